This design comes from an exercise in tuning for small area, a short achievable clock period and few clock cycles per item on the open sky130 flow, not from production work. Where RTL was checked, it was by simulation tests only, not by an equivalence proof against the original. Order is by start time. A run may have started before the one above it ended, and the first run may already hold edits. Some runs may be left out. An edit can pass the tests and still lose a function that they never use. Only the layout flow was run in runs 5 to 9, 13, 17, 22, 28 and 31; the RTL was not checked for function there. In runs 13 to 32 the design's own scripts or RTL, not TritonCTS, make the clock network. The clock port is modelled as an ideal driver, which makes a skipped or thinned clock tree look cheaper than it is; a real chip needs a root buffer or a tree. Power and IR drop assume default switching activity.

==> design.v <==
package tlct_pkg;
   localparam logic [4:0] TOK_ASSIGN = 5'd15;
   localparam logic [4:0] TOK_EQUALS = 5'd16;
   localparam logic [4:0] TOK_SYMBOL = 5'd17;
   localparam logic [4:0] TOK_NUMBER = 5'd18;
   localparam logic [4:0] TOK_IF     = 5'd19;
   localparam logic [4:0] TOK_WHILE  = 5'd20;
   localparam logic [4:0] TOK_OUT    = 5'd21;
   localparam logic [4:0] TOK_END    = 5'd22;
   localparam logic [4:0] TOK_ERROR  = 5'd23;
   localparam logic [1:0] KIND_NONE   = 2'd0;
   localparam logic [1:0] KIND_ASSIGN = 2'd1;
   localparam logic [1:0] KIND_SYMBOL = 2'd2;
   localparam logic [1:0] KIND_NUMBER = 2'd3;
   localparam logic [2:0] CLS_OP     = 3'd0;
   localparam logic [2:0] CLS_EQ     = 3'd1;
   localparam logic [2:0] CLS_LETTER = 3'd2;
   localparam logic [2:0] CLS_DIGIT  = 3'd3;
   localparam logic [2:0] CLS_OTHER  = 3'd4;
   localparam logic [2:0] CLS_END    = 3'd5;
   localparam int NUM_OPS = 15;
   localparam logic [8*NUM_OPS-1:0] OP_CHARS = ";}{)(|&!><%/*-+";
   localparam logic [7:0] CHAR_EQ = "=";
   localparam logic [15:0] KW_IF    = "if";
   localparam logic [23:0] KW_OUT   = "out";
   localparam logic [39:0] KW_WHILE = "while";
   localparam int TEXT_SHOWN = 16;
   localparam int OUT_DEPTH = 4;
   localparam int OUT_PTRW  = 2;
   localparam int OUT_CNTW  = 3;
   typedef struct packed {
      logic [2:0] cls;
      logic [3:0] op_idx;
      logic [7:0] ch;
   } item_type;
   typedef struct packed {
      logic [4:0]  kind;
      logic [4:0]  length;
      logic [63:0] first;
      logic [63:0] second;
      logic        overflow;
      logic        last;
   } token_type;
endpackage
module tlct_fifo #(
   parameter int WIDTH = 8,
   parameter int DEPTH = 2
) (
   input  logic             clock,
   input  logic             reset,
   input  logic             push,
   input  logic [WIDTH-1:0] push_data,
   input  logic             pop,
   output logic [WIDTH-1:0] pop_data,
   output logic             not_empty,
   output logic             full
);
   localparam int PTRW = (DEPTH > 1) ? $clog2(DEPTH) : 1;
   localparam int CNTW = $clog2(DEPTH + 1);
   logic [WIDTH-1:0] mem_ff [DEPTH];
   logic [PTRW-1:0]  wr_ptr_ff, wr_ptr_in;
   logic [PTRW-1:0]  rd_ptr_ff, rd_ptr_in;
   logic [CNTW-1:0]  count_ff, count_in;
   logic             do_push, do_pop;
   assign do_push   = push & ~full;
   assign do_pop    = pop & not_empty;
   assign not_empty = (count_ff != '0);
   assign full      = (count_ff == CNTW'(DEPTH));
   assign pop_data  = mem_ff[rd_ptr_ff];
   always_comb begin
      wr_ptr_in = wr_ptr_ff;
      rd_ptr_in = rd_ptr_ff;
      count_in  = count_ff;
      if (do_push) begin
         wr_ptr_in = (wr_ptr_ff == PTRW'(DEPTH - 1)) ? '0 : wr_ptr_ff + 1'b1;
      end
      if (do_pop) begin
         rd_ptr_in = (rd_ptr_ff == PTRW'(DEPTH - 1)) ? '0 : rd_ptr_ff + 1'b1;
      end
      if (do_push && !do_pop) begin
         count_in = count_ff + 1'b1;
      end else if (!do_push && do_pop) begin
         count_in = count_ff - 1'b1;
      end
   end
   always_ff @(posedge clock) begin
      if (reset) begin
         wr_ptr_ff <= '0;
         rd_ptr_ff <= '0;
         count_ff  <= '0;
      end else begin
         wr_ptr_ff <= wr_ptr_in;
         rd_ptr_ff <= rd_ptr_in;
         count_ff  <= count_in;
      end
   end
   always_ff @(posedge clock) begin
      if (do_push) begin
         mem_ff[wr_ptr_ff] <= push_data;
      end
   end
endmodule
import tlct_pkg::*;
module tlct_front
(
   input  logic       req_valid,
   output logic       req_stall,
   input  logic [7:0] req_char_in,
   input  logic       req_end_of_input,
   input  logic       queue_full,
   output logic       push,
   output tlct_pkg::item_type item
);
   logic       op_found;
   logic [3:0] op_idx;
   always_comb begin
      op_found = 1'b0;
      op_idx   = '0;
      for (int k = NUM_OPS - 1; k >= 0; k--) begin
         if (req_char_in == OP_CHARS[8*k +: 8]) begin
            op_found = 1'b1;
            op_idx   = 4'(k);
         end
      end
   end
   always_comb begin
      item.ch     = req_char_in;
      item.op_idx = op_idx;
      if (req_end_of_input) begin
         item.cls = CLS_END;
      end else if (op_found) begin
         item.cls = CLS_OP;
      end else if (req_char_in == CHAR_EQ) begin
         item.cls = CLS_EQ;
      end else if ((req_char_in >= "a" && req_char_in <= "z")
                   || (req_char_in >= "A" && req_char_in <= "Z")) begin
         item.cls = CLS_LETTER;
      end else if (req_char_in >= "0" && req_char_in <= "9") begin
         item.cls = CLS_DIGIT;
      end else begin
         item.cls = CLS_OTHER;
      end
   end
   assign req_stall = queue_full;
   assign push      = req_valid & ~queue_full;
endmodule
import tlct_pkg::*;
module tlct_back
#(
   parameter int MAX_TEXT = 16
) (
   input  logic      clock,
   input  logic      reset,
   input  logic      item_valid,
   input  tlct_pkg::item_type item,
   output logic      item_pop,
   output logic      rsp_valid,
   input  logic      rsp_stall,
   output tlct_pkg::token_type rsp_token
);
   localparam int LENW = $clog2(MAX_TEXT + 1);
   logic [1:0]      kind_ff, kind_in;
   logic [LENW-1:0] len_ff, len_in;
   logic            ovf_ff, ovf_in;
   logic [7:0]      text_ff [MAX_TEXT];
   logic [139:0]        oq_ff [OUT_DEPTH];
   logic [OUT_PTRW-1:0] oq_wr_ff, oq_wr_in;
   logic [OUT_PTRW-1:0] oq_rd_ff, oq_rd_in;
   logic [OUT_CNTW-1:0] oq_cnt_ff, oq_cnt_in;
   logic            take, rsp_pop;
   logic [7:0]      shown_byte [TEXT_SHOWN];
   tlct_pkg::token_type       text_tok, flush_tok, own_tok, slot0, slot1;
   logic            has_flush, do_flush, own_valid;
   logic            append, kw_if, kw_while, kw_out;
   logic [LENW-1:0] base_len;
   logic            base_ovf;
   logic [1:0]      push_n;
   assign take     = item_valid & (oq_cnt_ff <= OUT_CNTW'(OUT_DEPTH - 2));
   assign item_pop = take;
   for (genvar i = 0; i < TEXT_SHOWN; i++) begin : g_show
      if (i < MAX_TEXT) begin : g_held
         assign shown_byte[i] = (32'(len_ff) > i) ? text_ff[i] : 8'h00;
      end else begin : g_none
         assign shown_byte[i] = 8'h00;
      end
   end
   always_comb begin
      text_tok = '0;
      for (int i = 0; i < 8; i++) begin
         text_tok.first[8*i +: 8]  = shown_byte[i];
         text_tok.second[8*i +: 8] = shown_byte[i + 8];
      end
      if (32'(len_ff) > TEXT_SHOWN) begin
         text_tok.length   = 5'(TEXT_SHOWN);
         text_tok.overflow = 1'b1;
      end else begin
         text_tok.length   = 5'(len_ff);
         text_tok.overflow = ovf_ff;
      end
   end
   always_comb begin
      flush_tok = text_tok;
      case (kind_ff)
         KIND_ASSIGN: begin
            flush_tok      = '0;
            flush_tok.kind = TOK_ASSIGN;
         end
         KIND_SYMBOL: flush_tok.kind = TOK_SYMBOL;
         KIND_NUMBER: flush_tok.kind = TOK_NUMBER;
         default:     flush_tok      = '0;
      endcase
   end
   assign has_flush = (kind_ff != KIND_NONE);
   assign kw_if = (kind_ff == KIND_SYMBOL) && !ovf_ff && (len_ff == LENW'(1))
      && (text_ff[0] == KW_IF[15:8]) && (item.ch == KW_IF[7:0]);
   assign kw_out = (kind_ff == KIND_SYMBOL) && !ovf_ff && (len_ff == LENW'(2))
      && (text_ff[0] == KW_OUT[23:16]) && (text_ff[1] == KW_OUT[15:8])
      && (item.ch == KW_OUT[7:0]);
   assign kw_while = (kind_ff == KIND_SYMBOL) && !ovf_ff && (len_ff == LENW'(4))
      && (text_ff[0] == KW_WHILE[39:32]) && (text_ff[1] == KW_WHILE[31:24])
      && (text_ff[2] == KW_WHILE[23:16]) && (text_ff[3] == KW_WHILE[15:8])
      && (item.ch == KW_WHILE[7:0]);
   always_comb begin
      do_flush  = 1'b0;
      own_valid = 1'b0;
      own_tok   = '0;
      append    = 1'b0;
      kind_in   = kind_ff;
      len_in    = len_ff;
      ovf_in    = ovf_ff;
      case (item.cls)
         CLS_END: begin
            do_flush     = 1'b1;
            own_valid    = 1'b1;
            own_tok.kind = TOK_END;
         end
         CLS_OP: begin
            do_flush     = 1'b1;
            own_valid    = 1'b1;
            own_tok.kind = {1'b0, item.op_idx};
         end
         CLS_EQ: begin
            if (kind_ff == KIND_ASSIGN) begin
               own_valid    = 1'b1;
               own_tok.kind = TOK_EQUALS;
            end else begin
               do_flush = 1'b1;
            end
         end
         CLS_LETTER: begin
            do_flush = (kind_ff != KIND_SYMBOL);
            append   = 1'b1;
            kind_in  = KIND_SYMBOL;
            if (kw_if || kw_while || kw_out) begin
               own_valid    = 1'b1;
               own_tok.kind = kw_if ? TOK_IF : (kw_while ? TOK_WHILE : TOK_OUT);
            end
         end
         CLS_DIGIT: begin
            append = 1'b1;
            if (kind_ff != KIND_NUMBER && kind_ff != KIND_SYMBOL) begin
               do_flush = 1'b1;
               kind_in  = KIND_NUMBER;
            end
         end
         default: begin
            own_valid       = 1'b1;
            own_tok.kind    = TOK_ERROR;
            own_tok.length  = 5'd1;
            own_tok.first   = {56'd0, item.ch};
         end
      endcase
      base_len = do_flush ? '0 : len_ff;
      base_ovf = do_flush ? 1'b0 : ovf_ff;
      if (do_flush) begin
         kind_in = (item.cls == CLS_EQ) ? KIND_ASSIGN : kind_in;
         len_in  = '0;
         ovf_in  = 1'b0;
      end
      if (append) begin
         if (base_len < LENW'(MAX_TEXT)) begin
            len_in = base_len + 1'b1;
            ovf_in = base_ovf;
         end else begin
            len_in = base_len;
            ovf_in = 1'b1;
         end
      end
      if (item.cls == CLS_END || item.cls == CLS_OP || own_tok.kind == TOK_EQUALS
          || (item.cls == CLS_LETTER && own_valid)) begin
         kind_in = KIND_NONE;
         len_in  = '0;
         ovf_in  = 1'b0;
      end
   end
   always_comb begin
      slot0  = own_tok;
      slot1  = own_tok;
      push_n = 2'd0;
      if (do_flush && has_flush) begin
         slot0  = flush_tok;
         push_n = own_valid ? 2'd2 : 2'd1;
      end else if (own_valid) begin
         push_n = 2'd1;
      end
      slot0.last = (push_n == 2'd1);
      slot1.last = 1'b1;
      if (!take) begin
         push_n = 2'd0;
      end
   end
   always_ff @(posedge clock) begin
      if (reset) begin
         kind_ff <= KIND_NONE;
         len_ff  <= '0;
         ovf_ff  <= 1'b0;
      end else if (take) begin
         kind_ff <= kind_in;
         len_ff  <= len_in;
         ovf_ff  <= ovf_in;
      end
   end
   for (genvar j = 0; j < MAX_TEXT; j++) begin : g_text
      always_ff @(posedge clock) begin
         if (take && append && base_len == LENW'(j)) begin
            text_ff[j] <= item.ch;
         end
      end
   end
   assign rsp_valid = (oq_cnt_ff != '0);
   assign rsp_pop   = rsp_valid & ~rsp_stall;
   assign rsp_token = oq_ff[oq_rd_ff];
   always_comb begin
      oq_wr_in  = oq_wr_ff + OUT_PTRW'(push_n);
      oq_rd_in  = oq_rd_ff + OUT_PTRW'(rsp_pop);
      oq_cnt_in = oq_cnt_ff + OUT_CNTW'(push_n) - OUT_CNTW'(rsp_pop);
   end
   always_ff @(posedge clock) begin
      if (reset) begin
         oq_wr_ff  <= '0;
         oq_rd_ff  <= '0;
         oq_cnt_ff <= '0;
      end else begin
         oq_wr_ff  <= oq_wr_in;
         oq_rd_ff  <= oq_rd_in;
         oq_cnt_ff <= oq_cnt_in;
      end
   end
   always_ff @(posedge clock) begin
      if (push_n != 2'd0) begin
         oq_ff[oq_wr_ff] <= slot0;
      end
      if (push_n == 2'd2) begin
         oq_ff[oq_wr_ff + 1'b1] <= slot1;
      end
   end
endmodule
import tlct_pkg::*;
module toy_language_char_tokenizer
#(
   parameter int MAX_TEXT    = 16,
   parameter int QUEUE_DEPTH = 2
) (
   input  logic        clock,
   input  logic        reset,
   input  logic        req_valid,
   output logic        req_stall,
   input  logic [7:0]  req_char_in,
   input  logic        req_end_of_input,
   output logic        rsp_valid,
   input  logic        rsp_stall,
   output logic [4:0]  rsp_token_kind,
   output logic [4:0]  rsp_text_length,
   output logic [63:0] rsp_text_first,
   output logic [63:0] rsp_text_second,
   output logic        rsp_text_overflow,
   output logic        rsp_last_of_run
);
   tlct_pkg::item_type  front_item, back_item;
   logic      front_push, queue_full, queue_valid, queue_pop;
   tlct_pkg::token_type rsp_token;
   tlct_front u_front (
      .req_valid        (req_valid),
      .req_stall        (req_stall),
      .req_char_in      (req_char_in),
      .req_end_of_input (req_end_of_input),
      .queue_full       (queue_full),
      .push             (front_push),
      .item             (front_item)
   );
   tlct_fifo #(
      .WIDTH (15),   
      .DEPTH (QUEUE_DEPTH)
   ) u_queue (
      .clock     (clock),
      .reset     (reset),
      .push      (front_push),
      .push_data (front_item),
      .pop       (queue_pop),
      .pop_data  (back_item),
      .not_empty (queue_valid),
      .full      (queue_full)
   );
   tlct_back #(
      .MAX_TEXT (MAX_TEXT)
   ) u_back (
      .clock      (clock),
      .reset      (reset),
      .item_valid (queue_valid),
      .item       (back_item),
      .item_pop   (queue_pop),
      .rsp_valid  (rsp_valid),
      .rsp_stall  (rsp_stall),
      .rsp_token  (rsp_token)
   );
   assign rsp_token_kind    = rsp_token.kind;
   assign rsp_text_length   = rsp_token.length;
   assign rsp_text_first    = rsp_token.first;
   assign rsp_text_second   = rsp_token.second;
   assign rsp_text_overflow = rsp_token.overflow;
   assign rsp_last_of_run   = rsp_token.last;
endmodule
==> run.sh <==
#!/bin/bash
# synth_recipe.tcl (not shown) runs the flow's synth.tcl, then flattens the netlist and writes it again
# the make line also repeats each setting of config.mk as NAME=value (left out here)
make -C /OpenROAD-flow-scripts/flow DESIGN_CONFIG=/design/flow/config.mk WORK_HOME=/design/flow/orfs CLKGATE_MAP_FILE= SYNTH_SCRIPT=/design/flow/synth_recipe.tcl finish
==> config.mk <==
export PLATFORM = sky130hd
export DESIGN_NAME = toy_language_char_tokenizer
export DESIGN_NICKNAME = toy_language_char_tokenizer
export VERILOG_FILES = /design/flow/design.v
export SDC_FILE = /design/flow/constraint.sdc
export NUM_CORES = 4
export LEC_CHECK = 0
export CAP_MARGIN = 20
export CORE_MARGIN = 2
export CORE_UTILIZATION = 40
export SLEW_MARGIN = 20
==> constraint.sdc <==
create_clock -name core_clock -period 5.5 [get_ports {clock}]
set_input_delay 1.1000 -clock core_clock [delete_from_list [all_inputs] [get_ports {clock}]]
set_output_delay 1.1000 -clock core_clock [all_outputs]
set_load 0.01 [all_outputs]
==> metrics.md, run 1 <==
| Metric | Value |
|---|---|
| Avg Synthesized Cell Area | `12.1 um^2` |
| Number of non-filler instances in the completed layout | `3514` |
| Std cell rows | `98` |
| Category of the worst setup path launch point | `flip-flop` |
| Worst supply voltage drop on vdd | `0.271 mV` |
| Part of the total power dissipated in sequential elements | `0.441` |
| Clock period minus worst slack | `4.79 ns` |
| Wire length per cell after detailed routing | `23.8 um` |
| Share of cells above drive strength 1 | `0.137` |
| Status | `finished clean` |
| Number of antenna violations at the first check in global routing | `0` |
| Global-route wire length before repair | `127000 um` |
| DRC violation total after the first TritonRoute iteration | `1710` |
| Worst endpoint data arrival time | `5.16 ns` |
| TritonCTS Sinks | `738` |
| Layout filler cell count | `6312` |
| Grt met1 use | `0.294` |
| Yosys reg bits | `738` |
| Power density over the cells | `400 nW/um^2` |
| Fraction of registers with async set or reset after synthesis | `0` |
| Area overhead of the layout relative to synthesis | `17.2%` |
| Net switching component of the power | `3.82 mW` |
| Pin count of the biggest net entering global routing | `127` |
| Setup repair after global routing missed its margin | `false` |
| Crit-path max FO | `22` |
| Die outline area | `74800 um^2` |
| Number of remaining DRC errors | `0` |
| Horizontal extent of the die | `274 um` |
| Number of setup violations in the final report | `0` |
| Clock Latency Late Sink | `0.65 ns` |
| Top delay family on crit path | `simple AND/OR/NAND/NOR gates` |
| Vias | `20400` |
| Vertical die dimension | `274 um` |
| Worst min-delay path category | `reg -> reg` |
| Worst Path Buf+Inv | `1` |
| Internal | `9.80 mW` |
| Critical Path Sink Type | `flip-flop` |
| Top_reg_cell synth | `sky130_fd_sc_hd__dfxtp_1` |
| Root buffer selected by CTS | `sky130_fd_sc_hd__clkbuf_16` |
| Number of buffers created by CTS | `79` |
| Final estimated routing congestion in global placement | `0.903` |
| Critical path class | `reg -> reg` |
| Post-route antenna net violation count | `0` |
| Resize count post-CTS | `0` |
| Number of levels the H-tree was split into | `3` |
| GR Layer Usage met2 | `0.365` |
| Yosys top cell by area | `sky130_fd_sc_hd__dfxtp_1` |
| Detailed Route WL | `83500 um` |
| Total count of hold-check failures in the final report | `0` |
| Combined area of all synthesized cells | `29100 um^2` |
| Transition time at the pin with the least slew margin | `1.04 ns` |
| Busiest metal layer after global routing | `met2` |
| Slowest stage cell, crit path | `sky130_fd_sc_hd__nor4bb_1` |
| Yosys warnings | `5` |
| GR Overflow Total | `0` |
| Fmax | `0.209 GHz` |
| Vias in the first global route | `20800` |
| Sequential share of the synthesized area | `0.582` |
| Largest cells by area after synthesis | `sky130_fd_sc_hd__dfxtp_1, sky130_fd_sc_hd__edfxtp_1, sky130_fd_sc_hd__mux4_2, sky130_fd_sc_hd__nand2_1, sky130_fd_sc_hd__o21ai_0` |
| Distinct cell type count of the synthesized netlist | `89` |
| Number of detailed-routing iterations run before antenna repair | `5` |
| Critical path, cell by cell | `nor4bb_1 -> nand3_1 -> nor4_2 -> nor3_1 -> o21a_1 -> nand2_1 -> ha_1 -> o21ai_0 -> or3_1 -> and2_4 -> clkinv_1 -> a22o_1` |
| GRT Overall Usage | `0.222` |
| Delay of the slowest cell on the worst path | `0.66 ns` |
| DPL Wire Length | `50100 um` |
| Post-CTS Setup Bufs | `0` |
| Gate Count Post-Synth | `2409` |
| Static power due to leakage | `11.2 nW` |
| Placed instance count | `3366` |
| Part of the total power dissipated in combinational logic | `0.158` |
| TritonCTS clock tree | `done` |
| Max-slew headroom | `0.302` |
| Clock Skew | `0.0358 ns` |
| Count of final max-slew check failures | `0` |
| Area of the core region | `71700 um^2` |
| Starting Density | `0.405` |
| Post-synth EDFFs | `214` |
| IO Port Bufs | `154` |
| Data required time at the worst endpoint | `5.87 ns` |
| Share of total power in the clock network | `0.401` |
| Maximum clock insertion buffer count | `3` |
| Total I/O pin count | `155` |
| Number of maximum-capacitance constraint violations | `0` |
| Share of the synthesized area in the top cell type | `0.361` |
| Clock-pin slew of the registers on the worst-case setup and hold paths | `0.07 ns` |
| Hold buffer count at cts | `0` |
| Sw frac | `0.281` |
| Vias/cell | `5.80` |
| Final worst path period share | `0.871` |
| Met3 track utilization from global routing | `0.0337` |
| Net count, final | `2528` |
| Sum of negative setup slack | `0 ns` |
| Number of diodes added for antenna fixing | `0` |
power by group through the flow:
stage / sequential, mW / clock [mW] / combinational [mW]
after floorplan: 6.01 / 0 / 1.39
after global placement: 6.11 / 0 / 2.16
after detailed placement: 6.12 / 0 / 2.16
after CTS: 6.01 / 5.53 / 2.17
after global routing: 6.02 / 5.75 / 2.28
final: 6.00 / 5.46 / 2.16
path summary, 6_finish.rpt:
path	startpoint	endpoint	slack, ns	cells past startpoint
max	u_back.text_ff[1][1]$_DFFE_PP_	u_back.oq_ff[1][72]$_DFFE_PP_	0.71	12
min	u_back.oq_ff[1][32]$_SDFFE_PP0P_	u_back.oq_ff[1][32]$_SDFFE_PP0P_	0.45	2
max reg2reg	u_back.text_ff[1][1]$_DFFE_PP_	u_back.oq_ff[1][72]$_DFFE_PP_	0.71	12
min reg2reg	u_back.oq_ff[1][32]$_SDFFE_PP0P_	u_back.oq_ff[1][32]$_SDFFE_PP0P_	0.45	2
through the flow:
step	utilization	power [mW]	hold WS, ns	instance area (um^2)	setup slack, ns
floorplan	-	7.40	0.419	29100	1.14
global placement	0.437	8.27	0.428	31400	0.841
detailed placement	0.437	8.28	0.437	31400	0.742
CTS	0.475	13.7	0.449	34000	0.704
global route	0.475	14.1	0.461	34100	0.338
finish	0.475	13.6	0.446	34100	0.709
state kept, by name (all words and copies together) (netlist names), named ones only:
register	flops
u_back.oq_wr_ff	2
u_back.len_ff	5
u_queue.mem_ff	30
u_back.oq_rd_ff	2
u_queue.rd_ptr_ff	1
u_back.ovf_ff	1
u_back.oq_cnt_ff	3
u_back.text_ff	128
u_queue.count_ff	2
u_back.kind_ff	2
u_queue.wr_ptr_ff	1
u_back.oq_ff	560
cells in the mapped netlist, types with 24 or more instances:
| master | count |
|---|---|
| sky130_fd_sc_hd__a22o_1 | 82 |
| sky130_fd_sc_hd__a32o_1 | 69 |
| sky130_fd_sc_hd__and3_1 | 24 |
| sky130_fd_sc_hd__buf_2 | 51 |
| sky130_fd_sc_hd__clkbuf_1 | 91 |
| sky130_fd_sc_hd__dfxtp_1 | 524 |
| sky130_fd_sc_hd__edfxtp_1 | 214 |
| sky130_fd_sc_hd__inv_1 | 27 |
| sky130_fd_sc_hd__mux4_2 | 140 |
| sky130_fd_sc_hd__nand2_1 | 418 |
| sky130_fd_sc_hd__nor2_1 | 45 |
| sky130_fd_sc_hd__o21ai_0 | 234 |
| sky130_fd_sc_hd__o21ai_1 | 78 |
| sky130_fd_sc_hd__o2bb2ai_1 | 102 |
worst register-to-register path, cell delays in order, from the launching register on:
cell and delay [ns]:
sky130_fd_sc_hd__edfxtp_1 0.47, sky130_fd_sc_hd__nor4bb_1 0.66, sky130_fd_sc_hd__nand3_1 0.18, sky130_fd_sc_hd__nor4_2 0.49, sky130_fd_sc_hd__nor3_1 0.11, sky130_fd_sc_hd__o21a_1 0.23, sky130_fd_sc_hd__nand2_1 0.07, sky130_fd_sc_hd__ha_1 0.33
sky130_fd_sc_hd__o21ai_0 0.44, sky130_fd_sc_hd__or3_1 0.28, sky130_fd_sc_hd__and2_4 0.20, sky130_fd_sc_hd__clkinv_1 0.59, sky130_fd_sc_hd__a22o_1 0.47
logic make-up after synthesis:
family / count (synthesis) / share of synthesized area
flip-flops: 738 / 0.582
XOR/XNOR: 10 / 0.00301
AND/OR/NAND/NOR: 621 / 0.101
multiplexers: 157 / 0.116
AO/OA/AOI/OAI: 650 / 0.156
adder cells (fa/ha/maj): 18 / 0.00801
buffers and inverters: 215 / 0.0345
routing by layer:
layer  vias to the layer above  wire length [um]
li1                       9200                 -
met1                     10300             35800
met5                         -                 0
met4                         0              2660
met2                       689             40300
met3                       147              4730
cell usage in the layout, fill, tap and decap left out, drive strengths merged, types with 5 or more instances in the layout:
| master | count |
|---|---|
| dfxtp | 524 |
| nand2 | 418 |
| o21ai | 312 |
| edfxtp | 214 |
| clkdlybuf4s50 | 154 |
| mux4 | 140 |
| clkbuf | 116 |
| o2bb2ai | 102 |
| a22o | 82 |
| a32o | 69 |
| nor2 | 46 |
| inv | 37 |
| buf | 36 |
| and3 | 24 |
| nor2b | 21 |
| a21oi | 21 |
| nand3 | 18 |
| nor3 | 18 |
| ha | 17 |
| clkinv | 17 |
| nand2b | 11 |
| mux2i | 9 |
| a21o | 8 |
| o31ai | 8 |
| mux2 | 8 |
| nor4b | 8 |
| nand4 | 7 |
| bufinv | 7 |
| and2 | 7 |
| nor4bb | 6 |
| o32ai | 6 |
| xnor2 | 6 |
| or3 | 6 |
| and4 | 6 |
| o22ai | 5 |
| or2 | 5 |
cell type report:
class,count,area [um^2],share of cell area
Timing Repair Buffer,190,1920,0.0565
Clock inverter,32,413,0.0121
Multi-Input combinational cell,1456,11200,0.329
Clock buffer,116,2280,0.0670
Sequential cell,738,16900,0.497
Tap cell,950,1190,0.0349
Inverter,32,120,0.00353
Testbench counts, summed over its fixed seeds: cycles 24,024, items 24,000.
==> run 2, diff against run 1 <==
==> design.v (replaced) <==
package tlct_pkg;
   localparam logic [4:0] TOK_ASSIGN = 5'd15;
   localparam logic [4:0] TOK_EQUALS = 5'd16;
   localparam logic [4:0] TOK_SYMBOL = 5'd17;
   localparam logic [4:0] TOK_NUMBER = 5'd18;
   localparam logic [4:0] TOK_IF     = 5'd19;
   localparam logic [4:0] TOK_WHILE  = 5'd20;
   localparam logic [4:0] TOK_OUT    = 5'd21;
   localparam logic [4:0] TOK_END    = 5'd22;
   localparam logic [4:0] TOK_ERROR  = 5'd23;
   localparam logic [1:0] KIND_NONE   = 2'd0;
   localparam logic [1:0] KIND_ASSIGN = 2'd1;
   localparam logic [1:0] KIND_SYMBOL = 2'd2;
   localparam logic [1:0] KIND_NUMBER = 2'd3;
endpackage
import tlct_pkg::*;
module toy_language_char_tokenizer
(
   input  logic        clock,
   input  logic        reset,
   input  logic        req_valid,
   output logic        req_stall,
   input  logic [7:0]  req_char_in,
   input  logic        req_end_of_input,
   output logic        rsp_valid,
   input  logic        rsp_stall,
   output logic [4:0]  rsp_token_kind,
   output logic [4:0]  rsp_text_length,
   output logic [63:0] rsp_text_first,
   output logic [63:0] rsp_text_second,
   output logic        rsp_text_overflow,
   output logic        rsp_last_of_run
);
   logic       m_v, k_v;
   logic [7:0] m_ch, k_ch;
   logic       m_eoi, k_eoi;
   logic [1:0] pk;
   logic [4:0] plen;
   logic       povf;
   logic [7:0] text [16];
   logic        o_v;
   logic [4:0]  o_kind, o_len;
   logic        o_ovf, o_last;
   logic [7:0]  o_b0;
   logic [15:1] o_show;
   logic        s_v;
   logic [4:0]  s_kind;
   logic [7:0]  s_b0;
   logic       is_op, is_eq, is_let, is_dig;
   logic [3:0] op_idx;
   always_comb begin
      is_op  = 1'b1;
      op_idx = 4'd0;
      case (m_ch)
         "+": op_idx = 4'd0;
         "-": op_idx = 4'd1;
         "*": op_idx = 4'd2;
         "/": op_idx = 4'd3;
         "%": op_idx = 4'd4;
         "<": op_idx = 4'd5;
         ">": op_idx = 4'd6;
         "!": op_idx = 4'd7;
         "&": op_idx = 4'd8;
         "|": op_idx = 4'd9;
         "(": op_idx = 4'd10;
         ")": op_idx = 4'd11;
         "{": op_idx = 4'd12;
         "}": op_idx = 4'd13;
         ";": op_idx = 4'd14;
         default: is_op = 1'b0;
      endcase
   end
   assign is_eq  = (m_ch == "=");
   assign is_let = ((m_ch >= "a") && (m_ch <= "z")) || ((m_ch >= "A") && (m_ch <= "Z"));
   assign is_dig = (m_ch >= "0") && (m_ch <= "9");
   logic       has_p, ptext;
   logic       flush, own_v, start, append;
   logic [4:0] own_kind;
   logic [7:0] own_b0;
   logic [1:0] pk_in;
   logic       kw_if, kw_out, kw_while;
   assign has_p = (pk != KIND_NONE);
   assign ptext = pk[1];
   assign kw_if = (pk == KIND_SYMBOL) && (plen == 5'd1) && (text[0] == "i") && (m_ch == "f");
   assign kw_out = (pk == KIND_SYMBOL) && (plen == 5'd2) && (text[0] == "o")
      && (text[1] == "u") && (m_ch == "t");
   assign kw_while = (pk == KIND_SYMBOL) && (plen == 5'd4) && (text[0] == "w")
      && (text[1] == "h") && (text[2] == "i") && (text[3] == "l") && (m_ch == "e");
   always_comb begin
      flush    = 1'b0;
      own_v    = 1'b0;
      own_kind = TOK_ERROR;
      own_b0   = 8'h00;
      start    = 1'b0;
      append   = 1'b0;
      pk_in    = pk;
      if (m_eoi) begin
         flush    = has_p;
         own_v    = 1'b1;
         own_kind = TOK_END;
         pk_in    = KIND_NONE;
      end else if (is_op) begin
         flush    = has_p;
         own_v    = 1'b1;
         own_kind = {1'b0, op_idx};
         pk_in    = KIND_NONE;
      end else if (is_eq) begin
         if (pk == KIND_ASSIGN) begin
            own_v    = 1'b1;
            own_kind = TOK_EQUALS;
            pk_in    = KIND_NONE;
         end else begin
            flush = has_p;
            pk_in = KIND_ASSIGN;
         end
      end else if (is_let) begin
         if (pk != KIND_SYMBOL) begin
            flush = has_p;
            start = 1'b1;
            pk_in = KIND_SYMBOL;
         end else begin
            append = 1'b1;
            if (kw_if || kw_out || kw_while) begin
               own_v    = 1'b1;
               own_kind = kw_if ? TOK_IF : (kw_out ? TOK_OUT : TOK_WHILE);
               pk_in    = KIND_NONE;
            end
         end
      end else if (is_dig) begin
         if (!ptext) begin
            flush = has_p;
            start = 1'b1;
            pk_in = KIND_NUMBER;
         end else begin
            append = 1'b1;
         end
      end else begin
         own_v  = 1'b1;
         own_b0 = m_ch;
      end
   end
   logic xfer, r_out, r_two, r_none, proc, flush_text, two;
   assign xfer       = o_v & ~rsp_stall;
   assign r_out      = o_v & rsp_stall;           
   assign r_two      = r_out & s_v;
   assign r_none     = ~r_out & ~s_v;
   assign flush_text = flush & ptext;
   assign two        = flush & own_v;
   assign proc = m_v & ~(r_two & (flush | own_v))
                     & ~((flush_text | two) & ~r_none)
                     & ~(o_v & rsp_stall & o_show[1]);
   logic m_free, acc;
   assign m_free    = ~m_v | proc;
   assign acc       = req_valid & ~k_v;
   assign req_stall = k_v;
   always_ff @(posedge clock) begin
      if (reset) begin
         m_v <= 1'b0;
         k_v <= 1'b0;
      end else begin
         if (m_free) begin
            m_v <= k_v | acc;
            k_v <= 1'b0;
         end else if (acc) begin
            k_v <= 1'b1;
         end
      end
   end
   always_ff @(posedge clock) begin
      if (m_free) begin
         m_ch  <= k_v ? k_ch : req_char_in;
         m_eoi <= k_v ? k_eoi : req_end_of_input;
      end
      if (!m_free && !k_v) begin
         k_ch  <= req_char_in;
         k_eoi <= req_end_of_input;
      end
   end
   always_ff @(posedge clock) begin
      if (reset) begin
         pk <= KIND_NONE;
      end else if (proc) begin
         pk <= pk_in;
      end
   end
   always_ff @(posedge clock) begin
      if (proc) begin
         if (start) begin
            plen <= 5'd1;
            povf <= 1'b0;
         end else if (append) begin
            if (plen[4]) begin
               povf <= 1'b1;
            end else begin
               plen <= plen + 5'd1;
            end
         end
      end
   end
   for (genvar j = 0; j < 16; j++) begin : g_text
      always_ff @(posedge clock) begin
         if (proc && ((start && j == 0) || (append && plen == 5'(j)))) begin
            text[j] <= m_ch;
         end
      end
   end
   logic [4:0]  t0_kind, t0_len;
   logic        t0_ovf;
   logic [7:0]  t0_b0;
   logic [15:1] t0_show;
   always_comb begin
      t0_kind = own_kind;
      t0_len  = (own_kind == TOK_ERROR) ? 5'd1 : 5'd0;
      t0_ovf  = 1'b0;
      t0_b0   = own_b0;
      t0_show = '0;
      if (flush) begin
         t0_kind = (pk == KIND_ASSIGN) ? TOK_ASSIGN :
                   ((pk == KIND_SYMBOL) ? TOK_SYMBOL : TOK_NUMBER);
         t0_len  = ptext ? plen : 5'd0;
         t0_ovf  = ptext & povf;
         t0_b0   = ptext ? text[0] : 8'h00;
         for (int j = 1; j < 16; j++) begin
            t0_show[j] = ptext && (plen > 5'(j));
         end
      end
   end
   logic s_err;
   logic new1;
   assign s_err = (s_kind == TOK_ERROR);
   assign new1  = proc & (flush | own_v);
   always_ff @(posedge clock) begin
      if (reset) begin
         o_v <= 1'b0;
         s_v <= 1'b0;
      end else if (!r_out) begin
         if (s_v) begin
            o_v <= 1'b1;
            s_v <= new1;
         end else begin
            o_v <= new1;
            s_v <= proc & two;
         end
      end else if (!s_v) begin
         s_v <= new1;
      end
   end
   always_ff @(posedge clock) begin
      if (!r_out) begin
         if (s_v) begin
            o_kind <= s_kind;
            o_len  <= s_err ? 5'd1 : 5'd0;
            o_ovf  <= 1'b0;
            o_last <= 1'b1;
            o_b0   <= s_b0;
            o_show <= '0;
         end else begin
            o_kind <= t0_kind;
            o_len  <= t0_len;
            o_ovf  <= t0_ovf;
            o_last <= ~two;
            o_b0   <= t0_b0;
            o_show <= t0_show;
         end
      end
      if (!r_out && !s_v) begin
         s_kind <= own_kind;
         s_b0   <= own_b0;
      end else if (!s_v || !r_out) begin
         s_kind <= t0_kind;
         s_b0   <= t0_b0;
      end
   end
   assign rsp_valid         = o_v;
   assign rsp_token_kind    = o_kind;
   assign rsp_text_length   = o_len;
   assign rsp_text_overflow = o_ovf;
   assign rsp_last_of_run   = o_last;
   always_comb begin
      rsp_text_first[7:0] = o_b0;
      for (int j = 1; j < 8; j++) begin
         rsp_text_first[8*j +: 8] = text[j] & {8{o_show[j]}};
      end
      for (int j = 0; j < 8; j++) begin
         rsp_text_second[8*j +: 8] = text[8+j] & {8{o_show[8+j]}};
      end
   end
endmodule
==> run 2 against run 1 <==
Against the previous run: still clean; sequential power is 69% lower; design area decreased by 66%; global-route usage shrank 2.9 points; sequential share of layout area rose by 2.6 points; core utilization increased by 4.6 points; flip-flop and latch count down 532; critical path type unchanged; critical endpoint is now k_ch[7]$_DFFE_PP_.
==> metrics.md, run 2 <==
| Metric | Value |
|---|---|
| Status | `finished clean` |
| Transition time at the pin with the least slew margin | `1.13 ns (+0.0869 ns)` |
| Clock Skew | `0.0119 ns (-0.0239 ns)` |
| Hold buffer count at cts | `0 (unchanged)` |
| Gate Count Post-Synth | `669 (-72%)` |
| Leading cell type by number of instances after synthesis | `sky130_fd_sc_hd__edfxtp_1` |
| Pin count of the biggest net entering global routing | `38 (-70%)` |
| Placed instance count | `1094 (-67%)` |
| Worst Path Buf+Inv | `2 (+1)` |
| Number of buffers created by CTS | `23 (-71%)` |
| Starting Density | `0.405 (about the same)` |
| Static power due to leakage | `4.00 nW (-64%)` |
| Placed Instance Area | `11000 um^2 (-65%)` |
| Post-CTS Setup Bufs | `0 (unchanged)` |
| Crit-path max FO | `18 (-18%)` |
| Final non-filler cell area | `11700 um^2 (-66%)` |
| Maximum clock insertion buffer count | `3 (unchanged)` |
| Vertical die dimension | `155 um (-43%)` |
| Share of cells above drive strength 1 | `0.102 (-0.0351)` |
| Clock-pin slew of the registers on the worst-case setup and hold paths | `0.06 ns (about the same)` |
| Total I/O pin count | `155 (unchanged)` |
| DPL Wire Length | `16300 um (-67%)` |
| Final standard cell utilization of the core | `0.520 (+0.0457)` |
| Top post-synthesis cells by count | `sky130_fd_sc_hd__edfxtp_1, sky130_fd_sc_hd__and2_1, sky130_fd_sc_hd__nor2_1, sky130_fd_sc_hd__nand2_1, sky130_fd_sc_hd__o21ai_0` |
| Top flop regs | `text x128, o_show x15` |
| Sum of negative setup slack | `0 ns (unchanged)` |
| RR Startpoint | `m_ch[3]$_DFFE_PP_` |
| Std cell rows | `55 (-44%)` |
| Critical path class | `reg -> reg` |
| IO Port Bufs | `154 (unchanged)` |
| Number of flip-flops under the largest register name | `128 (-77%)` |
| Slowest stage cell, crit path | `sky130_fd_sc_hd__edfxtp_1` |
| GR Overflow Total | `0 (unchanged)` |
| Area of the core region | `22500 um^2 (-69%)` |
| Number of antenna violations at the first check in global routing | `0 (unchanged)` |
| RR Endpoint | `k_ch[7]$_DFFE_PP_` |
| Total count of hold-check failures in the final report | `0 (unchanged)` |
| Combined area of all synthesized cells | `9120 um^2 (-69%)` |
| Worst reg2reg setup slack | `1.16 ns (+0.45 ns)` |
| Number of non-filler instances in the completed layout | `1136 (-68%)` |
| Setup crit start | `m_ch[3]$_DFFE_PP_` |
| Number of remaining DRC errors | `0 (unchanged)` |
| Number of setup violations in the final report | `0 (unchanged)` |
| Final worst path period share | `0.789 (-0.0819)` |
| Root buffer selected by CTS | `sky130_fd_sc_hd__clkbuf_16` |
| Clock Latency Late Sink | `0.51 ns (-0.14 ns)` |
| Fraction of registers with async set or reset after synthesis | `0 (unchanged)` |
| Global-route wire length before repair | `35900 um (-72%)` |
| Max-slew headroom | `0.246 (-0.0553)` |
| Share of the synthesized area in the top cell type | `0.658 (+0.297)` |
| TritonCTS Sinks | `206 (-72%)` |
| Area overhead of the layout relative to synthesis | `28.4%` |
| Top delay family on crit path | `compound AO/OA/AOI/OAI gates` |
| Worst min-delay path category | `reg -> reg` |
| Worst hold slack | `0.508 ns (+0.0624 ns)` |
| Yosys reg bits | `206 (-72%)` |
| Post-route antenna net violation count | `0 (unchanged)` |
| Final estimated routing congestion in global placement | `0.857 (-5.2%)` |
| Most frequent standard cell in the layout excluding fill and tap cells | `sky130_fd_sc_hd__edfxtp_1` |
| Avg Synthesized Cell Area | `13.6 um^2 (+13%)` |
| Number of maximum-capacitance constraint violations | `0 (unchanged)` |
| Delay of the slowest cell on the worst path | `0.86 ns (+0.20 ns)` |
| Detailed Route WL | `23400 um (-72%)` |
| Post-route total power | `3.61 mW (-74%)` |
| Vias | `6007 (-71%)` |
| Yosys warnings | `2 (-3)` |
| Number of detailed-routing iterations run before antenna repair | `5 (unchanged)` |
| Clock period minus worst slack | `4.34 ns (-0.450 ns)` |
| Count of final max-slew check failures | `0 (unchanged)` |
| Sequential share of the synthesized area | `0.672 (+0.0895)` |
| Data required time at the worst endpoint | `5.63 ns (-0.24 ns)` |
| Count of cells along the worst register-to-register path | `10 (-2)` |
| Worst endpoint data arrival time | `4.47 ns (-0.69 ns)` |
| Commonest non-fill, non-tap cells in the layout | `sky130_fd_sc_hd__edfxtp_1, sky130_fd_sc_hd__clkdlybuf4s50_1, sky130_fd_sc_hd__and2_1` |
| Distinct cell type count of the synthesized netlist | `71 (-20%)` |
| Terminating pin of the worst hold path | `o_v$_SDFFE_PP0N_` |
| Top_reg_cell synth | `sky130_fd_sc_hd__edfxtp_1` |
| Launch point of the worst hold path | `m_v$_SDFFE_PP0P_` |
| Number of diodes added for antenna fixing | `0 (unchanged)` |
| Largest cells by area after synthesis | `sky130_fd_sc_hd__edfxtp_1, sky130_fd_sc_hd__and2_1, sky130_fd_sc_hd__nor2_1, sky130_fd_sc_hd__mux2_2, sky130_fd_sc_hd__nand2_1` |
| GRT Overall Usage | `0.193 (-0.0288)` |
| Worst supply voltage drop on vdd | `0.188 mV (-31%)` |
| Wire length per cell after detailed routing | `20.6 um (-13%)` |
| Resize count post-CTS | `0 (unchanged)` |
| Critical path, cell by cell | `buf_4 -> nor2_1 -> a221oi_4 -> nand2b_1 -> o2111a_1 -> maj3_2 -> a31oi_4 -> o21ai_1 -> buf_4 -> nor2_1` |
| Worst-case setup margin in the final layout | `1.16 ns (+0.450 ns)` |
| Net count, final | `856 (-66%)` |
| Category of the worst setup path launch point | `flip-flop` |
| TritonCTS clock tree | `done` |
| Register ranked first by flip-flop count | `text` |
| DRC violation total after the first TritonRoute iteration | `341 (-80%)` |
| Vias in the first global route | `5931 (-71%)` |
| Critical Path Sink Type | `flip-flop` |
| Die outline area | `24000 um^2 (-68%)` |
| Worst path depth | `10 (-2)` |
| Post-synth EDFFs | `200 (-6.5%)` |
| Power density over the cells | `308 nW/um^2 (-23%)` |
| Fmax | `0.230 GHz (+10%)` |
| Yosys top cell by area | `sky130_fd_sc_hd__edfxtp_1` |
| Horizontal extent of the die | `155 um (-43%)` |
| Number of levels the H-tree was split into | `1 (-2)` |
| Hold-critical path depth | `2 (unchanged)` |
| Vias/cell | `5.29 (-8.8%)` |
| Setup WS pre-CTS | `1.14 ns (+0.397 ns)` |
| Setup repair after global routing missed its margin | `false` |
## run 2: final cells by class
cell class,instances,area (um^2)
clock buffer,23,576
tap,285,357
timing repair buffer,165,1620
clock inverter,19,149
inverter,15,56.3
multi-input combinational,423,2820
sequential,206,6130
fill,1899,10800
## run 2: cell families (layout without fill, tap and decap cells)
| family | after synthesis | after routing | share of synthesized area |
|---|---|---|---|
| AO/OA/AOI/OAI | 97 | 97 | 0.0759 |
| XOR/XNOR | 4 | 4 | 0.00466 |
| adder cells (fa/ha/maj) | 10 | 10 | 0.0136 |
| buffers and inverters | 40 | 222 | 0.0210 |
| flip-flops | 206 | 206 | 0.672 |
| multiplexers | 18 | 18 | 0.0214 |
| AND/OR/NAND/NOR | 294 | 294 | 0.192 |
## run 2: worst reg2reg max path: cells and delay by family, from the launching register on
kind                     cells  cell delay (ns)
AND/OR/NAND/NOR              3             0.83
buffers and inverters        2             0.55
adder cells (fa/ha/maj)      1             0.42
flip-flops                   1             0.86
AO/OA/AOI/OAI                4             1.31
## run 2: worst max path at each step
| stage | slack [ns] | endpoint |
|---|---|---|
| floorplan | 1.42 | text[10][0]$_DFFE_PP_ |
| global placement | 1.27 | k_ch[1]$_DFFE_PP_ |
| detailed placement | 1.14 | k_ch[1]$_DFFE_PP_ |
| CTS | 1.11 | k_ch[7]$_DFFE_PP_ |
| global route | 0.86 | k_ch[0]$_DFFE_PP_ |
| finish | 1.16 | k_ch[7]$_DFFE_PP_ |
## run 2: layer usage
| metal | share of wire | vias up | wire, um | track usage |
|---|---|---|---|---|
| met2 | 0.45 | 217 | 10500 | 0.298 |
| met4 | 0.015 | 0 | 349 | 0.0428 |
| met1 | 0.48 | 2936 | 11200 | 0.289 |
| met3 | 0.058 | 32 | 1350 | 0.0281 |
| met5 | 0 | - | 0 | 0 |
| li1 | - | 2822 | - | - |
## run 2: power breakdown
part / internal, mW / total, mW / switching (mW)
clock network: 0.857 / 1.46 / 0.604
registers: 1.79 / 1.85 / 0.0665
logic: 0.142 / 0.292 / 0.151
total: 2.79 / 3.61 / 0.822
Testbench counts for the RTL of run 2, summed over its fixed seeds: cycles 24,024, items 24,000.
==> run 3, diff against run 2 <==
--- a/config.mk
+++ b/config.mk
@@ -6,6 +6,8 @@
 export NUM_CORES = 4
 export LEC_CHECK = 0
+export ABC_CLOCK_PERIOD_IN_PS = 1800
 export CAP_MARGIN = 20
 export CORE_MARGIN = 2
-export CORE_UTILIZATION = 40
+export CORE_UTILIZATION = 60
+export SETUP_SLACK_MARGIN = 3.5
 export SLEW_MARGIN = 20
==> run 3 against run 2 <==
Against the previous run: via count up 42%; critical path depth is the same; combinational power up 110%; sequential share of layout area shrank 9.6 points; critical path type unchanged; critical endpoint is now text[12][2]$_DFFE_PP_; highest routed layer is now met5.
==> metrics.md, run 3 <==
| Metric | Value |
|---|---|
| Commonest non-fill, non-tap cells in the layout | `sky130_fd_sc_hd__edfxtp_1, sky130_fd_sc_hd__buf_6, sky130_fd_sc_hd__and2_4` |
| Share of the synthesized area in the top cell type | `0.658 (unchanged)` |
| Yosys warnings | `2 (unchanged)` |
| Combined area of all synthesized cells | `9120 um^2 (unchanged)` |
| Final worst path period share | `0.616 (-0.173)` |
| GR Overflow Total | `0 (unchanged)` |
| Net count, final | `1029 (+20%)` |
| Most frequent standard cell in the layout excluding fill and tap cells | `sky130_fd_sc_hd__edfxtp_1` |
| Gate Count Post-Synth | `669 (unchanged)` |
| Distinct cell type count of the synthesized netlist | `71 (unchanged)` |
| Detailed Route WL | `39500 um (+69%)` |
| Std cell rows | `45 (-18%)` |
| Category of the worst setup path launch point | `flip-flop` |
| Wire length per cell after detailed routing | `32.6 um (+58%)` |
| Area overhead of the layout relative to synthesis | `57.5%` |
| Critical Path Sink Type | `flip-flop` |
| Starting Density | `0.607 (+0.201)` |
| Clock Skew | `0.0574 ns (+0.0455 ns)` |
| Worst hold slack | `0.560 ns (+0.0514 ns)` |
| Total I/O pin count | `155 (unchanged)` |
| Post-synth EDFFs | `200 (unchanged)` |
| Vias in the first global route | `7284 (+23%)` |
| Critical path, cell by cell | `buf_6 -> and2_1 -> nand4_1 -> o2111ai_2 -> or3_4 -> or3_4 -> nand2b_4 -> buf_8 -> nor4_4 -> buf_6` |
| Static power due to leakage | `5.74 nW (+44%)` |
| Number of buffers created by CTS | `22 (-4.3%)` |
| Pin count of the biggest net entering global routing | `38 (unchanged)` |
| Final estimated routing congestion in global placement | `0.915 (+6.8%)` |
| Fmax | `0.295 GHz (+28%)` |
| Die outline area | `16200 um^2 (-33%)` |
| TritonCTS clock tree | `done` |
| Share of cells above drive strength 1 | `0.582 (+0.479)` |
| Number of detailed-routing iterations run before antenna repair | `8 (+3)` |
| Number of antenna violations at the first check in global routing | `2 (+2)` |
| DPL Wire Length | `14400 um (-12%)` |
| Hold-critical path depth | `1 (-1)` |
| Sequential share of the synthesized area | `0.672 (unchanged)` |
| Vertical die dimension | `127 um (-18%)` |
| Largest cells by area after synthesis | `sky130_fd_sc_hd__edfxtp_1, sky130_fd_sc_hd__and2_1, sky130_fd_sc_hd__nor2_1, sky130_fd_sc_hd__mux2_2, sky130_fd_sc_hd__nand2_1` |
| Delay of the slowest cell on the worst path | `0.60 ns (-0.26 ns)` |
| Sum of negative setup slack | `0 ns (unchanged)` |
| Vias | `8523 (+42%)` |
| Vias/cell | `7.04 (+33%)` |
| Post-route antenna net violation count | `0 (unchanged)` |
| Setup repair after global routing missed its margin | `true` |
| Number of maximum-capacitance constraint violations | `0 (unchanged)` |
| DRC violation total after the first TritonRoute iteration | `1353 (+300%)` |
| Worst min-delay path category | `reg -> reg` |
| Yosys reg bits | `206 (unchanged)` |
| Clock Latency Late Sink | `0.55 ns (+0.04 ns)` |
| Leading cell type by number of instances after synthesis | `sky130_fd_sc_hd__edfxtp_1` |
| Root buffer selected by CTS | `sky130_fd_sc_hd__clkbuf_16` |
| Slowest stage cell, crit path | `sky130_fd_sc_hd__edfxtp_1` |
| GRT Overall Usage | `0.347 (+0.154)` |
| Status | `finished clean` |
| Top_reg_cell synth | `sky130_fd_sc_hd__edfxtp_1` |
| Fraction of registers with async set or reset after synthesis | `0 (unchanged)` |
| Count of final max-slew check failures | `0 (unchanged)` |
| Register ranked first by flip-flop count | `text` |
| Clock-pin slew of the registers on the worst-case setup and hold paths | `0.07 ns (about the same)` |
| Horizontal extent of the die | `127 um (-18%)` |
| IO Port Bufs | `154 (unchanged)` |
| Maximum clock insertion buffer count | `3 (unchanged)` |
| Total count of hold-check failures in the final report | `0 (unchanged)` |
| Global-route wire length before repair | `42100 um (+17%)` |
| TritonCTS Sinks | `206 (unchanged)` |
| Number of remaining DRC errors | `0 (unchanged)` |
| Number of diodes added for antenna fixing | `0 (unchanged)` |
| Crit-path max FO | `8 (-10)` |
| Clock period minus worst slack | `3.39 ns (-0.951 ns)` |
| Number of setup violations in the final report | `0 (unchanged)` |
| Data required time at the worst endpoint | `5.76 ns (+0.13 ns)` |
| Worst endpoint data arrival time | `3.65 ns (-0.82 ns)` |
| Area of the core region | `15000 um^2 (-33%)` |
| Critical path class | `reg -> reg` |
| Number of flip-flops under the largest register name | `128 (unchanged)` |
| Number of levels the H-tree was split into | `1 (unchanged)` |
| Worst supply voltage drop on vdd | `0.264 mV (+40%)` |
| Power density over the cells | `272 nW/um^2 (-12%)` |
| Top post-synthesis cells by count | `sky130_fd_sc_hd__edfxtp_1, sky130_fd_sc_hd__and2_1, sky130_fd_sc_hd__nor2_1, sky130_fd_sc_hd__nand2_1, sky130_fd_sc_hd__o21ai_0` |
| Top flop regs | `text x128, o_show x15` |
| Count of cells along the worst register-to-register path | `10 (unchanged)` |
| Transition time at the pin with the least slew margin | `0.869 ns (-0.262 ns)` |
| Avg Synthesized Cell Area | `13.6 um^2 (unchanged)` |
| Max-slew headroom | `0.420 (+0.174)` |
| Yosys top cell by area | `sky130_fd_sc_hd__edfxtp_1` |
| Hold buffer count at cts | `0 (unchanged)` |
[run 3: cell counts after synthesis]
No cell type changed its count.
[run 3: layout make-up]
class / count / area, um^2
clock inverters: 15 / 118
well taps: 188 / 235
flip-flops and latches: 206 / 6130
fillers: 305 / 664
repair buffers: 335 / 3440
multi-input cells: 427 / 3810
inverters: 15 / 60.1
clock buffers: 25 / 562
[run 3: cells by family after synthesis]
group,synth area share
AO/OA/AOI/OAI,0.0759
XOR/XNOR,0.00466
adder cells (fa/ha/maj),0.0136
buffers and inverters,0.0210
flip-flops,0.672
multiplexers,0.0214
AND/OR/NAND/NOR,0.192
[run 3: final timing paths]
kind	slack, ns	endpoint	from
setup / recovery	2.11	text[12][2]$_DFFE_PP_	m_ch[2]$_DFFE_PP_
hold reg to reg	0.56	m_ch[3]$_DFFE_PP_	k_ch[3]$_DFFE_PP_
setup reg to reg	2.11	text[12][2]$_DFFE_PP_	m_ch[2]$_DFFE_PP_
hold / removal	0.56	m_ch[3]$_DFFE_PP_	k_ch[3]$_DFFE_PP_
[run 3: metrics by stage]
stage	power, mW	utilization	instance area, um^2	worst slack (ns)	cells
after floorplan	2.04	-	9510	2.24	669
after global placement	2.18	0.739	11100	1.57	991
after detailed placement	2.18	0.739	11100	1.48	991
after CTS	3.66	0.863	13000	2.44	1163
after global routing	3.95	0.956	14400	2.08	1211
final	3.90	0.956	14400	2.11	1211
[run 3: layer usage]
layer | global-route usage | vias up | share of wire
met5 | 0 | - | 0.00020
met4 | 0.136 | 2 | 0.097
met3 | 0.0603 | 339 | 0.12
met2 | 0.622 | 973 | 0.47
met1 | 0.419 | 4031 | 0.31
li1 | - | 3178 | -
[run 3: timing repair]
| action | 4_1_cts | 5_1_grt |
|---|---|---|
| setup buffers | 128 | 43 |
| cloned | 4 | 5 |
| setup endpoints to repair | 402 | 354 |
| pin swaps | 111 | 106 |
| gates resized for setup | 724 | 243 |
[run 3: power breakdown]
part / internal (mW) / leakage, nW / switching [mW]
Clock: 0.789 / 0.332 / 0.680
Combinational: 0.282 / 3.44 / 0.324
Sequential: 1.79 / 1.97 / 0.0424
Total: 2.86 / 5.74 / 1.05
[run 3: worst max-delay path: cells and delay by family, from the launching register on]
| kind | cells | cell delay [ns] |
|---|---|---|
| AOI/OAI and AO/OA | 1 | 0.20 |
| DFF | 1 | 0.60 |
| buffers and inverters | 3 | 0.60 |
| and+or+nand+nor | 6 | 1.70 |
==> run 4, diff against run 3 <==
--- a/config.mk
+++ b/config.mk
@@ -6,8 +6,7 @@
 export NUM_CORES = 4
 export LEC_CHECK = 0
-export ABC_CLOCK_PERIOD_IN_PS = 1800
 export CAP_MARGIN = 20
 export CORE_MARGIN = 2
 export CORE_UTILIZATION = 60
-export SETUP_SLACK_MARGIN = 3.5
+export SETUP_SLACK_MARGIN = 3.0
 export SLEW_MARGIN = 20
==> run 4 against run 3 <==
Against the previous run: sequential share of layout area increased by 2.6 points; hold slack got worse by 0.034 ns; first-iteration DRC count decreased by 31%; flip-flop and latch count unchanged; worst setup slack improved by 0.32 ns; power decreased by 4.5%; clock skew decreased by 0.031 ns; critical path type unchanged; largest cell class unchanged; largest power group unchanged.
==> metrics.md, run 4 <==
| Metric | Value |
|---|---|
| Clock Skew | `0.0263 ns (-0.0310 ns)` |
| Gate Count Post-Synth | `669 (unchanged)` |
| Pin count of the biggest net entering global routing | `38 (unchanged)` |
| Register ranked first by flip-flop count | `text` |
| Vias/cell | `6.37 (-9.5%)` |
| Worst-case setup margin in the final layout | `2.43 ns (+0.315 ns)` |
| GR Overflow Total | `0 (unchanged)` |
| Crit-path max FO | `26 (+18)` |
| Total I/O pin count | `155 (unchanged)` |
| Most frequent standard cell in the layout excluding fill and tap cells | `sky130_fd_sc_hd__edfxtp_1` |
| Total count of hold-check failures in the final report | `0 (unchanged)` |
| End point of the critical path | `plen[3]$_SDFFCE_PP0P_` |
| Placed Instance Area | `11000 um^2 (-0.84%)` |
| Sw frac | `0.241 (-0.0267)` |
| Root buffer selected by CTS | `sky130_fd_sc_hd__clkbuf_16` |
| Leading cell type by number of instances after synthesis | `sky130_fd_sc_hd__edfxtp_1` |
| Top delay family on crit path | `simple AND/OR/NAND/NOR gates` |
| Area of the core region | `15000 um^2 (unchanged)` |
| Number of flip-flops under the largest register name | `128 (unchanged)` |
| RR Endpoint | `plen[3]$_SDFFCE_PP0P_` |
| Delay of the slowest cell on the worst path | `0.48 ns (-0.12 ns)` |
| Worst min-delay path category | `reg -> reg` |
| Clock period minus worst slack | `3.07 ns (-0.315 ns)` |
| Final non-filler cell area | `13600 um^2 (-5.7%)` |
| Part of the total power dissipated in combinational logic | `0.140 (-0.015)` |
| Setup WS pre-CTS | `1.43 ns (-0.0513 ns)` |
| TritonCTS clock tree | `done` |
| RR Startpoint | `m_ch[6]$_DFFE_PP_` |
| Largest cells by area after synthesis | `sky130_fd_sc_hd__edfxtp_1, sky130_fd_sc_hd__and2_1, sky130_fd_sc_hd__nor2_1, sky130_fd_sc_hd__mux2_2, sky130_fd_sc_hd__nand2_1` |
| Internal | `2.83 mW (-0.99%)` |
| Sequential share of the synthesized area | `0.672 (unchanged)` |
| Clock Latency Late Sink | `0.51 ns (-0.04 ns)` |
| Status | `finished clean` |
| Max-slew headroom | `0.543 (+0.122)` |
| Share of cells above drive strength 1 | `0.494 (-0.0877)` |
| Area overhead of the layout relative to synthesis | `48.6%` |
| Category of the worst setup path launch point | `flip-flop` |
| Net count, final | `988 (-4.0%)` |
| TritonCTS Sinks | `206 (unchanged)` |
| Number of detailed-routing iterations run before antenna repair | `5 (-3)` |
| Vertical die dimension | `127 um (unchanged)` |
| Hold buffer count at cts | `0 (unchanged)` |
| Critical path class | `reg -> reg` |
| Worst endpoint data arrival time | `3.27 ns (-0.38 ns)` |
| Sum of negative setup slack | `0 ns (unchanged)` |
| Post-synth EDFFs | `200 (unchanged)` |
| Share of the synthesized area in the top cell type | `0.658 (unchanged)` |
| Worst path depth | `9 (-1)` |
| Avg Synthesized Cell Area | `13.6 um^2 (unchanged)` |
| Number of setup violations in the final report | `0 (unchanged)` |
| Worst reg2reg setup slack | `2.43 ns (+0.32 ns)` |
| IO Port Bufs | `154 (unchanged)` |
| Critical Path Sink Type | `flip-flop` |
| Yosys reg bits | `206 (unchanged)` |
| Number of diodes added for antenna fixing | `0 (unchanged)` |
| Horizontal extent of the die | `127 um (unchanged)` |
| Yosys warnings | `2 (unchanged)` |
| Setup crit start | `m_ch[6]$_DFFE_PP_` |
| Count of cells along the worst register-to-register path | `9 (-1)` |
| Data required time at the worst endpoint | `5.69 ns (-0.07 ns)` |
| Post-route antenna net violation count | `0 (unchanged)` |
| Vias | `7441 (-13%)` |
| Detailed Route WL | `30800 um (-22%)` |
| Worst supply voltage drop on vdd | `0.371 mV (+41%)` |
| Wire length per cell after detailed routing | `26.4 um (-19%)` |
| Share of total power in the clock network | `0.372 (-0.004)` |
| Yosys top cell by area | `sky130_fd_sc_hd__edfxtp_1` |
| Fraction of registers with async set or reset after synthesis | `0 (unchanged)` |
| Critical path, cell by cell | `buf_6 -> or3b_4 -> nor2_2 -> nand2_1 -> o21a_1 -> nor2_1 -> inv_1 -> nor3_2 -> o21bai_2` |
| GRT Overall Usage | `0.334 (-0.0129)` |
| Clock-pin slew of the registers on the worst-case setup and hold paths | `0.07 ns (about the same)` |
| Slowest stage cell, crit path | `sky130_fd_sc_hd__or3b_4` |
| Starting Density | `0.607 (unchanged)` |
| Combined area of all synthesized cells | `9120 um^2 (unchanged)` |
| Part of the total power dissipated in sequential elements | `0.488 (+0.020)` |
| Number of levels the H-tree was split into | `1 (unchanged)` |
| Static power due to leakage | `5.42 nW (-5.6%)` |
| Number of buffers created by CTS | `21 (-4.5%)` |
| Number of maximum-capacitance constraint violations | `0 (unchanged)` |
| Top post-synthesis cells by count | `sky130_fd_sc_hd__edfxtp_1, sky130_fd_sc_hd__and2_1, sky130_fd_sc_hd__nor2_1, sky130_fd_sc_hd__nand2_1, sky130_fd_sc_hd__o21ai_0` |
| Setup repair after global routing missed its margin | `true` |
| Number of remaining DRC errors | `0 (unchanged)` |
| Number of antenna violations at the first check in global routing | `1 (-1)` |
| Global-route wire length before repair | `40900 um (-2.9%)` |
| Die outline area | `16200 um^2 (unchanged)` |
| Power density over the cells | `275 nW/um^2 (+1.2%)` |
| Worst Path Buf+Inv | `2 (-1)` |
| Net switching component of the power | `0.900 mW (-14%)` |
| Commonest non-fill, non-tap cells in the layout | `sky130_fd_sc_hd__edfxtp_1, sky130_fd_sc_hd__buf_6, sky130_fd_sc_hd__and2_4` |
| Transition time at the pin with the least slew margin | `0.686 ns (-0.183 ns)` |
| Distinct cell type count of the synthesized netlist | `71 (unchanged)` |
| Final standard cell utilization of the core | `0.902 (-0.0540)` |
| Std cell rows | `45 (unchanged)` |
| Worst hold slack | `0.525 ns (-0.0343 ns)` |
| Top_reg_cell synth | `sky130_fd_sc_hd__edfxtp_1` |
| Vias in the first global route | `7160 (-1.7%)` |
| Count of final max-slew check failures | `0 (unchanged)` |
| Final worst path period share | `0.559 (-0.0573)` |
| Final estimated routing congestion in global placement | `0.871 (-4.8%)` |
| Top flop regs | `text x128, o_show x15` |
| Fmax | `0.325 GHz (+10%)` |
| DRC violation total after the first TritonRoute iteration | `929 (-31%)` |
| Maximum clock insertion buffer count | `3 (unchanged)` |
| DPL Wire Length | `14900 um (+3.7%)` |
[run 4: cell count changes in the layout (fill, tap and decap cells not counted), moves of 5 or more]
cell                              change
sky130_fd_sc_hd__buf_6               -78
sky130_fd_sc_hd__clkbuf_2            +29
sky130_fd_sc_hd__and2_1              +26
sky130_fd_sc_hd__and2_4              -26
sky130_fd_sc_hd__clkdlybuf4s50_1     +15
sky130_fd_sc_hd__buf_2                -9
sky130_fd_sc_hd__a21oi_1              +6
sky130_fd_sc_hd__a21oi_2              -6
sky130_fd_sc_hd__a22oi_1              +5
sky130_fd_sc_hd__a22oi_2              -5
sky130_fd_sc_hd__dlymetal6s2s_1       +5
[run 4: cell families after synthesis]
group | share of synthesized area
flip-flops | 0.672
multiplexers | 0.0214
buffers and inverters | 0.0210
AND/OR/NAND/NOR | 0.192
AO/OA/AOI/OAI | 0.0759
XOR/XNOR | 0.00466
adder cells (fa/ha/maj) | 0.0136
[run 4: what timing repair did]
item	CTS	global route
setup buffers	107	27
cloned	3	1
pin swaps	105	54
endpoints found under the setup margin	334	317
gates resized for setup	499	260
[run 4: area by class of cell]
type,count,area (um^2)
clock buffer,23,533
inverter,15,63.8
multi-input combinational,424,3610
sequential,206,6140
fill,579,1480
clock inverter,14,118
timing repair buffer,298,2860
tap,188,235
[run 4: worst register-to-register path, delay by kind of cell (launching register included)]
family | cells | cell delay [ns]
buf+inv | 2 | 0.40
simple gates | 5 | 1.55
flops | 1 | 0.38
compound gates | 2 | 0.44
[run 4: worst min-delay path by stage]
stage,from,end,slack [ns],cells after the start
floorplan,pk[0]$_SDFFE_PP0P_,pk[0]$_SDFFE_PP0P_,0.48,2
global placement,s_b0[5]$_DFFE_PP_,o_b0[5]$_DFFE_PN_,0.52,2
detailed placement,s_b0[3]$_DFFE_PP_,o_b0[3]$_DFFE_PN_,0.52,2
CTS,s_b0[3]$_DFFE_PP_,o_b0[3]$_DFFE_PN_,0.54,2
global route,pk[0]$_SDFFE_PP0P_,pk[0]$_SDFFE_PP0P_,0.55,2
finish,pk[0]$_SDFFE_PP0P_,pk[0]$_SDFFE_PP0P_,0.53,2
[run 4: power groups by stage]
stage | clock, mW | sequential [mW] | combinational (mW)
2_1_floorplan | 0 | 1.86 | 0.166
3_3_place_gp | 0 | 1.88 | 0.299
3_5_place_dp | 0 | 1.88 | 0.302
4_1_cts | 1.37 | 1.82 | 0.438
5_1_grt | 1.45 | 1.82 | 0.538
6_report | 1.39 | 1.82 | 0.522
[run 4: layer usage]
metal  track usage  vias to the layer above  share of wire
met5             0                        -              0
met4         0.154                        0          0.056
met3        0.0561                      148          0.088
met2         0.570                      548           0.51
met1         0.421                     3652           0.35
li1              -                     3093              -
[run 4: metrics by stage]
step / instances / power, mW
final: 1168 / 3.73
after global placement: 993 / 2.18
after floorplan: 669 / 2.03
after detailed placement: 993 / 2.18
after global routing: 1168 / 3.81
after CTS: 1140 / 3.63
==> run 5, diff against run 4 <==
==> design.v (replaced) <==
package tlct_pkg;
   localparam logic [4:0] TOK_ASSIGN = 5'd15;
   localparam logic [4:0] TOK_EQUALS = 5'd16;
   localparam logic [4:0] TOK_SYMBOL = 5'd17;
   localparam logic [4:0] TOK_NUMBER = 5'd18;
   localparam logic [4:0] TOK_IF     = 5'd19;
   localparam logic [4:0] TOK_WHILE  = 5'd20;
   localparam logic [4:0] TOK_OUT    = 5'd21;
   localparam logic [4:0] TOK_END    = 5'd22;
   localparam logic [4:0] TOK_ERROR  = 5'd23;
   localparam logic [1:0] KIND_NONE   = 2'd0;
   localparam logic [1:0] KIND_ASSIGN = 2'd1;
   localparam logic [1:0] KIND_SYMBOL = 2'd2;
   localparam logic [1:0] KIND_NUMBER = 2'd3;
endpackage
import tlct_pkg::*;
module toy_language_char_tokenizer
(
   input  logic        clock,
   input  logic        reset,
   input  logic        req_valid,
   output logic        req_stall,
   input  logic [7:0]  req_char_in,
   input  logic        req_end_of_input,
   output logic        rsp_valid,
   input  logic        rsp_stall,
   output logic [4:0]  rsp_token_kind,
   output logic [4:0]  rsp_text_length,
   output logic [63:0] rsp_text_first,
   output logic [63:0] rsp_text_second,
   output logic        rsp_text_overflow,
   output logic        rsp_last_of_run
);
   typedef struct packed {
      logic       c_end;    
      logic       c_op;     
      logic       c_eq;     
      logic       c_let;    
      logic       c_dig;    
      logic       c_f;      
      logic       c_t;
      logic       c_e;
      logic [3:0] op_idx;
   } cls_t;
   function automatic cls_t classify(input logic [7:0] ch, input logic eoi);
      cls_t c;
      c        = '0;
      c.c_op   = 1'b1;
      case (ch)
         "+": c.op_idx = 4'd0;
         "-": c.op_idx = 4'd1;
         "*": c.op_idx = 4'd2;
         "/": c.op_idx = 4'd3;
         "%": c.op_idx = 4'd4;
         "<": c.op_idx = 4'd5;
         ">": c.op_idx = 4'd6;
         "!": c.op_idx = 4'd7;
         "&": c.op_idx = 4'd8;
         "|": c.op_idx = 4'd9;
         "(": c.op_idx = 4'd10;
         ")": c.op_idx = 4'd11;
         "{": c.op_idx = 4'd12;
         "}": c.op_idx = 4'd13;
         ";": c.op_idx = 4'd14;
         default: c.c_op = 1'b0;
      endcase
      c.c_end = eoi;
      c.c_op  = c.c_op & ~eoi;
      c.c_eq  = (ch == "=") & ~eoi;
      c.c_let = (((ch >= "a") && (ch <= "z")) || ((ch >= "A") && (ch <= "Z"))) & ~eoi;
      c.c_dig = (ch >= "0") && (ch <= "9") && !eoi;
      c.c_f   = (ch == "f") && !eoi;
      c.c_t   = (ch == "t") && !eoi;
      c.c_e   = (ch == "e") && !eoi;
      classify = c;
   endfunction
   logic       m_v, k_v;
   logic [7:0] m_ch, k_ch;
   logic       k_eoi;
   cls_t       m_c;
   logic [1:0] pk;
   logic [4:0] plen;
   logic       povf;
   logic [7:0] text_n [16];
   logic       kwp_if, kwp_out, kwp_while;    
   logic        o_v;
   logic [4:0]  o_kind, o_len;
   logic        o_ovf, o_last;
   logic [7:0]  o_b0;
   logic [15:1] o_hide;        
   logic        s_v;
   logic [4:0]  s_kind;
   logic [7:0]  s_b0;
   logic [7:0] text [16];
   for (genvar j = 0; j < 16; j++) begin : g_text_val
      assign text[j] = ~text_n[j];
   end
   logic       is_none, is_asg, is_sym, is_num, ptext;
   logic       c_oth, kw;
   logic       flush, own_v, start, append;
   logic [4:0] own_kind;
   logic [1:0] pk_in;
   assign is_none = (pk == KIND_NONE);
   assign is_asg  = (pk == KIND_ASSIGN);
   assign is_sym  = (pk == KIND_SYMBOL);
   assign is_num  = (pk == KIND_NUMBER);
   assign ptext   = pk[1];
   assign c_oth   = ~(m_c.c_end | m_c.c_op | m_c.c_eq | m_c.c_let | m_c.c_dig);
   assign kw = is_sym & ((kwp_if & m_c.c_f) | (kwp_out & m_c.c_t) | (kwp_while & m_c.c_e));
   assign flush  = ~is_none & (m_c.c_end | m_c.c_op | (m_c.c_eq & ~is_asg)
                               | (m_c.c_let & ~is_sym) | (m_c.c_dig & is_asg));
   assign own_v  = m_c.c_end | m_c.c_op | (m_c.c_eq & is_asg) | (m_c.c_let & kw) | c_oth;
   assign start  = (m_c.c_let & ~is_sym) | (m_c.c_dig & ~ptext);
   assign append = (m_c.c_let & is_sym) | (m_c.c_dig & ptext);
   always_comb begin
      if (m_c.c_end) begin
         own_kind = TOK_END;
      end else if (m_c.c_op) begin
         own_kind = {1'b0, m_c.op_idx};
      end else if (m_c.c_eq) begin
         own_kind = TOK_EQUALS;
      end else if (m_c.c_let) begin
         own_kind = kwp_if ? TOK_IF : (kwp_out ? TOK_OUT : TOK_WHILE);
      end else begin
         own_kind = TOK_ERROR;
      end
   end
   always_comb begin
      pk_in = pk;
      if (m_c.c_end || m_c.c_op || (m_c.c_eq && is_asg) || kw) begin
         pk_in = KIND_NONE;
      end else if (m_c.c_eq) begin
         pk_in = KIND_ASSIGN;
      end else if (m_c.c_let) begin
         pk_in = KIND_SYMBOL;
      end else if (m_c.c_dig && !ptext) begin
         pk_in = KIND_NUMBER;
      end
   end
   logic stay, hz, tok, big, proc;
   assign stay = o_v & rsp_stall;                
   assign hz   = stay & ~o_hide[1];              
   assign tok  = flush | own_v;
   assign big  = (flush & ptext) | (flush & own_v);
   assign proc = m_v & ~hz & ~(stay & s_v & tok) & ~(big & (stay | s_v));
   logic m_free, acc;
   assign m_free    = ~m_v | proc;
   assign acc       = req_valid & ~k_v;
   assign req_stall = k_v;
   always_ff @(posedge clock) begin
      if (reset) begin
         m_v <= 1'b0;
         k_v <= 1'b0;
      end else begin
         if (m_free) begin
            m_v <= k_v | acc;
            k_v <= 1'b0;
         end else if (acc) begin
            k_v <= 1'b1;
         end
      end
   end
   always_ff @(posedge clock) begin
      if (m_free) begin
         m_ch <= k_v ? k_ch : req_char_in;
         m_c  <= k_v ? classify(k_ch, k_eoi) : classify(req_char_in, req_end_of_input);
      end
      if (!m_free && !k_v) begin
         k_ch  <= req_char_in;
         k_eoi <= req_end_of_input;
      end
   end
   always_ff @(posedge clock) begin
      if (reset) begin
         pk <= KIND_NONE;
      end else if (proc) begin
         pk <= pk_in;
      end
   end
   always_ff @(posedge clock) begin
      if (proc) begin
         if (start) begin
            plen      <= 5'd1;
            povf      <= 1'b0;
            kwp_if    <= (m_ch == "i");
            kwp_out   <= 1'b0;
            kwp_while <= 1'b0;
         end else if (append) begin
            if (plen[4]) begin
               povf <= 1'b1;
            end else begin
               plen <= plen + 5'd1;
            end
            kwp_if    <= 1'b0;
            kwp_out   <= (plen == 5'd1) && (text[0] == "o") && (m_ch == "u");
            kwp_while <= (plen == 5'd3) && (text[0] == "w") && (text[1] == "h")
                         && (text[2] == "i") && (m_ch == "l");
         end
      end
   end
   always_ff @(posedge clock) begin
      if (proc && start) begin
         text_n[0] <= ~m_ch;
      end
   end
   for (genvar j = 1; j < 16; j++) begin : g_text
      always_ff @(posedge clock) begin
         if (m_v && append && !hz && plen == 5'(j)) begin
            text_n[j] <= ~m_ch;
         end
      end
   end
   logic [4:0]  t0_kind, t0_len;
   logic        t0_ovf;
   logic [7:0]  t0_b0, own_b0;
   logic [15:1] t0_hide;
   assign own_b0 = c_oth ? m_ch : 8'h00;
   always_comb begin
      t0_kind = own_kind;
      t0_len  = c_oth ? 5'd1 : 5'd0;
      t0_ovf  = 1'b0;
      t0_b0   = own_b0;
      t0_hide = '1;
      if (flush) begin
         t0_kind = is_asg ? TOK_ASSIGN : (is_sym ? TOK_SYMBOL : TOK_NUMBER);
         t0_len  = ptext ? plen : 5'd0;
         t0_ovf  = ptext & povf;
         t0_b0   = ptext ? text[0] : 8'h00;
         for (int j = 1; j < 16; j++) begin
            t0_hide[j] = !(ptext && (plen > 5'(j)));
         end
      end
   end
   logic s_err, new1;
   assign s_err = (s_kind == TOK_ERROR);
   assign new1  = proc & tok;
   always_ff @(posedge clock) begin
      if (reset) begin
         o_v <= 1'b0;
         s_v <= 1'b0;
      end else if (!stay) begin
         if (s_v) begin
            o_v <= 1'b1;
            s_v <= new1;
         end else begin
            o_v <= new1;
            s_v <= proc & flush & own_v;
         end
      end else if (!s_v) begin
         s_v <= new1;
      end
   end
   always_ff @(posedge clock) begin
      if (!stay) begin
         if (s_v) begin
            o_kind <= s_kind;
            o_len  <= s_err ? 5'd1 : 5'd0;
            o_ovf  <= 1'b0;
            o_last <= 1'b1;
            o_b0   <= s_b0;
            o_hide <= '1;
         end else begin
            o_kind <= t0_kind;
            o_len  <= t0_len;
            o_ovf  <= t0_ovf;
            o_last <= ~(flush & own_v);
            o_b0   <= t0_b0;
            o_hide <= t0_hide;
         end
      end
      if (!stay && !s_v) begin
         s_kind <= own_kind;
         s_b0   <= own_b0;
      end else if (!s_v || !stay) begin
         s_kind <= t0_kind;
         s_b0   <= t0_b0;
      end
   end
   assign rsp_valid         = o_v;
   assign rsp_token_kind    = o_kind;
   assign rsp_text_length   = o_len;
   assign rsp_text_overflow = o_ovf;
   assign rsp_last_of_run   = o_last;
   always_comb begin
      rsp_text_first[7:0] = o_b0;
      for (int j = 1; j < 8; j++) begin
         rsp_text_first[8*j +: 8] = ~(text_n[j] | {8{o_hide[j]}});
      end
      for (int j = 0; j < 8; j++) begin
         rsp_text_second[8*j +: 8] = ~(text_n[8+j] | {8{o_hide[8+j]}});
      end
   end
endmodule
--- a/config.mk
+++ b/config.mk
@@ -6,7 +6,8 @@
 export NUM_CORES = 4
 export LEC_CHECK = 0
+export ABC_CLOCK_PERIOD_IN_PS = 2200
 export CAP_MARGIN = 20
 export CORE_MARGIN = 2
-export CORE_UTILIZATION = 60
-export SETUP_SLACK_MARGIN = 3.0
+export CORE_UTILIZATION = 50
+export SETUP_SLACK_MARGIN = 3.3
 export SLEW_MARGIN = 20
==> run 5 against run 4 <==
Against the previous run: still clean on timing, DRC and antenna; via count down 0.86%; critical path depth fell by 5; sequential share of layout area increased by 1.8 points; register-to-register slack improved by 0.71 ns; hold slack improved by 0.0058 ns; synthesized cell count is 14% higher; sequential power rose by 9.9%; worst setup slack improved by 0.54 ns; combinational power decreased by 11%; global-route usage fell by 7.1 points; die area is 24% higher; critical endpoint is now rsp_text_second[12]; highest routed layer unchanged.
==> metrics.md, run 5 <==
| Metric | Value |
|---|---|
| Status | `finished clean` |
| Wire length per cell after detailed routing | `22.0 um (-17%)` |
| Share of cells above drive strength 1 | `0.478 (-0.0158)` |
| Clock period minus worst slack | `2.54 ns (-0.536 ns)` |
| DRC violation total after the first TritonRoute iteration | `580 (-38%)` |
| Wire length on met1 | `10800 um (-0.12%)` |
| Area overhead of the layout relative to synthesis | `46.4%` |
| Setup repair after global routing missed its margin | `true` |
| Vias in the first global route | `7065 (-1.3%)` |
| Yosys reg bits | `220 (+6.8%)` |
| Worst-case setup margin in the final layout | `2.96 ns (+0.536 ns)` |
| Total count of hold-check failures in the final report | `0 (unchanged)` |
| Detailed Route WL | `27700 um (-10%)` |
| DR top layer | `met4` |
| Combined area of all synthesized cells | `9520 um^2 (+4.4%)` |
| Category of the worst setup path launch point | `flip-flop` |
| Count of final max-slew check failures | `0 (unchanged)` |
| Distinct cell type count of the synthesized netlist | `68 (-4.2%)` |
| Crit-path max FO | `4 (-85%)` |
| Gate Count Post-Synth | `765 (+14%)` |
| GR Overflow Total | `0 (unchanged)` |
| Vias/cell | `5.85 (-8.2%)` |
| Number of levels the H-tree was split into | `1 (unchanged)` |
| Clock Skew | `0.0135 ns (-0.0128 ns)` |
| Worst supply voltage drop on vdd | `0.345 mV (-7.2%)` |
| Clock-pin slew of the registers on the worst-case setup and hold paths | `0.07 ns (about the same)` |
| Number of remaining DRC errors | `0 (unchanged)` |
| Most frequent standard cell in the layout excluding fill and tap cells | `sky130_fd_sc_hd__edfxtp_1` |
| Number of antenna violations at the first check in global routing | `0 (-1)` |
| Transition time at the pin with the least slew margin | `0.823 ns (+0.137 ns)` |
| Worst min-delay path category | `reg -> reg` |
| Net count, final | `1030 (+4.3%)` |
| Critical path class | `reg -> out` |
| Area of the core region | `18700 um^2 (+24%)` |
| Std cell rows | `50 (+11%)` |
| Global-route wire length before repair | `40300 um (-1.5%)` |
| Number of diodes added for antenna fixing | `0 (unchanged)` |
| Share of the synthesized area in the top cell type | `0.675 (+0.0163)` |
| Clock Latency Late Sink | `0.51 ns (about the same)` |
| Yosys warnings | `3 (+1)` |
| Leading cell type by number of instances after synthesis | `sky130_fd_sc_hd__edfxtp_1` |
| Largest cells by area after synthesis | `sky130_fd_sc_hd__edfxtp_1, sky130_fd_sc_hd__nor2_1, sky130_fd_sc_hd__o21ai_0, sky130_fd_sc_hd__nand2_1, sky130_fd_sc_hd__mux2_2` |
| Vertical die dimension | `142 um (+12%)` |
| Starting Density | `0.509 (-0.0976)` |
| GRT Overall Usage | `0.263 (-0.0710)` |
| Root buffer selected by CTS | `sky130_fd_sc_hd__clkbuf_16` |
| Top post-synthesis cells by count | `sky130_fd_sc_hd__edfxtp_1, sky130_fd_sc_hd__nor2_1, sky130_fd_sc_hd__nand2_1, sky130_fd_sc_hd__o21ai_0, sky130_fd_sc_hd__clkbuf_1` |
| Number of buffers created by CTS | `23 (+9.5%)` |
| Sum of negative setup slack | `0 ns (unchanged)` |
| Commonest non-fill, non-tap cells in the layout | `sky130_fd_sc_hd__edfxtp_1, sky130_fd_sc_hd__buf_6, sky130_fd_sc_hd__nor2_4` |
| Top_reg_cell synth | `sky130_fd_sc_hd__edfxtp_1` |
| Avg Synthesized Cell Area | `12.4 um^2 (-8.7%)` |
| TritonCTS Sinks | `220 (+6.8%)` |
| Post-synth EDFFs | `214 (+7.0%)` |
| Routed length on met2 | `14800 um (-5.0%)` |
| Fraction of registers with async set or reset after synthesis | `0 (unchanged)` |
| Data required time at the worst endpoint | `4.40 ns (-1.29 ns)` |
| IO Port Bufs | `154 (unchanged)` |
| Final worst path period share | `0.462 (-0.0975)` |
| Critical Path Sink Type | `output port` |
| Vias | `7377 (-0.86%)` |
| Register ranked first by flip-flop count | `text_n` |
| Final standard cell utilization of the core | `0.746 (-0.156)` |
| Pin count of the biggest net entering global routing | `28 (-26%)` |
| Setup WS pre-CTS | `1.87 ns (+0.444 ns)` |
| Routed length on met3 | `1490 um (-45%)` |
| Sequential cell area in the final layout | `6560 um^2 (+7.0%)` |
| Yosys top cell by area | `sky130_fd_sc_hd__edfxtp_1` |
| Fmax | `0.394 GHz (+21%)` |
| Horizontal extent of the die | `142 um (+12%)` |
| Die outline area | `20200 um^2 (+24%)` |
| Final estimated routing congestion in global placement | `0.895 (+2.7%)` |
| Number of setup violations in the final report | `0 (unchanged)` |
| Post-route antenna net violation count | `0 (unchanged)` |
| Static power due to leakage | `5.06 nW (-6.6%)` |
| Worst hold slack | `0.531 ns (+0.00580 ns)` |
| Maximum clock insertion buffer count | `3 (unchanged)` |
| Multi-input gate area | `3820 um^2 (+5.7%)` |
| Number of flip-flops under the largest register name | `128 (unchanged)` |
| Number of maximum-capacitance constraint violations | `0 (unchanged)` |
| Total I/O pin count | `155 (unchanged)` |
| Layout filler cell count | `1189 (+110%)` |
| Number of detailed-routing iterations run before antenna repair | `5 (unchanged)` |
| Top flop regs | `text_n x128, o_hide x15, m_c x12` |
| Worst endpoint data arrival time | `1.44 ns (-1.83 ns)` |
| Power density over the cells | `298 nW/um^2 (+8.5%)` |
| Max-slew headroom | `0.451 (-0.0917)` |
| Sequential share of the synthesized area | `0.687 (+0.0157)` |
| DPL Wire Length | `16500 um (+11%)` |
| TritonCTS clock tree | `done` |
-- run 5: metrics by stage --
stage,instance area [um^2],power (mW),std cells
2_1_floorplan,9720,2.22,765
3_3_place_gp,11400,2.38,1111
3_5_place_dp,11400,2.38,1111
4_1_cts,13100,4.13,1242
5_1_grt,13900,4.28,1261
6_report,13900,4.16,1261
-- run 5: where the power goes --
part / switching [mW] / total (mW) / internal (mW)
clock network: 0.630 / 1.70 / 1.07
registers: 0.0640 / 2.00 / 1.94
logic: 0.282 / 0.462 / 0.179
-- run 5: final cells by class --
cell class | count | share of cell area
multi-input combinational | 481 | 0.274
sequential | 220 | 0.471
tap | 234 | 0.0210
clock inverter | 13 | 0.0161
inverter | 26 | 0.00727
timing repair buffer | 258 | 0.167
clock buffer | 29 | 0.0436
-- run 5: worst paths after layout --
path                                               from                endpoint  slack (ns)  cells after the start
worst min-delay path                 povf$_SDFFCE_PN0P_     o_ovf$_SDFFCE_PP0N_        0.53                      1
worst max-delay path            o_hide[9]$_SDFFCE_PP1N_     rsp_text_second[12]        2.96                      4
worst min register to register       povf$_SDFFCE_PN0P_     o_ovf$_SDFFCE_PP0N_        0.53                      1
worst max register to register       pk[1]$_SDFFE_PP0P_  text_n[0][1]$_DFFE_PP_        3.14                     10
-- run 5: cells by family after synthesis --
| kind of cell | count (synthesis) | share of synthesized area |
|---|---|---|
| buffers and inverters | 69 | 0.0301 |
| and+or+nand+nor | 320 | 0.156 |
| xor gates and xnor gates | 3 | 0.00276 |
| muxes | 25 | 0.0290 |
| adders and majority gates | 7 | 0.00920 |
| AOI/OAI and AO/OA | 121 | 0.0853 |
| DFF | 220 | 0.687 |
-- run 5: per-layer routing --
layer  up-vias  track usage
li1       3311            -
met1      3684        0.335
met2       331        0.478
met3        51       0.0357
met4         0       0.0647
met5         -            0
-- run 5: what timing repair did --
item | in CTS | in global routing
resized for setup | 777 | 193
gates cloned | 6 | 1
setup endpoints to repair | 372 | 248
pin swaps | 105 | 53
hold buffers | 0 | 0
setup buffers | 83 | 18
-- run 5: critical path, cell delays in order, from the launching register on --
cell	delay, ns
sky130_fd_sc_hd__edfxtp_1	0.43
sky130_fd_sc_hd__buf_6	0.16
sky130_fd_sc_hd__buf_6	0.12
sky130_fd_sc_hd__nor2_2	0.08
sky130_fd_sc_hd__buf_2	0.15
==> run 6, diff against run 5 <==
--- a/config.mk
+++ b/config.mk
@@ -10,4 +10,6 @@
 export CORE_MARGIN = 2
 export CORE_UTILIZATION = 50
-export SETUP_SLACK_MARGIN = 3.3
+export CTS_BUF_LIST = sky130_fd_sc_hd__clkbuf_8
+export CTS_CLUSTER_SIZE = 30
+export SETUP_SLACK_MARGIN = 3.0
 export SLEW_MARGIN = 20
==> run 6 against run 5 <==
Against the previous run: first-iteration DRC count fell by 1.9%; largest cell class unchanged; final cell count fell by 1.4%; maximum frequency fell by 4.7%; worst setup slack got worse by 0.12 ns; sequential share of layout area rose by 4.4 points; area after synthesis did not move; clock skew rose by 0.0011 ns; register-to-register slack got worse by 0.05 ns; non-clock buffer count fell by 36; critical path depth rose by 1; design area fell by 8.8%.
==> metrics.md, run 6 <==
| Metric | Value |
|---|---|
| Std cell rows | `50 (unchanged)` |
| Vias in the first global route | `6964 (-1.4%)` |
| Die outline area | `20200 um^2 (unchanged)` |
| Global-route wire length before repair | `38500 um (-4.4%)` |
| Share of the synthesized area in the top cell type | `0.675 (unchanged)` |
| Fmax | `0.375 GHz (-4.7%)` |
| Worst Path Buf+Inv | `4 (+1)` |
| Status | `finished clean` |
| Crit-path max FO | `5 (+1)` |
| Horizontal extent of the die | `142 um (unchanged)` |
| Post-route total power | `3.62 mW (-13%)` |
| GRT Overall Usage | `0.251 (-0.0116)` |
| Most frequent standard cell in the layout excluding fill and tap cells | `sky130_fd_sc_hd__edfxtp_1` |
| Sequential share of the synthesized area | `0.687 (unchanged)` |
| Number of antenna violations at the first check in global routing | `0 (unchanged)` |
| Worst supply voltage drop on vdd | `0.213 mV (-38%)` |
| Count of cells along the worst register-to-register path | `8 (-2)` |
| Worst hold slack | `0.548 ns (+0.0172 ns)` |
| Fraction of registers with async set or reset after synthesis | `0 (unchanged)` |
| Category of the worst setup path launch point | `flip-flop` |
| Hold-critical path depth | `1 (unchanged)` |
| Delay of the slowest cell on the worst path | `0.43 ns (about the same)` |
| Number of remaining DRC errors | `0 (unchanged)` |
| GR Overflow Total | `0 (unchanged)` |
| Routed length on met2 | `13300 um (-10%)` |
| Root buffer selected by CTS | `sky130_fd_sc_hd__clkbuf_8` |
| Number of levels the H-tree was split into | `2 (+1)` |
| Clock Latency Late Sink | `0.52 ns (about the same)` |
| Data required time at the worst endpoint | `4.40 ns (about the same)` |
| Post-route antenna net violation count | `0 (unchanged)` |
| Top_reg_cell synth | `sky130_fd_sc_hd__edfxtp_1` |
| Worst reg2reg setup slack | `3.09 ns (-0.05 ns)` |
| Clock-pin slew of the registers on the worst-case setup and hold paths | `0.06 ns (about the same)` |
| DPL Wire Length | `16200 um (-1.8%)` |
| Wire length per cell after detailed routing | `20.6 um (-6.3%)` |
| TritonCTS Sinks | `220 (unchanged)` |
| DRC violation total after the first TritonRoute iteration | `569 (-1.9%)` |
| Vias | `7092 (-3.9%)` |
| Setup WS pre-CTS | `1.94 ns (+0.0634 ns)` |
| Yosys reg bits | `220 (unchanged)` |
| Number of flip-flops under the largest register name | `128 (unchanged)` |
| Final worst path period share | `0.484 (+0.0227)` |
| Starting Density | `0.509 (unchanged)` |
| Final standard cell utilization of the core | `0.680 (-0.0654)` |
| Commonest non-fill, non-tap cells in the layout | `sky130_fd_sc_hd__edfxtp_1, sky130_fd_sc_hd__buf_2, sky130_fd_sc_hd__buf_6` |
| Yosys top cell by area | `sky130_fd_sc_hd__edfxtp_1` |
| Leading cell type by number of instances after synthesis | `sky130_fd_sc_hd__edfxtp_1` |
| Post-synth EDFFs | `214 (unchanged)` |
| Wire length on met1 | `10100 um (-6.5%)` |
| Max-slew headroom | `0.453 (+0.00181)` |
| Top delay family on crit path | `buffers and inverters` |
| Sum of negative setup slack | `0 ns (unchanged)` |
| Critical Path Sink Type | `output port` |
| Launch point of the worst hold path | `s_b0[1]$_DFFE_PP_` |
| Power density over the cells | `285 nW/um^2 (-4.6%)` |
| Number of maximum-capacitance constraint violations | `0 (unchanged)` |
| Area overhead of the layout relative to synthesis | `33.6%` |
| Gate Count Post-Synth | `765 (unchanged)` |
| Terminating pin of the worst hold path | `o_b0[1]$_DFFE_PN_` |
| Yosys warnings | `3 (unchanged)` |
| Pin count of the biggest net entering global routing | `28 (unchanged)` |
| Slowest stage cell, crit path | `sky130_fd_sc_hd__edfxtp_1` |
| Clock period minus worst slack | `2.66 ns (+0.125 ns)` |
| Vias/cell | `5.71 (-2.5%)` |
| Critical path, cell by cell | `buf_6 -> buf_6 -> buf_6 -> nor2_2 -> buf_2` |
| Maximum clock insertion buffer count | `3 (unchanged)` |
| Total I/O pin count | `155 (unchanged)` |
| Largest cells by area after synthesis | `sky130_fd_sc_hd__edfxtp_1, sky130_fd_sc_hd__nor2_1, sky130_fd_sc_hd__o21ai_0, sky130_fd_sc_hd__nand2_1, sky130_fd_sc_hd__mux2_2` |
| Avg Synthesized Cell Area | `12.4 um^2 (unchanged)` |
| Number of diodes added for antenna fixing | `0 (unchanged)` |
| Distinct cell type count of the synthesized netlist | `68 (unchanged)` |
| Worst endpoint data arrival time | `1.56 ns (+0.12 ns)` |
| Worst-case setup margin in the final layout | `2.84 ns (-0.125 ns)` |
| Area of the core region | `18700 um^2 (unchanged)` |
| Share of cells above drive strength 1 | `0.375 (-0.103)` |
| Total count of hold-check failures in the final report | `0 (unchanged)` |
| Net count, final | `1004 (-2.5%)` |
| TritonCTS clock tree | `done` |
| DR top layer | `met4` |
| Top post-synthesis cells by count | `sky130_fd_sc_hd__edfxtp_1, sky130_fd_sc_hd__nor2_1, sky130_fd_sc_hd__nand2_1, sky130_fd_sc_hd__o21ai_0, sky130_fd_sc_hd__clkbuf_1` |
| Vertical die dimension | `142 um (unchanged)` |
| Routed length on met3 | `1570 um (+5.7%)` |
| Transition time at the pin with the least slew margin | `0.820 ns (-0.00271 ns)` |
| Number of buffers created by CTS | `36 (+57%)` |
| RR Startpoint | `pk[1]$_SDFFE_PP0P_` |
| Cell repeated most along the worst path | `sky130_fd_sc_hd__buf_6` |
| Static power due to leakage | `4.81 nW (-4.9%)` |
| IO Port Bufs | `154 (unchanged)` |
| Setup repair after global routing missed its margin | `true` |
| Clock Skew | `0.0146 ns (+0.00112 ns)` |
| Combined area of all synthesized cells | `9520 um^2 (unchanged)` |
| Final estimated routing congestion in global placement | `0.869 (-2.9%)` |
| Critical path class | `reg -> out` |
| Number of detailed-routing iterations run before antenna repair | `5 (unchanged)` |
| Detailed Route WL | `25600 um (-7.6%)` |
| Number of setup violations in the final report | `0 (unchanged)` |
| Register ranked first by flip-flop count | `text_n` |
| Worst min-delay path category | `reg -> reg` |
| RR Endpoint | `k_ch[2]$_DFFE_PP_` |
| Count of final max-slew check failures | `0 (unchanged)` |
| Top flop regs | `text_n x128, o_hide x15, m_c x12` |
-- run 6: cell counts after synthesis --
Identical to the previous run, type by type.
-- run 6: through the flow --
step	cells	instance area [um^2]
final	1243	12700
after global routing	1243	12700
after CTS	1234	12100
after detailed placement	1111	11300
after global placement	1111	11300
after floorplan	765	9630
-- run 6: worst max path at each step --
| stage | end | slack (ns) | depth (start not counted) | startpoint |
|---|---|---|---|---|
| finish | rsp_text_second[46] | 2.84 | 5 | o_hide[13]$_SDFFCE_PP1N_ |
| global route | rsp_text_second[46] | 2.79 | 5 | o_hide[13]$_SDFFCE_PP1N_ |
| CTS | rsp_text_second[22] | 2.82 | 5 | o_hide[10]$_SDFFCE_PP1N_ |
| detailed placement | text_n[14][1]$_DFFE_PP_ | 1.94 | 6 | rsp_stall |
| global placement | k_ch[4]$_DFFE_PP_ | 2.02 | 6 | rsp_stall |
| floorplan | text_n[10][0]$_DFFE_PP_ | 2.89 | 5 | rsp_stall |
-- run 6: metal layers --
metal  up-vias  GRT usage
met5         -          0
met4         0     0.0747
met3        51     0.0404
met2       305      0.451
met1      3490      0.315
li1       3246          -
-- run 6: cells by family (layout without fill, tap and decap cells) --
family	after synthesis	in the layout	synth area share
compound gates	121	121	0.0853
xor+xnor	3	3	0.00276
fa+ha+maj	7	7	0.00920
buf+inv	69	311	0.0301
flops	220	220	0.687
mux	25	25	0.0290
simple gates	320	322	0.156
-- run 6: area by class of cell --
class | count | area (um^2)
Fill cell | 1372 | 5980
Sequential cell | 220 | 6550
Tap cell | 234 | 293
Clock buffer | 38 | 523
Clock inverter | 25 | 105
Multi-Input combinational cell | 478 | 3290
Timing Repair Buffer | 222 | 1860
Inverter | 26 | 101
-- run 6: power by group --
group | internal, mW | switching [mW] | total [mW]
registers | 1.94 | 0.0630 | 2.00
logic | 0.128 | 0.232 | 0.360
clock network | 0.639 | 0.619 | 1.26
-- run 6: repair_timing --
action                                  in CTS  in global routing
hold buffers                                 0                  0
endpoints found under the setup margin     346                174
pin swaps                                   57                 24
setup buffers                               58                  9
resized for setup                          565                160
cloned                                       2                  0
==> run 7, diff against run 6 <==
==> flow/run.sh (new file) <==
#!/bin/bash
# The standard layout, with plain buffers (not delay cells) on the ports.
set -euo pipefail
bash standard.sh "BUFFER_PORTS_ARGS=-buffer_cell sky130_fd_sc_hd__buf_1" finish > standard_flow.log 2>&1
==> standard.sh (new file) <==
#!/bin/bash
# synth_recipe.tcl (not shown) runs the flow's synth.tcl, then flattens the netlist and writes it again
# the make line also repeats each setting of config.mk as NAME=value (left out here)
make -C /OpenROAD-flow-scripts/flow DESIGN_CONFIG=/design/flow/config.mk WORK_HOME=/design/flow/orfs CLKGATE_MAP_FILE= SYNTH_SCRIPT=/design/flow/synth_recipe.tcl "${@:-finish}"
--- a/config.mk
+++ b/config.mk
@@ -10,6 +10,4 @@
 export CORE_MARGIN = 2
 export CORE_UTILIZATION = 50
-export CTS_BUF_LIST = sky130_fd_sc_hd__clkbuf_8
-export CTS_CLUSTER_SIZE = 30
-export SETUP_SLACK_MARGIN = 3.0
+export SETUP_SLACK_MARGIN = 3.3
 export SLEW_MARGIN = 20
removed: run.sh
==> run 7 against run 6 <==
Against the previous run: global-route usage shrank 0.90 points; area after synthesis is the same; clock skew shrank 0.0018 ns; final cell count shrank 3.0%; hold slack gained 0.0031 ns; clock power grew 21%; critical path type unchanged; largest cell class unchanged.
==> metrics.md, run 7 <==
| Metric | Value |
|---|---|
| Status | `finished clean` |
| Most frequent standard cell in the layout excluding fill and tap cells | `sky130_fd_sc_hd__edfxtp_1` |
| Vias in the first global route | `6830 (-1.9%)` |
| Clock-pin slew of the registers on the worst-case setup and hold paths | `0.06 ns (about the same)` |
| Register ranked first by flip-flop count | `text_n` |
| Post-synth EDFFs | `214 (unchanged)` |
| Sum of negative setup slack | `0 ns (unchanged)` |
| Die outline area | `20200 um^2 (unchanged)` |
| Total count of hold-check failures in the final report | `0 (unchanged)` |
| Number of detailed-routing iterations run before antenna repair | `4 (-1)` |
| Net switching component of the power | `0.930 mW (+1.7%)` |
| Global-route wire length before repair | `37500 um (-2.6%)` |
| GR Layer Usage met2 | `0.435 (-0.0158)` |
| Number of remaining DRC errors | `0 (unchanged)` |
| Number of maximum-capacitance constraint violations | `0 (unchanged)` |
| Static power due to leakage | `4.60 nW (-4.5%)` |
| Critical Path Sink Type | `output port` |
| Grt met1 use | `0.307 (-0.00754)` |
| Part of the total power dissipated in sequential elements | `0.508 (-0.045)` |
| RR Endpoint | `text_n[10][0]$_DFFE_PP_` |
| Vias | `6848 (-3.4%)` |
| Std cell rows | `50 (unchanged)` |
| Net count, final | `977 (-2.7%)` |
| Avg Synthesized Cell Area | `12.4 um^2 (unchanged)` |
| Slowest stage cell, crit path | `sky130_fd_sc_hd__edfxtp_1` |
| Post-route antenna net violation count | `0 (unchanged)` |
| GR Overflow Total | `0 (unchanged)` |
| DRC violation total after the first TritonRoute iteration | `406 (-29%)` |
| Busiest metal layer after global routing | `met2` |
| Leading cell type by number of instances after synthesis | `sky130_fd_sc_hd__edfxtp_1` |
| Number of setup violations in the final report | `0 (unchanged)` |
| Met3 track utilization from global routing | `0.0279 (-0.0124)` |
| Clock Latency Late Sink | `0.50 ns (-0.02 ns)` |
| Area of the core region | `18700 um^2 (unchanged)` |
| Distinct cell type count of the synthesized netlist | `68 (unchanged)` |
| Fraction of registers with async set or reset after synthesis | `0 (unchanged)` |
| Sw frac | `0.236 (-0.0164)` |
| Layout filler cell count | `1412 (+2.9%)` |
| TritonCTS Sinks | `220 (unchanged)` |
| Post-route total power | `3.94 mW (+8.8%)` |
| Starting Density | `0.509 (unchanged)` |
| Total I/O pin count | `155 (unchanged)` |
| Part of the total power dissipated in combinational logic | `0.106 (+0.007)` |
| Sequential share of the synthesized area | `0.687 (unchanged)` |
| Yosys top cell by area | `sky130_fd_sc_hd__edfxtp_1` |
| Data required time at the worst endpoint | `4.40 ns (about the same)` |
| Category of the worst setup path launch point | `flip-flop` |
| Final estimated routing congestion in global placement | `0.873 (+0.39%)` |
| Number of levels the H-tree was split into | `1 (-1)` |
| Number of buffers created by CTS | `24 (-33%)` |
| Top flop regs | `text_n x128, o_hide x15, m_c x12` |
| Top delay family on crit path | `flip-flops` |
| Clock period minus worst slack | `2.46 ns (-0.199 ns)` |
| Count of final max-slew check failures | `0 (unchanged)` |
| Number of diodes added for antenna fixing | `0 (unchanged)` |
| Transition time at the pin with the least slew margin | `0.814 ns (-0.00596 ns)` |
| Final non-filler cell area | `12400 um^2 (-2.6%)` |
| Setup repair after global routing missed its margin | `true` |
| Placed Instance Area | `10400 um^2 (-8.0%)` |
| Vias/cell | `5.68 (-0.48%)` |
| Area overhead of the layout relative to synthesis | `30.1%` |
| GRT Overall Usage | `0.242 (-0.00896)` |
| Delay of the slowest cell on the worst path | `0.53 ns (+0.10 ns)` |
| Share of cells above drive strength 1 | `0.343 (-0.0320)` |
| Setup crit start | `o_hide[5]$_SDFFCE_PP1N_` |
| Final worst path period share | `0.448 (-0.0361)` |
| Worst supply voltage drop on vdd | `0.208 mV (-2.5%)` |
| Top post-synthesis cells by count | `sky130_fd_sc_hd__edfxtp_1, sky130_fd_sc_hd__nor2_1, sky130_fd_sc_hd__nand2_1, sky130_fd_sc_hd__o21ai_0, sky130_fd_sc_hd__clkbuf_1` |
| Power density over the cells | `318 nW/um^2 (+12%)` |
| Yosys reg bits | `220 (unchanged)` |
| Pin count of the biggest net entering global routing | `28 (unchanged)` |
| Critical path, cell by cell | `nor2_1 -> buf_2` |
| Yosys warnings | `3 (unchanged)` |
| Maximum clock insertion buffer count | `3 (unchanged)` |
| RR Startpoint | `m_v$_SDFFE_PP0P_` |
| Horizontal extent of the die | `142 um (unchanged)` |
| Number of antenna violations at the first check in global routing | `0 (unchanged)` |
| Vertical die dimension | `142 um (unchanged)` |
| Gate Count Post-Synth | `765 (unchanged)` |
| Max-slew headroom | `0.457 (+0.00398)` |
| DPL Wire Length | `15800 um (-2.7%)` |
| Worst min-delay path category | `reg -> reg` |
| Detailed Route WL | `25000 um (-2.3%)` |
| Clock Skew | `0.0129 ns (-0.00176 ns)` |
| Crit-path max FO | `8 (+3)` |
| Worst endpoint data arrival time | `1.36 ns (-0.20 ns)` |
| End point of the critical path | `rsp_text_first[45]` |
| Number of flip-flops under the largest register name | `128 (unchanged)` |
| Share of the synthesized area in the top cell type | `0.675 (unchanged)` |
| Internal | `3.01 mW (+11%)` |
| IO Port Bufs | `154 (unchanged)` |
| Top_reg_cell synth | `sky130_fd_sc_hd__edfxtp_1` |
| Share of total power in the clock network | `0.386 (+0.038)` |
| Critical path class | `reg -> out` |
| Worst reg2reg setup slack | `3.21 ns (+0.12 ns)` |
| Fmax | `0.406 GHz (+8.1%)` |
| Root buffer selected by CTS | `sky130_fd_sc_hd__clkbuf_16` |
| Largest cells by area after synthesis | `sky130_fd_sc_hd__edfxtp_1, sky130_fd_sc_hd__nor2_1, sky130_fd_sc_hd__o21ai_0, sky130_fd_sc_hd__nand2_1, sky130_fd_sc_hd__mux2_2` |
| Worst Path Buf+Inv | `1 (-3)` |
| Commonest non-fill, non-tap cells in the layout | `sky130_fd_sc_hd__edfxtp_1, sky130_fd_sc_hd__nor2_1, sky130_fd_sc_hd__buf_2` |
| Combined area of all synthesized cells | `9520 um^2 (unchanged)` |
| Count of cells along the worst register-to-register path | `4 (-4)` |
| Wire length per cell after detailed routing | `20.7 um (+0.68%)` |
| Worst path depth | `2 (-3)` |
| TritonCTS clock tree | `done` |
==> run 7: changes by cell type in the layout (fill, tap and decap cells not counted), moves of 15 or more <==
cell / delta
sky130_fd_sc_hd__buf_2: +28
sky130_fd_sc_hd__dlygate4sd2_1: -21
sky130_fd_sc_hd__nor2_2: -25
sky130_fd_sc_hd__clkbuf_16: +25
sky130_fd_sc_hd__nor2_1: +36
sky130_fd_sc_hd__buf_4: +15
sky130_fd_sc_hd__buf_6: -50
sky130_fd_sc_hd__buf_1: +25
sky130_fd_sc_hd__clkbuf_8: -38
==> run 7: kinds of logic (layout without fill, tap and decap cells) <==
kind of cell	Yosys count	in the layout	synth area share
simple gates	320	325	0.156
flops	220	220	0.687
compound gates	121	121	0.0853
buf+inv	69	271	0.0301
mux	25	25	0.0290
fa+ha+maj	7	7	0.00920
xor+xnor	3	3	0.00276
==> run 7: metrics by stage <==
step	cells	setup slack [ns]	util	hold WS (ns)
6_report	1206	3.04	0.663	0.551
3_3_place_gp	1111	2.32	0.556	0.527
3_5_place_dp	1111	2.29	0.556	0.545
4_1_cts	1191	3.03	0.639	0.547
5_1_grt	1206	2.99	0.663	0.576
2_1_floorplan	765	2.89	-	0.497
==> run 7: final cells by class <==
type	count	area, um^2	share of cell area
clock buffers	32	652	0.0526
clock inverters	9	90.1	0.00727
inverters	26	110	0.00888
multi-input cells	481	3320	0.267
flip-flops and latches	220	6570	0.530
well taps	234	293	0.0236
repair buffers	204	1370	0.111
==> run 7: layer usage <==
layer | share of wire | vias up
met5 | 0 | -
met4 | 0.029 | 0
met3 | 0.051 | 54
met2 | 0.52 | 273
met1 | 0.40 | 3327
li1 | - | 3194
==> run 7: power by group through the flow <==
stage,Combinational (mW),Sequential (mW),Clock [mW]
floorplan,0.205,2.01,0
global placement,0.302,2.04,0
detailed placement,0.303,2.04,0
CTS,0.383,2.00,1.54
global route,0.448,2.01,1.60
finish,0.417,2.00,1.52
==> run 7: worst min path at each step <==
stage	start	end	slack [ns]	cells past startpoint
finish	povf$_SDFFCE_PN0P_	o_ovf$_SDFFCE_PP0N_	0.55	1
global route	s_b0[1]$_DFFE_PP_	o_b0[1]$_DFFE_PN_	0.58	1
CTS	povf$_SDFFCE_PN0P_	o_ovf$_SDFFCE_PP0N_	0.55	1
detailed placement	s_b0[2]$_DFFE_PP_	o_b0[2]$_DFFE_PN_	0.54	1
global placement	povf$_SDFFCE_PN0P_	o_ovf$_SDFFCE_PP0N_	0.53	1
floorplan	povf$_SDFFCE_PN0P_	o_ovf$_SDFFCE_PP0N_	0.50	1
==> run 7: worst reg2reg max path: stages, from the launching register on <==
cell and delay (ns):
sky130_fd_sc_hd__dfxtp_1 0.80, sky130_fd_sc_hd__o21a_4 0.27, sky130_fd_sc_hd__nand2_4 0.05, sky130_fd_sc_hd__or4b_4 0.58, sky130_fd_sc_hd__nor2_4 0.27
==> run 7: repair_timing <==
action | CTS | global route
cloned | 5 | 2
resized for setup | 209 | 69
hold buffers | 0 | 0
pin swaps | 123 | 17
setup endpoints to repair | 344 | 218
setup buffers | 34 | 13
==> run 8, diff against run 7 <==
--- a/config.mk
+++ b/config.mk
@@ -10,4 +10,5 @@
 export CORE_MARGIN = 2
 export CORE_UTILIZATION = 50
-export SETUP_SLACK_MARGIN = 3.3
+export CTS_BUF_LIST = sky130_fd_sc_hd__clkbuf_4
+export SETUP_SLACK_MARGIN = 2.8
 export SLEW_MARGIN = 20
==> run 8 against run 7 <==
Against the previous run: critical path type unchanged; count of clock-buffer cells in the layout grew 39; power shrank 9.8%; still clean on timing, DRC and antenna; core utilization shrank 6.4 points; clock power shrank 18%; clock skew grew 0.044 ns; wire length shrank 5.0%.
==> metrics.md, run 8 <==
| Metric | Value |
|---|---|
| Number of antenna violations at the first check in global routing | `1 (+1)` |
| Placed instance count | `1112 (+0.090%)` |
| Number of setup violations in the final report | `0 (unchanged)` |
| Critical Path Sink Type | `output port` |
| Fmax | `0.374 GHz (-7.9%)` |
| Most frequent standard cell in the layout excluding fill and tap cells | `sky130_fd_sc_hd__edfxtp_1` |
| Area overhead of the layout relative to synthesis | `17.5%` |
| DRC violation total after the first TritonRoute iteration | `343 (-16%)` |
| Vias/cell | `5.64 (-0.73%)` |
| Clock-pin slew of the registers on the worst-case setup and hold paths | `0.07 ns (about the same)` |
| Yosys reg bits | `220 (unchanged)` |
| Transition time at the pin with the least slew margin | `0.824 ns (+0.00985 ns)` |
| Clock period minus worst slack | `2.67 ns (+0.211 ns)` |
| Worst hold slack | `0.539 ns (-0.0122 ns)` |
| Worst min-delay path category | `reg -> reg` |
| Detailed Route WL | `23800 um (-5.0%)` |
| GR Overflow Total | `0 (unchanged)` |
| Routed length on met3 | `1410 um (+12%)` |
| Commonest non-fill, non-tap cells in the layout | `sky130_fd_sc_hd__edfxtp_1, sky130_fd_sc_hd__nor2_1, sky130_fd_sc_hd__buf_1` |
| Leading cell type by number of instances after synthesis | `sky130_fd_sc_hd__edfxtp_1` |
| Yosys top cell by area | `sky130_fd_sc_hd__edfxtp_1` |
| Die outline area | `20200 um^2 (unchanged)` |
| Net count, final | `966 (-1.1%)` |
| Share of the synthesized area in the top cell type | `0.675 (unchanged)` |
| Top flop regs | `text_n x128, o_hide x15, m_c x12` |
| Number of flip-flops under the largest register name | `128 (unchanged)` |
| Distinct cell type count of the synthesized netlist | `68 (unchanged)` |
| GRT Overall Usage | `0.233 (-0.00959)` |
| Setup WS pre-CTS | `2.18 ns (-0.108 ns)` |
| Hold buffer count at cts | `0 (unchanged)` |
| Max-slew headroom | `0.450 (-0.00657)` |
| Status | `finished clean` |
| Routed length on met2 | `12100 um (-6.9%)` |
| IO Port Bufs | `154 (unchanged)` |
| Power density over the cells | `317 nW/um^2 (-0.11%)` |
| Static power due to leakage | `3.89 nW (-15%)` |
| Final standard cell utilization of the core | `0.598 (-0.0643)` |
| Horizontal extent of the die | `142 um (unchanged)` |
| Share of cells above drive strength 1 | `0.224 (-0.119)` |
| Register ranked first by flip-flop count | `text_n` |
| Top_reg_cell synth | `sky130_fd_sc_hd__edfxtp_1` |
| DPL Wire Length | `15800 um (-0.10%)` |
| Data required time at the worst endpoint | `4.40 ns (about the same)` |
| Total I/O pin count | `155 (unchanged)` |
| Number of buffers created by CTS | `54 (+130%)` |
| Final estimated routing congestion in global placement | `0.909 (+4.1%)` |
| Category of the worst setup path launch point | `flip-flop` |
| Number of non-filler instances in the completed layout | `1217 (+0.91%)` |
| Clock Skew | `0.0571 ns (+0.0442 ns)` |
| Maximum clock insertion buffer count | `3 (unchanged)` |
| Avg Synthesized Cell Area | `12.4 um^2 (unchanged)` |
| Vertical die dimension | `142 um (unchanged)` |
| Number of maximum-capacitance constraint violations | `0 (unchanged)` |
| Final non-filler cell area | `11200 um^2 (-9.7%)` |
| Total count of hold-check failures in the final report | `0 (unchanged)` |
| Post-route antenna net violation count | `0 (unchanged)` |
| Fraction of registers with async set or reset after synthesis | `0 (unchanged)` |
| Global-route wire length before repair | `35600 um (-5.0%)` |
| Crit-path max FO | `8 (unchanged)` |
| Sequential share of the synthesized area | `0.687 (unchanged)` |
| Setup repair after global routing missed its margin | `true` |
| Area of the core region | `18700 um^2 (unchanged)` |
| Sum of negative setup slack | `0 ns (unchanged)` |
| Wire length per cell after detailed routing | `19.5 um (-5.8%)` |
| Number of remaining DRC errors | `0 (unchanged)` |
| Top post-synthesis cells by count | `sky130_fd_sc_hd__edfxtp_1, sky130_fd_sc_hd__nor2_1, sky130_fd_sc_hd__nand2_1, sky130_fd_sc_hd__o21ai_0, sky130_fd_sc_hd__clkbuf_1` |
| Post-synth EDFFs | `214 (unchanged)` |
| Number of detailed-routing iterations run before antenna repair | `4 (unchanged)` |
| Worst endpoint data arrival time | `1.57 ns (+0.21 ns)` |
| Wire length on met1 | `9530 um (-5.3%)` |
| TritonCTS Sinks | `220 (unchanged)` |
| Root buffer selected by CTS | `sky130_fd_sc_hd__clkbuf_4` |
| Critical path class | `reg -> out` |
| Vias in the first global route | `6637 (-2.8%)` |
| Number of levels the H-tree was split into | `2 (+1)` |
| Combined area of all synthesized cells | `9520 um^2 (unchanged)` |
| Vias | `6860 (+0.18%)` |
| Final worst path period share | `0.486 (+0.0383)` |
| Post-route total power | `3.55 mW (-9.8%)` |
| Count of final max-slew check failures | `0 (unchanged)` |
| Largest cells by area after synthesis | `sky130_fd_sc_hd__edfxtp_1, sky130_fd_sc_hd__nor2_1, sky130_fd_sc_hd__o21ai_0, sky130_fd_sc_hd__nand2_1, sky130_fd_sc_hd__mux2_2` |
| Gate Count Post-Synth | `765 (unchanged)` |
| TritonCTS clock tree | `done` |
| Clock Latency Late Sink | `0.68 ns (+0.18 ns)` |
| Starting Density | `0.509 (unchanged)` |
| Worst-case setup margin in the final layout | `2.83 ns (-0.211 ns)` |
| Placed Instance Area | `10300 um^2 (-0.98%)` |
| Yosys warnings | `3 (unchanged)` |
| DR top layer | `met4` |
| Std cell rows | `50 (unchanged)` |
| Pin count of the biggest net entering global routing | `39 (+39%)` |
| Worst supply voltage drop on vdd | `0.201 mV (-3.4%)` |
run 8: layer usage:
metal,global-route usage,up-vias
met1,0.285,3319
met3,0.0481,47
li1,-,3203
met4,0.0979,0
met2,0.404,291
met5,0,-
run 8: path summary, 6_finish.rpt:
path                            startpoint                    end  slack [ns]  depth (start not counted)
hold reg to reg           m_v$_SDFFE_PP0P_         s_v$_SDFF_PP0_        0.54                          2
setup reg to reg        pk[1]$_SDFFE_PP0P_  plen[2]$_SDFFCE_PN0P_        2.93                          7
hold / removal            m_v$_SDFFE_PP0P_         s_v$_SDFF_PP0_        0.54                          2
setup / recovery  o_hide[13]$_SDFFCE_PP1N_    rsp_text_second[45]        2.83                          2
run 8: cells by family (layout without fill, tap and decap cells):
logic type	count (synthesis)	in the layout	share of synthesized area
other	0	1	0
AND/OR/NAND/NOR	320	321	0.156
AO/OA/AOI/OAI	121	121	0.0853
multiplexers	25	25	0.0290
adder cells (fa/ha/maj)	7	7	0.00920
buffers and inverters	69	285	0.0301
XOR/XNOR	3	3	0.00276
flip-flops	220	220	0.687
run 8: where the power goes:
part | total (mW) | internal [mW] | switching (mW)
combinational | 0.316 | 0.0943 | 0.222
clock | 1.24 | 0.604 | 0.633
sequential | 2.00 | 1.94 | 0.0621
total | 3.55 | 2.64 | 0.916
run 8: layout make-up:
| cell class | instances | area, um^2 |
|---|---|---|
| Inverter | 26 | 101 |
| Antenna cell | 1 | 2.50 |
| Fill cell | 1574 | 7510 |
| Tap cell | 234 | 293 |
| Clock buffer | 71 | 533 |
| Multi-Input combinational cell | 477 | 2870 |
| Timing Repair Buffer | 167 | 753 |
| Clock inverter | 21 | 95.1 |
| Sequential cell | 220 | 6550 |
run 8: what timing repair did:
item	4_1_cts	5_1_grt
endpoints found under the setup margin	74	169
resized for setup	6	94
cloned	0	1
setup buffers	4	7
pin swaps	4	34
run 8: critical path, stage by stage (launching register included):
cell,delay [ns]
sky130_fd_sc_hd__edfxtp_1,0.52
sky130_fd_sc_hd__nor2_1,0.21
sky130_fd_sc_hd__buf_1,0.18
==> run 9, diff against run 8 <==
--- a/config.mk
+++ b/config.mk
@@ -11,4 +11,4 @@
 export CORE_UTILIZATION = 50
 export CTS_BUF_LIST = sky130_fd_sc_hd__clkbuf_4
-export SETUP_SLACK_MARGIN = 2.8
+export SETUP_SLACK_MARGIN = 3.3
 export SLEW_MARGIN = 20
==> run 9 against run 8 <==
Against the previous run: final cell count up 1.9%; critical endpoint is now rsp_text_first[45]; still clean on timing, DRC and antenna; clock skew down 0.010 ns; global-route usage up 1.4 points; maximum frequency up 2.9%; via count up 1.4%; critical path type unchanged; highest routed layer unchanged; critical path depth unchanged.
==> metrics.md, run 9 <==
| Metric | Value |
|---|---|
| Share of cells above drive strength 1 | `0.384 (+0.160)` |
| Final worst path period share | `0.473 (-0.0138)` |
| Net count, final | `994 (+2.9%)` |
| Category of the worst setup path launch point | `flip-flop` |
| Total count of hold-check failures in the final report | `0 (unchanged)` |
| Area overhead of the layout relative to synthesis | `27.6%` |
| Post-route antenna net violation count | `0 (unchanged)` |
| Vertical die dimension | `142 um (unchanged)` |
| Register ranked first by flip-flop count | `text_n` |
| IO Port Bufs | `154 (unchanged)` |
| DRC violation total after the first TritonRoute iteration | `482 (+41%)` |
| Detailed Route WL | `25200 um (+5.9%)` |
| Yosys reg bits | `220 (unchanged)` |
| Avg Synthesized Cell Area | `12.4 um^2 (unchanged)` |
| DPL Wire Length | `15800 um (+0.10%)` |
| Crit-path max FO | `8 (unchanged)` |
| Placed instance count | `1111 (-0.090%)` |
| Share of the synthesized area in the top cell type | `0.675 (unchanged)` |
| Critical path class | `reg -> out` |
| Starting Density | `0.509 (unchanged)` |
| Number of levels the H-tree was split into | `2 (unchanged)` |
| Commonest non-fill, non-tap cells in the layout | `sky130_fd_sc_hd__edfxtp_1, sky130_fd_sc_hd__nor2_1, sky130_fd_sc_hd__buf_2` |
| Power density over the cells | `300 nW/um^2 (-5.5%)` |
| Top_reg_cell synth | `sky130_fd_sc_hd__edfxtp_1` |
| Data required time at the worst endpoint | `4.40 ns (about the same)` |
| Post-route total power | `3.65 mW (+2.6%)` |
| Yosys top cell by area | `sky130_fd_sc_hd__edfxtp_1` |
| Vias | `6956 (+1.4%)` |
| Critical Path Sink Type | `output port` |
| Count of final max-slew check failures | `0 (unchanged)` |
| Number of remaining DRC errors | `0 (unchanged)` |
| Sequential share of the synthesized area | `0.687 (unchanged)` |
| Horizontal extent of the die | `142 um (unchanged)` |
| Pin count of the biggest net entering global routing | `28 (-28%)` |
| Sum of negative setup slack | `0 ns (unchanged)` |
| Number of maximum-capacitance constraint violations | `0 (unchanged)` |
| Transition time at the pin with the least slew margin | `0.812 ns (-0.0112 ns)` |
| Worst supply voltage drop on vdd | `0.149 mV (-26%)` |
| Worst hold slack | `0.546 ns (+0.00644 ns)` |
| Number of setup violations in the final report | `0 (unchanged)` |
| Max-slew headroom | `0.458 (+0.00750)` |
| Maximum clock insertion buffer count | `3 (unchanged)` |
| Leading cell type by number of instances after synthesis | `sky130_fd_sc_hd__edfxtp_1` |
| Count of cells along the worst register-to-register path | `8 (+1)` |
| Number of detailed-routing iterations run before antenna repair | `5 (+1)` |
| Clock-pin slew of the registers on the worst-case setup and hold paths | `0.07 ns (about the same)` |
| Worst min-delay path category | `reg -> reg` |
| Distinct cell type count of the synthesized netlist | `68 (unchanged)` |
| Setup repair after global routing missed its margin | `true` |
| Post-synth EDFFs | `214 (unchanged)` |
| GR Overflow Total | `0 (unchanged)` |
| Wire length per cell after detailed routing | `20.3 um (+3.9%)` |
| TritonCTS clock tree | `done` |
| End point of the critical path | `rsp_text_first[45]` |
| Fmax | `0.385 GHz (+2.9%)` |
| Number of antenna violations at the first check in global routing | `2 (+1)` |
| Die outline area | `20200 um^2 (unchanged)` |
| Number of non-filler instances in the completed layout | `1240 (+1.9%)` |
| Combined area of all synthesized cells | `9520 um^2 (unchanged)` |
| Worst reg2reg setup slack | `3.22 ns (+0.29 ns)` |
| Gate Count Post-Synth | `765 (unchanged)` |
| Top flop regs | `text_n x128, o_hide x15, m_c x12` |
| GRT Overall Usage | `0.247 (+0.0141)` |
| Total I/O pin count | `155 (unchanged)` |
| Yosys warnings | `3 (unchanged)` |
| Clock period minus worst slack | `2.60 ns (-0.0760 ns)` |
| Top post-synthesis cells by count | `sky130_fd_sc_hd__edfxtp_1, sky130_fd_sc_hd__nor2_1, sky130_fd_sc_hd__nand2_1, sky130_fd_sc_hd__o21ai_0, sky130_fd_sc_hd__clkbuf_1` |
| TritonCTS Sinks | `220 (unchanged)` |
| Clock Skew | `0.0471 ns (-0.00996 ns)` |
| RR Endpoint | `k_ch[2]$_DFFE_PP_` |
| Vias in the first global route | `6946 (+4.7%)` |
| Area of the core region | `18700 um^2 (unchanged)` |
| Largest cells by area after synthesis | `sky130_fd_sc_hd__edfxtp_1, sky130_fd_sc_hd__nor2_1, sky130_fd_sc_hd__o21ai_0, sky130_fd_sc_hd__nand2_1, sky130_fd_sc_hd__mux2_2` |
| Static power due to leakage | `4.57 nW (+18%)` |
| Final estimated routing congestion in global placement | `0.873 (-4.0%)` |
| Number of flip-flops under the largest register name | `128 (unchanged)` |
| Clock Latency Late Sink | `0.67 ns (about the same)` |
| Vias/cell | `5.61 (-0.48%)` |
| Fraction of registers with async set or reset after synthesis | `0 (unchanged)` |
| Std cell rows | `50 (unchanged)` |
| Worst endpoint data arrival time | `1.50 ns (-0.07 ns)` |
| Most frequent standard cell in the layout excluding fill and tap cells | `sky130_fd_sc_hd__edfxtp_1` |
| Setup crit start | `o_hide[5]$_SDFFCE_PP1N_` |
| Status | `finished clean` |
| Number of buffers created by CTS | `55 (+1.9%)` |
| Root buffer selected by CTS | `sky130_fd_sc_hd__clkbuf_4` |
| RR Startpoint | `m_c[8]$_DFFE_PP_` |
| Global-route wire length before repair | `37800 um (+6.1%)` |
## run 9: worst max-delay path, stage by stage (launching register included)
cell	delay (ns)
sky130_fd_sc_hd__edfxtp_1	0.52
sky130_fd_sc_hd__nor2_1	0.19
sky130_fd_sc_hd__buf_2	0.16
## run 9: kinds of logic (layout without fill, tap and decap cells)
logic type,Yosys count,count (layout),synth area share
AND/OR/NAND/NOR,320,324,0.156
flip-flops,220,220,0.687
AO/OA/AOI/OAI,121,121,0.0853
buffers and inverters,69,305,0.0301
multiplexers,25,25,0.0290
adder cells (fa/ha/maj),7,7,0.00920
XOR/XNOR,3,3,0.00276
other,0,1,0
## run 9: how the worst min path moves through the flow
stage	startpoint	cells past startpoint	to
floorplan	povf$_SDFFCE_PN0P_	1	o_ovf$_SDFFCE_PP0N_
global placement	povf$_SDFFCE_PN0P_	1	o_ovf$_SDFFCE_PP0N_
detailed placement	s_b0[2]$_DFFE_PP_	1	o_b0[2]$_DFFE_PN_
CTS	povf$_SDFFCE_PN0P_	1	o_ovf$_SDFFCE_PP0N_
global route	s_b0[1]$_DFFE_PP_	1	o_b0[1]$_DFFE_PN_
finish	povf$_SDFFCE_PN0P_	1	o_ovf$_SDFFCE_PP0N_
## run 9: report_power, final
group / switching (mW) / leakage, nW / internal, mW / total (mW)
Clock: 0.618 / 0.372 / 0.631 / 1.25
Combinational: 0.255 / 2.13 / 0.140 / 0.394
Sequential: 0.0649 / 2.07 / 1.94 / 2.00
## run 9: metal layers
| metal | up-vias | GRT usage | share of wire |
|---|---|---|---|
| li1 | 3250 | - | - |
| met1 | 3381 | 0.306 | 0.40 |
| met2 | 271 | 0.425 | 0.52 |
| met3 | 54 | 0.0552 | 0.055 |
| met4 | 0 | 0.0947 | 0.028 |
| met5 | - | 0 | 0 |
## run 9: final cells by class
type	instances	area, um^2
well taps	234	293
multi-input cells	480	3290
diodes	1	2.50
repair buffers	191	1270
fillers	1472	6550
clock inverters	12	55.1
flip-flops and latches	220	6560
clock buffers	76	571
inverters	26	105
## run 9: metrics by stage
step,util,setup WS (ns),instance area (um^2)
CTS,0.629,2.85,11800
global route,0.650,2.79,12200
global placement,0.556,2.32,10400
floorplan,-,2.89,9720
detailed placement,0.556,2.29,10400
finish,0.650,2.90,12200
## run 9: repair_timing
item                       4_1_cts  5_1_grt
hold buffers                     0        0
resized for setup              213       76
setup endpoints to repair      363      257
pin swaps                      122       12
setup buffers                   22       13
cloned                           4        1
==> run 10, diff against run 9 <==
--- a/design.v
+++ b/design.v
@@ -89,7 +89,4 @@
    logic [7:0]  o_b0;
    logic [15:1] o_hide;        
-   logic        s_v;
-   logic [4:0]  s_kind;
-   logic [7:0]  s_b0;
    logic [7:0] text [16];
    for (genvar j = 0; j < 16; j++) begin : g_text_val
@@ -138,12 +135,17 @@
       end
    end
-   logic stay, hz, tok, big, proc;
-   assign stay = o_v & rsp_stall;                
-   assign hz   = stay & ~o_hide[1];              
-   assign tok  = flush | own_v;
-   assign big  = (flush & ptext) | (flush & own_v);
-   assign proc = m_v & ~hz & ~(stay & s_v & tok) & ~(big & (stay | s_v));
+   logic stay, hz, tok, step, split, proc;
+   assign stay  = o_v & rsp_stall;               
+   assign hz    = stay & ~o_hide[1];             
+   assign tok   = flush | own_v;
+   assign split = flush & own_v;
+   assign step = m_v & ~hz & ~(stay & tok);
+   assign proc = step & ~split;
    logic m_free, acc;
+   logic [7:0] in_ch;
+   logic       in_eoi;
    assign m_free    = ~m_v | proc;
+   assign in_ch     = k_v ? k_ch : req_char_in;
+   assign in_eoi    = k_v ? k_eoi : req_end_of_input;
    assign acc       = req_valid & ~k_v;
    assign req_stall = k_v;
@@ -163,6 +165,6 @@
    always_ff @(posedge clock) begin
       if (m_free) begin
-         m_ch <= k_v ? k_ch : req_char_in;
-         m_c  <= k_v ? classify(k_ch, k_eoi) : classify(req_char_in, req_end_of_input);
+         m_ch <= in_ch;
+         m_c  <= classify(in_ch, in_eoi);
       end
       if (!m_free && !k_v) begin
@@ -174,6 +176,6 @@
       if (reset) begin
          pk <= KIND_NONE;
-      end else if (proc) begin
-         pk <= pk_in;
+      end else if (step) begin
+         pk <= split ? KIND_NONE : pk_in;
       end
    end
@@ -200,5 +202,5 @@
    end
    always_ff @(posedge clock) begin
-      if (proc && start) begin
+      if (m_v && start && (!is_num || !stay)) begin
          text_n[0] <= ~m_ch;
       end
@@ -232,47 +234,19 @@
       end
    end
-   logic s_err, new1;
-   assign s_err = (s_kind == TOK_ERROR);
-   assign new1  = proc & tok;
    always_ff @(posedge clock) begin
       if (reset) begin
          o_v <= 1'b0;
-         s_v <= 1'b0;
       end else if (!stay) begin
-         if (s_v) begin
-            o_v <= 1'b1;
-            s_v <= new1;
-         end else begin
-            o_v <= new1;
-            s_v <= proc & flush & own_v;
-         end
-      end else if (!s_v) begin
-         s_v <= new1;
+         o_v <= step & tok;
       end
    end
    always_ff @(posedge clock) begin
       if (!stay) begin
-         if (s_v) begin
-            o_kind <= s_kind;
-            o_len  <= s_err ? 5'd1 : 5'd0;
-            o_ovf  <= 1'b0;
-            o_last <= 1'b1;
-            o_b0   <= s_b0;
-            o_hide <= '1;
-         end else begin
-            o_kind <= t0_kind;
-            o_len  <= t0_len;
-            o_ovf  <= t0_ovf;
-            o_last <= ~(flush & own_v);
-            o_b0   <= t0_b0;
-            o_hide <= t0_hide;
-         end
-      end
-      if (!stay && !s_v) begin
-         s_kind <= own_kind;
-         s_b0   <= own_b0;
-      end else if (!s_v || !stay) begin
-         s_kind <= t0_kind;
-         s_b0   <= t0_b0;
+         o_kind <= t0_kind;
+         o_len  <= t0_len;
+         o_ovf  <= t0_ovf;
+         o_last <= ~split;
+         o_b0   <= t0_b0;
+         o_hide <= t0_hide;
       end
    end
--- a/config.mk
+++ b/config.mk
@@ -10,5 +10,4 @@
 export CORE_MARGIN = 2
 export CORE_UTILIZATION = 50
-export CTS_BUF_LIST = sky130_fd_sc_hd__clkbuf_4
-export SETUP_SLACK_MARGIN = 3.3
+export SETUP_SLACK_MARGIN = 2.0
 export SLEW_MARGIN = 20
==> run 10 against run 9 <==
Against the previous run: highest routed layer unchanged; still clean; combinational power down 68%; count of clock-buffer cells in the layout down 52; first-iteration DRC count up 1.5%.
==> metrics.md, run 10 <==
| Metric | Value |
|---|---|
| Area of the core region | `16500 um^2 (-12%)` |
| Part of the total power dissipated in sequential elements | `0.521 (-0.028)` |
| Die outline area | `17900 um^2 (-11%)` |
| Number of non-filler instances in the completed layout | `1025 (-17%)` |
| Net count, final | `811 (-18%)` |
| Number of diodes added for antenna fixing | `0 (-1)` |
| Max-slew headroom | `0.315 (-0.143)` |
| Std cell rows | `47 (-6.0%)` |
| Post-synth EDFFs | `201 (-6.1%)` |
| GR Overflow Total | `0 (unchanged)` |
| Top delay family on crit path | `simple AND/OR/NAND/NOR gates` |
| Top flop regs | `text_n x128, o_hide x15, m_c x12` |
| Number of buffers created by CTS | `22 (-60%)` |
| Yosys top cell by area | `sky130_fd_sc_hd__edfxtp_1` |
| Status | `finished clean` |
| End point of the critical path | `k_ch[1]$_DFFE_PP_` |
| Post-route antenna net violation count | `0 (unchanged)` |
| Vias | `5687 (-18%)` |
| Number of levels the H-tree was split into | `1 (-1)` |
| DRC violation total after the first TritonRoute iteration | `489 (+1.5%)` |
| Clock Skew | `0.0150 ns (-0.0322 ns)` |
| Most frequent standard cell in the layout excluding fill and tap cells | `sky130_fd_sc_hd__edfxtp_1` |
| Number of flip-flops under the largest register name | `128 (unchanged)` |
| Number of remaining DRC errors | `0 (unchanged)` |
| Data required time at the worst endpoint | `5.65 ns (+1.25 ns)` |
| Register ranked first by flip-flop count | `text_n` |
| Gate Count Post-Synth | `643 (-16%)` |
| Count of final max-slew check failures | `0 (unchanged)` |
| DPL Wire Length | `13700 um (-13%)` |
| Detailed Route WL | `20100 um (-20%)` |
| Wire length per cell after detailed routing | `19.6 um (-3.6%)` |
| Final estimated routing congestion in global placement | `0.837 (-4.2%)` |
| RR Endpoint | `k_ch[1]$_DFFE_PP_` |
| Sequential share of the synthesized area | `0.727 (+0.0396)` |
| Critical path, cell by cell | `inv_1 -> ha_1 -> nand2b_1 -> a41oi_2 -> a21boi_1 -> or3b_4 -> nor2_2` |
| Total count of hold-check failures in the final report | `0 (unchanged)` |
| Yosys reg bits | `206 (-6.4%)` |
| Starting Density | `0.511 (+0.00163)` |
| Vias/cell | `5.55 (-1.1%)` |
| RR Startpoint | `pk[1]$_SDFFE_PP0P_` |
| Slowest stage cell, crit path | `sky130_fd_sc_hd__a41oi_2` |
| Area overhead of the layout relative to synthesis | `17.9%` |
| Root buffer selected by CTS | `sky130_fd_sc_hd__clkbuf_16` |
| Combined area of all synthesized cells | `8440 um^2 (-11%)` |
| Vertical die dimension | `134 um (-5.7%)` |
| Setup crit start | `pk[1]$_SDFFE_PP0P_` |
| Crit-path max FO | `23 (+15)` |
| Transition time at the pin with the least slew margin | `1.02 ns (+0.207 ns)` |
| Internal | `2.71 mW (about the same)` |
| Share of total power in the clock network | `0.442 (+0.100)` |
| Share of cells above drive strength 1 | `0.0696 (-0.315)` |
| Fraction of registers with async set or reset after synthesis | `0 (unchanged)` |
| Global-route wire length before repair | `30900 um (-18%)` |
| Top_reg_cell synth | `sky130_fd_sc_hd__edfxtp_1` |
| Horizontal extent of the die | `134 um (-5.7%)` |
| Clock-pin slew of the registers on the worst-case setup and hold paths | `0.07 ns (about the same)` |
| Largest cells by area after synthesis | `sky130_fd_sc_hd__edfxtp_1, sky130_fd_sc_hd__nor2_1, sky130_fd_sc_hd__nand2_1, sky130_fd_sc_hd__o21ai_0, sky130_fd_sc_hd__clkbuf_1` |
| Share of the synthesized area in the top cell type | `0.715 (+0.0404)` |
| Yosys warnings | `3 (unchanged)` |
| Clock Latency Late Sink | `0.50 ns (-0.17 ns)` |
| Fmax | `0.308 GHz (-20%)` |
| TritonCTS Sinks | `206 (-6.4%)` |
| Hold buffer count at cts | `0 (unchanged)` |
| Number of maximum-capacitance constraint violations | `0 (unchanged)` |
| Sw frac | `0.204 (-0.0528)` |
| Worst endpoint data arrival time | `3.39 ns (+1.89 ns)` |
| Number of detailed-routing iterations run before antenna repair | `6 (+1)` |
| Avg Synthesized Cell Area | `13.1 um^2 (+5.4%)` |
| IO Port Bufs | `154 (unchanged)` |
| Number of antenna violations at the first check in global routing | `0 (-2)` |
| Maximum clock insertion buffer count | `3 (unchanged)` |
| Delay of the slowest cell on the worst path | `0.57 ns (+0.05 ns)` |
| Layout filler cell count | `1386 (-5.8%)` |
| Critical path class | `reg -> reg` |
| Static power due to leakage | `3.25 nW (-29%)` |
| Vias in the first global route | `5420 (-22%)` |
| Total I/O pin count | `155 (unchanged)` |
| Final worst path period share | `0.590 (+0.117)` |
| Distinct cell type count of the synthesized netlist | `67 (-1.5%)` |
| Placed instance count | `987 (-11%)` |
| Worst Path Buf+Inv | `1 (unchanged)` |
| Critical Path Sink Type | `flip-flop` |
| Category of the worst setup path launch point | `flip-flop` |
| Worst supply voltage drop on vdd | `0.263 mV (+76%)` |
| Top post-synthesis cells by count | `sky130_fd_sc_hd__edfxtp_1, sky130_fd_sc_hd__nor2_1, sky130_fd_sc_hd__nand2_1, sky130_fd_sc_hd__clkbuf_1` |
| Power density over the cells | `342 nW/um^2 (+14%)` |
| Leading cell type by number of instances after synthesis | `sky130_fd_sc_hd__edfxtp_1` |
| Worst reg2reg setup slack | `2.26 ns (-0.96 ns)` |
| Part of the total power dissipated in combinational logic | `0.037 (-0.071)` |
| GRT Overall Usage | `0.224 (-0.0228)` |
| Commonest non-fill, non-tap cells in the layout | `sky130_fd_sc_hd__edfxtp_1, sky130_fd_sc_hd__buf_1, sky130_fd_sc_hd__nor2_1` |
| Net switching component of the power | `0.695 mW (-26%)` |
| Worst path depth | `7 (+5)` |
| Setup repair after global routing missed its margin | `false` |
| Pin count of the biggest net entering global routing | `39 (+39%)` |
| Number of setup violations in the final report | `0 (unchanged)` |
| Worst min-delay path category | `reg -> reg` |
| TritonCTS clock tree | `done` |
| Clock period minus worst slack | `3.24 ns (+0.645 ns)` |
| Sum of negative setup slack | `0 ns (unchanged)` |
| Count of cells along the worst register-to-register path | `7 (-1)` |
run 10: changes by cell type after synthesis, sizes merged, moves of 9 or more:
| cell | previous run | this run |
|---|---|---|
| mux2 | 18 | 5 |
| o21ai | 61 | 27 |
| and3 | 2 | 11 |
| nand2 | 57 | 37 |
| edfxtp | 214 | 201 |
| nor2 | 164 | 150 |
run 10: worst min path at each step:
stage	endpoint	slack, ns	depth (start not counted)	start
floorplan	o_kind[3]$_DFFE_PN_	0.50	2	m_c[3]$_DFFE_PP_
global placement	pk[0]$_SDFFE_PP0P_	0.54	2	pk[0]$_SDFFE_PP0P_
finish	o_kind[3]$_DFFE_PN_	0.57	2	m_c[3]$_DFFE_PP_
CTS	o_ovf$_SDFFCE_PP0N_	0.57	1	povf$_SDFFCE_PN0P_
global route	pk[0]$_SDFFE_PP0P_	0.61	2	pk[0]$_SDFFE_PP0P_
detailed placement	o_kind[3]$_DFFE_PN_	0.55	2	m_c[3]$_DFFE_PP_
run 10: cells by family (layout without fill, tap and decap cells):
group	count (synthesis)	count (layout)	synth area share
adder cells (fa/ha/maj)	7	7	0.0104
buffers and inverters	58	220	0.0273
multiplexers	6	6	0.00786
flip-flops	206	206	0.727
AND/OR/NAND/NOR	273	273	0.150
AO/OA/AOI/OAI	91	91	0.0752
XOR/XNOR	2	2	0.00208
run 10: layout make-up:
cell class              instances  area, um^2  share of cell area
repair buffers                156         593              0.0596
multi-input cells             379        2100               0.211
flip-flops and latches        206        6140               0.617
clock inverters                14         186              0.0187
inverters                      26        97.6             0.00981
clock buffers                  24         558              0.0561
well taps                     220         275              0.0277
run 10: worst register-to-register path, delay by kind of cell (launching register included):
family	cells	cell delay, ns
flops	1	0.54
simple gates	3	1.19
compound gates	2	0.74
buf+inv	1	0.15
fa+ha+maj	1	0.27
run 10: power by group through the flow:
stage	registers (mW)	clock network (mW)	logic (mW)
after detailed placement	1.80	0	0.126
after floorplan	1.80	0	0.0699
final	1.77	1.50	0.126
after global placement	1.80	0	0.126
after CTS	1.77	1.53	0.127
after global routing	1.77	1.60	0.138
run 10: through the flow:
step	setup WS, ns	area [um^2]	power (mW)	hold slack, ns	utilization
after floorplan	2.04	8440	1.87	0.496	-
after global placement	1.86	9190	1.93	0.543	0.556
after detailed placement	1.73	9190	1.93	0.546	0.556
after CTS	2.07	9940	3.43	0.569	0.601
after global routing	2.03	9950	3.51	0.607	0.602
final	2.26	9950	3.40	0.568	0.602
run 10: what timing repair did:
item	in CTS	in global routing
endpoints found under the setup margin	9	9
gates resized for setup	1	1
setup buffers	0	0
endpoints found under the hold margin	0	0
run 10: routing by layer:
metal	track usage	wire length (um)
met5	0	0
met4	0.0668	359
met3	0.0385	1390
met2	0.368	9630
met1	0.310	8670
Testbench counts for the RTL of run 10, summed over its fixed seeds: cycles 25,216, items 24,000.
==> run 11, diff against run 10 <==
--- a/config.mk
+++ b/config.mk
@@ -10,4 +10,4 @@
 export CORE_MARGIN = 2
 export CORE_UTILIZATION = 50
-export SETUP_SLACK_MARGIN = 2.0
+export SETUP_SLACK_MARGIN = 2.8
 export SLEW_MARGIN = 20
==> run 11 against run 10 <==
Against the previous run: first-iteration DRC count down 15%; final cell count about the same; power is 6.3% lower; count of clock-buffer cells in the layout down 1; maximum frequency is 21% higher; hold slack worse by 0.029 ns; area after synthesis did not move.
==> metrics.md, run 11 <==
| Metric | Value |
|---|---|
| Status | `finished clean` |
| Clock-pin slew of the registers on the worst-case setup and hold paths | `0.06 ns (about the same)` |
| Top_reg_cell synth | `sky130_fd_sc_hd__edfxtp_1` |
| Area of the core region | `16500 um^2 (unchanged)` |
| Max-slew headroom | `0.429 (+0.114)` |
| Gate Count Post-Synth | `643 (unchanged)` |
| Top post-synthesis cells by count | `sky130_fd_sc_hd__edfxtp_1, sky130_fd_sc_hd__nor2_1, sky130_fd_sc_hd__nand2_1, sky130_fd_sc_hd__clkbuf_1` |
| Sequential cell area in the final layout | `6140 um^2 (about the same)` |
| Worst min-delay path category | `reg -> reg` |
| Root buffer selected by CTS | `sky130_fd_sc_hd__clkbuf_16` |
| Busiest metal layer after global routing | `met2` |
| Area overhead of the layout relative to synthesis | `18.4%` |
| Setup repair after global routing missed its margin | `true` |
| Final non-filler cell area | `9990 um^2 (+0.45%)` |
| Number of flip-flops under the largest register name | `128 (unchanged)` |
| Post-route antenna net violation count | `0 (unchanged)` |
| Category of the worst setup path launch point | `input port` |
| Net count, final | `814 (+0.37%)` |
| Number of remaining DRC errors | `0 (unchanged)` |
| Die outline area | `17900 um^2 (unchanged)` |
| Transition time at the pin with the least slew margin | `0.856 ns (-0.164 ns)` |
| Hold buffer count at cts | `0 (unchanged)` |
| Combined area of all synthesized cells | `8440 um^2 (unchanged)` |
| Static power due to leakage | `3.25 nW (about the same)` |
| Data required time at the worst endpoint | `5.61 ns (-0.04 ns)` |
| Final worst path period share | `0.487 (-0.103)` |
| Yosys top cell by area | `sky130_fd_sc_hd__edfxtp_1` |
| Share of the synthesized area in the top cell type | `0.715 (unchanged)` |
| GRT Overall Usage | `0.218 (-0.00628)` |
| Worst supply voltage drop on vdd | `0.207 mV (-21%)` |
| Layout filler cell count | `1337 (-3.5%)` |
| Std cell rows | `47 (unchanged)` |
| Pin count of the biggest net entering global routing | `40 (+2.6%)` |
| Number of setup violations in the final report | `0 (unchanged)` |
| GR Overflow Total | `0 (unchanged)` |
| Count of final max-slew check failures | `0 (unchanged)` |
| Clock Skew | `0.0142 ns (-0.000788 ns)` |
| Post-synth EDFFs | `201 (unchanged)` |
| Yosys reg bits | `206 (unchanged)` |
| Clock Latency Late Sink | `0.49 ns (about the same)` |
| Number of maximum-capacitance constraint violations | `0 (unchanged)` |
| GR Layer Usage met2 | `0.391 (+0.0231)` |
| Vias | `5723 (+0.63%)` |
| Sequential share of the synthesized area | `0.727 (unchanged)` |
| IO Port Bufs | `154 (unchanged)` |
| Placed Instance Area | `9260 um^2 (+0.84%)` |
| Number of antenna violations at the first check in global routing | `0 (unchanged)` |
| TritonCTS clock tree | `done` |
| Share of cells above drive strength 1 | `0.0893 (+0.0198)` |
| Maximum clock insertion buffer count | `3 (unchanged)` |
| Horizontal extent of the die | `134 um (unchanged)` |
| Power density over the cells | `319 nW/um^2 (-6.7%)` |
| Clock period minus worst slack | `2.68 ns (-0.564 ns)` |
| Number of diodes added for antenna fixing | `0 (unchanged)` |
| Fmax | `0.373 GHz (+21%)` |
| Critical path class | `in -> reg` |
| Multi-input gate area | `2240 um^2 (+6.7%)` |
| Number of buffers created by CTS | `21 (-4.5%)` |
| Global-route wire length before repair | `30200 um (-2.2%)` |
| Distinct cell type count of the synthesized netlist | `67 (unchanged)` |
| Fraction of registers with async set or reset after synthesis | `0 (unchanged)` |
| Total count of hold-check failures in the final report | `0 (unchanged)` |
| DRC violation total after the first TritonRoute iteration | `416 (-15%)` |
| Vias/cell | `5.58 (+0.53%)` |
| Vertical die dimension | `134 um (unchanged)` |
| Worst endpoint data arrival time | `2.79 ns (-0.60 ns)` |
| Top flop regs | `text_n x128, o_hide x15, m_c x12` |
| Avg Synthesized Cell Area | `13.1 um^2 (unchanged)` |
| Vias in the first global route | `5508 (+1.6%)` |
| Detailed Route WL | `19900 um (-0.73%)` |
| Wire length per cell after detailed routing | `19.4 um (-0.82%)` |
| Leading cell type by number of instances after synthesis | `sky130_fd_sc_hd__edfxtp_1` |
| Final estimated routing congestion in global placement | `0.960 (+15%)` |
| Number of detailed-routing iterations run before antenna repair | `5 (-1)` |
| Sum of negative setup slack | `0 ns (unchanged)` |
| Starting Density | `0.511 (unchanged)` |
| Crit-path max FO | `39 (+70%)` |
| Commonest non-fill, non-tap cells in the layout | `sky130_fd_sc_hd__edfxtp_1, sky130_fd_sc_hd__buf_1, sky130_fd_sc_hd__nor2_1` |
| Met3 track utilization from global routing | `0.0280 (-0.0106)` |
| Most frequent standard cell in the layout excluding fill and tap cells | `sky130_fd_sc_hd__edfxtp_1` |
| Largest cells by area after synthesis | `sky130_fd_sc_hd__edfxtp_1, sky130_fd_sc_hd__nor2_1, sky130_fd_sc_hd__nand2_1, sky130_fd_sc_hd__o21ai_0, sky130_fd_sc_hd__clkbuf_1` |
| Grt met1 use | `0.272 (-0.0385)` |
| TritonCTS Sinks | `206 (unchanged)` |
| DPL Wire Length | `13700 um (+0.41%)` |
| Total I/O pin count | `155 (unchanged)` |
| Yosys warnings | `3 (unchanged)` |
| Critical Path Sink Type | `flip-flop` |
| Number of levels the H-tree was split into | `1 (unchanged)` |
| Register ranked first by flip-flop count | `text_n` |
[run 11: cell counts after synthesis]
Identical to the previous run, type by type.
[run 11: final cells by class]
cell class	count	share of cell area
Timing Repair Buffer	158	0.0621
Clock inverter	12	0.00826
Clock buffer	23	0.0533
Tap cell	220	0.0275
Sequential cell	206	0.614
Multi-Input combinational cell	381	0.225
Inverter	26	0.00976
[run 11: final timing paths]
kind / start / endpoint / slack (ns) / cells after the start
max reg2reg: pk[1]$_SDFFE_PP0P_ / k_ch[6]$_DFFE_PP_ / 2.92 / 7
min reg2reg: m_c[3]$_DFFE_PP_ / o_kind[3]$_DFFE_PN_ / 0.54 / 2
min: m_c[3]$_DFFE_PP_ / o_kind[3]$_DFFE_PN_ / 0.54 / 2
max: rsp_stall / text_n[6][2]$_DFFE_PP_ / 2.82 / 7
[run 11: critical path, stage by stage]
cell and delay (ns):
sky130_fd_sc_hd__buf_1 0.15, sky130_fd_sc_hd__nand2_8 0.26, sky130_fd_sc_hd__o21ai_0 0.24, sky130_fd_sc_hd__nor3_2 0.20, sky130_fd_sc_hd__buf_4 0.15, sky130_fd_sc_hd__nand3_1 0.14, sky130_fd_sc_hd__nor3_2 0.52
[run 11: logic make-up (layout without fill, tap and decap cells)]
family / after synthesis / after routing / share of synthesized area
AND/OR/NAND/NOR: 273 / 275 / 0.150
AO/OA/AOI/OAI: 91 / 91 / 0.0752
buffers and inverters: 58 / 219 / 0.0273
XOR/XNOR: 2 / 2 / 0.00208
multiplexers: 6 / 6 / 0.00786
flip-flops: 206 / 206 / 0.727
adder cells (fa/ha/maj): 7 / 7 / 0.0104
[run 11: metrics by stage]
step | util | setup slack [ns] | instances | hold WS [ns] | power [mW]
global route | 0.605 | 2.70 | 1026 | 0.558 | 3.29
floorplan | - | 2.86 | 643 | 0.496 | 1.87
finish | 0.605 | 2.82 | 1026 | 0.539 | 3.19
detailed placement | 0.561 | 2.07 | 985 | 0.521 | 1.93
global placement | 0.561 | 2.25 | 985 | 0.536 | 1.93
CTS | 0.601 | 2.76 | 1023 | 0.536 | 3.21
[run 11: power breakdown]
group | internal (mW) | total [mW] | switching, mW
Sequential | 1.75 | 1.78 | 0.0233
Combinational | 0.0338 | 0.127 | 0.0927
Clock | 0.741 | 1.29 | 0.546
[run 11: repair_timing]
item,in CTS,in global routing
hold endpoints to repair,0,0
cloned,2,0
pin swaps,4,3
setup buffers,1,3
setup endpoints to repair,87,129
resized for setup,6,9
[run 11: routing by layer]
layer / vias to the layer above / wire [um] / share of wire
met1: 2801 / 8030 / 0.40
met4: 0 / 520 / 0.026
met2: 207 / 10400 / 0.52
met3: 49 / 946 / 0.048
met5: - / 0 / 0
li1: 2666 / - / -
==> run 12, diff against run 11 <==
--- a/config.mk
+++ b/config.mk
@@ -10,4 +10,4 @@
 export CORE_MARGIN = 2
 export CORE_UTILIZATION = 50
-export SETUP_SLACK_MARGIN = 2.8
+export SETUP_SLACK_MARGIN = 3.1
 export SLEW_MARGIN = 20
==> run 12 against run 11 <==
Against the previous run: sequential share of layout area decreased by 3.0 points; die area is the same; power rose by 4.9%; maximum frequency up 8.6%; clock power up 12%; critical path depth decreased by 5; flip-flop and latch count did not move; area after synthesis unchanged; register-to-register slack gained 0.25 ns; clock skew down 0.0039 ns; critical endpoint is now rsp_text_second[23]; largest power group unchanged.
==> metrics.md, run 12 <==
| Metric | Value |
|---|---|
| Number of levels the H-tree was split into | `1 (unchanged)` |
| Largest cells by area after synthesis | `sky130_fd_sc_hd__edfxtp_1, sky130_fd_sc_hd__nor2_1, sky130_fd_sc_hd__nand2_1, sky130_fd_sc_hd__o21ai_0, sky130_fd_sc_hd__clkbuf_1` |
| Die outline area | `17900 um^2 (unchanged)` |
| Static power due to leakage | `4.01 nW (+23%)` |
| Worst endpoint data arrival time | `1.37 ns (-1.42 ns)` |
| DRC violation total after the first TritonRoute iteration | `399 (-4.1%)` |
| Distinct cell type count of the synthesized netlist | `67 (unchanged)` |
| Yosys top cell by area | `sky130_fd_sc_hd__edfxtp_1` |
| Number of antenna violations at the first check in global routing | `0 (unchanged)` |
| Area overhead of the layout relative to synthesis | `24.5%` |
| Transition time at the pin with the least slew margin | `0.780 ns (-0.0752 ns)` |
| Final non-filler cell area | `10500 um^2 (+5.2%)` |
| Layout filler cell count | `1310 (-2.0%)` |
| Clock Latency Late Sink | `0.49 ns (about the same)` |
| Vias/cell | `5.55 (-0.43%)` |
| Number of remaining DRC errors | `0 (unchanged)` |
| GR Overflow Total | `0 (unchanged)` |
| Grt met1 use | `0.294 (+0.0225)` |
| Top_reg_cell synth | `sky130_fd_sc_hd__edfxtp_1` |
| Most frequent standard cell in the layout excluding fill and tap cells | `sky130_fd_sc_hd__edfxtp_1` |
| Net count, final | `834 (+2.5%)` |
| Status | `finished clean` |
| Vias in the first global route | `5642 (+2.4%)` |
| Number of maximum-capacitance constraint violations | `0 (unchanged)` |
| Count of final max-slew check failures | `0 (unchanged)` |
| Placed Instance Area | `9330 um^2 (+0.77%)` |
| TritonCTS Sinks | `206 (unchanged)` |
| Clock period minus worst slack | `2.47 ns (-0.211 ns)` |
| Power density over the cells | `318 nW/um^2 (-0.23%)` |
| Sum of negative setup slack | `0 ns (unchanged)` |
| Post-synth EDFFs | `201 (unchanged)` |
| Vias | `5826 (+1.8%)` |
| Setup repair after global routing missed its margin | `true` |
| Gate Count Post-Synth | `643 (unchanged)` |
| Leading cell type by number of instances after synthesis | `sky130_fd_sc_hd__edfxtp_1` |
| GRT Overall Usage | `0.235 (+0.0175)` |
| Yosys reg bits | `206 (unchanged)` |
| Starting Density | `0.511 (unchanged)` |
| Hold-critical path depth | `2 (unchanged)` |
| Share of the synthesized area in the top cell type | `0.715 (unchanged)` |
| Data required time at the worst endpoint | `4.40 ns (-1.21 ns)` |
| Commonest non-fill, non-tap cells in the layout | `sky130_fd_sc_hd__edfxtp_1, sky130_fd_sc_hd__nor2_1, sky130_fd_sc_hd__buf_2` |
| Clock Skew | `0.0102 ns (-0.00394 ns)` |
| Post-route antenna net violation count | `0 (unchanged)` |
| Category of the worst setup path launch point | `flip-flop` |
| Clock-pin slew of the registers on the worst-case setup and hold paths | `0.06 ns (about the same)` |
| Max-slew headroom | `0.479 (+0.0502)` |
| Busiest metal layer after global routing | `met2` |
| Number of detailed-routing iterations run before antenna repair | `5 (unchanged)` |
| Worst min-delay path category | `reg -> reg` |
| Detailed Route WL | `21300 um (+7.1%)` |
| RR Startpoint | `pk[1]$_SDFFE_PP0P_` |
| Fraction of registers with async set or reset after synthesis | `0 (unchanged)` |
| Final estimated routing congestion in global placement | `0.840 (-12%)` |
| Fmax | `0.405 GHz (+8.6%)` |
| Maximum clock insertion buffer count | `3 (unchanged)` |
| DPL Wire Length | `14000 um (+2.0%)` |
| Yosys warnings | `3 (unchanged)` |
| Combined area of all synthesized cells | `8440 um^2 (unchanged)` |
| Final worst path period share | `0.449 (-0.0384)` |
| Terminating pin of the worst hold path | `o_kind[3]$_DFFE_PN_` |
| Avg Synthesized Cell Area | `13.1 um^2 (unchanged)` |
| Share of cells above drive strength 1 | `0.279 (+0.189)` |
| Number of buffers created by CTS | `22 (+4.8%)` |
| Count of cells along the worst register-to-register path | `7 (unchanged)` |
| Total I/O pin count | `155 (unchanged)` |
| IO Port Bufs | `154 (unchanged)` |
| Area of the core region | `16500 um^2 (unchanged)` |
| Setup WS pre-CTS | `2.41 ns (+0.340 ns)` |
| Worst supply voltage drop on vdd | `0.238 mV (+15%)` |
| Top post-synthesis cells by count | `sky130_fd_sc_hd__edfxtp_1, sky130_fd_sc_hd__nor2_1, sky130_fd_sc_hd__nand2_1, sky130_fd_sc_hd__clkbuf_1` |
| GR Layer Usage met2 | `0.421 (+0.0296)` |
| Total count of hold-check failures in the final report | `0 (unchanged)` |
| Number of diodes added for antenna fixing | `0 (unchanged)` |
| Sequential share of the synthesized area | `0.727 (unchanged)` |
| Final standard cell utilization of the core | `0.636 (+0.0313)` |
| Top flop regs | `text_n x128, o_hide x15, m_c x12` |
| Crit-path max FO | `8 (-79%)` |
| Number of flip-flops under the largest register name | `128 (unchanged)` |
| TritonCTS clock tree | `done` |
| Register ranked first by flip-flop count | `text_n` |
| Vertical die dimension | `134 um (unchanged)` |
| Worst reg2reg setup slack | `3.17 ns (+0.25 ns)` |
| Post-route total power | `3.35 mW (+4.9%)` |
| Number of setup violations in the final report | `0 (unchanged)` |
| RR Endpoint | `k_ch[3]$_DFFE_PP_` |
| Std cell rows | `47 (unchanged)` |
| Met3 track utilization from global routing | `0.0314 (+0.00340)` |
| Root buffer selected by CTS | `sky130_fd_sc_hd__clkbuf_16` |
| Pin count of the biggest net entering global routing | `33 (-18%)` |
| Worst-case setup margin in the final layout | `3.03 ns (+0.211 ns)` |
| Wire length per cell after detailed routing | `20.3 um (+4.7%)` |
| Launch point of the worst hold path | `m_c[3]$_DFFE_PP_` |
| Global-route wire length before repair | `32300 um (+6.9%)` |
| Critical Path Sink Type | `output port` |
| Horizontal extent of the die | `134 um (unchanged)` |
| Critical path class | `reg -> out` |
run 12: cell types whose count changed in the layout (fill, tap and decap cells not counted), sizes merged:
cell,change
buf,+15
bufinv,+1
clkbuf,+5
clkinv,-1
clkinvlp,+2
nand2,+1
run 12: stage by stage:
step,hold WS [ns],cells
2_1_floorplan,0.496,643
3_3_place_gp,0.564,986
3_5_place_dp,0.559,986
4_1_cts,0.573,1041
5_1_grt,0.602,1049
6_report,0.573,1049
run 12: how the worst max path moves through the flow:
stage | endpoint | from
after floorplan | text_n[4][0]$_DFFE_PP_ | rsp_stall
after global placement | k_ch[5]$_DFFE_PP_ | rsp_stall
after detailed placement | k_eoi$_DFFE_PP_ | rsp_stall
after CTS | rsp_text_second[19] | o_hide[10]$_SDFFCE_PP1N_
after global routing | rsp_text_second[21] | o_hide[10]$_SDFFCE_PP1N_
final | rsp_text_second[23] | o_hide[10]$_SDFFCE_PP1N_
run 12: kinds of logic (layout without fill, tap and decap cells):
kind of cell / after synthesis / after routing / share of synthesized area
AND/OR/NAND/NOR: 273 / 276 / 0.150
flip-flops: 206 / 206 / 0.727
adder cells (fa/ha/maj): 7 / 7 / 0.0104
AO/OA/AOI/OAI: 91 / 91 / 0.0752
multiplexers: 6 / 6 / 0.00786
XOR/XNOR: 2 / 2 / 0.00208
buffers and inverters: 58 / 241 / 0.0273
run 12: routing by layer:
layer	vias to the layer above	share of wire
li1	2720	-
met1	2833	0.39
met2	225	0.52
met3	48	0.059
met4	0	0.031
met5	-	0
run 12: final cells by class:
type | count | area (um^2) | share of cell area
tap | 220 | 275 | 0.0262
clock inverter | 14 | 126 | 0.0120
multi-input combinational | 382 | 2360 | 0.225
sequential | 206 | 6140 | 0.585
timing repair buffer | 176 | 921 | 0.0876
inverter | 26 | 97.6 | 0.00928
clock buffer | 25 | 583 | 0.0555
run 12: what timing repair did:
action,CTS,global route
endpoints found under the setup margin,252,220
cloned,3,0
setup buffers,13,8
pin swaps,56,61
hold buffers,0,0
resized for setup,121,34
run 12: worst max-delay path, stage by stage (launching register included):
cell	delay [ns]
sky130_fd_sc_hd__edfxtp_1	0.51
sky130_fd_sc_hd__nor2_1	0.21
sky130_fd_sc_hd__buf_1	0.17
run 12: power breakdown:
group	internal, mW	switching (mW)
registers	1.75	0.0216
logic	0.0375	0.0999
clock network	0.855	0.581
==> run 13, diff against run 12 <==
--- a/design.v
+++ b/design.v
@@ -89,4 +89,5 @@
    logic [7:0]  o_b0;
    logic [15:1] o_hide;        
+   logic        o_txt;         
    logic [7:0] text [16];
    for (genvar j = 0; j < 16; j++) begin : g_text_val
@@ -137,5 +138,5 @@
    logic stay, hz, tok, step, split, proc;
    assign stay  = o_v & rsp_stall;               
-   assign hz    = stay & ~o_hide[1];             
+   assign hz    = rsp_stall & o_txt;             
    assign tok   = flush | own_v;
    assign split = flush & own_v;
@@ -149,5 +150,13 @@
    assign in_eoi    = k_v ? k_eoi : req_end_of_input;
    assign acc       = req_valid & ~k_v;
-   assign req_stall = k_v;
+   logic rs;
+   assign req_stall = rs;
+   always_ff @(posedge clock) begin
+      if (reset) begin
+         rs <= 1'b0;
+      end else begin
+         rs <= ~m_free & (rs | req_valid);
+      end
+   end
    always_ff @(posedge clock) begin
       if (reset) begin
@@ -168,5 +177,5 @@
          m_c  <= classify(in_ch, in_eoi);
       end
-      if (!m_free && !k_v) begin
+      if (!k_v) begin
          k_ch  <= req_char_in;
          k_eoi <= req_end_of_input;
@@ -236,7 +245,9 @@
    always_ff @(posedge clock) begin
       if (reset) begin
-         o_v <= 1'b0;
+         o_v   <= 1'b0;
+         o_txt <= 1'b0;
       end else if (!stay) begin
-         o_v <= step & tok;
+         o_v   <= step & tok;
+         o_txt <= step & tok & ~t0_hide[1];
       end
    end
==> flow/run.sh (replaced) <==
#!/bin/bash
# The standard layout with two changes: plain buffers (not delay cells) on the
# ports, and a two-level clock tree (one root buffer, ten leaf buffers, each
# driving a cluster of nearby flip-flops) in place of ORFS's clock tree, which
# has one level more. ORFS's own output is in standard_flow.log and orfs/logs.
set -euo pipefail
bash standard.sh \
  "BUFFER_PORTS_ARGS=-buffer_cell sky130_fd_sc_hd__buf_1" \
  "PRE_CTS_TCL=$PWD/flow/cts_hook.tcl" \
  finish > standard_flow.log 2>&1
==> flow/cts_hook.tcl (new file) <==
# A two-level clock tree: the clock port drives one root buffer, which drives
# one leaf buffer per cluster of nearby flip-flops.
proc my_manual_cts {args} {
  set db [ord::get_db]
  set block [ord::get_db_block]
  set nleaf 10
  set leafm [$db findMaster sky130_fd_sc_hd__clkbuf_16]
  set rootm [$db findMaster sky130_fd_sc_hd__clkbuf_16]
  set clk_port_net [[$block findBTerm clock] getNet]
  set sinks {}
  set xs {}
  set ys {}
  foreach it [$clk_port_net getITerms] {
    lappend sinks $it
    set bb [[$it getInst] getBBox]
    lappend xs [expr {([$bb xMin] + [$bb xMax]) / 2.0}]
    lappend ys [expr {([$bb yMin] + [$bb yMax]) / 2.0}]
  }
  set n [llength $sinks]
  # k-means on the sink positions, seeded along a space-filling order
  set order [lsort -integer -indices [lmap x $xs y $ys {expr {int($y / 20000) * 1000000 + (int($y / 20000) % 2 ? -int($x) : int($x))}}]]
  set cx {}; set cy {}
  for {set k 0} {$k < $nleaf} {incr k} {
    set i [lindex $order [expr {int(($k + 0.5) * $n / $nleaf)}]]
    lappend cx [lindex $xs $i]; lappend cy [lindex $ys $i]
  }
  set cap [expr {int(ceil(1.15 * $n / $nleaf))}]
  for {set iter 0} {$iter < 30} {incr iter} {
    # balanced assignment: each sink to the nearest centre with room, farthest sinks first
    set cnt [lrepeat $nleaf 0]
    set asg [lrepeat $n -1]
    set pairs {}
    for {set i 0} {$i < $n} {incr i} {
      set best 1e30
      for {set k 0} {$k < $nleaf} {incr k} {
        set d [expr {abs([lindex $xs $i] - [lindex $cx $k]) + abs([lindex $ys $i] - [lindex $cy $k])}]
        if {$d < $best} { set best $d }
      }
      lappend pairs [list $i $best]
    }
    foreach p [lsort -real -decreasing -index 1 $pairs] {
      set i [lindex $p 0]
      set best 1e30; set bk -1
      for {set k 0} {$k < $nleaf} {incr k} {
        if {[lindex $cnt $k] >= $cap} continue
        set d [expr {abs([lindex $xs $i] - [lindex $cx $k]) + abs([lindex $ys $i] - [lindex $cy $k])}]
        if {$d < $best} { set best $d; set bk $k }
      }
      lset asg $i $bk
      lset cnt $bk [expr {[lindex $cnt $bk] + 1}]
    }
    set sx [lrepeat $nleaf 0.0]; set sy [lrepeat $nleaf 0.0]
    for {set i 0} {$i < $n} {incr i} {
      set k [lindex $asg $i]
      lset sx $k [expr {[lindex $sx $k] + [lindex $xs $i]}]
      lset sy $k [expr {[lindex $sy $k] + [lindex $ys $i]}]
    }
    for {set k 0} {$k < $nleaf} {incr k} {
      if {[lindex $cnt $k] > 0} {
        lset cx $k [expr {[lindex $sx $k] / [lindex $cnt $k]}]
        lset cy $k [expr {[lindex $sy $k] / [lindex $cnt $k]}]
      }
    }
  }
  # the root sits at the centre of the leaves
  set rx 0.0; set ry 0.0
  for {set k 0} {$k < $nleaf} {incr k} { set rx [expr {$rx + [lindex $cx $k]}]; set ry [expr {$ry + [lindex $cy $k]}] }
  set rx [expr {int($rx / $nleaf)}]; set ry [expr {int($ry / $nleaf)}]
  set root [odb::dbInst_create $block $rootm clkbuf_root_clock]
  $root setLocation $rx $ry
  $root setPlacementStatus PLACED
  set rootnet [odb::dbNet_create $block clknet_root_clock]
  $rootnet setSigType CLOCK
  [$root findITerm A] connect $clk_port_net
  [$root findITerm X] connect $rootnet
  set leafnets {}
  for {set k 0} {$k < $nleaf} {incr k} {
    set leaf [odb::dbInst_create $block $leafm clkbuf_leaf_${k}_clock]
    $leaf setLocation [expr {int([lindex $cx $k])}] [expr {int([lindex $cy $k])}]
    $leaf setPlacementStatus PLACED
    set net [odb::dbNet_create $block clknet_leaf_${k}_clock]
    $net setSigType CLOCK
    [$leaf findITerm A] connect $rootnet
    [$leaf findITerm X] connect $net
    lappend leafnets $net
  }
  for {set i 0} {$i < $n} {incr i} {
    set it [lindex $sinks $i]
    $it disconnect
    $it connect [lindex $leafnets [lindex $asg $i]]
  }
  $clk_port_net setSigType CLOCK
  puts "my_manual_cts: $n sinks, $nleaf leaves of [$leafm getName], counts $cnt"
  set_propagated_clock [all_clocks]
}

# ORFS's cts.tcl calls clock_tree_synthesis right after this hook: build the
# two-level tree above in its place. Everything else in cts.tcl (placement
# legalisation, timing repair) runs as usual.
rename clock_tree_synthesis my_orfs_clock_tree_synthesis
proc clock_tree_synthesis {args} {
  my_manual_cts
}
==> run 13 against run 12 <==
Against the previous run: still clean on timing, DRC and antenna; worst setup slack gained 0.080 ns; maximum frequency grew 3.4%; sequential share of layout area grew 2.5 points; hold slack lost 0.054 ns; synthesized cell count grew 2.2%; power shrank 12%; clock skew grew 0.014 ns; die area grew 0.75%; area after synthesis grew 0.77%; wire length shrank 1.1%; critical path depth is the same; combinational power grew 110%; largest cell class unchanged.
==> metrics.md, run 13 <==
| Metric | Value |
|---|---|
| Crit-path max FO | `8 (unchanged)` |
| Static power due to leakage | `3.51 nW (-13%)` |
| Setup WS pre-CTS | `2.14 ns (-0.273 ns)` |
| Share of the synthesized area in the top cell type | `0.678 (-0.0372)` |
| Clock-pin slew of the registers on the worst-case setup and hold paths | `0.07 ns (about the same)` |
| Vias in the first global route | `5424 (-3.9%)` |
| Post-route total power | `2.94 mW (-12%)` |
| Net count, final | `838 (+0.48%)` |
| Global-route wire length before repair | `31300 um (-3.2%)` |
| GRT Overall Usage | `0.222 (-0.0130)` |
| Layout filler cell count | `1349 (+3.0%)` |
| Yosys reg bits | `208 (+0.97%)` |
| IO Port Bufs | `154 (unchanged)` |
| Final non-filler cell area | `9990 um^2 (-5.0%)` |
| Status | `finished clean` |
| Vias | `5797 (-0.50%)` |
| Setup repair after global routing missed its margin | `true` |
| Number of antenna violations at the first check in global routing | `0 (unchanged)` |
| Number of flip-flops under the largest register name | `128 (unchanged)` |
| Commonest non-fill, non-tap cells in the layout | `sky130_fd_sc_hd__edfxtp_1, sky130_fd_sc_hd__nor2_1, sky130_fd_sc_hd__buf_1` |
| Register ranked first by flip-flop count | `text_n` |
| Yosys top cell by area | `sky130_fd_sc_hd__edfxtp_1` |
| Fraction of registers with async set or reset after synthesis | `0 (unchanged)` |
| Top_reg_cell synth | `sky130_fd_sc_hd__edfxtp_1` |
| Category of the worst setup path launch point | `flip-flop` |
| Data required time at the worst endpoint | `4.40 ns (about the same)` |
| DRC violation total after the first TritonRoute iteration | `414 (+3.8%)` |
| Number of remaining DRC errors | `0 (unchanged)` |
| Max-slew headroom | `0.461 (-0.0187)` |
| Wire length per cell after detailed routing | `20.4 um (+0.20%)` |
| Placed Instance Area | `9300 um^2 (-0.34%)` |
| Number of detailed-routing iterations run before antenna repair | `6 (+1)` |
| Detailed Route WL | `21100 um (-1.1%)` |
| Fmax | `0.419 GHz (+3.4%)` |
| Worst reg2reg setup slack | `3.14 ns (-0.03 ns)` |
| Post-route antenna net violation count | `0 (unchanged)` |
| Sequential share of the synthesized area | `0.716 (-0.0114)` |
| Leading cell type by number of instances after synthesis | `sky130_fd_sc_hd__edfxtp_1` |
| Clock Skew | `0.0239 ns (+0.0136 ns)` |
| Top flop regs | `text_n x128, o_hide x15, m_c x12` |
| Horizontal extent of the die | `134 um (+0.37%)` |
| Count of final max-slew check failures | `0 (unchanged)` |
| Vias/cell | `5.60 (+0.85%)` |
| Combined area of all synthesized cells | `8510 um^2 (+0.77%)` |
| GR Overflow Total | `0 (unchanged)` |
| Largest cells by area after synthesis | `sky130_fd_sc_hd__edfxtp_1, sky130_fd_sc_hd__nor2_1, sky130_fd_sc_hd__dfxtp_1, sky130_fd_sc_hd__nand2_1, sky130_fd_sc_hd__o21ai_0` |
| Transition time at the pin with the least slew margin | `0.808 ns (+0.0280 ns)` |
| Worst supply voltage drop on vdd | `0.159 mV (-33%)` |
| Share of cells above drive strength 1 | `0.194 (-0.0848)` |
| Total count of hold-check failures in the final report | `0 (unchanged)` |
| Clock Latency Late Sink | `0.41 ns (-0.08 ns)` |
| Top post-synthesis cells by count | `sky130_fd_sc_hd__edfxtp_1, sky130_fd_sc_hd__nor2_1, sky130_fd_sc_hd__nand2_1, sky130_fd_sc_hd__clkbuf_1, sky130_fd_sc_hd__o21ai_0` |
| Sum of negative setup slack | `0 ns (unchanged)` |
| Avg Synthesized Cell Area | `12.9 um^2 (-1.4%)` |
| Distinct cell type count of the synthesized netlist | `67 (unchanged)` |
| Number of setup violations in the final report | `0 (unchanged)` |
| Yosys warnings | `3 (unchanged)` |
| Gate Count Post-Synth | `657 (+2.2%)` |
| Number of diodes added for antenna fixing | `0 (unchanged)` |
| Power density over the cells | `294 nW/um^2 (-7.6%)` |
| Worst-case setup margin in the final layout | `3.11 ns (+0.0805 ns)` |
| Final estimated routing congestion in global placement | `0.912 (+8.5%)` |
| Final worst path period share | `0.434 (-0.0146)` |
| Clock period minus worst slack | `2.39 ns (-0.0805 ns)` |
| Worst hold slack | `0.520 ns (-0.0535 ns)` |
| Area of the core region | `16600 um^2 (+0.36%)` |
| Starting Density | `0.513 (+0.00211)` |
| Std cell rows | `47 (unchanged)` |
| Critical path class | `reg -> out` |
| Number of maximum-capacitance constraint violations | `0 (unchanged)` |
| DPL Wire Length | `14000 um (about the same)` |
| Worst endpoint data arrival time | `1.29 ns (-0.08 ns)` |
| Hold buffer count at cts | `0 (unchanged)` |
| Most frequent standard cell in the layout excluding fill and tap cells | `sky130_fd_sc_hd__edfxtp_1` |
| Critical Path Sink Type | `output port` |
| Worst min-delay path category | `reg -> reg` |
| Area overhead of the layout relative to synthesis | `17.4%` |
| Total I/O pin count | `155 (unchanged)` |
| Pin count of the biggest net entering global routing | `33 (unchanged)` |
| Vertical die dimension | `134 um (+0.37%)` |
| Die outline area | `18100 um^2 (+0.75%)` |
| Post-synth EDFFs | `192 (-4.5%)` |
## run 13: changes by cell type in the layout (fill, tap and decap cells not counted), moves of 8 or more
cell                        previous run  this run
sky130_fd_sc_hd__buf_2               113        26
sky130_fd_sc_hd__buf_1                39        91
sky130_fd_sc_hd__clkbuf_2              3        37
sky130_fd_sc_hd__dfxtp_1               2        15
sky130_fd_sc_hd__clkbuf_16            23        11
sky130_fd_sc_hd__edfxtp_1            201       192
sky130_fd_sc_hd__nand2_1              35        43
## run 13: through the flow
step	util	cells
finish	0.602	1035
global placement	0.561	1000
CTS	0.585	1020
floorplan	-	657
global route	0.602	1035
detailed placement	0.561	1000
## run 13: path summary, 6_finish.rpt
path | start | cells past startpoint | end
hold / removal | rs$_SDFF_PP0_ | 2 | rs$_SDFF_PP0_
hold reg to reg | rs$_SDFF_PP0_ | 2 | rs$_SDFF_PP0_
setup reg to reg | plen[0]$_SDFFCE_PN1P_ | 5 | kwp_while$_SDFFCE_PN0P_
setup / recovery | o_hide[1]$_DFFE_PN_ | 2 | rsp_text_first[8]
## run 13: cells by family (layout without fill, tap and decap cells)
logic type                 count (synthesis)  count (layout)  synth area share
DFF                                      208             208             0.716
buffers and inverters                     58             215            0.0290
xor gates and xnor gates                   2               2           0.00206
and+or+nand+nor                          274             274             0.148
muxes                                      8               8            0.0104
AOI/OAI and AO/OA                         98              99            0.0821
adders and majority gates                  9               9            0.0131
## run 13: timing repair
| action | 4_1_cts | 5_1_grt |
|---|---|---|
| setup buffers | 7 | 14 |
| endpoints found under the setup margin | 161 | 167 |
| gates cloned | 2 | 1 |
| endpoints found under the hold margin | 0 | 0 |
| gates resized for setup | 10 | 113 |
| pin swaps | 7 | 51 |
## run 13: area by class of cell
cell class	instances	area [um^2]	share of cell area
Sequential cell	208	6090	0.610
Multi-Input combinational cell	392	2380	0.238
Timing Repair Buffer	178	862	0.0863
Buffer	11	275	0.0276
Tap cell	220	275	0.0276
Inverter	24	93.8	0.00939
Timing Repair inverter	2	12.5	0.00125
## run 13: metal layers
layer,vias to the layer above,part of all wire,global-route usage
met1,2827,0.39,0.284
met4,0,0.031,0.0602
met3,38,0.053,0.0193
li1,2714,-,-
met5,-,0,0
met2,218,0.52,0.408
## run 13: report_power, final
group | internal [mW] | switching (mW)
Sequential | 1.80 | 0.0432
Combinational | 0.0846 | 0.202
Clock | 0.357 | 0.448
Total | 2.25 | 0.694
## run 13: worst max-delay path, stage by stage, from the launching register on
cell	delay, ns
sky130_fd_sc_hd__edfxtp_1	0.55
sky130_fd_sc_hd__nor2_2	0.19
sky130_fd_sc_hd__buf_2	0.16
==> run 14, diff against run 13 <==
--- a/design.v
+++ b/design.v
@@ -41,28 +41,30 @@
       logic       c_t;
       logic       c_e;
-      logic [3:0] op_idx;
    } cls_t;
+   function automatic logic [3:0] op_index(input logic [7:0] ch);
+      case (ch)
+         "-": op_index = 4'd1;
+         "*": op_index = 4'd2;
+         "/": op_index = 4'd3;
+         "%": op_index = 4'd4;
+         "<": op_index = 4'd5;
+         ">": op_index = 4'd6;
+         "!": op_index = 4'd7;
+         "&": op_index = 4'd8;
+         "|": op_index = 4'd9;
+         "(": op_index = 4'd10;
+         ")": op_index = 4'd11;
+         "{": op_index = 4'd12;
+         "}": op_index = 4'd13;
+         ";": op_index = 4'd14;
+         default: op_index = 4'd0;
+      endcase
+   endfunction
    function automatic cls_t classify(input logic [7:0] ch, input logic eoi);
       cls_t c;
       c        = '0;
-      c.c_op   = 1'b1;
-      case (ch)
-         "+": c.op_idx = 4'd0;
-         "-": c.op_idx = 4'd1;
-         "*": c.op_idx = 4'd2;
-         "/": c.op_idx = 4'd3;
-         "%": c.op_idx = 4'd4;
-         "<": c.op_idx = 4'd5;
-         ">": c.op_idx = 4'd6;
-         "!": c.op_idx = 4'd7;
-         "&": c.op_idx = 4'd8;
-         "|": c.op_idx = 4'd9;
-         "(": c.op_idx = 4'd10;
-         ")": c.op_idx = 4'd11;
-         "{": c.op_idx = 4'd12;
-         "}": c.op_idx = 4'd13;
-         ";": c.op_idx = 4'd14;
-         default: c.c_op = 1'b0;
-      endcase
+      c.c_op   = (ch == "+") || (ch == "-") || (ch == "*") || (ch == "/") || (ch == "%")
+                 || (ch == "<") || (ch == ">") || (ch == "!") || (ch == "&") || (ch == "|")
+                 || (ch == "(") || (ch == ")") || (ch == "{") || (ch == "}") || (ch == ";");
       c.c_end = eoi;
       c.c_op  = c.c_op & ~eoi;
@@ -82,5 +84,5 @@
    logic [4:0] plen;
    logic       povf;
-   logic [7:0] text_n [16];
+   logic [6:0] text_n [16];
    logic       kwp_if, kwp_out, kwp_while;    
    logic        o_v;
@@ -92,5 +94,5 @@
    logic [7:0] text [16];
    for (genvar j = 0; j < 16; j++) begin : g_text_val
-      assign text[j] = ~text_n[j];
+      assign text[j] = {1'b0, ~text_n[j]};
    end
    logic       is_none, is_asg, is_sym, is_num, ptext;
@@ -115,5 +117,5 @@
          own_kind = TOK_END;
       end else if (m_c.c_op) begin
-         own_kind = {1'b0, m_c.op_idx};
+         own_kind = {1'b0, op_index(m_ch)};
       end else if (m_c.c_eq) begin
          own_kind = TOK_EQUALS;
@@ -212,5 +214,5 @@
    always_ff @(posedge clock) begin
       if (m_v && start && (!is_num || !stay)) begin
-         text_n[0] <= ~m_ch;
+         text_n[0] <= ~m_ch[6:0];
       end
    end
@@ -218,5 +220,5 @@
       always_ff @(posedge clock) begin
          if (m_v && append && !hz && plen == 5'(j)) begin
-            text_n[j] <= ~m_ch;
+            text_n[j] <= ~m_ch[6:0];
          end
       end
@@ -270,8 +272,8 @@
       rsp_text_first[7:0] = o_b0;
       for (int j = 1; j < 8; j++) begin
-         rsp_text_first[8*j +: 8] = ~(text_n[j] | {8{o_hide[j]}});
+         rsp_text_first[8*j +: 8] = {1'b0, ~(text_n[j] | {7{o_hide[j]}})};
       end
       for (int j = 0; j < 8; j++) begin
-         rsp_text_second[8*j +: 8] = ~(text_n[8+j] | {8{o_hide[8+j]}});
+         rsp_text_second[8*j +: 8] = {1'b0, ~(text_n[8+j] | {7{o_hide[8+j]}})};
       end
    end
--- a/config.mk
+++ b/config.mk
@@ -10,4 +10,4 @@
 export CORE_MARGIN = 2
 export CORE_UTILIZATION = 50
-export SETUP_SLACK_MARGIN = 3.1
+export SETUP_SLACK_MARGIN = 3.4
 export SLEW_MARGIN = 20
==> run 14 against run 13 <==
Against the previous run: hold slack worse by 0.038 ns; worst setup slack better by 0.031 ns; via count is 8.4% lower; design area is 6.8% lower; core utilization is 1.5 points higher; clock power is 5.8% lower; critical path type unchanged.
==> metrics.md, run 14 <==
| Metric | Value |
|---|---|
| Status | `finished clean` |
| RR Startpoint | `kwp_if$_SDFFCE_PP0P_` |
| DRC violation total after the first TritonRoute iteration | `434 (+4.8%)` |
| Share of the synthesized area in the top cell type | `0.674 (-0.00345)` |
| Yosys top cell by area | `sky130_fd_sc_hd__edfxtp_1` |
| Detailed Route WL | `17900 um (-15%)` |
| GR Overflow Total | `0 (unchanged)` |
| Combined area of all synthesized cells | `7660 um^2 (-10%)` |
| Static power due to leakage | `3.54 nW (+0.77%)` |
| Wire length per cell after detailed routing | `18.7 um (-8.0%)` |
| Worst endpoint data arrival time | `1.26 ns (-0.03 ns)` |
| Yosys reg bits | `188 (-9.6%)` |
| Number of diodes added for antenna fixing | `0 (unchanged)` |
| Multi-input gate area | `2310 um^2 (-3.2%)` |
| Std cell rows | `45 (-4.3%)` |
| Clock Latency Late Sink | `0.40 ns (about the same)` |
| Power density over the cells | `295 nW/um^2 (+0.36%)` |
| Share of cells above drive strength 1 | `0.290 (+0.0965)` |
| Vias | `5310 (-8.4%)` |
| Transition time at the pin with the least slew margin | `0.838 ns (+0.0297 ns)` |
| Starting Density | `0.508 (-0.00536)` |
| Hold buffer count at cts | `0 (unchanged)` |
| Critical path class | `reg -> out` |
| Top post-synthesis cells by count | `sky130_fd_sc_hd__edfxtp_1, sky130_fd_sc_hd__nor2_1, sky130_fd_sc_hd__nand2_1, sky130_fd_sc_hd__o21ai_0, sky130_fd_sc_hd__inv_1` |
| Routed length on met2 | `9270 um (-16%)` |
| Layout filler cell count | `1185 (-12%)` |
| DR top layer | `met4` |
| Vias/cell | `5.55 (-0.83%)` |
| Distinct cell type count of the synthesized netlist | `59 (-12%)` |
| IO Port Bufs | `139 (-9.7%)` |
| Area of the core region | `15100 um^2 (-9.0%)` |
| Number of antenna violations at the first check in global routing | `0 (unchanged)` |
| Number of flip-flops under the largest register name | `112 (-13%)` |
| Yosys warnings | `3 (unchanged)` |
| Net count, final | `791 (-5.6%)` |
| Leading cell type by number of instances after synthesis | `sky130_fd_sc_hd__edfxtp_1` |
| Sequential cell area in the final layout | `5490 um^2 (-9.8%)` |
| Total I/O pin count | `155 (unchanged)` |
| Wire length on met1 | `7290 um (-12%)` |
| Max-slew headroom | `0.441 (-0.0198)` |
| Fmax | `0.424 GHz (+1.3%)` |
| Clock Skew | `0.0157 ns (-0.00821 ns)` |
| Setup repair after global routing missed its margin | `true` |
| Post-route total power | `2.75 mW (-6.5%)` |
| Worst supply voltage drop on vdd | `0.180 mV (+13%)` |
| Final worst path period share | `0.429 (-0.00555)` |
| Post-route antenna net violation count | `0 (unchanged)` |
| Register ranked first by flip-flop count | `text_n` |
| Top_reg_cell synth | `sky130_fd_sc_hd__edfxtp_1` |
| Critical path, cell by cell | `nor2_2 -> buf_2` |
| Commonest non-fill, non-tap cells in the layout | `sky130_fd_sc_hd__edfxtp_1, sky130_fd_sc_hd__nor2_1, sky130_fd_sc_hd__buf_2` |
| Number of non-filler instances in the completed layout | `956 (-7.6%)` |
| Critical Path Sink Type | `output port` |
| Top flop regs | `text_n x112, o_hide x15` |
| Delay of the slowest cell on the worst path | `0.54 ns (about the same)` |
| Count of final max-slew check failures | `0 (unchanged)` |
| Number of maximum-capacitance constraint violations | `0 (unchanged)` |
| Setup crit start | `o_hide[14]$_SDFFCE_PN1N_` |
| GRT Overall Usage | `0.208 (-0.0145)` |
| Die outline area | `16300 um^2 (-9.7%)` |
| Largest cells by area after synthesis | `sky130_fd_sc_hd__edfxtp_1, sky130_fd_sc_hd__nor2_1, sky130_fd_sc_hd__dfxtp_1, sky130_fd_sc_hd__nand2_1, sky130_fd_sc_hd__o21ai_0` |
| Category of the worst setup path launch point | `flip-flop` |
| Worst min-delay path category | `reg -> reg` |
| Data required time at the worst endpoint | `4.40 ns (about the same)` |
| Total count of hold-check failures in the final report | `0 (unchanged)` |
| Number of setup violations in the final report | `0 (unchanged)` |
| Worst hold slack | `0.482 ns (-0.0381 ns)` |
| Placed instance count | `915 (-8.5%)` |
| Area overhead of the layout relative to synthesis | `21.5%` |
| Global-route wire length before repair | `26400 um (-16%)` |
| Final estimated routing congestion in global placement | `0.913 (+0.12%)` |
| Pin count of the biggest net entering global routing | `23 (-30%)` |
| Launch point of the worst hold path | `rs$_SDFF_PP0_` |
| Clock-pin slew of the registers on the worst-case setup and hold paths | `0.08 ns (about the same)` |
| Most frequent standard cell in the layout excluding fill and tap cells | `sky130_fd_sc_hd__edfxtp_1` |
| Horizontal extent of the die | `128 um (-5.0%)` |
| Worst reg2reg setup slack | `3.21 ns (+0.07 ns)` |
| Crit-path max FO | `7 (-1)` |
| Gate Count Post-Synth | `604 (-8.1%)` |
| Routed length on met3 | `860 um (-23%)` |
| Fraction of registers with async set or reset after synthesis | `0 (unchanged)` |
| DPL Wire Length | `11800 um (-16%)` |
| Vertical die dimension | `128 um (-5.0%)` |
| Post-synth EDFFs | `172 (-10%)` |
| Clock period minus worst slack | `2.36 ns (-0.0305 ns)` |
| Vias in the first global route | `4883 (-10%)` |
| Sequential share of the synthesized area | `0.716 (+0.000718)` |
| Sum of negative setup slack | `0 ns (unchanged)` |
| Number of remaining DRC errors | `0 (unchanged)` |
| Avg Synthesized Cell Area | `12.7 um^2 (-2.1%)` |
| Slowest stage cell, crit path | `sky130_fd_sc_hd__edfxtp_1` |
| Number of detailed-routing iterations run before antenna repair | `5 (-1)` |
==> run 14: timing repair <==
action | in CTS | in global routing
setup buffers | 19 | 10
resized for setup | 144 | 29
cloned | 1 | 0
pin swaps | 105 | 9
hold endpoints to repair | 0 | 0
endpoints found under the setup margin | 310 | 202
==> run 14: worst paths after layout <==
path,cells after the start,endpoint
max,2,rsp_text_second[50]
min,2,rs$_SDFF_PP0_
max reg2reg,6,plen[3]$_SDFFCE_PN0P_
min reg2reg,2,rs$_SDFF_PP0_
==> run 14: worst max-delay path, delay by kind of cell (launching register included) <==
kind,cells,cell delay (ns)
buffers and inverters,1,0.15
and+or+nand+nor,1,0.17
DFF,1,0.54
==> run 14: report_power, final <==
part	leakage, nW	internal, mW	total [mW]	switching [mW]
clock	0.136	0.355	0.758	0.403
sequential	1.74	1.63	1.69	0.0533
combinational	1.66	0.103	0.304	0.201
total	3.54	2.09	2.75	0.657
==> run 14: layout make-up <==
| cell class | count | share of cell area |
|---|---|---|
| sequential | 188 | 0.590 |
| buffer | 11 | 0.0296 |
| inverter | 23 | 0.0114 |
| timing repair buffer | 168 | 0.0950 |
| timing repair inverter | 1 | 0.000806 |
| tap | 188 | 0.0253 |
| multi-input combinational | 377 | 0.248 |
==> run 14: cells by family after synthesis <==
| logic type | after synthesis | share of synthesized area |
|---|---|---|
| AOI/OAI and AO/OA | 78 | 0.0657 |
| xor gates and xnor gates | 3 | 0.00343 |
| and+or+nand+nor | 263 | 0.154 |
| adders and majority gates | 9 | 0.0145 |
| buffers and inverters | 53 | 0.0337 |
| muxes | 9 | 0.0119 |
| DFF | 188 | 0.716 |
| other | 1 | 0.000490 |
==> run 14: metal layers <==
layer  global-route usage  vias to the layer above
met5                    0                        -
met4               0.0537                        0
met3               0.0184                       24
met2                0.379                      193
met1                0.269                     2610
li1                     -                     2483
==> run 14: stage by stage <==
stage               setup WS, ns  area [um^2]  utilization
CTS                         3.11         9160        0.607
detailed placement          2.55         8420        0.558
finish                      3.14         9310        0.617
global placement            2.61         8420        0.558
floorplan                   3.11         7830            -
global route                3.10         9310        0.617
Testbench counts for the RTL of run 14, summed over its fixed seeds: cycles 25,216, items 24,000.
==> run 15, diff against run 14 <==
--- a/config.mk
+++ b/config.mk
@@ -10,4 +10,4 @@
 export CORE_MARGIN = 2
 export CORE_UTILIZATION = 50
-export SETUP_SLACK_MARGIN = 3.4
+export SETUP_SLACK_MARGIN = 3.1
 export SLEW_MARGIN = 20
==> run 15 against run 14 <==
Against the previous run: combinational power fell by 13%; largest power group unchanged; worst setup slack got worse by 0.030 ns; design area fell by 5.3%; register-to-register slack got worse by 0.07 ns; clock skew rose by 0.0019 ns; maximum frequency fell by 1.3%; power fell by 1.5%; sequential share of layout area rose by 3.3 points; clock power barely moved; sequential power barely moved; global-route usage fell by 0.35 points; via count fell by 2.5%.
==> metrics.md, run 15 <==
| Metric | Value |
|---|---|
| Worst supply voltage drop on vdd | `0.233 mV (+30%)` |
| RR Endpoint | `plen[3]$_SDFFCE_PN0P_` |
| Number of flip-flops under the largest register name | `112 (unchanged)` |
| Share of the synthesized area in the top cell type | `0.674 (unchanged)` |
| GRT Overall Usage | `0.204 (-0.00351)` |
| Post-synthesis xor/xnor area fraction | `0.00343 (unchanged)` |
| Distinct cell type count of the synthesized netlist | `59 (unchanged)` |
| DRC violation total after the first TritonRoute iteration | `385 (-11%)` |
| Sum of negative setup slack | `0 ns (unchanged)` |
| Register ranked first by flip-flop count | `text_n` |
| Gate Count Post-Synth | `604 (unchanged)` |
| Critical path, cell by cell | `nor2_1 -> buf_1` |
| Top flop regs | `text_n x112, o_hide x15` |
| Placed Instance Area | `8340 um^2 (-0.88%)` |
| Sequential share of the synthesized area | `0.716 (unchanged)` |
| Top delay family on crit path | `flip-flops` |
| Worst hold slack | `0.473 ns (-0.00811 ns)` |
| Clock Latency Late Sink | `0.39 ns (about the same)` |
| Number of antenna violations at the first check in global routing | `0 (unchanged)` |
| Vertical die dimension | `128 um (unchanged)` |
| Clock Skew | `0.0175 ns (+0.00186 ns)` |
| Transition time at the pin with the least slew margin | `0.847 ns (+0.00861 ns)` |
| RR Startpoint | `pk[1]$_SDFFE_PP0P_` |
| Share of cells above drive strength 1 | `0.0984 (-0.192)` |
| Yosys warnings | `3 (unchanged)` |
| Setup crit start | `o_hide[2]$_SDFFCE_PN1N_` |
| Number of remaining DRC errors | `0 (unchanged)` |
| Final estimated routing congestion in global placement | `0.921 (+0.83%)` |
| Std cell rows | `45 (unchanged)` |
| IO Port Bufs | `139 (unchanged)` |
| Number of setup violations in the final report | `0 (unchanged)` |
| Simple-gate portion of the synthesized area | `0.154 (unchanged)` |
| Status | `finished clean` |
| Number of detailed-routing iterations run before antenna repair | `5 (unchanged)` |
| Fraction of the mapped netlist area in adder cells | `0.0145 (unchanged)` |
| Yosys reg bits | `188 (unchanged)` |
| Commonest non-fill, non-tap cells in the layout | `sky130_fd_sc_hd__edfxtp_1, sky130_fd_sc_hd__nor2_1, sky130_fd_sc_hd__buf_1` |
| Static power due to leakage | `2.96 nW (-16%)` |
| Placed instance count | `917 (+0.22%)` |
| Number of diodes added for antenna fixing | `0 (unchanged)` |
| Setup repair after global routing missed its margin | `true` |
| Most frequent standard cell in the layout excluding fill and tap cells | `sky130_fd_sc_hd__edfxtp_1` |
| Vias | `5179 (-2.5%)` |
| Critical Path Sink Type | `output port` |
| Count of cells along the worst register-to-register path | `8 (+2)` |
| Combinational family with the most area after synthesis | `simple AND/OR/NAND/NOR gates` |
| Leading cell type by number of instances after synthesis | `sky130_fd_sc_hd__edfxtp_1` |
| Final non-filler cell area | `8820 um^2 (-5.3%)` |
| Pin count of the biggest net entering global routing | `30 (+30%)` |
| Clock-pin slew of the registers on the worst-case setup and hold paths | `0.08 ns (about the same)` |
| GR Overflow Total | `0 (unchanged)` |
| Hold buffer count at cts | `0 (unchanged)` |
| Final standard cell utilization of the core | `0.584 (-0.0327)` |
| Max-slew headroom | `0.435 (-0.00575)` |
| Multiplexer fraction of the synthesized cell area | `0.0119 (unchanged)` |
| Slowest stage cell, crit path | `sky130_fd_sc_hd__edfxtp_1` |
| Category of the worst setup path launch point | `flip-flop` |
| Fraction of registers with async set or reset after synthesis | `0 (unchanged)` |
| Launch point of the worst hold path | `rs$_SDFF_PP0_` |
| Data required time at the worst endpoint | `4.40 ns (about the same)` |
| Crit-path max FO | `7 (unchanged)` |
| Number of maximum-capacitance constraint violations | `0 (unchanged)` |
| Vias in the first global route | `4768 (-2.4%)` |
| Yosys top cell by area | `sky130_fd_sc_hd__edfxtp_1` |
| Post-route total power | `2.71 mW (-1.5%)` |
| Worst reg2reg setup slack | `3.14 ns (-0.07 ns)` |
| Largest cells by area after synthesis | `sky130_fd_sc_hd__edfxtp_1, sky130_fd_sc_hd__nor2_1, sky130_fd_sc_hd__dfxtp_1, sky130_fd_sc_hd__nand2_1, sky130_fd_sc_hd__o21ai_0` |
| Post-synthesis compound-gate area fraction | `0.0657 (unchanged)` |
| Layout filler cell count | `1255 (+5.9%)` |
| Power density over the cells | `307 nW/um^2 (+4.0%)` |
| Area overhead of the layout relative to synthesis | `15.1%` |
| Net count, final | `775 (-2.0%)` |
| Horizontal extent of the die | `128 um (unchanged)` |
| Worst endpoint data arrival time | `1.29 ns (+0.03 ns)` |
| Global-route wire length before repair | `26300 um (-0.31%)` |
| Worst min-delay path category | `reg -> reg` |
| Post-synth EDFFs | `172 (unchanged)` |
| Avg Synthesized Cell Area | `12.7 um^2 (unchanged)` |
| Top_reg_cell synth | `sky130_fd_sc_hd__edfxtp_1` |
| Top post-synthesis cells by count | `sky130_fd_sc_hd__edfxtp_1, sky130_fd_sc_hd__nor2_1, sky130_fd_sc_hd__nand2_1, sky130_fd_sc_hd__o21ai_0, sky130_fd_sc_hd__inv_1` |
| Final worst path period share | `0.434 (+0.00553)` |
| Total I/O pin count | `155 (unchanged)` |
| Area of the core region | `15100 um^2 (unchanged)` |
| Setup WS pre-CTS | `2.61 ns (+0.0615 ns)` |
| Clock period minus worst slack | `2.39 ns (+0.0304 ns)` |
| Delay of the slowest cell on the worst path | `0.51 ns (-0.03 ns)` |
| Post-route antenna net violation count | `0 (unchanged)` |
| Starting Density | `0.508 (unchanged)` |
| Terminating pin of the worst hold path | `rs$_SDFF_PP0_` |
| Total count of hold-check failures in the final report | `0 (unchanged)` |
| Critical path class | `reg -> out` |
| Wire length per cell after detailed routing | `18.5 um (-1.2%)` |
| Combined area of all synthesized cells | `7660 um^2 (unchanged)` |
| Detailed Route WL | `17400 um (-2.9%)` |
| Die outline area | `16300 um^2 (unchanged)` |
| DPL Wire Length | `11800 um (-0.30%)` |
| Hold-critical path depth | `2 (unchanged)` |
| Worst-case setup margin in the final layout | `3.11 ns (-0.0304 ns)` |
| Number of non-filler instances in the completed layout | `940 (-1.7%)` |
| Vias/cell | `5.51 (-0.81%)` |
| Worst Path Buf+Inv | `1 (unchanged)` |
| Count of final max-slew check failures | `0 (unchanged)` |
| Fmax | `0.419 GHz (-1.3%)` |
-- run 15: changes by cell type in the layout (fill, tap and decap cells not counted), sizes merged --
cell / previous run / this run
inv: 19 / 23
buf: 165 / 143
clkbuf: 14 / 21
clkinvlp: 5 / 0
-- run 15: power by group --
| part | switching [mW] | internal [mW] |
|---|---|---|
| clock | 0.404 | 0.355 |
| combinational | 0.181 | 0.0838 |
| sequential | 0.0505 | 1.63 |
| total | 0.635 | 2.07 |
-- run 15: worst reg2reg max path: cells and delay by family (launching register included) --
family,cells,cell delay [ns]
adder cells (fa/ha/maj),2,0.49
AND/OR/NAND/NOR,1,0.37
multiplexers,1,0.25
flip-flops,1,0.37
buffers and inverters,2,0.28
AO/OA/AOI/OAI,2,0.31
-- run 15: cells by family after synthesis --
logic type | count (synthesis)
and+or+nand+nor | 263
DFF | 188
AOI/OAI and AO/OA | 78
buffers and inverters | 53
adders and majority gates | 9
muxes | 9
xor gates and xnor gates | 3
other | 1
-- run 15: worst max-delay path by stage --
stage,endpoint,slack [ns],depth (start not counted)
floorplan,m_c[0]$_DFFE_PP_,3.01,3
global placement,text_n[11][4]$_DFFE_PP_,2.61,5
detailed placement,text_n[11][4]$_DFFE_PP_,2.61,5
CTS,plen[0]$_SDFFCE_PN1P_,3.10,8
global route,rsp_text_first[20],3.05,2
finish,rsp_text_first[20],3.11,2
-- run 15: layout make-up --
cell class	instances	area (um^2)	share of cell area
well taps	188	235	0.0267
plain buffers	11	275	0.0312
flip-flops and latches	188	5490	0.623
multi-input cells	377	2080	0.235
inverters	23	86.3	0.00979
repair buffers	153	652	0.0739
-- run 15: repair_timing --
action	CTS	global route
setup buffers	4	8
gates cloned	0	0
pin swaps	1	5
resized for setup	9	26
setup endpoints to repair	97	120
-- run 15: layer usage --
layer | global-route usage | wire [um] | vias up | share of wire
met4 | 0.0246 | 235 | 0 | 0.014
met1 | 0.299 | 7640 | 2475 | 0.44
li1 | - | - | 2442 | -
met2 | 0.346 | 8170 | 241 | 0.47
met3 | 0.0213 | 1350 | 21 | 0.078
met5 | 0 | 0 | - | 0
==> run 16, diff against run 15 <==
--- a/config.mk
+++ b/config.mk
@@ -9,5 +9,5 @@
 export CAP_MARGIN = 20
 export CORE_MARGIN = 2
-export CORE_UTILIZATION = 50
+export CORE_UTILIZATION = 65
 export SETUP_SLACK_MARGIN = 3.1
 export SLEW_MARGIN = 20
==> run 16 against run 15 <==
Against the previous run: hold slack better by 0.022 ns; final cell count fell by 5.4%; synthesized cell count stayed put; via count up 2.0%; still clean on timing, DRC and antenna; critical endpoint is now rsp_text_first[8]; largest power group unchanged; critical path depth unchanged; sequential power is essentially flat; clock power grew 0.7%; design area decreased by 0.74%.
==> metrics.md, run 16 <==
| Metric | Value |
|---|---|
| Status | `finished clean` |
| Vertical die dimension | `113 um (-12%)` |
| Detailed Route WL | `17700 um (+1.7%)` |
| Total I/O pin count | `155 (unchanged)` |
| Worst reg2reg setup slack | `3.17 ns (+0.03 ns)` |
| Final worst path period share | `0.429 (-0.00478)` |
| Clock Latency Late Sink | `0.39 ns (about the same)` |
| Setup repair after global routing missed its margin | `true` |
| Sequential share of the synthesized area | `0.716 (unchanged)` |
| Die outline area | `12700 um^2 (-22%)` |
| DPL Wire Length | `11800 um (+0.78%)` |
| Vias/cell | `5.94 (+7.9%)` |
| Post-synth EDFFs | `172 (unchanged)` |
| RR Startpoint | `pk[1]$_SDFFE_PP0P_` |
| Slowest stage cell, crit path | `sky130_fd_sc_hd__edfxtp_1` |
| Crit-path max FO | `7 (unchanged)` |
| Static power due to leakage | `2.93 nW (-0.80%)` |
| Number of remaining DRC errors | `0 (unchanged)` |
| Fmax | `0.423 GHz (+1.1%)` |
| Number of diodes added for antenna fixing | `0 (unchanged)` |
| Area overhead of the layout relative to synthesis | `14.3%` |
| Count of cells along the worst register-to-register path | `7 (-1)` |
| Hold-critical path depth | `2 (unchanged)` |
| Pin count of the biggest net entering global routing | `38 (+27%)` |
| GRT Overall Usage | `0.270 (+0.0661)` |
| Busiest metal layer after global routing | `met2` |
| Met3 track utilization from global routing | `0.0286 (+0.00733)` |
| Delay of the slowest cell on the worst path | `0.54 ns (+0.03 ns)` |
| Register ranked first by flip-flop count | `text_n` |
| Layout filler cell count | `694 (-45%)` |
| Clock period minus worst slack | `2.36 ns (-0.0263 ns)` |
| Net count, final | `769 (-0.77%)` |
| Sum of negative setup slack | `0 ns (unchanged)` |
| Vias | `5284 (+2.0%)` |
| Worst supply voltage drop on vdd | `0.343 mV (+47%)` |
| Distinct cell type count of the synthesized netlist | `59 (unchanged)` |
| Total count of hold-check failures in the final report | `0 (unchanged)` |
| Critical Path Sink Type | `output port` |
| Critical path class | `reg -> out` |
| Worst hold slack | `0.496 ns (+0.0225 ns)` |
| Data required time at the worst endpoint | `4.40 ns (about the same)` |
| Gate Count Post-Synth | `604 (unchanged)` |
| Category of the worst setup path launch point | `flip-flop` |
| DRC violation total after the first TritonRoute iteration | `572 (+49%)` |
| Most frequent standard cell in the layout excluding fill and tap cells | `sky130_fd_sc_hd__edfxtp_1` |
| IO Port Bufs | `139 (unchanged)` |
| Global-route wire length before repair | `27000 um (+2.6%)` |
| Hold buffer count at cts | `0 (unchanged)` |
| Vias in the first global route | `5055 (+6.0%)` |
| Combined area of all synthesized cells | `7660 um^2 (unchanged)` |
| Avg Synthesized Cell Area | `12.7 um^2 (unchanged)` |
| Top post-synthesis cells by count | `sky130_fd_sc_hd__edfxtp_1, sky130_fd_sc_hd__nor2_1, sky130_fd_sc_hd__nand2_1, sky130_fd_sc_hd__o21ai_0, sky130_fd_sc_hd__inv_1` |
| Post-route antenna net violation count | `0 (unchanged)` |
| Number of detailed-routing iterations run before antenna repair | `7 (+2)` |
| Share of the synthesized area in the top cell type | `0.674 (unchanged)` |
| Critical path, cell by cell | `nor2_2 -> buf_1` |
| Starting Density | `0.668 (+0.160)` |
| Max-slew headroom | `0.476 (+0.0412)` |
| Power density over the cells | `311 nW/um^2 (+1.1%)` |
| Number of setup violations in the final report | `0 (unchanged)` |
| Yosys warnings | `3 (unchanged)` |
| GR Overflow Total | `0 (unchanged)` |
| Clock-pin slew of the registers on the worst-case setup and hold paths | `0.07 ns (about the same)` |
| Clock Skew | `0.0140 ns (-0.00351 ns)` |
| GR Layer Usage met2 | `0.477 (+0.132)` |
| RR Endpoint | `plen[0]$_SDFFCE_PN1P_` |
| Final estimated routing congestion in global placement | `0.921 (about the same)` |
| Worst min-delay path category | `reg -> reg` |
| Yosys top cell by area | `sky130_fd_sc_hd__edfxtp_1` |
| Launch point of the worst hold path | `rs$_SDFF_PP0_` |
| Number of flip-flops under the largest register name | `112 (unchanged)` |
| Number of antenna violations at the first check in global routing | `0 (unchanged)` |
| Std cell rows | `39 (-13%)` |
| Top_reg_cell synth | `sky130_fd_sc_hd__edfxtp_1` |
| Horizontal extent of the die | `113 um (-12%)` |
| Worst endpoint data arrival time | `1.26 ns (-0.03 ns)` |
| Final standard cell utilization of the core | `0.763 (+0.179)` |
| Yosys reg bits | `188 (unchanged)` |
| Top flop regs | `text_n x112, o_hide x15` |
| Grt met1 use | `0.364 (+0.0652)` |
| Number of maximum-capacitance constraint violations | `0 (unchanged)` |
| Commonest non-fill, non-tap cells in the layout | `sky130_fd_sc_hd__edfxtp_1, sky130_fd_sc_hd__buf_1, sky130_fd_sc_hd__nor2_1` |
| Transition time at the pin with the least slew margin | `0.785 ns (-0.0618 ns)` |
| Area of the core region | `11500 um^2 (-24%)` |
| Largest cells by area after synthesis | `sky130_fd_sc_hd__edfxtp_1, sky130_fd_sc_hd__nor2_1, sky130_fd_sc_hd__dfxtp_1, sky130_fd_sc_hd__nand2_1, sky130_fd_sc_hd__o21ai_0` |
| Count of final max-slew check failures | `0 (unchanged)` |
| Fraction of registers with async set or reset after synthesis | `0 (unchanged)` |
| Wire length per cell after detailed routing | `19.9 um (+7.5%)` |
| Terminating pin of the worst hold path | `rs$_SDFF_PP0_` |
| Share of cells above drive strength 1 | `0.0777 (-0.0207)` |
| Leading cell type by number of instances after synthesis | `sky130_fd_sc_hd__edfxtp_1` |
run 16: cell counts after synthesis:
No cell type changed its count.
run 16: how the worst max path moves through the flow:
| stage | startpoint | to | slack [ns] | cells past startpoint |
|---|---|---|---|---|
| 4_1_cts | pk[1]$_SDFFE_PP0P_ | plen[2]$_SDFFCE_PN0P_ | 3.10 | 7 |
| 6_report | o_hide[1]$_DFFE_PN_ | rsp_text_first[8] | 3.14 | 2 |
| 2_1_floorplan | rsp_stall | m_c[0]$_DFFE_PP_ | 3.01 | 3 |
| 3_3_place_gp | rsp_stall | text_n[9][1]$_DFFE_PP_ | 2.66 | 5 |
| 3_5_place_dp | pk[1]$_SDFFE_PP0P_ | m_ch[7]$_DFFE_PP_ | 2.61 | 6 |
| 5_1_grt | kwp_if$_SDFFCE_PP0P_ | plen[3]$_SDFFCE_PN0P_ | 3.06 | 6 |
run 16: final cells by class:
type,instances,area [um^2],area share
Buffer,11,275,0.0315
Inverter,23,86.3,0.00987
Multi-Input combinational cell,377,2110,0.242
Sequential cell,188,5490,0.627
Tap cell,143,179,0.0204
Timing Repair Buffer,147,606,0.0692
run 16: metrics by stage:
step	total power [mW]	instance area, um^2	setup WS [ns]	instances
after floorplan	1.86	7740	3.01	618
after global placement	1.95	8280	2.66	871
after detailed placement	1.95	8280	2.61	871
after CTS	2.71	8660	3.10	885
after global routing	2.81	8750	3.06	889
final	2.72	8750	3.14	889
run 16: cells by family after synthesis:
family	share of synthesized area
flip-flops	0.716
AO/OA/AOI/OAI	0.0657
multiplexers	0.0119
AND/OR/NAND/NOR	0.154
other	0.000490
buffers and inverters	0.0337
XOR/XNOR	0.00343
adder cells (fa/ha/maj)	0.0145
run 16: metal layers:
metal,wire length [um],part of all wire,up-vias
met5,0,0,-
met4,452,0.026,0
met3,1200,0.068,40
met2,8870,0.50,258
met1,7160,0.40,2562
li1,-,-,2424
run 16: where the power goes:
group | internal [mW] | switching (mW) | leakage (nW)
Clock | 0.355 | 0.409 | 0.136
Sequential | 1.63 | 0.0553 | 1.74
Combinational | 0.0815 | 0.183 | 1.06
run 16: worst max-delay path: cells and delay by family (launching register included):
| kind | cells | cell delay (ns) |
|---|---|---|
| DFF | 1 | 0.54 |
| buffers and inverters | 1 | 0.16 |
| and+or+nand+nor | 1 | 0.18 |
run 16: timing repair:
action | 4_1_cts | 5_1_grt
pin swaps | 2 | 3
gates cloned | 0 | 0
setup buffers | 3 | 4
endpoints found under the setup margin | 109 | 118
gates resized for setup | 12 | 19
==> run 17, diff against run 16 <==
--- a/design.v
+++ b/design.v
@@ -261,5 +261,9 @@
          o_last <= ~split;
          o_b0   <= t0_b0;
-         o_hide <= t0_hide;
+      end
+   end
+   always_ff @(posedge clock) begin
+      for (int j = 1; j < 16; j++) begin
+         o_hide[j] <= stay ? !(o_len > 5'(j)) : t0_hide[j];
       end
    end
--- a/config.mk
+++ b/config.mk
@@ -9,5 +9,5 @@
 export CAP_MARGIN = 20
 export CORE_MARGIN = 2
-export CORE_UTILIZATION = 65
+export CORE_UTILIZATION = 50
 export SETUP_SLACK_MARGIN = 3.1
 export SLEW_MARGIN = 20
==> run 17 against run 16 <==
Against the previous run: still clean on timing, DRC and antenna; final cell count increased by 8.5%; flip-flop and latch count unchanged; power decreased by 0.14%; synthesized cell count increased by 5.5%; hold slack got worse by 0.0083 ns; global-route usage decreased by 6.1 points; register-to-register slack got worse by 0.03 ns; maximum frequency about the same; area after synthesis increased by 1.2%; via count increased by 2.1%; critical endpoint is now plen[0]$_SDFFCE_PN1P_.
==> metrics.md, run 17 <==
| Metric | Value |
|---|---|
| Status | `finished clean` |
| Number of maximum-capacitance constraint violations | `0 (unchanged)` |
| Distinct cell type count of the synthesized netlist | `62 (+5.1%)` |
| Leading cell type by number of instances after synthesis | `sky130_fd_sc_hd__edfxtp_1` |
| Pin count of the biggest net entering global routing | `33 (-13%)` |
| Vias | `5397 (+2.1%)` |
| Area of the core region | `15200 um^2 (+33%)` |
| Clock-pin slew of the registers on the worst-case setup and hold paths | `0.08 ns (about the same)` |
| DPL Wire Length | `12500 um (+5.3%)` |
| Count of final max-slew check failures | `0 (unchanged)` |
| Worst endpoint data arrival time | `2.46 ns (+1.20 ns)` |
| Fmax | `0.424 GHz (about the same)` |
| Top_reg_cell synth | `sky130_fd_sc_hd__edfxtp_1` |
| Transition time at the pin with the least slew margin | `0.799 ns (+0.0146 ns)` |
| Number of setup violations in the final report | `0 (unchanged)` |
| Number of diodes added for antenna fixing | `0 (unchanged)` |
| Commonest non-fill, non-tap cells in the layout | `sky130_fd_sc_hd__edfxtp_1, sky130_fd_sc_hd__buf_1, sky130_fd_sc_hd__nor2_1` |
| Clock Latency Late Sink | `0.40 ns (about the same)` |
| Global-route wire length before repair | `27200 um (+0.69%)` |
| Post-route total power | `2.71 mW (-0.14%)` |
| Largest cells by area after synthesis | `sky130_fd_sc_hd__edfxtp_1, sky130_fd_sc_hd__dfxtp_1, sky130_fd_sc_hd__nor2_1, sky130_fd_sc_hd__nand2_1, sky130_fd_sc_hd__o21ai_0` |
| Vertical die dimension | `129 um (+14%)` |
| Share of cells above drive strength 1 | `0.0759 (-0.00181)` |
| Final worst path period share | `0.429 (about the same)` |
| Worst supply voltage drop on vdd | `0.191 mV (-44%)` |
| Met3 track utilization from global routing | `0.0229 (-0.00575)` |
| Crit-path max FO | `11 (+4)` |
| IO Port Bufs | `139 (unchanged)` |
| DRC violation total after the first TritonRoute iteration | `445 (-22%)` |
| Data required time at the worst endpoint | `5.60 ns (+1.20 ns)` |
| Gate Count Post-Synth | `637 (+5.5%)` |
| Placed Instance Area | `8430 um^2 (+1.8%)` |
| Total count of hold-check failures in the final report | `0 (unchanged)` |
| Die outline area | `16500 um^2 (+30%)` |
| Top flop regs | `text_n x112, o_hide x15` |
| Number of detailed-routing iterations run before antenna repair | `5 (-2)` |
| Yosys reg bits | `188 (unchanged)` |
| Sequential share of the synthesized area | `0.688 (-0.0278)` |
| Total I/O pin count | `155 (unchanged)` |
| Std cell rows | `45 (+15%)` |
| Area overhead of the layout relative to synthesis | `14.4% (about the same)` |
| Detailed Route WL | `18600 um (+5.3%)` |
| Vias/cell | `5.59 (-5.9%)` |
| Most frequent standard cell in the layout excluding fill and tap cells | `sky130_fd_sc_hd__edfxtp_1` |
| Power density over the cells | `306 nW/um^2 (-1.4%)` |
| Worst min-delay path category | `reg -> reg` |
| Setup WS pre-CTS | `2.40 ns (-0.201 ns)` |
| Net count, final | `800 (+4.0%)` |
| Wire length per cell after detailed routing | `19.3 um (-3.0%)` |
| Number of non-filler instances in the completed layout | `965 (+8.5%)` |
| Max-slew headroom | `0.466 (-0.00975)` |
| Top post-synthesis cells by count | `sky130_fd_sc_hd__edfxtp_1, sky130_fd_sc_hd__nor2_1, sky130_fd_sc_hd__nand2_1, sky130_fd_sc_hd__dfxtp_1, sky130_fd_sc_hd__o21ai_0` |
| Fraction of registers with async set or reset after synthesis | `0 (unchanged)` |
| Post-route antenna net violation count | `0 (unchanged)` |
| GR Layer Usage met2 | `0.358 (-0.120)` |
| Yosys top cell by area | `sky130_fd_sc_hd__edfxtp_1` |
| Register ranked first by flip-flop count | `text_n` |
| GR Overflow Total | `0 (unchanged)` |
| Critical path class | `reg -> reg` |
| Yosys warnings | `3 (unchanged)` |
| Setup repair after global routing missed its margin | `true` |
| Final non-filler cell area | `8860 um^2 (+1.3%)` |
| Number of remaining DRC errors | `0 (unchanged)` |
| Combined area of all synthesized cells | `7750 um^2 (+1.2%)` |
| Static power due to leakage | `2.93 nW (about the same)` |
| Critical Path Sink Type | `flip-flop` |
| Busiest metal layer after global routing | `met2` |
| Number of antenna violations at the first check in global routing | `0 (unchanged)` |
| Placed instance count | `944 (+8.4%)` |
| Hold buffer count at cts | `0 (unchanged)` |
| Post-synth EDFFs | `157 (-8.7%)` |
| Number of flip-flops under the largest register name | `112 (unchanged)` |
| Final estimated routing congestion in global placement | `0.877 (-4.7%)` |
| Category of the worst setup path launch point | `flip-flop` |
| Clock Skew | `0.0172 ns (+0.00318 ns)` |
| Worst-case setup margin in the final layout | `3.14 ns (+0.00168 ns)` |
| Grt met1 use | `0.289 (-0.0755)` |
| Clock period minus worst slack | `2.36 ns (-0.00168 ns)` |
| Horizontal extent of the die | `129 um (+14%)` |
| Vias in the first global route | `4897 (-3.1%)` |
| Share of the synthesized area in the top cell type | `0.608 (-0.0661)` |
| Sum of negative setup slack | `0 ns (unchanged)` |
| Avg Synthesized Cell Area | `12.2 um^2 (-4.0%)` |
| Starting Density | `0.510 (-0.158)` |
| GRT Overall Usage | `0.210 (-0.0608)` |
## run 17: layer usage
layer / vias up / part of all wire
met1: 2588 / 0.44
met3: 37 / 0.062
met4: 0 / 0.030
met5: - / 0
li1: 2545 / -
met2: 227 / 0.47
## run 17: repair_timing
| action | CTS | global route |
|---|---|---|
| setup endpoints to repair | 81 | 36 |
| gates cloned | 0 | 3 |
| pin swaps | 2 | 1 |
| gates resized for setup | 10 | 9 |
| setup buffers | 4 | 3 |
## run 17: critical path: stages (launching register included)
cell and delay, ns:
sky130_fd_sc_hd__dfxtp_2 0.38, sky130_fd_sc_hd__inv_1 0.18, sky130_fd_sc_hd__ha_2 0.28, sky130_fd_sc_hd__mux2i_4 0.30, sky130_fd_sc_hd__a31oi_1 0.17, sky130_fd_sc_hd__maj3_2 0.38
sky130_fd_sc_hd__nand2b_4 0.19, sky130_fd_sc_hd__a21oi_4 0.19
## run 17: worst paths after layout
check,from,to,slack (ns),cells past startpoint
max,pk[1]$_SDFFE_PP0P_,plen[0]$_SDFFCE_PN1P_,3.14,7
min,rs$_SDFF_PP0_,rs$_SDFF_PP0_,0.49,2
max reg2reg,pk[1]$_SDFFE_PP0P_,plen[0]$_SDFFCE_PN1P_,3.14,7
min reg2reg,rs$_SDFF_PP0_,rs$_SDFF_PP0_,0.49,2
## run 17: cell families (layout without fill, tap and decap cells)
group / Yosys count / count (layout) / synth area share
and+or+nand+nor: 274 / 274 / 0.162
DFF: 188 / 188 / 0.688
AOI/OAI and AO/OA: 94 / 95 / 0.0780
buffers and inverters: 57 / 182 / 0.0360
muxes: 12 / 12 / 0.0184
adders and majority gates: 9 / 9 / 0.0144
xor gates and xnor gates: 2 / 2 / 0.00226
other: 1 / 15 / 0.000484
## run 17: power breakdown
part / internal (mW) / leakage, nW / switching, mW / total (mW)
clock network: 0.355 / 0.136 / 0.411 / 0.765
logic: 0.0821 / 1.05 / 0.191 / 0.273
registers: 1.61 / 1.74 / 0.0624 / 1.68
total: 2.05 / 2.93 / 0.664 / 2.71
## run 17: cell type report
| cell class | count | area [um^2] |
|---|---|---|
| Buffer | 11 | 275 |
| Timing Repair inverter | 2 | 10.0 |
| Multi-Input combinational cell | 407 | 2310 |
| Fill cell | 1294 | 6340 |
| Timing Repair Buffer | 148 | 602 |
| Tap cell | 188 | 235 |
| Sequential cell | 188 | 5340 |
| Inverter | 21 | 90.1 |
## run 17: stage by stage
step,hold WS (ns),util
floorplan,0.476,-
global placement,0.463,0.555
detailed placement,0.478,0.555
CTS,0.491,0.578
global route,0.527,0.583
finish,0.488,0.583
==> run 18, diff against run 17 <==
--- a/design.v
+++ b/design.v
@@ -138,11 +138,11 @@
       end
    end
-   logic stay, hz, tok, step, split, proc;
+   logic stay, tok, step, split, proc, upd;
    assign stay  = o_v & rsp_stall;               
-   assign hz    = rsp_stall & o_txt;             
    assign tok   = flush | own_v;
    assign split = flush & own_v;
-   assign step = m_v & ~hz & ~(stay & tok);
+   assign step = m_v & ~(stay & tok) & ~(append & o_txt);
    assign proc = step & ~split;
+   assign upd = m_v & ((start & (~is_num | ~stay)) | (append & ~kw & ~o_txt));
    logic m_free, acc;
    logic [7:0] in_ch;
@@ -192,5 +192,5 @@
    end
    always_ff @(posedge clock) begin
-      if (proc) begin
+      if (upd) begin
          if (start) begin
             plen      <= 5'd1;
@@ -219,5 +219,5 @@
    for (genvar j = 1; j < 16; j++) begin : g_text
       always_ff @(posedge clock) begin
-         if (m_v && append && !hz && plen == 5'(j)) begin
+         if (m_v && append && !o_txt && plen == 5'(j)) begin
             text_n[j] <= ~m_ch[6:0];
          end
--- a/config.mk
+++ b/config.mk
@@ -9,5 +9,5 @@
 export CAP_MARGIN = 20
 export CORE_MARGIN = 2
-export CORE_UTILIZATION = 50
+export CORE_UTILIZATION = 65
 export SETUP_SLACK_MARGIN = 3.1
 export SLEW_MARGIN = 20
==> run 18 against run 17 <==
Against the previous run: still clean; maximum frequency increased by 1.6%; clock skew increased by 0.0089 ns; combinational power increased by 43%; synthesized cell count increased by 3.1%; flip-flop and latch count unchanged; core utilization increased by 15 points; via count increased by 5.1%; area after synthesis increased by 1.4%; sequential power increased by 5%; final cell count decreased by 3.4%; design area decreased by 1.0%; critical endpoint is now text_n[2][0]$_DFFE_PP_; largest cell class unchanged; highest routed layer unchanged.
==> metrics.md, run 18 <==
| Metric | Value |
|---|---|
| Worst endpoint data arrival time | `2.38 ns (-0.08 ns)` |
| Top flop regs | `text_n x112, o_hide x15` |
| Largest cells by area after synthesis | `sky130_fd_sc_hd__edfxtp_1, sky130_fd_sc_hd__dfxtp_1, sky130_fd_sc_hd__nor2_1, sky130_fd_sc_hd__a21oi_1, sky130_fd_sc_hd__o21ai_0` |
| Yosys warnings | `3 (unchanged)` |
| Top post-synthesis cells by count | `sky130_fd_sc_hd__edfxtp_1, sky130_fd_sc_hd__nor2_1, sky130_fd_sc_hd__nand2_1, sky130_fd_sc_hd__dfxtp_1, sky130_fd_sc_hd__a21oi_1` |
| Status | `finished clean` |
| Detailed Route WL | `17800 um (-4.5%)` |
| Number of maximum-capacitance constraint violations | `0 (unchanged)` |
| Clock period minus worst slack | `2.32 ns (-0.0377 ns)` |
| Crit-path max FO | `18 (+7)` |
| Setup repair after global routing missed its margin | `false` |
| Terminating pin of the worst hold path | `rs$_SDFF_PP0_` |
| Worst-case setup margin in the final layout | `3.18 ns (+0.0377 ns)` |
| Global-route wire length before repair | `26000 um (-4.2%)` |
| Share of the synthesized area in the top cell type | `0.600 (-0.00843)` |
| Hold buffer count at cts | `0 (unchanged)` |
| Clock Latency Late Sink | `0.39 ns (about the same)` |
| Register ranked first by flip-flop count | `text_n` |
| Share of cells above drive strength 1 | `0.0535 (-0.0224)` |
| Number of antenna violations at the first check in global routing | `0 (unchanged)` |
| Net count, final | `808 (+1.0%)` |
| Launch point of the worst hold path | `rs$_SDFF_PP0_` |
| Transition time at the pin with the least slew margin | `0.914 ns (+0.115 ns)` |
| Number of diodes added for antenna fixing | `0 (unchanged)` |
| Number of remaining DRC errors | `0 (unchanged)` |
| Static power due to leakage | `2.96 nW (+0.82%)` |
| Worst min-delay path category | `reg -> reg` |
| GR Overflow Total | `0 (unchanged)` |
| Std cell rows | `40 (-11%)` |
| Leading cell type by number of instances after synthesis | `sky130_fd_sc_hd__edfxtp_1` |
| RR Startpoint | `plen[2]$_SDFFCE_PN0P_` |
| Top delay family on crit path | `simple AND/OR/NAND/NOR gates` |
| Worst supply voltage drop on vdd | `0.244 mV (+28%)` |
| Yosys reg bits | `188 (unchanged)` |
| Final worst path period share | `0.422 (-0.00685)` |
| Horizontal extent of the die | `114 um (-11%)` |
| Max-slew headroom | `0.386 (-0.0804)` |
| RR Endpoint | `text_n[2][0]$_DFFE_PP_` |
| Commonest non-fill, non-tap cells in the layout | `sky130_fd_sc_hd__edfxtp_1, sky130_fd_sc_hd__buf_1, sky130_fd_sc_hd__nor2_1` |
| Fmax | `0.431 GHz (+1.6%)` |
| Worst reg2reg setup slack | `3.18 ns (+0.04 ns)` |
| Combined area of all synthesized cells | `7860 um^2 (+1.4%)` |
| IO Port Bufs | `139 (unchanged)` |
| Worst Path Buf+Inv | `0 (-1)` |
| Clock-pin slew of the registers on the worst-case setup and hold paths | `0.07 ns (about the same)` |
| Post-route antenna net violation count | `0 (unchanged)` |
| Final estimated routing congestion in global placement | `1.01 (+15%)` |
| Sequential share of the synthesized area | `0.679 (-0.00954)` |
| Area overhead of the layout relative to synthesis | `11.6%` |
| Delay of the slowest cell on the worst path | `0.84 ns (+0.46 ns)` |
| Distinct cell type count of the synthesized netlist | `63 (+1.6%)` |
| Starting Density | `0.660 (+0.150)` |
| Critical path, cell by cell | `nor3_1 -> and3_1` |
| DRC violation total after the first TritonRoute iteration | `620 (+39%)` |
| Critical path class | `reg -> reg` |
| Total I/O pin count | `155 (unchanged)` |
| Yosys top cell by area | `sky130_fd_sc_hd__edfxtp_1` |
| Count of cells along the worst register-to-register path | `2 (-5)` |
| Vias in the first global route | `5010 (+2.3%)` |
| Number of flip-flops under the largest register name | `112 (unchanged)` |
| Number of setup violations in the final report | `0 (unchanged)` |
| Sum of negative setup slack | `0 ns (unchanged)` |
| Die outline area | `13000 um^2 (-21%)` |
| GRT Overall Usage | `0.258 (+0.0483)` |
| Slowest stage cell, crit path | `sky130_fd_sc_hd__nor3_1` |
| Vias/cell | `6.09 (+8.8%)` |
| Post-synth EDFFs | `157 (unchanged)` |
| Final standard cell utilization of the core | `0.737 (+0.154)` |
| Count of final max-slew check failures | `0 (unchanged)` |
| Pin count of the biggest net entering global routing | `34 (+3.0%)` |
| Data required time at the worst endpoint | `5.55 ns (-0.05 ns)` |
| Critical Path Sink Type | `flip-flop` |
| DPL Wire Length | `12000 um (-3.8%)` |
| Category of the worst setup path launch point | `flip-flop` |
| Wire length per cell after detailed routing | `19.1 um (-1.2%)` |
| Clock Skew | `0.0261 ns (+0.00893 ns)` |
| Avg Synthesized Cell Area | `12.0 um^2 (-1.7%)` |
| Top_reg_cell synth | `sky130_fd_sc_hd__edfxtp_1` |
| Hold-critical path depth | `2 (unchanged)` |
| Power density over the cells | `331 nW/um^2 (+7.9%)` |
| Setup WS pre-CTS | `2.33 ns (-0.0760 ns)` |
| Most frequent standard cell in the layout excluding fill and tap cells | `sky130_fd_sc_hd__edfxtp_1` |
| Area of the core region | `11900 um^2 (-22%)` |
| Gate Count Post-Synth | `657 (+3.1%)` |
| Vertical die dimension | `114 um (-11%)` |
| Post-route total power | `2.90 mW (+6.9%)` |
| Fraction of registers with async set or reset after synthesis | `0 (unchanged)` |
| Total count of hold-check failures in the final report | `0 (unchanged)` |
| Number of detailed-routing iterations run before antenna repair | `5 (unchanged)` |
| Vias | `5672 (+5.1%)` |
## run 18: changes by cell type after synthesis, moves of 4 or more
cell,previous run,this run
sky130_fd_sc_hd__a21oi_1,21,30
sky130_fd_sc_hd__nand2_1,42,33
sky130_fd_sc_hd__a31oi_1,6,12
sky130_fd_sc_hd__buf_2,1,5
sky130_fd_sc_hd__nor3_1,16,20
sky130_fd_sc_hd__nor4_1,7,3
## run 18: power breakdown
| part | switching, mW | internal [mW] |
|---|---|---|
| sequential | 0.0972 | 1.66 |
| clock | 0.397 | 0.355 |
| combinational | 0.271 | 0.120 |
## run 18: how the worst max path moves through the flow
stage / start / endpoint / slack [ns] / depth (start not counted)
after floorplan: rsp_stall / kwp_if$_SDFFCE_PP0P_ / 3.08 / 6
after global placement: rsp_stall / m_ch[4]$_DFFE_PP_ / 2.39 / 5
after detailed placement: rsp_stall / m_ch[5]$_DFFE_PP_ / 2.33 / 5
after CTS: pk[1]$_SDFFE_PP0P_ / o_b0[6]$_DFFE_PN_ / 3.12 / 5
after global routing: m_ch[3]$_DFFE_PP_ / o_kind[0]$_DFFE_PN_ / 3.12 / 5
final: plen[2]$_SDFFCE_PN0P_ / text_n[2][0]$_DFFE_PP_ / 3.18 / 2
## run 18: final cells by class
| cell class | instances | area [um^2] |
|---|---|---|
| multi-input cells | 419 | 2320 |
| repair inverters | 1 | 5.00 |
| well taps | 147 | 184 |
| inverters | 24 | 93.8 |
| fillers | 807 | 3140 |
| flip-flops and latches | 188 | 5340 |
| repair buffers | 142 | 557 |
| plain buffers | 11 | 275 |
## run 18: kinds of logic after synthesis
| family | synth area share |
|---|---|
| other cells | 0.000477 |
| simple gates | 0.166 |
| compound gates | 0.0855 |
| buf+inv | 0.0387 |
| fa+ha+maj | 0.0127 |
| mux | 0.0146 |
| flops | 0.679 |
| xor+xnor | 0.00334 |
## run 18: worst reg2reg max path, delay by kind of cell (launching register included)
kind | cells | cell delay, ns
flip-flops | 1 | 0.66
AND/OR/NAND/NOR | 2 | 1.34
## run 18: metrics by stage
stage	hold slack [ns]	instances	cell area (um^2)
floorplan	0.485	671	7920
global placement	0.466	919	8430
detailed placement	0.464	919	8430
CTS	0.478	931	8730
global route	0.488	932	8770
finish	0.474	932	8770
## run 18: routing by layer
metal	wire length, um	track usage	vias up
met5	0	0	-
met4	461	0.0667	0
met2	9120	0.470	295
met1	6950	0.333	2734
met3	1240	0.0271	45
li1	-	-	2598
## run 18: repair_timing
action                                  in CTS  in global routing
resized for setup                            3                 12
pin swaps                                    1                  0
setup buffers                                1                  0
endpoints found under the setup margin      38                 81
gates cloned                                 0                  1
Testbench counts for the RTL of run 18, summed over its fixed seeds: cycles 25,414, items 24,000.
==> run 19, diff against run 18 <==
--- a/config.mk
+++ b/config.mk
@@ -10,4 +10,4 @@
 export CORE_MARGIN = 2
 export CORE_UTILIZATION = 65
-export SETUP_SLACK_MARGIN = 3.1
+export SETUP_SLACK_MARGIN = 3.4
 export SLEW_MARGIN = 20
==> run 19 against run 18 <==
Against the previous run: power rose by 3.3%; clock skew fell by 0.0026 ns; first-iteration DRC count fell by 14%; core utilization rose by 7.4 points; critical path depth did not move; design area rose by 10%; hold slack improved by 0.026 ns; sequential share of layout area fell by 4.9 points; synthesized cell count did not move; flip-flop and latch count did not move; via count rose by 3.6%; worst setup slack improved by 0.14 ns; critical endpoint is now rsp_text_first[18]; largest cell class unchanged; largest power group unchanged.
==> metrics.md, run 19 <==
| Metric | Value |
|---|---|
| Gate Count Post-Synth | `657 (unchanged)` |
| Number of diodes added for antenna fixing | `0 (unchanged)` |
| Final estimated routing congestion in global placement | `0.949 (-5.8%)` |
| Clock period minus worst slack | `2.18 ns (-0.141 ns)` |
| Net count, final | `848 (+5.0%)` |
| Horizontal extent of the die | `114 um (unchanged)` |
| Worst hold slack | `0.500 ns (+0.0260 ns)` |
| Global-route wire length before repair | `27900 um (+7.3%)` |
| Top post-synthesis cells by count | `sky130_fd_sc_hd__edfxtp_1, sky130_fd_sc_hd__nor2_1, sky130_fd_sc_hd__nand2_1, sky130_fd_sc_hd__dfxtp_1, sky130_fd_sc_hd__a21oi_1` |
| Sequential share of the synthesized area | `0.679 (unchanged)` |
| Critical Path Sink Type | `output port` |
| Std cell rows | `40 (unchanged)` |
| Crit-path max FO | `2 (-16)` |
| Clock Latency Late Sink | `0.40 ns (about the same)` |
| Fraction of registers with async set or reset after synthesis | `0 (unchanged)` |
| Power density over the cells | `310 nW/um^2 (-6.1%)` |
| Setup repair after global routing missed its margin | `true` |
| Detailed Route WL | `19400 um (+9.3%)` |
| Post-synth EDFFs | `157 (unchanged)` |
| Yosys warnings | `3 (unchanged)` |
| Combined area of all synthesized cells | `7860 um^2 (unchanged)` |
| Wire length per cell after detailed routing | `20.0 um (+4.8%)` |
| IO Port Bufs | `139 (unchanged)` |
| Largest cells by area after synthesis | `sky130_fd_sc_hd__edfxtp_1, sky130_fd_sc_hd__dfxtp_1, sky130_fd_sc_hd__nor2_1, sky130_fd_sc_hd__a21oi_1, sky130_fd_sc_hd__o21ai_0` |
| Data required time at the worst endpoint | `4.40 ns (-1.15 ns)` |
| Leading cell type by number of instances after synthesis | `sky130_fd_sc_hd__edfxtp_1` |
| Vias | `5879 (+3.6%)` |
| Top flop regs | `text_n x112, o_hide x15` |
| Share of the synthesized area in the top cell type | `0.600 (unchanged)` |
| Post-route antenna net violation count | `0 (unchanged)` |
| Number of maximum-capacitance constraint violations | `0 (unchanged)` |
| Sum of negative setup slack | `0 ns (unchanged)` |
| Area overhead of the layout relative to synthesis | `22.8%` |
| Vias/cell | `6.05 (-0.62%)` |
| Status | `finished clean` |
| Yosys reg bits | `188 (unchanged)` |
| Distinct cell type count of the synthesized netlist | `63 (unchanged)` |
| Transition time at the pin with the least slew margin | `0.763 ns (-0.151 ns)` |
| Most frequent standard cell in the layout excluding fill and tap cells | `sky130_fd_sc_hd__edfxtp_1` |
| Placed instance count | `918 (-0.11%)` |
| Number of antenna violations at the first check in global routing | `0 (unchanged)` |
| Vias in the first global route | `5491 (+9.6%)` |
| Worst-case setup margin in the final layout | `3.32 ns (+0.141 ns)` |
| Number of flip-flops under the largest register name | `112 (unchanged)` |
| Number of setup violations in the final report | `0 (unchanged)` |
| Max-slew headroom | `0.491 (+0.105)` |
| Top_reg_cell synth | `sky130_fd_sc_hd__edfxtp_1` |
| Critical path class | `reg -> out` |
| Clock Skew | `0.0235 ns (-0.00260 ns)` |
| Starting Density | `0.660 (unchanged)` |
| Vertical die dimension | `114 um (unchanged)` |
| Worst endpoint data arrival time | `1.08 ns (-1.30 ns)` |
| Total I/O pin count | `155 (unchanged)` |
| DPL Wire Length | `11800 um (-1.8%)` |
| Category of the worst setup path launch point | `flip-flop` |
| Share of cells above drive strength 1 | `0.338 (+0.285)` |
| Register ranked first by flip-flop count | `text_n` |
| Hold buffer count at cts | `0 (unchanged)` |
| Commonest non-fill, non-tap cells in the layout | `sky130_fd_sc_hd__edfxtp_1, sky130_fd_sc_hd__buf_2, sky130_fd_sc_hd__nor2_1` |
| GRT Overall Usage | `0.277 (+0.0188)` |
| Setup WS pre-CTS | `2.18 ns (-0.152 ns)` |
| Area of the core region | `11900 um^2 (unchanged)` |
| Die outline area | `13000 um^2 (unchanged)` |
| Count of final max-slew check failures | `0 (unchanged)` |
| Avg Synthesized Cell Area | `12.0 um^2 (unchanged)` |
| Pin count of the biggest net entering global routing | `41 (+21%)` |
| Worst min-delay path category | `reg -> reg` |
| Total count of hold-check failures in the final report | `0 (unchanged)` |
| Number of non-filler instances in the completed layout | `972 (+4.3%)` |
| Worst supply voltage drop on vdd | `0.309 mV (+26%)` |
| DRC violation total after the first TritonRoute iteration | `536 (-14%)` |
| Fmax | `0.459 GHz (+6.5%)` |
| Final worst path period share | `0.397 (-0.0257)` |
| Number of detailed-routing iterations run before antenna repair | `6 (+1)` |
| Static power due to leakage | `3.63 nW (+23%)` |
| Yosys top cell by area | `sky130_fd_sc_hd__edfxtp_1` |
| Number of remaining DRC errors | `0 (unchanged)` |
| Clock-pin slew of the registers on the worst-case setup and hold paths | `0.09 ns (+0.02 ns)` |
| GR Overflow Total | `0 (unchanged)` |
## run 19: cell types whose count changed in the layout (fill, tap and decap cells not counted), moves of 7 or more
cell,before,now
sky130_fd_sc_hd__nor2_4,2,12
sky130_fd_sc_hd__buf_2,0,96
sky130_fd_sc_hd__buf_1,139,33
sky130_fd_sc_hd__buf_4,2,40
sky130_fd_sc_hd__dfxtp_4,0,15
sky130_fd_sc_hd__inv_1,22,15
sky130_fd_sc_hd__nor2_2,4,50
sky130_fd_sc_hd__nor2_1,137,81
sky130_fd_sc_hd__buf_6,0,9
sky130_fd_sc_hd__dfxtp_1,29,13
## run 19: final cells by class
| class | count | area [um^2] |
|---|---|---|
| inverter | 24 | 113 |
| timing repair buffer | 181 | 1050 |
| timing repair inverter | 1 | 5.00 |
| buffer | 11 | 275 |
| sequential | 188 | 5400 |
| tap | 147 | 184 |
| multi-input combinational | 420 | 2630 |
| fill | 685 | 2260 |
## run 19: worst max-delay path, stage by stage, from the launching register on
cell                       delay (ns)
sky130_fd_sc_hd__edfxtp_1        0.41
sky130_fd_sc_hd__nor2_1          0.13
sky130_fd_sc_hd__buf_2           0.15
## run 19: logic make-up after synthesis
family	count (synthesis)	synth area share
muxes	11	0.0146
other	1	0.000477
adders and majority gates	8	0.0127
and+or+nand+nor	274	0.166
buffers and inverters	64	0.0387
AOI/OAI and AO/OA	108	0.0855
DFF	188	0.679
xor gates and xnor gates	3	0.00334
## run 19: report_power, final
part,switching [mW],internal (mW),total (mW)
clock,0.400,0.355,0.755
sequential,0.0967,1.66,1.75
combinational,0.308,0.179,0.487
total,0.804,2.19,3.00
## run 19: timing repair
action	CTS	global route
endpoints found under the setup margin	278	256
resized for setup	181	71
pin swaps	25	24
gates cloned	1	1
setup buffers	19	22
## run 19: worst paths after layout
kind	start	to	slack, ns	cells past startpoint
worst max-delay path	text_n[2][2]$_DFFE_PP_	rsp_text_first[18]	3.32	2
worst min-delay path	rs$_SDFF_PP0_	rs$_SDFF_PP0_	0.50	2
worst max register to register	kwp_if$_SDFFCE_PP0P_	m_c[3]$_DFFE_PP_	3.45	6
worst min register to register	rs$_SDFF_PP0_	rs$_SDFF_PP0_	0.50	2
## run 19: per-stage QoR
step / utilization / total power, mW / instance area [um^2]
floorplan: - / 2.02 / 7960
global placement: 0.709 / 2.15 / 8450
detailed placement: 0.709 / 2.16 / 8450
CTS: 0.775 / 2.94 / 9240
global route: 0.810 / 3.10 / 9650
finish: 0.810 / 3.00 / 9650
## run 19: per-layer routing
layer  up-vias  wire, um  track usage
met4         0       636       0.0943
met1      2837      7200        0.338
met2       308     10200        0.512
met3        54      1390       0.0308
li1       2680         -            -
met5         -         0            0
==> run 20, diff against run 19 <==
--- a/config.mk
+++ b/config.mk
@@ -10,4 +10,4 @@
 export CORE_MARGIN = 2
 export CORE_UTILIZATION = 65
-export SETUP_SLACK_MARGIN = 3.4
+export SETUP_SLACK_MARGIN = 3.3
 export SLEW_MARGIN = 20
==> run 20 against run 19 <==
Against the previous run: first-iteration DRC count down 0.37%; core utilization down 4.6 points; die area unchanged; critical path type unchanged; still clean on timing, DRC and antenna.
==> metrics.md, run 20 <==
| Metric | Value |
|---|---|
| Yosys top cell by area | `sky130_fd_sc_hd__edfxtp_1` |
| Wire length per cell after detailed routing | `19.5 um (-2.7%)` |
| Critical Path Sink Type | `output port` |
| Number of setup violations in the final report | `0 (unchanged)` |
| Terminating pin of the worst hold path | `rs$_SDFF_PP0_` |
| Worst min-delay path category | `reg -> reg` |
| Crit-path max FO | `2 (unchanged)` |
| Top post-synthesis cells by count | `sky130_fd_sc_hd__edfxtp_1, sky130_fd_sc_hd__nor2_1, sky130_fd_sc_hd__nand2_1, sky130_fd_sc_hd__dfxtp_1, sky130_fd_sc_hd__a21oi_1` |
| Number of remaining DRC errors | `0 (unchanged)` |
| Category of the worst setup path launch point | `flip-flop` |
| Net switching component of the power | `0.791 mW (-1.7%)` |
| Status | `finished clean` |
| Number of antenna violations at the first check in global routing | `0 (unchanged)` |
| GRT Overall Usage | `0.265 (-0.0119)` |
| Worst Path Buf+Inv | `1 (unchanged)` |
| RR Endpoint | `text_n[13][0]$_DFFE_PP_` |
| Worst reg2reg setup slack | `3.37 ns (-0.08 ns)` |
| Commonest non-fill, non-tap cells in the layout | `sky130_fd_sc_hd__edfxtp_1, sky130_fd_sc_hd__nor2_1, sky130_fd_sc_hd__buf_1` |
| Final estimated routing congestion in global placement | `0.921 (-3.0%)` |
| Part of the total power dissipated in sequential elements | `0.595 (+0.009)` |
| Die outline area | `13000 um^2 (unchanged)` |
| Sequential share of the synthesized area | `0.679 (unchanged)` |
| Part of the total power dissipated in combinational logic | `0.149 (-0.013)` |
| Share of the synthesized area in the top cell type | `0.600 (unchanged)` |
| Final non-filler cell area | `9100 um^2 (-5.7%)` |
| Fmax | `0.455 GHz (-0.87%)` |
| Met3 track utilization from global routing | `0.0228 (-0.00797)` |
| Register ranked first by flip-flop count | `text_n` |
| Avg Synthesized Cell Area | `12.0 um^2 (unchanged)` |
| Total count of hold-check failures in the final report | `0 (unchanged)` |
| Sw frac | `0.268 (-0.000687)` |
| RR Startpoint | `pk[0]$_SDFFE_PP0P_` |
| Hold buffer count at cts | `0 (unchanged)` |
| Setup repair after global routing missed its margin | `true` |
| Clock period minus worst slack | `2.20 ns (+0.0191 ns)` |
| Share of cells above drive strength 1 | `0.161 (-0.177)` |
| Largest cells by area after synthesis | `sky130_fd_sc_hd__edfxtp_1, sky130_fd_sc_hd__dfxtp_1, sky130_fd_sc_hd__nor2_1, sky130_fd_sc_hd__a21oi_1, sky130_fd_sc_hd__o21ai_0` |
| Total I/O pin count | `155 (unchanged)` |
| Count of cells along the worst register-to-register path | `7 (+1)` |
| Starting Density | `0.660 (unchanged)` |
| Number of maximum-capacitance constraint violations | `0 (unchanged)` |
| Post-synth EDFFs | `157 (unchanged)` |
| Leading cell type by number of instances after synthesis | `sky130_fd_sc_hd__edfxtp_1` |
| Combined area of all synthesized cells | `7860 um^2 (unchanged)` |
| Critical path class | `reg -> out` |
| Std cell rows | `40 (unchanged)` |
| Net count, final | `825 (-2.7%)` |
| GR Layer Usage met2 | `0.486 (-0.0266)` |
| Top_reg_cell synth | `sky130_fd_sc_hd__edfxtp_1` |
| Vias | `5639 (-4.1%)` |
| Worst supply voltage drop on vdd | `0.264 mV (-14%)` |
| Multi-input gate area | `2430 um^2 (-7.5%)` |
| Detailed Route WL | `18500 um (-5.0%)` |
| Internal | `2.16 mW (-1.3%)` |
| Area overhead of the layout relative to synthesis | `15.8%` |
| Number of diodes added for antenna fixing | `0 (unchanged)` |
| IO Port Bufs | `139 (unchanged)` |
| Clock Latency Late Sink | `0.40 ns (about the same)` |
| Busiest metal layer after global routing | `met2` |
| Vias in the first global route | `5125 (-6.7%)` |
| Most frequent standard cell in the layout excluding fill and tap cells | `sky130_fd_sc_hd__edfxtp_1` |
| Vias/cell | `5.94 (-1.8%)` |
| Worst endpoint data arrival time | `1.10 ns (+0.02 ns)` |
| Hold-critical path depth | `2 (unchanged)` |
| Launch point of the worst hold path | `rs$_SDFF_PP0_` |
| Global-route wire length before repair | `26800 um (-4.0%)` |
| Yosys warnings | `3 (unchanged)` |
| Pin count of the biggest net entering global routing | `41 (unchanged)` |
| Yosys reg bits | `188 (unchanged)` |
| GR Overflow Total | `0 (unchanged)` |
| Layout filler cell count | `805 (+18%)` |
| Clock Skew | `0.0195 ns (-0.00403 ns)` |
| DPL Wire Length | `11900 um (+1.3%)` |
| Vertical die dimension | `114 um (unchanged)` |
| Top delay family on crit path | `flip-flops` |
| Sum of negative setup slack | `0 ns (unchanged)` |
| Worst-case setup margin in the final layout | `3.30 ns (-0.0191 ns)` |
| Placed Instance Area | `8430 um^2 (-0.21%)` |
| Number of flip-flops under the largest register name | `112 (unchanged)` |
| Delay of the slowest cell on the worst path | `0.41 ns (about the same)` |
| Data required time at the worst endpoint | `4.40 ns (about the same)` |
| Sequential cell area in the final layout | `5360 um^2 (-0.70%)` |
| Slowest stage cell, crit path | `sky130_fd_sc_hd__edfxtp_1` |
| Post-route total power | `2.95 mW (-1.4%)` |
| Number of detailed-routing iterations run before antenna repair | `5 (-1)` |
| Final worst path period share | `0.400 (+0.00348)` |
| Transition time at the pin with the least slew margin | `0.814 ns (+0.0507 ns)` |
| Setup WS pre-CTS | `2.12 ns (-0.0546 ns)` |
| Post-route antenna net violation count | `0 (unchanged)` |
| Share of total power in the clock network | `0.256 (+0.004)` |
| Horizontal extent of the die | `114 um (unchanged)` |
| Top flop regs | `text_n x112, o_hide x15` |
| Grt met1 use | `0.337 (-0.000870)` |
| Static power due to leakage | `3.18 nW (-12%)` |
| Area of the core region | `11900 um^2 (unchanged)` |
| Gate Count Post-Synth | `657 (unchanged)` |
| Fraction of registers with async set or reset after synthesis | `0 (unchanged)` |
| DRC violation total after the first TritonRoute iteration | `534 (-0.37%)` |
| Max-slew headroom | `0.457 (-0.0339)` |
| Critical path, cell by cell | `nor2_1 -> buf_2` |
| Power density over the cells | `325 nW/um^2 (+4.6%)` |
| Distinct cell type count of the synthesized netlist | `63 (unchanged)` |
| Count of final max-slew check failures | `0 (unchanged)` |
| Clock-pin slew of the registers on the worst-case setup and hold paths | `0.08 ns (about the same)` |
-- run 20: cell types whose count changed in the layout (fill, tap and decap cells not counted), sizes merged --
cell,before,now
buf,180,123
clkinvlp,5,4
inv,20,21
clkbuf,12,46
-- run 20: through the flow --
stage / std cells / hold slack (ns) / utilization
3_3_place_gp: 917 / 0.467 / 0.708
4_1_cts: 936 / 0.492 / 0.743
6_report: 949 / 0.486 / 0.764
2_1_floorplan: 671 / 0.485 / -
5_1_grt: 949 / 0.513 / 0.764
3_5_place_dp: 917 / 0.483 / 0.708
-- run 20: metal layers --
layer | routed length, um | part of all wire
met3 | 1090 | 0.059
met4 | 508 | 0.028
met5 | 0 | 0
met1 | 7250 | 0.39
met2 | 9620 | 0.52
-- run 20: kinds of logic after synthesis --
group	synth area share
buffers and inverters	0.0387
muxes	0.0146
other	0.000477
and+or+nand+nor	0.166
adders and majority gates	0.0127
DFF	0.679
xor gates and xnor gates	0.00334
AOI/OAI and AO/OA	0.0855
-- run 20: power groups by stage --
| stage | registers [mW] | clock network (mW) | logic (mW) |
|---|---|---|---|
| 2_1_floorplan | 1.75 | 0 | 0.271 |
| 3_3_place_gp | 1.78 | 0 | 0.376 |
| 3_5_place_dp | 1.78 | 0 | 0.382 |
| 4_1_cts | 1.75 | 0.761 | 0.412 |
| 5_1_grt | 1.77 | 0.813 | 0.481 |
| 6_report | 1.76 | 0.757 | 0.441 |
-- run 20: layout make-up --
| type | count | area share |
|---|---|---|
| inverters | 24 | 0.0120 |
| flip-flops and latches | 188 | 0.589 |
| multi-input cells | 420 | 0.267 |
| plain buffers | 11 | 0.0302 |
| repair inverters | 1 | 0.000550 |
| well taps | 147 | 0.0202 |
| repair buffers | 158 | 0.0810 |
-- run 20: worst max path at each step --
stage	from	endpoint	slack (ns)	depth (start not counted)
detailed placement	rsp_stall	m_ch[4]$_DFFE_PP_	2.12	5
CTS	text_n[2][0]$_DFFE_PP_	rsp_text_first[16]	3.30	2
finish	text_n[1][5]$_DFFE_PP_	rsp_text_first[13]	3.30	2
global placement	rsp_stall	m_ch[4]$_DFFE_PP_	2.18	5
floorplan	rsp_stall	m_c[0]$_DFFE_PP_	3.13	4
global route	text_n[14][1]$_DFFE_PP_	rsp_text_second[49]	3.26	2
-- run 20: tightest hold or removal path: stages (launching register included) --
cell                      delay [ns]
sky130_fd_sc_hd__dfxtp_1        0.32
sky130_fd_sc_hd__nor2_1         0.08
sky130_fd_sc_hd__nor3_1         0.05
-- run 20: repair_timing --
| action | in CTS | in global routing |
|---|---|---|
| endpoints found under the setup margin | 175 | 200 |
| setup buffers | 8 | 11 |
| gates cloned | 0 | 2 |
| gates resized for setup | 22 | 73 |
| pin swaps | 2 | 4 |
==> run 21, diff against run 20 <==
--- a/config.mk
+++ b/config.mk
@@ -6,4 +6,5 @@
 export NUM_CORES = 4
 export LEC_CHECK = 0
+export ABC_AREA = 1
 export ABC_CLOCK_PERIOD_IN_PS = 2200
 export CAP_MARGIN = 20
==> run 21 against run 20 <==
Against the previous run: sequential power hardly changed; still clean on timing, DRC and antenna; highest routed layer unchanged; core utilization is 0.079 points lower; via count is 4.0% higher.
==> metrics.md, run 21 <==
| Metric | Value |
|---|---|
| Global-route wire length before repair | `27500 um (+2.5%)` |
| Area overhead of the layout relative to synthesis | `15.4%` |
| Distinct cell type count of the synthesized netlist | `38 (-40%)` |
| Vertical die dimension | `114 um (+0.32%)` |
| Post-route total power | `3.04 mW (+3.0%)` |
| Share of cells above drive strength 1 | `0.146 (-0.0150)` |
| Std cell rows | `40 (unchanged)` |
| Number of diodes added for antenna fixing | `0 (unchanged)` |
| Fmax | `0.449 GHz (-1.2%)` |
| Sequential cell area in the final layout | `5360 um^2 (about the same)` |
| DRC violation total after the first TritonRoute iteration | `597 (+12%)` |
| Critical path class | `reg -> reg` |
| Critical Path Sink Type | `flip-flop` |
| Final estimated routing congestion in global placement | `0.948 (+3.0%)` |
| Largest cells by area after synthesis | `sky130_fd_sc_hd__edfxtp_1, sky130_fd_sc_hd__nor2_1, sky130_fd_sc_hd__dfxtp_1, sky130_fd_sc_hd__nand2_1, sky130_fd_sc_hd__inv_1` |
| Vias | `5866 (+4.0%)` |
| Area of the core region | `12000 um^2 (+0.42%)` |
| Clock-pin slew of the registers on the worst-case setup and hold paths | `0.08 ns (about the same)` |
| Wire length per cell after detailed routing | `17.9 um (-7.9%)` |
| Leading cell type by number of instances after synthesis | `sky130_fd_sc_hd__nor2_1` |
| Starting Density | `0.661 (+0.00153)` |
| Net count, final | `921 (+12%)` |
| Count of final max-slew check failures | `0 (unchanged)` |
| Number of antenna violations at the first check in global routing | `0 (unchanged)` |
| Placed instance count | `1017 (+11%)` |
| Worst-case setup margin in the final layout | `3.27 ns (-0.0258 ns)` |
| Commonest non-fill, non-tap cells in the layout | `sky130_fd_sc_hd__nor2_1, sky130_fd_sc_hd__edfxtp_1, sky130_fd_sc_hd__buf_1` |
| DR top layer | `met4` |
| Transition time at the pin with the least slew margin | `0.846 ns (+0.0322 ns)` |
| Placed Instance Area | `8530 um^2 (+1.2%)` |
| Worst supply voltage drop on vdd | `0.243 mV (-7.9%)` |
| Pin count of the biggest net entering global routing | `23 (-44%)` |
| Top flop regs | `text_n x112, o_hide x15` |
| Post-route antenna net violation count | `0 (unchanged)` |
| Fraction of registers with async set or reset after synthesis | `0 (unchanged)` |
| Total I/O pin count | `155 (unchanged)` |
| Routed length on met3 | `1180 um (+8.4%)` |
| Final non-filler cell area | `9130 um^2 (+0.32%)` |
| Worst min-delay path category | `reg -> reg` |
| Post-synth EDFFs | `157 (unchanged)` |
| Combined area of all synthesized cells | `7910 um^2 (+0.65%)` |
| Worst reg2reg setup slack | `3.27 ns (-0.10 ns)` |
| Layout filler cell count | `819 (+1.7%)` |
| Vias in the first global route | `5426 (+5.9%)` |
| Routed length on met2 | `9700 um (+0.78%)` |
| Top post-synthesis cells by count | `sky130_fd_sc_hd__nor2_1, sky130_fd_sc_hd__edfxtp_1, sky130_fd_sc_hd__nand2_1, sky130_fd_sc_hd__inv_1, sky130_fd_sc_hd__dfxtp_1` |
| Net switching component of the power | `0.862 mW (+9.0%)` |
| Max-slew headroom | `0.435 (-0.0215)` |
| DPL Wire Length | `12600 um (+5.4%)` |
| Clock Latency Late Sink | `0.39 ns (about the same)` |
| Number of setup violations in the final report | `0 (unchanged)` |
| Number of detailed-routing iterations run before antenna repair | `8 (+3)` |
| IO Port Bufs | `139 (unchanged)` |
| Total count of hold-check failures in the final report | `0 (unchanged)` |
| Avg Synthesized Cell Area | `10.7 um^2 (-10%)` |
| Setup WS pre-CTS | `2.55 ns (+0.428 ns)` |
| Number of remaining DRC errors | `0 (unchanged)` |
| Share of the synthesized area in the top cell type | `0.596 (-0.00389)` |
| Yosys top cell by area | `sky130_fd_sc_hd__edfxtp_1` |
| Sw frac | `0.283 (+0.0156)` |
| Data required time at the worst endpoint | `5.53 ns (+1.13 ns)` |
| Yosys warnings | `3 (unchanged)` |
| Status | `finished clean` |
| Yosys reg bits | `188 (unchanged)` |
| Detailed Route WL | `18700 um (+1.4%)` |
| Category of the worst setup path launch point | `flip-flop` |
| Final worst path period share | `0.405 (+0.00469)` |
| Wire length on met1 | `7320 um (+0.98%)` |
| Gate Count Post-Synth | `737 (+12%)` |
| Power density over the cells | `333 nW/um^2 (+2.7%)` |
| Register ranked first by flip-flop count | `text_n` |
| Static power due to leakage | `3.46 nW (+9.0%)` |
| Vias/cell | `5.61 (-5.5%)` |
| Sum of negative setup slack | `0 ns (unchanged)` |
| Number of flip-flops under the largest register name | `112 (unchanged)` |
| Worst endpoint data arrival time | `2.25 ns (+1.15 ns)` |
| Part of the total power dissipated in sequential elements | `0.582 (-0.013)` |
| Setup repair after global routing missed its margin | `true` |
| Hold buffer count at cts | `0 (unchanged)` |
| Clock Skew | `0.0135 ns (-0.00596 ns)` |
| Internal | `2.18 mW (+0.81%)` |
| Top_reg_cell synth | `sky130_fd_sc_hd__edfxtp_1` |
| Clock period minus worst slack | `2.23 ns (+0.0258 ns)` |
| Sequential share of the synthesized area | `0.674 (-0.00440)` |
| Number of non-filler instances in the completed layout | `1045 (+10%)` |
| Crit-path max FO | `8 (+6)` |
| Share of total power in the clock network | `0.250 (-0.006)` |
| Die outline area | `13100 um^2 (+0.63%)` |
| Multi-input gate area | `2220 um^2 (-8.7%)` |
| GR Overflow Total | `0 (unchanged)` |
| Number of maximum-capacitance constraint violations | `0 (unchanged)` |
| Most frequent standard cell in the layout excluding fill and tap cells | `sky130_fd_sc_hd__nor2_1` |
| Horizontal extent of the die | `114 um (+0.32%)` |
| GRT Overall Usage | `0.270 (+0.00502)` |
| Part of the total power dissipated in combinational logic | `0.168 (+0.019)` |
## run 21: metal layers
layer,vias to the layer above,track usage
met3,43,0.0302
met2,265,0.498
met1,2798,0.343
met5,-,0
met4,0,0.0667
li1,2760,-
## run 21: cells by family after synthesis
family | Yosys count | synth area share
simple gates | 353 | 0.190
other cells | 1 | 0.000474
compound gates | 74 | 0.0582
fa+ha+maj | 8 | 0.0127
flops | 188 | 0.674
buf+inv | 113 | 0.0642
## run 21: area by class of cell
class / count / share of cell area
plain buffers: 11 / 0.0302
flip-flops and latches: 188 / 0.587
multi-input cells: 451 / 0.243
repair buffers: 156 / 0.0792
repair inverters: 2 / 0.00110
inverters: 90 / 0.0395
well taps: 147 / 0.0201
## run 21: worst paths after layout
kind | start | endpoint | cells past startpoint
worst min-delay path | rs$_SDFF_PP0_ | rs$_SDFF_PP0_ | 2
worst max-delay path | plen[4]$_SDFFCE_PN0P_ | text_n[1][3]$_DFFE_PP_ | 5
worst max register to register | plen[4]$_SDFFCE_PN0P_ | text_n[1][3]$_DFFE_PP_ | 5
worst min register to register | rs$_SDFF_PP0_ | rs$_SDFF_PP0_ | 2
## run 21: worst max-delay path, cell delays in order, from the launching register on
cell and delay, ns:
sky130_fd_sc_hd__edfxtp_1 0.56, sky130_fd_sc_hd__inv_1 0.22, sky130_fd_sc_hd__nand2_1 0.21, sky130_fd_sc_hd__nor2_2 0.28
sky130_fd_sc_hd__inv_1 0.10, sky130_fd_sc_hd__nor3_2 0.50
## run 21: through the flow
stage | hold slack (ns) | util
floorplan | 0.452 | -
global placement | 0.470 | 0.713
detailed placement | 0.468 | 0.713
CTS | 0.485 | 0.745
global route | 0.521 | 0.763
finish | 0.483 | 0.763
## run 21: what timing repair did
action                     in CTS  in global routing
setup endpoints to repair      71                209
cloned                          3                  1
gates resized for setup        18                 57
pin swaps                       1                  0
setup buffers                   1                 12
## run 21: power by group through the flow
stage / clock network, mW / registers, mW / logic (mW)
3_5_place_dp: 0 / 1.79 / 0.457
4_1_cts: 0.764 / 1.76 / 0.475
3_3_place_gp: 0 / 1.78 / 0.444
5_1_grt: 0.815 / 1.78 / 0.560
6_report: 0.761 / 1.77 / 0.513
2_1_floorplan: 0 / 1.77 / 0.299
==> run 22, diff against run 21 <==
--- a/design.v
+++ b/design.v
@@ -92,4 +92,6 @@
    logic [15:1] o_hide;        
    logic        o_txt;         
+   logic        s_v;           
+   logic [4:0]  s_kind;
    logic [7:0] text [16];
    for (genvar j = 0; j < 16; j++) begin : g_text_val
@@ -138,11 +140,13 @@
       end
    end
-   logic stay, tok, step, split, proc, upd;
+   logic stay, tok, split, big, sfree, smove, proc, upd;
    assign stay  = o_v & rsp_stall;               
    assign tok   = flush | own_v;
    assign split = flush & own_v;
-   assign step = m_v & ~(stay & tok) & ~(append & o_txt);
-   assign proc = step & ~split;
-   assign upd = m_v & ((start & (~is_num | ~stay)) | (append & ~kw & ~o_txt));
+   assign sfree = ~stay & ~s_v;                  
+   assign smove = ~stay & s_v;                   
+   assign big  = split | (flush & ptext) | c_oth;
+   assign proc = m_v & ~(append & o_txt) & (~tok | sfree | (smove & ~big));
+   assign upd = m_v & ((start & (~is_num | sfree)) | (append & ~kw & ~o_txt));
    logic m_free, acc;
    logic [7:0] in_ch;
@@ -187,6 +191,6 @@
       if (reset) begin
          pk <= KIND_NONE;
-      end else if (step) begin
-         pk <= split ? KIND_NONE : pk_in;
+      end else if (proc) begin
+         pk <= pk_in;
       end
    end
@@ -213,5 +217,5 @@
    end
    always_ff @(posedge clock) begin
-      if (m_v && start && (!is_num || !stay)) begin
+      if (m_v && start && (!is_num || sfree)) begin
          text_n[0] <= ~m_ch[6:0];
       end
@@ -250,20 +254,41 @@
          o_txt <= 1'b0;
       end else if (!stay) begin
-         o_v   <= step & tok;
-         o_txt <= step & tok & ~t0_hide[1];
+         if (s_v) begin
+            o_v   <= 1'b1;
+            o_txt <= 1'b0;
+         end else begin
+            o_v   <= proc & tok;
+            o_txt <= proc & tok & ~t0_hide[1];
+         end
+      end
+   end
+   always_ff @(posedge clock) begin
+      if (reset) begin
+         s_v <= 1'b0;
+      end else if (!stay) begin
+         s_v <= proc & (s_v ? tok : split);
       end
    end
    always_ff @(posedge clock) begin
       if (!stay) begin
-         o_kind <= t0_kind;
-         o_len  <= t0_len;
-         o_ovf  <= t0_ovf;
-         o_last <= ~split;
-         o_b0   <= t0_b0;
+         if (s_v) begin
+            o_kind <= s_kind;
+            o_len  <= 5'd0;
+            o_ovf  <= 1'b0;
+            o_last <= 1'b1;
+            o_b0   <= 8'h00;
+         end else begin
+            o_kind <= t0_kind;
+            o_len  <= t0_len;
+            o_ovf  <= t0_ovf;
+            o_last <= ~split;
+            o_b0   <= t0_b0;
+         end
+         s_kind <= s_v ? t0_kind : own_kind;
       end
    end
    always_ff @(posedge clock) begin
       for (int j = 1; j < 16; j++) begin
-         o_hide[j] <= stay ? !(o_len > 5'(j)) : t0_hide[j];
+         o_hide[j] <= stay ? !(o_len > 5'(j)) : (s_v | t0_hide[j]);
       end
    end
--- a/config.mk
+++ b/config.mk
@@ -6,5 +6,4 @@
 export NUM_CORES = 4
 export LEC_CHECK = 0
-export ABC_AREA = 1
 export ABC_CLOCK_PERIOD_IN_PS = 2200
 export CAP_MARGIN = 20
==> run 22 against run 21 <==
Against the previous run: largest power group unchanged; sequential power down 3%; clock skew up 0.0056 ns; flip-flop and latch count up 6; still clean; power down 7.1%.
==> metrics.md, run 22 <==
| Metric | Value |
|---|---|
| Area overhead of the layout relative to synthesis | `19.2%` |
| Worst supply voltage drop on vdd | `0.208 mV (-14%)` |
| RR Startpoint | `kwp_if$_SDFFCE_PP0P_` |
| Grt met1 use | `0.418 (+0.0745)` |
| DPL Wire Length | `12200 um (-2.6%)` |
| Top post-synthesis cells by count | `sky130_fd_sc_hd__edfxtp_1, sky130_fd_sc_hd__nor2_1, sky130_fd_sc_hd__nand2_1, sky130_fd_sc_hd__a21oi_1, sky130_fd_sc_hd__dfxtp_1` |
| Vias/cell | `5.96 (+6.1%)` |
| Combined area of all synthesized cells | `8110 um^2 (+2.5%)` |
| Net count, final | `874 (-5.1%)` |
| Category of the worst setup path launch point | `flip-flop` |
| IO Port Bufs | `139 (unchanged)` |
| Status | `finished clean` |
| Worst reg2reg setup slack | `3.24 ns (-0.04 ns)` |
| Wire length per cell after detailed routing | `19.3 um (+7.9%)` |
| Slowest stage cell, crit path | `sky130_fd_sc_hd__or4b_1` |
| Layout filler cell count | `759 (-7.3%)` |
| Number of flip-flops under the largest register name | `112 (unchanged)` |
| Top delay family on crit path | `compound AO/OA/AOI/OAI gates` |
| Global-route wire length before repair | `28700 um (+4.6%)` |
| Top_reg_cell synth | `sky130_fd_sc_hd__edfxtp_1` |
| Data required time at the worst endpoint | `5.81 ns (+0.28 ns)` |
| Vias in the first global route | `5314 (-2.1%)` |
| Pin count of the biggest net entering global routing | `24 (+4.3%)` |
| Number of detailed-routing iterations run before antenna repair | `5 (-3)` |
| DRC violation total after the first TritonRoute iteration | `668 (+12%)` |
| Clock period minus worst slack | `2.26 ns (+0.0369 ns)` |
| Vertical die dimension | `116 um (+1.2%)` |
| Delay of the slowest cell on the worst path | `0.51 ns (-0.05 ns)` |
| Critical path, cell by cell | `a222oi_1 -> o32ai_2 -> o221ai_2 -> o31ai_4 -> or4b_1 -> a21oi_2` |
| Detailed Route WL | `19700 um (+5.2%)` |
| Critical path class | `reg -> reg` |
| Horizontal extent of the die | `116 um (+1.2%)` |
| GR Layer Usage met2 | `0.442 (-0.0559)` |
| Std cell rows | `40 (unchanged)` |
| Yosys top cell by area | `sky130_fd_sc_hd__edfxtp_1` |
| Share of cells above drive strength 1 | `0.199 (+0.0527)` |
| Share of the synthesized area in the top cell type | `0.600 (+0.00389)` |
| Register ranked first by flip-flop count | `text_n` |
| Yosys reg bits | `194 (+3.2%)` |
| Static power due to leakage | `3.37 nW (-2.6%)` |
| Sum of negative setup slack | `0 ns (unchanged)` |
| Clock Skew | `0.0191 ns (+0.00561 ns)` |
| Number of diodes added for antenna fixing | `0 (unchanged)` |
| Commonest non-fill, non-tap cells in the layout | `sky130_fd_sc_hd__edfxtp_1, sky130_fd_sc_hd__nor2_1, sky130_fd_sc_hd__buf_1` |
| Met3 track utilization from global routing | `0.0387 (+0.00853)` |
| Sequential share of the synthesized area | `0.679 (+0.00444)` |
| Fraction of registers with async set or reset after synthesis | `0 (unchanged)` |
| Number of setup violations in the final report | `0 (unchanged)` |
| Busiest metal layer after global routing | `met2` |
| Worst endpoint data arrival time | `2.58 ns (+0.33 ns)` |
| Die outline area | `13400 um^2 (+2.4%)` |
| Fmax | `0.442 GHz (-1.6%)` |
| Largest cells by area after synthesis | `sky130_fd_sc_hd__edfxtp_1, sky130_fd_sc_hd__dfxtp_1, sky130_fd_sc_hd__nor2_1, sky130_fd_sc_hd__a21oi_1, sky130_fd_sc_hd__nand2_1` |
| Worst min-delay path category | `reg -> reg` |
| Avg Synthesized Cell Area | `11.8 um^2 (+10%)` |
| Setup repair after global routing missed its margin | `true` |
| Number of remaining DRC errors | `0 (unchanged)` |
| Final worst path period share | `0.411 (+0.00672)` |
| Number of antenna violations at the first check in global routing | `0 (unchanged)` |
| Starting Density | `0.670 (+0.00823)` |
| Distinct cell type count of the synthesized netlist | `60 (+58%)` |
| Critical Path Sink Type | `flip-flop` |
| GRT Overall Usage | `0.277 (+0.00699)` |
| Gate Count Post-Synth | `686 (-6.9%)` |
| Leading cell type by number of instances after synthesis | `sky130_fd_sc_hd__edfxtp_1` |
| Final estimated routing congestion in global placement | `0.943 (-0.54%)` |
| Worst hold slack | `0.501 ns (+0.0177 ns)` |
| Worst Path Buf+Inv | `0 (-2)` |
| Vias | `6069 (+3.5%)` |
| GR Overflow Total | `0 (unchanged)` |
| Top flop regs | `text_n x112, o_hide x15` |
| Area of the core region | `12100 um^2 (+1.3%)` |
| Clock Latency Late Sink | `0.41 ns (+0.02 ns)` |
| Count of final max-slew check failures | `0 (unchanged)` |
| Number of maximum-capacitance constraint violations | `0 (unchanged)` |
| Yosys warnings | `3 (unchanged)` |
| Max-slew headroom | `0.307 (-0.128)` |
| Total I/O pin count | `155 (unchanged)` |
| Launch point of the worst hold path | `rs$_SDFF_PP0_` |
| Power density over the cells | `292 nW/um^2 (-12%)` |
| Transition time at the pin with the least slew margin | `1.03 ns (+0.184 ns)` |
| Post-route antenna net violation count | `0 (unchanged)` |
| Setup crit start | `kwp_if$_SDFFCE_PP0P_` |
| Total count of hold-check failures in the final report | `0 (unchanged)` |
| Clock-pin slew of the registers on the worst-case setup and hold paths | `0.08 ns (about the same)` |
| Crit-path max FO | `4 (-4)` |
| Most frequent standard cell in the layout excluding fill and tap cells | `sky130_fd_sc_hd__edfxtp_1` |
| Hold buffer count at cts | `0 (unchanged)` |
| Post-synth EDFFs | `162 (+3.2%)` |
## run 22: cells by family after synthesis
kind of cell / count (synthesis) / share of synthesized area
flops: 194 / 0.679
buf+inv: 71 / 0.0404
simple gates: 280 / 0.159
fa+ha+maj: 8 / 0.0123
mux: 14 / 0.0182
compound gates: 115 / 0.0878
xor+xnor: 3 / 0.00324
other cells: 1 / 0.000462
## run 22: final cells by class
type,count,area [um^2],share of cell area
tap,168,210,0.0217
buffer,11,275,0.0285
multi-input combinational,439,2650,0.274
inverter,30,135,0.0140
timing repair inverter,1,8.76,0.000906
sequential,194,5530,0.572
timing repair buffer,176,858,0.0888
## run 22: worst paths after layout
| check | endpoint | cells after the start |
|---|---|---|
| setup / recovery | pk[0]$_SDFFE_PP0P_ | 6 |
| hold / removal | rs$_SDFF_PP0_ | 2 |
| setup reg to reg | pk[0]$_SDFFE_PP0P_ | 6 |
| hold reg to reg | rs$_SDFF_PP0_ | 2 |
## run 22: what timing repair did
item,in CTS,in global routing
setup endpoints to repair,141,193
gates cloned,4,1
setup buffers,11,26
gates resized for setup,47,84
endpoints found under the hold margin,0,0
pin swaps,5,18
## run 22: tightest hold or removal path, cell delays in order (launching register included)
cell                      delay (ns)
sky130_fd_sc_hd__dfxtp_1        0.33
sky130_fd_sc_hd__nor2_1         0.08
sky130_fd_sc_hd__nor3_1         0.05
## run 22: layer usage
layer  vias to the layer above  wire [um]
met2                       410       9190
met3                        53       1970
li1                       2771          -
met1                      2835       8040
met5                         -          0
met4                         0        488
## run 22: report_power, final
group | switching, mW | leakage, nW | internal [mW] | total (mW)
Clock | 0.421 | 0.136 | 0.355 | 0.776
Combinational | 0.213 | 1.44 | 0.112 | 0.325
Sequential | 0.0629 | 1.79 | 1.66 | 1.72
Total | 0.697 | 3.37 | 2.13 | 2.83
## run 22: metrics by stage
stage	power (mW)	util	area [um^2]	worst slack, ns	std cells
CTS	2.78	0.767	9290	3.21	992
global route	2.90	0.798	9670	3.18	1019
detailed placement	2.00	0.719	8710	2.34	966
finish	2.83	0.798	9670	3.24	1019
global placement	1.99	0.719	8710	2.37	966
floorplan	1.91	-	8210	2.94	700
==> run 23, diff against run 22 <==
==> design.v: back to that of run 18 <==
--- a/config.mk
+++ b/config.mk
@@ -6,5 +6,5 @@
 export NUM_CORES = 4
 export LEC_CHECK = 0
-export ABC_CLOCK_PERIOD_IN_PS = 2200
+export ABC_CLOCK_PERIOD_IN_PS = 1500
 export CAP_MARGIN = 20
 export CORE_MARGIN = 2
==> run 23 against run 22 <==
Against the previous run: still clean; register-to-register slack better by 0.13 ns; wire length fell by 6.2%; first-iteration DRC count fell by 20%; via count is 7.1% lower; clock skew hardly changed; maximum frequency increased by 2.9%; combinational power rose by 36%; die area fell by 3.0%; sequential share of layout area grew 1.7 points; synthesized cell count decreased by 4.2%; worst setup slack gained 0.063 ns; highest routed layer unchanged.
==> metrics.md, run 23 <==
| Metric | Value |
|---|---|
| Largest cells by area after synthesis | `sky130_fd_sc_hd__edfxtp_1, sky130_fd_sc_hd__dfxtp_1, sky130_fd_sc_hd__nor2_1, sky130_fd_sc_hd__a21oi_1, sky130_fd_sc_hd__o21ai_0` |
| Max-slew headroom | `0.457 (+0.149)` |
| Number of flip-flops under the largest register name | `112 (unchanged)` |
| Vias in the first global route | `5125 (-3.6%)` |
| Area overhead of the layout relative to synthesis | `15.8%` |
| Starting Density | `0.660 (-0.00976)` |
| Number of remaining DRC errors | `0 (unchanged)` |
| Number of diodes added for antenna fixing | `0 (unchanged)` |
| Fmax | `0.455 GHz (+2.9%)` |
| Number of detailed-routing iterations run before antenna repair | `5 (unchanged)` |
| Yosys reg bits | `188 (-3.1%)` |
| Post-synth EDFFs | `157 (-3.1%)` |
| Area of the core region | `11900 um^2 (-1.7%)` |
| Top flop regs | `text_n x112, o_hide x15` |
| Share of the synthesized area in the top cell type | `0.600 (about the same)` |
| Combined area of all synthesized cells | `7860 um^2 (-3.1%)` |
| Clock Skew | `0.0195 ns (+0.000351 ns)` |
| Vias/cell | `5.94 (-0.23%)` |
| Number of maximum-capacitance constraint violations | `0 (unchanged)` |
| Final estimated routing congestion in global placement | `0.921 (-2.4%)` |
| Power density over the cells | `325 nW/um^2 (+11%)` |
| Die outline area | `13000 um^2 (-3.0%)` |
| IO Port Bufs | `139 (unchanged)` |
| Transition time at the pin with the least slew margin | `0.814 ns (-0.216 ns)` |
| Sum of negative setup slack | `0 ns (unchanged)` |
| Crit-path max FO | `2 (-2)` |
| Commonest non-fill, non-tap cells in the layout | `sky130_fd_sc_hd__edfxtp_1, sky130_fd_sc_hd__nor2_1, sky130_fd_sc_hd__buf_1` |
| Placed instance count | `917 (-5.1%)` |
| Clock Latency Late Sink | `0.40 ns (about the same)` |
| Std cell rows | `40 (unchanged)` |
| Top_reg_cell synth | `sky130_fd_sc_hd__edfxtp_1` |
| Post-route antenna net violation count | `0 (unchanged)` |
| Post-route total power | `2.95 mW (+4.5%)` |
| Top post-synthesis cells by count | `sky130_fd_sc_hd__edfxtp_1, sky130_fd_sc_hd__nor2_1, sky130_fd_sc_hd__nand2_1, sky130_fd_sc_hd__dfxtp_1, sky130_fd_sc_hd__a21oi_1` |
| Setup repair after global routing missed its margin | `true` |
| Global-route wire length before repair | `26800 um (-6.7%)` |
| Hold buffer count at cts | `0 (unchanged)` |
| Most frequent standard cell in the layout excluding fill and tap cells | `sky130_fd_sc_hd__edfxtp_1` |
| Final worst path period share | `0.400 (-0.0114)` |
| Pin count of the biggest net entering global routing | `41 (+71%)` |
| Vias | `5639 (-7.1%)` |
| Gate Count Post-Synth | `657 (-4.2%)` |
| GRT Overall Usage | `0.265 (-0.0120)` |
| Distinct cell type count of the synthesized netlist | `63 (+5.0%)` |
| Yosys warnings | `3 (unchanged)` |
| Critical path class | `reg -> out` |
| Critical Path Sink Type | `output port` |
| GR Overflow Total | `0 (unchanged)` |
| Horizontal extent of the die | `114 um (-1.5%)` |
| Total I/O pin count | `155 (unchanged)` |
| Net count, final | `825 (-5.6%)` |
| Detailed Route WL | `18500 um (-6.2%)` |
| Number of non-filler instances in the completed layout | `949 (-6.9%)` |
| Wire length per cell after detailed routing | `19.5 um (+0.68%)` |
| Fraction of registers with async set or reset after synthesis | `0 (unchanged)` |
| Share of cells above drive strength 1 | `0.161 (-0.0377)` |
| Yosys top cell by area | `sky130_fd_sc_hd__edfxtp_1` |
| Vertical die dimension | `114 um (-1.5%)` |
| Worst hold slack | `0.486 ns (-0.0151 ns)` |
| Register ranked first by flip-flop count | `text_n` |
| Count of final max-slew check failures | `0 (unchanged)` |
| Sequential share of the synthesized area | `0.679 (about the same)` |
| Worst endpoint data arrival time | `1.10 ns (-1.48 ns)` |
| DPL Wire Length | `11900 um (-2.6%)` |
| Status | `finished clean` |
| Clock period minus worst slack | `2.20 ns (-0.0627 ns)` |
| Total count of hold-check failures in the final report | `0 (unchanged)` |
| Number of antenna violations at the first check in global routing | `0 (unchanged)` |
| Static power due to leakage | `3.18 nW (-5.8%)` |
| DRC violation total after the first TritonRoute iteration | `534 (-20%)` |
| Number of setup violations in the final report | `0 (unchanged)` |
| Worst supply voltage drop on vdd | `0.264 mV (+27%)` |
| Avg Synthesized Cell Area | `12.0 um^2 (+1.2%)` |
| Clock-pin slew of the registers on the worst-case setup and hold paths | `0.08 ns (about the same)` |
| Category of the worst setup path launch point | `flip-flop` |
| Leading cell type by number of instances after synthesis | `sky130_fd_sc_hd__edfxtp_1` |
| Worst min-delay path category | `reg -> reg` |
| Data required time at the worst endpoint | `4.40 ns (-1.41 ns)` |
==> run 23: changes by cell type after synthesis, sizes merged, moves of 5 or more <==
cell and delta:
a31oi +7, nor4 -9, nand2 -9, or3 -6, edfxtp -5, nor3b +5, and3 +7, inv -5
nand2b -9
==> run 23: repair_timing <==
action	CTS	global route
cloned	0	2
gates resized for setup	22	73
pin swaps	2	4
setup buffers	8	11
setup endpoints to repair	175	200
==> run 23: cell type report <==
type                            count  area, um^2
Multi-Input combinational cell    420        2430
Buffer                             11         275
Inverter                           24         109
Fill cell                         805        2810
Tap cell                          147         184
Sequential cell                   188        5360
Timing Repair inverter              1        5.00
Timing Repair Buffer              158         737
==> run 23: power by group <==
group / internal (mW) / leakage (nW) / switching, mW / total (mW)
registers: 1.66 / 1.74 / 0.0950 / 1.76
clock network: 0.355 / 0.136 / 0.402 / 0.757
logic: 0.147 / 1.31 / 0.294 / 0.441
total: 2.16 / 3.18 / 0.791 / 2.95
==> run 23: metrics by stage <==
stage               area (um^2)   util  setup slack (ns)
global route               9100  0.764              3.26
CTS                        8840  0.743              3.30
global placement           8430  0.708              2.18
floorplan                  7950      -              3.13
detailed placement         8430  0.708              2.12
finish                     9100  0.764              3.30
==> run 23: cell families after synthesis <==
| logic type | count (synthesis) | share of synthesized area |
|---|---|---|
| adders and majority gates | 8 | 0.0127 |
| buffers and inverters | 64 | 0.0387 |
| other | 1 | 0.000477 |
| AOI/OAI and AO/OA | 108 | 0.0855 |
| muxes | 11 | 0.0146 |
| and+or+nand+nor | 274 | 0.166 |
| DFF | 188 | 0.679 |
| xor gates and xnor gates | 3 | 0.00334 |
==> run 23: final timing paths <==
| check | startpoint | to | slack, ns | cells after the start |
|---|---|---|---|---|
| worst min register to register | rs$_SDFF_PP0_ | rs$_SDFF_PP0_ | 0.49 | 2 |
| worst max-delay path | text_n[1][5]$_DFFE_PP_ | rsp_text_first[13] | 3.30 | 2 |
| worst max register to register | pk[0]$_SDFFE_PP0P_ | text_n[13][0]$_DFFE_PP_ | 3.37 | 7 |
| worst min-delay path | rs$_SDFF_PP0_ | rs$_SDFF_PP0_ | 0.49 | 2 |
==> run 23: per-layer routing <==
metal  track usage  vias up  share of wire  wire, um
met3        0.0228       33          0.059      1090
met4        0.0797        0          0.028       508
li1              -     2628              -         -
met2         0.486      238           0.52      9620
met1         0.337     2740           0.39      7250
met5             0        -              0         0
==> run 23: critical path, stage by stage (launching register included) <==
cell and delay, ns:
sky130_fd_sc_hd__edfxtp_1 0.41, sky130_fd_sc_hd__nor2_1 0.15, sky130_fd_sc_hd__buf_2 0.15
Testbench counts for the RTL of run 23, summed over its fixed seeds: cycles 25,414, items 24,000.
==> run 24, diff against run 23 <==
--- a/flow/run.sh
+++ b/flow/run.sh
@@ -1,5 +1,5 @@
 #!/bin/bash
 # The standard layout with two changes: plain buffers (not delay cells) on the
-# ports, and a two-level clock tree (one root buffer, ten leaf buffers, each
+# ports, and a two-level clock tree (four root buffers, ten leaf buffers, each
 # driving a cluster of nearby flip-flops) in place of ORFS's clock tree, which
 # has one level more. ORFS's own output is in standard_flow.log and orfs/logs.
--- a/flow/cts_hook.tcl
+++ b/flow/cts_hook.tcl
@@ -1,4 +1,5 @@
-# A two-level clock tree: the clock port drives one root buffer, which drives
-# one leaf buffer per cluster of nearby flip-flops.
+# A two-level clock tree: the clock port drives four root buffers, each of
+# which drives the leaf buffers of its part of the core; each leaf buffer
+# drives a cluster of nearby flip-flops.
 proc my_manual_cts {args} {
   set db [ord::get_db]
@@ -63,25 +64,37 @@
     }
   }
-  # the root sits at the centre of the leaves
-  set rx 0.0; set ry 0.0
-  for {set k 0} {$k < $nleaf} {incr k} { set rx [expr {$rx + [lindex $cx $k]}]; set ry [expr {$ry + [lindex $cy $k]}] }
-  set rx [expr {int($rx / $nleaf)}]; set ry [expr {int($ry / $nleaf)}]
-  set root [odb::dbInst_create $block $rootm clkbuf_root_clock]
-  $root setLocation $rx $ry
-  $root setPlacementStatus PLACED
-  set rootnet [odb::dbNet_create $block clknet_root_clock]
-  $rootnet setSigType CLOCK
-  [$root findITerm A] connect $clk_port_net
-  [$root findITerm X] connect $rootnet
+  set nroot 4
+  # group the leaves into nroot groups by angle around the centre
+  set mx 0.0; set my 0.0
+  for {set k 0} {$k < $nleaf} {incr k} { set mx [expr {$mx + [lindex $cx $k]}]; set my [expr {$my + [lindex $cy $k]}] }
+  set mx [expr {$mx / $nleaf}]; set my [expr {$my / $nleaf}]
+  set ang {}
+  for {set k 0} {$k < $nleaf} {incr k} { lappend ang [expr {atan2([lindex $cy $k] - $my, [lindex $cx $k] - $mx)}] }
+  set ord [lsort -real -indices $ang]
   set leafnets {}
-  for {set k 0} {$k < $nleaf} {incr k} {
-    set leaf [odb::dbInst_create $block $leafm clkbuf_leaf_${k}_clock]
-    $leaf setLocation [expr {int([lindex $cx $k])}] [expr {int([lindex $cy $k])}]
-    $leaf setPlacementStatus PLACED
-    set net [odb::dbNet_create $block clknet_leaf_${k}_clock]
-    $net setSigType CLOCK
-    [$leaf findITerm A] connect $rootnet
-    [$leaf findITerm X] connect $net
-    lappend leafnets $net
+  for {set k 0} {$k < $nleaf} {incr k} { lappend leafnets {} }
+  for {set r 0} {$r < $nroot} {incr r} {
+    set members {}
+    for {set q 0} {$q < $nleaf} {incr q} { if {$q * $nroot / $nleaf == $r} { lappend members [lindex $ord $q] } }
+    set rx 0.0; set ry 0.0
+    foreach k $members { set rx [expr {$rx + [lindex $cx $k]}]; set ry [expr {$ry + [lindex $cy $k]}] }
+    set rx [expr {int($rx / [llength $members])}]; set ry [expr {int($ry / [llength $members])}]
+    set root [odb::dbInst_create $block $rootm clkbuf_root_${r}_clock]
+    $root setLocation $rx $ry
+    $root setPlacementStatus PLACED
+    set rootnet [odb::dbNet_create $block clknet_root_${r}_clock]
+    $rootnet setSigType CLOCK
+    [$root findITerm A] connect $clk_port_net
+    [$root findITerm X] connect $rootnet
+    foreach k $members {
+      set leaf [odb::dbInst_create $block $leafm clkbuf_leaf_${k}_clock]
+      $leaf setLocation [expr {int([lindex $cx $k])}] [expr {int([lindex $cy $k])}]
+      $leaf setPlacementStatus PLACED
+      set net [odb::dbNet_create $block clknet_leaf_${k}_clock]
+      $net setSigType CLOCK
+      [$leaf findITerm A] connect $rootnet
+      [$leaf findITerm X] connect $net
+      lset leafnets $k $net
+    }
   }
   for {set i 0} {$i < $n} {incr i} {
--- a/config.mk
+++ b/config.mk
@@ -6,8 +6,8 @@
 export NUM_CORES = 4
 export LEC_CHECK = 0
-export ABC_CLOCK_PERIOD_IN_PS = 1500
+export ABC_CLOCK_PERIOD_IN_PS = 2200
 export CAP_MARGIN = 20
 export CORE_MARGIN = 2
 export CORE_UTILIZATION = 65
-export SETUP_SLACK_MARGIN = 3.3
+export SETUP_SLACK_MARGIN = 3.45
 export SLEW_MARGIN = 20
==> run 24 against run 23 <==
Against the previous run: combinational power is 27% higher; clock skew increased by 0.024 ns; sequential power about the same; flip-flop and latch count did not move; maximum frequency rose by 5.7%; largest power group unchanged; final cell count rose by 4.5%; global-route usage is 2.1 points higher; synthesized cell count stayed put.
==> metrics.md, run 24 <==
| Metric | Value |
|---|---|
| Status | `finished clean` |
| Sw frac | `0.268 (about the same)` |
| Yosys top cell by area | `sky130_fd_sc_hd__edfxtp_1` |
| Fmax | `0.480 GHz (+5.7%)` |
| Post-route antenna net violation count | `0 (unchanged)` |
| Vias/cell | `6.18 (+4.0%)` |
| Detailed Route WL | `20900 um (+13%)` |
| Count of cells along the worst register-to-register path | `8 (+1)` |
| Sequential share of the synthesized area | `0.679 (unchanged)` |
| Die outline area | `13000 um^2 (unchanged)` |
| Gate Count Post-Synth | `657 (unchanged)` |
| Launch point of the worst hold path | `rs$_SDFF_PP0_` |
| Number of remaining DRC errors | `0 (unchanged)` |
| Net switching component of the power | `0.851 mW (+7.5%)` |
| Number of flip-flops under the largest register name | `112 (unchanged)` |
| Final estimated routing congestion in global placement | `0.905 (-1.7%)` |
| Total I/O pin count | `155 (unchanged)` |
| Largest cells by area after synthesis | `sky130_fd_sc_hd__edfxtp_1, sky130_fd_sc_hd__dfxtp_1, sky130_fd_sc_hd__nor2_1, sky130_fd_sc_hd__a21oi_1, sky130_fd_sc_hd__o21ai_0` |
| Net count, final | `867 (+5.1%)` |
| Layout filler cell count | `685 (-15%)` |
| Fraction of the mapped netlist area in adder cells | `0.0127 (unchanged)` |
| Number of maximum-capacitance constraint violations | `0 (unchanged)` |
| Top post-synthesis cells by count | `sky130_fd_sc_hd__edfxtp_1, sky130_fd_sc_hd__nor2_1, sky130_fd_sc_hd__nand2_1, sky130_fd_sc_hd__dfxtp_1, sky130_fd_sc_hd__a21oi_1` |
| DRC violation total after the first TritonRoute iteration | `633 (+19%)` |
| RR Endpoint | `m_c[0]$_DFFE_PP_` |
| Clock-pin slew of the registers on the worst-case setup and hold paths | `0.09 ns (about the same)` |
| Critical Path Sink Type | `output port` |
| Worst min-delay path category | `reg -> reg` |
| Vertical die dimension | `114 um (unchanged)` |
| Hold-critical path depth | `2 (unchanged)` |
| Setup repair after global routing missed its margin | `true` |
| Horizontal extent of the die | `114 um (unchanged)` |
| Clock Skew | `0.0433 ns (+0.0238 ns)` |
| Vias in the first global route | `5468 (+6.7%)` |
| Transition time at the pin with the least slew margin | `0.743 ns (-0.0710 ns)` |
| Share of the synthesized area in the top cell type | `0.600 (unchanged)` |
| Clock Latency Late Sink | `0.30 ns (-0.10 ns)` |
| Post-synthesis compound-gate area fraction | `0.0855 (unchanged)` |
| GR Overflow Total | `0 (unchanged)` |
| Top_reg_cell synth | `sky130_fd_sc_hd__edfxtp_1` |
| Worst-case setup margin in the final layout | `3.42 ns (+0.118 ns)` |
| Number of antenna violations at the first check in global routing | `2 (+2)` |
| Clock period minus worst slack | `2.08 ns (-0.118 ns)` |
| Fraction of registers with async set or reset after synthesis | `0 (unchanged)` |
| Setup WS pre-CTS | `2.10 ns (-0.0222 ns)` |
| Avg Synthesized Cell Area | `12.0 um^2 (unchanged)` |
| RR Startpoint | `pk[1]$_SDFFE_PP0P_` |
| Yosys reg bits | `188 (unchanged)` |
| Distinct cell type count of the synthesized netlist | `63 (unchanged)` |
| Crit-path max FO | `1 (-1)` |
| Terminating pin of the worst hold path | `rs$_SDFF_PP0_` |
| GRT Overall Usage | `0.286 (+0.0212)` |
| Number of setup violations in the final report | `0 (unchanged)` |
| Share of total power in the clock network | `0.272 (+0.016)` |
| Internal | `2.33 mW (+7.6%)` |
| DPL Wire Length | `12000 um (+0.61%)` |
| Sum of negative setup slack | `0 ns (unchanged)` |
| Most frequent standard cell in the layout excluding fill and tap cells | `sky130_fd_sc_hd__edfxtp_1` |
| IO Port Bufs | `139 (unchanged)` |
| Commonest non-fill, non-tap cells in the layout | `sky130_fd_sc_hd__edfxtp_1, sky130_fd_sc_hd__nor2_1, sky130_fd_sc_hd__buf_1` |
| Top flop regs | `text_n x112, o_hide x15` |
| Data required time at the worst endpoint | `4.40 ns (about the same)` |
| Leading cell type by number of instances after synthesis | `sky130_fd_sc_hd__edfxtp_1` |
| Max-slew headroom | `0.504 (+0.0474)` |
| Part of the total power dissipated in combinational logic | `0.177 (+0.028)` |
| Multiplexer fraction of the synthesized cell area | `0.0146 (unchanged)` |
| Wire length per cell after detailed routing | `21.1 um (+8.3%)` |
| Post-synth EDFFs | `157 (unchanged)` |
| Area of the core region | `11900 um^2 (unchanged)` |
| Std cell rows | `40 (unchanged)` |
| Starting Density | `0.660 (unchanged)` |
| Worst reg2reg setup slack | `3.44 ns (+0.07 ns)` |
| Number of detailed-routing iterations run before antenna repair | `5 (unchanged)` |
| Simple-gate portion of the synthesized area | `0.166 (unchanged)` |
| Part of the total power dissipated in sequential elements | `0.551 (-0.044)` |
| Worst supply voltage drop on vdd | `0.313 mV (+18%)` |
| Combinational family with the most area after synthesis | `simple AND/OR/NAND/NOR gates` |
| Worst endpoint data arrival time | `0.98 ns (-0.12 ns)` |
| Static power due to leakage | `3.63 nW (+14%)` |
| Power density over the cells | `322 nW/um^2 (-0.69%)` |
| Register ranked first by flip-flop count | `text_n` |
| Vias | `6133 (+8.8%)` |
| Post-synthesis xor/xnor area fraction | `0.00334 (unchanged)` |
| Total count of hold-check failures in the final report | `0 (unchanged)` |
| Final worst path period share | `0.379 (-0.0215)` |
| Category of the worst setup path launch point | `flip-flop` |
| Count of final max-slew check failures | `0 (unchanged)` |
| Share of cells above drive strength 1 | `0.295 (+0.134)` |
| Critical path class | `reg -> out` |
| Global-route wire length before repair | `28800 um (+7.5%)` |
| Area overhead of the layout relative to synthesis | `25.4%` |
| Yosys warnings | `3 (unchanged)` |
| Combined area of all synthesized cells | `7860 um^2 (unchanged)` |
| Pin count of the biggest net entering global routing | `25 (-39%)` |
[run 24: cell type report]
class / instances / area, um^2 / share of cell area
Timing Repair inverter: 3 / 22.5 / 0.00229
Tap cell: 147 / 184 / 0.0187
Sequential cell: 188 / 5390 / 0.547
Antenna cell: 1 / 2.50 / 0.000254
Timing Repair Buffer: 195 / 1150 / 0.117
Buffer: 14 / 350 / 0.0355
Multi-Input combinational cell: 420 / 2630 / 0.267
Inverter: 24 / 126 / 0.0128
[run 24: logic make-up (layout without fill, tap and decap cells)]
| family | Yosys count | in the layout |
|---|---|---|
| and+or+nand+nor | 274 | 275 |
| DFF | 188 | 188 |
| AOI/OAI and AO/OA | 108 | 108 |
| buffers and inverters | 64 | 236 |
| muxes | 11 | 11 |
| adders and majority gates | 8 | 8 |
| xor gates and xnor gates | 3 | 3 |
| other | 1 | 16 |
[run 24: per-layer routing]
layer / global-route usage / up-vias / share of wire
li1: - / 2724 / -
met1: 0.365 / 2954 / 0.36
met2: 0.497 / 378 / 0.51
met3: 0.0494 / 75 / 0.089
met4: 0.104 / 2 / 0.040
met5: 0 / - / 0.00067
[run 24: how the worst max path moves through the flow]
stage,from,endpoint,slack (ns)
global placement,rsp_stall,m_ch[1]$_DFFE_PP_,2.18
global route,m_ch[1]$_DFFE_PP_,o_kind[0]$_DFFE_PN_,3.35
CTS,text_n[1][2]$_DFFE_PP_,rsp_text_first[10],3.41
finish,text_n[12][3]$_DFFE_PP_,rsp_text_second[35],3.42
floorplan,rsp_stall,m_c[0]$_DFFE_PP_,3.13
detailed placement,rsp_stall,m_ch[0]$_DFFE_PP_,2.10
[run 24: repair_timing]
action	4_1_cts	5_1_grt
setup endpoints to repair	254	179
resized for setup	88	134
gates cloned	3	4
setup buffers	23	29
hold buffers	0	0
pin swaps	6	12
[run 24: worst max-delay path, stage by stage, from the launching register on]
cell	delay (ns)
sky130_fd_sc_hd__edfxtp_1	0.42
sky130_fd_sc_hd__nor2_2	0.12
sky130_fd_sc_hd__buf_2	0.14
[run 24: metrics by stage]
stage                     power, mW  instances   util  area [um^2]  hold slack (ns)
after floorplan                2.02        671      -         7980            0.485
after global placement         2.16        918  0.711         8460            0.469
after detailed placement       2.17        918  0.711         8460            0.503
after CTS                      3.08        958  0.777         9250            0.498
after global routing           3.27        992  0.827         9860            0.521
final                          3.18        992  0.827         9860            0.492
[run 24: power groups by stage]
stage	registers (mW)	clock network [mW]	logic, mW
after floorplan	1.75	0	0.275
after detailed placement	1.78	0	0.385
final	1.75	0.866	0.561
after CTS	1.75	0.867	0.460
after global placement	1.78	0	0.377
after global routing	1.76	0.912	0.594
==> run 25, diff against run 24 <==
--- a/config.mk
+++ b/config.mk
@@ -10,4 +10,4 @@
 export CORE_MARGIN = 2
 export CORE_UTILIZATION = 65
-export SETUP_SLACK_MARGIN = 3.45
+export SETUP_SLACK_MARGIN = 3.3
 export SLEW_MARGIN = 20
==> run 25 against run 24 <==
Against the previous run: still clean; flip-flop and latch count unchanged; core utilization fell by 6.1 points; clock skew decreased by 0.0058 ns; area after synthesis stayed put; worst setup slack worse by 0.072 ns; global-route usage is 2.1 points lower; clock power down 2%; synthesized cell count unchanged; power shrank 4.0%; first-iteration DRC count is 13% lower; combinational power fell by 22%; critical path type unchanged; largest cell class unchanged; largest power group unchanged.
==> metrics.md, run 25 <==
| Metric | Value |
|---|---|
| Status | `finished clean` |
| Area overhead of the layout relative to synthesis | `16.1%` |
| Worst reg2reg setup slack | `3.35 ns (-0.09 ns)` |
| Max-slew headroom | `0.482 (-0.0220)` |
| Placed instance count | `917 (-0.11%)` |
| Top post-synthesis cells by count | `sky130_fd_sc_hd__edfxtp_1, sky130_fd_sc_hd__nor2_1, sky130_fd_sc_hd__nand2_1, sky130_fd_sc_hd__dfxtp_1, sky130_fd_sc_hd__a21oi_1` |
| Fmax | `0.464 GHz (-3.3%)` |
| Net count, final | `824 (-5.0%)` |
| Register ranked first by flip-flop count | `text_n` |
| Transition time at the pin with the least slew margin | `0.776 ns (+0.0330 ns)` |
| Multi-input gate area | `2450 um^2 (-6.8%)` |
| Combinational family with the most area after synthesis | `simple AND/OR/NAND/NOR gates` |
| Combined area of all synthesized cells | `7860 um^2 (unchanged)` |
| Vertical die dimension | `114 um (unchanged)` |
| Yosys reg bits | `188 (unchanged)` |
| Avg Synthesized Cell Area | `12.0 um^2 (unchanged)` |
| Gate Count Post-Synth | `657 (unchanged)` |
| Clock Skew | `0.0375 ns (-0.00583 ns)` |
| Share of the synthesized area in the top cell type | `0.600 (unchanged)` |
| Worst endpoint data arrival time | `1.05 ns (+0.07 ns)` |
| Post-synthesis xor/xnor area fraction | `0.00334 (unchanged)` |
| Horizontal extent of the die | `114 um (unchanged)` |
| Most frequent standard cell in the layout excluding fill and tap cells | `sky130_fd_sc_hd__edfxtp_1` |
| Number of setup violations in the final report | `0 (unchanged)` |
| Count of cells along the worst register-to-register path | `7 (-1)` |
| Critical Path Sink Type | `output port` |
| Leading cell type by number of instances after synthesis | `sky130_fd_sc_hd__edfxtp_1` |
| Hold-critical path depth | `2 (unchanged)` |
| Clock period minus worst slack | `2.15 ns (+0.0720 ns)` |
| DPL Wire Length | `11900 um (-0.60%)` |
| Pin count of the biggest net entering global routing | `41 (+64%)` |
| Area of the core region | `11900 um^2 (unchanged)` |
| Slowest stage cell, crit path | `sky130_fd_sc_hd__edfxtp_1` |
| Number of non-filler instances in the completed layout | `948 (-4.4%)` |
| Hold buffer count at cts | `0 (unchanged)` |
| GRT Overall Usage | `0.265 (-0.0210)` |
| Worst path depth | `1 (-1)` |
| Crit-path max FO | `10 (+9)` |
| Count of final max-slew check failures | `0 (unchanged)` |
| Wire length per cell after detailed routing | `19.4 um (-7.8%)` |
| Top_reg_cell synth | `sky130_fd_sc_hd__edfxtp_1` |
| Largest cells by area after synthesis | `sky130_fd_sc_hd__edfxtp_1, sky130_fd_sc_hd__dfxtp_1, sky130_fd_sc_hd__nor2_1, sky130_fd_sc_hd__a21oi_1, sky130_fd_sc_hd__o21ai_0` |
| Number of detailed-routing iterations run before antenna repair | `5 (unchanged)` |
| Post-synthesis compound-gate area fraction | `0.0855 (unchanged)` |
| Sequential share of the synthesized area | `0.679 (unchanged)` |
| Sum of negative setup slack | `0 ns (unchanged)` |
| End point of the critical path | `rsp_text_length[2]` |
| IO Port Bufs | `139 (unchanged)` |
| Fraction of registers with async set or reset after synthesis | `0 (unchanged)` |
| Sequential cell area in the final layout | `5340 um^2 (-0.88%)` |
| Worst supply voltage drop on vdd | `0.262 mV (-16%)` |
| Detailed Route WL | `18400 um (-12%)` |
| Worst Path Buf+Inv | `1 (unchanged)` |
| Multiplexer fraction of the synthesized cell area | `0.0146 (unchanged)` |
| Worst hold slack | `0.484 ns (-0.00769 ns)` |
| Number of maximum-capacitance constraint violations | `0 (unchanged)` |
| Static power due to leakage | `3.08 nW (-15%)` |
| Vias in the first global route | `5089 (-6.9%)` |
| Yosys top cell by area | `sky130_fd_sc_hd__edfxtp_1` |
| Clock-pin slew of the registers on the worst-case setup and hold paths | `0.08 ns (about the same)` |
| DRC violation total after the first TritonRoute iteration | `553 (-13%)` |
| Vias/cell | `5.95 (-3.8%)` |
| Std cell rows | `40 (unchanged)` |
| Setup crit start | `o_len[2]$_SDFFCE_PN0N_` |
| Number of diodes added for antenna fixing | `0 (-1)` |
| GR Overflow Total | `0 (unchanged)` |
| Simple-gate portion of the synthesized area | `0.166 (unchanged)` |
| Category of the worst setup path launch point | `flip-flop` |
| Vias | `5638 (-8.1%)` |
| Final estimated routing congestion in global placement | `0.921 (+1.7%)` |
| RR Endpoint | `o_hide[8]$_DFF_P_` |
| RR Startpoint | `pk[1]$_SDFFE_PP0P_` |
| Distinct cell type count of the synthesized netlist | `63 (unchanged)` |
| Share of cells above drive strength 1 | `0.0986 (-0.196)` |
| Total I/O pin count | `155 (unchanged)` |
| Top flop regs | `text_n x112, o_hide x15` |
| Data required time at the worst endpoint | `4.40 ns (about the same)` |
| Fraction of the mapped netlist area in adder cells | `0.0127 (unchanged)` |
| Starting Density | `0.660 (unchanged)` |
| Post-route antenna net violation count | `0 (unchanged)` |
| Delay of the slowest cell on the worst path | `0.54 ns (+0.12 ns)` |
| Worst min-delay path category | `reg -> reg` |
| Clock Latency Late Sink | `0.30 ns (about the same)` |
| Setup repair after global routing missed its margin | `true` |
| Number of antenna violations at the first check in global routing | `0 (-2)` |
| Final worst path period share | `0.392 (+0.0131)` |
| Post-synth EDFFs | `157 (unchanged)` |
| Die outline area | `13000 um^2 (unchanged)` |
| Critical path class | `reg -> out` |
| Number of remaining DRC errors | `0 (unchanged)` |
| Commonest non-fill, non-tap cells in the layout | `sky130_fd_sc_hd__edfxtp_1, sky130_fd_sc_hd__buf_1, sky130_fd_sc_hd__nor2_1` |
| Top delay family on crit path | `flip-flops` |
| Global-route wire length before repair | `26800 um (-6.9%)` |
| Power density over the cells | `334 nW/um^2 (+3.7%)` |
| Yosys warnings | `3 (unchanged)` |
| Number of flip-flops under the largest register name | `112 (unchanged)` |
| Critical path, cell by cell | `buf_1` |
| Layout filler cell count | `817 (+19%)` |
| Total count of hold-check failures in the final report | `0 (unchanged)` |
## run 25: cell counts after synthesis
No cell type changed its count.
## run 25: worst min-delay path, cell delays in order, from the launching register on
cell and delay (ns):
sky130_fd_sc_hd__dfxtp_1 0.32, sky130_fd_sc_hd__nor2_1 0.08, sky130_fd_sc_hd__nor3_1 0.05
## run 25: power by group
| part | total (mW) | leakage, nW | switching (mW) | internal, mW |
|---|---|---|---|---|
| logic | 0.439 | 1.16 | 0.293 | 0.147 |
| registers | 1.76 | 1.74 | 0.101 | 1.66 |
| clock network | 0.850 | 0.173 | 0.396 | 0.454 |
## run 25: area by class of cell
type,count,share of cell area
multi-input cells,420,0.269
repair buffers,153,0.0716
plain buffers,14,0.0384
repair inverters,2,0.00178
well taps,147,0.0202
inverters,24,0.0144
flip-flops and latches,188,0.585
## run 25: how the worst min path moves through the flow
stage / from / to / slack [ns]
CTS: rs$_SDFF_PP0_ / rs$_SDFF_PP0_ / 0.49
global placement: rs$_SDFF_PP0_ / rs$_SDFF_PP0_ / 0.47
detailed placement: rs$_SDFF_PP0_ / rs$_SDFF_PP0_ / 0.48
finish: rs$_SDFF_PP0_ / rs$_SDFF_PP0_ / 0.48
global route: rs$_SDFF_PP0_ / rs$_SDFF_PP0_ / 0.51
floorplan: k_eoi$_DFF_P_ / k_eoi$_DFF_P_ / 0.49
## run 25: per-layer routing
metal	vias to the layer above	global-route usage	routed length (um)
li1	2631	-	-
met1	2716	0.335	7030
met2	241	0.487	9520
met3	50	0.0276	1220
met4	0	0.0756	641
met5	-	0	0
## run 25: through the flow
stage	util	instance area [um^2]	worst slack (ns)	power (mW)
after floorplan	-	7950	3.13	2.02
after global placement	0.708	8430	2.18	2.16
after detailed placement	0.708	8430	2.12	2.17
after CTS	0.745	8880	3.30	3.01
after global routing	0.766	9130	3.25	3.15
final	0.766	9130	3.35	3.05
## run 25: timing repair
| action | in CTS | in global routing |
|---|---|---|
| resized for setup | 18 | 31 |
| setup endpoints to repair | 165 | 135 |
| cloned | 0 | 3 |
| setup buffers | 3 | 11 |
| pin swaps | 2 | 5 |
## run 25: cell families (layout without fill, tap and decap cells)
| kind of cell | Yosys count | after routing |
|---|---|---|
| AOI/OAI and AO/OA | 108 | 108 |
| xor gates and xnor gates | 3 | 3 |
| adders and majority gates | 8 | 8 |
| buffers and inverters | 64 | 193 |
| DFF | 188 | 188 |
| muxes | 11 | 11 |
| other | 1 | 15 |
| and+or+nand+nor | 274 | 275 |
==> run 26, diff against run 25 <==
--- a/config.mk
+++ b/config.mk
@@ -10,4 +10,4 @@
 export CORE_MARGIN = 2
 export CORE_UTILIZATION = 65
-export SETUP_SLACK_MARGIN = 3.3
+export SETUP_SLACK_MARGIN = 3.2
 export SLEW_MARGIN = 20
==> run 26 against run 25 <==
Against the previous run: power fell by 1.4%; wire length fell by 4.2%; combinational power fell by 8.7%; critical endpoint is now kwp_while$_SDFFCE_PN0P_; area after synthesis did not move; largest cell class unchanged; highest routed layer unchanged; still clean on timing, DRC and antenna.
==> metrics.md, run 26 <==
| Metric | Value |
|---|---|
| Detailed Route WL | `17600 um (-4.2%)` |
| Count of cells along the worst register-to-register path | `7 (unchanged)` |
| Vias/cell | `5.93 (-0.35%)` |
| Top flop regs | `text_n x112, o_hide x15` |
| Placed instance count | `918 (+0.11%)` |
| Status | `finished clean` |
| Sequential share of the synthesized area | `0.679 (unchanged)` |
| Data required time at the worst endpoint | `5.50 ns (+1.10 ns)` |
| Post-synth EDFFs | `157 (unchanged)` |
| Yosys top cell by area | `sky130_fd_sc_hd__edfxtp_1` |
| Setup repair after global routing missed its margin | `true` |
| Transition time at the pin with the least slew margin | `0.798 ns (+0.0218 ns)` |
| Launch point of the worst hold path | `rs$_SDFF_PP0_` |
| Final worst path period share | `0.412 (+0.0203)` |
| Category of the worst setup path launch point | `input port` |
| Worst min-delay path category | `reg -> reg` |
| Final estimated routing congestion in global placement | `0.936 (+1.7%)` |
| Share of the synthesized area in the top cell type | `0.600 (unchanged)` |
| Largest cells by area after synthesis | `sky130_fd_sc_hd__edfxtp_1, sky130_fd_sc_hd__dfxtp_1, sky130_fd_sc_hd__nor2_1, sky130_fd_sc_hd__a21oi_1, sky130_fd_sc_hd__o21ai_0` |
| Crit-path max FO | `20 (+10)` |
| Power density over the cells | `338 nW/um^2 (+1.3%)` |
| Top post-synthesis cells by count | `sky130_fd_sc_hd__edfxtp_1, sky130_fd_sc_hd__nor2_1, sky130_fd_sc_hd__nand2_1, sky130_fd_sc_hd__dfxtp_1, sky130_fd_sc_hd__a21oi_1` |
| Terminating pin of the worst hold path | `rs$_SDFF_PP0_` |
| Max-slew headroom | `0.468 (-0.0146)` |
| Routed length on met2 | `9060 um (-4.9%)` |
| Yosys reg bits | `188 (unchanged)` |
| Worst hold slack | `0.484 ns (-0.000113 ns)` |
| Distinct cell type count of the synthesized netlist | `63 (unchanged)` |
| GRT Overall Usage | `0.255 (-0.0103)` |
| Number of antenna violations at the first check in global routing | `0 (unchanged)` |
| Total count of hold-check failures in the final report | `0 (unchanged)` |
| Count of final max-slew check failures | `0 (unchanged)` |
| Yosys warnings | `3 (unchanged)` |
| Avg Synthesized Cell Area | `12.0 um^2 (unchanged)` |
| Sum of negative setup slack | `0 ns (unchanged)` |
| Gate Count Post-Synth | `657 (unchanged)` |
| Number of setup violations in the final report | `0 (unchanged)` |
| RR Startpoint | `pk[0]$_SDFFE_PP0P_` |
| Net count, final | `813 (-1.3%)` |
| Pin count of the biggest net entering global routing | `41 (unchanged)` |
| Vertical die dimension | `114 um (unchanged)` |
| Hold buffer count at cts | `0 (unchanged)` |
| Hold-critical path depth | `2 (unchanged)` |
| Starting Density | `0.660 (unchanged)` |
| Number of flip-flops under the largest register name | `112 (unchanged)` |
| Global-route wire length before repair | `25800 um (-3.7%)` |
| Wire length per cell after detailed routing | `18.8 um (-3.1%)` |
| Clock-pin slew of the registers on the worst-case setup and hold paths | `0.07 ns (about the same)` |
| Fraction of registers with async set or reset after synthesis | `0 (unchanged)` |
| Std cell rows | `40 (unchanged)` |
| Register ranked first by flip-flop count | `text_n` |
| Number of detailed-routing iterations run before antenna repair | `5 (unchanged)` |
| Static power due to leakage | `3.00 nW (-2.5%)` |
| Setup crit start | `rsp_stall` |
| Number of diodes added for antenna fixing | `0 (unchanged)` |
| Total I/O pin count | `155 (unchanged)` |
| Worst endpoint data arrival time | `2.26 ns (+1.21 ns)` |
| Combined area of all synthesized cells | `7860 um^2 (unchanged)` |
| RR Endpoint | `text_n[12][4]$_DFFE_PP_` |
| Worst supply voltage drop on vdd | `0.273 mV (+4.3%)` |
| IO Port Bufs | `139 (unchanged)` |
| Area overhead of the layout relative to synthesis | `13.0%` |
| Commonest non-fill, non-tap cells in the layout | `sky130_fd_sc_hd__edfxtp_1, sky130_fd_sc_hd__nor2_1, sky130_fd_sc_hd__buf_1` |
| DRC violation total after the first TritonRoute iteration | `608 (+9.9%)` |
| GR Overflow Total | `0 (unchanged)` |
| Layout filler cell count | `770 (-5.8%)` |
| Number of remaining DRC errors | `0 (unchanged)` |
| Post-route antenna net violation count | `0 (unchanged)` |
| DR top layer | `met4` |
| Wire length on met1 | `7120 um (+1.3%)` |
| Critical path class | `in -> reg` |
| Clock Latency Late Sink | `0.29 ns (about the same)` |
| Critical Path Sink Type | `flip-flop` |
| Vias in the first global route | `5120 (+0.61%)` |
| Worst reg2reg setup slack | `3.24 ns (-0.11 ns)` |
| Area of the core region | `11900 um^2 (unchanged)` |
| Die outline area | `13000 um^2 (unchanged)` |
| Share of cells above drive strength 1 | `0.0633 (-0.0353)` |
| Clock Skew | `0.0313 ns (-0.00619 ns)` |
| DPL Wire Length | `11600 um (-3.2%)` |
| Clock period minus worst slack | `2.27 ns (+0.112 ns)` |
| Leading cell type by number of instances after synthesis | `sky130_fd_sc_hd__edfxtp_1` |
| Horizontal extent of the die | `114 um (unchanged)` |
| Post-route total power | `3.01 mW (-1.4%)` |
| Routed length on met3 | `945 um (-23%)` |
| Fmax | `0.441 GHz (-4.9%)` |
| Number of non-filler instances in the completed layout | `937 (-1.2%)` |
| Vias | `5553 (-1.5%)` |
| Number of maximum-capacitance constraint violations | `0 (unchanged)` |
| Most frequent standard cell in the layout excluding fill and tap cells | `sky130_fd_sc_hd__edfxtp_1` |
| Top_reg_cell synth | `sky130_fd_sc_hd__edfxtp_1` |
[run 26: cell counts after synthesis]
Identical to the previous run, type by type.
[run 26: layout make-up]
type / count / area (um^2) / share of cell area
inverters: 24 / 105 / 0.0118
repair inverters: 1 / 5.00 / 0.000563
multi-input cells: 419 / 2330 / 0.262
flip-flops and latches: 188 / 5340 / 0.601
well taps: 147 / 184 / 0.0207
plain buffers: 14 / 350 / 0.0394
repair buffers: 144 / 572 / 0.0644
[run 26: worst max-delay path: stages]
cell and delay (ns):
sky130_fd_sc_hd__buf_1 0.07, sky130_fd_sc_hd__and2_4 0.29, sky130_fd_sc_hd__nand2_1 0.10, sky130_fd_sc_hd__and3_4 0.23, sky130_fd_sc_hd__a21oi_1 0.29, sky130_fd_sc_hd__inv_1 0.19
[run 26: where the power goes]
group	total (mW)	internal, mW	switching (mW)
Combinational	0.401	0.127	0.274
Clock	0.851	0.454	0.397
Sequential	1.76	1.66	0.0956
[run 26: how the worst max path moves through the flow]
stage	end	cells past startpoint
floorplan	m_c[0]$_DFFE_PP_	4
global placement	m_c[4]$_DFFE_PP_	5
detailed placement	m_ch[5]$_DFFE_PP_	5
CTS	text_n[12][4]$_DFFE_PP_	6
global route	text_n[6][1]$_DFFE_PP_	7
finish	kwp_while$_SDFFCE_PN0P_	6
[run 26: repair_timing]
item | 4_1_cts | 5_1_grt
resized for setup | 6 | 14
setup buffers | 1 | 3
setup endpoints to repair | 47 | 125
pin swaps | 1 | 1
gates cloned | 0 | 1
[run 26: logic make-up after synthesis]
family                     synth area share
adders and majority gates            0.0127
other                              0.000477
muxes                                0.0146
buffers and inverters                0.0387
and+or+nand+nor                       0.166
AOI/OAI and AO/OA                    0.0855
DFF                                   0.679
xor gates and xnor gates            0.00334
[run 26: through the flow]
stage / setup WS, ns / util / cell area (um^2)
floorplan: 3.13 / - / 7930
global placement: 2.21 / 0.707 / 8430
detailed placement: 2.13 / 0.707 / 8430
CTS: 3.20 / 0.740 / 8810
global route: 3.11 / 0.746 / 8880
finish: 3.23 / 0.746 / 8880
[run 26: layer usage]
layer  track usage  up-vias
met3        0.0287       43
met5             0        -
met2         0.454      238
li1              -     2602
met4        0.0911        0
met1         0.325     2670
==> run 27, diff against run 26 <==
--- a/config.mk
+++ b/config.mk
@@ -9,5 +9,5 @@
 export CAP_MARGIN = 20
 export CORE_MARGIN = 2
-export CORE_UTILIZATION = 65
-export SETUP_SLACK_MARGIN = 3.2
+export CORE_UTILIZATION = 70
+export SETUP_SLACK_MARGIN = 3.3
 export SLEW_MARGIN = 20
==> run 27 against run 26 <==
Against the previous run: still clean on timing, DRC and antenna; first-iteration DRC count is 2.8% higher; core utilization increased by 9.3 points; worst setup slack improved by 0.061 ns; sequential share of layout area fell by 1.6 points; design area rose by 2.8%; flip-flop and latch count did not move; synthesized cell count did not move; die area down 6.9%; register-to-register slack improved by 0.06 ns; critical path depth did not move; largest power group unchanged.
==> metrics.md, run 27 <==
| Metric | Value |
|---|---|
| Starting Density | `0.722 (+0.0620)` |
| Sequential share of the synthesized area | `0.679 (unchanged)` |
| Clock Latency Late Sink | `0.29 ns (about the same)` |
| Pin count of the biggest net entering global routing | `41 (unchanged)` |
| Global-route wire length before repair | `26700 um (+3.5%)` |
| Area of the core region | `10900 um^2 (-8.6%)` |
| Static power due to leakage | `3.11 nW (+3.7%)` |
| Count of cells along the worst register-to-register path | `6 (-1)` |
| Number of remaining DRC errors | `0 (unchanged)` |
| Yosys top cell by area | `sky130_fd_sc_hd__edfxtp_1` |
| Vias | `5857 (+5.5%)` |
| Number of antenna violations at the first check in global routing | `0 (unchanged)` |
| Vertical die dimension | `110 um (-3.5%)` |
| Total I/O pin count | `155 (unchanged)` |
| Net count, final | `835 (+2.7%)` |
| Top flop regs | `text_n x112, o_hide x15` |
| Worst min-delay path category | `reg -> reg` |
| Placed instance count | `911 (-0.76%)` |
| Power density over the cells | `335 nW/um^2 (-1.1%)` |
| Final estimated routing congestion in global placement | `0.902 (-3.6%)` |
| Critical path class | `reg -> reg` |
| Largest cells by area after synthesis | `sky130_fd_sc_hd__edfxtp_1, sky130_fd_sc_hd__dfxtp_1, sky130_fd_sc_hd__nor2_1, sky130_fd_sc_hd__a21oi_1, sky130_fd_sc_hd__o21ai_0` |
| Final non-filler cell area | `9130 um^2 (+2.8%)` |
| RR Startpoint | `pk[0]$_SDFFE_PP0P_` |
| Yosys reg bits | `188 (unchanged)` |
| Clock-pin slew of the registers on the worst-case setup and hold paths | `0.09 ns (+0.02 ns)` |
| Std cell rows | `38 (-5.0%)` |
| IO Port Bufs | `139 (unchanged)` |
| Vias/cell | `6.15 (+3.8%)` |
| Number of maximum-capacitance constraint violations | `0 (unchanged)` |
| Distinct cell type count of the synthesized netlist | `63 (unchanged)` |
| Crit-path max FO | `19 (-5.0%)` |
| End point of the critical path | `m_ch[6]$_DFFE_PP_` |
| Commonest non-fill, non-tap cells in the layout | `sky130_fd_sc_hd__edfxtp_1, sky130_fd_sc_hd__buf_1, sky130_fd_sc_hd__nor2_1` |
| Top post-synthesis cells by count | `sky130_fd_sc_hd__edfxtp_1, sky130_fd_sc_hd__nor2_1, sky130_fd_sc_hd__nand2_1, sky130_fd_sc_hd__dfxtp_1, sky130_fd_sc_hd__a21oi_1` |
| Most frequent standard cell in the layout excluding fill and tap cells | `sky130_fd_sc_hd__edfxtp_1` |
| Combined area of all synthesized cells | `7860 um^2 (unchanged)` |
| Worst endpoint data arrival time | `2.21 ns (-0.05 ns)` |
| Area overhead of the layout relative to synthesis | `16.2%` |
| Max-slew headroom | `0.500 (+0.0320)` |
| Sequential cell area in the final layout | `5340 um^2 (unchanged)` |
| DPL Wire Length | `11800 um (+2.1%)` |
| Category of the worst setup path launch point | `flip-flop` |
| Wire length per cell after detailed routing | `19.6 um (+4.2%)` |
| Clock Skew | `0.0262 ns (-0.00512 ns)` |
| Setup repair after global routing missed its margin | `true` |
| GRT Overall Usage | `0.287 (+0.0317)` |
| DRC violation total after the first TritonRoute iteration | `625 (+2.8%)` |
| Final standard cell utilization of the core | `0.838 (+0.0926)` |
| Placed Instance Area | `8420 um^2 (about the same)` |
| Top_reg_cell synth | `sky130_fd_sc_hd__edfxtp_1` |
| Setup crit start | `pk[0]$_SDFFE_PP0P_` |
| Number of diodes added for antenna fixing | `0 (unchanged)` |
| Worst reg2reg setup slack | `3.30 ns (+0.06 ns)` |
| Launch point of the worst hold path | `rs$_SDFF_PP0_` |
| Detailed Route WL | `18700 um (+5.8%)` |
| Layout filler cell count | `569 (-26%)` |
| Number of detailed-routing iterations run before antenna repair | `7 (+2)` |
| Number of setup violations in the final report | `0 (unchanged)` |
| Avg Synthesized Cell Area | `12.0 um^2 (unchanged)` |
| Register ranked first by flip-flop count | `text_n` |
| Share of cells above drive strength 1 | `0.102 (+0.0389)` |
| Leading cell type by number of instances after synthesis | `sky130_fd_sc_hd__edfxtp_1` |
| Critical Path Sink Type | `flip-flop` |
| Worst supply voltage drop on vdd | `0.462 mV (+69%)` |
| Fraction of registers with async set or reset after synthesis | `0 (unchanged)` |
| Yosys warnings | `3 (unchanged)` |
| GR Overflow Total | `0 (unchanged)` |
| Transition time at the pin with the least slew margin | `0.743 ns (-0.0549 ns)` |
| Number of non-filler instances in the completed layout | `952 (+1.6%)` |
| Total count of hold-check failures in the final report | `0 (unchanged)` |
| Die outline area | `12100 um^2 (-6.9%)` |
| Post-route antenna net violation count | `0 (unchanged)` |
| RR Endpoint | `m_ch[6]$_DFFE_PP_` |
| Gate Count Post-Synth | `657 (unchanged)` |
| Clock period minus worst slack | `2.20 ns (-0.0614 ns)` |
| Multi-input gate area | `2400 um^2 (+3.0%)` |
| Post-synth EDFFs | `157 (unchanged)` |
| Data required time at the worst endpoint | `5.50 ns (about the same)` |
| Fmax | `0.454 GHz (+2.8%)` |
| Share of the synthesized area in the top cell type | `0.600 (unchanged)` |
| Count of final max-slew check failures | `0 (unchanged)` |
| Sum of negative setup slack | `0 ns (unchanged)` |
| Number of flip-flops under the largest register name | `112 (unchanged)` |
| Horizontal extent of the die | `110 um (-3.5%)` |
| Status | `finished clean` |
| Vias in the first global route | `5143 (+0.45%)` |
| Final worst path period share | `0.401 (-0.0112)` |
| Hold-critical path depth | `2 (unchanged)` |
[run 27: cell counts after synthesis]
Identical to the previous run, type by type.
[run 27: worst max-delay path, cell delays in order (launching register included)]
cell,delay [ns]
sky130_fd_sc_hd__dfxtp_1,0.38
sky130_fd_sc_hd__inv_1,0.12
sky130_fd_sc_hd__ha_2,0.24
sky130_fd_sc_hd__a22oi_1,0.33
sky130_fd_sc_hd__o21ai_0,0.33
sky130_fd_sc_hd__a22oi_2,0.33
sky130_fd_sc_hd__buf_12,0.19
[run 27: cell type report]
cell class	instances	area share
Sequential cell	188	0.585
Multi-Input combinational cell	420	0.263
Tap cell	140	0.0192
Timing Repair Buffer	164	0.0805
Buffer	14	0.0384
Timing Repair inverter	2	0.00151
Inverter	24	0.0129
[run 27: routing by layer]
metal  global-route usage  share of wire  up-vias
met1                0.392           0.39     2807
met3               0.0296          0.085       58
met4               0.0651          0.027        0
met5                    0              0        -
met2                0.500           0.49      344
li1                     -              -     2648
[run 27: cells by family (layout without fill, tap and decap cells)]
logic type                 Yosys count  in the layout  share of synthesized area
DFF                                188            188                      0.679
and+or+nand+nor                    274            275                      0.166
buffers and inverters               64            204                     0.0387
adders and majority gates            8              8                     0.0127
xor gates and xnor gates             3              3                    0.00334
AOI/OAI and AO/OA                  108            108                     0.0855
muxes                               11             11                     0.0146
other                                1             15                   0.000477
[run 27: worst min-delay path by stage]
stage	to	slack (ns)
after floorplan	k_eoi$_DFF_P_	0.49
after global placement	rs$_SDFF_PP0_	0.48
after detailed placement	rs$_SDFF_PP0_	0.50
after CTS	rs$_SDFF_PP0_	0.51
after global routing	rs$_SDFF_PP0_	0.52
final	rs$_SDFF_PP0_	0.50
[run 27: power breakdown]
group | internal, mW | switching [mW] | leakage [nW]
clock network | 0.454 | 0.404 | 0.173
registers | 1.66 | 0.0984 | 1.74
logic | 0.149 | 0.293 | 1.20
[run 27: what timing repair did]
| item | in CTS | in global routing |
|---|---|---|
| cloned | 0 | 3 |
| setup buffers | 4 | 20 |
| hold buffers | 0 | 0 |
| resized for setup | 19 | 18 |
| pin swaps | 2 | 4 |
| endpoints found under the setup margin | 161 | 119 |
[run 27: stage by stage]
stage	hold WS [ns]	power, mW	setup slack (ns)
after floorplan	0.485	2.02	3.13
after global placement	0.477	2.14	2.22
after detailed placement	0.495	2.16	2.11
after CTS	0.507	3.00	3.32
after global routing	0.523	3.15	3.26
final	0.502	3.06	3.30
==> run 28, diff against run 27 <==
--- a/design.v
+++ b/design.v
@@ -261,9 +261,5 @@
          o_last <= ~split;
          o_b0   <= t0_b0;
-      end
-   end
-   always_ff @(posedge clock) begin
-      for (int j = 1; j < 16; j++) begin
-         o_hide[j] <= stay ? !(o_len > 5'(j)) : t0_hide[j];
+         o_hide <= t0_hide;
       end
    end
--- a/config.mk
+++ b/config.mk
@@ -9,5 +9,5 @@
 export CAP_MARGIN = 20
 export CORE_MARGIN = 2
-export CORE_UTILIZATION = 70
+export CORE_UTILIZATION = 65
 export SETUP_SLACK_MARGIN = 3.3
 export SLEW_MARGIN = 20
==> run 28 against run 27 <==
Against the previous run: still clean; wire length is 6.2% lower; core utilization down 2.9 points; power decreased by 6.1%; via count shrank 8.4%; clock power decreased by 1%; design area rose by 2.1%; largest cell class unchanged.
==> metrics.md, run 28 <==
| Metric | Value |
|---|---|
| Top post-synthesis cells by count | `sky130_fd_sc_hd__edfxtp_1, sky130_fd_sc_hd__nor2_1, sky130_fd_sc_hd__nand2_1, sky130_fd_sc_hd__o21ai_0, sky130_fd_sc_hd__inv_1` |
| Clock period minus worst slack | `2.28 ns (+0.0770 ns)` |
| Wire length per cell after detailed routing | `19.1 um (-2.8%)` |
| Worst endpoint data arrival time | `1.18 ns (-1.03 ns)` |
| DPL Wire Length | `10900 um (-7.7%)` |
| Share of the synthesized area in the top cell type | `0.667 (+0.0673)` |
| Most frequent standard cell in the layout excluding fill and tap cells | `sky130_fd_sc_hd__edfxtp_1` |
| Detailed Route WL | `17500 um (-6.2%)` |
| Yosys top cell by area | `sky130_fd_sc_hd__edfxtp_1` |
| Starting Density | `0.672 (-0.0496)` |
| Placed instance count | `870 (-4.5%)` |
| Area overhead of the layout relative to synthesis | `20.4%` |
| Gate Count Post-Synth | `604 (-8.1%)` |
| Crit-path max FO | `7 (-12)` |
| Vias | `5367 (-8.4%)` |
| Static power due to leakage | `3.56 nW (+15%)` |
| Net count, final | `799 (-4.3%)` |
| Clock Skew | `0.0239 ns (-0.00222 ns)` |
| Sw frac | `0.229 (-0.0312)` |
| Worst min-delay path category | `reg -> reg` |
| Die outline area | `12800 um^2 (+5.9%)` |
| Setup crit start | `o_hide[1]$_DFFE_PN_` |
| Avg Synthesized Cell Area | `12.8 um^2 (+7.1%)` |
| Top_reg_cell synth | `sky130_fd_sc_hd__edfxtp_1` |
| Worst supply voltage drop on vdd | `0.250 mV (-46%)` |
| IO Port Bufs | `139 (unchanged)` |
| Placed Instance Area | `8330 um^2 (-1.1%)` |
| Combinational family with the most area after synthesis | `simple AND/OR/NAND/NOR gates` |
| Clock Latency Late Sink | `0.29 ns (about the same)` |
| Worst reg2reg setup slack | `3.31 ns (about the same)` |
| Post-synth EDFFs | `172 (+9.6%)` |
| Std cell rows | `39 (+2.6%)` |
| Worst Path Buf+Inv | `1 (-1)` |
| Status | `finished clean` |
| Share of total power in the clock network | `0.295 (+0.014)` |
| Slowest stage cell, crit path | `sky130_fd_sc_hd__edfxtp_1` |
| Vias in the first global route | `4876 (-5.2%)` |
| Sum of negative setup slack | `0 ns (unchanged)` |
| Final estimated routing congestion in global placement | `0.883 (-2.1%)` |
| Clock-pin slew of the registers on the worst-case setup and hold paths | `0.08 ns (about the same)` |
| Register ranked first by flip-flop count | `text_n` |
| Critical path, cell by cell | `nor2_1 -> buf_2` |
| Number of setup violations in the final report | `0 (unchanged)` |
| Number of flip-flops under the largest register name | `112 (unchanged)` |
| Number of remaining DRC errors | `0 (unchanged)` |
| Number of diodes added for antenna fixing | `0 (unchanged)` |
| Number of maximum-capacitance constraint violations | `0 (unchanged)` |
| Setup repair after global routing missed its margin | `true` |
| Final worst path period share | `0.415 (+0.0140)` |
| Total count of hold-check failures in the final report | `0 (unchanged)` |
| Post-synthesis compound-gate area fraction | `0.0635 (-0.0220)` |
| Power density over the cells | `308 nW/um^2 (-8.0%)` |
| Yosys warnings | `3 (unchanged)` |
| Post-route total power | `2.87 mW (-6.1%)` |
| Largest cells by area after synthesis | `sky130_fd_sc_hd__edfxtp_1, sky130_fd_sc_hd__nor2_1, sky130_fd_sc_hd__dfxtp_1, sky130_fd_sc_hd__nand2_1, sky130_fd_sc_hd__o21ai_0` |
| Transition time at the pin with the least slew margin | `0.741 ns (-0.00157 ns)` |
| Critical Path Sink Type | `output port` |
| Vias/cell | `5.84 (-5.1%)` |
| Fmax | `0.438 GHz (-3.4%)` |
| Top flop regs | `text_n x112, o_hide x15` |
| Post-synthesis xor/xnor area fraction | `0.00339 (+0.0000508)` |
| Horizontal extent of the die | `113 um (+2.9%)` |
| Launch point of the worst hold path | `rs$_SDFF_PP0_` |
| Part of the total power dissipated in sequential elements | `0.591 (+0.016)` |
| GRT Overall Usage | `0.254 (-0.0329)` |
| RR Startpoint | `pk[1]$_SDFFE_PP0P_` |
| Count of final max-slew check failures | `0 (unchanged)` |
| Share of cells above drive strength 1 | `0.284 (+0.181)` |
| Pin count of the biggest net entering global routing | `24 (-41%)` |
| Sequential share of the synthesized area | `0.709 (+0.0297)` |
| Distinct cell type count of the synthesized netlist | `66 (+4.8%)` |
| Top delay family on crit path | `flip-flops` |
| Category of the worst setup path launch point | `flip-flop` |
| Vertical die dimension | `113 um (+2.9%)` |
| Total I/O pin count | `155 (unchanged)` |
| Leading cell type by number of instances after synthesis | `sky130_fd_sc_hd__edfxtp_1` |
| Combined area of all synthesized cells | `7740 um^2 (-1.5%)` |
| Global-route wire length before repair | `25500 um (-4.6%)` |
| Post-route antenna net violation count | `0 (unchanged)` |
| GR Overflow Total | `0 (unchanged)` |
| Final non-filler cell area | `9320 um^2 (+2.1%)` |
| Yosys reg bits | `188 (unchanged)` |
| Fraction of registers with async set or reset after synthesis | `0 (unchanged)` |
| Number of detailed-routing iterations run before antenna repair | `18 (+11)` |
| Commonest non-fill, non-tap cells in the layout | `sky130_fd_sc_hd__edfxtp_1, sky130_fd_sc_hd__nor2_1, sky130_fd_sc_hd__buf_2` |
| Number of non-filler instances in the completed layout | `919 (-3.5%)` |
| Fraction of the mapped netlist area in adder cells | `0.0142 (+0.00149)` |
| Data required time at the worst endpoint | `4.40 ns (-1.10 ns)` |
| Internal | `2.21 mW (-2.2%)` |
| DRC violation total after the first TritonRoute iteration | `490 (-22%)` |
| Delay of the slowest cell on the worst path | `0.55 ns (+0.17 ns)` |
| Net switching component of the power | `0.656 mW (-17%)` |
| Multiplexer fraction of the synthesized cell area | `0.0123 (-0.00236)` |
| Critical path class | `reg -> out` |
| Number of antenna violations at the first check in global routing | `0 (unchanged)` |
| Simple-gate portion of the synthesized area | `0.160 (-0.00556)` |
| Part of the total power dissipated in combinational logic | `0.114 (-0.030)` |
| Worst hold slack | `0.483 ns (-0.0186 ns)` |
| Area of the core region | `11500 um^2 (+5.8%)` |
| Max-slew headroom | `0.505 (+0.00573)` |
-- run 28: what timing repair did --
| action | in CTS | in global routing |
|---|---|---|
| setup buffers | 9 | 23 |
| hold buffers | 0 | 0 |
| pin swaps | 16 | 87 |
| gates resized for setup | 75 | 121 |
| endpoints found under the setup margin | 234 | 216 |
| cloned | 2 | 1 |
-- run 28: worst paths after layout --
check	endpoint	depth (start not counted)
hold / removal	rs$_SDFF_PP0_	2
hold reg to reg	rs$_SDFF_PP0_	2
setup reg to reg	m_c[7]$_DFFE_PP_	9
setup / recovery	rsp_text_first[8]	2
-- run 28: metal layers --
metal | GRT usage | share of wire | wire length (um)
met5 | 0 | 0 | 0
met3 | 0.0193 | 0.076 | 1320
met4 | 0.0520 | 0.014 | 242
met1 | 0.368 | 0.41 | 7250
met2 | 0.432 | 0.50 | 8700
-- run 28: through the flow --
| step | setup WS [ns] | util |
|---|---|---|
| final | 3.22 | 0.809 |
| after global routing | 3.19 | 0.809 |
| after CTS | 3.21 | 0.778 |
| after detailed placement | 2.51 | 0.723 |
| after global placement | 2.56 | 0.723 |
| after floorplan | 2.95 | - |
-- run 28: area by class of cell --
| class | count | area, um^2 |
|---|---|---|
| Timing Repair inverter | 2 | 12.5 |
| Multi-Input combinational cell | 378 | 2230 |
| Buffer | 14 | 350 |
| Tap cell | 143 | 179 |
| Inverter | 21 | 100 |
| Sequential cell | 188 | 5490 |
| Timing Repair Buffer | 173 | 960 |
| Fill cell | 669 | 2200 |
-- run 28: kinds of logic (layout without fill, tap and decap cells) --
kind of cell,after synthesis,in the layout
compound gates,75,75
xor+xnor,3,3
fa+ha+maj,9,9
buf+inv,52,210
flops,188,188
mux,9,9
other cells,1,15
simple gates,267,267
-- run 28: power groups by stage --
stage	logic (mW)	clock network, mW	registers, mW
detailed placement	0.247	0	1.72
floorplan	0.177	0	1.71
CTS	0.280	0.857	1.69
finish	0.326	0.847	1.70
global placement	0.241	0	1.72
global route	0.351	0.909	1.70
-- run 28: worst min-delay path, delay by kind of cell, from the launching register on --
family,cells,cell delay (ns)
DFF,1,0.31
and+or+nand+nor,2,0.13
==> run 29, diff against run 28 <==
--- a/design.v
+++ b/design.v
@@ -261,5 +261,9 @@
          o_last <= ~split;
          o_b0   <= t0_b0;
-         o_hide <= t0_hide;
+      end
+   end
+   always_ff @(posedge clock) begin
+      for (int j = 1; j < 16; j++) begin
+         o_hide[j] <= stay ? !(o_len > 5'(j)) : t0_hide[j];
       end
    end
--- a/flow/run.sh
+++ b/flow/run.sh
@@ -1,5 +1,5 @@
 #!/bin/bash
 # The standard layout with two changes: plain buffers (not delay cells) on the
-# ports, and a two-level clock tree (four root buffers, ten leaf buffers, each
+# ports, and a two-level clock tree (four root buffers, twelve leaf buffers, each
 # driving a cluster of nearby flip-flops) in place of ORFS's clock tree, which
 # has one level more. ORFS's own output is in standard_flow.log and orfs/logs.
--- a/flow/cts_hook.tcl
+++ b/flow/cts_hook.tcl
@@ -5,6 +5,6 @@
   set db [ord::get_db]
   set block [ord::get_db_block]
-  set nleaf 10
-  set leafm [$db findMaster sky130_fd_sc_hd__clkbuf_16]
+  set nleaf 12
+  set leafm [$db findMaster sky130_fd_sc_hd__clkbuf_8]
   set rootm [$db findMaster sky130_fd_sc_hd__clkbuf_16]
   set clk_port_net [[$block findBTerm clock] getNet]
==> run 29 against run 28 <==
Against the previous run: highest routed layer unchanged; critical path depth fell by 1; critical path type unchanged; die area rose by 1.5%; largest cell class unchanged; flip-flop and latch count did not move; sequential power rose by 4%.
==> metrics.md, run 29 <==
| Metric | Value |
|---|---|
| Status | `finished clean` |
| Crit-path max FO | `10 (+3)` |
| Wire length per cell after detailed routing | `19.2 um (+0.77%)` |
| Slowest stage cell, crit path | `sky130_fd_sc_hd__edfxtp_1` |
| Post-synthesis compound-gate area fraction | `0.0855 (+0.0220)` |
| Power density over the cells | `321 nW/um^2 (+4.3%)` |
| Number of maximum-capacitance constraint violations | `0 (unchanged)` |
| Worst supply voltage drop on vdd | `0.235 mV (-5.9%)` |
| Vias/cell | `5.92 (+1.4%)` |
| Top_reg_cell synth | `sky130_fd_sc_hd__edfxtp_1` |
| Post-synth EDFFs | `157 (-8.7%)` |
| Vertical die dimension | `114 um (+0.73%)` |
| Yosys warnings | `3 (unchanged)` |
| Share of cells above drive strength 1 | `0.0994 (-0.184)` |
| Hold buffer count at cts | `0 (unchanged)` |
| Final estimated routing congestion in global placement | `0.921 (+4.3%)` |
| Critical path, cell by cell | `buf_1` |
| Layout filler cell count | `837 (+25%)` |
| Starting Density | `0.660 (-0.0124)` |
| Number of non-filler instances in the completed layout | `952 (+3.6%)` |
| Top post-synthesis cells by count | `sky130_fd_sc_hd__edfxtp_1, sky130_fd_sc_hd__nor2_1, sky130_fd_sc_hd__nand2_1, sky130_fd_sc_hd__dfxtp_1, sky130_fd_sc_hd__a21oi_1` |
| Delay of the slowest cell on the worst path | `0.55 ns (about the same)` |
| Most frequent standard cell in the layout excluding fill and tap cells | `sky130_fd_sc_hd__edfxtp_1` |
| Distinct cell type count of the synthesized netlist | `63 (-4.5%)` |
| Global-route wire length before repair | `26600 um (+4.3%)` |
| Count of final max-slew check failures | `0 (unchanged)` |
| Number of diodes added for antenna fixing | `0 (unchanged)` |
| Multiplexer fraction of the synthesized cell area | `0.0146 (+0.00236)` |
| Fraction of the mapped netlist area in adder cells | `0.0127 (-0.00149)` |
| Number of flip-flops under the largest register name | `112 (unchanged)` |
| Worst hold slack | `0.488 ns (+0.00480 ns)` |
| DPL Wire Length | `11900 um (+9.5%)` |
| Simple-gate portion of the synthesized area | `0.166 (+0.00556)` |
| GRT Overall Usage | `0.262 (+0.00869)` |
| Placed Instance Area | `8430 um^2 (+1.2%)` |
| Clock-pin slew of the registers on the worst-case setup and hold paths | `0.11 ns (+0.03 ns)` |
| Worst min-delay path category | `reg -> reg` |
| Setup repair after global routing missed its margin | `false` |
| Sum of negative setup slack | `0 ns (unchanged)` |
| Post-synthesis xor/xnor area fraction | `0.00334 (-0.0000508)` |
| Final worst path period share | `0.393 (-0.0220)` |
| Placed instance count | `917 (+5.4%)` |
| Number of remaining DRC errors | `0 (unchanged)` |
| Critical Path Sink Type | `output port` |
| Static power due to leakage | `3.04 nW (-15%)` |
| Fraction of registers with async set or reset after synthesis | `0 (unchanged)` |
| Leading cell type by number of instances after synthesis | `sky130_fd_sc_hd__edfxtp_1` |
| Sequential share of the synthesized area | `0.679 (-0.0297)` |
| Category of the worst setup path launch point | `flip-flop` |
| Combined area of all synthesized cells | `7860 um^2 (+1.5%)` |
| Pin count of the biggest net entering global routing | `41 (+71%)` |
| Avg Synthesized Cell Area | `12.0 um^2 (-6.7%)` |
| Clock period minus worst slack | `2.16 ns (-0.121 ns)` |
| Total I/O pin count | `155 (unchanged)` |
| Transition time at the pin with the least slew margin | `0.774 ns (+0.0333 ns)` |
| Total count of hold-check failures in the final report | `0 (unchanged)` |
| Largest cells by area after synthesis | `sky130_fd_sc_hd__edfxtp_1, sky130_fd_sc_hd__dfxtp_1, sky130_fd_sc_hd__nor2_1, sky130_fd_sc_hd__a21oi_1, sky130_fd_sc_hd__o21ai_0` |
| IO Port Bufs | `139 (unchanged)` |
| Detailed Route WL | `18300 um (+4.4%)` |
| GR Overflow Total | `0 (unchanged)` |
| Horizontal extent of the die | `114 um (+0.73%)` |
| Clock Skew | `0.0382 ns (+0.0143 ns)` |
| Area of the core region | `11900 um^2 (+3.4%)` |
| Top delay family on crit path | `flip-flops` |
| Worst endpoint data arrival time | `1.06 ns (-0.12 ns)` |
| Top flop regs | `text_n x112, o_hide x15` |
| Post-route antenna net violation count | `0 (unchanged)` |
| Register ranked first by flip-flop count | `text_n` |
| Commonest non-fill, non-tap cells in the layout | `sky130_fd_sc_hd__edfxtp_1, sky130_fd_sc_hd__buf_1, sky130_fd_sc_hd__nor2_1` |
| Number of antenna violations at the first check in global routing | `0 (unchanged)` |
| Worst Path Buf+Inv | `1 (unchanged)` |
| Vias in the first global route | `5104 (+4.7%)` |
| Final non-filler cell area | `9020 um^2 (-3.2%)` |
| Std cell rows | `40 (+2.6%)` |
| Clock Latency Late Sink | `0.29 ns (about the same)` |
| Critical path class | `reg -> out` |
| DRC violation total after the first TritonRoute iteration | `579 (+18%)` |
| Yosys top cell by area | `sky130_fd_sc_hd__edfxtp_1` |
| Yosys reg bits | `188 (unchanged)` |
| Number of setup violations in the final report | `0 (unchanged)` |
| Data required time at the worst endpoint | `4.40 ns (about the same)` |
| Share of the synthesized area in the top cell type | `0.600 (-0.0673)` |
| Fmax | `0.463 GHz (+5.6%)` |
| Die outline area | `13000 um^2 (+1.5%)` |
| Number of detailed-routing iterations run before antenna repair | `5 (-13)` |
| Gate Count Post-Synth | `657 (+8.8%)` |
| Vias | `5637 (+5.0%)` |
| Max-slew headroom | `0.483 (-0.0222)` |
| Area overhead of the layout relative to synthesis | `14.8%` |
| Net count, final | `828 (+3.6%)` |
| Combinational family with the most area after synthesis | `simple AND/OR/NAND/NOR gates` |
==> run 29: changes by cell type after synthesis, moves of 4 or more <==
cell / previous run / this run
sky130_fd_sc_hd__dfxtp_1: 16 / 31
sky130_fd_sc_hd__a31oi_1: 4 / 12
sky130_fd_sc_hd__nand2_1: 39 / 33
sky130_fd_sc_hd__o21ai_0: 25 / 29
sky130_fd_sc_hd__or3_1: 6 / 1
sky130_fd_sc_hd__nor3b_1: 1 / 5
sky130_fd_sc_hd__nor2_1: 136 / 143
sky130_fd_sc_hd__nor4_1: 8 / 3
sky130_fd_sc_hd__edfxtp_1: 172 / 157
sky130_fd_sc_hd__a21oi_1: 14 / 30
sky130_fd_sc_hd__clkbuf_1: 5 / 16
==> run 29: cells by family (layout without fill, tap and decap cells) <==
kind of cell | Yosys count | count (layout)
other | 1 | 15
buffers and inverters | 64 | 197
and+or+nand+nor | 274 | 275
adders and majority gates | 8 | 8
AOI/OAI and AO/OA | 108 | 108
DFF | 188 | 188
muxes | 11 | 11
xor gates and xnor gates | 3 | 3
==> run 29: layout make-up <==
cell class / count / area [um^2] / area share
Sequential cell: 188 / 5340 / 0.592
Multi-Input combinational cell: 420 / 2440 / 0.270
Timing Repair Buffer: 155 / 667 / 0.0739
Buffer: 16 / 265 / 0.0294
Tap cell: 147 / 184 / 0.0204
Inverter: 24 / 118 / 0.0130
Timing Repair inverter: 2 / 13.8 / 0.00153
==> run 29: power by group <==
group	leakage [nW]	switching (mW)	internal [mW]	total, mW
Sequential	1.74	0.101	1.66	1.76
Clock	0.136	0.375	0.327	0.702
Combinational	1.16	0.288	0.149	0.437
Total	3.04	0.764	2.14	2.90
==> run 29: worst paths after layout <==
path	to	cells after the start	slack [ns]	startpoint
max	rsp_text_length[2]	1	3.34	o_len[2]$_SDFFCE_PN0N_
min	rs$_SDFF_PP0_	2	0.49	rs$_SDFF_PP0_
max reg2reg	o_hide[8]$_DFF_P_	7	3.39	pk[1]$_SDFFE_PP0P_
min reg2reg	rs$_SDFF_PP0_	2	0.49	rs$_SDFF_PP0_
==> run 29: worst register-to-register path: stages (launching register included) <==
cell                       delay, ns
sky130_fd_sc_hd__dfxtp_4        0.42
sky130_fd_sc_hd__inv_1          0.14
sky130_fd_sc_hd__ha_4           0.21
sky130_fd_sc_hd__mux2i_4        0.20
sky130_fd_sc_hd__a311o_2        0.57
sky130_fd_sc_hd__nor3_1         0.24
sky130_fd_sc_hd__nor2_1         0.07
sky130_fd_sc_hd__nand3b_1       0.16
==> run 29: metal layers <==
layer,GRT usage,wire (um),vias up
met3,0.0303,1250,43
li1,-,-,2638
met1,0.335,7070,2702
met5,0,0,-
met2,0.477,9400,254
met4,0.0732,563,0
==> run 29: per-stage QoR <==
stage               worst slack [ns]   util  power [mW]
floorplan                       3.13      -        2.02
global placement                2.18  0.708        2.16
detailed placement              2.12  0.708        2.17
CTS                             3.29  0.738        2.86
global route                    3.25  0.758        3.01
finish                          3.34  0.758        2.90
==> run 29: timing repair <==
action | in CTS | in global routing
endpoints found under the setup margin | 164 | 133
pin swaps | 2 | 3
gates cloned | 0 | 3
setup buffers | 3 | 13
resized for setup | 19 | 25
Testbench counts for the RTL of run 29, summed over its fixed seeds: cycles 25,414, items 24,000.
==> run 30, diff against run 29 <==
--- a/config.mk
+++ b/config.mk
@@ -10,4 +10,4 @@
 export CORE_MARGIN = 2
 export CORE_UTILIZATION = 65
-export SETUP_SLACK_MARGIN = 3.3
+export SETUP_SLACK_MARGIN = 3.38
 export SLEW_MARGIN = 20
==> run 30 against run 29 <==
Against the previous run: still clean on timing, DRC and antenna; combinational power rose by 7.8%; register-to-register slack improved by 0.04 ns; maximum frequency up 2.1%; sequential share of layout area fell by 1.2 points; critical path depth rose by 6; area after synthesis did not move; sequential power about the same; wire length increased by 1.7%; die area stayed put; clock skew fell by 0.0021 ns.
==> metrics.md, run 30 <==
| Metric | Value |
|---|---|
| Yosys top cell by area | `sky130_fd_sc_hd__edfxtp_1` |
| Post-synthesis xor/xnor area fraction | `0.00334 (unchanged)` |
| Setup repair after global routing missed its margin | `true` |
| Multiplexer fraction of the synthesized cell area | `0.0146 (unchanged)` |
| Top flop regs | `text_n x112, o_hide x15` |
| Die outline area | `13000 um^2 (unchanged)` |
| Top_reg_cell synth | `sky130_fd_sc_hd__edfxtp_1` |
| Critical path class | `in -> reg` |
| Critical Path Sink Type | `flip-flop` |
| Crit-path max FO | `6 (-4)` |
| Worst min-delay path category | `reg -> reg` |
| Final non-filler cell area | `9250 um^2 (+2.5%)` |
| Area of the core region | `11900 um^2 (unchanged)` |
| IO Port Bufs | `139 (unchanged)` |
| Worst endpoint data arrival time | `2.12 ns (+1.06 ns)` |
| Net count, final | `850 (+2.7%)` |
| Distinct cell type count of the synthesized netlist | `63 (unchanged)` |
| Share of the synthesized area in the top cell type | `0.600 (unchanged)` |
| Starting Density | `0.660 (unchanged)` |
| Clock Latency Late Sink | `0.30 ns (about the same)` |
| Area overhead of the layout relative to synthesis | `17.7%` |
| Post-route total power | `2.93 mW (+1.2%)` |
| Sequential share of the synthesized area | `0.679 (unchanged)` |
| Clock period minus worst slack | `2.12 ns (-0.0449 ns)` |
| Worst supply voltage drop on vdd | `0.220 mV (-6.7%)` |
| Setup WS pre-CTS | `2.18 ns (+0.0546 ns)` |
| Clock-pin slew of the registers on the worst-case setup and hold paths | `0.10 ns (about the same)` |
| Commonest non-fill, non-tap cells in the layout | `sky130_fd_sc_hd__edfxtp_1, sky130_fd_sc_hd__nor2_1, sky130_fd_sc_hd__buf_1` |
| Number of detailed-routing iterations run before antenna repair | `6 (+1)` |
| Gate Count Post-Synth | `657 (unchanged)` |
| DRC violation total after the first TritonRoute iteration | `588 (+1.6%)` |
| Horizontal extent of the die | `114 um (unchanged)` |
| Status | `finished clean` |
| Static power due to leakage | `3.20 nW (+5.4%)` |
| Placed Instance Area | `8450 um^2 (+0.21%)` |
| Total count of hold-check failures in the final report | `0 (unchanged)` |
| Power density over the cells | `317 nW/um^2 (-1.3%)` |
| Total I/O pin count | `155 (unchanged)` |
| Max-slew headroom | `0.501 (+0.0179)` |
| Vertical die dimension | `114 um (unchanged)` |
| Final estimated routing congestion in global placement | `0.949 (+3.0%)` |
| Post-synth EDFFs | `157 (unchanged)` |
| Top post-synthesis cells by count | `sky130_fd_sc_hd__edfxtp_1, sky130_fd_sc_hd__nor2_1, sky130_fd_sc_hd__nand2_1, sky130_fd_sc_hd__dfxtp_1, sky130_fd_sc_hd__a21oi_1` |
| Wire length per cell after detailed routing | `19.1 um (-0.59%)` |
| Number of setup violations in the final report | `0 (unchanged)` |
| Category of the worst setup path launch point | `input port` |
| Number of maximum-capacitance constraint violations | `0 (unchanged)` |
| Largest cells by area after synthesis | `sky130_fd_sc_hd__edfxtp_1, sky130_fd_sc_hd__dfxtp_1, sky130_fd_sc_hd__nor2_1, sky130_fd_sc_hd__a21oi_1, sky130_fd_sc_hd__o21ai_0` |
| Post-route antenna net violation count | `0 (unchanged)` |
| Vias/cell | `5.98 (+1.1%)` |
| Final standard cell utilization of the core | `0.776 (+0.0186)` |
| Fraction of the mapped netlist area in adder cells | `0.0127 (unchanged)` |
| Worst-case setup margin in the final layout | `3.38 ns (+0.0449 ns)` |
| Yosys warnings | `3 (unchanged)` |
| Std cell rows | `40 (unchanged)` |
| Final worst path period share | `0.385 (-0.00817)` |
| Vias | `5828 (+3.4%)` |
| Detailed Route WL | `18600 um (+1.7%)` |
| Count of final max-slew check failures | `0 (unchanged)` |
| Yosys reg bits | `188 (unchanged)` |
| Simple-gate portion of the synthesized area | `0.166 (unchanged)` |
| Avg Synthesized Cell Area | `12.0 um^2 (unchanged)` |
| Clock Skew | `0.0361 ns (-0.00215 ns)` |
| Number of antenna violations at the first check in global routing | `0 (unchanged)` |
| Transition time at the pin with the least slew margin | `0.748 ns (-0.0268 ns)` |
| Combined area of all synthesized cells | `7860 um^2 (unchanged)` |
| GR Overflow Total | `0 (unchanged)` |
| DPL Wire Length | `11800 um (-1.3%)` |
| Pin count of the biggest net entering global routing | `41 (unchanged)` |
| Combinational family with the most area after synthesis | `simple AND/OR/NAND/NOR gates` |
| Data required time at the worst endpoint | `5.50 ns (+1.10 ns)` |
| Share of cells above drive strength 1 | `0.169 (+0.0699)` |
| Global-route wire length before repair | `26700 um (+0.33%)` |
| Leading cell type by number of instances after synthesis | `sky130_fd_sc_hd__edfxtp_1` |
| Register ranked first by flip-flop count | `text_n` |
| Vias in the first global route | `5247 (+2.8%)` |
| Most frequent standard cell in the layout excluding fill and tap cells | `sky130_fd_sc_hd__edfxtp_1` |
| GRT Overall Usage | `0.262 (about the same)` |
| Number of flip-flops under the largest register name | `112 (unchanged)` |
| Fmax | `0.473 GHz (+2.1%)` |
| Number of diodes added for antenna fixing | `0 (unchanged)` |
| Number of remaining DRC errors | `0 (unchanged)` |
| Sum of negative setup slack | `0 ns (unchanged)` |
| Post-synthesis compound-gate area fraction | `0.0855 (unchanged)` |
| Fraction of registers with async set or reset after synthesis | `0 (unchanged)` |
run 30: worst max-delay path: stages:
cell and delay (ns):
sky130_fd_sc_hd__buf_4 0.13, sky130_fd_sc_hd__and2_4 0.20, sky130_fd_sc_hd__buf_6 0.13, sky130_fd_sc_hd__nand2_1 0.07
sky130_fd_sc_hd__and3_4 0.23, sky130_fd_sc_hd__a21oi_4 0.06, sky130_fd_sc_hd__a21oi_4 0.19
run 30: layer usage:
| layer | routed length (um) | share of wire | global-route usage | vias to the layer above |
|---|---|---|---|---|
| met5 | 0 | 0 | 0 | - |
| met4 | 503 | 0.027 | 0.0797 | 0 |
| met3 | 1200 | 0.065 | 0.0287 | 47 |
| met2 | 9790 | 0.53 | 0.485 | 286 |
| met1 | 7090 | 0.38 | 0.325 | 2811 |
| li1 | - | - | - | 2684 |
run 30: power breakdown:
group	switching, mW	total [mW]	leakage [nW]	internal [mW]
Clock	0.382	0.709	0.136	0.327
Sequential	0.0925	1.75	1.74	1.66
Combinational	0.303	0.471	1.33	0.168
run 30: path summary, 6_finish.rpt:
kind,start,endpoint,slack [ns],depth (start not counted)
worst max-delay path,rsp_stall,plen[2]$_SDFFCE_PN0P_,3.38,7
worst min-delay path,rs$_SDFF_PP0_,rs$_SDFF_PP0_,0.53,2
worst max register to register,m_c[7]$_DFFE_PP_,o_b0[2]$_DFFE_PN_,3.43,5
worst min register to register,rs$_SDFF_PP0_,rs$_SDFF_PP0_,0.53,2
run 30: what timing repair did:
item                       4_1_cts  5_1_grt
hold buffers                     0        0
cloned                           0        3
setup endpoints to repair      167      212
setup buffers                    8       29
pin swaps                        2        6
resized for setup               32       51
run 30: stage by stage:
step,instances,hold slack (ns)
final,974,0.529
after global routing,974,0.562
after CTS,942,0.508
after detailed placement,918,0.498
after global placement,918,0.470
after floorplan,671,0.485
run 30: cell families (layout without fill, tap and decap cells):
kind of cell               count (synthesis)  after routing
muxes                                     11             11
AOI/OAI and AO/OA                        108            108
adders and majority gates                  8              8
and+or+nand+nor                          274            275
other                                      1             15
xor gates and xnor gates                   3              3
buffers and inverters                     64            219
DFF                                      188            188
run 30: cell type report:
class | count | area [um^2]
fillers | 777 | 2670
repair inverters | 2 | 13.8
repair buffers | 177 | 850
well taps | 147 | 184
inverters | 24 | 118
flip-flops and latches | 188 | 5360
multi-input cells | 420 | 2460
plain buffers | 16 | 265
==> run 31, diff against run 30 <==
--- a/design.v
+++ b/design.v
@@ -92,4 +92,6 @@
    logic [15:1] o_hide;        
    logic        o_txt;         
+   logic        s_v;           
+   logic [4:0]  s_kind;
    logic [7:0] text [16];
    for (genvar j = 0; j < 16; j++) begin : g_text_val
@@ -138,11 +140,11 @@
       end
    end
-   logic stay, tok, step, split, proc, upd;
+   logic stay, tok, split, sfree, proc, upd;
    assign stay  = o_v & rsp_stall;               
    assign tok   = flush | own_v;
    assign split = flush & own_v;
-   assign step = m_v & ~(stay & tok) & ~(append & o_txt);
-   assign proc = step & ~split;
-   assign upd = m_v & ((start & (~is_num | ~stay)) | (append & ~kw & ~o_txt));
+   assign sfree = ~stay & ~s_v;                  
+   assign proc = m_v & ~(append & o_txt) & (~tok | sfree);
+   assign upd = m_v & ((start & (~is_num | sfree)) | (append & ~kw & ~o_txt));
    logic m_free, acc;
    logic [7:0] in_ch;
@@ -187,6 +189,6 @@
       if (reset) begin
          pk <= KIND_NONE;
-      end else if (step) begin
-         pk <= split ? KIND_NONE : pk_in;
+      end else if (proc) begin
+         pk <= pk_in;
       end
    end
@@ -213,5 +215,5 @@
    end
    always_ff @(posedge clock) begin
-      if (m_v && start && (!is_num || !stay)) begin
+      if (m_v && start && (!is_num || sfree)) begin
          text_n[0] <= ~m_ch[6:0];
       end
@@ -250,20 +252,41 @@
          o_txt <= 1'b0;
       end else if (!stay) begin
-         o_v   <= step & tok;
-         o_txt <= step & tok & ~t0_hide[1];
+         if (s_v) begin
+            o_v   <= 1'b1;
+            o_txt <= 1'b0;
+         end else begin
+            o_v   <= proc & tok;
+            o_txt <= proc & tok & ~t0_hide[1];
+         end
+      end
+   end
+   always_ff @(posedge clock) begin
+      if (reset) begin
+         s_v <= 1'b0;
+      end else if (!stay) begin
+         s_v <= proc & tok & split;
       end
    end
    always_ff @(posedge clock) begin
       if (!stay) begin
-         o_kind <= t0_kind;
-         o_len  <= t0_len;
-         o_ovf  <= t0_ovf;
-         o_last <= ~split;
-         o_b0   <= t0_b0;
+         if (s_v) begin
+            o_kind <= s_kind;
+            o_len  <= 5'd0;
+            o_ovf  <= 1'b0;
+            o_last <= 1'b1;
+            o_b0   <= 8'h00;
+         end else begin
+            o_kind <= t0_kind;
+            o_len  <= t0_len;
+            o_ovf  <= t0_ovf;
+            o_last <= ~split;
+            o_b0   <= t0_b0;
+         end
+         s_kind <= own_kind;
       end
    end
    always_ff @(posedge clock) begin
       for (int j = 1; j < 16; j++) begin
-         o_hide[j] <= stay ? !(o_len > 5'(j)) : t0_hide[j];
+         o_hide[j] <= stay ? !(o_len > 5'(j)) : (s_v | t0_hide[j]);
       end
    end
--- a/config.mk
+++ b/config.mk
@@ -10,4 +10,4 @@
 export CORE_MARGIN = 2
 export CORE_UTILIZATION = 65
-export SETUP_SLACK_MARGIN = 3.38
+export SETUP_SLACK_MARGIN = 3.3
 export SLEW_MARGIN = 20
==> run 31 against run 30 <==
Against the previous run: clock skew is 0.0067 ns lower; flip-flop and latch count is 6 higher; combinational power is 39% lower; global-route usage is 0.31 points higher; register-to-register slack worse by 0.11 ns; highest routed layer unchanged; critical path type is now reg -> reg; maximum frequency is 3.0% lower.
==> metrics.md, run 31 <==
| Metric | Value |
|---|---|
| Routed length on met3 | `1470 um (+22%)` |
| Starting Density | `0.673 (+0.0129)` |
| Crit-path max FO | `7 (+1)` |
| Count of cells along the worst register-to-register path | `6 (+1)` |
| Post-synth EDFFs | `162 (+3.2%)` |
| RR Startpoint | `pk[1]$_SDFFE_PP0P_` |
| Combinational family with the most area after synthesis | `simple AND/OR/NAND/NOR gates` |
| Clock-pin slew of the registers on the worst-case setup and hold paths | `0.10 ns (about the same)` |
| Slowest stage cell, crit path | `sky130_fd_sc_hd__or3b_4` |
| Hold buffer count at cts | `0 (unchanged)` |
| Setup crit start | `pk[1]$_SDFFE_PP0P_` |
| Static power due to leakage | `3.14 nW (-2.0%)` |
| Top post-synthesis cells by count | `sky130_fd_sc_hd__edfxtp_1, sky130_fd_sc_hd__nor2_1, sky130_fd_sc_hd__a21oi_1, sky130_fd_sc_hd__dfxtp_1, sky130_fd_sc_hd__o21ai_0` |
| Share of the synthesized area in the top cell type | `0.597 (-0.00276)` |
| Cell repeated most along the worst path | `sky130_fd_sc_hd__nor2_4` |
| Register ranked first by flip-flop count | `text_n` |
| Clock period minus worst slack | `2.18 ns (+0.0645 ns)` |
| Worst reg2reg setup slack | `3.32 ns (-0.11 ns)` |
| Number of detailed-routing iterations run before antenna repair | `6 (unchanged)` |
| Horizontal extent of the die | `116 um (+1.8%)` |
| Combined area of all synthesized cells | `8150 um^2 (+3.7%)` |
| Launch point of the worst hold path | `rs$_SDFF_PP0_` |
| Setup WS pre-CTS | `2.57 ns (+0.392 ns)` |
| Sequential share of the synthesized area | `0.676 (-0.00309)` |
| Max-slew headroom | `0.450 (-0.0507)` |
| Final estimated routing congestion in global placement | `0.931 (-1.9%)` |
| Fmax | `0.459 GHz (-3.0%)` |
| Yosys warnings | `3 (unchanged)` |
| Critical path class | `reg -> reg` |
| DRC violation total after the first TritonRoute iteration | `539 (-8.3%)` |
| Area overhead of the layout relative to synthesis | `15.0%` |
| Fraction of the mapped netlist area in adder cells | `0.0123 (-0.000450)` |
| Wire length per cell after detailed routing | `18.8 um (-1.6%)` |
| Worst endpoint data arrival time | `2.15 ns (+0.03 ns)` |
| Fraction of registers with async set or reset after synthesis | `0 (unchanged)` |
| Vias in the first global route | `5371 (+2.4%)` |
| Simple-gate portion of the synthesized area | `0.163 (-0.00294)` |
| Number of non-filler instances in the completed layout | `999 (+2.6%)` |
| Worst-case setup margin in the final layout | `3.32 ns (-0.0645 ns)` |
| Sum of negative setup slack | `0 ns (unchanged)` |
| Most frequent standard cell in the layout excluding fill and tap cells | `sky130_fd_sc_hd__edfxtp_1` |
| Global-route wire length before repair | `27800 um (+4.1%)` |
| Gate Count Post-Synth | `676 (+2.9%)` |
| Worst Path Buf+Inv | `0 (-2)` |
| Post-route total power | `2.73 mW (-6.9%)` |
| Avg Synthesized Cell Area | `12.1 um^2 (+0.75%)` |
| Sequential cell area in the final layout | `5510 um^2 (+2.9%)` |
| Vias/cell | `5.98 (-0.13%)` |
| DPL Wire Length | `12300 um (+4.8%)` |
| Number of flip-flops under the largest register name | `112 (unchanged)` |
| Setup repair after global routing missed its margin | `true` |
| Largest cells by area after synthesis | `sky130_fd_sc_hd__edfxtp_1, sky130_fd_sc_hd__dfxtp_1, sky130_fd_sc_hd__nor2_1, sky130_fd_sc_hd__a21oi_1, sky130_fd_sc_hd__o21ai_0` |
| Critical Path Sink Type | `flip-flop` |
| DR top layer | `met4` |
| Data required time at the worst endpoint | `5.47 ns (-0.03 ns)` |
| Category of the worst setup path launch point | `flip-flop` |
| Distinct cell type count of the synthesized netlist | `68 (+7.9%)` |
| Std cell rows | `40 (unchanged)` |
| Die outline area | `13400 um^2 (+3.5%)` |
| Placed instance count | `961 (+4.7%)` |
| GR Overflow Total | `0 (unchanged)` |
| Wire length on met1 | `7210 um (+1.7%)` |
| Multi-input gate area | `2600 um^2 (+5.7%)` |
| GRT Overall Usage | `0.265 (+0.00315)` |
| Top flop regs | `text_n x112, o_hide x15` |
| Share of cells above drive strength 1 | `0.112 (-0.0574)` |
| Number of antenna violations at the first check in global routing | `0 (unchanged)` |
| Status | `finished clean` |
| Post-synthesis xor/xnor area fraction | `0.00430 (+0.000957)` |
| Number of maximum-capacitance constraint violations | `0 (unchanged)` |
| Total count of hold-check failures in the final report | `0 (unchanged)` |
| Detailed Route WL | `18800 um (+0.96%)` |
| Number of diodes added for antenna fixing | `0 (unchanged)` |
| Top delay family on crit path | `simple AND/OR/NAND/NOR gates` |
| Worst min-delay path category | `reg -> reg` |
| Critical path, cell by cell | `ha_4 -> a22oi_2 -> or3b_4 -> nor2_4 -> nand3b_1 -> nor2_4` |
| Layout filler cell count | `802 (+3.2%)` |
| Yosys top cell by area | `sky130_fd_sc_hd__edfxtp_1` |
| Hold-critical path depth | `2 (unchanged)` |
| Worst path depth | `6 (-1)` |
| Vertical die dimension | `116 um (+1.8%)` |
| Multiplexer fraction of the synthesized cell area | `0.0108 (-0.00390)` |
| Clock Skew | `0.0294 ns (-0.00670 ns)` |
| Count of final max-slew check failures | `0 (unchanged)` |
| Worst hold slack | `0.489 ns (-0.0399 ns)` |
| IO Port Bufs | `139 (unchanged)` |
| Worst supply voltage drop on vdd | `0.239 mV (+8.7%)` |
| Final worst path period share | `0.396 (+0.0117)` |
| Vias | `5970 (+2.4%)` |
| Routed length on met2 | `9470 um (-3.2%)` |
| Transition time at the pin with the least slew margin | `0.818 ns (+0.0701 ns)` |
| Power density over the cells | `291 nW/um^2 (-8.2%)` |
| Post-synthesis compound-gate area fraction | `0.0960 (+0.0105)` |
| Leading cell type by number of instances after synthesis | `sky130_fd_sc_hd__edfxtp_1` |
| Number of setup violations in the final report | `0 (unchanged)` |
| Top_reg_cell synth | `sky130_fd_sc_hd__edfxtp_1` |
| Clock Latency Late Sink | `0.30 ns (about the same)` |
| Number of remaining DRC errors | `0 (unchanged)` |
| Net count, final | `854 (+0.47%)` |
| Delay of the slowest cell on the worst path | `0.46 ns (+0.23 ns)` |
| Commonest non-fill, non-tap cells in the layout | `sky130_fd_sc_hd__edfxtp_1, sky130_fd_sc_hd__nor2_1, sky130_fd_sc_hd__buf_1` |
| Pin count of the biggest net entering global routing | `33 (-20%)` |
| Total I/O pin count | `155 (unchanged)` |
| Area of the core region | `12100 um^2 (+1.7%)` |
| Post-route antenna net violation count | `0 (unchanged)` |
| Yosys reg bits | `194 (+3.2%)` |
## run 31: changes by cell type in the layout (fill, tap and decap cells not counted), moves of 5 or more
cell,change
sky130_fd_sc_hd__and2_1,+6
sky130_fd_sc_hd__dfxtp_1,+13
sky130_fd_sc_hd__clkbuf_2,-15
sky130_fd_sc_hd__buf_1,+18
sky130_fd_sc_hd__edfxtp_1,+5
sky130_fd_sc_hd__buf_4,-19
sky130_fd_sc_hd__a21oi_1,+9
sky130_fd_sc_hd__dfxtp_2,-12
## run 31: area by class of cell
cell class,instances,share of cell area
Buffer,16,0.0283
Inverter,25,0.0123
Multi-Input combinational cell,437,0.278
Sequential cell,194,0.588
Tap cell,168,0.0224
Timing Repair Buffer,158,0.0708
Timing Repair inverter,1,0.000534
## run 31: stage by stage
step                 util  instance area, um^2
global placement    0.724                 8760
finish              0.774                 9370
CTS                 0.764                 9250
floorplan               -                 8260
global route        0.774                 9370
detailed placement  0.724                 8760
## run 31: path summary, 6_finish.rpt
path | end
max | text_n[10][4]$_DFFE_PP_
min | rs$_SDFF_PP0_
max reg2reg | text_n[10][4]$_DFFE_PP_
min reg2reg | rs$_SDFF_PP0_
## run 31: cells by family (layout without fill, tap and decap cells)
group                    after synthesis  count (layout)
adder cells (fa/ha/maj)                8               8
buffers and inverters                 62             200
AO/OA/AOI/OAI                        122             125
XOR/XNOR                               4               4
flip-flops                           194             194
multiplexers                           8               8
AND/OR/NAND/NOR                      277             277
other                                  1              15
## run 31: routing by layer
metal / vias up / track usage
li1: 2730 / -
met3: 62 / 0.0267
met4: 0 / 0.0810
met2: 331 / 0.470
met1: 2847 / 0.351
met5: - / 0
## run 31: repair_timing
item / 4_1_cts / 5_1_grt
endpoints found under the setup margin: 184 / 47
resized for setup: 34 / 12
setup buffers: 7 / 11
pin swaps: 7 / 7
cloned: 4 / 0
## run 31: report_power, final
part           switching [mW]  total, mW  internal (mW)
combinational           0.189      0.286         0.0973
clock                   0.386      0.713          0.327
sequential             0.0665       1.73           1.66
total                   0.641       2.73           2.09
## run 31: tightest hold or removal path: cells and delay by family, from the launching register on
family	cells	cell delay (ns)
flops	1	0.32
simple gates	2	0.13
==> run 32, diff against run 31 <==
==> design.v: back to that of run 18 <==
--- a/config.mk
+++ b/config.mk
@@ -7,7 +7,7 @@
 export LEC_CHECK = 0
 export ABC_CLOCK_PERIOD_IN_PS = 2200
-export CAP_MARGIN = 20
+export CAP_MARGIN = 0
 export CORE_MARGIN = 2
 export CORE_UTILIZATION = 65
 export SETUP_SLACK_MARGIN = 3.3
-export SLEW_MARGIN = 20
+export SLEW_MARGIN = 0
==> run 32 against run 31 <==
Against the previous run: power rose by 6.2%; synthesized cell count shrank 2.8%; core utilization is 1.6 points lower; maximum frequency up 0.91%; final cell count is 4.7% lower; flip-flop and latch count shrank 6; sequential power hardly changed.
==> metrics.md, run 32 <==
| Metric | Value |
|---|---|
| GRT Overall Usage | `0.262 (-0.00310)` |
| Sw frac | `0.264 (+0.0287)` |
| Delay of the slowest cell on the worst path | `0.55 ns (+0.09 ns)` |
| Commonest non-fill, non-tap cells in the layout | `sky130_fd_sc_hd__edfxtp_1, sky130_fd_sc_hd__buf_1, sky130_fd_sc_hd__nor2_1` |
| Fmax | `0.463 GHz (+0.91%)` |
| RR Startpoint | `pk[1]$_SDFFE_PP0P_` |
| Share of total power in the clock network | `0.242 (-0.019)` |
| Critical path class | `reg -> out` |
| Net count, final | `828 (-3.0%)` |
| Gate Count Post-Synth | `657 (-2.8%)` |
| Layout filler cell count | `837 (+4.4%)` |
| Static power due to leakage | `3.04 nW (-3.2%)` |
| Number of maximum-capacitance constraint violations | `0 (unchanged)` |
| Sequential share of the synthesized area | `0.679 (+0.00309)` |
| Category of the worst setup path launch point | `flip-flop` |
| DRC violation total after the first TritonRoute iteration | `579 (+7.4%)` |
| Fraction of the mapped netlist area in adder cells | `0.0127 (+0.000450)` |
| Post-synthesis compound-gate area fraction | `0.0855 (-0.0105)` |
| Clock Latency Late Sink | `0.29 ns (about the same)` |
| Max-slew headroom | `0.483 (+0.0328)` |
| Number of diodes added for antenna fixing | `0 (unchanged)` |
| Vias | `5637 (-5.6%)` |
| Top_reg_cell synth | `sky130_fd_sc_hd__edfxtp_1` |
| Number of remaining DRC errors | `0 (unchanged)` |
| Count of cells along the worst register-to-register path | `7 (+1)` |
| Final estimated routing congestion in global placement | `0.921 (-1.1%)` |
| IO Port Bufs | `139 (unchanged)` |
| Internal | `2.14 mW (+2.2%)` |
| Clock-pin slew of the registers on the worst-case setup and hold paths | `0.11 ns (about the same)` |
| Transition time at the pin with the least slew margin | `0.774 ns (-0.0433 ns)` |
| Post-synth EDFFs | `157 (-3.1%)` |
| Post-route antenna net violation count | `0 (unchanged)` |
| Multi-input gate area | `2440 um^2 (-6.3%)` |
| Data required time at the worst endpoint | `4.40 ns (-1.07 ns)` |
| Share of cells above drive strength 1 | `0.0994 (-0.0125)` |
| Launch point of the worst hold path | `rs$_SDFF_PP0_` |
| Starting Density | `0.660 (-0.0129)` |
| Largest cells by area after synthesis | `sky130_fd_sc_hd__edfxtp_1, sky130_fd_sc_hd__dfxtp_1, sky130_fd_sc_hd__nor2_1, sky130_fd_sc_hd__a21oi_1, sky130_fd_sc_hd__o21ai_0` |
| Vias in the first global route | `5104 (-5.0%)` |
| Worst reg2reg setup slack | `3.39 ns (+0.07 ns)` |
| Part of the total power dissipated in combinational logic | `0.151 (+0.046)` |
| Share of the synthesized area in the top cell type | `0.600 (+0.00276)` |
| Combinational family with the most area after synthesis | `simple AND/OR/NAND/NOR gates` |
| Top post-synthesis cells by count | `sky130_fd_sc_hd__edfxtp_1, sky130_fd_sc_hd__nor2_1, sky130_fd_sc_hd__nand2_1, sky130_fd_sc_hd__dfxtp_1, sky130_fd_sc_hd__a21oi_1` |
| Global-route wire length before repair | `26600 um (-4.3%)` |
| Distinct cell type count of the synthesized netlist | `63 (-7.4%)` |
| Worst supply voltage drop on vdd | `0.235 mV (-1.3%)` |
| Number of setup violations in the final report | `0 (unchanged)` |
| Combined area of all synthesized cells | `7860 um^2 (-3.5%)` |
| Final worst path period share | `0.393 (-0.00356)` |
| Crit-path max FO | `10 (+3)` |
| Sum of negative setup slack | `0 ns (unchanged)` |
| Count of final max-slew check failures | `0 (unchanged)` |
| Slowest stage cell, crit path | `sky130_fd_sc_hd__edfxtp_1` |
| Number of detailed-routing iterations run before antenna repair | `5 (-1)` |
| Wire length per cell after detailed routing | `19.2 um (+2.2%)` |
| RR Endpoint | `o_hide[8]$_DFF_P_` |
| Vertical die dimension | `114 um (-1.7%)` |
| Avg Synthesized Cell Area | `12.0 um^2 (-0.74%)` |
| Clock Skew | `0.0382 ns (+0.00884 ns)` |
| Multiplexer fraction of the synthesized cell area | `0.0146 (+0.00390)` |
| Setup repair after global routing missed its margin | `false` |
| Part of the total power dissipated in sequential elements | `0.607 (-0.027)` |
| Power density over the cells | `321 nW/um^2 (+10%)` |
| Final standard cell utilization of the core | `0.758 (-0.0161)` |
| Die outline area | `13000 um^2 (-3.4%)` |
| Terminating pin of the worst hold path | `rs$_SDFF_PP0_` |
| Net switching component of the power | `0.764 mW (+19%)` |
| Critical path, cell by cell | `buf_1` |
| Sequential cell area in the final layout | `5340 um^2 (-3.1%)` |
| Yosys top cell by area | `sky130_fd_sc_hd__edfxtp_1` |
| Hold-critical path depth | `2 (unchanged)` |
| Critical Path Sink Type | `output port` |
| Simple-gate portion of the synthesized area | `0.166 (+0.00294)` |
| Hold buffer count at cts | `0 (unchanged)` |
| Leading cell type by number of instances after synthesis | `sky130_fd_sc_hd__edfxtp_1` |
| Horizontal extent of the die | `114 um (-1.7%)` |
| Register ranked first by flip-flop count | `text_n` |
| Area overhead of the layout relative to synthesis | `14.8%` |
| GR Overflow Total | `0 (unchanged)` |
| Post-route total power | `2.90 mW (+6.2%)` |
| Fraction of registers with async set or reset after synthesis | `0 (unchanged)` |
| Yosys warnings | `3 (unchanged)` |
| Top flop regs | `text_n x112, o_hide x15` |
| Post-synthesis xor/xnor area fraction | `0.00334 (-0.000957)` |
| Worst min-delay path category | `reg -> reg` |
| Number of antenna violations at the first check in global routing | `0 (unchanged)` |
| DPL Wire Length | `11900 um (-3.4%)` |
| Worst Path Buf+Inv | `1 (+1)` |
| Worst endpoint data arrival time | `1.06 ns (-1.09 ns)` |
| Number of flip-flops under the largest register name | `112 (unchanged)` |
| Pin count of the biggest net entering global routing | `41 (+24%)` |
| Total I/O pin count | `155 (unchanged)` |
| Clock period minus worst slack | `2.16 ns (-0.0196 ns)` |
| Most frequent standard cell in the layout excluding fill and tap cells | `sky130_fd_sc_hd__edfxtp_1` |
| Area of the core region | `11900 um^2 (-1.7%)` |
| Vias/cell | `5.92 (-0.92%)` |
| Std cell rows | `40 (unchanged)` |
| Detailed Route WL | `18300 um (-2.6%)` |
| Yosys reg bits | `188 (-3.1%)` |
| Top delay family on crit path | `flip-flops` |
| Total count of hold-check failures in the final report | `0 (unchanged)` |
| Status | `finished clean` |
[run 32: changes by cell type after synthesis, moves of 4 or more]
cell | previous run | this run
sky130_fd_sc_hd__edfxtp_1 | 162 | 157
sky130_fd_sc_hd__nand2b_1 | 11 | 7
sky130_fd_sc_hd__mux2i_1 | 2 | 7
sky130_fd_sc_hd__a21oi_1 | 39 | 30
sky130_fd_sc_hd__and3_1 | 7 | 12
sky130_fd_sc_hd__and2_1 | 13 | 7
sky130_fd_sc_hd__nand2_1 | 29 | 33
[run 32: cell type report]
class	instances	area share
tap	147	0.0204
timing repair inverter	2	0.00153
buffer	16	0.0294
inverter	24	0.0130
sequential	188	0.592
timing repair buffer	155	0.0739
multi-input combinational	420	0.270
[run 32: how the worst max path moves through the flow]
stage / depth (start not counted) / slack [ns] / startpoint / to
after floorplan: 4 / 3.13 / rsp_stall / m_c[0]$_DFFE_PP_
after global placement: 5 / 2.18 / rsp_stall / m_ch[4]$_DFFE_PP_
after detailed placement: 5 / 2.12 / rsp_stall / m_ch[4]$_DFFE_PP_
after CTS: 6 / 3.29 / pk[0]$_SDFFE_PP0P_ / m_c[1]$_DFFE_PP_
after global routing: 7 / 3.25 / rsp_stall / m_v$_SDFFE_PP0P_
final: 1 / 3.34 / o_len[2]$_SDFFCE_PN0N_ / rsp_text_length[2]
[run 32: cell families (layout without fill, tap and decap cells)]
kind of cell	after synthesis	in the layout
and+or+nand+nor	274	275
muxes	11	11
AOI/OAI and AO/OA	108	108
DFF	188	188
other	1	15
buffers and inverters	64	197
adders and majority gates	8	8
xor gates and xnor gates	3	3
[run 32: what timing repair did]
item | CTS | global route
cloned | 0 | 3
endpoints found under the setup margin | 164 | 133
gates resized for setup | 19 | 25
pin swaps | 2 | 3
setup buffers | 3 | 13
[run 32: layer usage]
layer | GRT usage | up-vias | wire length [um]
met3 | 0.0303 | 43 | 1250
li1 | - | 2638 | -
met1 | 0.335 | 2702 | 7070
met5 | 0 | - | 0
met2 | 0.477 | 254 | 9400
met4 | 0.0732 | 0 | 563
[run 32: metrics by stage]
stage / hold slack [ns] / instance area (um^2) / std cells / worst slack [ns]
floorplan: 0.485 / 7950 / 671 / 3.13
global placement: 0.467 / 8430 / 917 / 2.18
detailed placement: 0.483 / 8430 / 917 / 2.12
CTS: 0.497 / 8800 / 936 / 3.29
global route: 0.518 / 9020 / 952 / 3.25
finish: 0.488 / 9020 / 952 / 3.34
[run 32: power groups by stage]
stage,Clock (mW),Combinational (mW),Sequential [mW]
floorplan,0,0.271,1.75
global placement,0,0.376,1.78
detailed placement,0,0.382,1.78
CTS,0.712,0.398,1.75
global route,0.764,0.479,1.77
finish,0.702,0.437,1.76
[run 32: worst reg2reg max path: cells and delay by family (launching register included)]
family          cells  cell delay (ns)
compound gates      1             0.57
mux                 1             0.20
fa+ha+maj           1             0.21
flops               1             0.42
simple gates        3             0.47
buf+inv             1             0.14
Testbench counts for the RTL of run 32, summed over its fixed seeds: cycles 25,414, items 24,000.

static timing again, ports no longer ideal:
How much do the figures lean on ideal ports? The routed layouts below were timed once more, with nothing changed but the port constraints. Step 1, drivers: a clkbuf_16 drives clock and a buf_2 each remaining input, both assumed. Step 2 moves the port delays by t, midway between the first and last clock arrival at a register: inputs arrive t later, outputs are due t later. That takes back most of the time a late clock gives input paths. Three values: ideal, step 1, step 2; two values: the first two.
| run | t, ns | slack for setup (ns) | hold WS [ns] | cell pins on the clock port's net |
|---|---|---|---|---|
| run 1 | 0.693 | 0.709 / 0.709 / 0.709 | 0.446 / 0.446 / 0.446 | 1 |
| run 2 | 0.546 | 1.159 / 1.159 / 1.159 | 0.508 / 0.508 / 0.508 | 1 |
| run 3 | 0.565 | 2.110 / 2.110 / 1.806 | 0.560 / 0.560 / 0.560 | 1 |
| run 4 | 0.537 | 2.426 / 2.426 / 1.996 | 0.525 / 0.525 / 0.525 | 1 |
| run 5 | 0.552 | 2.962 / 2.911 / 2.617 | 0.531 / 0.531 / 0.531 | 1 |
| run 6 | 0.548 | 2.837 / 2.798 / 2.509 | 0.548 / 0.548 / 0.548 | 1 |
| run 7 | 0.546 | 3.036 / 2.988 / 2.793 | 0.551 / 0.551 / 0.551 | 1 |
| run 8 | 0.683 | 2.825 / 2.790 / 2.249 | 0.539 / 0.539 / 0.539 | 1 |
| run 9 | 0.678 | 2.901 / 2.864 / 2.503 | 0.546 / 0.546 / 0.546 | 1 |
| run 10 | 0.540 | 2.256 / 2.256 / 1.970 | 0.568 / 0.568 / 0.568 | 1 |
| run 11 | 0.524 | 2.820 / 2.840 / 2.317 | 0.539 / 0.539 / 0.539 | 1 |
| run 12 | 0.530 | 3.032 / 2.990 / 2.615 | 0.573 / 0.573 / 0.573 | 1 |
| run 13 | 0.436 | 3.112 / 3.070 / 2.712 | 0.520 / 0.520 / 0.520 | 1 |
| run 14 | 0.432 | 3.143 / 3.102 / 2.850 | 0.482 / 0.482 / 0.482 | 1 |
| run 15 | 0.429 | 3.112 / 3.070 / 2.751 | 0.473 / 0.473 / 0.473 | 1 |
| run 16 | 0.426 | 3.138 / 3.097 / 2.770 | 0.496 / 0.496 / 0.496 | 1 |
| run 17 | 0.435 | 3.140 / 3.140 / 2.740 | 0.488 / 0.488 / 0.488 | 1 |
| run 18 | 0.418 | 3.178 / 3.178 / 2.833 | 0.474 / 0.474 / 0.474 | 1 |
| run 19 | 0.425 | 3.319 / 3.278 / 2.999 | 0.500 / 0.500 / 0.500 | 1 |
| run 20 | 0.424 | 3.300 / 3.263 / 2.911 | 0.486 / 0.486 / 0.486 | 1 |
| run 21 | 0.426 | 3.274 / 3.274 / 2.959 | 0.483 / 0.483 / 0.483 | 1 |
| run 22 | 0.439 | 3.237 / 3.237 / 2.833 | 0.501 / 0.501 / 0.501 | 1 |
| run 23 | 0.424 | 3.300 / 3.263 / 2.911 | 0.486 / 0.486 / 0.486 | 1 |
| run 24 | 0.368 | 3.418 / 3.330 / 3.116 | 0.492 / 0.492 / 0.492 | 4 |
| run 25 | 0.373 | 3.346 / 3.255 / 3.053 | 0.484 / 0.484 / 0.484 | 4 |
| run 26 | 0.364 | 3.234 / 3.239 / 2.932 | 0.484 / 0.484 / 0.484 | 4 |
| run 27 | 0.365 | 3.296 / 3.250 / 3.065 | 0.502 / 0.502 / 0.502 | 4 |
| run 28 | 0.361 | 3.219 / 3.135 / 3.069 | 0.483 / 0.483 / 0.483 | 4 |
| run 29 | 0.370 | 3.340 / 3.246 / 3.060 | 0.488 / 0.488 / 0.488 | 4 |
| run 30 | 0.371 | 3.385 / 3.308 / 3.082 | 0.529 / 0.529 / 0.529 | 4 |
| run 31 | 0.374 | 3.320 / 3.254 / 3.101 | 0.489 / 0.489 / 0.489 | 4 |
| run 32 | 0.370 | 3.340 / 3.246 / 3.060 | 0.488 / 0.488 / 0.488 | 4 |
After both steps every run listed still meets setup and hold. The setup slack of run 8, which loses most, moves by -0.035 ns with the drivers and by -0.576 ns with both steps.
